Background: an optimization exercise with open tools, aiming at small area and a short achievable clock period. Do not read the settings as production practice.
RTL that was checked went through simulation tests only; none was proved equivalent to the original.
The runs stand in the order in which they began. Some may have run side by side, so a run need not build on the results above it, and the first need not be the original design.
The series may have gaps, and a smaller design here may also do less where the tests do not look.
Function not checked in runs 6 to 8, 18, 19 and 27: the RTL went through the layout flow alone.
The clock port is modelled as an ideal driver, which makes a skipped or thinned clock tree look cheaper than it is; a real chip needs a root buffer or a tree.
No activity file was given, so power comes from the tool's default toggle rates.

<file path="config.mk">
export PLATFORM = sky130hd
export DESIGN_NAME = bbox
export DESIGN_NICKNAME = bbox
export VERILOG_FILES = /design/flow/design.v
export SDC_FILE = /design/flow/constraint.sdc
export NUM_CORES = 4
export LEC_CHECK = 0
export CAP_MARGIN = 20
export CORE_MARGIN = 2
export CORE_UTILIZATION = 25
export SLEW_MARGIN = 20
</file>
<file path="constraint.sdc">
create_clock -name core_clock -period 8.0 [get_ports {clk}]
set_input_delay 1.6000 -clock core_clock [delete_from_list [all_inputs] [get_ports {clk}]]
set_output_delay 1.6000 -clock core_clock [all_outputs]
set_load 0.01 [all_outputs]
</file>
<file path="design.v">
package bbox_pkg;
    typedef logic signed [24-1:0] coord_t;
    typedef enum logic [3:0] {
        MSAA_1X  = 4'b1000,   
        MSAA_4X  = 4'b0100,   
        MSAA_16X = 4'b0010,   
        MSAA_64X = 4'b0001    
    } msaa_mode_e;
endpackage
module bbox_extent (
    input  logic [3*24-1:0] i_vert_x,    
    input  logic [3*24-1:0] i_vert_y,
    output bbox_pkg::coord_t                   o_ll_x,
    output bbox_pkg::coord_t                   o_ll_y,
    output bbox_pkg::coord_t                   o_ur_x,
    output bbox_pkg::coord_t                   o_ur_y
);
    localparam int NV = 3;
    localparam int SF = 24;
    logic signed [SF-1:0] vert [2][NV];       
    always_comb begin
        for (int v = 0; v < NV; v++) begin
            vert[0][v] = i_vert_x[v*SF +: SF];
            vert[1][v] = i_vert_y[v*SF +: SF];
        end
    end
    for (genvar a = 0; a < 2; a++) begin : g_axis
        logic [NV-1:0]        sel_lo;         
        logic [NV-1:0]        sel_hi;         
        logic signed [SF-1:0] lo;
        logic signed [SF-1:0] hi;
        always_comb begin
            for (int v = 0; v < NV; v++) begin
                sel_lo[v] = 1'b1;
                sel_hi[v] = 1'b1;
                for (int w = 0; w < NV; w++) begin
                    if (w < v) begin
                        sel_lo[v] &= (vert[a][v] < vert[a][w]);
                        sel_hi[v] &= (vert[a][v] > vert[a][w]);
                    end else if (w > v) begin
                        sel_lo[v] &= (vert[a][v] <= vert[a][w]);
                        sel_hi[v] &= (vert[a][v] >= vert[a][w]);
                    end
                end
            end
        end
        always_comb begin
            lo = '0;
            hi = '0;
            for (int v = 0; v < NV; v++) begin
                lo |= vert[a][v] & {SF{sel_lo[v]}};
                hi |= vert[a][v] & {SF{sel_hi[v]}};
            end
        end
    end
    assign o_ll_x = g_axis[0].lo;
    assign o_ll_y = g_axis[1].lo;
    assign o_ur_x = g_axis[0].hi;
    assign o_ur_y = g_axis[1].hi;
endmodule
module bbox_grid_clip (
    input  bbox_pkg::coord_t i_ll_x,
    input  bbox_pkg::coord_t i_ll_y,
    input  bbox_pkg::coord_t i_ur_x,
    input  bbox_pkg::coord_t i_ur_y,
    input  bbox_pkg::coord_t i_screen_w,
    input  bbox_pkg::coord_t i_screen_h,
    input  logic [3:0]       i_msaa,          
    input  logic             i_valid,
    output bbox_pkg::coord_t o_ll_x,
    output bbox_pkg::coord_t o_ll_y,
    output bbox_pkg::coord_t o_ur_x,
    output bbox_pkg::coord_t o_ur_y,
    output logic             o_accept
);
    logic [24-1:0] mask;            
    bbox_pkg::coord_t        corner  [4];     
    bbox_pkg::coord_t        floored [4];
    always_comb begin
        case (i_msaa)
            bbox_pkg::MSAA_1X:  mask = {24{1'b1}} << 10;
            bbox_pkg::MSAA_4X:  mask = {24{1'b1}} << (10 - 1);
            bbox_pkg::MSAA_16X: mask = {24{1'b1}} << (10 - 2);
            bbox_pkg::MSAA_64X: mask = {24{1'b1}} << (10 - 3);
            default:            mask = {24{1'b1}} << 10;   
        endcase
    end
    assign corner[0] = i_ll_x;
    assign corner[1] = i_ll_y;
    assign corner[2] = i_ur_x;
    assign corner[3] = i_ur_y;
    always_comb begin
        for (int c = 0; c < 4; c++) begin
            floored[c] = corner[c] & mask;
        end
    end
    assign o_ll_x = (floored[0] < 0) ? '0 : floored[0];
    assign o_ll_y = (floored[1] < 0) ? '0 : floored[1];
    assign o_ur_x = (floored[2] >= i_screen_w) ? i_screen_w : floored[2];
    assign o_ur_y = (floored[3] >= i_screen_h) ? i_screen_h : floored[3];
    assign o_accept = i_valid
                   && (o_ll_x < i_screen_w)
                   && (o_ll_y < i_screen_h)
                   && (floored[2] > 0)
                   && (floored[3] > 0);
endmodule
module bbox_pipe #(
    parameter int DEPTH = 3,
    parameter int WIDTH = 1
) (
    input  logic             clk,
    input  logic             i_rst,
    input  logic             i_halt,          
    input  logic [WIDTH-1:0] i_data,
    output logic [WIDTH-1:0] o_data
);
    logic [WIDTH-1:0] stage [DEPTH];          
    always_ff @(posedge clk) begin
        if (i_rst) begin
            for (int s = 0; s < DEPTH; s++) begin
                stage[s] <= '0;
            end
        end else if (!i_halt) begin
            stage[0] <= i_data;
            for (int s = 1; s < DEPTH; s++) begin
                stage[s] <= stage[s-1];
            end
        end
    end
    assign o_data = stage[DEPTH-1];
endmodule
module bbox (
    input  logic                              clk,
    input  logic                              i_rst,
    input  logic [3*24-1:0] i_vert_x,    
    input  logic [3*24-1:0] i_vert_y,
    input  logic                              i_valid,
    input  logic [24-1:0]           i_screen_w,
    input  logic [24-1:0]           i_screen_h,
    input  logic [3:0]                        i_msaa,        
    input  logic                              i_halt,
    output logic [3*24-1:0] o_vert_x,
    output logic [3*24-1:0] o_vert_y,
    output logic [24-1:0]           o_ll_x,
    output logic [24-1:0]           o_ll_y,
    output logic [24-1:0]           o_ur_x,
    output logic [24-1:0]           o_ur_y,
    output logic                              o_valid
);
    localparam int NV       = 3;
    localparam int SF       = 24;
    localparam int VERT_LSB = 1 + 4 * SF;     
    localparam int PIPE_W   = VERT_LSB + 2 * NV * SF;
    bbox_pkg::coord_t  raw_ll_x;
    bbox_pkg::coord_t  raw_ll_y;
    bbox_pkg::coord_t  raw_ur_x;
    bbox_pkg::coord_t  raw_ur_y;
    bbox_pkg::coord_t  clip_ll_x;
    bbox_pkg::coord_t  clip_ll_y;
    bbox_pkg::coord_t  clip_ur_x;
    bbox_pkg::coord_t  clip_ur_y;
    logic              accept;
    logic [PIPE_W-1:0] pipe_in;
    logic [PIPE_W-1:0] pipe_out;
    bbox_extent u_extent (
        .i_vert_x (i_vert_x),
        .i_vert_y (i_vert_y),
        .o_ll_x   (raw_ll_x),
        .o_ll_y   (raw_ll_y),
        .o_ur_x   (raw_ur_x),
        .o_ur_y   (raw_ur_y)
    );
    bbox_grid_clip u_grid_clip (
        .i_ll_x     (raw_ll_x),
        .i_ll_y     (raw_ll_y),
        .i_ur_x     (raw_ur_x),
        .i_ur_y     (raw_ur_y),
        .i_screen_w (i_screen_w),
        .i_screen_h (i_screen_h),
        .i_msaa     (i_msaa),
        .i_valid    (i_valid),
        .o_ll_x     (clip_ll_x),
        .o_ll_y     (clip_ll_y),
        .o_ur_x     (clip_ur_x),
        .o_ur_y     (clip_ur_y),
        .o_accept   (accept)
    );
    assign pipe_in[0]              = accept;
    assign pipe_in[1 +: SF]        = clip_ll_x;
    assign pipe_in[1 + SF +: SF]   = clip_ll_y;
    assign pipe_in[1 + 2*SF +: SF] = clip_ur_x;
    assign pipe_in[1 + 3*SF +: SF] = clip_ur_y;
    for (genvar v = 0; v < NV; v++) begin : g_vert
        assign pipe_in[VERT_LSB + 2*v*SF +: SF]     = i_vert_x[v*SF +: SF];
        assign pipe_in[VERT_LSB + (2*v+1)*SF +: SF] = i_vert_y[v*SF +: SF];
        assign o_vert_x[v*SF +: SF] = pipe_out[VERT_LSB + 2*v*SF +: SF];
        assign o_vert_y[v*SF +: SF] = pipe_out[VERT_LSB + (2*v+1)*SF +: SF];
    end
    bbox_pipe #(
        .DEPTH (3),
        .WIDTH (PIPE_W)
    ) u_pipe (
        .clk    (clk),
        .i_rst  (i_rst),
        .i_halt (i_halt),
        .i_data (pipe_in),
        .o_data (pipe_out)
    );
    assign o_valid = pipe_out[0];
    assign o_ll_x  = pipe_out[1 +: SF];
    assign o_ll_y  = pipe_out[1 + SF +: SF];
    assign o_ur_x  = pipe_out[1 + 2*SF +: SF];
    assign o_ur_y  = pipe_out[1 + 3*SF +: SF];
endmodule
</file>
<file path="run.sh">
#!/bin/bash
# synth_recipe.tcl (not shown) runs the flow's synth.tcl, then flattens the netlist and writes it again
# the make line also repeats each setting of config.mk as NAME=value (left out here)
make -C /OpenROAD-flow-scripts/flow DESIGN_CONFIG=/design/flow/config.mk WORK_HOME=/design/flow/orfs CLKGATE_MAP_FILE= SYNTH_SCRIPT=/design/flow/synth_recipe.tcl finish
</file>
==> results by group, run 1 <==
Outcome
  • Status: no timing/DRC/antenna violations

Finish
  • Largest regs: u_pipe.stage: 675 flops
  • Layout overhead on the synthesized area: 31.9%
  • Fraction of layout cells with a size suffix above 1: 0.0862
  • Nets@finish: about 4100
  • Most flop-heavy register: u_pipe.stage
  • Max reg flops: slightly below 700

Route
  • DRT Pass-1 Iters: 8
  • Final ANT Viol Nets: 0
  • DRC Markers: 0
  • Via-per-instance ratio: 4.60
  • WL/cell: between 20 and 25 um
  • First DRT Iteration DRCs: between 1500 and 2000
  • Total Routed Length: around 110 mm
  • DR vias: 24911

Global routing
  • Remaining global-route overflow: 0
  • Initial antenna violation count: 17
  • Pin count of the biggest net entering global routing: around 180
  • GRT Total Usage: 0.172
  • Vias in the first global route: about 24000
  • First-pass GRT wire length: ~160 mm

Placement
  • HPWL after detailed placement: 86.0 mm
  • RePlAce Congestion: about 0.90
  • PortBufs: ~420
  • Setup WS pre-CTS: between 0.3 and 0.4 ns

Logic synthesis
  • Synth warn: 7
  • Seq cells post-synth: ~680
  • Synth top cells by count: 695 x nor2_1, 675 x dfxtp_1, 596 x mux2i_1
  • Main synth FF type: dfxtp_1
  • Synth cell types: 69
  • Count of flip-flops with a built-in enable after synthesis: 0
  • Part of the Yosys area used for sequential elements: 0.443
  • Ranking of synthesized cells by area: dfxtp_1 44%, mux2i_1 20%, ha_1 8.6%, nor2_1 8.6%, a21oi_1 2.5%
  • Most numerous cell in the Yosys netlist: nor2_1
  • Fraction of registers with async set/reset: 0
  • Mean Syn Cell Area: between 9 and 10 um2
  • Cell Area, Synth: approximately 30000 um2
  • Top cell type by total area after synthesis: dfxtp_1
  • Syn Inst Count: 3228
  • Share of the synthesized area in the top cell type: 0.443

Critical path
  • Max incr delay on CP: roughly 0.63 ns
  • Crit path top cell by count: a21o_1
  • Worst Path Class, Setup: in2reg
  • CP endpoint kind: flip-flop
  • Worst-path fanout max: 25
  • Max stage delay cell, worst path: clkdlybuf4s50_1
  • Critical path, cell by cell: clkdlybuf4s50_1, inv_1, ha_1, nand3_1, nor4_4, o311ai_1, buf_4, and4_1, nor3_1, a222oi_1, buf_4, nor2_1, ha_1, a21o_1, a21o_1, a21o_1, a21o_1, a221o_1, a221oi_1, mux2_2, a41o_1, buf_4, a211o_1, a21oi_1
  • Startpoint type of the worst setup path: primary input
  • WP buf/inv: 5
  • Crit path max-delay family: compound AO/OA/AOI/OAI gates
  • Worst Path Required: between 8 and 9 ns
  • CP arrival: 7.66 ns

Die
  • Initial Utilization: 0.251
  • Die extent in y: around 350 um
  • Die span in x: 353 um
  • Die area: roughly 120000 um2
  • Core Box Area: roughly 120000 um2
  • Row cnt: approximately 130
  • # IOs: between 400 and 500

Timing
  • Crit path time final: 7.11 ns
  • Slew headroom: 0.259
  • Final Hold Vio Count: 0
  • Worst-margin pin slew: 1.11 ns
  • Setup slack after layout: between 0.8 and 0.9 ns
  • Period Utilization, post-route: 0.889
  • Unrepaired setup endpoints after global routing: false
  • Fmax: 141 MHz
  • Setup Total Neg Slack: 0 ns
  • Setup violators final: 0
  • Setup Skew: around 0.034 ns
  • Max Slew Vio Count: 0

Hold path
  • Hold Crit Class: reg2reg

CTS
  • Setup repair bufs after CTS: 0
  • Cts repair resizes: 0
  • Root Driver: clkbuf_16
  • CTS H-tree depth: 3
  • Clk Latency, worst-skew pair: about 0.65 ns
  • TritonCTS Buffers: 78
  • TritonCTS clock tree: done
  • Reg clk slew, reported paths: around 0.050 ns
  • Clock sink total: 675
  • Cts hold-fix bufs: 0
  • Maximum clock path buffer count: 3

Pwr
  • Total chip power: 9.11 mW
  • PwrDens: approximately 230 nW/um2
  • Worst vdd ir: 0.132 mV
  • P_leak: around 18 nW

Run
  • Max-cap violations: 0
-- worst paths after layout --
path,start,end,slack (ns),cells after the start
worst max-delay path,i_vert_x[70],u_pipe.stage[0][63]$_SDFFE_PP0N_,0.89,24
worst min-delay path,u_pipe.stage[0][37]$_SDFFE_PP0N_,u_pipe.stage[0][37]$_SDFFE_PP0N_,0.46,2
worst max register to register,u_pipe.stage[0][0]$_SDFFE_PP0N_,u_pipe.stage[0][0]$_SDFFE_PP0N_,6.61,5
worst min register to register,u_pipe.stage[0][37]$_SDFFE_PP0N_,u_pipe.stage[0][37]$_SDFFE_PP0N_,0.46,2
-- layout by cell type (no fill, tap or decap), types with 6 or more instances in the layout --
master           count
nor4_1              11
a21o_1              45
dfxtp_1            675
mux2i_1            596
clkdlybuf4s50_1    422
ha_1               210
nor2b_1              9
nand2_1            131
and3_1               6
a21oi_1            151
o211ai_1            11
conb_1              16
inv_1              154
o21ai_0             20
nand3_1             37
or4_1                7
clkbuf_8            15
buf_12              12
clkbuf_1            12
nor3_1              26
nand4_1             41
clkbuf_16           81
buf_4              166
a211o_1             28
bufinv_16            8
a222oi_1            43
a221oi_1            11
diode_2              8
clkinv_2            12
and4_1               9
nor2_1             695
a22o_1              13
-- worst min-delay path, delay by kind of cell, from the launching register on --
| kind | cells | cell delay [ns] |
|---|---|---|
| flops | 1 | 0.30 |
| simple gates | 1 | 0.06 |
| compound gates | 1 | 0.05 |
-- layer usage --
metal / wire [um] / vias to the layer above / part of all wire / GRT usage
met2: 50900 / 746 / 0.46 / 0.280
met4: 2720 / 14 / 0.024 / 0.0460
met1: 50800 / 11774 / 0.46 / 0.229
li1: - / 12222 / - / -
met3: 6740 / 155 / 0.061 / 0.0364
met5: 84 / - / 0.00075 / 0
-- cell type report --
type / count / area (um2)
Sequential cell: 675 / 13500
Clock buffer: 108 / 2280
Timing Repair Buffer: 602 / 5740
Inverter: 155 / 582
Tap cell: 1625 / 2030
Antenna cell: 8 / 20.0
Fill cell: 12543 / 81200
Clock inverter: 32 / 412
Multi-Input combinational cell: 2212 / 15600
-- power by group --
part / leakage, nW / internal, mW / switching [mW]
sequential: 5.50 / 3.53 / 0.0958
clock: 1.32 / 2.26 / 1.47
combinational: 11.2 / 0.759 / 1.00
-- through the flow --
stage	instance area [um2]	utilization	cells	hold WS, ns
6_report	40200	0.331	5417	0.460
5_1_grt	40200	0.331	5411	0.478
4_1_cts	40200	0.331	5409	0.461
3_5_place_dp	37500	0.309	5269	0.453
3_3_place_gp	37500	0.309	5269	0.449
2_1_floorplan	30600	-	3243	0.440
-- kinds of logic after synthesis --
logic type,synth area share
AND/OR/NAND/NOR,0.140
flip-flops,0.443
multiplexers,0.197
AO/OA/AOI/OAI,0.0867
buffers and inverters,0.0464
adder cells (fa/ha/maj),0.0862
XOR/XNOR,0.000862
other,0.000123
==> run 2, diff against run 1 <==
==> design.v (replaced) <==
package bbox_pkg;
    typedef logic signed [24-1:0] coord_t;
    typedef enum logic [3:0] {
        MSAA_1X  = 4'b1000,   
        MSAA_4X  = 4'b0100,   
        MSAA_16X = 4'b0010,   
        MSAA_64X = 4'b0001    
    } msaa_mode_e;
endpackage
module bbox_extent (
    input  logic [3*24-1:0] i_vert,      
    input  logic [24-1:0]           i_screen,
    input  logic [24-1:0]           i_mask,
    output logic [2:0]                        o_lo_sel,    
    output logic [3:0]                        o_hi_sel,    
    output logic                              o_ok         
);
    localparam int SF = 24;
    logic signed [SF-1:0] v0, v1, v2, f0, f1, f2, s;
    logic                 c01, c02, c12;      
    logic                 ge0, ge1, ge2;      
    logic                 pos0, pos1, pos2;   
    logic                 neg;
    logic [2:0]           lo, hi;
    assign v0 = i_vert[0*SF +: SF];
    assign v1 = i_vert[1*SF +: SF];
    assign v2 = i_vert[2*SF +: SF];
    assign f0 = v0 & i_mask;
    assign f1 = v1 & i_mask;
    assign f2 = v2 & i_mask;
    assign s  = i_screen;
    assign c01 = v1 < v0;
    assign c02 = v2 < v0;
    assign c12 = v2 < v1;
    assign lo[0] = !c01 && !c02;
    assign lo[1] =  c01 && !c12;
    assign lo[2] =  c02 &&  c12;
    assign hi[0] =  c01 &&  c02;
    assign hi[1] = !c01 &&  c12;
    assign hi[2] = !c02 && !c12;
    assign ge0 = f0 >= s;
    assign ge1 = f1 >= s;
    assign ge2 = f2 >= s;
    assign pos0 = !v0[SF-1] && |f0[SF-2:0];
    assign pos1 = !v1[SF-1] && |f1[SF-2:0];
    assign pos2 = !v2[SF-1] && |f2[SF-2:0];
    assign neg = v0[SF-1] || v1[SF-1] || v2[SF-1];
    assign o_lo_sel = neg ? 3'b000 : lo;
    assign o_hi_sel = (ge0 || ge1 || ge2) ? 4'b1000 : {1'b0, hi};
    assign o_ok = !(ge0 && ge1 && ge2)
               && !s[SF-1] && |s[SF-2:0]
               && (pos0 || pos1 || pos2);
endmodule
module bbox_grid_clip (
    input  logic [3*24-1:0] i_vert,
    input  logic [24-1:0]           i_screen,
    input  logic [24-1:0]           i_mask,
    input  logic [2:0]                        i_lo_sel,
    input  logic [3:0]                        i_hi_sel,
    output logic [24-1:0]           o_lo,
    output logic [24-1:0]           o_hi
);
    localparam int SF = 24;
    always_comb begin
        o_lo = '0;
        o_hi = i_screen & {SF{i_hi_sel[3]}};
        for (int v = 0; v < 3; v++) begin
            o_lo |= i_vert[v*SF +: SF] & i_mask & {SF{i_lo_sel[v]}};
            o_hi |= i_vert[v*SF +: SF] & i_mask & {SF{i_hi_sel[v]}};
        end
    end
endmodule
module bbox_pipe #(
    parameter int WIDTH = 1,
    parameter bit RESET = 1'b0
) (
    input  logic             clk,
    input  logic             i_rst,
    input  logic             i_halt,          
    input  logic [WIDTH-1:0] i_data,
    output logic [WIDTH-1:0] o_data
);
    if (RESET) begin : g_rst
        always_ff @(posedge clk) begin
            if (i_rst)        o_data <= '0;
            else if (!i_halt) o_data <= i_data;
        end
    end else begin : g_norst
        always_ff @(posedge clk) begin
            if (!i_halt) o_data <= i_data;
        end
    end
endmodule
module bbox (
    input  logic                              clk,
    input  logic                              i_rst,
    input  logic [3*24-1:0] i_vert_x,    
    input  logic [3*24-1:0] i_vert_y,
    input  logic                              i_valid,
    input  logic [24-1:0]           i_screen_w,
    input  logic [24-1:0]           i_screen_h,
    input  logic [3:0]                        i_msaa,        
    input  logic                              i_halt,
    output logic [3*24-1:0] o_vert_x,
    output logic [3*24-1:0] o_vert_y,
    output logic [24-1:0]           o_ll_x,
    output logic [24-1:0]           o_ll_y,
    output logic [24-1:0]           o_ur_x,
    output logic [24-1:0]           o_ur_y,
    output logic                              o_valid
);
    localparam int NV = 3;
    localparam int SF = 24;
    localparam int RX = 10;
    localparam int VW = NV * SF;
    logic [2:0]    keep_in;
    always_comb begin
        case (i_msaa)
            bbox_pkg::MSAA_4X:  keep_in = 3'b100;
            bbox_pkg::MSAA_16X: keep_in = 3'b110;
            bbox_pkg::MSAA_64X: keep_in = 3'b111;
            default:            keep_in = 3'b000;
        endcase
    end
    logic [VW-1:0] s1_vx, s1_vy;
    logic [SF-1:0] s1_sw, s1_sh;
    logic [2:0]    s1_keep;
    logic          s1_valid;
    bbox_pipe #(.WIDTH(2*VW + 2*SF + 3)) u_s1 (
        .clk(clk), .i_rst(i_rst), .i_halt(i_halt),
        .i_data({i_vert_x, i_vert_y, i_screen_w, i_screen_h, keep_in}),
        .o_data({s1_vx, s1_vy, s1_sw, s1_sh, s1_keep})
    );
    bbox_pipe #(.WIDTH(1), .RESET(1'b1)) u_s1v (
        .clk(clk), .i_rst(i_rst), .i_halt(i_halt), .i_data(i_valid), .o_data(s1_valid)
    );
    logic [SF-1:0] s1_mask;
    assign s1_mask = {{(SF-RX){1'b1}}, s1_keep, {(RX-3){1'b0}}};
    logic [2:0] lsel_x, lsel_y;
    logic [3:0] hsel_x, hsel_y;
    logic       ok_x, ok_y;
    bbox_extent u_ext_x (
        .i_vert(s1_vx), .i_screen(s1_sw), .i_mask(s1_mask),
        .o_lo_sel(lsel_x), .o_hi_sel(hsel_x), .o_ok(ok_x)
    );
    bbox_extent u_ext_y (
        .i_vert(s1_vy), .i_screen(s1_sh), .i_mask(s1_mask),
        .o_lo_sel(lsel_y), .o_hi_sel(hsel_y), .o_ok(ok_y)
    );
    logic [VW-1:0] s2_vx, s2_vy;
    logic [SF-1:0] s2_sw, s2_sh;
    logic [2:0]    s2_keep;
    logic [2:0]    s2_lsel_x, s2_lsel_y;
    logic [3:0]    s2_hsel_x, s2_hsel_y;
    logic          s2_valid;
    bbox_pipe #(.WIDTH(2*VW + 2*SF + 3 + 14)) u_s2 (
        .clk(clk), .i_rst(i_rst), .i_halt(i_halt),
        .i_data({s1_vx, s1_vy, s1_sw, s1_sh, s1_keep, lsel_x, lsel_y, hsel_x, hsel_y}),
        .o_data({s2_vx, s2_vy, s2_sw, s2_sh, s2_keep, s2_lsel_x, s2_lsel_y, s2_hsel_x, s2_hsel_y})
    );
    bbox_pipe #(.WIDTH(1), .RESET(1'b1)) u_s2v (
        .clk(clk), .i_rst(i_rst), .i_halt(i_halt),
        .i_data(s1_valid && ok_x && ok_y), .o_data(s2_valid)
    );
    logic [SF-1:0] s2_mask;
    assign s2_mask = {{(SF-RX){1'b1}}, s2_keep, {(RX-3){1'b0}}};
    logic [SF-1:0] ll_x, ll_y, ur_x, ur_y;
    bbox_grid_clip u_clip_x (
        .i_vert(s2_vx), .i_screen(s2_sw), .i_mask(s2_mask),
        .i_lo_sel(s2_lsel_x), .i_hi_sel(s2_hsel_x), .o_lo(ll_x), .o_hi(ur_x)
    );
    bbox_grid_clip u_clip_y (
        .i_vert(s2_vy), .i_screen(s2_sh), .i_mask(s2_mask),
        .i_lo_sel(s2_lsel_y), .i_hi_sel(s2_hsel_y), .o_lo(ll_y), .o_hi(ur_y)
    );
    logic [SF-RX+1:0] s3_ll_x, s3_ll_y;
    bbox_pipe #(.WIDTH(2*VW + 2*SF + 2*(SF-RX+2))) u_s3 (
        .clk(clk), .i_rst(i_rst), .i_halt(i_halt),
        .i_data({s2_vx, s2_vy, ur_x, ur_y, ll_x[SF-2:RX-3], ll_y[SF-2:RX-3]}),
        .o_data({o_vert_x, o_vert_y, o_ur_x, o_ur_y, s3_ll_x, s3_ll_y})
    );
    bbox_pipe #(.WIDTH(1), .RESET(1'b1)) u_s3v (
        .clk(clk), .i_rst(i_rst), .i_halt(i_halt), .i_data(s2_valid), .o_data(o_valid)
    );
    assign o_ll_x = {1'b0, s3_ll_x, {(RX-3){1'b0}}};
    assign o_ll_y = {1'b0, s3_ll_y, {(RX-3){1'b0}}};
endmodule
==> results by group, run 2 <==
Outcome
  • Status: no timing/DRC/antenna violations (unchanged)

Finish
  • Layout overhead on the synthesized area: 31.2% (was 31.9%)
  • Most flop-heavy register: u_s3.o_data (was u_pipe.stage)
  • Largest regs: u_s3.o_data: 224 flops, u_s2.o_data: 209 flops, u_s1.o_data: 195 flops (was u_pipe.stage: 675 flops)
  • Fraction of layout cells with a size suffix above 1: 0.0544 (was 0.0862)
  • Max reg flops: 224 (was 675)
  • Nets@finish: 2612 (was 4134)
  • Commonest non-fill, non-tap cell in the layout: edfxtp_1 (was nor2_1)
  • Final Instance Count excl. Fillers: 3617 (was 5417)
  • Most frequent cells in the layout: 628 x edfxtp_1, 424 x clkdlybuf4s50_1, 242 x ha_1 (was 695 x nor2_1, 675 x dfxtp_1, 596 x mux2i_1)
  • Util after Layout: 0.332 (was 0.331)

Die
  • Die extent in y: 331 um (was 353 um)
  • # IOs: 441 (unchanged)
  • Die area: 109000 um2 (was 125000 um2)
  • Row cnt: 119 (was 128)
  • Core Box Area: 106000 um2 (was 121000 um2)
  • Die span in x: 331 um (was 353 um)
  • Initial Utilization: 0.253 (was 0.251)

Route
  • WL/cell: 23.2 um (was 20.5 um)
  • DRT Pass-1 Iters: 12 (was 8)
  • DRC Markers: 0 (unchanged)
  • First DRT Iteration DRCs: 1650 (was 1977)
  • Total Routed Length: 84.1 mm (was 111 mm)
  • Final ANT Viol Nets: 0 (unchanged)
  • DR vias: 16653 (was 24911)
  • Via-per-instance ratio: 4.60 (about the same)

Logic synthesis
  • Synth warn: 6 (was 7)
  • Synth cell types: 66 (was 69)
  • Synth top cells by count: 628 x edfxtp_1, 242 x ha_1, 167 x inv_1 (was 695 x nor2_1, 675 x dfxtp_1, 596 x mux2i_1)
  • Mean Syn Cell Area: 15.9 um2 (was 9.45 um2)
  • Ranking of synthesized cells by area: edfxtp_1 71%, ha_1 11%, inv_1 2.3%, a22oi_1 1.6%, a222oi_1 1.4% (was dfxtp_1 44%, mux2i_1 20%, ha_1 8.6%, nor2_1 8.6%, a21oi_1 2.5%)
  • Top cell type by total area after synthesis: edfxtp_1 (was dfxtp_1)
  • Count of flip-flops with a built-in enable after synthesis: 628 (was 0)
  • Fraction of registers with async set/reset: 0 (unchanged)
  • Cell Area, Synth: 26700 um2 (was 30500 um2)
  • Seq cells post-synth: 631 (was 675)
  • Part of the Yosys area used for sequential elements: 0.709 (was 0.443)
  • Syn Inst Count: 1684 (was 3228)
  • Main synth FF type: edfxtp_1 (was dfxtp_1)
  • Share of the synthesized area in the top cell type: 0.706 (was 0.443)
  • Most numerous cell in the Yosys netlist: edfxtp_1 (was nor2_1)

Timing
  • Unrepaired setup endpoints after global routing: false (unchanged)
  • Setup Skew: 0.0255 ns (was 0.0339 ns)
  • Max Slew Vio Count: 0 (unchanged)
  • Period Utilization, post-route: 0.523 (was 0.889)
  • Fmax: 239 MHz (was 141 MHz)
  • Setup violators final: 0 (unchanged)
  • Slew headroom: 0.265 (was 0.259)
  • WHS: 0.408 ns (was 0.460 ns)
  • Crit path time final: 4.18 ns (was 7.11 ns)
  • Final Hold Vio Count: 0 (unchanged)
  • Setup slack after layout: 3.82 ns (was 0.887 ns)
  • Worst-margin pin slew: 1.10 ns (was 1.11 ns)

Placement
  • RePlAce Congestion: 0.870 (was 0.898)
  • Setup WS pre-CTS: 3.27 ns (was 0.325 ns)
  • HPWL after detailed placement: 63.2 mm (was 86.0 mm)
  • Placed Cells: 3486 (was 5269)
  • PortBufs: 424 (unchanged)

CTS
  • Maximum clock path buffer count: 3 (unchanged)
  • TritonCTS Buffers: 73 (was 78)
  • Root Driver: clkbuf_16 (unchanged)
  • Reg clk slew, reported paths: 0.06 ns (was 0.05 ns)
  • Cts hold-fix bufs: 0 (unchanged)
  • CTS H-tree depth: 3 (unchanged)
  • Cts repair resizes: 0 (unchanged)
  • Setup repair bufs after CTS: 0 (unchanged)
  • Clock sink total: 631 (was 675)
  • Clk Latency, worst-skew pair: 0.63 ns (was 0.65 ns)
  • TritonCTS clock tree: done (unchanged)

Pwr
  • Total chip power: 8.44 mW (was 9.11 mW)
  • P_leak: 13.2 nW (was 18.0 nW)
  • Worst vdd ir: 0.194 mV (was 0.132 mV)
  • PwrDens: 241 nW/um2 (was 226 nW/um2)

Critical path
  • Reg2reg start: u_s1.o_data[2]$_DFFE_PN_ (was u_pipe.stage[0][0]$_SDFFE_PP0N_)
  • Worst Setup EP: u_s1.o_data[158]$_DFFE_PN_ (was u_pipe.stage[0][63]$_SDFFE_PP0N_)
  • Worst Path Class, Setup: in2reg (unchanged)
  • Crit path from: i_halt (was i_vert_x[70])
  • Critical path, cell by cell: clkdlybuf4s50_1, clkinvlp_4, buf_4, buf_12 (was clkdlybuf4s50_1, inv_1, ha_1, nand3_1, nor4_4, o311ai_1, buf_4, and4_1, nor3_1, a222oi_1, buf_4, nor2_1, ha_1, a21o_1, a21o_1, a21o_1, a21o_1, a221o_1, a221oi_1, mux2_2, a41o_1, buf_4, a211o_1, a21oi_1)
  • Worst Path Required: 8.24 ns (was 8.55 ns)
  • WP buf/inv: 4 (was 5)
  • Crit path max-delay family: buffers and inverters (was compound AO/OA/AOI/OAI gates)
  • CP endpoint kind: flip-flop (unchanged)
  • CP arrival: 4.43 ns (was 7.66 ns)
  • Worst-path fanout max: 197 (was 25)
  • Startpoint type of the worst setup path: primary input (unchanged)
  • Reg2Reg Setup Slack: 4.91 ns (was 6.61 ns)
  • Max stage delay cell, worst path: buf_12 (was clkdlybuf4s50_1)
  • Reg2Reg Capture Point: u_s2.o_data[2]$_SDFFCE_PP0N_ (was u_pipe.stage[0][0]$_SDFFE_PP0N_)
  • CP Depth: 4 (was 24)
  • Worst reg2reg path depth: 9 (was 5)
  • Max incr delay on CP: 0.72 ns (was 0.63 ns)

Run
  • Max-cap violations: 0 (unchanged)

Global routing
  • Pin count of the biggest net entering global routing: 198 (was 178)
  • Initial antenna violation count: 19 (was 17)
  • GRT Total Usage: 0.150 (was 0.172)
  • First-pass GRT wire length: 117 mm (was 160 mm)
  • Remaining global-route overflow: 0 (unchanged)
  • Vias in the first global route: 16557 (was 23743)

Hold path
  • Hold Crit Class: reg2reg (unchanged)
==> run 2: cell types whose count changed after synthesis, sizes merged, moves of 58 or more <==
cell / delta
a21oi: -108
buf: -58
clkbuf: -105
dfxtp: -672
edfxtp: +628
mux2i: -592
nand2: -71
nor2: -663
==> run 2: metal layers <==
metal	vias up	track usage	part of all wire
li1	7636	-	-
met1	8141	0.203	0.43
met2	688	0.227	0.44
met3	160	0.0470	0.094
met4	28	0.0536	0.028
met5	-	0	0.0022
==> run 2: worst min-delay path by stage <==
| stage | start | to | cells past startpoint |
|---|---|---|---|
| finish | u_s2.o_data[142]$_DFFE_PN_ | u_s3.o_data[157]$_DFFE_PN_ | 0 |
| global placement | u_s2.o_data[119]$_DFFE_PN_ | u_s3.o_data[134]$_DFFE_PN_ | 0 |
| CTS | u_s2.o_data[142]$_DFFE_PN_ | u_s3.o_data[157]$_DFFE_PN_ | 0 |
| detailed placement | u_s2.o_data[119]$_DFFE_PN_ | u_s3.o_data[134]$_DFFE_PN_ | 0 |
| global route | u_s2.o_data[142]$_DFFE_PN_ | u_s3.o_data[157]$_DFFE_PN_ | 0 |
| floorplan | u_s2.o_data[89]$_DFFE_PN_ | u_s3.o_data[104]$_DFFE_PN_ | 0 |
==> run 2: per-stage QoR <==
step | instance area, um2 | setup TNS (ns)
global placement | 32600 | 0
detailed placement | 32600 | 0
finish | 35000 | 0
CTS | 35000 | 0
floorplan | 26800 | -2078.74
global route | 35000 | 0
==> run 2: logic make-up (layout without fill, tap and decap cells) <==
family,Yosys count,count (layout),share of synthesized area
and+or+nand+nor,287,287,0.0590
DFF,631,631,0.709
muxes,6,6,0.00248
xor gates and xnor gates,2,2,0.000656
adders and majority gates,242,242,0.113
buffers and inverters,205,729,0.0311
AOI/OAI and AO/OA,310,310,0.0847
other,1,19,0.000140
==> run 2: layout make-up <==
class / count / area, um2
Antenna cell: 3 / 7.51
Clock buffer: 83 / 1860
Clock inverter: 45 / 507
Fill cell: 10163 / 70500
Inverter: 167 / 631
Multi-Input combinational cell: 863 / 7020
Sequential cell: 631 / 18900
Tap cell: 1391 / 1740
Timing Repair Buffer: 434 / 4350
==> run 2: power by group <==
group | internal, mW | leakage (nW) | switching (mW)
Combinational | 0.451 | 5.90 | 0.473
Clock | 1.98 | 1.15 | 1.36
Sequential | 3.93 | 6.19 | 0.250
==> run 3, diff against run 2 <==
--- a/design.v
+++ b/design.v
@@ -29,18 +29,22 @@
     assign f1 = v1 & i_mask;
     assign f2 = v2 & i_mask;
     assign s  = i_screen;
-    assign c01 = v1 < v0;
-    assign c02 = v2 < v0;
-    assign c12 = v2 < v1;
+    bbox_lt u_c01 (.i_a(v1), .i_b(v0), .o_lt(c01));
+    bbox_lt u_c02 (.i_a(v2), .i_b(v0), .o_lt(c02));
+    bbox_lt u_c12 (.i_a(v2), .i_b(v1), .o_lt(c12));
     assign lo[0] = !c01 && !c02;
     assign lo[1] =  c01 && !c12;
     assign lo[2] =  c02 &&  c12;
     assign hi[0] =  c01 &&  c02;
     assign hi[1] = !c01 &&  c12;
     assign hi[2] = !c02 && !c12;
-    assign ge0 = f0 >= s;
-    assign ge1 = f1 >= s;
-    assign ge2 = f2 >= s;
+    logic lt0, lt1, lt2;
+    bbox_lt u_l0 (.i_a(f0), .i_b(s), .o_lt(lt0));
+    bbox_lt u_l1 (.i_a(f1), .i_b(s), .o_lt(lt1));
+    bbox_lt u_l2 (.i_a(f2), .i_b(s), .o_lt(lt2));
+    assign ge0 = !lt0;
+    assign ge1 = !lt1;
+    assign ge2 = !lt2;
     assign pos0 = !v0[SF-1] && |f0[SF-2:0];
     assign pos1 = !v1[SF-1] && |f1[SF-2:0];
     assign pos2 = !v2[SF-1] && |f2[SF-2:0];
@@ -50,6 +54,35 @@
     assign o_ok = !(ge0 && ge1 && ge2)
                && !s[SF-1] && |s[SF-2:0]
                && (pos0 || pos1 || pos2);
+endmodule
+module bbox_lt (
+    input  logic [24-1:0] i_a,
+    input  logic [24-1:0] i_b,
+    output logic                    o_lt       
+);
+    localparam int SF = 24;
+    localparam int LV = 5;                  
+    localparam int NP = 1 << LV;
+    logic [NP-1:0] lt [LV+1];
+    logic [NP-1:0] eq [LV+1];
+    always_comb begin
+        for (int l = 0; l <= LV; l++) begin
+            lt[l] = '0;
+            eq[l] = '1;
+        end
+        for (int i = 0; i < SF; i++) begin
+            if (i == SF - 1) lt[0][i] = i_a[i] & ~i_b[i];
+            else             lt[0][i] = ~i_a[i] & i_b[i];
+            eq[0][i] = ~(i_a[i] ^ i_b[i]);
+        end
+        for (int l = 1; l <= LV; l++) begin
+            for (int i = 0; i < (NP >> l); i++) begin
+                lt[l][i] = lt[l-1][2*i+1] | (eq[l-1][2*i+1] & lt[l-1][2*i]);
+                eq[l][i] = eq[l-1][2*i+1] & eq[l-1][2*i];
+            end
+        end
+    end
+    assign o_lt = lt[LV][0];
 endmodule
 module bbox_grid_clip (
     input  logic [3*24-1:0] i_vert,
--- a/config.mk
+++ b/config.mk
@@ -7,5 +7,5 @@
 export LEC_CHECK = 0
 export CAP_MARGIN = 20
 export CORE_MARGIN = 2
-export CORE_UTILIZATION = 25
+export CORE_UTILIZATION = 65
 export SLEW_MARGIN = 20
==> results by group, run 3 <==
Finish
  • Most flop-heavy register: u_s3.o_data (unchanged)
  • Fillers: 2104 (was 10163)
  • Most frequent cells in the layout: 628 x edfxtp_1, 424 x clkdlybuf4s50_1, 242 x ha_1 (unchanged)
  • Multi-input gate area: 6880 um2 (was 7020 um2)
  • Layout overhead on the synthesized area: 25.4% (was 31.2%)
  • Cell area after layout: 33300 um2 (was 35000 um2)
  • Largest regs: u_s3.o_data: 224 flops, u_s2.o_data: 209 flops, u_s1.o_data: 195 flops (unchanged)
  • Max reg flops: 224 (unchanged)
  • Register area: 18900 um2 (unchanged)
  • Commonest non-fill, non-tap cell in the layout: edfxtp_1 (unchanged)
  • Nets@finish: 2573 (was 2612)
  • Util after Layout: 0.820 (was 0.332)
  • Fraction of layout cells with a size suffix above 1: 0.0432 (was 0.0544)

Route
  • Total Routed Length: 70.3 mm (was 84.1 mm)
  • Via-per-instance ratio: 6.23 (was 4.60)
  • WL/cell: 25.8 um (was 23.2 um)
  • Final ANT Viol Nets: 0 (unchanged)
  • DRC Markers: 0 (unchanged)
  • DR vias: 16937 (was 16653)
  • First DRT Iteration DRCs: 1958 (was 1650)
  • DRT Pass-1 Iters: 9 (was 12)

Critical path
  • Worst Path Class, Setup: in2reg (unchanged)
  • Startpoint type of the worst setup path: primary input (unchanged)
  • Max incr delay on CP: 0.73 ns (was 0.72 ns)
  • Reg2Reg Setup Slack: 4.93 ns (was 4.91 ns)
  • CP arrival: 3.99 ns (was 4.43 ns)
  • Worst reg2reg path depth: 8 (was 9)
  • Crit path max-delay family: buffers and inverters (unchanged)
  • CP Depth: 4 (unchanged)
  • Critical path, cell by cell: clkdlybuf4s50_1, clkinvlp_4, buf_12, buf_16 (was clkdlybuf4s50_1, clkinvlp_4, buf_4, buf_12)
  • Worst-path fanout max: 131 (was 197)
  • Worst Path Required: 8.27 ns (was 8.24 ns)
  • Max stage delay cell, worst path: clkinvlp_4 (was buf_12)
  • CP endpoint kind: flip-flop (unchanged)
  • WP buf/inv: 4 (unchanged)

Logic synthesis
  • Ranking of synthesized cells by area: edfxtp_1 71%, ha_1 11%, inv_1 2.2%, a21o_1 1.6%, a22oi_1 1.6% (was edfxtp_1 71%, ha_1 11%, inv_1 2.3%, a22oi_1 1.6%, a222oi_1 1.4%)
  • Synth warn: 9 (was 6)
  • Main synth FF type: edfxtp_1 (unchanged)
  • Top cell type by total area after synthesis: edfxtp_1 (unchanged)
  • Part of the Yosys area used for sequential elements: 0.713 (was 0.709)
  • Share of the synthesized area in the top cell type: 0.711 (was 0.706)
  • Synth top cells by count: 628 x edfxtp_1, 242 x ha_1, 156 x inv_1 (was 628 x edfxtp_1, 242 x ha_1, 167 x inv_1)
  • Count of flip-flops with a built-in enable after synthesis: 628 (unchanged)
  • Fraction of registers with async set/reset: 0 (unchanged)
  • Most numerous cell in the Yosys netlist: edfxtp_1 (unchanged)
  • Seq cells post-synth: 631 (unchanged)
  • Syn Inst Count: 1664 (was 1684)
  • Synth cell types: 53 (was 66)
  • Cell Area, Synth: 26500 um2 (was 26700 um2)
  • Mean Syn Cell Area: 15.9 um2 (about the same)

Die
  • Die area: 42400 um2 (was 109000 um2)
  • Initial Utilization: 0.654 (was 0.253)
  • Core Box Area: 40600 um2 (was 106000 um2)
  • Die extent in y: 206 um (was 331 um)
  • Row cnt: 74 (was 119)
  • Die span in x: 206 um (was 331 um)
  • # IOs: 441 (unchanged)

CTS
  • TritonCTS Buffers: 57 (was 73)
  • Maximum clock path buffer count: 3 (unchanged)
  • TritonCTS clock tree: done (unchanged)
  • Clock sink total: 631 (unchanged)
  • CTS H-tree depth: 2 (was 3)
  • Setup repair bufs after CTS: 0 (unchanged)
  • Cts hold-fix bufs: 0 (unchanged)
  • Clk Latency, worst-skew pair: 0.61 ns (was 0.63 ns)
  • Cts repair resizes: 0 (unchanged)
  • Root Driver: clkbuf_16 (unchanged)
  • Reg clk slew, reported paths: 0.06 ns (about the same)

Pwr
  • Sequential share of power: 0.535 (was 0.495)
  • Worst vdd ir: 0.249 mV (was 0.194 mV)
  • Cell Int Power: 5.91 mW (was 6.36 mW)
  • Gate power share: 0.115 (was 0.109)
  • P_leak: 13.1 nW (was 13.2 nW)
  • Psw: 1.84 mW (was 2.08 mW)
  • PwrDens: 233 nW/um2 (was 241 nW/um2)
  • Share of total power in the clock network: 0.350 (was 0.395)
  • Switching Fraction: 0.238 (was 0.246)

Global routing
  • Initial antenna violation count: 9 (was 19)
  • GRT Total Usage: 0.329 (was 0.150)
  • Vias in the first global route: 17059 (was 16557)
  • Pin count of the biggest net entering global routing: 230 (was 198)
  • Remaining global-route overflow: 0 (unchanged)
  • First-pass GRT wire length: 102 mm (was 117 mm)

Timing
  • Max Slew Vio Count: 0 (unchanged)
  • Setup Skew: 0.0143 ns (was 0.0255 ns)
  • Fmax: 269 MHz (was 239 MHz)
  • Crit path time final: 3.72 ns (was 4.18 ns)
  • Period Utilization, post-route: 0.466 (was 0.523)
  • Worst-margin pin slew: 1.12 ns (was 1.10 ns)
  • Unrepaired setup endpoints after global routing: false (unchanged)
  • Slew headroom: 0.254 (was 0.265)
  • Setup violators final: 0 (unchanged)
  • Final Hold Vio Count: 0 (unchanged)

Outcome
  • Status: no timing/DRC/antenna violations (unchanged)

Placement
  • RePlAce Congestion: 0.895 (was 0.870)
  • PortBufs: 424 (unchanged)
  • HPWL after detailed placement: 49.2 mm (was 63.2 mm)
  • Placed cell area: 31400 um2 (was 32600 um2)

Run
  • Max-cap violations: 0 (unchanged)

Hold path
  • Hold Crit Class: reg2reg (unchanged)
  • Worst hold stages: 0 (unchanged)
## run 3: path summary, 6_finish.rpt
kind | startpoint | end
max | i_halt | u_s2.o_data[153]$_DFFE_PN_
max reg2reg | u_s1.o_data[151]$_DFFE_PN_ | u_s2.o_data[5]$_SDFFCE_PP0N_
min | u_s2.o_data[118]$_DFFE_PN_ | u_s3.o_data[133]$_DFFE_PN_
min reg2reg | u_s2.o_data[118]$_DFFE_PN_ | u_s3.o_data[133]$_DFFE_PN_
## run 3: cell families after synthesis
family | count (synthesis) | synth area share
muxes | 2 | 0.000755
buffers and inverters | 194 | 0.0297
AOI/OAI and AO/OA | 325 | 0.0883
DFF | 631 | 0.713
other | 1 | 0.000141
adders and majority gates | 242 | 0.114
and+or+nand+nor | 267 | 0.0531
xor gates and xnor gates | 2 | 0.000660
## run 3: per-layer routing
| layer | wire (um) | GRT usage | part of all wire |
|---|---|---|---|
| met5 | 0 | 0 | 0 |
| met4 | 2900 | 0.159 | 0.041 |
| met3 | 5580 | 0.0490 | 0.079 |
| met1 | 24700 | 0.399 | 0.35 |
| met2 | 37100 | 0.581 | 0.53 |
## run 3: cell type report
class	count	share of cell area
Clock buffer	65	0.0444
Multi-Input combinational cell	854	0.207
Sequential cell	631	0.569
Antenna cell	10	0.000752
Tap cell	532	0.0200
Timing Repair Buffer	431	0.130
Clock inverter	40	0.0112
Inverter	156	0.0177
## run 3: stage by stage
step | instances | worst slack (ns) | hold WS (ns) | total power, mW | setup TNS [ns]
2_1_floorplan | 1679 | -3.32 | 0.400 | 4.62 | -2088.03
3_3_place_gp | 2603 | 3.91 | 0.402 | 5.02 | 0
3_5_place_dp | 2603 | 3.83 | 0.405 | 5.07 | 0
4_1_cts | 2708 | 4.48 | 0.419 | 7.76 | 0
5_1_grt | 2718 | 4.22 | 0.424 | 8.00 | 0
6_report | 2719 | 4.28 | 0.419 | 7.75 | 0
## run 3: worst register-to-register path, cell delays in order (launching register included)
cell	delay, ns
edfxtp_1	0.43
ha_1	0.32
o21a_1	0.17
o21ai_0	0.29
a211oi_1	0.10
o31ai_1	0.33
a211oi_1	0.19
a2111oi_1	0.82
nor3_1	0.13
## run 3: power groups by stage
stage                     logic [mW]  registers, mW  clock network (mW)
final                          0.894           4.15                2.71
after global routing           0.979           4.16                2.86
after CTS                      0.883           4.14                2.73
after detailed placement       0.864           4.20                   0
after global placement         0.829           4.19                   0
after floorplan                0.439           4.19                   0
==> run 4, diff against run 3 <==
--- a/config.mk
+++ b/config.mk
@@ -8,4 +8,5 @@
 export CAP_MARGIN = 20
 export CORE_MARGIN = 2
 export CORE_UTILIZATION = 65
+export SETUP_SLACK_MARGIN = 5
 export SLEW_MARGIN = 20
==> results by group, run 4 <==
Pwr
  • Worst vdd ir: 0.250 mV (was 0.249 mV)
  • P_leak: 13.4 nW (was 13.1 nW)
  • PwrDens: 233 nW/um2 (about the same)
  • Sequential share of power: 0.538 (was 0.535)
  • Share of total power in the clock network: 0.352 (was 0.350)
  • Switching Fraction: 0.238 (about the same)
  • Psw: 1.84 mW (about the same)
  • Cell Int Power: 5.86 mW (was 5.91 mW)
  • Gate power share: 0.111 (was 0.115)

CTS
  • Maximum clock path buffer count: 3 (unchanged)
  • Clock sink total: 631 (unchanged)
  • CTS H-tree depth: 2 (unchanged)
  • TritonCTS clock tree: done (unchanged)
  • Root Driver: clkbuf_16 (unchanged)
  • Clk Latency, worst-skew pair: 0.62 ns (was 0.61 ns)
  • TritonCTS Buffers: 57 (unchanged)
  • Reg clk slew, reported paths: 0.07 ns (was 0.06 ns)

Finish
  • Largest regs: u_s3.o_data: 224 flops, u_s2.o_data: 209 flops, u_s1.o_data: 195 flops (unchanged)
  • Commonest non-fill, non-tap cell in the layout: edfxtp_1 (unchanged)
  • Fraction of layout cells with a size suffix above 1: 0.0472 (was 0.0432)
  • Nets@finish: 2580 (was 2573)
  • Fillers: 2274 (was 2104)
  • Final Instance Count excl. Fillers: 2723 (was 2719)
  • Most frequent cells in the layout: 628 x edfxtp_1, 242 x ha_1, 223 x dlygate4sd2_1 (was 628 x edfxtp_1, 424 x clkdlybuf4s50_1, 242 x ha_1)
  • Util after Layout: 0.815 (was 0.820)
  • Max reg flops: 224 (unchanged)
  • Most flop-heavy register: u_s3.o_data (unchanged)
  • Layout overhead on the synthesized area: 24.6% (was 25.4%)

Route
  • Via-per-instance ratio: 6.23 (about the same)
  • WL met3: 6.08 mm (was 5.58 mm)
  • First DRT Iteration DRCs: 2009 (was 1958)
  • DR vias: 16959 (was 16937)
  • Final ANT Viol Nets: 0 (unchanged)
  • Max Used Layer: met4 (unchanged)
  • Metal2 WL: 36.9 mm (was 37.1 mm)
  • WL/cell: 25.9 um (was 25.8 um)
  • Wl on met1: 24.4 mm (was 24.7 mm)
  • DRT Pass-1 Iters: 9 (unchanged)
  • Total Routed Length: 70.5 mm (was 70.3 mm)
  • DRC Markers: 0 (unchanged)

Critical path
  • Worst reg2reg path depth: 7 (was 8)
  • Reg2Reg Capture Point: u_s2.o_data[6]$_SDFFCE_PP0N_ (was u_s2.o_data[5]$_SDFFCE_PP0N_)
  • Worst Path Class, Setup: reg2out (was in2reg)
  • CP arrival: 1.37 ns (was 3.99 ns)
  • Reg2Reg Setup Slack: 5.13 ns (was 4.93 ns)
  • Worst-path fanout max: 1 (was 131)
  • Max incr delay on CP: 0.41 ns (was 0.73 ns)
  • Reg2reg start: u_s1.o_data[30]$_DFFE_PN_ (was u_s1.o_data[151]$_DFFE_PN_)
  • Critical path, cell by cell: clkdlybuf4s15_1 (was clkdlybuf4s50_1, clkinvlp_4, buf_12, buf_16)
  • CP endpoint kind: primary output (was flip-flop)
  • Startpoint type of the worst setup path: flip-flop (was primary input)
  • Crit path max-delay family: flip-flops (was buffers and inverters)
  • Max stage delay cell, worst path: edfxtp_1 (was clkinvlp_4)
  • WP buf/inv: 1 (was 4)
  • Worst Path Required: 6.40 ns (was 8.27 ns)

Timing
  • Worst-margin pin slew: 1.16 ns (was 1.12 ns)
  • Setup slack after layout: 5.03 ns (was 4.28 ns)
  • Setup Total Neg Slack: 0 ns (unchanged)
  • WHS: 0.416 ns (was 0.419 ns)
  • Max Slew Vio Count: 0 (unchanged)
  • Period Utilization, post-route: 0.371 (was 0.466)
  • Unrepaired setup endpoints after global routing: false (unchanged)
  • Setup violators final: 0 (unchanged)
  • Final Hold Vio Count: 0 (unchanged)
  • Crit path time final: 2.97 ns (was 3.72 ns)
  • Fmax: 337 MHz (was 269 MHz)
  • Slew headroom: 0.227 (was 0.254)
  • Setup Skew: 0.0166 ns (was 0.0143 ns)

Logic synthesis
  • Mean Syn Cell Area: 15.9 um2 (unchanged)
  • Synth top cells by count: 628 x edfxtp_1, 242 x ha_1, 156 x inv_1 (unchanged)
  • Ranking of synthesized cells by area: edfxtp_1 71%, ha_1 11%, inv_1 2.2%, a21o_1 1.6%, a22oi_1 1.6% (unchanged)
  • Syn Inst Count: 1664 (unchanged)
  • Part of the Yosys area used for sequential elements: 0.713 (unchanged)
  • Share of the synthesized area in the top cell type: 0.711 (unchanged)
  • Seq cells post-synth: 631 (unchanged)
  • Top cell type by total area after synthesis: edfxtp_1 (unchanged)
  • Cell Area, Synth: 26500 um2 (unchanged)
  • Main synth FF type: edfxtp_1 (unchanged)
  • Synth cell types: 53 (unchanged)
  • Fraction of registers with async set/reset: 0 (unchanged)
  • Count of flip-flops with a built-in enable after synthesis: 628 (unchanged)
  • Most numerous cell in the Yosys netlist: edfxtp_1 (unchanged)
  • Synth warn: 9 (unchanged)

Placement
  • RePlAce Congestion: 0.895 (unchanged)
  • PortBufs: 424 (unchanged)
  • HPWL after detailed placement: 49.2 mm (unchanged)
  • Placed Cells: 2603 (unchanged)
  • Setup WS pre-CTS: 3.83 ns (unchanged)

Global routing
  • Vias in the first global route: 17087 (was 17059)
  • Initial antenna violation count: 8 (was 9)
  • GRT Total Usage: 0.334 (was 0.329)
  • Remaining global-route overflow: 0 (unchanged)
  • First-pass GRT wire length: 103 mm (was 102 mm)
  • Pin count of the biggest net entering global routing: 116 (was 230)

Hold path
  • Worst Hold End: u_s3.o_data[133]$_DFFE_PN_ (unchanged)
  • Hold Crit Class: reg2reg (unchanged)
  • HP Start: u_s2.o_data[118]$_DFFE_PN_ (unchanged)
  • Worst hold stages: 0 (unchanged)

Run
  • Max-cap violations: 0 (unchanged)

Die
  • Die area: 42400 um2 (unchanged)
  • Die span in x: 206 um (unchanged)
  • Initial Utilization: 0.654 (unchanged)
  • # IOs: 441 (unchanged)
  • Row cnt: 74 (unchanged)
  • Die extent in y: 206 um (unchanged)
  • Core Box Area: 40600 um2 (unchanged)

Outcome
  • Status: no timing/DRC/antenna violations (unchanged)
## run 4: cell counts after synthesis
Identical to the previous run, type by type.
## run 4: area by class of cell
cell class / count / area [um2] / share of cell area
sequential: 631 / 18900 / 0.572
inverter: 156 / 589 / 0.0178
clock buffer: 65 / 1480 / 0.0447
antenna: 7 / 17.5 / 0.000530
timing repair inverter: 2 / 12.5 / 0.000378
timing repair buffer: 436 / 4120 / 0.125
tap: 532 / 666 / 0.0201
multi-input combinational: 854 / 6890 / 0.208
clock inverter: 40 / 374 / 0.0113
## run 4: layer usage
layer,global-route usage,vias to the layer above
li1,-,7492
met2,0.586,1012
met4,0.158,0
met1,0.408,8268
met5,0,-
met3,0.0497,187
## run 4: cells by family (layout without fill, tap and decap cells)
family / after synthesis / in the layout / synth area share
compound gates: 325 / 325 / 0.0883
xor+xnor: 2 / 2 / 0.000660
fa+ha+maj: 242 / 242 / 0.114
buf+inv: 194 / 699 / 0.0297
flops: 631 / 631 / 0.713
mux: 2 / 2 / 0.000755
other cells: 1 / 23 / 0.000141
simple gates: 267 / 267 / 0.0531
## run 4: worst max path at each step
stage                                          start                       endpoint  slack, ns  depth (start not counted)
after floorplan                               i_halt       u_s1.o_data[0]$_DFFE_PN_      -3.32                          1
after global placement                        i_halt     u_s1.o_data[188]$_DFFE_PN_       3.91                          3
final                     u_s3.o_data[162]$_DFFE_PN_                   o_vert_x[10]       5.03                          1
after global routing       u_s3.o_data[19]$_DFFE_PN_                     o_ll_x[10]       5.01                          1
after CTS                                     i_halt  u_s2.o_data[10]$_SDFFCE_PP0N_       4.84                          2
after detailed placement                      i_halt     u_s1.o_data[140]$_DFFE_PN_       3.83                          3
## run 4: stage by stage
stage / power [mW] / cell area (um2)
2_1_floorplan: 4.62 / 26600
3_3_place_gp: 5.02 / 31400
3_5_place_dp: 5.07 / 31400
4_1_cts: 7.71 / 33000
5_1_grt: 7.95 / 33100
6_report: 7.70 / 33100
## run 4: what timing repair did
item | in CTS | in global routing
endpoints found under the setup margin | 829 | 281
setup buffers | 4 | 1
cloned | 3 | 0
hold buffers | 0 | 0
gates resized for setup | 236 | 5
## run 4: power by group through the flow
stage | logic (mW) | clock network, mW | registers [mW]
6_report | 0.852 | 2.71 | 4.14
5_1_grt | 0.938 | 2.86 | 4.16
4_1_cts | 0.843 | 2.73 | 4.13
3_5_place_dp | 0.864 | 0 | 4.20
3_3_place_gp | 0.829 | 0 | 4.19
2_1_floorplan | 0.439 | 0 | 4.19
==> run 5, diff against run 4 <==
==> flow/run.sh (new file) <==
#!/bin/bash
# Standard ORFS layout, with single-strength port buffers instead of the
# default delay-buffer cell; everything else as standard.sh
set -euo pipefail
export BUFFER_PORTS_ARGS="-buffer_cell sky130_fd_sc_hd__buf_1"
bash standard.sh finish > flow_orfs.log 2>&1
==> standard.sh (new file) <==
#!/bin/bash
# synth_recipe.tcl (not shown) runs the flow's synth.tcl, then flattens the netlist and writes it again
# the make line also repeats each setting of config.mk as NAME=value (left out here)
make -C /OpenROAD-flow-scripts/flow DESIGN_CONFIG=/design/flow/config.mk WORK_HOME=/design/flow/orfs CLKGATE_MAP_FILE= SYNTH_SCRIPT=/design/flow/synth_recipe.tcl "${@:-finish}"
removed: run.sh
==> results by group, run 5 <==
Pwr
  • P_leak: 12.0 nW (was 13.4 nW)
  • Worst vdd ir: 0.201 mV (was 0.250 mV)
  • Cell Int Power: 5.80 mW (was 5.86 mW)
  • Psw: 1.83 mW (was 1.84 mW)
  • Sequential share of power: 0.543 (was 0.538)
  • PwrDens: 248 nW/um2 (was 233 nW/um2)
  • Gate power share: 0.095 (was 0.111)
  • Share of total power in the clock network: 0.362 (was 0.352)
  • Switching Fraction: 0.239 (was 0.238)

CTS
  • TritonCTS clock tree: done (unchanged)
  • Reg clk slew, reported paths: 0.06 ns (was 0.07 ns)
  • Maximum clock path buffer count: 3 (unchanged)
  • TritonCTS Buffers: 59 (was 57)
  • Cts hold-fix bufs: 0 (unchanged)
  • Clk Latency, worst-skew pair: 0.62 ns (about the same)
  • Root Driver: clkbuf_16 (unchanged)
  • CTS H-tree depth: 2 (unchanged)
  • Clock sink total: 631 (unchanged)

Route
  • Via-per-instance ratio: 6.06 (was 6.23)
  • DRT Pass-1 Iters: 9 (unchanged)
  • DR vias: 16495 (was 16959)
  • WL/cell: 24.3 um (was 25.9 um)
  • DRC Markers: 0 (unchanged)
  • Total Routed Length: 66.2 mm (was 70.5 mm)
  • Final ANT Viol Nets: 0 (unchanged)
  • First DRT Iteration DRCs: 1655 (was 2009)

Finish
  • Most flop-heavy register: u_s3.o_data (unchanged)
  • Fillers: 2481 (was 2274)
  • Nets@finish: 2579 (was 2580)
  • Fraction of layout cells with a size suffix above 1: 0.0462 (was 0.0472)
  • Multi-input gate area: 6890 um2 (unchanged)
  • Register area: 18900 um2 (unchanged)
  • Largest regs: u_s3.o_data: 224 flops, u_s2.o_data: 209 flops, u_s1.o_data: 195 flops (unchanged)
  • Max reg flops: 224 (unchanged)
  • Util after Layout: 0.759 (was 0.815)
  • Most frequent cells in the layout: 628 x edfxtp_1, 424 x buf_1, 242 x ha_1 (was 628 x edfxtp_1, 242 x ha_1, 223 x dlygate4sd2_1)
  • Commonest non-fill, non-tap cell in the layout: edfxtp_1 (unchanged)
  • Layout overhead on the synthesized area: 16.0% (was 24.6%)

Die
  • Row cnt: 74 (unchanged)
  • Die span in x: 206 um (unchanged)
  • Initial Utilization: 0.654 (unchanged)
  • Die extent in y: 206 um (unchanged)
  • Core Box Area: 40600 um2 (unchanged)
  • # IOs: 441 (unchanged)
  • Die area: 42400 um2 (unchanged)

Critical path
  • Worst-path fanout max: 1 (unchanged)
  • WP buf/inv: 1 (unchanged)
  • Max stage delay cell, worst path: edfxtp_1 (unchanged)
  • Worst reg2reg path depth: 7 (unchanged)
  • Crit path max-delay family: flip-flops (unchanged)
  • Reg2reg start: u_s1.o_data[30]$_DFFE_PN_ (unchanged)
  • Critical path, cell by cell: buf_1 (was clkdlybuf4s15_1)
  • Worst Path Class, Setup: reg2out (unchanged)
  • Startpoint type of the worst setup path: flip-flop (unchanged)
  • Worst Path Required: 6.40 ns (about the same)
  • CP endpoint kind: primary output (unchanged)
  • Max incr delay on CP: 0.50 ns (was 0.41 ns)
  • Reg2Reg Setup Slack: 5.19 ns (was 5.13 ns)
  • Reg2Reg Capture Point: u_s2v.o_data$_SDFFE_PP0N_ (was u_s2.o_data[6]$_SDFFCE_PP0N_)
  • CP arrival: 1.29 ns (was 1.37 ns)

Timing
  • Setup violators final: 0 (unchanged)
  • Worst-margin pin slew: 1.19 ns (was 1.16 ns)
  • Period Utilization, post-route: 0.361 (was 0.371)
  • Final Hold Vio Count: 0 (unchanged)
  • Unrepaired setup endpoints after global routing: false (unchanged)
  • Fmax: 347 MHz (was 337 MHz)
  • Setup Skew: 0.0148 ns (was 0.0166 ns)
  • Setup slack after layout: 5.11 ns (was 5.03 ns)
  • Slew headroom: 0.209 (was 0.227)
  • Crit path time final: 2.89 ns (was 2.97 ns)
  • Max Slew Vio Count: 0 (unchanged)
  • WHS: 0.417 ns (was 0.416 ns)

Hold path
  • Worst Hold End: u_s3.o_data[133]$_DFFE_PN_ (unchanged)
  • Worst hold stages: 0 (unchanged)
  • Hold Crit Class: reg2reg (unchanged)
  • HP Start: u_s2.o_data[118]$_DFFE_PN_ (unchanged)

Logic synthesis
  • Synth cell types: 53 (unchanged)
  • Fraction of registers with async set/reset: 0 (unchanged)
  • Share of the synthesized area in the top cell type: 0.711 (unchanged)
  • Cell Area, Synth: 26500 um2 (unchanged)
  • Top cell type by total area after synthesis: edfxtp_1 (unchanged)
  • Most numerous cell in the Yosys netlist: edfxtp_1 (unchanged)
  • Synth top cells by count: 628 x edfxtp_1, 242 x ha_1, 156 x inv_1 (unchanged)
  • Ranking of synthesized cells by area: edfxtp_1 71%, ha_1 11%, inv_1 2.2%, a21o_1 1.6%, a22oi_1 1.6% (unchanged)
  • Count of flip-flops with a built-in enable after synthesis: 628 (unchanged)
  • Seq cells post-synth: 631 (unchanged)
  • Synth warn: 9 (unchanged)
  • Main synth FF type: edfxtp_1 (unchanged)
  • Syn Inst Count: 1664 (unchanged)
  • Part of the Yosys area used for sequential elements: 0.713 (unchanged)
  • Mean Syn Cell Area: 15.9 um2 (unchanged)

Outcome
  • Status: no timing/DRC/antenna violations (unchanged)

Placement
  • Setup WS pre-CTS: 3.87 ns (was 3.83 ns)
  • HPWL after detailed placement: 47.6 mm (was 49.2 mm)
  • PortBufs: 424 (unchanged)
  • RePlAce Congestion: 0.900 (was 0.895)

Global routing
  • Remaining global-route overflow: 0 (unchanged)
  • First-pass GRT wire length: 95.4 mm (was 103 mm)
  • GRT Total Usage: 0.310 (was 0.334)
  • Pin count of the biggest net entering global routing: 124 (was 116)
  • Vias in the first global route: 15933 (was 17087)
  • Initial antenna violation count: 5 (was 8)

Run
  • Max-cap violations: 0 (unchanged)
## run 5: per-layer routing
layer / routed length, um / GRT usage / vias up
met5: 0 / 0 / -
met4: 2840 / 0.135 / 0
met3: 5380 / 0.0514 / 159
met2: 33500 / 0.526 / 888
met1: 24500 / 0.397 / 7964
li1: - / - / 7484
## run 5: how the worst max path moves through the flow
stage,startpoint,end,slack (ns),cells past startpoint
after global placement,i_halt,u_s3.o_data[133]$_DFFE_PN_,3.94,4
final,u_s3.o_data[66]$_DFFE_PN_,o_ur_x[10],5.11,1
after detailed placement,i_halt,u_s2.o_data[21]$_DFFE_PN_,3.87,4
after CTS,u_s1.o_data[172]$_DFFE_PN_,u_s2.o_data[13]$_SDFFCE_PP0N_,5.01,9
after floorplan,i_halt,u_s1.o_data[0]$_DFFE_PN_,-3.32,1
after global routing,u_s1.o_data[172]$_DFFE_PN_,u_s2.o_data[13]$_SDFFCE_PP0N_,5.04,9
## run 5: logic make-up after synthesis
| logic type | synth area share |
|---|---|
| AO/OA/AOI/OAI | 0.0883 |
| XOR/XNOR | 0.000660 |
| adder cells (fa/ha/maj) | 0.114 |
| buffers and inverters | 0.0297 |
| flip-flops | 0.713 |
| multiplexers | 0.000755 |
| other | 0.000141 |
| AND/OR/NAND/NOR | 0.0531 |
## run 5: worst register-to-register path: cells and delay by family (launching register included)
family          cells  cell delay (ns)
compound gates      5             1.29
simple gates        2             1.04
flops               1             0.39
## run 5: power groups by stage
stage | Clock (mW) | Combinational (mW) | Sequential (mW)
floorplan | 0 | 0.439 | 4.19
global placement | 0 | 0.678 | 4.19
detailed placement | 0 | 0.710 | 4.20
CTS | 2.79 | 0.724 | 4.13
global route | 2.91 | 0.818 | 4.16
finish | 2.76 | 0.728 | 4.14
## run 5: cell type report
type / instances / area share
Sequential cell: 631 / 0.615
Multi-Input combinational cell: 854 / 0.224
Timing Repair Buffer: 434 / 0.0577
Clock buffer: 74 / 0.0512
Tap cell: 532 / 0.0216
Inverter: 156 / 0.0192
Clock inverter: 36 / 0.0111
Antenna cell: 5 / 0.000407
Timing Repair inverter: 1 / 0.000163
## run 5: repair_timing
| action | in CTS | in global routing |
|---|---|---|
| setup buffers | 0 | 2 |
| gates resized for setup | 10 | 3 |
| endpoints found under the setup margin | 369 | 193 |
| endpoints found under the hold margin | 0 | 0 |
| gates cloned | 2 | 0 |
## run 5: per-stage QoR
| stage | TNS (ns) | cells | power, mW | instance area [um2] |
|---|---|---|---|---|
| 5_1_grt | 0 | 2723 | 7.89 | 30800 |
| 2_1_floorplan | -2088.03 | 1679 | 4.62 | 26600 |
| 6_report | 0 | 2723 | 7.63 | 30800 |
| 3_3_place_gp | 0 | 2604 | 4.87 | 28700 |
| 4_1_cts | 0 | 2716 | 7.65 | 30700 |
| 3_5_place_dp | 0 | 2604 | 4.91 | 28700 |
==> run 6, diff against run 5 <==
--- a/design.v
+++ b/design.v
@@ -64,21 +64,25 @@
     localparam int LV = 5;                  
     localparam int NP = 1 << LV;
     logic [NP-1:0] lt [LV+1];
-    logic [NP-1:0] eq [LV+1];
+    logic [NP-1:0] gt [LV+1];
     always_comb begin
         for (int l = 0; l <= LV; l++) begin
             lt[l] = '0;
-            eq[l] = '1;
+            gt[l] = '0;
         end
         for (int i = 0; i < SF; i++) begin
-            if (i == SF - 1) lt[0][i] = i_a[i] & ~i_b[i];
-            else             lt[0][i] = ~i_a[i] & i_b[i];
-            eq[0][i] = ~(i_a[i] ^ i_b[i]);
+            if (i == SF - 1) begin
+                lt[0][i] = i_a[i] & ~i_b[i];
+                gt[0][i] = ~i_a[i] & i_b[i];
+            end else begin
+                lt[0][i] = ~i_a[i] & i_b[i];
+                gt[0][i] = i_a[i] & ~i_b[i];
+            end
         end
         for (int l = 1; l <= LV; l++) begin
             for (int i = 0; i < (NP >> l); i++) begin
-                lt[l][i] = lt[l-1][2*i+1] | (eq[l-1][2*i+1] & lt[l-1][2*i]);
-                eq[l][i] = eq[l-1][2*i+1] & eq[l-1][2*i];
+                lt[l][i] = lt[l-1][2*i+1] | (~gt[l-1][2*i+1] & lt[l-1][2*i]);
+                gt[l][i] = gt[l-1][2*i+1] | (~lt[l-1][2*i+1] & gt[l-1][2*i]);
             end
         end
     end
==> flow/run.sh (replaced) <==
#!/bin/bash
# Standard ORFS layout, with single-strength port buffers instead of the
# default delay-buffer cell, and timing repair aimed past the 5 ns margin cap
set -euo pipefail
export BUFFER_PORTS_ARGS="-buffer_cell sky130_fd_sc_hd__buf_1"
bash standard.sh SETUP_SLACK_MARGIN=5.6 finish > flow_orfs.log 2>&1
==> results by group, run 6 <==
Timing
  • Fmax: 322 MHz (was 347 MHz)
  • Final Hold Vio Count: 0 (unchanged)
  • Crit path time final: 3.10 ns (was 2.89 ns)
  • Unrepaired setup endpoints after global routing: true (was false)
  • Worst-margin pin slew: 1.15 ns (was 1.19 ns)
  • Slew headroom: 0.232 (was 0.209)
  • Setup Skew: 0.0408 ns (was 0.0148 ns)
  • Setup violators final: 0 (unchanged)
  • Max Slew Vio Count: 0 (unchanged)
  • WHS: 0.418 ns (was 0.417 ns)
  • Period Utilization, post-route: 0.388 (was 0.361)

Critical path
  • Crit path top cell by count: maj3_2
  • Startpoint type of the worst setup path: flip-flop (unchanged)
  • Reg2Reg Setup Slack: 4.90 ns (was 5.19 ns)
  • Max incr delay on CP: 0.40 ns (was 0.50 ns)
  • WP buf/inv: 0 (was 1)
  • CP arrival: 3.48 ns (was 1.29 ns)
  • Worst-path fanout max: 4 (was 1)
  • Critical path, cell by cell: nor2b_4, maj3_2, maj3_2, maj3_2, maj3_2, maj3_2, nor4b_4, o41ai_4, and3b_2 (was buf_1)
  • Crit path from: u_s1.o_data[51]$_DFFE_PN_ (was u_s3.o_data[66]$_DFFE_PN_)
  • Reg2reg start: u_s1.o_data[51]$_DFFE_PN_ (was u_s1.o_data[30]$_DFFE_PN_)
  • Worst Path Class, Setup: reg2reg (was reg2out)
  • Worst Path Required: 8.38 ns (was 6.40 ns)
  • Max stage delay cell, worst path: edfxtp_1 (unchanged)
  • Reg2Reg Capture Point: u_s2.o_data[10]$_SDFFCE_PP0N_ (was u_s2v.o_data$_SDFFE_PP0N_)
  • Worst Setup EP: u_s2.o_data[10]$_SDFFCE_PP0N_ (was o_ur_x[10])
  • CP Depth: 9 (was 1)
  • Worst reg2reg path depth: 9 (was 7)
  • CP endpoint kind: flip-flop (was primary output)
  • Crit path max-delay family: adder cells (was flip-flops)

Logic synthesis
  • Ranking of synthesized cells by area: edfxtp_1 73%, maj3_1 4.3%, a22oi_1 2.2%, inv_1 2.1%, a222oi_1 1.8% (was edfxtp_1 71%, ha_1 11%, inv_1 2.2%, a21o_1 1.6%, a22oi_1 1.6%)
  • Synth top cells by count: 628 x edfxtp_1, 146 x inv_1, 112 x nand2_1 (was 628 x edfxtp_1, 242 x ha_1, 156 x inv_1)
  • Seq cells post-synth: 631 (unchanged)
  • Mean Syn Cell Area: 14.9 um2 (was 15.9 um2)
  • Main synth FF type: edfxtp_1 (unchanged)
  • Cell Area, Synth: 25700 um2 (was 26500 um2)
  • Top cell type by total area after synthesis: edfxtp_1 (unchanged)
  • Count of flip-flops with a built-in enable after synthesis: 628 (unchanged)
  • Syn Inst Count: 1721 (was 1664)
  • Part of the Yosys area used for sequential elements: 0.737 (was 0.713)
  • Fraction of registers with async set/reset: 0 (unchanged)
  • Share of the synthesized area in the top cell type: 0.735 (was 0.711)
  • Synth cell types: 74 (was 53)
  • Most numerous cell in the Yosys netlist: edfxtp_1 (unchanged)
  • Synth warn: 9 (unchanged)

Route
  • Total Routed Length: 74.8 mm (was 66.2 mm)
  • DRC Markers: 0 (unchanged)
  • DRT Pass-1 Iters: 7 (was 9)
  • First DRT Iteration DRCs: 2602 (was 1655)
  • WL/cell: 26.6 um (was 24.3 um)
  • Via-per-instance ratio: 6.38 (was 6.06)
  • Final ANT Viol Nets: 0 (unchanged)
  • DR vias: 17986 (was 16495)

Finish
  • Register area: 18900 um2 (about the same)
  • Fraction of layout cells with a size suffix above 1: 0.216 (was 0.0462)
  • Most flop-heavy register: u_s3.o_data (unchanged)
  • Commonest non-fill, non-tap cell in the layout: edfxtp_1 (unchanged)
  • Layout overhead on the synthesized area: 22.3% (was 16.0%)
  • Max reg flops: 224 (unchanged)
  • Most frequent cells in the layout: 628 x edfxtp_1, 224 x buf_1, 170 x clkbuf_2 (was 628 x edfxtp_1, 424 x buf_1, 242 x ha_1)
  • Multi-input gate area: 6390 um2 (was 6890 um2)
  • Fillers: 2092 (was 2481)
  • Nets@finish: 2444 (was 2579)
  • Largest regs: u_s3.o_data: 224 flops, u_s2.o_data: 209 flops, u_s1.o_data: 195 flops (unchanged)

Pwr
  • Total chip power: 7.95 mW (was 7.63 mW)
  • Psw: 2.03 mW (was 1.83 mW)
  • Gate power share: 0.109 (was 0.095)
  • Share of total power in the clock network: 0.363 (was 0.362)
  • Switching Fraction: 0.255 (was 0.239)
  • Sequential share of power: 0.529 (was 0.543)
  • P_leak: 11.6 nW (was 12.0 nW)
  • Worst vdd ir: 0.237 mV (was 0.201 mV)
  • PwrDens: 253 nW/um2 (was 248 nW/um2)
  • Cell Int Power: 5.93 mW (was 5.80 mW)

CTS
  • CTS H-tree depth: 2 (unchanged)
  • Maximum clock path buffer count: 3 (unchanged)
  • Clk Latency, worst-skew pair: 0.64 ns (was 0.62 ns)
  • Reg clk slew, reported paths: 0.06 ns (about the same)
  • Clock sink total: 631 (unchanged)
  • TritonCTS clock tree: done (unchanged)
  • Root Driver: clkbuf_16 (unchanged)
  • TritonCTS Buffers: 59 (unchanged)

Global routing
  • First-pass GRT wire length: 108 mm (was 95.4 mm)
  • Vias in the first global route: 17212 (was 15933)
  • GRT Total Usage: 0.358 (was 0.310)
  • Initial antenna violation count: 4 (was 5)
  • Pin count of the biggest net entering global routing: 70 (was 124)
  • Remaining global-route overflow: 0 (unchanged)

Die
  • Row cnt: 72 (was 74)
  • Initial Utilization: 0.661 (was 0.654)
  • Die span in x: 203 um (was 206 um)
  • # IOs: 441 (unchanged)
  • Die extent in y: 203 um (was 206 um)
  • Core Box Area: 38800 um2 (was 40600 um2)
  • Die area: 41100 um2 (was 42400 um2)

Placement
  • RePlAce Congestion: 0.933 (was 0.900)
  • PortBufs: 424 (unchanged)
  • HPWL after detailed placement: 46.3 mm (was 47.6 mm)

Run
  • Max-cap violations: 0 (unchanged)

Hold path
  • Hold Crit Class: reg2reg (unchanged)

Outcome
  • Status: no timing/DRC/antenna violations (unchanged)
[run 6: cell types whose count changed in the layout (fill, tap and decap cells not counted), moves of 23 or more]
cell / before / now
nand2b_1: 6 / 35
clkbuf_2: 0 / 170
buf_2: 0 / 23
nand2_1: 73 / 110
ha_1: 242 / 0
buf_4: 1 / 66
maj3_1: 0 / 77
a21o_1: 57 / 10
maj3_2: 0 / 45
nor2_1: 46 / 70
nand4_1: 38 / 11
buf_1: 424 / 224
[run 6: how the worst min path moves through the flow]
stage / depth (start not counted) / start / end
floorplan: 0 / u_s2.o_data[89]$_DFFE_PN_ / u_s3.o_data[104]$_DFFE_PN_
global placement: 0 / u_s2.o_data[185]$_DFFE_PN_ / u_s3.o_data[200]$_DFFE_PN_
detailed placement: 0 / u_s2.o_data[65]$_DFFE_PN_ / u_s3.o_data[80]$_DFFE_PN_
CTS: 0 / u_s2.o_data[93]$_DFFE_PN_ / u_s3.o_data[108]$_DFFE_PN_
global route: 0 / u_s2.o_data[91]$_DFFE_PN_ / u_s3.o_data[106]$_DFFE_PN_
finish: 0 / u_s2.o_data[91]$_DFFE_PN_ / u_s3.o_data[106]$_DFFE_PN_
[run 6: power by group through the flow]
stage / Combinational, mW / Clock, mW / Sequential (mW)
floorplan: 0.460 / 0 / 4.21
global placement: 0.665 / 0 / 4.26
detailed placement: 0.680 / 0 / 4.27
CTS: 0.786 / 2.89 / 4.19
global route: 0.930 / 3.01 / 4.22
finish: 0.865 / 2.89 / 4.20
[run 6: final cells by class]
| class | instances | area share |
|---|---|---|
| Sequential cell | 631 | 0.603 |
| Multi-Input combinational cell | 895 | 0.204 |
| Clock inverter | 44 | 0.0137 |
| Timing Repair inverter | 1 | 0.000159 |
| Antenna cell | 4 | 0.000319 |
| Inverter | 146 | 0.0176 |
| Clock buffer | 68 | 0.0495 |
| Tap cell | 518 | 0.0207 |
| Timing Repair Buffer | 510 | 0.0915 |
[run 6: metrics by stage]
step | area [um2] | TNS [ns] | util | instances | setup slack, ns
final | 31400 | 0 | 0.808 | 2817 | 4.90
after global routing | 31400 | 0 | 0.808 | 2813 | 4.81
after CTS | 30700 | 0 | 0.792 | 2782 | 4.90
after detailed placement | 27800 | 0 | 0.717 | 2619 | 3.76
after global placement | 27800 | 0 | 0.717 | 2619 | 3.88
after floorplan | 25800 | -2078.74 | - | 1736 | -3.31
[run 6: cells by family (layout without fill, tap and decap cells)]
kind of cell | count (synthesis) | after routing | share of synthesized area
and+or+nand+nor | 358 | 358 | 0.0712
muxes | 2 | 2 | 0.000780
DFF | 631 | 631 | 0.737
other | 1 | 20 | 0.000146
AOI/OAI and AO/OA | 395 | 395 | 0.109
buffers and inverters | 210 | 769 | 0.0334
xor gates and xnor gates | 2 | 2 | 0.000683
adders and majority gates | 122 | 122 | 0.0482
[run 6: layer usage]
metal,part of all wire,GRT usage,vias to the layer above
met3,0.13,0.0790,128
met5,0.00049,0,-
li1,-,-,7750
met1,0.38,0.521,8681
met2,0.47,0.553,1421
met4,0.023,0.104,6
[run 6: timing repair]
| action | in CTS | in global routing |
|---|---|---|
| pin swaps | 35 | 21 |
| hold buffers | 0 | 0 |
| setup endpoints to repair | 868 | 342 |
| hold endpoints to repair | 0 | 0 |
| setup buffers | 41 | 29 |
| gates resized for setup | 100 | 210 |
| gates cloned | 10 | 1 |
==> run 7, diff against run 6 <==
==> flow/run.sh (replaced) <==
#!/bin/bash
# Standard ORFS layout, with single-strength port buffers instead of the
# default delay-buffer cell; everything else as standard.sh
set -euo pipefail
export BUFFER_PORTS_ARGS="-buffer_cell sky130_fd_sc_hd__buf_1"
bash standard.sh finish > flow_orfs.log 2>&1
--- a/config.mk
+++ b/config.mk
@@ -7,6 +7,6 @@
 export LEC_CHECK = 0
 export CAP_MARGIN = 20
 export CORE_MARGIN = 2
-export CORE_UTILIZATION = 65
+export CORE_UTILIZATION = 70
 export SETUP_SLACK_MARGIN = 5
 export SLEW_MARGIN = 20
==> results by group, run 7 <==
Route
  • First DRT Iteration DRCs: 2490 (was 2602)
  • WL met3: 6.82 mm (was 9.68 mm)
  • WL/cell: 25.5 um (was 26.6 um)
  • Wl on met1: 23.2 mm (was 28.4 mm)
  • DRC Markers: 0 (unchanged)
  • Via-per-instance ratio: 6.55 (was 6.38)
  • Metal2 WL: 35.3 mm (was 35.0 mm)
  • Final ANT Viol Nets: 0 (unchanged)
  • DRT Pass-1 Iters: 9 (was 7)
  • Max Used Layer: met4 (was met5)
  • DR vias: 17688 (was 17986)
  • Total Routed Length: 69.0 mm (was 74.8 mm)

CTS
  • Maximum clock path buffer count: 3 (unchanged)
  • Root Driver: clkbuf_16 (unchanged)
  • TritonCTS clock tree: done (unchanged)
  • Cts hold-fix bufs: 0 (unchanged)
  • Clk Latency, worst-skew pair: 0.62 ns (was 0.64 ns)
  • TritonCTS Buffers: 57 (was 59)
  • CTS H-tree depth: 2 (unchanged)
  • Reg clk slew, reported paths: 0.07 ns (was 0.06 ns)
  • Clock sink total: 631 (unchanged)

Logic synthesis
  • Part of the Yosys area used for sequential elements: 0.737 (unchanged)
  • Fraction of registers with async set/reset: 0 (unchanged)
  • Cell Area, Synth: 25700 um2 (unchanged)
  • Top cell type by total area after synthesis: edfxtp_1 (unchanged)
  • Count of flip-flops with a built-in enable after synthesis: 628 (unchanged)
  • Main synth FF type: edfxtp_1 (unchanged)
  • Mean Syn Cell Area: 14.9 um2 (unchanged)
  • Synth top cells by count: 628 x edfxtp_1, 146 x inv_1, 112 x nand2_1 (unchanged)
  • Seq cells post-synth: 631 (unchanged)
  • Synth cell types: 74 (unchanged)
  • Syn Inst Count: 1721 (unchanged)
  • Most numerous cell in the Yosys netlist: edfxtp_1 (unchanged)
  • Share of the synthesized area in the top cell type: 0.735 (unchanged)
  • Synth warn: 9 (unchanged)
  • Ranking of synthesized cells by area: edfxtp_1 73%, maj3_1 4.3%, a22oi_1 2.2%, inv_1 2.1%, a222oi_1 1.8% (unchanged)

Outcome
  • Status: no timing/DRC/antenna violations (unchanged)

Finish
  • Fillers: 1851 (was 2092)
  • Most flop-heavy register: u_s3.o_data (unchanged)
  • Util after Layout: 0.821 (was 0.808)
  • Cell area after layout: 29900 um2 (was 31400 um2)
  • Max reg flops: 224 (unchanged)
  • Commonest non-fill, non-tap cell in the layout: edfxtp_1 (unchanged)
  • Layout overhead on the synthesized area: 16.3% (was 22.3%)
  • Largest regs: u_s3.o_data: 224 flops, u_s2.o_data: 209 flops, u_s1.o_data: 195 flops (unchanged)
  • Fraction of layout cells with a size suffix above 1: 0.0772 (was 0.216)
  • Most frequent cells in the layout: 628 x edfxtp_1, 424 x buf_1, 143 x inv_1 (was 628 x edfxtp_1, 224 x buf_1, 170 x clkbuf_2)
  • Nets@finish: 2388 (was 2444)

Placement
  • HPWL after detailed placement: 46.2 mm (was 46.3 mm)
  • Placed cell area: 27700 um2 (was 27800 um2)
  • PortBufs: 424 (unchanged)
  • Setup WS pre-CTS: 4.32 ns (was 3.76 ns)
  • RePlAce Congestion: 1.02 (was 0.933)

Hold path
  • Hold Crit Class: reg2reg (unchanged)
  • HP Start: u_s2.o_data[143]$_DFFE_PN_ (was u_s2.o_data[91]$_DFFE_PN_)
  • Worst hold stages: 0 (unchanged)
  • Worst Hold End: u_s3.o_data[158]$_DFFE_PN_ (was u_s3.o_data[106]$_DFFE_PN_)

Timing
  • WHS: 0.419 ns (was 0.418 ns)
  • Period Utilization, post-route: 0.386 (was 0.388)
  • Final Hold Vio Count: 0 (unchanged)
  • Setup Skew: 0.0239 ns (was 0.0408 ns)
  • Crit path time final: 3.09 ns (was 3.10 ns)
  • Setup slack after layout: 4.91 ns (was 4.90 ns)
  • Setup violators final: 0 (unchanged)
  • Fmax: 324 MHz (was 322 MHz)
  • Setup Total Neg Slack: 0 ns (unchanged)
  • Max Slew Vio Count: 0 (unchanged)
  • Unrepaired setup endpoints after global routing: true (unchanged)
  • Worst-margin pin slew: 1.07 ns (was 1.15 ns)
  • Slew headroom: 0.286 (was 0.232)

Critical path
  • CP arrival: 3.46 ns (was 3.48 ns)
  • Worst-path fanout max: 4 (unchanged)
  • Reg2Reg Setup Slack: 4.91 ns (was 4.90 ns)
  • Worst Path Class, Setup: reg2reg (unchanged)
  • Worst Path Required: 8.37 ns (was 8.38 ns)
  • Reg2Reg Capture Point: u_s2.o_data[10]$_SDFFCE_PP0N_ (unchanged)
  • Worst reg2reg path depth: 9 (unchanged)
  • Startpoint type of the worst setup path: flip-flop (unchanged)
  • CP endpoint kind: flip-flop (unchanged)
  • Reg2reg start: u_s1.o_data[51]$_DFFE_PN_ (unchanged)

Run
  • Max-cap violations: 0 (unchanged)

Die
  • Row cnt: 70 (was 72)
  • Die area: 38200 um2 (was 41100 um2)
  • Initial Utilization: 0.706 (was 0.661)
  • Die extent in y: 195 um (was 203 um)
  • Die span in x: 195 um (was 203 um)
  • # IOs: 441 (unchanged)
  • Core Box Area: 36300 um2 (was 38800 um2)

Pwr
  • PwrDens: 254 nW/um2 (was 253 nW/um2)
  • Worst vdd ir: 0.222 mV (was 0.237 mV)
  • P_leak: 10.4 nW (was 11.6 nW)

Global routing
  • Remaining global-route overflow: 0 (unchanged)
  • Vias in the first global route: 17135 (was 17212)
  • GRT Total Usage: 0.357 (was 0.358)
  • Initial antenna violation count: 3 (was 4)
  • First-pass GRT wire length: 101 mm (was 108 mm)
  • Pin count of the biggest net entering global routing: 209 (was 70)
-- run 7: cell types whose count changed in the layout (fill, tap and decap cells not counted), sizes merged --
cell      change
diode         -1
bufbuf        -2
clkinv        +2
bufinv        -3
clkinvlp      -3
inv           -4
buf         +119
clkbuf      -175
-- run 7: timing repair --
action | in CTS | in global routing
setup buffers | 3 | 24
cloned | 1 | 0
endpoints found under the setup margin | 299 | 269
pin swaps | 8 | 12
gates resized for setup | 11 | 25
-- run 7: how the worst max path moves through the flow --
stage,startpoint,to,slack [ns],depth (start not counted)
floorplan,i_halt,u_s1.o_data[0]$_DFFE_PN_,-3.31,1
CTS,u_s1.o_data[51]$_DFFE_PN_,u_s2.o_data[10]$_SDFFCE_PP0N_,4.90,9
global placement,i_halt,u_s1.o_data[163]$_DFFE_PN_,4.40,3
global route,u_s1.o_data[51]$_DFFE_PN_,u_s2.o_data[10]$_SDFFCE_PP0N_,4.85,9
finish,u_s1.o_data[51]$_DFFE_PN_,u_s2.o_data[10]$_SDFFCE_PP0N_,4.91,9
detailed placement,i_halt,u_s1.o_data[100]$_DFFE_PN_,4.32,3
-- run 7: cell type report --
class	instances	area, um2	area share
inverters	146	552	0.0185
flip-flops and latches	631	18900	0.634
well taps	468	586	0.0196
diodes	3	7.51	0.000251
multi-input cells	895	6120	0.205
clock buffers	64	1500	0.0501
repair buffers	456	1890	0.0633
clock inverters	36	280	0.00939
repair inverters	1	5.00	0.000168
-- run 7: cells by family after synthesis --
kind of cell / synth area share
mux: 0.000780
flops: 0.737
fa+ha+maj: 0.0482
other cells: 0.000146
simple gates: 0.0712
xor+xnor: 0.000683
buf+inv: 0.0334
compound gates: 0.109
-- run 7: critical path, cell delays in order (launching register included) --
cell and delay (ns):
edfxtp_1 0.40, nor2b_4 0.15, maj3_2 0.30, maj3_2 0.31
maj3_2 0.30, maj3_2 0.30, maj3_2 0.32, nor4b_4 0.38
o41ai_4 0.16, and3b_2 0.24
-- run 7: per-stage QoR --
step	instances	power [mW]
5_1_grt	2700	7.77
3_3_place_gp	2568	4.89
4_1_cts	2672	7.52
2_1_floorplan	1736	4.66
6_report	2700	7.57
3_5_place_dp	2568	4.92
-- run 7: routing by layer --
layer	global-route usage	vias to the layer above
li1	-	7608
met1	0.443	8522
met2	0.619	1303
met3	0.0544	255
met4	0.176	0
met5	0	-
-- run 7: power breakdown --
part | internal (mW) | switching, mW | total (mW)
Combinational | 0.293 | 0.450 | 0.743
Clock | 1.46 | 1.17 | 2.63
Sequential | 3.93 | 0.266 | 4.20
==> run 8, diff against run 7 <==
--- a/config.mk
+++ b/config.mk
@@ -8,5 +8,6 @@
 export CAP_MARGIN = 20
 export CORE_MARGIN = 2
 export CORE_UTILIZATION = 70
+export GPL_TIMING_DRIVEN = 1
 export SETUP_SLACK_MARGIN = 5
 export SLEW_MARGIN = 20
==> results by group, run 8 <==
CTS
  • Reg clk slew, reported paths: 0.07 ns (about the same)
  • CTS H-tree depth: 2 (unchanged)
  • Clock sink total: 631 (unchanged)
  • TritonCTS Buffers: 57 (unchanged)
  • Root Driver: clkbuf_16 (unchanged)
  • Maximum clock path buffer count: 3 (unchanged)
  • Clk Latency, worst-skew pair: 0.62 ns (about the same)
  • TritonCTS clock tree: done (unchanged)
  • Cts hold-fix bufs: 0 (unchanged)

Die
  • Die extent in y: 195 um (unchanged)
  • Die area: 38200 um2 (unchanged)
  • Die span in x: 195 um (unchanged)
  • Initial Utilization: 0.706 (unchanged)
  • Row cnt: 70 (unchanged)
  • Core Box Area: 36300 um2 (unchanged)
  • # IOs: 441 (unchanged)

Timing
  • Worst-margin pin slew: 1.07 ns (unchanged)
  • Final Hold Vio Count: 0 (unchanged)
  • Period Utilization, post-route: 0.386 (unchanged)
  • Unrepaired setup endpoints after global routing: true (unchanged)
  • Slew headroom: 0.286 (unchanged)
  • Crit path time final: 3.09 ns (unchanged)
  • Setup violators final: 0 (unchanged)
  • Setup Total Neg Slack: 0 ns (unchanged)
  • Fmax: 324 MHz (unchanged)
  • Setup Skew: 0.0239 ns (unchanged)
  • Max Slew Vio Count: 0 (unchanged)

Pwr
  • Total chip power: 7.57 mW (unchanged)
  • Worst vdd ir: 0.222 mV (unchanged)
  • PwrDens: 254 nW/um2 (unchanged)
  • P_leak: 10.4 nW (unchanged)

Logic synthesis
  • Synth top cells by count: 628 x edfxtp_1, 146 x inv_1, 112 x nand2_1 (unchanged)
  • Share of the synthesized area in the top cell type: 0.735 (unchanged)
  • Mean Syn Cell Area: 14.9 um2 (unchanged)
  • Top cell type by total area after synthesis: edfxtp_1 (unchanged)
  • Most numerous cell in the Yosys netlist: edfxtp_1 (unchanged)
  • Cell Area, Synth: 25700 um2 (unchanged)
  • Seq cells post-synth: 631 (unchanged)
  • Main synth FF type: edfxtp_1 (unchanged)
  • Synth warn: 9 (unchanged)
  • Fraction of registers with async set/reset: 0 (unchanged)
  • Ranking of synthesized cells by area: edfxtp_1 73%, maj3_1 4.3%, a22oi_1 2.2%, inv_1 2.1%, a222oi_1 1.8% (unchanged)
  • Synth cell types: 74 (unchanged)
  • Part of the Yosys area used for sequential elements: 0.737 (unchanged)
  • Syn Inst Count: 1721 (unchanged)
  • Count of flip-flops with a built-in enable after synthesis: 628 (unchanged)

Global routing
  • Remaining global-route overflow: 0 (unchanged)
  • GRT Total Usage: 0.357 (unchanged)
  • Pin count of the biggest net entering global routing: 209 (unchanged)
  • Vias in the first global route: 17135 (unchanged)
  • First-pass GRT wire length: 101 mm (unchanged)
  • Initial antenna violation count: 3 (unchanged)

Critical path
  • Worst Path Class, Setup: reg2reg (unchanged)
  • Startpoint type of the worst setup path: flip-flop (unchanged)
  • CP endpoint kind: flip-flop (unchanged)
  • Reg2Reg Capture Point: u_s2.o_data[10]$_SDFFCE_PP0N_ (unchanged)
  • Reg2Reg Setup Slack: 4.91 ns (about the same)
  • Worst Path Required: 8.37 ns (about the same)
  • Reg2reg start: u_s1.o_data[51]$_DFFE_PN_ (unchanged)
  • CP arrival: 3.46 ns (about the same)
  • Worst-path fanout max: 4 (unchanged)
  • Crit path from: u_s1.o_data[51]$_DFFE_PN_ (unchanged)
  • Worst Setup EP: u_s2.o_data[10]$_SDFFCE_PP0N_ (unchanged)
  • Worst reg2reg path depth: 9 (unchanged)

Finish
  • Layout overhead on the synthesized area: 16.3% (unchanged)
  • Commonest non-fill, non-tap cell in the layout: edfxtp_1 (unchanged)
  • Max reg flops: 224 (unchanged)
  • Util after Layout: 0.821 (unchanged)
  • Largest regs: u_s3.o_data: 224 flops, u_s2.o_data: 209 flops, u_s1.o_data: 195 flops (unchanged)
  • Final Instance Count excl. Fillers: 2700 (unchanged)
  • Fraction of layout cells with a size suffix above 1: 0.0772 (unchanged)
  • Most flop-heavy register: u_s3.o_data (unchanged)
  • Most frequent cells in the layout: 628 x edfxtp_1, 424 x buf_1, 143 x inv_1 (unchanged)
  • Nets@finish: 2388 (unchanged)

Route
  • Max Used Layer: met4 (unchanged)
  • DR vias: 17688 (unchanged)
  • Metal2 WL: 35.3 mm (unchanged)
  • DRT Pass-1 Iters: 9 (unchanged)
  • WL/cell: 25.5 um (unchanged)
  • First DRT Iteration DRCs: 2490 (unchanged)
  • WL met3: 6.82 mm (unchanged)
  • Final ANT Viol Nets: 0 (unchanged)
  • Wl on met1: 23.2 mm (unchanged)
  • Via-per-instance ratio: 6.55 (unchanged)
  • DRC Markers: 0 (unchanged)
  • Total Routed Length: 69.0 mm (unchanged)

Placement
  • Placed Cells: 2568 (unchanged)
  • RePlAce Congestion: 1.02 (unchanged)
  • PortBufs: 424 (unchanged)
  • HPWL after detailed placement: 46.2 mm (unchanged)

Run
  • Max-cap violations: 0 (unchanged)

Outcome
  • Status: no timing/DRC/antenna violations (unchanged)

Hold path
  • Hold Crit Class: reg2reg (unchanged)
==> run 8: report_power, final <==
part	leakage (nW)	internal [mW]	total, mW	switching, mW
clock network	0.868	1.46	2.63	1.17
registers	6.19	3.93	4.20	0.266
logic	3.38	0.293	0.743	0.450
total	10.4	5.69	7.57	1.88
==> run 8: area by class of cell <==
cell class / count / area (um2)
tap: 468 / 586
clock buffer: 64 / 1500
inverter: 146 / 552
timing repair buffer: 456 / 1890
sequential: 631 / 18900
timing repair inverter: 1 / 5.00
clock inverter: 36 / 280
multi-input combinational: 895 / 6120
fill: 1851 / 6490
antenna: 3 / 7.51
==> run 8: cells by family after synthesis <==
group / Yosys count / share of synthesized area
multiplexers: 2 / 0.000780
adder cells (fa/ha/maj): 122 / 0.0482
AO/OA/AOI/OAI: 395 / 0.109
other: 1 / 0.000146
buffers and inverters: 210 / 0.0334
AND/OR/NAND/NOR: 358 / 0.0712
XOR/XNOR: 2 / 0.000683
flip-flops: 631 / 0.737
==> run 8: critical path, stage by stage, from the launching register on <==
cell and delay (ns):
edfxtp_1 0.40, nor2b_4 0.15, maj3_2 0.30, maj3_2 0.31, maj3_2 0.30, maj3_2 0.30, maj3_2 0.32, nor4b_4 0.38
o41ai_4 0.16, and3b_2 0.24
==> run 8: worst min path at each step <==
stage | cells past startpoint | to | startpoint | slack (ns)
after floorplan | 0 | u_s3.o_data[104]$_DFFE_PN_ | u_s2.o_data[89]$_DFFE_PN_ | 0.40
after global placement | 0 | u_s3.o_data[182]$_DFFE_PN_ | u_s2.o_data[167]$_DFFE_PN_ | 0.40
after detailed placement | 0 | u_s3.o_data[105]$_DFFE_PN_ | u_s2.o_data[90]$_DFFE_PN_ | 0.41
after CTS | 0 | u_s3.o_data[182]$_DFFE_PN_ | u_s2.o_data[167]$_DFFE_PN_ | 0.42
after global routing | 0 | u_s3.o_data[153]$_DFFE_PN_ | u_s2.o_data[138]$_DFFE_PN_ | 0.42
final | 0 | u_s3.o_data[158]$_DFFE_PN_ | u_s2.o_data[143]$_DFFE_PN_ | 0.42
==> run 8: routing by layer <==
layer	vias to the layer above	global-route usage
li1	7608	-
met1	8522	0.443
met2	1303	0.619
met3	255	0.0544
met4	0	0.176
met5	-	0
==> run 8: what timing repair did <==
item | 4_1_cts | 5_1_grt
setup buffers | 3 | 24
endpoints found under the setup margin | 299 | 269
cloned | 1 | 0
pin swaps | 8 | 12
gates resized for setup | 11 | 25
==> run 8: stage by stage <==
step / worst slack, ns / hold slack (ns) / area, um2
final: 4.91 / 0.419 / 29900
after global routing: 4.85 / 0.419 / 29900
after CTS: 4.90 / 0.418 / 29500
after detailed placement: 4.32 / 0.405 / 27700
after global placement: 4.40 / 0.401 / 27700
after floorplan: -3.31 / 0.400 / 25700
==> run 9, diff against run 8 <==
--- a/design.v
+++ b/design.v
@@ -11,47 +11,29 @@
     input  logic [3*24-1:0] i_vert,      
     input  logic [24-1:0]           i_screen,
     input  logic [24-1:0]           i_mask,
-    output logic [2:0]                        o_lo_sel,    
-    output logic [3:0]                        o_hi_sel,    
+    output logic [2:0]                        o_cmp,       
+    output logic [2:0]                        o_lt,        
+    output logic                              o_neg,       
     output logic                              o_ok         
 );
     localparam int SF = 24;
-    logic signed [SF-1:0] v0, v1, v2, f0, f1, f2, s;
-    logic                 c01, c02, c12;      
-    logic                 ge0, ge1, ge2;      
+    logic signed [SF-1:0] f0, f1, f2, s;
     logic                 pos0, pos1, pos2;   
-    logic                 neg;
-    logic [2:0]           lo, hi;
-    assign v0 = i_vert[0*SF +: SF];
-    assign v1 = i_vert[1*SF +: SF];
-    assign v2 = i_vert[2*SF +: SF];
-    assign f0 = v0 & i_mask;
-    assign f1 = v1 & i_mask;
-    assign f2 = v2 & i_mask;
+    assign f0 = i_vert[0*SF +: SF] & i_mask;
+    assign f1 = i_vert[1*SF +: SF] & i_mask;
+    assign f2 = i_vert[2*SF +: SF] & i_mask;
     assign s  = i_screen;
-    bbox_lt u_c01 (.i_a(v1), .i_b(v0), .o_lt(c01));
-    bbox_lt u_c02 (.i_a(v2), .i_b(v0), .o_lt(c02));
-    bbox_lt u_c12 (.i_a(v2), .i_b(v1), .o_lt(c12));
-    assign lo[0] = !c01 && !c02;
-    assign lo[1] =  c01 && !c12;
-    assign lo[2] =  c02 &&  c12;
-    assign hi[0] =  c01 &&  c02;
-    assign hi[1] = !c01 &&  c12;
-    assign hi[2] = !c02 && !c12;
-    logic lt0, lt1, lt2;
-    bbox_lt u_l0 (.i_a(f0), .i_b(s), .o_lt(lt0));
-    bbox_lt u_l1 (.i_a(f1), .i_b(s), .o_lt(lt1));
-    bbox_lt u_l2 (.i_a(f2), .i_b(s), .o_lt(lt2));
-    assign ge0 = !lt0;
-    assign ge1 = !lt1;
-    assign ge2 = !lt2;
-    assign pos0 = !v0[SF-1] && |f0[SF-2:0];
-    assign pos1 = !v1[SF-1] && |f1[SF-2:0];
-    assign pos2 = !v2[SF-1] && |f2[SF-2:0];
-    assign neg = v0[SF-1] || v1[SF-1] || v2[SF-1];
-    assign o_lo_sel = neg ? 3'b000 : lo;
-    assign o_hi_sel = (ge0 || ge1 || ge2) ? 4'b1000 : {1'b0, hi};
-    assign o_ok = !(ge0 && ge1 && ge2)
+    bbox_lt u_c01 (.i_a(f1), .i_b(f0), .o_lt(o_cmp[0]));
+    bbox_lt u_c02 (.i_a(f2), .i_b(f0), .o_lt(o_cmp[1]));
+    bbox_lt u_c12 (.i_a(f2), .i_b(f1), .o_lt(o_cmp[2]));
+    bbox_lt u_l0 (.i_a(f0), .i_b(s), .o_lt(o_lt[0]));
+    bbox_lt u_l1 (.i_a(f1), .i_b(s), .o_lt(o_lt[1]));
+    bbox_lt u_l2 (.i_a(f2), .i_b(s), .o_lt(o_lt[2]));
+    assign pos0 = !f0[SF-1] && |f0[SF-2:0];
+    assign pos1 = !f1[SF-1] && |f1[SF-2:0];
+    assign pos2 = !f2[SF-1] && |f2[SF-2:0];
+    assign o_neg = f0[SF-1] || f1[SF-1] || f2[SF-1];
+    assign o_ok = (o_lt[0] || o_lt[1] || o_lt[2])
                && !s[SF-1] && |s[SF-2:0]
                && (pos0 || pos1 || pos2);
 endmodule
@@ -92,18 +74,32 @@
     input  logic [3*24-1:0] i_vert,
     input  logic [24-1:0]           i_screen,
     input  logic [24-1:0]           i_mask,
-    input  logic [2:0]                        i_lo_sel,
-    input  logic [3:0]                        i_hi_sel,
+    input  logic [2:0]                        i_cmp,       
+    input  logic [2:0]                        i_lt,        
+    input  logic                              i_neg,       
     output logic [24-1:0]           o_lo,
     output logic [24-1:0]           o_hi
 );
     localparam int SF = 24;
+    logic       c01, c02, c12;
+    logic [2:0] lo, hi;
+    logic [2:0] lo_sel;                     
+    logic [3:0] hi_sel;                     
+    assign {c12, c02, c01} = i_cmp;
+    assign lo[0] = !c01 && !c02;
+    assign lo[1] =  c01 && !c12;
+    assign lo[2] =  c02 &&  c12;
+    assign hi[0] =  c01 &&  c02;
+    assign hi[1] = !c01 &&  c12;
+    assign hi[2] = !c02 && !c12;
+    assign lo_sel = i_neg ? 3'b000 : lo;
+    assign hi_sel = (i_lt == 3'b111) ? {1'b0, hi} : 4'b1000;
     always_comb begin
         o_lo = '0;
-        o_hi = i_screen & {SF{i_hi_sel[3]}};
+        o_hi = i_screen & {SF{hi_sel[3]}};
         for (int v = 0; v < 3; v++) begin
-            o_lo |= i_vert[v*SF +: SF] & i_mask & {SF{i_lo_sel[v]}};
-            o_hi |= i_vert[v*SF +: SF] & i_mask & {SF{i_hi_sel[v]}};
+            o_lo |= i_vert[v*SF +: SF] & i_mask & {SF{lo_sel[v]}};
+            o_hi |= i_vert[v*SF +: SF] & i_mask & {SF{hi_sel[v]}};
         end
     end
 endmodule
@@ -173,27 +169,26 @@
     );
     logic [SF-1:0] s1_mask;
     assign s1_mask = {{(SF-RX){1'b1}}, s1_keep, {(RX-3){1'b0}}};
-    logic [2:0] lsel_x, lsel_y;
-    logic [3:0] hsel_x, hsel_y;
-    logic       ok_x, ok_y;
+    logic [2:0] cmp_x, cmp_y, lt_x, lt_y;
+    logic       neg_x, neg_y, ok_x, ok_y;
     bbox_extent u_ext_x (
         .i_vert(s1_vx), .i_screen(s1_sw), .i_mask(s1_mask),
-        .o_lo_sel(lsel_x), .o_hi_sel(hsel_x), .o_ok(ok_x)
+        .o_cmp(cmp_x), .o_lt(lt_x), .o_neg(neg_x), .o_ok(ok_x)
     );
     bbox_extent u_ext_y (
         .i_vert(s1_vy), .i_screen(s1_sh), .i_mask(s1_mask),
-        .o_lo_sel(lsel_y), .o_hi_sel(hsel_y), .o_ok(ok_y)
+        .o_cmp(cmp_y), .o_lt(lt_y), .o_neg(neg_y), .o_ok(ok_y)
     );
     logic [VW-1:0] s2_vx, s2_vy;
     logic [SF-1:0] s2_sw, s2_sh;
     logic [2:0]    s2_keep;
-    logic [2:0]    s2_lsel_x, s2_lsel_y;
-    logic [3:0]    s2_hsel_x, s2_hsel_y;
+    logic [2:0]    s2_cmp_x, s2_cmp_y, s2_lt_x, s2_lt_y;
+    logic          s2_neg_x, s2_neg_y;
     logic          s2_valid;
     bbox_pipe #(.WIDTH(2*VW + 2*SF + 3 + 14)) u_s2 (
         .clk(clk), .i_rst(i_rst), .i_halt(i_halt),
-        .i_data({s1_vx, s1_vy, s1_sw, s1_sh, s1_keep, lsel_x, lsel_y, hsel_x, hsel_y}),
-        .o_data({s2_vx, s2_vy, s2_sw, s2_sh, s2_keep, s2_lsel_x, s2_lsel_y, s2_hsel_x, s2_hsel_y})
+        .i_data({s1_vx, s1_vy, s1_sw, s1_sh, s1_keep, cmp_x, cmp_y, lt_x, lt_y, neg_x, neg_y}),
+        .o_data({s2_vx, s2_vy, s2_sw, s2_sh, s2_keep, s2_cmp_x, s2_cmp_y, s2_lt_x, s2_lt_y, s2_neg_x, s2_neg_y})
     );
     bbox_pipe #(.WIDTH(1), .RESET(1'b1)) u_s2v (
         .clk(clk), .i_rst(i_rst), .i_halt(i_halt),
@@ -204,11 +199,11 @@
     logic [SF-1:0] ll_x, ll_y, ur_x, ur_y;
     bbox_grid_clip u_clip_x (
         .i_vert(s2_vx), .i_screen(s2_sw), .i_mask(s2_mask),
-        .i_lo_sel(s2_lsel_x), .i_hi_sel(s2_hsel_x), .o_lo(ll_x), .o_hi(ur_x)
+        .i_cmp(s2_cmp_x), .i_lt(s2_lt_x), .i_neg(s2_neg_x), .o_lo(ll_x), .o_hi(ur_x)
     );
     bbox_grid_clip u_clip_y (
         .i_vert(s2_vy), .i_screen(s2_sh), .i_mask(s2_mask),
-        .i_lo_sel(s2_lsel_y), .i_hi_sel(s2_hsel_y), .o_lo(ll_y), .o_hi(ur_y)
+        .i_cmp(s2_cmp_y), .i_lt(s2_lt_y), .i_neg(s2_neg_y), .o_lo(ll_y), .o_hi(ur_y)
     );
     logic [SF-RX+1:0] s3_ll_x, s3_ll_y;
     bbox_pipe #(.WIDTH(2*VW + 2*SF + 2*(SF-RX+2))) u_s3 (
--- a/config.mk
+++ b/config.mk
@@ -8,6 +8,5 @@
 export CAP_MARGIN = 20
 export CORE_MARGIN = 2
 export CORE_UTILIZATION = 70
-export GPL_TIMING_DRIVEN = 1
 export SETUP_SLACK_MARGIN = 5
 export SLEW_MARGIN = 20
==> results by group, run 9 <==
Logic synthesis
  • Ranking of synthesized cells by area: edfxtp_1 76%, maj3_1 2.5%, a22oi_1 2.2%, a222oi_1 1.9%, inv_1 1.7% (was edfxtp_1 73%, maj3_1 4.3%, a22oi_1 2.2%, inv_1 2.1%, a222oi_1 1.8%)
  • Part of the Yosys area used for sequential elements: 0.764 (was 0.737)
  • Fraction of registers with async set/reset: 0 (unchanged)
  • Count of flip-flops with a built-in enable after synthesis: 628 (unchanged)
  • Synth cell types: 74 (unchanged)
  • Share of the synthesized area in the top cell type: 0.762 (was 0.735)
  • Top cell type by total area after synthesis: edfxtp_1 (unchanged)
  • Synth warn: 9 (unchanged)
  • Seq cells post-synth: 631 (unchanged)
  • Synth top cells by count: 628 x edfxtp_1, 114 x inv_1, 101 x nand2_1 (was 628 x edfxtp_1, 146 x inv_1, 112 x nand2_1)
  • Most numerous cell in the Yosys netlist: edfxtp_1 (unchanged)
  • Main synth FF type: edfxtp_1 (unchanged)
  • Cell Area, Synth: 24800 um2 (was 25700 um2)
  • Syn Inst Count: 1590 (was 1721)
  • Mean Syn Cell Area: 15.6 um2 (was 14.9 um2)

Placement
  • Placed cell area: 26900 um2 (was 27700 um2)
  • Setup WS pre-CTS: 3.61 ns (was 4.32 ns)
  • Placed Cells: 2447 (was 2568)
  • HPWL after detailed placement: 44.7 mm (was 46.2 mm)
  • PortBufs: 424 (unchanged)
  • RePlAce Congestion: 0.948 (was 1.02)

Finish
  • Fillers: 1646 (was 1851)
  • Most flop-heavy register: u_s3.o_data (unchanged)
  • Max reg flops: 224 (unchanged)
  • Most frequent cells in the layout: 628 x edfxtp_1, 424 x buf_1, 113 x inv_1 (was 628 x edfxtp_1, 424 x buf_1, 143 x inv_1)
  • Layout overhead on the synthesized area: 16.6% (was 16.3%)
  • Nets@finish: 2259 (was 2388)
  • Cell area after layout: 28900 um2 (was 29900 um2)
  • Largest regs: u_s3.o_data: 224 flops, u_s2.o_data: 209 flops, u_s1.o_data: 195 flops (unchanged)
  • Commonest non-fill, non-tap cell in the layout: edfxtp_1 (unchanged)
  • Fraction of layout cells with a size suffix above 1: 0.0680 (was 0.0772)
  • Final Instance Count excl. Fillers: 2564 (was 2700)

Die
  • Die span in x: 192 um (was 195 um)
  • Core Box Area: 34700 um2 (was 36300 um2)
  • Initial Utilization: 0.713 (was 0.706)
  • Row cnt: 68 (was 70)
  • Die area: 36900 um2 (was 38200 um2)
  • # IOs: 441 (unchanged)
  • Die extent in y: 192 um (was 195 um)

Outcome
  • Status: no timing/DRC/antenna violations (unchanged)

Global routing
  • Vias in the first global route: 16305 (was 17135)
  • Initial antenna violation count: 5 (was 3)
  • Pin count of the biggest net entering global routing: 208 (was 209)
  • GRT Total Usage: 0.378 (was 0.357)
  • First-pass GRT wire length: 101 mm (about the same)
  • Remaining global-route overflow: 0 (unchanged)

Timing
  • Crit path time final: 2.97 ns (was 3.09 ns)
  • Worst-margin pin slew: 1.34 ns (was 1.07 ns)
  • Max Slew Vio Count: 0 (unchanged)
  • Final Hold Vio Count: 0 (unchanged)
  • Setup Skew: 0.0208 ns (was 0.0239 ns)
  • Unrepaired setup endpoints after global routing: true (unchanged)
  • Period Utilization, post-route: 0.372 (was 0.386)
  • Fmax: 336 MHz (was 324 MHz)
  • Slew headroom: 0.109 (was 0.286)
  • Setup violators final: 0 (unchanged)
  • Setup slack after layout: 5.03 ns (was 4.91 ns)

CTS
  • Maximum clock path buffer count: 3 (unchanged)
  • TritonCTS clock tree: done (unchanged)
  • TritonCTS Buffers: 57 (unchanged)
  • Clock sink total: 631 (unchanged)
  • Root Driver: clkbuf_16 (unchanged)
  • CTS H-tree depth: 2 (unchanged)
  • Reg clk slew, reported paths: 0.07 ns (about the same)
  • Clk Latency, worst-skew pair: 0.60 ns (was 0.62 ns)

Critical path
  • CP arrival: 3.39 ns (was 3.46 ns)
  • Startpoint type of the worst setup path: flip-flop (unchanged)
  • Reg2reg start: u_s1.o_data[0]$_DFFE_PN_ (was u_s1.o_data[51]$_DFFE_PN_)
  • CP endpoint kind: flip-flop (unchanged)
  • Worst-path fanout max: 11 (was 4)
  • Reg2Reg Setup Slack: 5.03 ns (was 4.91 ns)
  • Worst Path Required: 8.42 ns (was 8.37 ns)
  • Worst Path Class, Setup: reg2reg (unchanged)
  • Worst reg2reg path depth: 8 (was 9)
  • Reg2Reg Capture Point: u_s2.o_data[9]$_DFFE_PN_ (was u_s2.o_data[10]$_SDFFCE_PP0N_)

Route
  • First DRT Iteration DRCs: 3049 (was 2490)
  • DRT Pass-1 Iters: 12 (was 9)
  • Via-per-instance ratio: 6.74 (was 6.55)
  • Total Routed Length: 70.5 mm (was 69.0 mm)
  • DRC Markers: 0 (unchanged)
  • DR vias: 17294 (was 17688)
  • WL/cell: 27.5 um (was 25.5 um)
  • Final ANT Viol Nets: 0 (unchanged)

Hold path
  • Worst Hold End: u_s3.o_data[83]$_DFFE_PN_ (was u_s3.o_data[158]$_DFFE_PN_)
  • HP Start: u_s2.o_data[68]$_DFFE_PN_ (was u_s2.o_data[143]$_DFFE_PN_)
  • Worst hold stages: 0 (unchanged)
  • Hold Crit Class: reg2reg (unchanged)

Run
  • Max-cap violations: 0 (unchanged)

Pwr
  • Sequential share of power: 0.550 (was 0.554)
  • Worst vdd ir: 0.286 mV (was 0.222 mV)
  • Total chip power: 7.59 mW (was 7.57 mW)
  • Psw: 1.88 mW (about the same)
  • Cell Int Power: 5.71 mW (was 5.69 mW)
  • Share of total power in the clock network: 0.362 (was 0.348)
  • Switching Fraction: 0.247 (was 0.249)
  • Gate power share: 0.088 (was 0.098)
  • P_leak: 10.0 nW (was 10.4 nW)
  • PwrDens: 263 nW/um2 (was 254 nW/um2)
[run 9: cell type report]
type,instances,area (um2),area share
flip-flops and latches,631,18900,0.655
multi-input cells,804,5260,0.182
repair buffers,447,1810,0.0628
clock buffers,66,1460,0.0506
well taps,455,569,0.0197
inverters,116,439,0.0152
clock inverters,37,385,0.0133
diodes,6,15.0,0.000520
repair inverters,2,10.0,0.000347
[run 9: cells by family after synthesis]
family,count (synthesis),share of synthesized area
flops,631,0.764
compound gates,381,0.112
simple gates,336,0.0666
buf+inv,170,0.0287
fa+ha+maj,67,0.0274
xor+xnor,2,0.000708
mux,2,0.000809
other cells,1,0.000151
[run 9: power groups by stage]
stage,Sequential [mW],Clock [mW],Combinational [mW]
CTS,4.16,2.75,0.642
floorplan,4.21,0,0.374
global placement,4.20,0,0.601
global route,4.19,2.87,0.715
detailed placement,4.22,0,0.621
finish,4.18,2.75,0.665
[run 9: repair_timing]
action,in CTS,in global routing
hold endpoints to repair,0,0
setup endpoints to repair,585,68
hold buffers,0,0
gates cloned,2,0
gates resized for setup,2,5
setup buffers,0,4
[run 9: per-layer routing]
metal  wire (um)  GRT usage  part of all wire
met1       24200      0.522              0.34
met2       33200      0.588              0.47
met3       10200     0.0925              0.14
met4        2930      0.153             0.042
met5           0          0                 0
[run 9: worst max path at each step]
stage / start / end / slack, ns / depth (start not counted)
floorplan: i_halt / u_s1.o_data[0]$_DFFE_PN_ / -3.32 / 1
global placement: i_halt / u_s3.o_data[48]$_DFFE_PN_ / 3.71 / 4
detailed placement: i_halt / u_s3.o_data[120]$_DFFE_PN_ / 3.61 / 4
CTS: i_halt / u_s3.o_data[147]$_DFFE_PN_ / 5.01 / 4
global route: u_s1.o_data[28]$_DFFE_PN_ / u_s2.o_data[6]$_DFFE_PN_ / 4.97 / 8
finish: u_s1.o_data[0]$_DFFE_PN_ / u_s2.o_data[9]$_DFFE_PN_ / 5.03 / 8
[run 9: per-stage QoR]
| stage | setup TNS [ns] | util | hold slack (ns) |
|---|---|---|---|
| finish | 0 | 0.832 | 0.420 |
| floorplan | -2088.15 | - | 0.400 |
| detailed placement | 0 | 0.775 | 0.405 |
| global placement | 0 | 0.775 | 0.400 |
| CTS | 0 | 0.829 | 0.419 |
| global route | 0 | 0.832 | 0.430 |
[run 9: worst max-delay path, stage by stage, from the launching register on]
cell and delay (ns):
edfxtp_1 0.65, nand2_1 0.22, o21ai_0 0.20, o211ai_1 0.12
a22o_1 0.21, maj3_1 0.39, maj3_1 0.42, maj3_2 0.35
o21ai_1 0.23
==> run 10, diff against run 9 <==
--- a/config.mk
+++ b/config.mk
@@ -7,6 +7,6 @@
 export LEC_CHECK = 0
 export CAP_MARGIN = 20
 export CORE_MARGIN = 2
-export CORE_UTILIZATION = 70
+export CORE_UTILIZATION = 80
 export SETUP_SLACK_MARGIN = 5
 export SLEW_MARGIN = 20
==> results by group, run 10 <==
Logic synthesis
  • Main synth FF type: edfxtp_1 (unchanged)
  • Seq cells post-synth: 631 (unchanged)
  • Ranking of synthesized cells by area: edfxtp_1 76%, maj3_1 2.5%, a22oi_1 2.2%, a222oi_1 1.9%, inv_1 1.7% (unchanged)
  • Synth cell types: 74 (unchanged)
  • Most numerous cell in the Yosys netlist: edfxtp_1 (unchanged)
  • Top cell type by total area after synthesis: edfxtp_1 (unchanged)
  • Count of flip-flops with a built-in enable after synthesis: 628 (unchanged)
  • Mean Syn Cell Area: 15.6 um2 (unchanged)
  • Synth top cells by count: 628 x edfxtp_1, 114 x inv_1, 101 x nand2_1 (unchanged)
  • Cell Area, Synth: 24800 um2 (unchanged)
  • Fraction of registers with async set/reset: 0 (unchanged)
  • Share of the synthesized area in the top cell type: 0.762 (unchanged)
  • Syn Inst Count: 1590 (unchanged)
  • Synth warn: 9 (unchanged)
  • Part of the Yosys area used for sequential elements: 0.764 (unchanged)

Outcome
  • First Err: [ERROR DPL-0033] detailed placement checks failed during check placement.
  • Stop stage: 4_1_cts
  • Status: stopped before the end (was no timing/DRC/antenna violations)

Placement
  • Placed Cells: 2390 (was 2447)
  • Placed cell area: 26800 um2 (was 26900 um2)
  • HPWL after detailed placement: 49.2 mm (was 44.7 mm)
  • PortBufs: 424 (unchanged)
  • RePlAce Congestion: 1.02 (was 0.948)

CTS
  • Root Driver: clkbuf_16 (unchanged)
  • Maximum clock path buffer count: 3 (unchanged)
  • Cts repair resizes: 8 (was 2)
  • Setup repair bufs after CTS: 10 (was 0)
  • TritonCTS Buffers: 56 (was 57)
  • Cts hold-fix bufs: 0 (unchanged)
  • CTS H-tree depth: 2 (unchanged)
  • Clock sink total: 631 (unchanged)

Die
  • Initial Utilization: 0.812 (was 0.713)
  • # IOs: 441 (unchanged)
  • Row cnt: 64 (was 68)
  • Die extent in y: 180 um (was 192 um)
  • Die span in x: 180 um (was 192 um)
## run 10: cell counts after synthesis
No cell type changed its count.
## run 10: how the worst max path moves through the flow
| stage | start | endpoint | slack [ns] | cells past startpoint |
|---|---|---|---|---|
| after floorplan | i_halt | u_s1.o_data[0]$_DFFE_PN_ | -3.32 | 1 |
| after global placement | i_halt | u_s3.o_data[131]$_DFFE_PN_ | 4.08 | 4 |
| after detailed placement | i_halt | u_s3.o_data[134]$_DFFE_PN_ | 3.95 | 4 |
## run 10: metrics by stage
stage	total power, mW	setup WS (ns)	TNS, ns
after floorplan	4.58	-3.32	-2088.15
after global placement	4.80	4.08	0
after detailed placement	4.86	3.95	0
## run 10: power by group through the flow
| stage | sequential (mW) | combinational [mW] | clock, mW |
|---|---|---|---|
| after detailed placement | 4.23 | 0.636 | 0 |
| after floorplan | 4.21 | 0.374 | 0 |
| after global placement | 4.20 | 0.597 | 0 |
## run 10: cell families after synthesis
logic type,after synthesis,share of synthesized area
xor+xnor,2,0.000708
mux,2,0.000809
fa+ha+maj,67,0.0274
buf+inv,170,0.0287
simple gates,336,0.0666
other cells,1,0.000151
compound gates,381,0.112
flops,631,0.764
==> run 11, diff against run 10 <==
==> flow/run.sh (replaced) <==
#!/bin/bash
# Standard ORFS layout, with single-strength port buffers instead of the
# default delay-buffer cell, and timing repair aimed past the 5 ns margin cap
set -euo pipefail
export BUFFER_PORTS_ARGS="-buffer_cell sky130_fd_sc_hd__buf_1"
bash standard.sh SETUP_SLACK_MARGIN=5.5 finish > flow_orfs.log 2>&1
--- a/config.mk
+++ b/config.mk
@@ -7,6 +7,6 @@
 export LEC_CHECK = 0
 export CAP_MARGIN = 20
 export CORE_MARGIN = 2
-export CORE_UTILIZATION = 80
+export CORE_UTILIZATION = 70
 export SETUP_SLACK_MARGIN = 5
 export SLEW_MARGIN = 20
==> results by group, run 11 <==
Finish
  • Commonest non-fill, non-tap cell in the layout: edfxtp_1
  • Nets@finish: about 2300
  • Max reg flops: around 220
  • Layout overhead on the synthesized area: 21.4%
  • Most frequent cells in the layout: 628 x edfxtp_1, 219 x buf_1, 150 x clkbuf_2
  • Fraction of layout cells with a size suffix above 1: 0.207
  • Cell area after layout: 30100 um2
  • Most flop-heavy register: u_s3.o_data
  • Final Instance Count excl. Fillers: between 2000 and 3000
  • Fillers: ~1500
  • Largest regs: u_s3.o_data: 224 flops, u_s2.o_data: 209 flops, u_s1.o_data: 195 flops

Route
  • Final ANT Viol Nets: 0
  • WL/cell: between 30 and 40 um
  • DR vias: ~18000
  • Total Routed Length: between 80 and 90 mm
  • WL met3: 13.2 mm
  • Max Used Layer: met5
  • First DRT Iteration DRCs: 4250
  • Wl on met1: around 25 mm
  • Metal2 WL: ~38 mm
  • DRC Markers: 0
  • Via-per-instance ratio: 7.08
  • DRT Pass-1 Iters: 8

Logic synthesis
  • Top cell type by total area after synthesis: edfxtp_1 (unchanged)
  • Part of the Yosys area used for sequential elements: 0.764 (unchanged)
  • Share of the synthesized area in the top cell type: 0.762 (unchanged)
  • XOR/XNOR Fraction of Synth Area: 0.000707 (unchanged)
  • Syn Inst Count: 1590 (unchanged)
  • Mean Syn Cell Area: 15.6 um2 (unchanged)
  • Synth warn: 9 (unchanged)
  • Synth top cells by count: 628 x edfxtp_1, 114 x inv_1, 101 x nand2_1 (unchanged)
  • Main synth FF type: edfxtp_1 (unchanged)
  • Ranking of synthesized cells by area: edfxtp_1 76%, maj3_1 2.5%, a22oi_1 2.2%, a222oi_1 1.9%, inv_1 1.7% (unchanged)
  • Fraction of registers with async set/reset: 0 (unchanged)
  • Post-synthesis mux area share: 0.000809 (unchanged)
  • Cell Area, Synth: 24800 um2 (unchanged)
  • Synth cell types: 74 (unchanged)
  • Adder-Cell Fraction of Synth Area: 0.0274 (unchanged)
  • Compound-cell area share of the yosys netlist: 0.112 (unchanged)
  • Count of flip-flops with a built-in enable after synthesis: 628 (unchanged)
  • Most numerous cell in the Yosys netlist: edfxtp_1 (unchanged)
  • Largest family of logic cells by synthesized area: compound AO/OA/AOI/OAI gates (unchanged)
  • Seq cells post-synth: 631 (unchanged)
  • Simple-Gate Fraction of Synth Area: 0.0666 (unchanged)

Global routing
  • GRT Total Usage: 0.410
  • First-pass GRT wire length: 109 mm
  • Pin count of the biggest net entering global routing: 109
  • Remaining global-route overflow: 0
  • Vias in the first global route: roughly 17000
  • Initial antenna violation count: 6

Critical path
  • Crit path max-delay family: compound AO/OA/AOI/OAI gates
  • WP buf/inv: 1
  • Crit path from: u_s1.o_data[28]$_DFFE_PN_
  • CP endpoint kind: flip-flop
  • Startpoint type of the worst setup path: flip-flop
  • CP arrival: ~3.2 ns
  • Reg2Reg Capture Point: u_s2.o_data[6]$_DFFE_PN_
  • Reg2Reg Setup Slack: 5.11 ns
  • Crit path top cell by count: a211oi_2
  • Max stage delay cell, worst path: or4_4
  • Reg2reg start: u_s1.o_data[28]$_DFFE_PN_
  • CP Depth: 8
  • Critical path, cell by cell: or4_4, o21ai_4, a211oi_2, o32ai_2, maj3_2, o211ai_1, a211oi_2, inv_1
  • Worst reg2reg path depth: 8
  • Max incr delay on CP: ~0.67 ns
  • Worst Path Class, Setup: reg2reg
  • Worst-path fanout max: 4
  • Worst Path Required: approximately 8.3 ns

CTS
  • Clk Latency, worst-skew pair: 0.63 ns
  • TritonCTS Buffers: 57 (was 56)
  • Maximum clock path buffer count: 3 (unchanged)
  • Clock sink total: 631 (unchanged)
  • Root Driver: clkbuf_16 (unchanged)
  • CTS H-tree depth: 2 (unchanged)
  • TritonCTS clock tree: done
  • Reg clk slew, reported paths: ~0.09 ns

Timing
  • Setup Total Neg Slack: 0 ns
  • Final Hold Vio Count: 0
  • Crit path time final: just under 3 ns
  • Setup slack after layout: approximately 5 ns
  • Period Utilization, post-route: 0.361
  • Setup Skew: roughly 0.047 ns
  • Setup violators final: 0
  • Unrepaired setup endpoints after global routing: true
  • Max Slew Vio Count: 0
  • Fmax: around 350 MHz
  • Slew headroom: 0.190
  • Worst-margin pin slew: 1.21 ns

Placement
  • Placed cell area: 26900 um2 (was 26800 um2)
  • Setup WS pre-CTS: 3.61 ns (was 3.95 ns)
  • HPWL after detailed placement: 44.7 mm (was 49.2 mm)
  • Placed Cells: 2447 (was 2390)
  • PortBufs: 424 (unchanged)
  • RePlAce Congestion: 0.948 (was 1.02)

Die
  • Die area: 36900 um2
  • Core Box Area: ~35000 um2
  • Die span in x: 192 um (was 180 um)
  • Die extent in y: 192 um (was 180 um)
  • Row cnt: 68 (was 64)
  • # IOs: 441 (unchanged)
  • Initial Utilization: 0.713 (was 0.812)

Pwr
  • Worst vdd ir: approximately 0.34 mV
  • P_leak: roughly 11 nW
  • PwrDens: between 200 and 300 nW/um2

Hold path
  • Worst Hold End: u_s3.o_data[86]$_DFFE_PN_
  • Hold Crit Class: reg2reg
  • HP Start: u_s2.o_data[71]$_DFFE_PN_
  • Worst hold stages: 0

Run
  • Max-cap violations: 0

Outcome
  • Status: no timing/DRC/antenna violations (was stopped before the end)
run 11: cell counts after synthesis:
No cell type changed its count.
run 11: worst max path at each step:
stage / to / slack [ns]
after floorplan: u_s1.o_data[0]$_DFFE_PN_ / -3.32
after global placement: u_s3.o_data[48]$_DFFE_PN_ / 3.71
after detailed placement: u_s3.o_data[120]$_DFFE_PN_ / 3.61
after CTS: o_vert_y[46] / 5.18
after global routing: u_s2.o_data[6]$_DFFE_PN_ / 5.08
final: u_s2.o_data[6]$_DFFE_PN_ / 5.11
run 11: where the power goes:
part           switching, mW  total, mW  internal, mW  leakage (nW)
sequential             0.255       4.19          3.94          6.19
clock                   1.30       2.84          1.54         0.898
combinational          0.491      0.794         0.303          3.96
total                   2.04       7.82          5.78          11.0
run 11: cell families after synthesis:
kind of cell    count (synthesis)
xor+xnor                        2
buf+inv                       170
mux                             2
other cells                     1
fa+ha+maj                      67
simple gates                  336
flops                         631
compound gates                381
run 11: final cells by class:
cell class / count / area [um2] / area share
Clock buffer: 66 / 1460 / 0.0486
Multi-Input combinational cell: 804 / 5570 / 0.185
Inverter: 116 / 439 / 0.0146
Sequential cell: 631 / 18900 / 0.629
Timing Repair inverter: 2 / 12.5 / 0.000416
Tap cell: 455 / 569 / 0.0189
Antenna cell: 3 / 7.51 / 0.000250
Clock inverter: 37 / 385 / 0.0128
Timing Repair Buffer: 498 / 2700 / 0.0897
run 11: through the flow:
step                hold WS, ns  power (mW)   util
global route              0.434        7.97  0.866
global placement          0.400        4.81  0.775
CTS                       0.419        7.59  0.843
detailed placement        0.405        4.84  0.775
finish                    0.421        7.82  0.866
floorplan                 0.400        4.58      -
run 11: repair_timing:
action                     in CTS  in global routing
hold buffers                    0                  0
pin swaps                      15                 28
setup endpoints to repair     863                390
gates cloned                    4                  1
setup buffers                  20                 33
gates resized for setup       109                219
run 11: per-layer routing:
layer  up-vias  GRT usage
li1       7308          -
met1      8642      0.557
met2      2163      0.643
met3       369      0.100
met4         6      0.179
met5         -          0
==> run 12, diff against run 11 <==
==> flow/run.sh (replaced) <==
#!/bin/bash
# Standard ORFS layout, with single-strength port buffers instead of the
# default delay-buffer cell, and timing repair aimed past the 5 ns margin cap
set -euo pipefail
export BUFFER_PORTS_ARGS="-buffer_cell sky130_fd_sc_hd__buf_1"
bash standard.sh SETUP_SLACK_MARGIN=5.3 finish > flow_orfs.log 2>&1
==> results by group, run 12 <==
Finish
  • Max reg flops: 224 (unchanged)
  • Largest regs: u_s3.o_data: 224 flops, u_s2.o_data: 209 flops, u_s1.o_data: 195 flops (unchanged)
  • Most flop-heavy register: u_s3.o_data (unchanged)
  • Most frequent cells in the layout: 628 x edfxtp_1, 222 x buf_1, 148 x clkbuf_2 (was 628 x edfxtp_1, 219 x buf_1, 150 x clkbuf_2)
  • Commonest non-fill, non-tap cell in the layout: edfxtp_1 (unchanged)
  • Fraction of layout cells with a size suffix above 1: 0.176 (was 0.207)
  • Layout overhead on the synthesized area: 19.0% (was 21.4%)
  • Util after Layout: 0.849 (was 0.866)
  • Cell area after layout: 29500 um2 (was 30100 um2)
  • Nets@finish: 2275 (was 2310)
  • Final Instance Count excl. Fillers: 2579 (was 2612)

Die
  • # IOs: 441 (unchanged)
  • Core Box Area: 34700 um2 (unchanged)
  • Die span in x: 192 um (unchanged)
  • Initial Utilization: 0.713 (unchanged)
  • Row cnt: 68 (unchanged)
  • Die area: 36900 um2 (unchanged)
  • Die extent in y: 192 um (unchanged)

Timing
  • Worst-margin pin slew: 1.30 ns (was 1.21 ns)
  • Unrepaired setup endpoints after global routing: true (unchanged)
  • WHS: 0.411 ns (was 0.421 ns)
  • Fmax: 348 MHz (was 346 MHz)
  • Final Hold Vio Count: 0 (unchanged)
  • Max Slew Vio Count: 0 (unchanged)
  • Crit path time final: 2.88 ns (was 2.89 ns)
  • Period Utilization, post-route: 0.360 (was 0.361)
  • Setup Total Neg Slack: 0 ns (unchanged)
  • Setup Skew: 0.0386 ns (was 0.0473 ns)
  • Slew headroom: 0.128 (was 0.190)
  • Setup violators final: 0 (unchanged)

CTS
  • TritonCTS clock tree: done (unchanged)
  • Clock sink total: 631 (unchanged)
  • TritonCTS Buffers: 57 (unchanged)
  • CTS H-tree depth: 2 (unchanged)
  • Cts hold-fix bufs: 0 (unchanged)
  • Maximum clock path buffer count: 3 (unchanged)
  • Root Driver: clkbuf_16 (unchanged)
  • Reg clk slew, reported paths: 0.09 ns (about the same)
  • Clk Latency, worst-skew pair: 0.62 ns (was 0.63 ns)

Logic synthesis
  • Fraction of registers with async set/reset: 0 (unchanged)
  • Cell Area, Synth: 24800 um2 (unchanged)
  • Mean Syn Cell Area: 15.6 um2 (unchanged)
  • Most numerous cell in the Yosys netlist: edfxtp_1 (unchanged)
  • Synth top cells by count: 628 x edfxtp_1, 114 x inv_1, 101 x nand2_1 (unchanged)
  • Part of the Yosys area used for sequential elements: 0.764 (unchanged)
  • Seq cells post-synth: 631 (unchanged)
  • Share of the synthesized area in the top cell type: 0.762 (unchanged)
  • Main synth FF type: edfxtp_1 (unchanged)
  • Count of flip-flops with a built-in enable after synthesis: 628 (unchanged)
  • Top cell type by total area after synthesis: edfxtp_1 (unchanged)
  • Ranking of synthesized cells by area: edfxtp_1 76%, maj3_1 2.5%, a22oi_1 2.2%, a222oi_1 1.9%, inv_1 1.7% (unchanged)
  • Synth warn: 9 (unchanged)
  • Synth cell types: 74 (unchanged)
  • Syn Inst Count: 1590 (unchanged)

Global routing
  • GRT Total Usage: 0.398 (was 0.410)
  • Initial antenna violation count: 7 (was 6)
  • Pin count of the biggest net entering global routing: 208 (was 109)
  • First-pass GRT wire length: 106 mm (was 109 mm)
  • Remaining global-route overflow: 0 (unchanged)
  • Vias in the first global route: 16491 (was 16731)

Route
  • WL/cell: 29.8 um (was 30.8 um)
  • Total Routed Length: 76.8 mm (was 80.5 mm)
  • First DRT Iteration DRCs: 3473 (was 4250)
  • Final ANT Viol Nets: 0 (unchanged)
  • DR vias: 17981 (was 18488)
  • DRC Markers: 0 (unchanged)
  • DRT Pass-1 Iters: 8 (unchanged)
  • Via-per-instance ratio: 6.97 (was 7.08)

Pwr
  • Worst vdd ir: 0.276 mV (was 0.342 mV)
  • P_leak: 10.8 nW (was 11.0 nW)
  • PwrDens: 262 nW/um2 (was 260 nW/um2)

Hold path
  • Worst hold stages: 0 (unchanged)
  • HP Start: u_s1.o_data[52]$_DFFE_PN_ (was u_s2.o_data[71]$_DFFE_PN_)
  • Hold Crit Class: reg2reg (unchanged)

Critical path
  • Crit path from: u_s1.o_data[29]$_DFFE_PN_ (was u_s1.o_data[28]$_DFFE_PN_)
  • CP endpoint kind: flip-flop (unchanged)
  • Worst-path fanout max: 4 (unchanged)
  • Worst reg2reg path depth: 8 (unchanged)
  • CP arrival: 3.32 ns (was 3.22 ns)
  • Worst Path Class, Setup: reg2reg (unchanged)
  • Startpoint type of the worst setup path: flip-flop (unchanged)
  • Worst Path Required: 8.44 ns (was 8.33 ns)
  • Reg2reg start: u_s1.o_data[29]$_DFFE_PN_ (was u_s1.o_data[28]$_DFFE_PN_)

Placement
  • Placed Cells: 2447 (unchanged)
  • PortBufs: 424 (unchanged)
  • HPWL after detailed placement: 44.7 mm (unchanged)
  • RePlAce Congestion: 0.948 (unchanged)
  • Placed cell area: 26900 um2 (unchanged)

Outcome
  • Status: no timing/DRC/antenna violations (unchanged)

Run
  • Max-cap violations: 0 (unchanged)
==> run 12: what timing repair did <==
action                                 4_1_cts  5_1_grt
pin swaps                                    8        3
cloned                                       2        1
setup endpoints to repair                  829      537
setup buffers                               14        7
gates resized for setup                     85      177
endpoints found under the hold margin        0        0
==> run 12: stage by stage <==
stage / power [mW] / setup WS, ns
after floorplan: 4.58 / -3.32
after global routing: 7.87 / 5.07
after CTS: 7.58 / 5.18
after detailed placement: 4.84 / 3.61
final: 7.72 / 5.12
after global placement: 4.81 / 3.71
==> run 12: logic make-up (layout without fill, tap and decap cells) <==
kind of cell | after synthesis | after routing | synth area share
adder cells (fa/ha/maj) | 67 | 67 | 0.0274
flip-flops | 631 | 631 | 0.764
other | 1 | 21 | 0.000151
AND/OR/NAND/NOR | 336 | 336 | 0.0666
XOR/XNOR | 2 | 2 | 0.000708
buffers and inverters | 170 | 684 | 0.0287
multiplexers | 2 | 2 | 0.000809
AO/OA/AOI/OAI | 381 | 381 | 0.112
==> run 12: report_power, final <==
part           internal [mW]  switching [mW]  leakage, nW
logic                  0.270           0.455         3.68
registers               3.94           0.251         6.19
clock network           1.54            1.27        0.898
==> run 12: layout make-up <==
class	instances	area, um2
clock inverter	37	385
clock buffer	66	1460
multi-input combinational	804	5360
inverter	116	439
tap	455	569
sequential	631	18900
timing repair buffer	463	2300
fill	1553	5250
antenna	5	12.5
timing repair inverter	2	12.5
==> run 12: critical path, stage by stage (launching register included) <==
cell	delay (ns)
edfxtp_1	0.44
or4_4	0.66
o31ai_2	0.37
a221oi_1	0.19
a211oi_1	0.30
or4_1	0.16
o21ai_0	0.16
a211oi_1	0.30
a32oi_2	0.14
==> run 12: final timing paths <==
check / slack [ns] / to
hold / removal: 0.41 / u_s2.o_data[66]$_DFFE_PN_
hold reg to reg: 0.41 / u_s2.o_data[66]$_DFFE_PN_
setup reg to reg: 5.12 / u_s2v.o_data$_SDFFE_PP0N_
setup / recovery: 5.12 / u_s2v.o_data$_SDFFE_PP0N_
==> run 12: metal layers <==
layer	routed length (um)	GRT usage	vias up
met2	36300	0.623	1961
li1	-	-	7234
met4	3770	0.169	4
met5	31	0	-
met1	25200	0.546	8449
met3	11500	0.0946	333
==> run 13, diff against run 12 <==
--- a/design.v
+++ b/design.v
@@ -14,7 +14,7 @@
     output logic [2:0]                        o_cmp,       
     output logic [2:0]                        o_lt,        
     output logic                              o_neg,       
-    output logic                              o_ok         
+    output logic                              o_pos        
 );
     localparam int SF = 24;
     logic signed [SF-1:0] f0, f1, f2, s;
@@ -33,9 +33,7 @@
     assign pos1 = !f1[SF-1] && |f1[SF-2:0];
     assign pos2 = !f2[SF-1] && |f2[SF-2:0];
     assign o_neg = f0[SF-1] || f1[SF-1] || f2[SF-1];
-    assign o_ok = (o_lt[0] || o_lt[1] || o_lt[2])
-               && !s[SF-1] && |s[SF-2:0]
-               && (pos0 || pos1 || pos2);
+    assign o_pos = pos0 || pos1 || pos2;
 endmodule
 module bbox_lt (
     input  logic [24-1:0] i_a,
@@ -77,8 +75,10 @@
     input  logic [2:0]                        i_cmp,       
     input  logic [2:0]                        i_lt,        
     input  logic                              i_neg,       
+    input  logic                              i_pos,       
     output logic [24-1:0]           o_lo,
-    output logic [24-1:0]           o_hi
+    output logic [24-1:0]           o_hi,
+    output logic                              o_ok         
 );
     localparam int SF = 24;
     logic       c01, c02, c12;
@@ -94,6 +94,7 @@
     assign hi[2] = !c02 && !c12;
     assign lo_sel = i_neg ? 3'b000 : lo;
     assign hi_sel = (i_lt == 3'b111) ? {1'b0, hi} : 4'b1000;
+    assign o_ok = (i_lt != 3'b000) && !i_screen[SF-1] && |i_screen[SF-2:0] && i_pos;
     always_comb begin
         o_lo = '0;
         o_hi = i_screen & {SF{hi_sel[3]}};
@@ -170,40 +171,43 @@
     logic [SF-1:0] s1_mask;
     assign s1_mask = {{(SF-RX){1'b1}}, s1_keep, {(RX-3){1'b0}}};
     logic [2:0] cmp_x, cmp_y, lt_x, lt_y;
-    logic       neg_x, neg_y, ok_x, ok_y;
+    logic       neg_x, neg_y, pos_x, pos_y;
     bbox_extent u_ext_x (
         .i_vert(s1_vx), .i_screen(s1_sw), .i_mask(s1_mask),
-        .o_cmp(cmp_x), .o_lt(lt_x), .o_neg(neg_x), .o_ok(ok_x)
+        .o_cmp(cmp_x), .o_lt(lt_x), .o_neg(neg_x), .o_pos(pos_x)
     );
     bbox_extent u_ext_y (
         .i_vert(s1_vy), .i_screen(s1_sh), .i_mask(s1_mask),
-        .o_cmp(cmp_y), .o_lt(lt_y), .o_neg(neg_y), .o_ok(ok_y)
+        .o_cmp(cmp_y), .o_lt(lt_y), .o_neg(neg_y), .o_pos(pos_y)
     );
     logic [VW-1:0] s2_vx, s2_vy;
     logic [SF-1:0] s2_sw, s2_sh;
     logic [2:0]    s2_keep;
     logic [2:0]    s2_cmp_x, s2_cmp_y, s2_lt_x, s2_lt_y;
-    logic          s2_neg_x, s2_neg_y;
+    logic          s2_neg_x, s2_neg_y, s2_pos_x, s2_pos_y;
     logic          s2_valid;
-    bbox_pipe #(.WIDTH(2*VW + 2*SF + 3 + 14)) u_s2 (
-        .clk(clk), .i_rst(i_rst), .i_halt(i_halt),
-        .i_data({s1_vx, s1_vy, s1_sw, s1_sh, s1_keep, cmp_x, cmp_y, lt_x, lt_y, neg_x, neg_y}),
-        .o_data({s2_vx, s2_vy, s2_sw, s2_sh, s2_keep, s2_cmp_x, s2_cmp_y, s2_lt_x, s2_lt_y, s2_neg_x, s2_neg_y})
+    bbox_pipe #(.WIDTH(2*VW + 2*SF + 3 + 16)) u_s2 (
+        .clk(clk), .i_rst(i_rst), .i_halt(i_halt),
+        .i_data({s1_vx, s1_vy, s1_sw, s1_sh, s1_keep, cmp_x, cmp_y, lt_x, lt_y, neg_x, neg_y, pos_x, pos_y}),
+        .o_data({s2_vx, s2_vy, s2_sw, s2_sh, s2_keep, s2_cmp_x, s2_cmp_y, s2_lt_x, s2_lt_y, s2_neg_x, s2_neg_y, s2_pos_x, s2_pos_y})
     );
     bbox_pipe #(.WIDTH(1), .RESET(1'b1)) u_s2v (
         .clk(clk), .i_rst(i_rst), .i_halt(i_halt),
-        .i_data(s1_valid && ok_x && ok_y), .o_data(s2_valid)
+        .i_data(s1_valid), .o_data(s2_valid)
     );
     logic [SF-1:0] s2_mask;
     assign s2_mask = {{(SF-RX){1'b1}}, s2_keep, {(RX-3){1'b0}}};
     logic [SF-1:0] ll_x, ll_y, ur_x, ur_y;
+    logic          ok_x, ok_y;
     bbox_grid_clip u_clip_x (
         .i_vert(s2_vx), .i_screen(s2_sw), .i_mask(s2_mask),
-        .i_cmp(s2_cmp_x), .i_lt(s2_lt_x), .i_neg(s2_neg_x), .o_lo(ll_x), .o_hi(ur_x)
+        .i_cmp(s2_cmp_x), .i_lt(s2_lt_x), .i_neg(s2_neg_x), .i_pos(s2_pos_x),
+        .o_lo(ll_x), .o_hi(ur_x), .o_ok(ok_x)
     );
     bbox_grid_clip u_clip_y (
         .i_vert(s2_vy), .i_screen(s2_sh), .i_mask(s2_mask),
-        .i_cmp(s2_cmp_y), .i_lt(s2_lt_y), .i_neg(s2_neg_y), .o_lo(ll_y), .o_hi(ur_y)
+        .i_cmp(s2_cmp_y), .i_lt(s2_lt_y), .i_neg(s2_neg_y), .i_pos(s2_pos_y),
+        .o_lo(ll_y), .o_hi(ur_y), .o_ok(ok_y)
     );
     logic [SF-RX+1:0] s3_ll_x, s3_ll_y;
     bbox_pipe #(.WIDTH(2*VW + 2*SF + 2*(SF-RX+2))) u_s3 (
@@ -212,7 +216,8 @@
         .o_data({o_vert_x, o_vert_y, o_ur_x, o_ur_y, s3_ll_x, s3_ll_y})
     );
     bbox_pipe #(.WIDTH(1), .RESET(1'b1)) u_s3v (
-        .clk(clk), .i_rst(i_rst), .i_halt(i_halt), .i_data(s2_valid), .o_data(o_valid)
+        .clk(clk), .i_rst(i_rst), .i_halt(i_halt),
+        .i_data(s2_valid && ok_x && ok_y), .o_data(o_valid)
     );
     assign o_ll_x = {1'b0, s3_ll_x, {(RX-3){1'b0}}};
     assign o_ll_y = {1'b0, s3_ll_y, {(RX-3){1'b0}}};
==> flow/run.sh (replaced) <==
#!/bin/bash
# Standard ORFS layout with three changes to how it is built:
#  - single-strength port buffers instead of the default delay-buffer cell
#  - timing repair aimed past the 5 ns margin cap
#  - clock tree with larger sink clusters and no dummy balancing loads
set -euo pipefail
export BUFFER_PORTS_ARGS="-buffer_cell sky130_fd_sc_hd__buf_1"
export CTS_ARGS="-sink_clustering_enable -repair_clock_nets -dont_use_dummy_load -sink_clustering_size 25 -sink_clustering_max_diameter 80"
bash standard.sh SETUP_SLACK_MARGIN=5.3 finish > flow_orfs.log 2>&1
==> results by group, run 13 <==
Critical path
  • Max incr delay on CP: 0.49 ns (was 0.66 ns)
  • Critical path, cell by cell: buf_6 (was or4_4, o31ai_2, a221oi_1, a211oi_1, or4_1, o21ai_0, a211oi_1, a32oi_2)
  • Reg2Reg Capture Point: u_s2.o_data[14]$_DFFE_PN_ (was u_s2v.o_data$_SDFFE_PP0N_)
  • Crit path from: u_s3.o_data[88]$_DFFE_PN_ (was u_s1.o_data[29]$_DFFE_PN_)
  • Reg2Reg Setup Slack: 5.17 ns (was 5.12 ns)
  • Startpoint type of the worst setup path: flip-flop (unchanged)
  • CP arrival: 1.27 ns (was 3.32 ns)
  • Worst Path Class, Setup: reg2out (was reg2reg)
  • WP buf/inv: 1 (was 0)
  • Max stage delay cell, worst path: edfxtp_1 (was or4_4)
  • Worst-path fanout max: 1 (was 4)
  • Reg2reg start: u_s1.o_data[1]$_DFFE_PN_ (was u_s1.o_data[29]$_DFFE_PN_)
  • CP endpoint kind: primary output (was flip-flop)
  • Worst reg2reg path depth: 7 (was 8)
  • Worst Path Required: 6.40 ns (was 8.44 ns)
  • Crit path max-delay family: flip-flops (was compound AO/OA/AOI/OAI gates)

Logic synthesis
  • Ranking of synthesized cells by area: edfxtp_1 76%, maj3_1 2.7%, a22oi_1 2.1%, a222oi_1 1.9%, nand2_1 1.6% (was edfxtp_1 76%, maj3_1 2.5%, a22oi_1 2.2%, a222oi_1 1.9%, inv_1 1.7%)
  • Share of the synthesized area in the top cell type: 0.760 (was 0.762)
  • Part of the Yosys area used for sequential elements: 0.763 (was 0.764)
  • Synth top cells by count: 630 x edfxtp_1, 109 x nand2_1, 91 x inv_1, 91 x nor2_1, 80 x a21oi_1 (was 628 x edfxtp_1, 114 x inv_1, 101 x nand2_1)
  • Synth cell types: 64 (was 74)
  • Most numerous cell in the Yosys netlist: edfxtp_1 (unchanged)
  • Seq cells post-synth: 633 (was 631)
  • Main synth FF type: edfxtp_1 (unchanged)
  • Count of flip-flops with a built-in enable after synthesis: 630 (was 628)
  • Fraction of registers with async set/reset: 0 (unchanged)
  • Mean Syn Cell Area: 15.3 um2 (was 15.6 um2)
  • Synth warn: 9 (unchanged)
  • Top cell type by total area after synthesis: edfxtp_1 (unchanged)
  • Cell Area, Synth: 24900 um2 (was 24800 um2)
  • Syn Inst Count: 1630 (was 1590)

Finish
  • Final Instance Count excl. Fillers: 2529 (was 2579)
  • Fillers: 1755 (was 1553)
  • Most frequent cells in the layout: 630 x edfxtp_1, 216 x buf_1, 148 x clkbuf_2 (was 628 x edfxtp_1, 222 x buf_1, 148 x clkbuf_2)
  • Commonest non-fill, non-tap cell in the layout: edfxtp_1 (unchanged)
  • Nets@finish: 2267 (was 2275)
  • Max reg flops: 224 (unchanged)
  • Most flop-heavy register: u_s3.o_data (unchanged)
  • Largest regs: u_s3.o_data: 224 flops, u_s2.o_data: 211 flops, u_s1.o_data: 195 flops (was u_s3.o_data: 224 flops, u_s2.o_data: 209 flops, u_s1.o_data: 195 flops)
  • Multi-input gate area: 5310 um2 (was 5360 um2)
  • Register area: 19000 um2 (was 18900 um2)
  • Fraction of layout cells with a size suffix above 1: 0.154 (was 0.176)
  • Cell area after layout: 28400 um2 (was 29500 um2)
  • Util after Layout: 0.805 (was 0.849)
  • Layout overhead on the synthesized area: 14.3% (was 19.0%)

Timing
  • Fmax: 348 MHz (about the same)
  • WHS: 0.407 ns (was 0.411 ns)
  • Slew headroom: 0.282 (was 0.128)
  • Setup Skew: 0.0652 ns (was 0.0386 ns)
  • Period Utilization, post-route: 0.359 (was 0.360)
  • Setup slack after layout: 5.13 ns (was 5.12 ns)
  • Final Hold Vio Count: 0 (unchanged)
  • Crit path time final: 2.87 ns (was 2.88 ns)
  • Unrepaired setup endpoints after global routing: true (unchanged)
  • Max Slew Vio Count: 0 (unchanged)
  • Setup Total Neg Slack: 0 ns (unchanged)
  • Setup violators final: 0 (unchanged)
  • Worst-margin pin slew: 1.08 ns (was 1.30 ns)

Die
  • # IOs: 441 (unchanged)
  • Core Box Area: 35300 um2 (was 34700 um2)
  • Die extent in y: 193 um (was 192 um)
  • Initial Utilization: 0.705 (was 0.713)
  • Die span in x: 193 um (was 192 um)
  • Row cnt: 69 (was 68)
  • Die area: 37100 um2 (was 36900 um2)

Placement
  • Setup WS pre-CTS: 3.87 ns (was 3.61 ns)
  • HPWL after detailed placement: 47.6 mm (was 44.7 mm)
  • PortBufs: 424 (unchanged)
  • Placed cell area: 27000 um2 (was 26900 um2)
  • RePlAce Congestion: 1.01 (was 0.948)
  • Placed Cells: 2478 (was 2447)

Route
  • Total Routed Length: 77.6 mm (was 76.8 mm)
  • First DRT Iteration DRCs: 3940 (was 3473)
  • DR vias: 17935 (was 17981)
  • WL/cell: 30.7 um (was 29.8 um)
  • DRC Markers: 0 (unchanged)
  • DRT Pass-1 Iters: 14 (was 8)
  • Via-per-instance ratio: 7.09 (was 6.97)
  • Final ANT Viol Nets: 0 (unchanged)

Global routing
  • Pin count of the biggest net entering global routing: 153 (was 208)
  • Remaining global-route overflow: 0 (unchanged)
  • First-pass GRT wire length: 106 mm (about the same)
  • GRT Total Usage: 0.400 (was 0.398)
  • Initial antenna violation count: 2 (was 7)
  • Vias in the first global route: 16298 (was 16491)

CTS
  • Maximum clock path buffer count: 3 (unchanged)
  • Reg clk slew, reported paths: 0.12 ns (was 0.09 ns)
  • CTS H-tree depth: 1 (was 2)
  • Clk Latency, worst-skew pair: 0.62 ns (about the same)
  • Cts hold-fix bufs: 0 (unchanged)
  • TritonCTS Buffers: 31 (was 57)
  • Clock sink total: 633 (was 631)
  • TritonCTS clock tree: done (unchanged)
  • Root Driver: clkbuf_16 (unchanged)

Hold path
  • Worst hold stages: 0 (unchanged)
  • Hold Crit Class: reg2reg (unchanged)
  • Worst Hold End: u_s3.o_data[200]$_DFFE_PN_ (was u_s2.o_data[66]$_DFFE_PN_)
  • HP Start: u_s2.o_data[187]$_DFFE_PN_ (was u_s1.o_data[52]$_DFFE_PN_)

Outcome
  • Status: no timing/DRC/antenna violations (unchanged)

Pwr
  • P_leak: 10.2 nW (was 10.8 nW)
  • Total chip power: 6.63 mW (was 7.72 mW)
  • Worst vdd ir: 0.340 mV (was 0.276 mV)
  • PwrDens: 233 nW/um2 (was 262 nW/um2)

Run
  • Max-cap violations: 0 (unchanged)
-- run 13: changes by cell type after synthesis, moves of 9 or more --
cell,change
clkbuf_1,+16
o21ai_1,+17
inv_1,-23
o22ai_1,+18
nand2b_1,-9
o21ai_0,-14
inv_2,+20
a21oi_1,+34
-- run 13: worst max path at each step --
stage                                  to  slack, ns  cells after the start
2_1_floorplan   u_s3v.o_data$_SDFFE_PP0N_       4.21                      7
3_3_place_gp   u_s1.o_data[132]$_DFFE_PN_       3.98                      3
6_report                      o_vert_y[8]       5.13                      1
4_1_cts                       o_vert_x[2]       5.17                      1
5_1_grt                       o_vert_x[2]       5.13                      1
3_5_place_dp   u_s2.o_data[154]$_DFFE_PN_       3.87                      3
-- run 13: cell type report --
cell class | instances | area share
diodes | 3 | 0.000264
flip-flops and latches | 633 | 0.667
well taps | 461 | 0.0203
clock buffers | 31 | 0.0273
repair buffers | 453 | 0.0799
repair inverters | 3 | 0.00220
inverters | 113 | 0.0158
multi-input cells | 832 | 0.187
-- run 13: cell families after synthesis --
logic type / Yosys count / synth area share
other: 1 / 0.000151
flip-flops: 633 / 0.763
XOR/XNOR: 2 / 0.000704
AND/OR/NAND/NOR: 327 / 0.0620
buffers and inverters: 180 / 0.0301
adder cells (fa/ha/maj): 73 / 0.0296
multiplexers: 2 / 0.000805
AO/OA/AOI/OAI: 412 / 0.114
-- run 13: per-layer routing --
metal  track usage  wire [um]
met1         0.563      26100
met2         0.594      34300
met3         0.115      12900
met4         0.166       4380
met5             0          0
-- run 13: timing repair --
item,in CTS,in global routing
endpoints found under the hold margin,0,0
gates resized for setup,92,178
cloned,4,0
setup endpoints to repair,859,772
setup buffers,6,7
pin swaps,2,6
-- run 13: power breakdown --
| part | internal (mW) | switching [mW] | leakage (nW) |
|---|---|---|---|
| Combinational | 0.268 | 0.456 | 3.61 |
| Clock | 0.689 | 0.983 | 0.382 |
| Sequential | 3.95 | 0.281 | 6.21 |
==> run 14, diff against run 13 <==
--- a/flow/run.sh
+++ b/flow/run.sh
@@ -5,5 +5,5 @@
 #  - clock tree with larger sink clusters and no dummy balancing loads
 set -euo pipefail
 export BUFFER_PORTS_ARGS="-buffer_cell sky130_fd_sc_hd__buf_1"
-export CTS_ARGS="-sink_clustering_enable -repair_clock_nets -dont_use_dummy_load -sink_clustering_size 25 -sink_clustering_max_diameter 80"
+export CTS_ARGS="-sink_clustering_enable -repair_clock_nets -dont_use_dummy_load -sink_clustering_size 20 -sink_clustering_max_diameter 60"
 bash standard.sh SETUP_SLACK_MARGIN=5.3 finish > flow_orfs.log 2>&1
==> results by group, run 14 <==
Logic synthesis
  • Part of the Yosys area used for sequential elements: 0.763 (unchanged)
  • Cell Area, Synth: 24900 um2 (unchanged)
  • Syn Inst Count: 1630 (unchanged)
  • Main synth FF type: edfxtp_1 (unchanged)
  • Fraction of registers with async set/reset: 0 (unchanged)
  • Seq cells post-synth: 633 (unchanged)
  • Count of flip-flops with a built-in enable after synthesis: 630 (unchanged)
  • Ranking of synthesized cells by area: edfxtp_1 76%, maj3_1 2.7%, a22oi_1 2.1%, a222oi_1 1.9%, nand2_1 1.6% (unchanged)
  • Most numerous cell in the Yosys netlist: edfxtp_1 (unchanged)
  • Synth warn: 9 (unchanged)
  • Share of the synthesized area in the top cell type: 0.760 (unchanged)
  • Mean Syn Cell Area: 15.3 um2 (unchanged)
  • Synth cell types: 64 (unchanged)
  • Synth top cells by count: 630 x edfxtp_1, 109 x nand2_1, 91 x inv_1, 91 x nor2_1, 80 x a21oi_1 (unchanged)
  • Top cell type by total area after synthesis: edfxtp_1 (unchanged)

Finish
  • Final Instance Count excl. Fillers: 2541 (was 2529)
  • Most flop-heavy register: u_s3.o_data (unchanged)
  • Most frequent cells in the layout: 630 x edfxtp_1, 240 x buf_1, 131 x clkbuf_2 (was 630 x edfxtp_1, 216 x buf_1, 148 x clkbuf_2)
  • Fillers: 1752 (was 1755)
  • Largest regs: u_s3.o_data: 224 flops, u_s2.o_data: 211 flops, u_s1.o_data: 195 flops (unchanged)
  • Fraction of layout cells with a size suffix above 1: 0.146 (was 0.154)
  • Register area: 19000 um2 (unchanged)
  • Max reg flops: 224 (unchanged)
  • Layout overhead on the synthesized area: 15.0% (was 14.3%)
  • Commonest non-fill, non-tap cell in the layout: edfxtp_1 (unchanged)
  • Multi-input gate area: 5320 um2 (was 5310 um2)
  • Nets@finish: 2276 (was 2267)

Pwr
  • P_leak: 10.2 nW (about the same)
  • Total chip power: 6.87 mW (was 6.63 mW)
  • Worst vdd ir: 0.262 mV (was 0.340 mV)
  • PwrDens: 240 nW/um2 (was 233 nW/um2)

Global routing
  • GRT Total Usage: 0.409 (was 0.400)
  • Initial antenna violation count: 3 (was 2)
  • Remaining global-route overflow: 0 (unchanged)
  • Vias in the first global route: 16288 (was 16298)
  • First-pass GRT wire length: 107 mm (was 106 mm)
  • Pin count of the biggest net entering global routing: 153 (unchanged)

Critical path
  • Worst reg2reg path depth: 8 (was 7)
  • Crit path max-delay family: flip-flops (unchanged)
  • Reg2Reg Capture Point: u_s2.o_data[13]$_DFFE_PN_ (was u_s2.o_data[14]$_DFFE_PN_)
  • CP arrival: 1.22 ns (was 1.27 ns)
  • WP buf/inv: 1 (unchanged)
  • Max stage delay cell, worst path: edfxtp_1 (unchanged)
  • Crit path from: u_s3.o_data[64]$_DFFE_PN_ (was u_s3.o_data[88]$_DFFE_PN_)
  • Startpoint type of the worst setup path: flip-flop (unchanged)
  • Critical path, cell by cell: buf_6 (unchanged)
  • CP endpoint kind: primary output (unchanged)
  • Reg2Reg Setup Slack: 5.20 ns (was 5.17 ns)
  • Worst-path fanout max: 1 (unchanged)
  • Worst Path Required: 6.40 ns (about the same)
  • Max incr delay on CP: 0.46 ns (was 0.49 ns)
  • Reg2reg start: u_s1.o_data[1]$_DFFE_PN_ (unchanged)
  • Worst Path Class, Setup: reg2out (unchanged)

Outcome
  • Status: no timing/DRC/antenna violations (unchanged)

Route
  • DRT Pass-1 Iters: 10 (was 14)
  • WL/cell: 30.4 um (was 30.7 um)
  • Final ANT Viol Nets: 0 (unchanged)
  • DR vias: 17832 (was 17935)
  • First DRT Iteration DRCs: 3636 (was 3940)
  • Total Routed Length: 77.3 mm (was 77.6 mm)
  • DRC Markers: 0 (unchanged)
  • Via-per-instance ratio: 7.02 (was 7.09)

Placement
  • HPWL after detailed placement: 47.6 mm (unchanged)
  • Placed Cells: 2478 (unchanged)
  • PortBufs: 424 (unchanged)
  • RePlAce Congestion: 1.01 (unchanged)
  • Setup WS pre-CTS: 3.87 ns (unchanged)

Die
  • # IOs: 441 (unchanged)
  • Die area: 37100 um2 (unchanged)
  • Core Box Area: 35300 um2 (unchanged)
  • Initial Utilization: 0.705 (unchanged)
  • Die extent in y: 193 um (unchanged)
  • Row cnt: 69 (unchanged)
  • Die span in x: 193 um (unchanged)

Timing
  • Crit path time final: 2.82 ns (was 2.87 ns)
  • Slew headroom: 0.274 (was 0.282)
  • Fmax: 355 MHz (was 348 MHz)
  • Setup slack after layout: 5.18 ns (was 5.13 ns)
  • Period Utilization, post-route: 0.352 (was 0.359)
  • Setup violators final: 0 (unchanged)
  • Setup Total Neg Slack: 0 ns (unchanged)
  • Unrepaired setup endpoints after global routing: true (unchanged)
  • Setup Skew: 0.0689 ns (was 0.0652 ns)
  • Worst-margin pin slew: 1.09 ns (was 1.08 ns)
  • Max Slew Vio Count: 0 (unchanged)
  • Final Hold Vio Count: 0 (unchanged)

Hold path
  • Hold Crit Class: reg2reg (unchanged)
  • HP Start: u_s2.o_data[91]$_DFFE_PN_ (was u_s2.o_data[187]$_DFFE_PN_)
  • Worst hold stages: 0 (unchanged)
  • Worst Hold End: u_s3.o_data[104]$_DFFE_PN_ (was u_s3.o_data[200]$_DFFE_PN_)

CTS
  • Clock sink total: 633 (unchanged)
  • Cts hold-fix bufs: 0 (unchanged)
  • Root Driver: clkbuf_16 (unchanged)
  • CTS H-tree depth: 2 (was 1)
  • TritonCTS clock tree: done (unchanged)
  • Reg clk slew, reported paths: 0.10 ns (was 0.12 ns)
  • Maximum clock path buffer count: 3 (unchanged)
  • Clk Latency, worst-skew pair: 0.59 ns (was 0.62 ns)
  • TritonCTS Buffers: 40 (was 31)

Run
  • Max-cap violations: 0 (unchanged)
-- run 14: cell counts after synthesis --
Identical to the previous run, type by type.
-- run 14: layout make-up --
cell class,count,area share
multi-input cells,832,0.186
clock buffers,40,0.0350
well taps,461,0.0202
flip-flops and latches,633,0.663
inverters,113,0.0157
repair buffers,453,0.0773
diodes,6,0.000525
repair inverters,3,0.00219
-- run 14: how the worst max path moves through the flow --
stage,endpoint,slack [ns],cells after the start
global placement,u_s1.o_data[132]$_DFFE_PN_,3.98,3
CTS,o_vert_x[33],5.19,1
finish,o_ur_x[8],5.18,1
global route,o_ur_x[8],5.18,1
floorplan,u_s3v.o_data$_SDFFE_PP0N_,4.21,7
detailed placement,u_s2.o_data[154]$_DFFE_PN_,3.87,3
-- run 14: logic make-up (layout without fill, tap and decap cells) --
kind of cell    count (synthesis)  after routing  share of synthesized area
compound gates                412            412                      0.114
xor+xnor                        2              2                   0.000704
buf+inv                       180            609                     0.0301
fa+ha+maj                      73             73                     0.0296
other cells                     1             22                   0.000151
simple gates                  327            327                     0.0620
mux                             2              2                   0.000805
flops                         633            633                      0.763
-- run 14: repair_timing --
action,CTS,global route
setup buffers,4,9
setup endpoints to repair,782,196
hold endpoints to repair,0,0
pin swaps,4,6
gates cloned,4,0
gates resized for setup,95,146
-- run 14: worst register-to-register path: stages, from the launching register on --
cell	delay, ns
edfxtp_1	0.51
clkbuf_2	0.22
nand2_2	0.18
o21ai_0	0.11
a2111oi_1	0.46
o31ai_1	0.22
maj3_1	0.42
a211o_1	0.33
a31oi_1	0.16
-- run 14: metrics by stage --
step | instance area, um2 | utilization | hold WS [ns]
global route | 28600 | 0.810 | 0.434
detailed placement | 27000 | 0.764 | 0.405
finish | 28600 | 0.810 | 0.413
global placement | 27000 | 0.764 | 0.400
floorplan | 25000 | - | 0.400
CTS | 28300 | 0.802 | 0.422
-- run 14: layer usage --
metal / routed length (um) / vias to the layer above / part of all wire / global-route usage
met5: 0 / - / 0 / 0
met4: 3920 / 0 / 0.051 / 0.179
met3: 12800 / 325 / 0.17 / 0.112
met2: 34700 / 1922 / 0.45 / 0.605
met1: 26000 / 8328 / 0.34 / 0.579
li1: - / 7257 / - / -
-- run 14: report_power, final --
part	switching [mW]	internal [mW]	leakage (nW)
clock network	1.03	0.890	0.493
logic	0.457	0.265	3.53
registers	0.278	3.95	6.21
total	1.77	5.11	10.2
==> run 15, diff against run 14 <==
==> flow/run.sh (replaced) <==
#!/bin/bash
# Standard ORFS layout with four changes to how it is built:
#  - single-strength port buffers instead of the default delay-buffer cell
#  - timing repair aimed past the 5 ns margin cap
#  - clock tree with larger sink clusters and no dummy balancing loads
#  - each vertex input pin placed beside the output pin it is delayed to
set -euo pipefail
export BUFFER_PORTS_ARGS="-buffer_cell sky130_fd_sc_hd__buf_1"
export CTS_ARGS="-sink_clustering_enable -repair_clock_nets -dont_use_dummy_load -sink_clustering_size 25 -sink_clustering_max_diameter 80"
groups=""
for a in x y; do
  for b in $(seq 0 71); do
    groups+=" -group_pins {i_vert_${a}[${b}] o_vert_${a}[${b}]}"
  done
done
export PLACE_PINS_ARGS="$groups"
bash standard.sh SETUP_SLACK_MARGIN=5.3 finish > flow_orfs.log 2>&1
==> results by group, run 15 <==
Hold path
  • Worst Hold End: u_s3.o_data[110]$_DFFE_PN_ (was u_s3.o_data[104]$_DFFE_PN_)
  • Hold Crit Class: reg2reg (unchanged)
  • HP Start: u_s2.o_data[97]$_DFFE_PN_ (was u_s2.o_data[91]$_DFFE_PN_)
  • Worst hold stages: 0 (unchanged)

Logic synthesis
  • Compound-cell area share of the yosys netlist: 0.114 (unchanged)
  • Mean Syn Cell Area: 15.3 um2 (unchanged)
  • Simple-Gate Fraction of Synth Area: 0.0620 (unchanged)
  • XOR/XNOR Fraction of Synth Area: 0.000704 (unchanged)
  • Synth cell types: 64 (unchanged)
  • Post-synthesis mux area share: 0.000805 (unchanged)
  • Synth top cells by count: 630 x edfxtp_1, 109 x nand2_1, 91 x inv_1, 91 x nor2_1, 80 x a21oi_1 (unchanged)
  • Top cell type by total area after synthesis: edfxtp_1 (unchanged)
  • Adder-Cell Fraction of Synth Area: 0.0296 (unchanged)
  • Synth warn: 9 (unchanged)
  • Seq cells post-synth: 633 (unchanged)
  • Ranking of synthesized cells by area: edfxtp_1 76%, maj3_1 2.7%, a22oi_1 2.1%, a222oi_1 1.9%, nand2_1 1.6% (unchanged)
  • Largest family of logic cells by synthesized area: compound AO/OA/AOI/OAI gates (unchanged)
  • Part of the Yosys area used for sequential elements: 0.763 (unchanged)
  • Count of flip-flops with a built-in enable after synthesis: 630 (unchanged)
  • Main synth FF type: edfxtp_1 (unchanged)
  • Most numerous cell in the Yosys netlist: edfxtp_1 (unchanged)
  • Share of the synthesized area in the top cell type: 0.760 (unchanged)
  • Fraction of registers with async set/reset: 0 (unchanged)
  • Cell Area, Synth: 24900 um2 (unchanged)
  • Syn Inst Count: 1630 (unchanged)

Pwr
  • P_leak: 10.1 nW (was 10.2 nW)
  • Gate power share: 0.108 (was 0.105)
  • Psw: 1.60 mW (was 1.77 mW)
  • Share of total power in the clock network: 0.244 (was 0.280)
  • Sequential share of power: 0.647 (was 0.615)
  • Cell Int Power: 4.88 mW (was 5.11 mW)
  • Worst vdd ir: 0.217 mV (was 0.262 mV)
  • PwrDens: 229 nW/um2 (was 240 nW/um2)
  • Switching Fraction: 0.247 (was 0.257)

Critical path
  • Reg2Reg Setup Slack: 5.35 ns (was 5.20 ns)
  • CP arrival: 1.25 ns (was 1.22 ns)
  • Max incr delay on CP: 0.47 ns (was 0.46 ns)
  • WP buf/inv: 1 (unchanged)
  • Startpoint type of the worst setup path: flip-flop (unchanged)
  • Max stage delay cell, worst path: edfxtp_1 (unchanged)
  • Worst reg2reg path depth: 7 (was 8)
  • CP endpoint kind: primary output (unchanged)
  • Crit path max-delay family: flip-flops (unchanged)
  • Reg2reg start: u_s1.o_data[5]$_DFFE_PN_ (was u_s1.o_data[1]$_DFFE_PN_)
  • Reg2Reg Capture Point: u_s2.o_data[6]$_DFFE_PN_ (was u_s2.o_data[13]$_DFFE_PN_)
  • Critical path, cell by cell: clkbuf_2 (was buf_6)
  • Crit path from: u_s3.o_data[2]$_DFFE_PN_ (was u_s3.o_data[64]$_DFFE_PN_)
  • Worst Path Class, Setup: reg2out (unchanged)
  • Worst-path fanout max: 1 (unchanged)
  • Worst Path Required: 6.40 ns (about the same)

Timing
  • Crit path time final: 2.85 ns (was 2.82 ns)
  • Setup violators final: 0 (unchanged)
  • Final Hold Vio Count: 0 (unchanged)
  • WHS: 0.424 ns (was 0.413 ns)
  • Fmax: 350 MHz (was 355 MHz)
  • Worst-margin pin slew: 1.14 ns (was 1.09 ns)
  • Setup Total Neg Slack: 0 ns (unchanged)
  • Period Utilization, post-route: 0.357 (was 0.352)
  • Setup Skew: 0.0487 ns (was 0.0689 ns)
  • Slew headroom: 0.238 (was 0.274)
  • Setup slack after layout: 5.15 ns (was 5.18 ns)
  • Unrepaired setup endpoints after global routing: true (unchanged)
  • Max Slew Vio Count: 0 (unchanged)

Outcome
  • Status: no timing/DRC/antenna violations (unchanged)

Finish
  • Layout overhead on the synthesized area: 13.8% (was 15.0%)
  • Util after Layout: 0.802 (was 0.810)
  • Commonest non-fill, non-tap cell in the layout: edfxtp_1 (unchanged)
  • Cell area after layout: 28300 um2 (was 28600 um2)
  • Largest regs: u_s3.o_data: 224 flops, u_s2.o_data: 211 flops, u_s1.o_data: 195 flops (unchanged)
  • Nets@finish: 2263 (was 2276)
  • Fillers: 1878 (was 1752)
  • Most frequent cells in the layout: 630 x edfxtp_1, 214 x buf_1, 153 x clkbuf_2 (was 630 x edfxtp_1, 240 x buf_1, 131 x clkbuf_2)
  • Max reg flops: 224 (unchanged)
  • Fraction of layout cells with a size suffix above 1: 0.151 (was 0.146)
  • Most flop-heavy register: u_s3.o_data (unchanged)

Placement
  • Placed cell area: 27000 um2 (about the same)
  • PortBufs: 424 (unchanged)
  • Setup WS pre-CTS: 3.41 ns (was 3.87 ns)
  • HPWL after detailed placement: 48.4 mm (was 47.6 mm)
  • RePlAce Congestion: 0.997 (was 1.01)

Global routing
  • Remaining global-route overflow: 0 (unchanged)
  • Vias in the first global route: 15448 (was 16288)
  • Pin count of the biggest net entering global routing: 144 (was 153)
  • GRT Total Usage: 0.370 (was 0.409)
  • First-pass GRT wire length: 98.6 mm (was 107 mm)
  • Initial antenna violation count: 7 (was 3)

Die
  • Die extent in y: 193 um (unchanged)
  • Row cnt: 69 (unchanged)
  • Die area: 37100 um2 (unchanged)
  • # IOs: 441 (unchanged)
  • Initial Utilization: 0.705 (unchanged)
  • Core Box Area: 35300 um2 (unchanged)
  • Die span in x: 193 um (unchanged)

Route
  • DR vias: 17091 (was 17832)
  • First DRT Iteration DRCs: 3156 (was 3636)
  • DRC Markers: 0 (unchanged)
  • WL/cell: 27.9 um (was 30.4 um)
  • Total Routed Length: 70.4 mm (was 77.3 mm)
  • DRT Pass-1 Iters: 8 (was 10)
  • Final ANT Viol Nets: 0 (unchanged)
  • Via-per-instance ratio: 6.77 (was 7.02)

CTS
  • CTS H-tree depth: 1 (was 2)
  • Reg clk slew, reported paths: 0.10 ns (about the same)
  • TritonCTS clock tree: done (unchanged)
  • TritonCTS Buffers: 30 (was 40)
  • Maximum clock path buffer count: 3 (unchanged)
  • Root Driver: clkbuf_16 (unchanged)
  • Clk Latency, worst-skew pair: 0.61 ns (was 0.59 ns)
  • Cts hold-fix bufs: 0 (unchanged)
  • Clock sink total: 633 (unchanged)

Run
  • Max-cap violations: 0 (unchanged)
run 15: what timing repair did:
action                                  4_1_cts  5_1_grt
setup buffers                                 4        7
endpoints found under the setup margin      846      231
cloned                                        2        1
resized for setup                            97      171
pin swaps                                     3        2
run 15: metal layers:
metal  GRT usage  vias up  routed length (um)
met4       0.117        4                2520
met2       0.525     1487               30600
met5           0        -                  27
met3      0.0902      159               10500
met1       0.572     8212               26700
li1            -     7229                   -
run 15: area by class of cell:
type	count	area, um2	share of cell area
inverter	113	450	0.0159
clock buffer	30	751	0.0265
antenna	4	10.0	0.000353
timing repair buffer	451	2230	0.0788
multi-input combinational	832	5290	0.187
tap	461	577	0.0204
sequential	633	19000	0.670
timing repair inverter	2	32.5	0.00115
run 15: logic make-up after synthesis:
logic type | Yosys count
AOI/OAI and AO/OA | 412
xor gates and xnor gates | 2
adders and majority gates | 73
buffers and inverters | 180
DFF | 633
muxes | 2
other | 1
and+or+nand+nor | 327
run 15: worst max-delay path by stage:
stage	to	slack, ns	depth (start not counted)
floorplan	u_s3v.o_data$_SDFFE_PP0N_	4.21	7
global placement	u_s3v.o_data$_SDFFE_PP0N_	3.58	9
detailed placement	u_s3v.o_data$_SDFFE_PP0N_	3.41	9
CTS	o_ll_y[9]	5.15	1
global route	o_vert_x[69]	5.13	1
finish	o_ll_y[9]	5.15	1
run 15: power by group through the flow:
stage	Sequential, mW	Clock [mW]	Combinational (mW)
after floorplan	4.18	0	0.385
after global placement	4.24	0	0.617
after detailed placement	4.25	0	0.630
after CTS	4.18	1.59	0.660
after global routing	4.22	1.69	0.752
final	4.20	1.59	0.701
run 15: stage by stage:
stage / power (mW) / instances
after floorplan: 4.56 / 1645
after global placement: 4.86 / 2477
after detailed placement: 4.88 / 2477
after CTS: 6.44 / 2513
after global routing: 6.66 / 2523
final: 6.49 / 2526
==> run 16, diff against run 15 <==
==> design.v: back to that of run 9 <==
==> flow/run.sh (replaced) <==
#!/bin/bash
# Standard ORFS layout with three changes to how it is built:
#  - single-strength port buffers instead of the default delay-buffer cell
#  - timing repair aimed past the 5 ns margin cap
#  - clock tree with larger sink clusters and no dummy balancing loads
set -euo pipefail
export BUFFER_PORTS_ARGS="-buffer_cell sky130_fd_sc_hd__buf_1"
export CTS_ARGS="-sink_clustering_enable -repair_clock_nets -dont_use_dummy_load -sink_clustering_size 25 -sink_clustering_max_diameter 80"
bash standard.sh SETUP_SLACK_MARGIN=5.3 finish > flow_orfs.log 2>&1
==> results by group, run 16 <==
Finish
  • Fillers: 1745 (was 1878)
  • Most frequent cells in the layout: 628 x edfxtp_1, 221 x buf_1, 157 x clkbuf_2 (was 630 x edfxtp_1, 214 x buf_1, 153 x clkbuf_2)
  • Layout overhead on the synthesized area: 14.4% (was 13.8%)
  • Largest regs: u_s3.o_data: 224 flops, u_s2.o_data: 209 flops, u_s1.o_data: 195 flops (was u_s3.o_data: 224 flops, u_s2.o_data: 211 flops, u_s1.o_data: 195 flops)
  • Nets@finish: 2242 (was 2263)
  • Cell area after layout: 28300 um2 (about the same)
  • Most flop-heavy register: u_s3.o_data (unchanged)
  • Commonest non-fill, non-tap cell in the layout: edfxtp_1 (unchanged)
  • Util after Layout: 0.816 (was 0.802)
  • Max reg flops: 224 (unchanged)
  • Multi-input gate area: 5360 um2 (was 5290 um2)
  • Register area: 18900 um2 (was 19000 um2)
  • Fraction of layout cells with a size suffix above 1: 0.154 (was 0.151)
  • # diodes: 0 (was 4)

Critical path
  • Crit path from: u_s3.o_data[37]$_DFFE_PN_ (was u_s3.o_data[2]$_DFFE_PN_)
  • WP buf/inv: 1 (unchanged)
  • Startpoint type of the worst setup path: flip-flop (unchanged)
  • Critical path, cell by cell: buf_1 (was clkbuf_2)
  • CP arrival: 1.22 ns (was 1.25 ns)
  • Worst Path Class, Setup: reg2out (unchanged)
  • CP Depth: 1 (unchanged)
  • Reg2Reg Capture Point: u_s2v.o_data$_SDFFE_PP0N_ (was u_s2.o_data[6]$_DFFE_PN_)
  • Worst Setup EP: o_ur_y[5] (was o_ll_y[9])
  • Reg2Reg Setup Slack: 5.20 ns (was 5.35 ns)
  • Worst reg2reg path depth: 8 (was 7)
  • Crit path max-delay family: flip-flops (unchanged)
  • Reg2reg start: u_s1.o_data[27]$_DFFE_PN_ (was u_s1.o_data[5]$_DFFE_PN_)
  • Max stage delay cell, worst path: edfxtp_1 (unchanged)
  • Max incr delay on CP: 0.44 ns (was 0.47 ns)
  • CP endpoint kind: primary output (unchanged)
  • Worst Path Required: 6.40 ns (about the same)
  • Worst-path fanout max: 1 (unchanged)

Route
  • WL/cell: 28.5 um (was 27.9 um)
  • Final ANT Viol Nets: 0 (unchanged)
  • DRT Pass-1 Iters: 9 (was 8)
  • DR vias: 17133 (was 17091)
  • DRC Markers: 0 (unchanged)
  • First DRT Iteration DRCs: 3238 (was 3156)
  • Via-per-instance ratio: 6.87 (was 6.77)
  • Total Routed Length: 71.1 mm (was 70.4 mm)

Timing
  • Fmax: 355 MHz (was 350 MHz)
  • Max Slew Vio Count: 0 (unchanged)
  • Setup slack after layout: 5.18 ns (was 5.15 ns)
  • Setup Total Neg Slack: 0 ns (unchanged)
  • Crit path time final: 2.82 ns (was 2.85 ns)
  • Final Hold Vio Count: 0 (unchanged)
  • Unrepaired setup endpoints after global routing: true (unchanged)
  • Worst-margin pin slew: 1.22 ns (was 1.14 ns)
  • Period Utilization, post-route: 0.352 (was 0.357)
  • Slew headroom: 0.185 (was 0.238)
  • Setup violators final: 0 (unchanged)
  • Setup Skew: 0.0429 ns (was 0.0487 ns)

Hold path
  • HP Start: u_s2.o_data[117]$_DFFE_PN_ (was u_s2.o_data[97]$_DFFE_PN_)
  • Hold Crit Class: reg2reg (unchanged)

CTS
  • TritonCTS clock tree: done (unchanged)
  • Reg clk slew, reported paths: 0.12 ns (was 0.10 ns)
  • TritonCTS Buffers: 30 (unchanged)
  • Clk Latency, worst-skew pair: 0.59 ns (was 0.61 ns)
  • Root Driver: clkbuf_16 (unchanged)
  • Cts hold-fix bufs: 0 (unchanged)
  • Maximum clock path buffer count: 3 (unchanged)
  • CTS H-tree depth: 1 (unchanged)
  • Clock sink total: 631 (was 633)

Placement
  • HPWL after detailed placement: 44.7 mm (was 48.4 mm)
  • RePlAce Congestion: 0.948 (was 0.997)
  • PortBufs: 424 (unchanged)
  • Setup WS pre-CTS: 3.61 ns (was 3.41 ns)
  • Placed cell area: 26900 um2 (was 27000 um2)

Global routing
  • Routing usage on met2: 0.587 (was 0.525)
  • Remaining global-route overflow: 0 (unchanged)
  • Met1 usage: 0.520 (was 0.572)
  • Vias in the first global route: 15741 (was 15448)
  • Most Crowded Layer GR: met2 (was met1)
  • First-pass GRT wire length: 98.6 mm (about the same)
  • GRT Total Usage: 0.367 (was 0.370)
  • Initial antenna violation count: 1 (was 7)
  • Pin count of the biggest net entering global routing: 208 (was 144)
  • Met3 usage: 0.0733 (was 0.0902)

Die
  • Core Box Area: 34700 um2 (was 35300 um2)
  • Die area: 36900 um2 (was 37100 um2)
  • Die span in x: 192 um (was 193 um)
  • Die extent in y: 192 um (was 193 um)
  • # IOs: 441 (unchanged)
  • Initial Utilization: 0.713 (was 0.705)
  • Row cnt: 68 (was 69)

Pwr
  • Total chip power: 6.52 mW (was 6.49 mW)
  • Worst vdd ir: 0.298 mV (was 0.217 mV)
  • Switching Fraction: 0.253 (was 0.247)
  • Psw: 1.65 mW (was 1.60 mW)
  • Cell Int Power: 4.87 mW (was 4.88 mW)
  • Sequential share of power: 0.640 (was 0.647)
  • PwrDens: 230 nW/um2 (was 229 nW/um2)
  • Share of total power in the clock network: 0.251 (was 0.244)
  • Gate power share: 0.108 (about the same)
  • P_leak: 10.2 nW (was 10.1 nW)

Logic synthesis
  • Main synth FF type: edfxtp_1 (unchanged)
  • Count of flip-flops with a built-in enable after synthesis: 628 (was 630)
  • Synth warn: 9 (unchanged)
  • Synth top cells by count: 628 x edfxtp_1, 114 x inv_1, 101 x nand2_1 (was 630 x edfxtp_1, 109 x nand2_1, 91 x inv_1, 91 x nor2_1, 80 x a21oi_1)
  • Cell Area, Synth: 24800 um2 (was 24900 um2)
  • Syn Inst Count: 1590 (was 1630)
  • Fraction of registers with async set/reset: 0 (unchanged)
  • Ranking of synthesized cells by area: edfxtp_1 76%, maj3_1 2.5%, a22oi_1 2.2%, a222oi_1 1.9%, inv_1 1.7% (was edfxtp_1 76%, maj3_1 2.7%, a22oi_1 2.1%, a222oi_1 1.9%, nand2_1 1.6%)
  • Most numerous cell in the Yosys netlist: edfxtp_1 (unchanged)
  • Seq cells post-synth: 631 (was 633)
  • Part of the Yosys area used for sequential elements: 0.764 (was 0.763)
  • Mean Syn Cell Area: 15.6 um2 (was 15.3 um2)
  • Synth cell types: 74 (was 64)
  • Share of the synthesized area in the top cell type: 0.762 (was 0.760)
  • Top cell type by total area after synthesis: edfxtp_1 (unchanged)

Run
  • Max-cap violations: 0 (unchanged)

Outcome
  • Status: no timing/DRC/antenna violations (unchanged)
## run 16: cell types whose count changed after synthesis, sizes merged, moves of 6 or more
| cell | before | now |
|---|---|---|
| a21oi | 80 | 47 |
| clkbuf | 48 | 32 |
| maj3 | 73 | 67 |
| nand2 | 109 | 101 |
| nand2b | 13 | 21 |
| nand3b | 1 | 7 |
| nor2 | 91 | 84 |
| nor2b | 14 | 22 |
| nor4 | 26 | 20 |
| o22ai | 28 | 10 |
## run 16: how the worst min path moves through the flow
stage,end,cells past startpoint
2_1_floorplan,u_s2.o_data[113]$_DFFE_PN_,0
3_3_place_gp,u_s2.o_data[70]$_DFFE_PN_,0
3_5_place_dp,u_s2.o_data[186]$_DFFE_PN_,0
4_1_cts,u_s2.o_data[69]$_DFFE_PN_,0
5_1_grt,u_s2.o_data[183]$_DFFE_PN_,0
6_report,u_s3.o_data[132]$_DFFE_PN_,0
## run 16: final cells by class
class	instances	area share
sequential	631	0.668
multi-input combinational	804	0.189
timing repair buffer	457	0.0799
clock buffer	30	0.0265
tap	455	0.0201
inverter	116	0.0155
timing repair inverter	2	0.000442
## run 16: power by group through the flow
stage | clock network [mW] | logic, mW | registers (mW)
after floorplan | 0 | 0.374 | 4.21
after global placement | 0 | 0.601 | 4.20
after detailed placement | 0 | 0.621 | 4.22
after CTS | 1.59 | 0.656 | 4.15
after global routing | 1.74 | 0.757 | 4.19
final | 1.64 | 0.707 | 4.17
## run 16: stage by stage
| step | hold WS (ns) | std cells |
|---|---|---|
| finish | 0.428 | 2495 |
| global route | 0.430 | 2495 |
| CTS | 0.424 | 2491 |
| detailed placement | 0.405 | 2447 |
| global placement | 0.400 | 2447 |
| floorplan | 0.400 | 1605 |
## run 16: repair_timing
action / CTS / global route
endpoints found under the setup margin: 842 / 589
pin swaps: 5 / 8
setup buffers: 12 / 3
resized for setup: 71 / 190
gates cloned: 2 / 1
## run 16: cells by family (layout without fill, tap and decap cells)
group,after synthesis,count (layout),share of synthesized area
simple gates,336,336,0.0666
compound gates,381,381,0.112
mux,2,2,0.000809
other cells,1,16,0.000151
fa+ha+maj,67,67,0.0274
buf+inv,170,605,0.0287
xor+xnor,2,2,0.000708
flops,631,631,0.764
## run 16: per-layer routing
metal | vias to the layer above | share of wire
met1 | 8133 | 0.34
met4 | 2 | 0.041
met5 | - | 0.00018
met3 | 239 | 0.14
li1 | 7105 | -
met2 | 1654 | 0.48
==> run 17, diff against run 16 <==
==> design.v: back to that of run 13 <==
==> flow/run.sh (replaced) <==
#!/bin/bash
# Standard ORFS layout with four changes to how it is built:
#  - single-strength port buffers instead of the default delay-buffer cell
#  - output port buffers moved next to their driving registers after
#    global placement (flow/move_obufs.tcl)
#  - timing repair aimed past the 5 ns margin cap
#  - clock tree with larger sink clusters and no dummy balancing loads
set -euo pipefail
export BUFFER_PORTS_ARGS="-buffer_cell sky130_fd_sc_hd__buf_1"
export POST_GLOBAL_PLACE_TCL="$PWD/flow/move_obufs.tcl"
export CTS_ARGS="-sink_clustering_enable -repair_clock_nets -dont_use_dummy_load -sink_clustering_size 25 -sink_clustering_max_diameter 80"
bash standard.sh SETUP_SLACK_MARGIN=5.3 finish > flow_orfs.log 2>&1
==> flow/move_obufs.tcl (new file) <==
# After global placement: move each output port's buffer onto the cell that
# drives it, so the register output sees a short wire and the buffer, not
# the register, drives the long wire to the pin. Detailed placement
# legalizes the moved buffers afterwards.
set block [ord::get_db_block]
set moved 0
foreach bterm [$block getBTerms] {
  if {[$bterm getIoType] != "OUTPUT"} { continue }
  set net [$bterm getNet]
  if {$net == "NULL"} { continue }
  set buf ""
  foreach it [$net getITerms] {
    if {[$it isOutputSignal]} { set buf [$it getInst] }
  }
  if {$buf == ""} { continue }
  if {![string match "*buf*" [[$buf getMaster] getName]]} { continue }
  set src ""
  foreach it [$buf getITerms] {
    if {[$it isInputSignal] && [$it getNet] != "NULL"} {
      foreach jt [[$it getNet] getITerms] {
        if {[$jt isOutputSignal]} { set src [$jt getInst] }
      }
    }
  }
  if {$src == ""} { continue }
  set loc [$src getLocation]
  $buf setLocation [lindex $loc 0] [lindex $loc 1]
  incr moved
}
puts "move_obufs: moved $moved output buffers onto their drivers"
==> results by group, run 17 <==
Logic synthesis
  • Cell Area, Synth: 24900 um2 (was 24800 um2)
  • Ranking of synthesized cells by area: edfxtp_1 76%, maj3_1 2.7%, a22oi_1 2.1%, a222oi_1 1.9%, nand2_1 1.6% (was edfxtp_1 76%, maj3_1 2.5%, a22oi_1 2.2%, a222oi_1 1.9%, inv_1 1.7%)
  • Part of the Yosys area used for sequential elements: 0.763 (was 0.764)
  • Share of the synthesized area in the top cell type: 0.760 (was 0.762)
  • Fraction of registers with async set/reset: 0 (unchanged)
  • Seq cells post-synth: 633 (was 631)
  • Main synth FF type: edfxtp_1 (unchanged)
  • Synth warn: 9 (unchanged)
  • Synth top cells by count: 630 x edfxtp_1, 109 x nand2_1, 91 x inv_1, 91 x nor2_1, 80 x a21oi_1 (was 628 x edfxtp_1, 114 x inv_1, 101 x nand2_1)
  • Syn Inst Count: 1630 (was 1590)
  • Top cell type by total area after synthesis: edfxtp_1 (unchanged)
  • Synth cell types: 64 (was 74)
  • Count of flip-flops with a built-in enable after synthesis: 630 (was 628)
  • Mean Syn Cell Area: 15.3 um2 (was 15.6 um2)
  • Most numerous cell in the Yosys netlist: edfxtp_1 (unchanged)

CTS
  • Clk Latency, worst-skew pair: 0.64 ns (was 0.59 ns)
  • TritonCTS clock tree: done (unchanged)
  • CTS H-tree depth: 1 (unchanged)
  • TritonCTS Buffers: 31 (was 30)
  • Clock sink total: 633 (was 631)
  • Reg clk slew, reported paths: 0.11 ns (was 0.12 ns)
  • Root Driver: clkbuf_16 (unchanged)
  • Cts hold-fix bufs: 0 (unchanged)
  • Maximum clock path buffer count: 3 (unchanged)

Die
  • Die extent in y: 193 um (was 192 um)
  • Die area: 37100 um2 (was 36900 um2)
  • Core Box Area: 35300 um2 (was 34700 um2)
  • # IOs: 441 (unchanged)
  • Initial Utilization: 0.705 (was 0.713)
  • Die span in x: 193 um (was 192 um)
  • Row cnt: 69 (was 68)

Global routing
  • Routing usage on met2: 0.612 (was 0.587)
  • First-pass GRT wire length: 108 mm (was 98.6 mm)
  • Initial antenna violation count: 6 (was 1)
  • Pin count of the biggest net entering global routing: 156 (was 208)
  • Met3 usage: 0.111 (was 0.0733)
  • Most Crowded Layer GR: met2 (unchanged)
  • Met1 usage: 0.571 (was 0.520)
  • Vias in the first global route: 16613 (was 15741)
  • Remaining global-route overflow: 0 (unchanged)
  • GRT Total Usage: 0.405 (was 0.367)

Timing
  • Setup slack after layout: 5.13 ns (was 5.18 ns)
  • Worst-margin pin slew: 1.24 ns (was 1.22 ns)
  • Setup Skew: 0.0932 ns (was 0.0429 ns)
  • Max Slew Vio Count: 0 (unchanged)
  • Fmax: 348 MHz (was 355 MHz)
  • Crit path time final: 2.87 ns (was 2.82 ns)
  • Slew headroom: 0.172 (was 0.185)
  • Setup Total Neg Slack: 0 ns (unchanged)
  • WHS: 0.428 ns (about the same)
  • Period Utilization, post-route: 0.359 (was 0.352)
  • Setup violators final: 0 (unchanged)
  • Final Hold Vio Count: 0 (unchanged)
  • Unrepaired setup endpoints after global routing: true (unchanged)

Route
  • Final ANT Viol Nets: 0 (unchanged)
  • WL/cell: 30.8 um (was 28.5 um)
  • First DRT Iteration DRCs: 3654 (was 3238)
  • Via-per-instance ratio: 7.03 (was 6.87)
  • DRC Markers: 0 (unchanged)
  • DRT Pass-1 Iters: 12 (was 9)
  • Total Routed Length: 78.1 mm (was 71.1 mm)
  • DR vias: 17824 (was 17133)

Pwr
  • P_leak: 10.2 nW (about the same)
  • Total chip power: 6.64 mW (was 6.52 mW)
  • PwrDens: 233 nW/um2 (was 230 nW/um2)
  • Worst vdd ir: 0.273 mV (was 0.298 mV)

Finish
  • Fraction of layout cells with a size suffix above 1: 0.164 (was 0.154)
  • Most frequent cells in the layout: 630 x edfxtp_1, 202 x buf_1, 126 x clkbuf_2 (was 628 x edfxtp_1, 221 x buf_1, 157 x clkbuf_2)
  • Util after Layout: 0.807 (was 0.816)
  • Cell area after layout: 28500 um2 (was 28300 um2)
  • Max reg flops: 224 (unchanged)
  • Layout overhead on the synthesized area: 14.5% (was 14.4%)
  • Nets@finish: 2269 (was 2242)
  • Fillers: 1768 (was 1745)
  • Largest regs: u_s3.o_data: 224 flops, u_s2.o_data: 211 flops, u_s1.o_data: 195 flops (was u_s3.o_data: 224 flops, u_s2.o_data: 209 flops, u_s1.o_data: 195 flops)
  • Most flop-heavy register: u_s3.o_data (unchanged)
  • Multi-input gate area: 5320 um2 (was 5360 um2)
  • Final Instance Count excl. Fillers: 2534 (was 2495)
  • Register area: 19000 um2 (was 18900 um2)
  • Commonest non-fill, non-tap cell in the layout: edfxtp_1 (unchanged)

Critical path
  • WP buf/inv: 1 (unchanged)
  • Max incr delay on CP: 0.45 ns (was 0.44 ns)
  • CP endpoint kind: primary output (unchanged)
  • CP arrival: 1.27 ns (was 1.22 ns)
  • Startpoint type of the worst setup path: flip-flop (unchanged)
  • Worst Path Class, Setup: reg2out (unchanged)
  • Worst Path Required: 6.40 ns (about the same)
  • Critical path, cell by cell: buf_2 (was buf_1)
  • Worst-path fanout max: 1 (unchanged)
  • Max stage delay cell, worst path: edfxtp_1 (unchanged)
  • Crit path max-delay family: flip-flops (unchanged)

Placement
  • PortBufs: 424 (unchanged)
  • Setup WS pre-CTS: 3.87 ns (was 3.61 ns)
  • Placed cell area: 27000 um2 (was 26900 um2)
  • HPWL after detailed placement: 49.4 mm (was 44.7 mm)
  • Placed Cells: 2478 (was 2447)

Outcome
  • Status: no timing/DRC/antenna violations (unchanged)

Hold path
  • Hold Crit Class: reg2reg (unchanged)

Run
  • Max-cap violations: 0 (unchanged)
## run 17: where the power goes
part	internal (mW)	switching, mW	total, mW	leakage, nW
Combinational	0.272	0.463	0.736	3.66
Sequential	3.95	0.276	4.23	6.21
Clock	0.689	0.993	1.68	0.382
## run 17: area by class of cell
type	instances	share of cell area
flip-flops and latches	633	0.666
inverters	113	0.0158
diodes	6	0.000527
clock buffers	31	0.0272
repair buffers	455	0.0813
well taps	461	0.0202
multi-input cells	832	0.187
repair inverters	3	0.00220
## run 17: path summary, 6_finish.rpt
| kind | startpoint | end | slack (ns) | depth (start not counted) |
|---|---|---|---|---|
| worst max-delay path | u_s3.o_data[76]$_DFFE_PN_ | o_ur_x[20] | 5.13 | 1 |
| worst max register to register | u_s1.o_data[1]$_DFFE_PN_ | u_s2.o_data[14]$_DFFE_PN_ | 5.22 | 7 |
| worst min-delay path | u_s2.o_data[192]$_DFFE_PN_ | u_s3.o_data[205]$_DFFE_PN_ | 0.43 | 0 |
| worst min register to register | u_s2.o_data[192]$_DFFE_PN_ | u_s3.o_data[205]$_DFFE_PN_ | 0.43 | 0 |
## run 17: kinds of logic (layout without fill, tap and decap cells)
family          count (synthesis)  after routing  share of synthesized area
other cells                     1             22                   0.000151
xor+xnor                        2              2                   0.000704
simple gates                  327            327                     0.0620
fa+ha+maj                      73             73                     0.0296
mux                             2              2                   0.000805
compound gates                412            412                      0.114
flops                         633            633                      0.763
buf+inv                       180            602                     0.0301
## run 17: repair_timing
action,in CTS,in global routing
setup endpoints to repair,856,231
setup buffers,8,8
pin swaps,4,10
gates cloned,3,0
resized for setup,139,166
## run 17: metal layers
metal,vias up,routed length [um]
li1,7243,-
met2,1947,35100
met4,2,4260
met3,355,12600
met5,-,11
met1,8277,26100
==> run 18, diff against run 17 <==
--- a/design.v
+++ b/design.v
@@ -44,25 +44,21 @@
     localparam int LV = 5;                  
     localparam int NP = 1 << LV;
     logic [NP-1:0] lt [LV+1];
-    logic [NP-1:0] gt [LV+1];
+    logic [NP-1:0] eq [LV+1];
     always_comb begin
         for (int l = 0; l <= LV; l++) begin
             lt[l] = '0;
-            gt[l] = '0;
+            eq[l] = '1;
         end
         for (int i = 0; i < SF; i++) begin
-            if (i == SF - 1) begin
-                lt[0][i] = i_a[i] & ~i_b[i];
-                gt[0][i] = ~i_a[i] & i_b[i];
-            end else begin
-                lt[0][i] = ~i_a[i] & i_b[i];
-                gt[0][i] = i_a[i] & ~i_b[i];
-            end
+            if (i == SF - 1) lt[0][i] = i_a[i] & ~i_b[i];
+            else             lt[0][i] = ~i_a[i] & i_b[i];
+            eq[0][i] = ~(i_a[i] ^ i_b[i]);
         end
         for (int l = 1; l <= LV; l++) begin
             for (int i = 0; i < (NP >> l); i++) begin
-                lt[l][i] = lt[l-1][2*i+1] | (~gt[l-1][2*i+1] & lt[l-1][2*i]);
-                gt[l][i] = gt[l-1][2*i+1] | (~lt[l-1][2*i+1] & gt[l-1][2*i]);
+                lt[l][i] = lt[l-1][2*i+1] | (eq[l-1][2*i+1] & lt[l-1][2*i]);
+                eq[l][i] = eq[l-1][2*i+1] & eq[l-1][2*i];
             end
         end
     end
==> results by group, run 18 <==
Critical path
  • Max incr delay on CP: 0.43 ns (was 0.45 ns)
  • Startpoint type of the worst setup path: flip-flop (unchanged)
  • Reg2Reg Setup Slack: 5.45 ns (was 5.22 ns)
  • CP arrival: 1.21 ns (was 1.27 ns)
  • WP buf/inv: 1 (unchanged)
  • Critical path, cell by cell: buf_6 (was buf_2)
  • Worst reg2reg path depth: 4 (was 7)
  • Max stage delay cell, worst path: edfxtp_1 (unchanged)
  • CP endpoint kind: primary output (unchanged)
  • Worst Path Required: 6.40 ns (about the same)
  • Worst Path Class, Setup: reg2out (unchanged)
  • Worst-path fanout max: 1 (unchanged)
  • Crit path max-delay family: flip-flops (unchanged)
  • Reg2Reg Capture Point: u_s3.o_data[64]$_DFFE_PN_ (was u_s2.o_data[14]$_DFFE_PN_)
  • Reg2reg start: u_s2.o_data[9]$_DFFE_PN_ (was u_s1.o_data[1]$_DFFE_PN_)

Finish
  • Fraction of layout cells with a size suffix above 1: 0.137 (was 0.164)
  • Commonest non-fill, non-tap cell in the layout: edfxtp_1 (unchanged)
  • Most frequent cells in the layout: 630 x edfxtp_1, 216 x buf_1, 200 x ha_1 (was 630 x edfxtp_1, 202 x buf_1, 126 x clkbuf_2)
  • Most flop-heavy register: u_s3.o_data (unchanged)
  • Nets@finish: 2400 (was 2269)
  • Max reg flops: 224 (unchanged)
  • Final Instance Count excl. Fillers: 2468 (was 2534)
  • Layout overhead on the synthesized area: 13.5% (was 14.5%)
  • Util after Layout: 0.801 (was 0.807)
  • Largest regs: u_s3.o_data: 224 flops, u_s2.o_data: 211 flops, u_s1.o_data: 195 flops (unchanged)
  • Cell area after layout: 29100 um2 (was 28500 um2)

Die
  • Die span in x: 195 um (was 193 um)
  • Die area: 38200 um2 (was 37100 um2)
  • Initial Utilization: 0.705 (about the same)
  • Core Box Area: 36300 um2 (was 35300 um2)
  • Row cnt: 70 (was 69)
  • # IOs: 441 (unchanged)
  • Die extent in y: 195 um (was 193 um)

Timing
  • Final Hold Vio Count: 0 (unchanged)
  • Setup Skew: 0.115 ns (was 0.0932 ns)
  • Unrepaired setup endpoints after global routing: true (unchanged)
  • Crit path time final: 2.81 ns (was 2.87 ns)
  • Max Slew Vio Count: 0 (unchanged)
  • Setup violators final: 0 (unchanged)
  • Period Utilization, post-route: 0.352 (was 0.359)
  • Fmax: 355 MHz (was 348 MHz)
  • Setup slack after layout: 5.19 ns (was 5.13 ns)
  • Worst-margin pin slew: 1.14 ns (was 1.24 ns)
  • Slew headroom: 0.241 (was 0.172)

CTS
  • Cts hold-fix bufs: 0 (unchanged)
  • Maximum clock path buffer count: 3 (unchanged)
  • Reg clk slew, reported paths: 0.09 ns (was 0.11 ns)
  • Clk Latency, worst-skew pair: 0.63 ns (was 0.64 ns)
  • TritonCTS clock tree: done (unchanged)
  • Clock sink total: 633 (unchanged)
  • CTS H-tree depth: 1 (unchanged)
  • TritonCTS Buffers: 30 (was 31)
  • Root Driver: clkbuf_16 (unchanged)

Placement
  • HPWL after detailed placement: 48.2 mm (was 49.4 mm)
  • Placed Cells: 2432 (was 2478)
  • PortBufs: 424 (unchanged)
  • Setup WS pre-CTS: 4.79 ns (was 3.87 ns)
  • Placed cell area: 27800 um2 (was 27000 um2)

Pwr
  • Sequential share of power: 0.644 (was 0.636)
  • Switching Fraction: 0.240 (was 0.261)
  • Cell Int Power: 4.88 mW (was 4.91 mW)
  • Worst vdd ir: 0.215 mV (was 0.273 mV)
  • P_leak: 11.4 nW (was 10.2 nW)
  • Psw: 1.54 mW (was 1.73 mW)
  • Share of total power in the clock network: 0.245 (was 0.253)
  • Gate power share: 0.110 (was 0.111)
  • PwrDens: 221 nW/um2 (was 233 nW/um2)

Logic synthesis
  • Most numerous cell in the Yosys netlist: edfxtp_1 (unchanged)
  • Synth cell types: 57 (was 64)
  • Syn Inst Count: 1547 (was 1630)
  • Cell Area, Synth: 25600 um2 (was 24900 um2)
  • Ranking of synthesized cells by area: edfxtp_1 74%, ha_1 9.8%, inv_1 1.8%, a22oi_1 1.6%, a222oi_1 1.5% (was edfxtp_1 76%, maj3_1 2.7%, a22oi_1 2.1%, a222oi_1 1.9%, nand2_1 1.6%)
  • Top cell type by total area after synthesis: edfxtp_1 (unchanged)
  • Main synth FF type: edfxtp_1 (unchanged)
  • Share of the synthesized area in the top cell type: 0.738 (was 0.760)
  • Part of the Yosys area used for sequential elements: 0.740 (was 0.763)
  • Mean Syn Cell Area: 16.6 um2 (was 15.3 um2)
  • Count of flip-flops with a built-in enable after synthesis: 630 (unchanged)
  • Synth warn: 9 (unchanged)
  • Synth top cells by count: 630 x edfxtp_1, 200 x ha_1, 123 x inv_1 (was 630 x edfxtp_1, 109 x nand2_1, 91 x inv_1, 91 x nor2_1, 80 x a21oi_1)
  • Fraction of registers with async set/reset: 0 (unchanged)
  • Seq cells post-synth: 633 (unchanged)

Global routing
  • GRT Total Usage: 0.340 (was 0.405)
  • Pin count of the biggest net entering global routing: 216 (was 156)
  • Remaining global-route overflow: 0 (unchanged)
  • First-pass GRT wire length: 94.0 mm (was 108 mm)
  • Initial antenna violation count: 4 (was 6)
  • Vias in the first global route: 14885 (was 16613)

Hold path
  • HP Start: u_s1.o_data[83]$_DFFE_PN_ (was u_s2.o_data[192]$_DFFE_PN_)
  • Worst hold stages: 0 (unchanged)
  • Worst Hold End: u_s2.o_data[99]$_DFFE_PN_ (was u_s3.o_data[205]$_DFFE_PN_)
  • Hold Crit Class: reg2reg (unchanged)

Outcome
  • Status: no timing/DRC/antenna violations (unchanged)

Route
  • Final ANT Viol Nets: 0 (unchanged)
  • WL/cell: 26.9 um (was 30.8 um)
  • First DRT Iteration DRCs: 1996 (was 3654)
  • Via-per-instance ratio: 6.40 (was 7.03)
  • Total Routed Length: 66.4 mm (was 78.1 mm)
  • DRC Markers: 0 (unchanged)
  • DR vias: 15798 (was 17824)
  • DRT Pass-1 Iters: 10 (was 12)

Run
  • Max-cap violations: 0 (unchanged)
-- run 18: changes by cell type after synthesis, sizes merged, moves of 27 or more --
cell,delta
clkbuf,-42
maj3,-73
o22ai,-27
ha,+200
o21ai,-51
nor2,-55
-- run 18: timing repair --
action / 4_1_cts / 5_1_grt
pin swaps: 0 / 1
setup buffers: 0 / 2
endpoints found under the setup margin: 221 / 401
cloned: 0 / 2
gates resized for setup: 134 / 146
-- run 18: how the worst max path moves through the flow --
stage                     slack, ns                        end  cells after the start                  startpoint
final                          5.19               o_vert_x[37]                      1  u_s3.o_data[189]$_DFFE_PN_
after global routing           5.15               o_vert_x[37]                      1  u_s3.o_data[189]$_DFFE_PN_
after CTS                      5.17               o_vert_x[38]                      1  u_s3.o_data[190]$_DFFE_PN_
after detailed placement       4.79  u_s1.o_data[38]$_DFFE_PN_                      3                      i_halt
after global placement         4.81  u_s1.o_data[65]$_DFFE_PN_                      3                      i_halt
after floorplan               -3.34   u_s1.o_data[0]$_DFFE_PN_                      1                      i_halt
-- run 18: logic make-up (layout without fill, tap and decap cells) --
group           Yosys count  count (layout)  share of synthesized area
compound gates          269             269                     0.0755
simple gates            285             285                     0.0595
flops                   633             633                      0.740
other cells               1              18                   0.000146
fa+ha+maj               200             200                     0.0976
xor+xnor                  1               1                   0.000342
buf+inv                 156             592                     0.0259
mux                       2               2                   0.000781
-- run 18: area by class of cell --
cell class,count,area [um2]
diodes,2,5.00
well taps,468,586
fillers,1961,7240
repair buffers,439,2260
inverters,123,465
clock buffers,30,751
flip-flops and latches,633,19000
multi-input cells,773,6060
-- run 18: routing by layer --
layer | GRT usage | wire length (um) | vias up
li1 | - | - | 6956
met2 | 0.543 | 31100 | 1043
met3 | 0.0793 | 7770 | 125
met1 | 0.479 | 25600 | 7670
met5 | 0 | 28 | -
met4 | 0.0916 | 1900 | 4
-- run 18: power groups by stage --
stage          clock (mW)  combinational, mW  sequential, mW
2_1_floorplan           0              0.374            4.21
3_3_place_gp            0              0.618            4.20
3_5_place_dp            0              0.658            4.20
4_1_cts              1.60              0.678            4.13
5_1_grt              1.68              0.783            4.16
6_report             1.58              0.709            4.14
-- run 18: through the flow --
stage          TNS [ns]  power [mW]  hold WS [ns]
2_1_floorplan  -2104.21        4.58         0.400
3_3_place_gp          0        4.82         0.400
3_5_place_dp          0        4.86         0.405
4_1_cts               0        6.40         0.414
5_1_grt               0        6.62         0.419
6_report              0        6.43         0.419
==> run 19, diff against run 18 <==
==> flow/run.sh (replaced) <==
#!/bin/bash
# Standard ORFS layout with these changes to how it is built:
#  - single-strength port buffers instead of the default delay-buffer cell
#  - each vertex input pin placed beside the output pin it is delayed to
#  - clock tree with larger sink clusters and no dummy balancing loads,
#    then its upper levels replaced by four root buffers that the clock
#    port drives (flow/clock_roots.tcl), so every register's clock passes
#    two buffers instead of three
#  - timing repair aimed past the 5 ns margin cap
set -euo pipefail
export FLOW_FLOW_DIR="$PWD/flow"
export BUFFER_PORTS_ARGS="-buffer_cell sky130_fd_sc_hd__buf_1"
export CTS_ARGS="-sink_clustering_enable -repair_clock_nets -dont_use_dummy_load -sink_clustering_size 25 -sink_clustering_max_diameter 80"
export POST_CTS_TCL="$PWD/flow/post_cts.tcl"
groups=""
for a in x y; do
  for b in $(seq 0 71); do
    groups+=" -group_pins {i_vert_${a}[${b}] o_vert_${a}[${b}]}"
  done
done
export PLACE_PINS_ARGS="$groups"
bash standard.sh SETUP_SLACK_MARGIN=5.3 finish > flow_orfs.log 2>&1
==> flow/clock_roots.tcl (new file) <==
set nroot 4
set block [ord::get_db_block]
set clknet [$block findNet clk]
set master [[ord::get_db] findMaster sky130_fd_sc_hd__clkbuf_16]

proc out_net {inst} {
  foreach it [$inst getITerms] { if {[$it isOutputSignal]} { return [$it getNet] } }
  return "NULL"
}

# Leaf buffers drive register clock pins; every other clock buffer is above them
set leaves {}
set uppers {}
foreach inst [$block getInsts] {
  if {![string match "clkbuf_*" [$inst getName]]} { continue }
  if {[string match "clkbuf_leaf_*" [$inst getName]]} {
    lappend leaves $inst
  } else {
    lappend uppers $inst
  }
}
puts "clock_roots: [llength $leaves] leaves, [llength $uppers] upper buffers"

# Split the leaves into nroot groups: halves by x, then each half by y
proc split_by {insts axis} {
  set s [lsort -real -index 1 [lmap i $insts { list $i [lindex [$i getLocation] $axis] }]]
  set h [expr {[llength $s] / 2}]
  return [list [lmap p [lrange $s 0 [expr {$h-1}]] {lindex $p 0}] [lmap p [lrange $s $h end] {lindex $p 0}]]
}
set groups {}
foreach half [split_by $leaves 0] {
  if {$nroot == 2} { lappend groups $half; continue }
  foreach q [split_by $half 1] { lappend groups $q }
}

# Remove the upper levels
foreach inst $uppers {
  set n [out_net $inst]
  odb::dbInst_destroy $inst
  if {$n != "NULL" && $n != $clknet} { odb::dbNet_destroy $n }
}

# One root per group, placed at the centre of its leaves
set k 0
foreach g $groups {
  set x 0; set y 0
  foreach l $g { set x [expr {$x + [lindex [$l getLocation] 0]}]; set y [expr {$y + [lindex [$l getLocation] 1]}] }
  set x [expr {int($x / [llength $g])}]
  set y [expr {int($y / [llength $g])}]
  set root [odb::dbInst_create $block $master "clkroot_${k}"]
  set net [odb::dbNet_create $block "clknet_root_${k}"]
  $net setSigType CLOCK
  [$root findITerm A] connect $clknet
  [$root findITerm X] connect $net
  foreach l $g {
    set a [$l findITerm A]
    $a disconnect
    $a connect $net
  }
  $root setLocation $x $y
  $root setPlacementStatus PLACED
  incr k
}
puts "clock_roots: $k root buffers"
==> flow/post_cts.tcl (new file) <==
# POST_CTS hook: flatten the clock tree's upper levels (clock_roots.tcl),
# then legalize and repair timing again for the new clock arrival times.
source $::env(FLOW_FLOW_DIR)/clock_roots.tcl
detailed_placement
estimate_parasitics -placement
repair_timing_helper
detailed_placement
check_placement -verbose
removed: flow/move_obufs.tcl
==> results by group, run 19 <==
Placement
  • HPWL after detailed placement: 47.3 mm (was 48.2 mm)
  • PortBufs: 424 (unchanged)
  • Setup WS pre-CTS: 3.94 ns (was 4.79 ns)
  • RePlAce Congestion: just under 1

Die
  • Die span in x: 195 um (unchanged)
  • Die area: 38200 um2 (unchanged)
  • # IOs: 441 (unchanged)
  • Row cnt: 70 (unchanged)
  • Die extent in y: 195 um (unchanged)
  • Core Box Area: 36300 um2 (unchanged)
  • Initial Utilization: 0.705 (unchanged)

Global routing
  • Remaining global-route overflow: 0 (unchanged)
  • GRT Total Usage: 0.351 (was 0.340)
  • Vias in the first global route: 15184 (was 14885)
  • First-pass GRT wire length: 97.0 mm (was 94.0 mm)
  • Initial antenna violation count: 6 (was 4)
  • Pin count of the biggest net entering global routing: 103 (was 216)

Critical path
  • Worst reg2reg path depth: 4 (unchanged)
  • Reg2reg start: u_s2.o_data[4]$_DFFE_PN_ (was u_s2.o_data[9]$_DFFE_PN_)
  • Reg2Reg Capture Point: u_s3.o_data[41]$_DFFE_PN_ (was u_s3.o_data[64]$_DFFE_PN_)
  • CP arrival: 2.68 ns (was 1.21 ns)
  • Reg2Reg Setup Slack: 5.47 ns (was 5.45 ns)
  • Worst Path Class, Setup: in2reg (was reg2out)
  • CP endpoint kind: flip-flop (was primary output)
  • Worst-path fanout max: 89 (was 1)
  • Worst Path Required: 8.03 ns (was 6.40 ns)
  • Startpoint type of the worst setup path: primary input (was flip-flop)

Route
  • Total Routed Length: 67.2 mm (was 66.4 mm)
  • DRC Markers: 0 (unchanged)
  • DRT Pass-1 Iters: 10 (unchanged)
  • First DRT Iteration DRCs: 2423 (was 1996)
  • WL/cell: 27.1 um (was 26.9 um)
  • DR vias: 16046 (was 15798)
  • Final ANT Viol Nets: 0 (unchanged)
  • Via-per-instance ratio: 6.47 (was 6.40)

Logic synthesis
  • XOR/XNOR Fraction of Synth Area: 0.000342 (unchanged)
  • Fraction of registers with async set/reset: 0 (unchanged)
  • Cell Area, Synth: 25600 um2 (unchanged)
  • Compound-cell area share of the yosys netlist: 0.0755 (unchanged)
  • Count of flip-flops with a built-in enable after synthesis: 630 (unchanged)
  • Most numerous cell in the Yosys netlist: edfxtp_1 (unchanged)
  • Ranking of synthesized cells by area: edfxtp_1 74%, ha_1 9.8%, inv_1 1.8%, a22oi_1 1.6%, a222oi_1 1.5% (unchanged)
  • Simple-Gate Fraction of Synth Area: 0.0595 (unchanged)
  • Largest family of logic cells by synthesized area: adder cells (unchanged)
  • Synth cell types: 57 (unchanged)
  • Mean Syn Cell Area: 16.6 um2 (unchanged)
  • Part of the Yosys area used for sequential elements: 0.740 (unchanged)
  • Post-synthesis mux area share: 0.000781 (unchanged)
  • Adder-Cell Fraction of Synth Area: 0.0976 (unchanged)
  • Top cell type by total area after synthesis: edfxtp_1 (unchanged)
  • Synth top cells by count: 630 x edfxtp_1, 200 x ha_1, 123 x inv_1 (unchanged)
  • Share of the synthesized area in the top cell type: 0.738 (unchanged)
  • Seq cells post-synth: 633 (unchanged)
  • Syn Inst Count: 1547 (unchanged)
  • Synth warn: 9 (unchanged)
  • Main synth FF type: edfxtp_1 (unchanged)

CTS
  • Clock sink total: 633 (unchanged)
  • Reg clk slew, reported paths: 0.09 ns (about the same)
  • Clk Latency, worst-skew pair: 0.37 ns (was 0.63 ns)

Finish
  • Most flop-heavy register: u_s3.o_data (unchanged)
  • Max reg flops: 224 (unchanged)
  • Util after Layout: 0.798 (was 0.801)
  • Fillers: 1991 (was 1961)
  • Nets@finish: 2409 (was 2400)
  • Most frequent cells in the layout: 630 x edfxtp_1, 386 x buf_1, 200 x ha_1 (was 630 x edfxtp_1, 216 x buf_1, 200 x ha_1)
  • Fraction of layout cells with a size suffix above 1: 0.0568 (was 0.137)
  • Commonest non-fill, non-tap cell in the layout: edfxtp_1 (unchanged)
  • Largest regs: u_s3.o_data: 224 flops, u_s2.o_data: 211 flops, u_s1.o_data: 195 flops (unchanged)
  • Layout overhead on the synthesized area: 13.1% (was 13.5%)

Timing
  • Unrepaired setup endpoints after global routing: true (unchanged)
  • Max Slew Vio Count: 0 (unchanged)
  • Final Hold Vio Count: 0 (unchanged)
  • Crit path time final: 2.65 ns (was 2.81 ns)
  • WHS: 0.419 ns (about the same)
  • Worst-margin pin slew: 1.12 ns (was 1.14 ns)
  • Setup Skew: 0.0643 ns (was 0.115 ns)
  • Setup Total Neg Slack: 0 ns (unchanged)
  • Fmax: 377 MHz (was 355 MHz)
  • Period Utilization, post-route: 0.332 (was 0.352)
  • Setup slack after layout: 5.35 ns (was 5.19 ns)
  • Setup violators final: 0 (unchanged)
  • Slew headroom: 0.252 (was 0.241)

Pwr
  • Worst vdd ir: 0.193 mV (was 0.215 mV)
  • Total chip power: 6.51 mW (was 6.43 mW)
  • P_leak: 10.9 nW (was 11.4 nW)
  • PwrDens: 225 nW/um2 (was 221 nW/um2)

Hold path
  • Worst hold stages: 0 (unchanged)
  • Hold Crit Class: reg2reg (unchanged)
  • Worst Hold End: u_s3.o_data[157]$_DFFE_PN_ (was u_s2.o_data[99]$_DFFE_PN_)
  • HP Start: u_s2.o_data[144]$_DFFE_PN_ (was u_s1.o_data[83]$_DFFE_PN_)

Outcome
  • Status: no timing/DRC/antenna violations (unchanged)

Run
  • Max-cap violations: 0 (unchanged)
==> run 19: worst max path at each step <==
| stage | start | end | slack (ns) |
|---|---|---|---|
| floorplan | i_halt | u_s1.o_data[0]$_DFFE_PN_ | -3.34 |
| global placement | i_halt | u_s1.o_data[50]$_DFFE_PN_ | 4.00 |
| detailed placement | i_halt | u_s2.o_data[64]$_DFFE_PN_ | 3.94 |
| global route | i_halt | u_s1.o_data[191]$_DFFE_PN_ | 5.27 |
| finish | i_halt | u_s3.o_data[73]$_DFFE_PN_ | 5.35 |
==> run 19: cell families (layout without fill, tap and decap cells) <==
group | count (synthesis) | after routing
buffers and inverters | 156 | 601
and+or+nand+nor | 285 | 285
xor gates and xnor gates | 1 | 1
other | 1 | 22
AOI/OAI and AO/OA | 269 | 269
muxes | 2 | 2
DFF | 633 | 633
adders and majority gates | 200 | 200
==> run 19: cell type report, without the clock buffers <==
type | count | area [um2] | share of cell area
sequential | 633 | 19000 | 0.655
timing repair buffer | 445 | 2050 | 0.0707
inverter | 123 | 465 | 0.0161
tap | 468 | 586 | 0.0202
buffer | 4 | 100 | 0.00345
multi-input combinational | 773 | 6070 | 0.209
antenna | 6 | 15.0 | 0.000518
==> run 19: through the flow <==
stage,cells,area [um2]
finish,2481,29000
global route,2478,29000
global placement,2432,27800
floorplan,1562,25700
detailed placement,2432,27800
==> run 19: layer usage <==
layer  wire length [um]  part of all wire  vias to the layer above  track usage
met5                  0                 0                        -            0
met4               1770             0.026                        0       0.0927
met3               8590              0.13                      106       0.0699
met2              30900              0.46                     1157        0.550
met1              26000              0.39                     7801        0.517
li1                   -                 -                     6982            -
==> run 19: power breakdown <==
part	switching (mW)	leakage, nW	internal (mW)	total [mW]
combinational	0.424	4.31	0.262	0.686
sequential	0.207	6.21	3.94	4.15
clock	0.934	0.407	0.741	1.68
total	1.57	10.9	4.94	6.51
==> run 19: worst max-delay path: stages <==
cell,delay [ns]
buf_2,0.15
clkinvlp_4,0.17
buf_16,0.29
buf_16,0.37
==> run 20, diff against run 19 <==
--- a/design.v
+++ b/design.v
@@ -44,21 +44,25 @@
     localparam int LV = 5;                  
     localparam int NP = 1 << LV;
     logic [NP-1:0] lt [LV+1];
-    logic [NP-1:0] eq [LV+1];
+    logic [NP-1:0] gt [LV+1];
     always_comb begin
         for (int l = 0; l <= LV; l++) begin
             lt[l] = '0;
-            eq[l] = '1;
+            gt[l] = '0;
         end
         for (int i = 0; i < SF; i++) begin
-            if (i == SF - 1) lt[0][i] = i_a[i] & ~i_b[i];
-            else             lt[0][i] = ~i_a[i] & i_b[i];
-            eq[0][i] = ~(i_a[i] ^ i_b[i]);
+            if (i == SF - 1) begin
+                lt[0][i] = i_a[i] & ~i_b[i];
+                gt[0][i] = ~i_a[i] & i_b[i];
+            end else begin
+                lt[0][i] = ~i_a[i] & i_b[i];
+                gt[0][i] = i_a[i] & ~i_b[i];
+            end
         end
         for (int l = 1; l <= LV; l++) begin
             for (int i = 0; i < (NP >> l); i++) begin
-                lt[l][i] = lt[l-1][2*i+1] | (eq[l-1][2*i+1] & lt[l-1][2*i]);
-                eq[l][i] = eq[l-1][2*i+1] & eq[l-1][2*i];
+                lt[l][i] = lt[l-1][2*i+1] | (~gt[l-1][2*i+1] & lt[l-1][2*i]);
+                gt[l][i] = gt[l-1][2*i+1] | (~lt[l-1][2*i+1] & gt[l-1][2*i]);
             end
         end
     end
==> results by group, run 20 <==
Finish
  • Util after Layout: 0.798 (about the same)
  • Nets@finish: 2262 (was 2409)
  • Max reg flops: 224 (unchanged)
  • Layout overhead on the synthesized area: 13.3% (was 13.1%)
  • Most frequent cells in the layout: 630 x edfxtp_1, 368 x buf_1, 107 x nand2_1 (was 630 x edfxtp_1, 386 x buf_1, 200 x ha_1)
  • Commonest non-fill, non-tap cell in the layout: edfxtp_1 (unchanged)
  • Fraction of layout cells with a size suffix above 1: 0.0767 (was 0.0568)
  • Most flop-heavy register: u_s3.o_data (unchanged)
  • Cell area after layout: 28200 um2 (was 29000 um2)
  • Largest regs: u_s3.o_data: 224 flops, u_s2.o_data: 211 flops, u_s1.o_data: 195 flops (unchanged)
  • Fillers: 1879 (was 1991)
  • Register area: 19000 um2 (unchanged)
  • Multi-input gate area: 5300 um2 (was 6070 um2)
  • Final Instance Count excl. Fillers: 2524 (was 2481)

Global routing
  • Remaining global-route overflow: 0 (unchanged)
  • GRT Total Usage: 0.376 (was 0.351)
  • Initial antenna violation count: 8 (was 6)
  • Vias in the first global route: 15491 (was 15184)
  • First-pass GRT wire length: 99.9 mm (was 97.0 mm)
  • Pin count of the biggest net entering global routing: 144 (was 103)

Placement
  • Placed Cells: 2477 (was 2432)
  • PortBufs: 424 (unchanged)
  • Placed cell area: 27000 um2 (was 27800 um2)
  • HPWL after detailed placement: 48.4 mm (was 47.3 mm)
  • RePlAce Congestion: 0.997 (was 0.969)

Die
  • Core Box Area: 35300 um2 (was 36300 um2)
  • Die extent in y: 193 um (was 195 um)
  • Die area: 37100 um2 (was 38200 um2)
  • Initial Utilization: 0.705 (about the same)
  • Die span in x: 193 um (was 195 um)
  • Row cnt: 69 (was 70)
  • # IOs: 441 (unchanged)

Logic synthesis
  • Count of flip-flops with a built-in enable after synthesis: 630 (unchanged)
  • Syn Inst Count: 1630 (was 1547)
  • Seq cells post-synth: 633 (unchanged)
  • Main synth FF type: edfxtp_1 (unchanged)
  • Cell Area, Synth: 24900 um2 (was 25600 um2)
  • Most numerous cell in the Yosys netlist: edfxtp_1 (unchanged)
  • Ranking of synthesized cells by area: edfxtp_1 76%, maj3_1 2.7%, a22oi_1 2.1%, a222oi_1 1.9%, nand2_1 1.6% (was edfxtp_1 74%, ha_1 9.8%, inv_1 1.8%, a22oi_1 1.6%, a222oi_1 1.5%)
  • Synth top cells by count: 630 x edfxtp_1, 109 x nand2_1, 91 x inv_1, 91 x nor2_1, 80 x a21oi_1 (was 630 x edfxtp_1, 200 x ha_1, 123 x inv_1)
  • Share of the synthesized area in the top cell type: 0.760 (was 0.738)
  • Top cell type by total area after synthesis: edfxtp_1 (unchanged)
  • Part of the Yosys area used for sequential elements: 0.763 (was 0.740)
  • Fraction of registers with async set/reset: 0 (unchanged)
  • Mean Syn Cell Area: 15.3 um2 (was 16.6 um2)
  • Synth cell types: 64 (was 57)
  • Synth warn: 9 (unchanged)

Run
  • Max-cap violations: 0 (unchanged)

Route
  • DR vias: 17192 (was 16046)
  • WL met3: 11.1 mm (was 8.59 mm)
  • Metal2 WL: 30.9 mm (about the same)
  • Via-per-instance ratio: 6.81 (was 6.47)
  • WL/cell: 28.1 um (was 27.1 um)
  • DRC Markers: 0 (unchanged)
  • Max Used Layer: met5 (was met4)
  • First DRT Iteration DRCs: 3195 (was 2423)
  • Final ANT Viol Nets: 0 (unchanged)
  • Wl on met1: 26.3 mm (was 26.0 mm)
  • Total Routed Length: 70.9 mm (was 67.2 mm)
  • DRT Pass-1 Iters: 9 (was 10)

Timing
  • Setup Skew: 0.0595 ns (was 0.0643 ns)
  • Setup violators final: 0 (unchanged)
  • Fmax: 369 MHz (was 377 MHz)
  • Final Hold Vio Count: 0 (unchanged)
  • Unrepaired setup endpoints after global routing: true (unchanged)
  • Crit path time final: 2.71 ns (was 2.65 ns)
  • Worst-margin pin slew: 1.07 ns (was 1.12 ns)
  • Setup Total Neg Slack: 0 ns (unchanged)
  • Slew headroom: 0.286 (was 0.252)
  • Max Slew Vio Count: 0 (unchanged)
  • Period Utilization, post-route: 0.339 (was 0.332)

Critical path
  • CP arrival: 3.02 ns (was 2.68 ns)
  • Critical path, cell by cell: buf_6, clkinv_16, buf_16, nand4_1, nor3_1, o311ai_0, a31oi_1, o21ai_1, a21oi_1 (was buf_2, clkinvlp_4, buf_16, buf_16)
  • Startpoint type of the worst setup path: primary input (unchanged)
  • CP endpoint kind: flip-flop (unchanged)
  • Max incr delay on CP: 0.20 ns (was 0.37 ns)
  • Max stage delay cell, worst path: buf_6 (was buf_16)
  • Worst-path fanout max: 20 (was 89)
  • Worst Path Class, Setup: in2reg (unchanged)
  • Worst Path Required: 8.31 ns (was 8.03 ns)

Hold path
  • Hold Crit Class: reg2reg (unchanged)

CTS
  • Clock sink total: 633 (unchanged)
  • Clk Latency, worst-skew pair: 0.38 ns (was 0.37 ns)
  • Reg clk slew, reported paths: 0.10 ns (was 0.09 ns)

Pwr
  • Total chip power: 6.49 mW (was 6.51 mW)
  • PwrDens: 230 nW/um2 (was 225 nW/um2)
  • P_leak: 9.71 nW (was 10.9 nW)
  • Worst vdd ir: 0.216 mV (was 0.193 mV)

Outcome
  • Status: no timing/DRC/antenna violations (unchanged)
[run 20: through the flow]
step                      setup slack [ns]  hold WS (ns)
after floorplan                       4.21         0.400
after global placement                3.58         0.401
after detailed placement              3.41         0.405
after global routing                  5.21         0.430
final                                 5.29         0.425
[run 20: per-layer routing]
layer | GRT usage | up-vias
met5 | 0 | -
met4 | 0.122 | 8
met3 | 0.0944 | 178
met2 | 0.537 | 1571
met1 | 0.576 | 8218
li1 | - | 7217
[run 20: logic make-up (layout without fill, tap and decap cells)]
kind of cell,after synthesis,in the layout,share of synthesized area
compound gates,412,412,0.114
fa+ha+maj,73,73,0.0296
flops,633,633,0.763
buf+inv,180,595,0.0301
other cells,1,19,0.000151
simple gates,327,327,0.0620
xor+xnor,2,2,0.000704
mux,2,2,0.000805
[run 20: path summary, 6_finish.rpt]
kind / end / startpoint / cells past startpoint / slack (ns)
worst min-delay path: u_s2.o_data[165]$_DFFE_PN_ / u_s1.o_data[149]$_DFFE_PN_ / 0 / 0.43
worst max-delay path: u_s3v.o_data$_SDFFE_PP0N_ / i_halt / 9 / 5.29
worst min register to register: u_s2.o_data[165]$_DFFE_PN_ / u_s1.o_data[149]$_DFFE_PN_ / 0 / 0.43
worst max register to register: u_s2.o_data[12]$_DFFE_PN_ / u_s1.o_data[2]$_DFFE_PN_ / 9 / 5.34
[run 20: cell type report, without the clock buffers]
class                           count  area share
Antenna cell                        3    0.000266
Buffer                              4     0.00355
Inverter                          113      0.0160
Multi-Input combinational cell    832       0.188
Sequential cell                   633       0.674
Tap cell                          461      0.0205
Timing Repair Buffer              447      0.0718
Timing Repair inverter              4     0.00213
[run 20: report_power, final]
part           switching (mW)  internal [mW]  total [mW]
sequential              0.252           3.95        4.20
clock                   0.907          0.698        1.61
combinational           0.436          0.252       0.688
[run 20: critical path, delay by kind of cell]
kind,cells,cell delay (ns)
AO/OA/AOI/OAI,4,0.57
buffers and inverters,3,0.51
AND/OR/NAND/NOR,2,0.28
==> run 21, diff against run 20 <==
--- a/flow/run.sh
+++ b/flow/run.sh
@@ -19,4 +19,4 @@
   done
 done
 export PLACE_PINS_ARGS="$groups"
-bash standard.sh SETUP_SLACK_MARGIN=5.3 finish > flow_orfs.log 2>&1
+bash standard.sh SETUP_SLACK_MARGIN=5.5 finish > flow_orfs.log 2>&1
==> results by group, run 21 <==
Logic synthesis
  • Post-synthesis mux area share: 0.000805 (unchanged)
  • Compound-cell area share of the yosys netlist: 0.114 (unchanged)
  • Adder-Cell Fraction of Synth Area: 0.0296 (unchanged)
  • Share of the synthesized area in the top cell type: 0.760 (unchanged)
  • Seq cells post-synth: 633 (unchanged)
  • Main synth FF type: edfxtp_1 (unchanged)
  • Top cell type by total area after synthesis: edfxtp_1 (unchanged)
  • Syn Inst Count: 1630 (unchanged)
  • Cell Area, Synth: 24900 um2 (unchanged)
  • Part of the Yosys area used for sequential elements: 0.763 (unchanged)
  • Ranking of synthesized cells by area: edfxtp_1 76%, maj3_1 2.7%, a22oi_1 2.1%, a222oi_1 1.9%, nand2_1 1.6% (unchanged)
  • XOR/XNOR Fraction of Synth Area: 0.000704 (unchanged)
  • Simple-Gate Fraction of Synth Area: 0.0620 (unchanged)
  • Synth top cells by count: 630 x edfxtp_1, 109 x nand2_1, 91 x inv_1, 91 x nor2_1, 80 x a21oi_1 (unchanged)
  • Fraction of registers with async set/reset: 0 (unchanged)
  • Synth warn: 9 (unchanged)
  • Mean Syn Cell Area: 15.3 um2 (unchanged)
  • Largest family of logic cells by synthesized area: compound AO/OA/AOI/OAI gates (unchanged)
  • Synth cell types: 64 (unchanged)
  • Most numerous cell in the Yosys netlist: edfxtp_1 (unchanged)
  • Count of flip-flops with a built-in enable after synthesis: 630 (unchanged)

Critical path
  • Reg2Reg Capture Point: u_s3.o_data[63]$_DFFE_PN_ (was u_s2.o_data[12]$_DFFE_PN_)
  • Worst Path Required: 6.40 ns (was 8.31 ns)
  • Critical path, cell by cell: clkbuf_2 (was buf_6, clkinv_16, buf_16, nand4_1, nor3_1, o311ai_0, a31oi_1, o21ai_1, a21oi_1)
  • Worst reg2reg path depth: 5 (was 9)
  • Reg2Reg Setup Slack: 5.36 ns (was 5.34 ns)
  • Crit path max-delay family: flip-flops (was compound AO/OA/AOI/OAI gates)
  • CP arrival: 1.05 ns (was 3.02 ns)
  • Startpoint type of the worst setup path: flip-flop (was primary input)
  • Max incr delay on CP: 0.50 ns (was 0.20 ns)
  • WP buf/inv: 1 (was 3)
  • Worst-path fanout max: 1 (was 20)
  • Worst Path Class, Setup: reg2out (was in2reg)
  • Reg2reg start: u_s2.o_data[9]$_DFFE_PN_ (was u_s1.o_data[2]$_DFFE_PN_)
  • Max stage delay cell, worst path: edfxtp_1 (was buf_6)
  • CP endpoint kind: primary output (was flip-flop)

Route
  • First DRT Iteration DRCs: 3437 (was 3195)
  • Total Routed Length: 75.0 mm (was 70.9 mm)
  • DRC Markers: 0 (unchanged)
  • DRT Pass-1 Iters: 9 (unchanged)
  • DR vias: 17547 (was 17192)
  • Final ANT Viol Nets: 0 (unchanged)
  • WL/cell: 29.4 um (was 28.1 um)
  • Via-per-instance ratio: 6.89 (was 6.81)

Finish
  • Layout overhead on the synthesized area: 15.1% (was 13.3%)
  • Commonest non-fill, non-tap cell in the layout: edfxtp_1 (unchanged)
  • Max reg flops: 224 (unchanged)
  • Most flop-heavy register: u_s3.o_data (unchanged)
  • Largest regs: u_s3.o_data: 224 flops, u_s2.o_data: 211 flops, u_s1.o_data: 195 flops (unchanged)
  • Util after Layout: 0.811 (was 0.798)
  • Fraction of layout cells with a size suffix above 1: 0.148 (was 0.0767)
  • Most frequent cells in the layout: 630 x edfxtp_1, 250 x buf_1, 117 x clkbuf_2 (was 630 x edfxtp_1, 368 x buf_1, 107 x nand2_1)
  • Nets@finish: 2284 (was 2262)
  • Cell area after layout: 28600 um2 (was 28200 um2)

Timing
  • Fmax: 378 MHz (was 369 MHz)
  • Unrepaired setup endpoints after global routing: true (unchanged)
  • Setup violators final: 0 (unchanged)
  • Setup Skew: 0.0594 ns (was 0.0595 ns)
  • Period Utilization, post-route: 0.331 (was 0.339)
  • Worst-margin pin slew: 1.32 ns (was 1.07 ns)
  • Crit path time final: 2.65 ns (was 2.71 ns)
  • Slew headroom: 0.114 (was 0.286)
  • Setup Total Neg Slack: 0 ns (unchanged)
  • Final Hold Vio Count: 0 (unchanged)
  • Max Slew Vio Count: 0 (unchanged)

Placement
  • Placed cell area: 27000 um2 (unchanged)
  • PortBufs: 424 (unchanged)
  • RePlAce Congestion: 0.997 (unchanged)
  • HPWL after detailed placement: 48.4 mm (unchanged)

CTS
  • Clock sink total: 633 (unchanged)
  • Clk Latency, worst-skew pair: 0.38 ns (about the same)
  • Reg clk slew, reported paths: 0.11 ns (was 0.10 ns)

Die
  • Die extent in y: 193 um (unchanged)
  • # IOs: 441 (unchanged)
  • Die area: 37100 um2 (unchanged)
  • Row cnt: 69 (unchanged)
  • Die span in x: 193 um (unchanged)
  • Initial Utilization: 0.705 (unchanged)
  • Core Box Area: 35300 um2 (unchanged)

Hold path
  • Worst hold stages: 0 (unchanged)
  • HP Start: u_s2.o_data[97]$_DFFE_PN_ (was u_s1.o_data[149]$_DFFE_PN_)
  • Worst Hold End: u_s3.o_data[110]$_DFFE_PN_ (was u_s2.o_data[165]$_DFFE_PN_)
  • Hold Crit Class: reg2reg (unchanged)

Run
  • Max-cap violations: 0 (unchanged)

Global routing
  • Remaining global-route overflow: 0 (unchanged)
  • First-pass GRT wire length: 102 mm (was 99.9 mm)
  • Initial antenna violation count: 5 (was 8)
  • Pin count of the biggest net entering global routing: 144 (unchanged)
  • Vias in the first global route: 15660 (was 15491)
  • GRT Total Usage: 0.385 (was 0.376)

Pwr
  • PwrDens: 230 nW/um2 (about the same)
  • P_leak: 10.2 nW (was 9.71 nW)
  • Worst vdd ir: 0.216 mV (about the same)

Outcome
  • Status: no timing/DRC/antenna violations (unchanged)
## run 21: changes by cell type in the layout (fill, tap and decap cells not counted), moves of 3 or more
cell      previous run  this run
clkbuf_2             0       117
buf_4               15        36
maj3_2               6         9
maj3_1              67        64
buf_2               42        36
buf_1              368       250
buf_6               15        21
## run 21: layout make-up, without the clock buffers
class,count,area [um2]
Antenna cell,5,12.5
Buffer,4,100
Fill cell,1826,6680
Inverter,113,450
Multi-Input combinational cell,832,5340
Sequential cell,633,19000
Tap cell,461,577
Timing Repair Buffer,469,2410
Timing Repair inverter,4,78.8
## run 21: kinds of logic (layout without fill, tap and decap cells)
group / Yosys count / after routing
adders and majority gates: 73 / 73
other: 1 / 21
DFF: 633 / 633
xor gates and xnor gates: 2 / 2
buffers and inverters: 180 / 617
AOI/OAI and AO/OA: 412 / 412
muxes: 2 / 2
and+or+nand+nor: 327 / 327
## run 21: per-layer routing
| metal | up-vias | GRT usage | wire length, um |
|---|---|---|---|
| met1 | 8374 | 0.585 | 27200 |
| met2 | 1706 | 0.551 | 33100 |
| li1 | 7269 | - | - |
| met5 | - | 0 | 11 |
| met3 | 196 | 0.0982 | 11800 |
| met4 | 2 | 0.128 | 2900 |
## run 21: report_power, final
| group | internal, mW | switching [mW] |
|---|---|---|
| logic | 0.278 | 0.457 |
| registers | 3.95 | 0.257 |
| clock network | 0.700 | 0.939 |
| total | 4.93 | 1.65 |
## run 21: how the worst max path moves through the flow
stage	from	to	slack, ns	cells past startpoint
6_report	u_s3.o_data[221]$_DFFE_PN_	o_vert_x[69]	5.35	1
5_1_grt	u_s2.o_data[9]$_DFFE_PN_	u_s3.o_data[63]$_DFFE_PN_	5.32	5
3_5_place_dp	i_halt	u_s3v.o_data$_SDFFE_PP0N_	3.41	9
3_3_place_gp	i_halt	u_s3v.o_data$_SDFFE_PP0N_	3.58	9
2_1_floorplan	i_halt	u_s3v.o_data$_SDFFE_PP0N_	4.21	7
## run 21: stage by stage
step | power [mW] | hold WS (ns) | cells | worst slack (ns)
after floorplan | 4.56 | 0.400 | 1645 | 4.21
after global placement | 4.86 | 0.401 | 2477 | 3.58
final | 6.58 | 0.408 | 2548 | 5.35
after detailed placement | 4.88 | 0.405 | 2477 | 3.41
after global routing | 6.75 | 0.405 | 2544 | 5.32
==> run 22, diff against run 21 <==
--- a/design.v
+++ b/design.v
@@ -116,8 +116,7 @@
 );
     if (RESET) begin : g_rst
         always_ff @(posedge clk) begin
-            if (i_rst)        o_data <= '0;
-            else if (!i_halt) o_data <= i_data;
+            if (i_rst || !i_halt) o_data <= i_data & {WIDTH{!i_rst}};
         end
     end else begin : g_norst
         always_ff @(posedge clk) begin
==> results by group, run 22 <==
Die
  • Die area: 37300 um2 (was 37100 um2)
  • Die span in x: 193 um (about the same)
  • Row cnt: 69 (unchanged)
  • Die extent in y: 193 um (about the same)
  • Initial Utilization: 0.708 (was 0.705)
  • # IOs: 441 (unchanged)
  • Core Box Area: 35400 um2 (was 35300 um2)

Timing
  • Setup violators final: 0 (unchanged)
  • Unrepaired setup endpoints after global routing: true (unchanged)
  • Setup Skew: 0.0535 ns (was 0.0594 ns)
  • Slew headroom: 0.506 (was 0.114)
  • Period Utilization, post-route: 0.332 (was 0.331)
  • Max Slew Vio Count: 0 (unchanged)
  • WHS: 0.428 ns (was 0.408 ns)
  • Fmax: 376 MHz (was 378 MHz)
  • Worst-margin pin slew: 0.735 ns (was 1.32 ns)
  • Crit path time final: 2.66 ns (was 2.65 ns)
  • Final Hold Vio Count: 0 (unchanged)

Outcome
  • Status: no timing/DRC/antenna violations (unchanged)

Route
  • DRT Pass-1 Iters: 10 (was 9)
  • Final ANT Viol Nets: 0 (unchanged)
  • DR vias: 17977 (was 17547)
  • DRC Markers: 0 (unchanged)
  • Via-per-instance ratio: 7.05 (was 6.89)
  • WL/cell: 31.6 um (was 29.4 um)
  • Total Routed Length: 80.5 mm (was 75.0 mm)
  • First DRT Iteration DRCs: 3327 (was 3437)

Run
  • Max-cap violations: 0 (unchanged)

Finish
  • Commonest non-fill, non-tap cell in the layout: edfxtp_1 (unchanged)
  • Most frequent cells in the layout: 633 x edfxtp_1, 265 x buf_1, 110 x inv_1 (was 630 x edfxtp_1, 250 x buf_1, 117 x clkbuf_2)
  • Cell area after layout: 28800 um2 (was 28600 um2)
  • Layout overhead on the synthesized area: 15.0% (was 15.1%)
  • Fraction of layout cells with a size suffix above 1: 0.124 (was 0.148)
  • Most flop-heavy register: u_s3.o_data (unchanged)
  • Util after Layout: 0.814 (was 0.811)
  • Max reg flops: 224 (unchanged)
  • Fillers: 1770 (was 1826)
  • Largest regs: u_s3.o_data: 224 flops, u_s2.o_data: 211 flops, u_s1.o_data: 195 flops (unchanged)
  • Nets@finish: 2287 (was 2284)

Global routing
  • First-pass GRT wire length: 114 mm (was 102 mm)
  • Vias in the first global route: 16526 (was 15660)
  • Remaining global-route overflow: 0 (unchanged)
  • Initial antenna violation count: 5 (unchanged)
  • Pin count of the biggest net entering global routing: 110 (was 144)
  • GRT Total Usage: 0.421 (was 0.385)

Critical path
  • CP endpoint kind: primary output (unchanged)
  • Worst Path Required: 6.40 ns (about the same)
  • Crit path max-delay family: flip-flops (unchanged)
  • Reg2Reg Setup Slack: 5.47 ns (was 5.36 ns)
  • Worst Path Class, Setup: reg2out (unchanged)
  • Max stage delay cell, worst path: edfxtp_1 (unchanged)
  • CP Depth: 1 (unchanged)
  • Startpoint type of the worst setup path: flip-flop (unchanged)
  • WP buf/inv: 1 (unchanged)
  • Reg2Reg Capture Point: u_s2.o_data[5]$_DFFE_PN_ (was u_s3.o_data[63]$_DFFE_PN_)
  • CP arrival: 1.06 ns (was 1.05 ns)
  • Worst Setup EP: o_ur_y[8] (was o_vert_x[69])
  • Worst-path fanout max: 2 (was 1)
  • Worst reg2reg path depth: 6 (was 5)
  • Crit path from: u_s3.o_data[40]$_DFFE_PN_ (was u_s3.o_data[221]$_DFFE_PN_)
  • Max incr delay on CP: 0.51 ns (was 0.50 ns)
  • Reg2reg start: u_s1.o_data[4]$_DFFE_PN_ (was u_s2.o_data[9]$_DFFE_PN_)
  • Critical path, cell by cell: clkbuf_2 (unchanged)

Logic synthesis
  • Synth cell types: 70 (was 64)
  • Seq cells post-synth: 633 (unchanged)
  • Part of the Yosys area used for sequential elements: 0.758 (was 0.763)
  • Cell Area, Synth: 25100 um2 (was 24900 um2)
  • Mean Syn Cell Area: 15.3 um2 (about the same)
  • Most numerous cell in the Yosys netlist: edfxtp_1 (unchanged)
  • Top cell type by total area after synthesis: edfxtp_1 (unchanged)
  • Share of the synthesized area in the top cell type: 0.758 (was 0.760)
  • Main synth FF type: edfxtp_1 (unchanged)
  • Ranking of synthesized cells by area: edfxtp_1 76%, maj3_1 2.8%, a22oi_1 2.1%, inv_1 1.7%, a222oi_1 1.6% (was edfxtp_1 76%, maj3_1 2.7%, a22oi_1 2.1%, a222oi_1 1.9%, nand2_1 1.6%)
  • Synth warn: 9 (unchanged)
  • Fraction of registers with async set/reset: 0 (unchanged)
  • Synth top cells by count: 633 x edfxtp_1, 111 x inv_1, 106 x nand2_1 (was 630 x edfxtp_1, 109 x nand2_1, 91 x inv_1, 91 x nor2_1, 80 x a21oi_1)
  • Syn Inst Count: 1635 (was 1630)
  • Count of flip-flops with a built-in enable after synthesis: 633 (was 630)

CTS
  • Clock sink total: 633 (unchanged)
  • Clk Latency, worst-skew pair: 0.38 ns (about the same)
  • Reg clk slew, reported paths: 0.10 ns (was 0.11 ns)

Hold path
  • Worst hold stages: 0 (unchanged)
  • Hold Crit Class: reg2reg (unchanged)

Placement
  • HPWL after detailed placement: 54.3 mm (was 48.4 mm)
  • PortBufs: 424 (unchanged)
  • RePlAce Congestion: 1.03 (was 0.997)
  • Placed cell area: 27200 um2 (was 27000 um2)

Pwr
  • PwrDens: 232 nW/um2 (was 230 nW/um2)
  • Total chip power: 6.68 mW (was 6.58 mW)
  • Worst vdd ir: 0.325 mV (was 0.216 mV)
  • P_leak: 10.3 nW (was 10.2 nW)
run 22: cell types whose count changed after synthesis, sizes merged, moves of 5 or more:
cell,previous run,this run
nor2,91,67
nand2b,13,29
o21a,2,8
a21oi,80,57
a222oi,46,41
a21o,4,14
a211o,5,0
clkbuf,48,42
o31ai,9,19
nand3,9,23
o22ai,28,21
nor2b,14,26
run 22: kinds of logic (layout without fill, tap and decap cells):
family | count (synthesis) | after routing | share of synthesized area
adder cells (fa/ha/maj) | 75 | 75 | 0.0302
buffers and inverters | 173 | 608 | 0.0285
AND/OR/NAND/NOR | 350 | 350 | 0.0695
AO/OA/AOI/OAI | 401 | 401 | 0.113
flip-flops | 633 | 633 | 0.758
XOR/XNOR | 2 | 2 | 0.000699
other | 1 | 19 | 0.000150
run 22: report_power, final:
| group | total, mW | leakage, nW | internal (mW) | switching, mW |
|---|---|---|---|---|
| clock network | 1.68 | 0.394 | 0.722 | 0.960 |
| registers | 4.25 | 6.21 | 3.95 | 0.296 |
| logic | 0.749 | 3.65 | 0.287 | 0.462 |
run 22: stage by stage:
step                      setup TNS (ns)  setup WS [ns]  cells
final                                  0           5.34   2549
after global placement                 0           3.77   2492
after floorplan                 -2104.21          -3.34   1650
after detailed placement               0           3.66   2492
after global routing                   0           5.34   2547
run 22: final cells by class, without the clock buffers:
class	instances	area (um2)	share of cell area
multi-input cells	844	5530	0.192
well taps	461	577	0.0200
flip-flops and latches	633	19000	0.659
diodes	3	7.51	0.000260
inverters	112	424	0.0147
plain buffers	4	100	0.00347
repair inverters	1	7.51	0.000260
repair buffers	463	2480	0.0860
run 22: worst min path at each step:
stage                            endpoint  slack (ns)                  startpoint
3_3_place_gp   u_s3.o_data[108]$_DFFE_PN_        0.40   u_s2.o_data[95]$_DFFE_PN_
3_5_place_dp   u_s2.o_data[118]$_DFFE_PN_        0.40  u_s1.o_data[102]$_DFFE_PN_
2_1_floorplan  u_s2.o_data[115]$_DFFE_PN_        0.40   u_s1.o_data[99]$_DFFE_PN_
6_report       u_s3.o_data[200]$_DFFE_PN_        0.43  u_s2.o_data[187]$_DFFE_PN_
5_1_grt        u_s3.o_data[203]$_DFFE_PN_        0.44  u_s2.o_data[190]$_DFFE_PN_
run 22: routing by layer:
metal  part of all wire  track usage
met1               0.35        0.631
met2               0.43        0.601
met3               0.18        0.136
met4              0.039        0.129
met5            0.00029            0
==> run 23, diff against run 22 <==
==> flow/run.sh (replaced) <==
#!/bin/bash
# Standard ORFS layout with these changes to how it is built:
#  - single-strength port buffers instead of the default delay-buffer cell
#  - the pins of each coordinate bit (the three vertices' input and output,
#    the screen size input and the box corner outputs) placed together
#  - clock tree with larger sink clusters and no dummy balancing loads,
#    then its upper levels replaced by four root buffers that the clock
#    port drives (flow/clock_roots.tcl), so every register's clock passes
#    two buffers instead of three
#  - timing repair aimed past the 5 ns margin cap
set -euo pipefail
export FLOW_FLOW_DIR="$PWD/flow"
export BUFFER_PORTS_ARGS="-buffer_cell sky130_fd_sc_hd__buf_1"
export CTS_ARGS="-sink_clustering_enable -repair_clock_nets -dont_use_dummy_load -sink_clustering_size 25 -sink_clustering_max_diameter 80"
export POST_CTS_TCL="$PWD/flow/post_cts.tcl"
groups=""
for a in x:w y:h; do
  ax=${a%:*}; sc=${a#*:}
  for b in $(seq 0 23); do
    g="i_screen_${sc}[${b}] o_ur_${ax}[${b}] o_ll_${ax}[${b}]"
    for v in 0 1 2; do
      k=$((24 * v + b))
      g+=" i_vert_${ax}[${k}] o_vert_${ax}[${k}]"
    done
    groups+=" -group_pins {${g}}"
  done
done
export PLACE_PINS_ARGS="$groups"
bash standard.sh SETUP_SLACK_MARGIN=5.5 finish > flow_orfs.log 2>&1
==> results by group, run 23 <==
Route
  • Final ANT Viol Nets: 0 (unchanged)
  • WL/cell: 31.8 um (was 31.6 um)
  • Total Routed Length: 82.2 mm (was 80.5 mm)
  • DRT Pass-1 Iters: 9 (was 10)
  • Via-per-instance ratio: 7.12 (was 7.05)
  • DR vias: 18415 (was 17977)
  • DRC Markers: 0 (unchanged)
  • First DRT Iteration DRCs: 3719 (was 3327)

Logic synthesis
  • Seq cells post-synth: 633 (unchanged)
  • Share of the synthesized area in the top cell type: 0.758 (unchanged)
  • Main synth FF type: edfxtp_1 (unchanged)
  • Most numerous cell in the Yosys netlist: edfxtp_1 (unchanged)
  • Synth warn: 9 (unchanged)
  • Part of the Yosys area used for sequential elements: 0.758 (unchanged)
  • Ranking of synthesized cells by area: edfxtp_1 76%, maj3_1 2.8%, a22oi_1 2.1%, inv_1 1.7%, a222oi_1 1.6% (unchanged)
  • Synth top cells by count: 633 x edfxtp_1, 111 x inv_1, 106 x nand2_1 (unchanged)
  • Fraction of registers with async set/reset: 0 (unchanged)
  • Top cell type by total area after synthesis: edfxtp_1 (unchanged)
  • Synth cell types: 70 (unchanged)
  • Syn Inst Count: 1635 (unchanged)
  • Count of flip-flops with a built-in enable after synthesis: 633 (unchanged)
  • Cell Area, Synth: 25100 um2 (unchanged)
  • Mean Syn Cell Area: 15.3 um2 (unchanged)

Critical path
  • Worst reg2reg path depth: 7 (was 6)
  • Reg2Reg Capture Point: u_s2.o_data[4]$_DFFE_PN_ (was u_s2.o_data[5]$_DFFE_PN_)
  • CP arrival: 1.05 ns (was 1.06 ns)
  • Crit path max-delay family: flip-flops (unchanged)
  • Reg2Reg Setup Slack: 5.44 ns (was 5.47 ns)
  • CP endpoint kind: primary output (unchanged)
  • Max stage delay cell, worst path: edfxtp_1 (unchanged)
  • Critical path, cell by cell: clkbuf_2 (unchanged)
  • Worst Path Class, Setup: reg2out (unchanged)
  • Reg2reg start: u_s1.o_data[3]$_DFFE_PN_ (was u_s1.o_data[4]$_DFFE_PN_)
  • Worst-path fanout max: 1 (was 2)
  • WP buf/inv: 1 (unchanged)
  • Startpoint type of the worst setup path: flip-flop (unchanged)
  • Max incr delay on CP: 0.50 ns (was 0.51 ns)
  • Worst Path Required: 6.40 ns (about the same)

Timing
  • Crit path time final: 2.65 ns (was 2.66 ns)
  • Setup Skew: 0.0361 ns (was 0.0535 ns)
  • Setup violators final: 0 (unchanged)
  • Worst-margin pin slew: 1.28 ns (was 0.735 ns)
  • Max Slew Vio Count: 0 (unchanged)
  • Final Hold Vio Count: 0 (unchanged)
  • Unrepaired setup endpoints after global routing: true (unchanged)
  • Period Utilization, post-route: 0.331 (was 0.332)
  • Fmax: 377 MHz (was 376 MHz)
  • Slew headroom: 0.144 (was 0.506)

Finish
  • Most frequent cells in the layout: 633 x edfxtp_1, 255 x buf_1, 110 x inv_1 (was 633 x edfxtp_1, 265 x buf_1, 110 x inv_1)
  • Fraction of layout cells with a size suffix above 1: 0.145 (was 0.124)
  • Max reg flops: 224 (unchanged)
  • Commonest non-fill, non-tap cell in the layout: edfxtp_1 (unchanged)
  • Final Instance Count excl. Fillers: 2585 (was 2549)
  • Nets@finish: 2316 (was 2287)
  • Most flop-heavy register: u_s3.o_data (unchanged)
  • Layout overhead on the synthesized area: 17.2% (was 15.0%)
  • Largest regs: u_s3.o_data: 224 flops, u_s2.o_data: 211 flops, u_s1.o_data: 195 flops (unchanged)
  • Util after Layout: 0.830 (was 0.814)

Pwr
  • Total chip power: 6.70 mW (was 6.68 mW)
  • Worst vdd ir: 0.288 mV (was 0.325 mV)
  • Switching Fraction: 0.258 (was 0.257)
  • Gate power share: 0.119 (was 0.112)
  • Psw: 1.73 mW (was 1.72 mW)
  • P_leak: 10.6 nW (was 10.3 nW)
  • Share of total power in the clock network: 0.250 (was 0.252)
  • Sequential share of power: 0.631 (was 0.636)
  • PwrDens: 228 nW/um2 (was 232 nW/um2)
  • Cell Int Power: 4.97 mW (was 4.96 mW)

Die
  • Die span in x: 193 um (unchanged)
  • Initial Utilization: 0.708 (unchanged)
  • # IOs: 441 (unchanged)
  • Die area: 37300 um2 (unchanged)
  • Row cnt: 69 (unchanged)
  • Die extent in y: 193 um (unchanged)
  • Core Box Area: 35400 um2 (unchanged)

Global routing
  • Pin count of the biggest net entering global routing: 101 (was 110)
  • GRT Total Usage: 0.419 (was 0.421)
  • Initial antenna violation count: 9 (was 5)
  • Remaining global-route overflow: 0 (unchanged)
  • First-pass GRT wire length: 114 mm (about the same)
  • Vias in the first global route: 16822 (was 16526)

CTS
  • Clk Latency, worst-skew pair: 0.36 ns (was 0.38 ns)
  • Reg clk slew, reported paths: 0.12 ns (was 0.10 ns)
  • Clock sink total: 633 (unchanged)

Placement
  • RePlAce Congestion: 1.00 (was 1.03)
  • PortBufs: 424 (unchanged)
  • Placed Cells: 2487 (was 2492)
  • HPWL after detailed placement: 49.3 mm (was 54.3 mm)

Hold path
  • Worst Hold End: u_s3.o_data[205]$_DFFE_PN_ (was u_s3.o_data[200]$_DFFE_PN_)
  • Worst hold stages: 0 (unchanged)
  • Hold Crit Class: reg2reg (unchanged)
  • HP Start: u_s2.o_data[192]$_DFFE_PN_ (was u_s2.o_data[187]$_DFFE_PN_)

Run
  • Max-cap violations: 0 (unchanged)

Outcome
  • Status: no timing/DRC/antenna violations (unchanged)
## run 23: cell types whose count changed in the layout (fill, tap and decap cells not counted), sizes merged
| cell | previous run | this run |
|---|---|---|
| clkbuf | 129 | 144 |
| buf | 364 | 375 |
| diode | 3 | 10 |
| bufbuf | 2 | 4 |
| clkinvlp | 2 | 3 |
## run 23: per-layer routing
metal	global-route usage	share of wire	up-vias
li1	-	-	7376
met2	0.636	0.45	2079
met1	0.606	0.34	8625
met5	0	0.00016	-
met4	0.140	0.050	2
met3	0.108	0.16	333
## run 23: power groups by stage
| stage | Combinational, mW | Clock (mW) | Sequential, mW |
|---|---|---|---|
| 2_1_floorplan | 0.387 | 0 | 4.24 |
| 3_3_place_gp | 0.623 | 0 | 4.26 |
| 3_5_place_dp | 0.641 | 0 | 4.26 |
| 5_1_grt | 0.838 | 1.76 | 4.24 |
| 6_report | 0.795 | 1.67 | 4.23 |
## run 23: cell type report, without the clock buffers
type                       count  area, um2
sequential                   633      19000
fill                        1728       6000
multi-input combinational    844       5590
timing repair buffer         492       2980
tap                          461        577
inverter                     112        424
buffer                         4        100
antenna                       10       25.0
timing repair inverter         2       12.5
## run 23: cells by family after synthesis
kind of cell,after synthesis,synth area share
and+or+nand+nor,350,0.0695
other,1,0.000150
buffers and inverters,173,0.0285
xor gates and xnor gates,2,0.000699
AOI/OAI and AO/OA,401,0.113
adders and majority gates,75,0.0302
DFF,633,0.758
## run 23: stage by stage
step	cell area [um2]	TNS [ns]	hold WS, ns	worst slack (ns)
floorplan	25100	-2104.21	0.400	-3.34
global placement	27200	0	0.400	3.43
detailed placement	27200	0	0.405	3.34
global route	29400	0	0.410	5.36
finish	29400	0	0.409	5.35
## run 23: how the worst max path moves through the flow
| stage | startpoint | endpoint | slack (ns) | cells after the start |
|---|---|---|---|---|
| after floorplan | i_halt | u_s1.o_data[0]$_DFFE_PN_ | -3.34 | 1 |
| after global placement | i_halt | u_s1.o_data[81]$_DFFE_PN_ | 3.43 | 4 |
| after detailed placement | i_halt | u_s1.o_data[105]$_DFFE_PN_ | 3.34 | 4 |
| after global routing | u_s3v.o_data$_DFFE_PP_ | o_valid | 5.36 | 1 |
| final | u_s3v.o_data$_DFFE_PP_ | o_valid | 5.35 | 1 |
==> run 24, diff against run 23 <==
==> flow/run.sh (replaced) <==
#!/bin/bash
# Standard ORFS layout with these changes to how it is built:
#  - single-strength port buffers instead of the default delay-buffer cell
#  - each vertex input pin placed beside the output pin it is delayed to
#  - clock tree with larger sink clusters and no dummy balancing loads,
#    then its upper levels replaced by four root buffers that the clock
#    port drives (flow/clock_roots.tcl), so every register's clock passes
#    two buffers instead of three
#  - timing repair aimed past the 5 ns margin cap
set -euo pipefail
export FLOW_FLOW_DIR="$PWD/flow"
export BUFFER_PORTS_ARGS="-buffer_cell sky130_fd_sc_hd__buf_1"
export CTS_ARGS="-sink_clustering_enable -repair_clock_nets -dont_use_dummy_load -sink_clustering_size 25 -sink_clustering_max_diameter 80"
export POST_CTS_TCL="$PWD/flow/post_cts.tcl"
groups=""
for a in x y; do
  for b in $(seq 0 71); do
    groups+=" -group_pins {i_vert_${a}[${b}] o_vert_${a}[${b}]}"
  done
done
export PLACE_PINS_ARGS="$groups"
bash standard.sh SETUP_SLACK_MARGIN=5.42 finish > flow_orfs.log 2>&1
==> results by group, run 24 <==
Outcome
  • Status: no timing/DRC/antenna violations (unchanged)

Critical path
  • Worst Path Class, Setup: reg2out (unchanged)
  • Worst Path Required: 6.40 ns (about the same)
  • Worst-path fanout max: 2 (was 1)
  • Max incr delay on CP: 0.52 ns (was 0.50 ns)
  • Max stage delay cell, worst path: edfxtp_1 (unchanged)
  • CP endpoint kind: primary output (unchanged)
  • CP arrival: 1.08 ns (was 1.05 ns)
  • Reg2reg start: u_s1.o_data[69]$_DFFE_PN_ (was u_s1.o_data[3]$_DFFE_PN_)
  • Crit path max-delay family: flip-flops (unchanged)
  • Crit path from: u_s3.o_data[40]$_DFFE_PN_ (was u_s3v.o_data$_DFFE_PP_)
  • Startpoint type of the worst setup path: flip-flop (unchanged)
  • WP buf/inv: 1 (unchanged)
  • Critical path, cell by cell: clkbuf_2 (unchanged)

Route
  • DRT Pass-1 Iters: 13 (was 9)
  • Final ANT Viol Nets: 0 (unchanged)
  • First DRT Iteration DRCs: 3838 (was 3719)
  • Total Routed Length: 78.8 mm (was 82.2 mm)
  • WL/cell: 30.9 um (was 31.8 um)
  • Via-per-instance ratio: 7.00 (was 7.12)
  • DRC Markers: 0 (unchanged)
  • DR vias: 17831 (was 18415)

Run
  • Max-cap violations: 0 (unchanged)

Global routing
  • Vias in the first global route: 16446 (was 16822)
  • GRT Total Usage: 0.417 (was 0.419)
  • Pin count of the biggest net entering global routing: 110 (was 101)
  • First-pass GRT wire length: 113 mm (was 114 mm)
  • Initial antenna violation count: 3 (was 9)
  • Remaining global-route overflow: 0 (unchanged)

Placement
  • PortBufs: 424 (unchanged)
  • Placed cell area: 27200 um2 (about the same)
  • RePlAce Congestion: 1.03 (was 1.00)
  • HPWL after detailed placement: 54.3 mm (was 49.3 mm)

Finish
  • Fraction of layout cells with a size suffix above 1: 0.0778 (was 0.145)
  • Most flop-heavy register: u_s3.o_data (unchanged)
  • Commonest non-fill, non-tap cell in the layout: edfxtp_1 (unchanged)
  • Max reg flops: 224 (unchanged)
  • Cell area after layout: 28500 um2 (was 29400 um2)
  • Layout overhead on the synthesized area: 13.9% (was 17.2%)
  • Largest regs: u_s3.o_data: 224 flops, u_s2.o_data: 211 flops, u_s1.o_data: 195 flops (unchanged)
  • Multi-input gate area: 5500 um2 (was 5590 um2)
  • Fillers: 1832 (was 1728)
  • Most frequent cells in the layout: 633 x edfxtp_1, 357 x buf_1, 110 x inv_1 (was 633 x edfxtp_1, 255 x buf_1, 110 x inv_1)
  • Nets@finish: 2284 (was 2316)
  • Register area: 19000 um2 (unchanged)

Logic synthesis
  • Ranking of synthesized cells by area: edfxtp_1 76%, maj3_1 2.8%, a22oi_1 2.1%, inv_1 1.7%, a222oi_1 1.6% (unchanged)
  • Count of flip-flops with a built-in enable after synthesis: 633 (unchanged)
  • Synth warn: 9 (unchanged)
  • Cell Area, Synth: 25100 um2 (unchanged)
  • Share of the synthesized area in the top cell type: 0.758 (unchanged)
  • Main synth FF type: edfxtp_1 (unchanged)
  • Synth cell types: 70 (unchanged)
  • Seq cells post-synth: 633 (unchanged)
  • Most numerous cell in the Yosys netlist: edfxtp_1 (unchanged)
  • Top cell type by total area after synthesis: edfxtp_1 (unchanged)
  • Synth top cells by count: 633 x edfxtp_1, 111 x inv_1, 106 x nand2_1 (unchanged)
  • Fraction of registers with async set/reset: 0 (unchanged)
  • Syn Inst Count: 1635 (unchanged)
  • Part of the Yosys area used for sequential elements: 0.758 (unchanged)
  • Mean Syn Cell Area: 15.3 um2 (unchanged)

Die
  • Initial Utilization: 0.708 (unchanged)
  • Die span in x: 193 um (unchanged)
  • Row cnt: 69 (unchanged)
  • # IOs: 441 (unchanged)
  • Die area: 37300 um2 (unchanged)
  • Die extent in y: 193 um (unchanged)
  • Core Box Area: 35400 um2 (unchanged)

Timing
  • Crit path time final: 2.68 ns (was 2.65 ns)
  • Setup Total Neg Slack: 0 ns (unchanged)
  • Fmax: 373 MHz (was 377 MHz)
  • Period Utilization, post-route: 0.335 (was 0.331)
  • Max Slew Vio Count: 0 (unchanged)
  • Setup Skew: 0.0563 ns (was 0.0361 ns)
  • Setup violators final: 0 (unchanged)
  • Unrepaired setup endpoints after global routing: true (unchanged)
  • WHS: 0.422 ns (was 0.409 ns)
  • Worst-margin pin slew: 0.874 ns (was 1.28 ns)
  • Final Hold Vio Count: 0 (unchanged)
  • Slew headroom: 0.402 (was 0.144)

Pwr
  • Cell Int Power: 4.95 mW (was 4.97 mW)
  • Switching Fraction: 0.257 (was 0.258)
  • Gate power share: 0.109 (was 0.119)
  • Worst vdd ir: 0.312 mV (was 0.288 mV)
  • PwrDens: 233 nW/um2 (was 228 nW/um2)
  • Share of total power in the clock network: 0.253 (was 0.250)
  • Sequential share of power: 0.638 (was 0.631)
  • Psw: 1.71 mW (was 1.73 mW)
  • P_leak: 9.91 nW (was 10.6 nW)

CTS
  • Clock sink total: 633 (unchanged)
  • Clk Latency, worst-skew pair: 0.38 ns (was 0.36 ns)
  • Reg clk slew, reported paths: 0.10 ns (was 0.12 ns)

Hold path
  • HP Start: u_s2.o_data[165]$_DFFE_PN_ (was u_s2.o_data[192]$_DFFE_PN_)
  • Hold Crit Class: reg2reg (unchanged)
run 24: cell counts after synthesis:
No cell type changed its count.
run 24: worst paths after layout:
path                                      to  slack (ns)  cells after the start
hold / removal    u_s3.o_data[178]$_DFFE_PN_        0.42                      0
setup / recovery                   o_ur_y[8]        5.32                      1
hold reg to reg   u_s3.o_data[178]$_DFFE_PN_        0.42                      0
setup reg to reg   u_s2.o_data[10]$_DFFE_PN_        5.42                      5
run 24: layer usage:
layer | wire length, um | vias to the layer above | share of wire | track usage
li1 | - | 7292 | - | -
met1 | 27900 | 8416 | 0.35 | 0.638
met2 | 33500 | 1902 | 0.42 | 0.593
met3 | 14700 | 219 | 0.19 | 0.123
met4 | 2630 | 2 | 0.033 | 0.120
met5 | 17 | - | 0.00022 | 0
run 24: per-stage QoR:
step | util | setup slack, ns | power, mW | instances
final | 0.807 | 5.32 | 6.65 | 2548
after global routing | 0.806 | 5.33 | 6.79 | 2544
after detailed placement | 0.769 | 3.66 | 4.93 | 2492
after global placement | 0.769 | 3.77 | 4.90 | 2492
after floorplan | - | -3.34 | 4.62 | 1650
run 24: cells by family (layout without fill, tap and decap cells):
kind of cell               Yosys count  after routing  synth area share
other                                1             21          0.000150
DFF                                633            633             0.758
buffers and inverters              173            605            0.0285
and+or+nand+nor                    350            350            0.0695
AOI/OAI and AO/OA                  401            401             0.113
adders and majority gates           75             75            0.0302
xor gates and xnor gates             2              2          0.000699
run 24: cell type report, without the clock buffers:
type / count / area share
buffer: 4 / 0.00351
timing repair buffer: 460 / 0.0778
multi-input combinational: 844 / 0.192
inverter: 112 / 0.0149
tap: 461 / 0.0202
sequential: 633 / 0.666
timing repair inverter: 1 / 0.000263
antenna: 5 / 0.000438
run 24: power groups by stage:
stage	sequential (mW)	combinational (mW)	clock (mW)
floorplan	4.24	0.387	0
global placement	4.27	0.625	0
detailed placement	4.29	0.643	0
global route	4.26	0.770	1.76
finish	4.25	0.722	1.68
==> run 25, diff against run 24 <==
--- a/flow/run.sh
+++ b/flow/run.sh
@@ -19,4 +19,4 @@
   done
 done
 export PLACE_PINS_ARGS="$groups"
-bash standard.sh SETUP_SLACK_MARGIN=5.42 finish > flow_orfs.log 2>&1
+bash standard.sh SETUP_SLACK_MARGIN=5.35 finish > flow_orfs.log 2>&1
==> results by group, run 25 <==
Finish
  • Nets@finish: 2283 (was 2284)
  • Max reg flops: 224 (unchanged)
  • Most flop-heavy register: u_s3.o_data (unchanged)
  • Register area: 19000 um2 (unchanged)
  • Commonest non-fill, non-tap cell in the layout: edfxtp_1 (unchanged)
  • Fillers: 1821 (was 1832)
  • Final Instance Count excl. Fillers: 2547 (was 2548)
  • Layout overhead on the synthesized area: 13.9% (unchanged)
  • Multi-input gate area: 5480 um2 (was 5500 um2)
  • Largest regs: u_s3.o_data: 224 flops, u_s2.o_data: 211 flops, u_s1.o_data: 195 flops (unchanged)
  • Fraction of layout cells with a size suffix above 1: 0.0740 (was 0.0778)
  • Most frequent cells in the layout: 633 x edfxtp_1, 363 x buf_1, 110 x inv_1 (was 633 x edfxtp_1, 357 x buf_1, 110 x inv_1)
  • Cell area after layout: 28500 um2 (unchanged)

Timing
  • Slew headroom: 0.429 (was 0.402)
  • WHS: 0.423 ns (was 0.422 ns)
  • Fmax: 376 MHz (was 373 MHz)
  • Setup Skew: 0.0556 ns (was 0.0563 ns)
  • Period Utilization, post-route: 0.332 (was 0.335)
  • Setup slack after layout: 5.34 ns (was 5.32 ns)
  • Final Hold Vio Count: 0 (unchanged)
  • Setup violators final: 0 (unchanged)
  • Unrepaired setup endpoints after global routing: true (unchanged)
  • Max Slew Vio Count: 0 (unchanged)
  • Worst-margin pin slew: 0.835 ns (was 0.874 ns)
  • Crit path time final: 2.66 ns (was 2.68 ns)

Pwr
  • Worst vdd ir: 0.342 mV (was 0.312 mV)
  • Cell Int Power: 4.94 mW (was 4.95 mW)
  • Share of total power in the clock network: 0.253 (about the same)
  • PwrDens: 233 nW/um2 (about the same)
  • Gate power share: 0.109 (about the same)
  • Switching Fraction: 0.257 (about the same)
  • P_leak: 9.91 nW (about the same)
  • Sequential share of power: 0.639 (was 0.638)
  • Psw: 1.71 mW (about the same)

Die
  • Die extent in y: 193 um (unchanged)
  • Core Box Area: 35400 um2 (unchanged)
  • Die span in x: 193 um (unchanged)
  • Row cnt: 69 (unchanged)
  • Die area: 37300 um2 (unchanged)
  • Initial Utilization: 0.708 (unchanged)
  • # IOs: 441 (unchanged)

Global routing
  • Vias in the first global route: 16326 (was 16446)
  • GRT Total Usage: 0.416 (was 0.417)
  • Remaining global-route overflow: 0 (unchanged)
  • Initial antenna violation count: 7 (was 3)
  • First-pass GRT wire length: 112 mm (was 113 mm)
  • Pin count of the biggest net entering global routing: 110 (unchanged)

Logic synthesis
  • Share of the synthesized area in the top cell type: 0.758 (unchanged)
  • Count of flip-flops with a built-in enable after synthesis: 633 (unchanged)
  • Part of the Yosys area used for sequential elements: 0.758 (unchanged)
  • Top cell type by total area after synthesis: edfxtp_1 (unchanged)
  • Most numerous cell in the Yosys netlist: edfxtp_1 (unchanged)
  • Ranking of synthesized cells by area: edfxtp_1 76%, maj3_1 2.8%, a22oi_1 2.1%, inv_1 1.7%, a222oi_1 1.6% (unchanged)
  • Fraction of registers with async set/reset: 0 (unchanged)
  • Main synth FF type: edfxtp_1 (unchanged)
  • Synth cell types: 70 (unchanged)
  • Synth warn: 9 (unchanged)
  • Mean Syn Cell Area: 15.3 um2 (unchanged)
  • Syn Inst Count: 1635 (unchanged)
  • Seq cells post-synth: 633 (unchanged)
  • Synth top cells by count: 633 x edfxtp_1, 111 x inv_1, 106 x nand2_1 (unchanged)
  • Cell Area, Synth: 25100 um2 (unchanged)

CTS
  • Reg clk slew, reported paths: 0.11 ns (was 0.10 ns)
  • Clk Latency, worst-skew pair: 0.38 ns (about the same)
  • Clock sink total: 633 (unchanged)

Critical path
  • Worst Path Required: 6.40 ns (about the same)
  • Crit path max-delay family: flip-flops (unchanged)
  • Critical path, cell by cell: clkbuf_2 (unchanged)
  • Worst Path Class, Setup: reg2out (unchanged)
  • WP buf/inv: 1 (unchanged)
  • Startpoint type of the worst setup path: flip-flop (unchanged)
  • CP Depth: 1 (unchanged)
  • CP arrival: 1.06 ns (was 1.08 ns)
  • Max stage delay cell, worst path: edfxtp_1 (unchanged)
  • CP endpoint kind: primary output (unchanged)
  • Worst reg2reg path depth: 6 (was 5)
  • Worst-path fanout max: 2 (unchanged)
  • Max incr delay on CP: 0.51 ns (was 0.52 ns)

Route
  • Total Routed Length: 79.1 mm (was 78.8 mm)
  • Final ANT Viol Nets: 0 (unchanged)
  • DRC Markers: 0 (unchanged)
  • DRT Pass-1 Iters: 13 (unchanged)
  • First DRT Iteration DRCs: 3646 (was 3838)
  • Via-per-instance ratio: 7.02 (was 7.00)
  • DR vias: 17868 (was 17831)
  • WL/cell: 31.1 um (was 30.9 um)

Placement
  • PortBufs: 424 (unchanged)
  • Placed Cells: 2492 (unchanged)
  • Setup WS pre-CTS: 3.66 ns (unchanged)
  • Placed cell area: 27200 um2 (unchanged)
  • RePlAce Congestion: 1.03 (unchanged)
  • HPWL after detailed placement: 54.3 mm (unchanged)

Run
  • Max-cap violations: 0 (unchanged)

Outcome
  • Status: no timing/DRC/antenna violations (unchanged)

Hold path
  • Hold Crit Class: reg2reg (unchanged)
  • Worst hold stages: 0 (unchanged)
run 25: cell count changes in the layout (fill, tap and decap cells not counted), sizes merged:
cell / delta
clkbuf: -3
bufbuf: +2
run 25: final timing paths:
kind / from / to / slack [ns]
max: u_s3.o_data[40]$_DFFE_PN_ / o_ur_y[8] / 5.34
min: u_s1.o_data[100]$_DFFE_PN_ / u_s2.o_data[116]$_DFFE_PN_ / 0.42
max reg2reg: u_s1.o_data[159]$_DFFE_PN_ / u_s2.o_data[15]$_DFFE_PN_ / 5.44
min reg2reg: u_s1.o_data[100]$_DFFE_PN_ / u_s2.o_data[116]$_DFFE_PN_ / 0.42
run 25: layer usage:
layer | vias up | routed length [um] | GRT usage | share of wire
met3 | 228 | 14600 | 0.123 | 0.18
met5 | - | 27 | 0 | 0.00034
met1 | 8502 | 28000 | 0.640 | 0.35
met2 | 1856 | 33100 | 0.584 | 0.42
li1 | 7278 | - | - | -
met4 | 4 | 3380 | 0.125 | 0.043
run 25: power groups by stage:
stage / logic, mW / clock network (mW) / registers [mW]
floorplan: 0.387 / 0 / 4.24
global placement: 0.625 / 0 / 4.27
detailed placement: 0.643 / 0 / 4.29
global route: 0.768 / 1.77 / 4.26
finish: 0.722 / 1.68 / 4.25
run 25: per-stage QoR:
stage | total power, mW | util | TNS [ns]
final | 6.65 | 0.807 | 0
after global placement | 4.90 | 0.769 | 0
after floorplan | 4.62 | - | -2104.21
after detailed placement | 4.93 | 0.769 | 0
after global routing | 6.79 | 0.806 | 0
run 25: area by class of cell, without the clock buffers:
| class | instances | share of cell area |
|---|---|---|
| tap | 461 | 0.0202 |
| sequential | 633 | 0.666 |
| timing repair buffer | 459 | 0.0785 |
| multi-input combinational | 844 | 0.192 |
| inverter | 112 | 0.0149 |
| antenna | 5 | 0.000438 |
| timing repair inverter | 1 | 0.000175 |
| buffer | 4 | 0.00351 |
run 25: cell families (layout without fill, tap and decap cells):
group                      count (synthesis)  in the layout  share of synthesized area
DFF                                      633            633                      0.758
AOI/OAI and AO/OA                        401            401                      0.113
and+or+nand+nor                          350            350                     0.0695
buffers and inverters                    173            604                     0.0285
adders and majority gates                 75             75                     0.0302
xor gates and xnor gates                   2              2                   0.000699
other                                      1             21                   0.000150
==> run 26, diff against run 25 <==
--- a/config.mk
+++ b/config.mk
@@ -5,8 +5,8 @@
 export SDC_FILE = /design/flow/constraint.sdc
 export NUM_CORES = 4
 export LEC_CHECK = 0
-export CAP_MARGIN = 20
+export CAP_MARGIN = 0
 export CORE_MARGIN = 2
 export CORE_UTILIZATION = 70
 export SETUP_SLACK_MARGIN = 5
-export SLEW_MARGIN = 20
+export SLEW_MARGIN = 0
==> results by group, run 26 <==
Global routing
  • Pin count of the biggest net entering global routing: 110 (unchanged)
  • Vias in the first global route: 16311 (was 16326)
  • Remaining global-route overflow: 0 (unchanged)
  • Initial antenna violation count: 4 (was 7)
  • GRT Total Usage: 0.419 (was 0.416)
  • First-pass GRT wire length: 113 mm (was 112 mm)

Critical path
  • Startpoint type of the worst setup path: primary input (was flip-flop)
  • Worst-path fanout max: 43 (was 2)
  • CP arrival: 2.77 ns (was 1.06 ns)
  • Worst Path Class, Setup: in2reg (was reg2out)
  • CP endpoint kind: flip-flop (was primary output)
  • Worst Path Required: 8.11 ns (was 6.40 ns)

Logic synthesis
  • Fraction of registers with async set/reset: 0 (unchanged)
  • Syn Inst Count: 1635 (unchanged)
  • Ranking of synthesized cells by area: edfxtp_1 76%, maj3_1 2.8%, a22oi_1 2.1%, inv_1 1.7%, a222oi_1 1.6% (unchanged)
  • Top cell type by total area after synthesis: edfxtp_1 (unchanged)
  • Part of the Yosys area used for sequential elements: 0.758 (unchanged)
  • Cell Area, Synth: 25100 um2 (unchanged)
  • Main synth FF type: edfxtp_1 (unchanged)
  • Seq cells post-synth: 633 (unchanged)
  • Synth warn: 9 (unchanged)
  • Most numerous cell in the Yosys netlist: edfxtp_1 (unchanged)
  • Count of flip-flops with a built-in enable after synthesis: 633 (unchanged)
  • Synth top cells by count: 633 x edfxtp_1, 111 x inv_1, 106 x nand2_1 (unchanged)
  • Share of the synthesized area in the top cell type: 0.758 (unchanged)
  • Synth cell types: 70 (unchanged)
  • Mean Syn Cell Area: 15.3 um2 (unchanged)

Finish
  • Final Instance Count excl. Fillers: 2541 (was 2547)
  • Fillers: 1845 (was 1821)
  • Register area: 19000 um2 (unchanged)
  • Largest regs: u_s3.o_data: 224 flops, u_s2.o_data: 211 flops, u_s1.o_data: 195 flops (unchanged)
  • Commonest non-fill, non-tap cell in the layout: edfxtp_1 (unchanged)
  • Multi-input gate area: 5460 um2 (was 5480 um2)
  • Layout overhead on the synthesized area: 13.5% (was 13.9%)
  • Nets@finish: 2279 (was 2283)
  • Most frequent cells in the layout: 633 x edfxtp_1, 365 x buf_1, 110 x inv_1 (was 633 x edfxtp_1, 363 x buf_1, 110 x inv_1)
  • Most flop-heavy register: u_s3.o_data (unchanged)
  • Fraction of layout cells with a size suffix above 1: 0.0698 (was 0.0740)
  • Max reg flops: 224 (unchanged)

Timing
  • Worst-margin pin slew: 0.857 ns (was 0.835 ns)
  • Max Slew Vio Count: 0 (unchanged)
  • Fmax: 376 MHz (about the same)
  • Slew headroom: 0.427 (was 0.429)
  • Period Utilization, post-route: 0.333 (was 0.332)
  • Setup Skew: 0.0572 ns (was 0.0556 ns)
  • Setup Total Neg Slack: 0 ns (unchanged)
  • Crit path time final: 2.66 ns (about the same)
  • Unrepaired setup endpoints after global routing: true (unchanged)
  • Setup violators final: 0 (unchanged)
  • Final Hold Vio Count: 0 (unchanged)

Die
  • Row cnt: 69 (unchanged)
  • Die area: 37300 um2 (unchanged)
  • Initial Utilization: 0.708 (unchanged)
  • Core Box Area: 35400 um2 (unchanged)
  • Die span in x: 193 um (unchanged)
  • Die extent in y: 193 um (unchanged)
  • # IOs: 441 (unchanged)

Route
  • DR vias: 17997 (was 17868)
  • Via-per-instance ratio: 7.08 (was 7.02)
  • DRT Pass-1 Iters: 9 (was 13)
  • WL/cell: 31.1 um (about the same)
  • Total Routed Length: 79.1 mm (about the same)
  • Final ANT Viol Nets: 0 (unchanged)
  • DRC Markers: 0 (unchanged)
  • First DRT Iteration DRCs: 3666 (was 3646)

CTS
  • Reg clk slew, reported paths: 0.11 ns (about the same)
  • Clk Latency, worst-skew pair: 0.37 ns (was 0.38 ns)
  • Clock sink total: 633 (unchanged)

Pwr
  • PwrDens: 233 nW/um2 (about the same)
  • Worst vdd ir: 0.292 mV (was 0.342 mV)
  • P_leak: 9.87 nW (was 9.91 nW)

Placement
  • RePlAce Congestion: 1.03 (unchanged)
  • HPWL after detailed placement: 54.3 mm (about the same)
  • PortBufs: 424 (unchanged)
  • Placed Cells: 2492 (unchanged)

Run
  • Max-cap violations: 0 (unchanged)

Outcome
  • Status: no timing/DRC/antenna violations (unchanged)

Hold path
  • Hold Crit Class: reg2reg (unchanged)
## run 26: area by class of cell, without the clock buffers
class,instances,area share
repair buffers,455,0.0763
inverters,112,0.0149
diodes,3,0.000264
repair inverters,1,0.000264
flip-flops and latches,633,0.668
well taps,461,0.0203
multi-input cells,844,0.192
plain buffers,4,0.00352
## run 26: cell families after synthesis
logic type                 synth area share
adders and majority gates            0.0302
xor gates and xnor gates           0.000699
AOI/OAI and AO/OA                     0.113
buffers and inverters                0.0285
other                              0.000150
DFF                                   0.758
and+or+nand+nor                      0.0695
## run 26: worst paths after layout
check / cells past startpoint / slack [ns] / end / start
worst max-delay path: 4 / 5.34 / u_s2.o_data[57]$_DFFE_PN_ / i_halt
worst min-delay path: 0 / 0.42 / u_s3.o_data[110]$_DFFE_PN_ / u_s2.o_data[97]$_DFFE_PN_
worst max register to register: 6 / 5.38 / u_s2.o_data[6]$_DFFE_PN_ / u_s1.o_data[5]$_DFFE_PN_
worst min register to register: 0 / 0.42 / u_s3.o_data[110]$_DFFE_PN_ / u_s2.o_data[97]$_DFFE_PN_
## run 26: metrics by stage
step	instance area [um2]	hold WS, ns	power (mW)	setup WS [ns]	utilization
floorplan	25100	0.400	4.62	-3.34	-
global placement	27200	0.400	4.90	3.77	0.769
detailed placement	27200	0.405	4.93	3.65	0.769
global route	28500	0.435	6.79	5.26	0.804
finish	28500	0.421	6.64	5.34	0.804
## run 26: routing by layer
layer	global-route usage	routed length, um	vias up
met5	0	13	-
met4	0.125	3130	2
met3	0.127	14400	231
met2	0.589	33400	1934
met1	0.643	28200	8554
li1	-	-	7276
## run 26: worst max-delay path, stage by stage
cell and delay [ns]:
buf_1 0.24, clkinvlp_4 0.26, buf_16 0.25, bufbuf_16 0.37
## run 26: power breakdown
group / switching (mW) / internal [mW] / total (mW)
clock: 0.954 / 0.721 / 1.67
combinational: 0.453 / 0.265 / 0.718
sequential: 0.291 / 3.95 / 4.25
total: 1.70 / 4.94 / 6.64
==> run 27, diff against run 26 <==
--- a/design.v
+++ b/design.v
@@ -44,25 +44,21 @@
     localparam int LV = 5;                  
     localparam int NP = 1 << LV;
     logic [NP-1:0] lt [LV+1];
-    logic [NP-1:0] gt [LV+1];
+    logic [NP-1:0] eq [LV+1];
     always_comb begin
         for (int l = 0; l <= LV; l++) begin
             lt[l] = '0;
-            gt[l] = '0;
+            eq[l] = '1;
         end
         for (int i = 0; i < SF; i++) begin
-            if (i == SF - 1) begin
-                lt[0][i] = i_a[i] & ~i_b[i];
-                gt[0][i] = ~i_a[i] & i_b[i];
-            end else begin
-                lt[0][i] = ~i_a[i] & i_b[i];
-                gt[0][i] = i_a[i] & ~i_b[i];
-            end
+            if (i == SF - 1) lt[0][i] = i_a[i] & ~i_b[i];
+            else             lt[0][i] = ~i_a[i] & i_b[i];
+            eq[0][i] = ~(i_a[i] ^ i_b[i]);
         end
         for (int l = 1; l <= LV; l++) begin
             for (int i = 0; i < (NP >> l); i++) begin
-                lt[l][i] = lt[l-1][2*i+1] | (~gt[l-1][2*i+1] & lt[l-1][2*i]);
-                gt[l][i] = gt[l-1][2*i+1] | (~lt[l-1][2*i+1] & gt[l-1][2*i]);
+                lt[l][i] = lt[l-1][2*i+1] | (eq[l-1][2*i+1] & lt[l-1][2*i]);
+                eq[l][i] = eq[l-1][2*i+1] & eq[l-1][2*i];
             end
         end
     end
--- a/config.mk
+++ b/config.mk
@@ -5,8 +5,8 @@
 export SDC_FILE = /design/flow/constraint.sdc
 export NUM_CORES = 4
 export LEC_CHECK = 0
-export CAP_MARGIN = 0
+export CAP_MARGIN = 20
 export CORE_MARGIN = 2
 export CORE_UTILIZATION = 70
 export SETUP_SLACK_MARGIN = 5
-export SLEW_MARGIN = 0
+export SLEW_MARGIN = 20
==> results by group, run 27 <==
Outcome
  • Status: no timing/DRC/antenna violations (unchanged)

Global routing
  • Pin count of the biggest net entering global routing: 100 (was 110)
  • First-pass GRT wire length: 98.5 mm (was 113 mm)
  • Remaining global-route overflow: 0 (unchanged)
  • GRT Total Usage: 0.360 (was 0.419)
  • Vias in the first global route: 15305 (was 16311)
  • Initial antenna violation count: 3 (was 4)

CTS
  • Clk Latency, worst-skew pair: 0.38 ns (was 0.37 ns)
  • Clock sink total: 633 (unchanged)
  • Reg clk slew, reported paths: 0.09 ns (was 0.11 ns)

Critical path
  • Worst Path Class, Setup: in2reg (unchanged)
  • CP endpoint kind: flip-flop (unchanged)
  • Startpoint type of the worst setup path: primary input (unchanged)
  • Worst Path Required: 8.00 ns (was 8.11 ns)
  • Max stage delay cell, worst path: buf_16 (was bufbuf_16)
  • Crit path max-delay family: buffers and inverters (unchanged)
  • Worst reg2reg path depth: 4 (was 6)
  • Reg2reg start: u_s2.o_data[6]$_DFFE_PN_ (was u_s1.o_data[5]$_DFFE_PN_)
  • WP buf/inv: 4 (unchanged)
  • Worst-path fanout max: 92 (was 43)
  • Reg2Reg Setup Slack: 5.47 ns (was 5.38 ns)
  • CP arrival: 2.65 ns (was 2.77 ns)
  • Critical path, cell by cell: buf_2, clkinvlp_4, buf_6, buf_16 (was buf_1, clkinvlp_4, buf_16, bufbuf_16)
  • Max incr delay on CP: 0.41 ns (was 0.37 ns)
  • Reg2Reg Capture Point: u_s3.o_data[39]$_DFFE_PN_ (was u_s2.o_data[6]$_DFFE_PN_)

Finish
  • Fillers: 1955 (was 1845)
  • Most frequent cells in the layout: 633 x edfxtp_1, 371 x buf_1, 200 x ha_1 (was 633 x edfxtp_1, 365 x buf_1, 110 x inv_1)
  • Layout overhead on the synthesized area: 13.3% (was 13.5%)
  • Most flop-heavy register: u_s3.o_data (unchanged)
  • Largest regs: u_s3.o_data: 224 flops, u_s2.o_data: 211 flops, u_s1.o_data: 195 flops (unchanged)
  • Fraction of layout cells with a size suffix above 1: 0.0694 (was 0.0698)
  • Register area: 19000 um2 (unchanged)
  • Multi-input gate area: 6100 um2 (was 5460 um2)
  • Nets@finish: 2419 (was 2279)
  • Commonest non-fill, non-tap cell in the layout: edfxtp_1 (unchanged)
  • Cell area after layout: 29100 um2 (was 28500 um2)
  • Util after Layout: 0.801 (was 0.804)
  • Max reg flops: 224 (unchanged)

Hold path
  • Hold Crit Class: reg2reg (unchanged)
  • HP Start: u_s1.o_data[171]$_DFFE_PN_ (was u_s2.o_data[97]$_DFFE_PN_)
  • Worst hold stages: 0 (unchanged)
  • Worst Hold End: u_s2.o_data[187]$_DFFE_PN_ (was u_s3.o_data[110]$_DFFE_PN_)

Timing
  • Unrepaired setup endpoints after global routing: true (unchanged)
  • Slew headroom: 0.281 (was 0.427)
  • Period Utilization, post-route: 0.331 (was 0.333)
  • Setup slack after layout: 5.36 ns (was 5.34 ns)
  • Fmax: 378 MHz (was 376 MHz)
  • Setup Skew: 0.0307 ns (was 0.0572 ns)
  • Worst-margin pin slew: 1.08 ns (was 0.857 ns)
  • Setup violators final: 0 (unchanged)
  • Crit path time final: 2.64 ns (was 2.66 ns)
  • Final Hold Vio Count: 0 (unchanged)
  • Max Slew Vio Count: 0 (unchanged)

Logic synthesis
  • Most numerous cell in the Yosys netlist: edfxtp_1 (unchanged)
  • Synth cell types: 54 (was 70)
  • Seq cells post-synth: 633 (unchanged)
  • Cell Area, Synth: 25700 um2 (was 25100 um2)
  • Top cell type by total area after synthesis: edfxtp_1 (unchanged)
  • Synth top cells by count: 633 x edfxtp_1, 200 x ha_1, 127 x inv_1 (was 633 x edfxtp_1, 111 x inv_1, 106 x nand2_1)
  • Ranking of synthesized cells by area: edfxtp_1 74%, ha_1 9.7%, inv_1 1.9%, a22oi_1 1.6%, a222oi_1 1.5% (was edfxtp_1 76%, maj3_1 2.8%, a22oi_1 2.1%, inv_1 1.7%, a222oi_1 1.6%)
  • Syn Inst Count: 1551 (was 1635)
  • Part of the Yosys area used for sequential elements: 0.740 (was 0.758)
  • Fraction of registers with async set/reset: 0 (unchanged)
  • Mean Syn Cell Area: 16.6 um2 (was 15.3 um2)
  • Share of the synthesized area in the top cell type: 0.740 (was 0.758)
  • Count of flip-flops with a built-in enable after synthesis: 633 (unchanged)
  • Synth warn: 9 (unchanged)
  • Main synth FF type: edfxtp_1 (unchanged)

Die
  • Initial Utilization: 0.707 (was 0.708)
  • # IOs: 441 (unchanged)
  • Die area: 38300 um2 (was 37300 um2)
  • Die span in x: 196 um (was 193 um)
  • Core Box Area: 36300 um2 (was 35400 um2)
  • Die extent in y: 196 um (was 193 um)
  • Row cnt: 70 (was 69)

Placement
  • Placed cell area: 27900 um2 (was 27200 um2)
  • HPWL after detailed placement: 49.5 mm (was 54.3 mm)
  • RePlAce Congestion: 0.961 (was 1.03)
  • Setup WS pre-CTS: 4.18 ns (was 3.65 ns)
  • PortBufs: 424 (unchanged)

Route
  • Via-per-instance ratio: 6.64 (was 7.08)
  • Final ANT Viol Nets: 0 (unchanged)
  • DRT Pass-1 Iters: 8 (was 9)
  • WL/cell: 27.8 um (was 31.1 um)
  • First DRT Iteration DRCs: 2557 (was 3666)
  • Total Routed Length: 69.2 mm (was 79.1 mm)
  • DRC Markers: 0 (unchanged)
  • DR vias: 16531 (was 17997)

Pwr
  • PwrDens: 222 nW/um2 (was 233 nW/um2)
  • P_leak: 11.2 nW (was 9.87 nW)
  • Worst vdd ir: 0.218 mV (was 0.292 mV)

Run
  • Max-cap violations: 0 (unchanged)
run 27: worst max path at each step:
stage / end / startpoint / cells past startpoint
3_3_place_gp: u_s2.o_data[189]$_DFFE_PN_ / i_halt / 3
5_1_grt: u_s2.o_data[134]$_DFFE_PN_ / i_halt / 4
2_1_floorplan: u_s1.o_data[0]$_DFFE_PN_ / i_halt / 1
3_5_place_dp: u_s3.o_data[82]$_DFFE_PN_ / i_halt / 3
6_report: u_s2.o_data[134]$_DFFE_PN_ / i_halt / 4
run 27: cells by family after synthesis:
logic type / count (synthesis) / share of synthesized area
compound gates: 269 / 0.0762
buf+inv: 160 / 0.0264
xor+xnor: 1 / 0.000341
simple gates: 287 / 0.0597
fa+ha+maj: 200 / 0.0974
other cells: 1 / 0.000146
flops: 633 / 0.740
run 27: per-layer routing:
metal / vias to the layer above / share of wire / GRT usage
met3: 141 / 0.15 / 0.0946
li1: 7005 / - / -
met5: - / 0 / 0
met4: 0 / 0.032 / 0.108
met2: 1304 / 0.43 / 0.513
met1: 8081 / 0.39 / 0.554
run 27: power by group:
group	internal, mW	switching (mW)	leakage (nW)	total (mW)
Combinational	0.281	0.445	4.57	0.726
Clock	0.677	0.905	0.370	1.58
Sequential	3.94	0.218	6.21	4.16
Total	4.90	1.57	11.2	6.47
run 27: stage by stage:
step                      power (mW)  TNS (ns)  hold slack (ns)  cells
after floorplan                 4.60  -2104.21            0.400   1566
after global placement          4.85         0            0.400   2433
after detailed placement        4.89         0            0.405   2433
final                           6.47         0            0.426   2489
after global routing            6.66         0            0.430   2487
run 27: area by class of cell, without the clock buffers:
cell class	instances	share of cell area
Buffer	4	0.00344
Sequential cell	633	0.653
Inverter	127	0.0165
Timing Repair Buffer	452	0.0744
Antenna cell	4	0.000344
Tap cell	468	0.0201
Timing Repair inverter	2	0.000430
Multi-Input combinational cell	773	0.209
==> run 28, diff against run 27 <==
--- a/design.v
+++ b/design.v
@@ -44,21 +44,25 @@
     localparam int LV = 5;                  
     localparam int NP = 1 << LV;
     logic [NP-1:0] lt [LV+1];
-    logic [NP-1:0] eq [LV+1];
+    logic [NP-1:0] gt [LV+1];
     always_comb begin
         for (int l = 0; l <= LV; l++) begin
             lt[l] = '0;
-            eq[l] = '1;
+            gt[l] = '0;
         end
         for (int i = 0; i < SF; i++) begin
-            if (i == SF - 1) lt[0][i] = i_a[i] & ~i_b[i];
-            else             lt[0][i] = ~i_a[i] & i_b[i];
-            eq[0][i] = ~(i_a[i] ^ i_b[i]);
+            if (i == SF - 1) begin
+                lt[0][i] = i_a[i] & ~i_b[i];
+                gt[0][i] = ~i_a[i] & i_b[i];
+            end else begin
+                lt[0][i] = ~i_a[i] & i_b[i];
+                gt[0][i] = i_a[i] & ~i_b[i];
+            end
         end
         for (int l = 1; l <= LV; l++) begin
             for (int i = 0; i < (NP >> l); i++) begin
-                lt[l][i] = lt[l-1][2*i+1] | (eq[l-1][2*i+1] & lt[l-1][2*i]);
-                eq[l][i] = eq[l-1][2*i+1] & eq[l-1][2*i];
+                lt[l][i] = lt[l-1][2*i+1] | (~gt[l-1][2*i+1] & lt[l-1][2*i]);
+                gt[l][i] = gt[l-1][2*i+1] | (~lt[l-1][2*i+1] & gt[l-1][2*i]);
             end
         end
     end
==> flow/run.sh (replaced) <==
#!/bin/bash
# Standard ORFS layout with these changes to how it is built:
#  - single-strength port buffers instead of the default delay-buffer cell
#  - the pins of each coordinate bit (the three vertices' input and output,
#    the screen size input and the box corner outputs) placed together
#  - clock tree with larger sink clusters and no dummy balancing loads,
#    then its upper levels replaced by four root buffers that the clock
#    port drives (flow/clock_roots.tcl), so every register's clock passes
#    two buffers instead of three
#  - timing repair aimed past the 5 ns margin cap
set -euo pipefail
export FLOW_FLOW_DIR="$PWD/flow"
export BUFFER_PORTS_ARGS="-buffer_cell sky130_fd_sc_hd__buf_1"
export CTS_ARGS="-sink_clustering_enable -repair_clock_nets -dont_use_dummy_load -sink_clustering_size 25 -sink_clustering_max_diameter 80"
export POST_CTS_TCL="$PWD/flow/post_cts.tcl"
groups=""
for a in x:w y:h; do
  ax=${a%:*}; sc=${a#*:}
  for b in $(seq 0 23); do
    g="i_screen_${sc}[${b}] o_ur_${ax}[${b}] o_ll_${ax}[${b}]"
    for v in 0 1 2; do
      k=$((24 * v + b))
      g+=" i_vert_${ax}[${k}] o_vert_${ax}[${k}]"
    done
    groups+=" -group_pins {${g}}"
  done
done
export PLACE_PINS_ARGS="$groups"
bash standard.sh SETUP_SLACK_MARGIN=5.35 finish > flow_orfs.log 2>&1
==> results by group, run 28 <==
Critical path
  • Max stage delay cell, worst path: buf_16 (unchanged)
  • WP buf/inv: 4 (unchanged)
  • Reg2reg start: u_s1.o_data[5]$_DFFE_PN_ (was u_s2.o_data[6]$_DFFE_PN_)
  • Worst Path Class, Setup: in2reg (unchanged)
  • Crit path max-delay family: buffers and inverters (unchanged)
  • Max incr delay on CP: 0.39 ns (was 0.41 ns)
  • Worst-path fanout max: 92 (unchanged)
  • Worst Path Required: 8.01 ns (was 8.00 ns)
  • CP arrival: 2.73 ns (was 2.65 ns)
  • Critical path, cell by cell: buf_2, clkinvlp_4, buf_4, buf_16 (was buf_2, clkinvlp_4, buf_6, buf_16)
  • Worst reg2reg path depth: 6 (was 4)
  • Startpoint type of the worst setup path: primary input (unchanged)
  • CP endpoint kind: flip-flop (unchanged)
  • Reg2Reg Capture Point: u_s2.o_data[5]$_DFFE_PN_ (was u_s3.o_data[39]$_DFFE_PN_)
  • Reg2Reg Setup Slack: 5.41 ns (was 5.47 ns)

Route
  • Via-per-instance ratio: 6.82 (was 6.64)
  • Max Used Layer: met5 (was met4)
  • First DRT Iteration DRCs: 2739 (was 2557)
  • DRT Pass-1 Iters: 8 (unchanged)
  • WL/cell: 28.6 um (was 27.8 um)
  • Final ANT Viol Nets: 0 (unchanged)
  • DRC Markers: 0 (unchanged)
  • Metal2 WL: 33.2 mm (was 29.8 mm)
  • WL met3: 10.7 mm (was 10.4 mm)
  • Wl on met1: 26.2 mm (was 26.9 mm)
  • DR vias: 17352 (was 16531)
  • Total Routed Length: 72.7 mm (was 69.2 mm)

Die
  • Core Box Area: 35400 um2 (was 36300 um2)
  • Die span in x: 193 um (was 196 um)
  • Die area: 37300 um2 (was 38300 um2)
  • Row cnt: 69 (was 70)
  • Die extent in y: 193 um (was 196 um)
  • Initial Utilization: 0.708 (was 0.707)
  • # IOs: 441 (unchanged)

Timing
  • Setup violators final: 0 (unchanged)
  • Slew headroom: 0.217 (was 0.281)
  • Crit path time final: 2.72 ns (was 2.64 ns)
  • Final Hold Vio Count: 0 (unchanged)
  • Fmax: 367 MHz (was 378 MHz)
  • Unrepaired setup endpoints after global routing: true (unchanged)
  • Max Slew Vio Count: 0 (unchanged)
  • Setup slack after layout: 5.28 ns (was 5.36 ns)
  • Setup Skew: 0.0422 ns (was 0.0307 ns)
  • Worst-margin pin slew: 1.17 ns (was 1.08 ns)
  • Setup Total Neg Slack: 0 ns (unchanged)
  • Period Utilization, post-route: 0.341 (was 0.331)

Logic synthesis
  • Synth top cells by count: 633 x edfxtp_1, 111 x inv_1, 106 x nand2_1 (was 633 x edfxtp_1, 200 x ha_1, 127 x inv_1)
  • Post-synthesis mux area share: 0 (unchanged)
  • Simple-Gate Fraction of Synth Area: 0.0695 (was 0.0597)
  • Mean Syn Cell Area: 15.3 um2 (was 16.6 um2)
  • Compound-cell area share of the yosys netlist: 0.113 (was 0.0762)
  • Count of flip-flops with a built-in enable after synthesis: 633 (unchanged)
  • Seq cells post-synth: 633 (unchanged)
  • Synth cell types: 70 (was 54)
  • Largest family of logic cells by synthesized area: compound AO/OA/AOI/OAI gates (was adder cells)
  • Cell Area, Synth: 25100 um2 (was 25700 um2)
  • XOR/XNOR Fraction of Synth Area: 0.000699 (was 0.000341)
  • Most numerous cell in the Yosys netlist: edfxtp_1 (unchanged)
  • Share of the synthesized area in the top cell type: 0.758 (was 0.740)
  • Syn Inst Count: 1635 (was 1551)
  • Main synth FF type: edfxtp_1 (unchanged)
  • Adder-Cell Fraction of Synth Area: 0.0302 (was 0.0974)
  • Ranking of synthesized cells by area: edfxtp_1 76%, maj3_1 2.8%, a22oi_1 2.1%, inv_1 1.7%, a222oi_1 1.6% (was edfxtp_1 74%, ha_1 9.7%, inv_1 1.9%, a22oi_1 1.6%, a222oi_1 1.5%)
  • Part of the Yosys area used for sequential elements: 0.758 (was 0.740)
  • Fraction of registers with async set/reset: 0 (unchanged)
  • Top cell type by total area after synthesis: edfxtp_1 (unchanged)
  • Synth warn: 9 (unchanged)

Outcome
  • Status: no timing/DRC/antenna violations (unchanged)

Global routing
  • Remaining global-route overflow: 0 (unchanged)
  • Vias in the first global route: 16040 (was 15305)
  • Pin count of the biggest net entering global routing: 101 (was 100)
  • First-pass GRT wire length: 105 mm (was 98.5 mm)
  • Initial antenna violation count: 10 (was 3)
  • GRT Total Usage: 0.384 (was 0.360)

Pwr
  • Gate power share: 0.107 (was 0.112)
  • Share of total power in the clock network: 0.248 (was 0.245)
  • Sequential share of power: 0.645 (was 0.643)
  • PwrDens: 230 nW/um2 (was 222 nW/um2)
  • Cell Int Power: 4.91 mW (was 4.90 mW)
  • Psw: 1.62 mW (was 1.57 mW)
  • Worst vdd ir: 0.222 mV (was 0.218 mV)
  • P_leak: 9.81 nW (was 11.2 nW)
  • Switching Fraction: 0.248 (was 0.242)

Finish
  • Layout overhead on the synthesized area: 13.2% (was 13.3%)
  • Fraction of layout cells with a size suffix above 1: 0.0698 (was 0.0694)
  • Most flop-heavy register: u_s3.o_data (unchanged)
  • Most frequent cells in the layout: 633 x edfxtp_1, 368 x buf_1, 110 x inv_1 (was 633 x edfxtp_1, 371 x buf_1, 200 x ha_1)
  • Largest regs: u_s3.o_data: 224 flops, u_s2.o_data: 211 flops, u_s1.o_data: 195 flops (unchanged)
  • Commonest non-fill, non-tap cell in the layout: edfxtp_1 (unchanged)
  • Fillers: 1895 (was 1955)
  • Max reg flops: 224 (unchanged)
  • Nets@finish: 2279 (was 2419)

Run
  • Max-cap violations: 0 (unchanged)

Placement
  • PortBufs: 424 (unchanged)
  • HPWL after detailed placement: 49.3 mm (was 49.5 mm)
  • Setup WS pre-CTS: 3.34 ns (was 4.18 ns)
  • RePlAce Congestion: 1.00 (was 0.961)

CTS
  • Reg clk slew, reported paths: 0.09 ns (about the same)
  • Clock sink total: 633 (unchanged)
  • Clk Latency, worst-skew pair: 0.37 ns (was 0.38 ns)

Hold path
  • Worst Hold End: u_s3.o_data[80]$_DFFE_PN_ (was u_s2.o_data[187]$_DFFE_PN_)
  • Hold Crit Class: reg2reg (unchanged)
  • HP Start: u_s2.o_data[67]$_DFFE_PN_ (was u_s1.o_data[171]$_DFFE_PN_)
  • Worst hold stages: 0 (unchanged)
## run 28: layout make-up, without the clock buffers
type,count,area [um2],area share
repair inverters,2,12.5,0.000441
plain buffers,4,100,0.00353
inverters,112,424,0.0149
multi-input cells,844,5500,0.194
well taps,461,577,0.0203
diodes,8,20.0,0.000705
repair buffers,455,2080,0.0733
flip-flops and latches,633,19000,0.669
## run 28: power groups by stage
stage          sequential, mW  clock [mW]  combinational, mW
2_1_floorplan            4.24           0              0.387
3_3_place_gp             4.26           0              0.623
3_5_place_dp             4.26           0              0.641
5_1_grt                  4.23        1.73              0.748
6_report                 4.21        1.62              0.696
## run 28: worst register-to-register path, cell delays in order (launching register included)
cell,delay (ns)
edfxtp_1,0.45
or4_4,0.63
or2_1,0.29
maj3_2,0.32
nor4b_1,0.15
o311ai_1,0.31
nand4_1,0.18
## run 28: how the worst max path moves through the flow
stage / start / end / slack, ns / cells after the start
after floorplan: i_halt / u_s1.o_data[0]$_DFFE_PN_ / -3.34 / 1
after global placement: i_halt / u_s1.o_data[81]$_DFFE_PN_ / 3.43 / 4
after detailed placement: i_halt / u_s1.o_data[105]$_DFFE_PN_ / 3.34 / 4
after global routing: i_halt / u_s2.o_data[63]$_DFFE_PN_ / 5.25 / 4
final: i_halt / u_s1.o_data[153]$_DFFE_PN_ / 5.28 / 4
## run 28: routing by layer
layer | GRT usage | vias up
li1 | - | 7289
met3 | 0.0924 | 179
met1 | 0.560 | 8285
met5 | 0 | -
met2 | 0.576 | 1593
met4 | 0.140 | 6
## run 28: kinds of logic (layout without fill, tap and decap cells)
group,Yosys count,after routing
compound gates,401,401
fa+ha+maj,75,75
flops,633,633
simple gates,350,350
other cells,1,24
buf+inv,173,600
xor+xnor,2,2
## run 28: stage by stage
stage / utilization / power, mW / hold slack [ns] / std cells / instance area [um2]
2_1_floorplan: - / 4.62 / 0.400 / 1650 / 25100
3_3_place_gp: 0.768 / 4.88 / 0.400 / 2487 / 27200
3_5_place_dp: 0.768 / 4.90 / 0.405 / 2487 / 27200
5_1_grt: 0.802 / 6.70 / 0.431 / 2543 / 28400
6_report: 0.802 / 6.53 / 0.423 / 2546 / 28400

-- what the ideal ports hide --
Ports are ideal in the flow. The routed layouts listed here were re-timed in OpenROAD. Step 1 (the two cells are an assumption about what drives the block):
set clk [get_ports {clk}]
set_driving_cell -lib_cell sky130_fd_sc_hd__clkbuf_16 $clk
set_driving_cell -lib_cell sky130_fd_sc_hd__buf_2 [delete_from_list [all_inputs] $clk]
Step 2 moves the port delays by t, midway between the first and last clock arrival at a register: inputs arrive t later, outputs are due t later. That takes back most of the time a late clock gives input paths. Three values: ideal ports, drivers, drivers and shift; two values: the first two.
| run | shift t [ns] | setup WS [ns] | worst hold slack (ns) | worst data-port slew with drivers (ns) | pins driven straight from the clock port |
|---|---|---|---|---|---|
| run 1 | 0.695 | 0.887 / 0.927 / 0.232 | 0.460 / 0.460 / 0.460 | 0.14 | 1 |
| run 2 | 0.681 | 3.815 / 3.849 / 3.168 | 0.408 / 0.408 / 0.408 | 0.13 | 1 |
| run 3 | 0.665 | 4.276 / 4.234 / 3.570 | 0.419 / 0.419 / 0.419 | 0.09 | 1 |
| run 4 | 0.665 | 5.030 / 4.974 / 4.681 | 0.416 / 0.416 / 0.416 | 0.10 | 1 |
| run 5 | 0.670 | 5.114 / 5.058 / 4.476 | 0.417 / 0.417 / 0.417 | 0.09 | 1 |
| run 6 | 0.679 | 4.898 / 4.898 / 4.898 | 0.418 / 0.418 / 0.418 | 0.09 | 1 |
| run 7 | 0.661 | 4.910 / 4.910 / 4.573 | 0.419 / 0.419 / 0.419 | 0.10 | 1 |
| run 8 | 0.661 | 4.910 / 4.910 / 4.573 | 0.419 / 0.419 / 0.419 | 0.10 | 1 |
| run 9 | 0.649 | 5.027 / 5.027 / 4.528 | 0.420 / 0.420 / 0.420 | 0.11 | 1 |
| run 11 | 0.663 | 5.111 / 5.101 / 4.560 | 0.421 / 0.421 / 0.421 | 0.12 | 1 |
| run 12 | 0.657 | 5.124 / 5.124 / 4.675 | 0.411 / 0.411 / 0.411 | 0.13 | 1 |
| run 13 | 0.647 | 5.130 / 5.073 / 4.881 | 0.407 / 0.407 / 0.407 | 0.11 | 1 |
| run 14 | 0.608 | 5.180 / 5.125 / 4.938 | 0.413 / 0.413 / 0.413 | 0.10 | 1 |
| run 15 | 0.641 | 5.147 / 5.089 / 4.621 | 0.424 / 0.424 / 0.424 | 0.12 | 1 |
| run 16 | 0.641 | 5.181 / 5.126 / 4.733 | 0.428 / 0.428 / 0.428 | 0.11 | 1 |
| run 17 | 0.646 | 5.129 / 5.074 / 4.802 | 0.428 / 0.428 / 0.428 | 0.11 | 1 |
| run 18 | 0.630 | 5.186 / 5.129 / 4.552 | 0.419 / 0.419 / 0.419 | 0.11 | 1 |
| run 19 | 0.461 | 5.347 / 5.264 / 4.942 | 0.419 / 0.419 / 0.419 | 0.12 | 4 |
| run 20 | 0.465 | 5.291 / 5.233 / 4.908 | 0.425 / 0.425 / 0.425 | 0.12 | 4 |
| run 21 | 0.470 | 5.352 / 5.234 / 5.004 | 0.408 / 0.408 / 0.408 | 0.13 | 4 |
| run 22 | 0.472 | 5.343 / 5.225 / 5.124 | 0.428 / 0.428 / 0.428 | 0.10 | 4 |
| run 23 | 0.477 | 5.349 / 5.229 / 5.137 | 0.409 / 0.409 / 0.409 | 0.14 | 4 |
| run 24 | 0.469 | 5.316 / 5.200 / 5.067 | 0.422 / 0.422 / 0.422 | 0.10 | 4 |
| run 25 | 0.464 | 5.340 / 5.231 / 4.972 | 0.423 / 0.423 / 0.423 | 0.10 | 4 |
| run 26 | 0.470 | 5.339 / 5.224 / 4.933 | 0.421 / 0.421 / 0.421 | 0.11 | 4 |
| run 27 | 0.476 | 5.355 / 5.247 / 4.976 | 0.426 / 0.426 / 0.426 | 0.09 | 4 |
| run 28 | 0.467 | 5.275 / 5.246 / 4.904 | 0.423 / 0.423 / 0.423 | 0.11 | 4 |
After both steps every run listed still meets setup and hold. The setup slack of run 3, which loses most, moves by -0.042 ns with the drivers and by -0.706 ns with both steps.
